Background: an optimization exercise with open tools, aiming at small area, a short achievable clock period and few clock cycles per item. Do not read the settings as production practice. Where RTL was checked, it was by simulation tests only, not by an equivalence proof against the original. Order is by start time. A run may have started before the one above it ended, and the first run may already hold edits. Not every run is shown, and edits may drop behaviour that the tests do not exercise. No functional check of the RTL was part of runs 2 to 4, 8, 9, 12 to 15 and 17 to 30. Power is estimated from default activity; no workload was simulated.

**flow/config.mk**
```make
export PLATFORM = sky130hd
export DESIGN_NAME = fft_bitrev_buf
export DESIGN_NICKNAME = fft_bitrev_buf
export VERILOG_FILES = /design/flow/design.v
export SDC_FILE = /design/flow/constraint.sdc
export NUM_CORES = 4
export LEC_CHECK = 0
export CAP_MARGIN = 20
export CORE_MARGIN = 2
export CORE_UTILIZATION = 40
export SETUP_SLACK_MARGIN = 0.3
export SLEW_MARGIN = 20
```
**flow/constraint.sdc**
```tcl
create_clock -name core_clock -period 6.5 [get_ports {clk}]
set_input_delay 1.3000 -clock core_clock [delete_from_list [all_inputs] [get_ports {clk}]]
set_output_delay 1.3000 -clock core_clock [all_outputs]
set_load 0.01 [all_outputs]
```
**flow/design.v**
```verilog
module fft_pingpong_mem
(
  input  logic        clk,
  input  logic        we,
  input  logic        wr_bank,
  input  logic [5:0]  wr_addr,
  input  logic [19:0] wr_data,
  input  logic        rd_bank,
  input  logic [5:0]  rd_addr,
  output logic [19:0] rd_data
);
  localparam int FFT_DATA_WD  = 10;
  localparam int FFT_PTS_LOG2 = 6;
  localparam int FFT_PTS      = 1 << FFT_PTS_LOG2;
  typedef logic [FFT_PTS_LOG2-1:0] idx_t;
  typedef logic [FFT_DATA_WD-1:0]  smp_t;
  typedef struct packed {
    smp_t re;
    smp_t im;
  } cplx_t;
  localparam idx_t IDX_LAST = idx_t'(FFT_PTS - 1);
  function automatic idx_t bitrev(input idx_t v);
    idx_t r;
    r = '0;
    for (int i = 0; i < FFT_PTS_LOG2; i++)
      r[i] = v[FFT_PTS_LOG2-1-i];
    bitrev = r;
  endfunction
  logic [2*FFT_DATA_WD-1:0] mem [2*FFT_PTS];
  always_ff @(posedge clk) begin
    if (we)
      mem[{wr_bank, wr_addr}] <= wr_data;
  end
  assign rd_data = mem[{rd_bank, rd_addr}];
endmodule
module fft_bitrev_buf
(
  input  logic clk,
  input  logic rst,
  input  logic din_vld,
  input  logic din_last,
  input  logic [9:0] din_re,
  input  logic [9:0] din_im,
  input  logic dout_rdy,
  output logic din_rdy,
  output logic dout_vld,
  output logic dout_last,
  output logic [5:0] dout_idx,
  output logic [9:0] dout_re,
  output logic [9:0] dout_im,
  output logic err_frame
);
  localparam int FFT_DATA_WD  = 10;
  localparam int FFT_PTS_LOG2 = 6;
  localparam int FFT_PTS      = 1 << FFT_PTS_LOG2;
  typedef logic [FFT_PTS_LOG2-1:0] idx_t;
  typedef logic [FFT_DATA_WD-1:0]  smp_t;
  typedef struct packed {
    smp_t re;
    smp_t im;
  } cplx_t;
  localparam idx_t IDX_LAST = idx_t'(FFT_PTS - 1);
  function automatic idx_t bitrev(input idx_t v);
    idx_t r;
    r = '0;
    for (int i = 0; i < FFT_PTS_LOG2; i++)
      r[i] = v[FFT_PTS_LOG2-1-i];
    bitrev = r;
  endfunction
  idx_t       wr_cnt;
  idx_t       rd_cnt;
  idx_t       rd_addr;
  logic       wr_bank;
  logic       rd_bank;
  logic [1:0] full;
  logic [1:0] full_nxt;
  logic       wr_fire;
  logic       rd_fire;
  logic       wr_wrap;
  logic       rd_wrap;
  cplx_t      wr_data;
  cplx_t      rd_data;
  assign din_rdy  = !full[wr_bank];
  assign dout_vld = full[rd_bank];
  assign wr_fire = din_vld & din_rdy;
  assign rd_fire = dout_vld & dout_rdy;
  assign wr_wrap = (wr_cnt == IDX_LAST);
  assign rd_wrap = (rd_cnt == IDX_LAST);
  assign wr_data = {din_re, din_im};
  assign rd_addr = bitrev(rd_cnt);
  fft_pingpong_mem u_mem (
    .clk     (clk),
    .we      (wr_fire),
    .wr_bank (wr_bank),
    .wr_addr (wr_cnt),
    .wr_data (wr_data),
    .rd_bank (rd_bank),
    .rd_addr (rd_addr),
    .rd_data (rd_data)
  );
  always_comb begin
    full_nxt = full;
    if (wr_fire && wr_wrap)
      full_nxt[wr_bank] = 1'b1;
    if (rd_fire && rd_wrap)
      full_nxt[rd_bank] = 1'b0;
  end
  always_ff @(posedge clk) begin
    if (rst) begin
      wr_cnt    <= '0;
      rd_cnt    <= '0;
      wr_bank   <= 1'b0;
      rd_bank   <= 1'b0;
      full      <= '0;
      err_frame <= 1'b0;
    end else begin
      full <= full_nxt;
      if (wr_fire) begin
        wr_cnt <= wr_cnt + 1'b1;
        if (wr_wrap)
          wr_bank <= ~wr_bank;
        if (din_last != wr_wrap)
          err_frame <= 1'b1;
      end
      if (rd_fire) begin
        rd_cnt <= rd_cnt + 1'b1;
        if (rd_wrap)
          rd_bank <= ~rd_bank;
      end
    end
  end
  assign dout_re   = dout_vld ? rd_data.re : '0;
  assign dout_im   = dout_vld ? rd_data.im : '0;
  assign dout_idx  = dout_vld ? rd_addr : '0;
  assign dout_last = dout_vld & rd_wrap;
endmodule
```
**flow/run.sh**
```bash
#!/bin/bash
# synth_recipe.tcl (not shown) runs the flow's synth.tcl, then flattens the netlist and writes it again
# the make line also repeats each setting of config.mk as NAME=value (left out here)
make -C /OpenROAD-flow-scripts/flow DESIGN_CONFIG=/design/flow/config.mk WORK_HOME=/design/flow/orfs CLKGATE_MAP_FILE= SYNTH_SCRIPT=/design/flow/synth_recipe.tcl finish
```
==> out/results.tsv, run 1 <==
stage	metric	value	unit
detailed_routing	Vias	49500	
grt	gr usage total	21.4	%
synth	EDFF count, synth	2560	
clock_network	CTS tree	done	
clock_network	Sink Count	2577	
synth	adder-cell area share of the yosys netlist	0.0253	%
detailed_routing	final WL	271	mm
critical_path	max incr delay on CP	0.73	ns
critical_path	Critical Path RT	5.20	ns
die	num rows	182	
synth	XOR/XNOR Fraction of Synth Area	0.106	%
cells_and_area	Multi-input gate area	20800	µm²
sta	Final Max Tran Viols	0	
sta	Worst Skew	0.0745	ns
cells_and_area	Layout area overhead	14.8	%
clock_network	total CTS buffers	277	
place	Post-DP Area	105000	µm²
grt	vias in the first global route	48700	
synth	Post-Syn Area	99100	µm²
grt	largest net degree at the start of global routing	82	
critical_path	CP Launch Type	flip-flop	
clock_network	CTS hold repair buffers	0	
run_status	status	finished clean	
critical_path	Most common cell on crit path	buf_4	
synth	post-synthesis simple-gate area fraction	1.73	%
cells_and_area	final net count	4965	
synth	Compound-Gate Fraction of Synth Area	3.62	%
place	routability cong.	0.846	
place	DP HPWL	160	mm
cells_and_area	fraction of layout cells with a size suffix above 1	26.8	%
detailed_routing	drt first pass iters	7	
detailed_routing	wire per inst	32.1	µm
die	Core ar.	246000	µm²
synth	Mapped Cells	4575	
cells_and_area	final instance area	114000	µm²
critical_path	Crit Path Category	flip-flop to output port	
detailed_routing	drt via density	5.86	
flow_run	max cap viols	0	
grt	total grt overflow	0	
power_and_ir_drop	PwrDens	295	nW/µm²
min_path	Min-Delay Path Class	flip-flop to flip-flop	
grt	global-route wire length before repair	380	mm
clock_network	Clock Tree Buf Depth	4	
synth	async set-reset flop share out of synthesis	0	%
clock_network	htree depth	5	
sta	fin worst setup slack	0.274	ns
synth	post-synthesis mux area share	14.9	%
die	Starting Density	40.2	%
cells_and_area	commonest cells after routing, fill and taps aside	edfxtp_1 (2560), mux4_2 (527), clkbuf_16 (284)	
critical_path	r2r startpoint	wr_bank$_SDFFE_PP0N_	
detailed_routing	DR DRC count	0	
power_and_ir_drop	maximum VDD drop	0.000282	V
sta	worst rel slew slack	19.2	%
critical_path	WP buf/inv	4	
detailed_routing	Routed Antenna Nets	0	
critical_path	Worst path top cell family by delay	compound AO/OA/AOI/OAI gates	
critical_path	Critical Path AT	4.93	ns
critical_path	CP max FO	27	
sta	min Tclk post-route	6.23	ns
critical_path	Worst Setup SP	rd_cnt[2]$_SDFFE_PP0P_	
sta	RSZ-0062 raised after global routing	no	
min_path	Worst Hold Launch	err_frame$_SDFFE_PP0P_	
die	Die Ht	502	µm
sta	count of final setup violators	0	
place	Port Buffers	54	
critical_path	critical path capture point type	output port	
sta	achievable clock frequency	0.161	GHz
synth	most common flop cell mapped by yosys	edfxtp_1	
cells_and_area	# fillers	20200	
die	Die ar.	252000	µm²
clock_network	clock root cell	clkbuf_16	
sta	final hold violations	0	
die	Die W	502	µm
cells_and_area	most common cell after layout, fill and taps aside	edfxtp_1	
sta	crit share post-route	95.8	%
grt	initial antenna violation count	14	
power_and_ir_drop	P_leak	33.9	nW
critical_path	Slowest-stage cell, CP	and2_4	
synth	Warnings, synthesis	2	
clock_network	CTS clk-pin slew, worst paths	0.06	ns
detailed_routing	initial DRC count	6719	
cells_and_area	FF/Latch Area	77200	µm²
die	IO Pins	55	
synth	sequential area share after synthesis	77.9	%
sta	final setup TNS	0	ns
synth	main combinational cell family by area after synthesis	multiplexers	
synth	Avg Inst Size Synth	21.7	µm²
synth	syn_nets	4602	
critical_path	critical path, cell by cell	and2_4, buf_12, a22oi_1, a21oi_1, a211oi_1, buf_4, a211oi_2, buf_4, clkdlybuf4s50_1	
synth	Distinct cells, synth	59	
sta	Tightest Pin Transition	1.21	ns
clock_network	Worst-Skew Late Latency	0.92	ns
place	pre-CTS WS	0.427	ns
synth	synthesized flop and latch total	2577	
layout make-up:
cell class,instances,share of cell area [%]
well taps,3312,3.65
diodes,3,0.00660
multi-input cells,1730,18.3
clock buffers,361,6.51
repair buffers,350,2.78
flip-flops and latches,2577,67.9
inverters,2,0.00770
clock inverters,103,0.816
report_power, final:
group | internal, mW | total, mW | leakage (nW) | switching, mW
sequential | 18.3 | 18.3 | 23.2 | 0.00762
combinational | 0.0562 | 0.444 | 6.64 | 0.388
clock | 8.65 | 14.8 | 4.07 | 6.17
state kept, by name, summed over array words and instances (netlist names):
| register | flops |
|---|---|
| err_frame | 1 |
| full | 2 |
| rd_bank | 1 |
| rd_cnt | 6 |
| u_mem.mem | 2560 |
| wr_bank | 1 |
| wr_cnt | 6 |
worst paths after layout:
path,depth (start not counted),slack (ns),end
min reg2reg,2,0.48,err_frame$_SDFFE_PP0P_
max reg2reg,6,2.21,u_mem.mem[43][11]$_DFFE_PP_
max,9,0.27,dout_im[9]
min,2,0.48,err_frame$_SDFFE_PP0P_
worst register-to-register path, cell delays in order (launching register included):
cell     delay, ns
dfxtp_1       0.65
mux2i_1       0.73
nand2_1       0.33
nor2_1        0.32
nand3_2       0.57
buf_4         0.48
nor2_4        0.76
timing repair:
| action | 4_1_cts | 5_1_grt |
|---|---|---|
| cloned | 1 | 0 |
| resized for setup | 10 | 2 |
| setup endpoints to repair | 20 | 2 |
| setup buffers | 11 | 0 |
synthesized netlist by cell type, types with 13 or more instances:
master       n  area (µm²)
o211ai_1    21         158
a22oi_1    171        1280
mux2i_1    256        2560
buf_6       38         428
edfxtp_1  2560       76900
mux4_2     527       11900
nor3_1      25         125
clkbuf_1    76         285
a31oi_1     15        93.8
a211oi_1    76         571
o22ai_1     34         213
nand2_1     86         323
buf_2       78         390
nor2_1     193         724
buf_1       13        48.8
o21ai_0     55         275
nand3_1     30         150
a21oi_1     90         450
a221oi_1    17         149
nor2b_1     15        93.8
buf_4       57         428
dfxtp_1     17         340
per-layer routing:
| layer | track usage, % | up-vias | part of all wire (%) |
|---|---|---|---|
| met4 | 6.44 | 6 | 2.9 |
| li1 | - | 20000 | - |
| met3 | 3.66 | 387 | 8.0 |
| met5 | 0 | - | 0.014 |
| met2 | 34.2 | 2367 | 48 |
| met1 | 30.2 | 26700 | 41 |
cells by family after synthesis:
| group | Yosys count |
|---|---|
| buffers and inverters | 268 |
| DFF | 2577 |
| and+or+nand+nor | 392 |
| xor gates and xnor gates | 12 |
| muxes | 803 |
| AOI/OAI and AO/OA | 521 |
| adders and majority gates | 2 |
through the flow:
step,power [mW],std cells,hold WS [ns],util (%)
after floorplan,18.7,4575,0.474,-
after global placement,19.1,7957,0.467,42.7
after detailed placement,19.1,7958,0.468,42.7
after CTS,33.8,8434,0.486,46.2
after global routing,34.4,8437,0.507,46.2
final,33.6,8438,0.484,46.2
Testbench counts, summed over its fixed seeds: cycles 19,769, samples 16,384.
==> inputs of run 2 (changes only) <==
==> flow/design.v (replaced) <==
module fft_pingpong_mem
(
  input  logic        clk,
  input  logic        we,
  input  logic [5:0]  wr_addr,
  input  logic [19:0] wr_data,
  input  logic [5:0]  rd_addr,
  output logic [19:0] rd_data
);
  logic [19:0] mem [64];
  always_ff @(posedge clk) begin
    if (we)
      mem[wr_addr] <= wr_data;
  end
  assign rd_data = mem[rd_addr];
endmodule
module fft_bitrev_buf
(
  input  logic clk,
  input  logic rst,
  input  logic din_vld,
  input  logic din_last,
  input  logic [9:0] din_re,
  input  logic [9:0] din_im,
  input  logic dout_rdy,
  output logic din_rdy,
  output logic dout_vld,
  output logic dout_last,
  output logic [5:0] dout_idx,
  output logic [9:0] dout_re,
  output logic [9:0] dout_im,
  output logic err_frame
);
  function automatic logic [5:0] bitrev(input logic [5:0] v);
    logic [5:0] r;
    for (int i = 0; i < 6; i++)
      r[i] = v[5-i];
    bitrev = r;
  endfunction
  logic [5:0]  wr_cnt;      
  logic        wr_mode;     
  logic [5:0]  rd_cnt;      
  logic        rd_mode;     
  logic [5:0]  rd_addr;     
  logic        avail;       
  logic        rdy_q;
  logic        vld_q;
  logic [19:0] out_data;
  logic [5:0]  out_idx;
  logic        out_last;
  logic        wr_fire;
  logic        wr_wrap;
  logic        ld;
  logic        ld_wrap;
  logic        rd_fire;
  logic [19:0] rd_data;
  logic [5:0]  wr_addr;
  logic [5:0]  wr_cnt_n;
  logic [5:0]  rd_cnt_n;
  logic        avail_n;
  logic        rd_mode_n;
  assign din_rdy  = rdy_q;
  assign dout_vld = vld_q;
  assign wr_fire = din_vld & rdy_q;
  assign wr_wrap = (wr_cnt == 6'd63);
  assign rd_fire = vld_q & dout_rdy;
  assign ld      = (!vld_q | dout_rdy) & (avail | (wr_fire & wr_wrap));
  assign ld_wrap = (rd_cnt == 6'd63);
  assign wr_addr = wr_mode ? bitrev(wr_cnt) : wr_cnt;
  fft_pingpong_mem u_mem (
    .clk     (clk),
    .we      (wr_fire),
    .wr_addr (wr_addr),
    .wr_data ({din_re, din_im}),
    .rd_addr (rd_addr),
    .rd_data (rd_data)
  );
  always_comb begin
    wr_cnt_n  = wr_fire ? wr_cnt + 6'd1 : wr_cnt;
    rd_cnt_n  = ld ? rd_cnt + 6'd1 : rd_cnt;
    rd_mode_n = (ld & ld_wrap) ? ~rd_mode : rd_mode;
    avail_n   = avail;
    if (wr_fire & wr_wrap)
      avail_n = 1'b1;
    else if (ld & ld_wrap)
      avail_n = 1'b0;
  end
  always_ff @(posedge clk) begin
    if (rst) begin
      wr_cnt    <= '0;
      wr_mode   <= 1'b0;
      rd_cnt    <= '0;
      rd_mode   <= 1'b0;
      rd_addr   <= '0;
      avail     <= 1'b0;
      rdy_q     <= 1'b1;
      vld_q     <= 1'b0;
      err_frame <= 1'b0;
    end else begin
      wr_cnt  <= wr_cnt_n;
      rd_cnt  <= rd_cnt_n;
      rd_mode <= rd_mode_n;
      rd_addr <= rd_mode_n ? rd_cnt_n : bitrev(rd_cnt_n);
      avail   <= avail_n;
      rdy_q   <= !avail_n || (wr_cnt_n < rd_cnt_n);
      if (wr_fire) begin
        if (wr_wrap)
          wr_mode <= ~wr_mode;
        if (din_last != wr_wrap)
          err_frame <= 1'b1;
      end
      if (ld)
        vld_q <= 1'b1;
      else if (dout_rdy)
        vld_q <= 1'b0;
    end
  end
  always_ff @(posedge clk) begin
    if (rst) begin
      out_data <= '0;
      out_idx  <= '0;
      out_last <= 1'b0;
    end else if (ld) begin
      out_data <= rd_data;
      out_idx  <= bitrev(rd_cnt);
      out_last <= ld_wrap;
    end else if (dout_rdy) begin
      out_data <= '0;
      out_idx  <= '0;
      out_last <= 1'b0;
    end
  end
  assign dout_re   = out_data[19:10];
  assign dout_im   = out_data[9:0];
  assign dout_idx  = out_idx;
  assign dout_last = out_last;
endmodule
==> run 2 against run 1 <==
Still clean. Routed wire length shrank 53%. Synthesized cell count shrank 48%. Via count shrank 50%. Sequential power shrank 49%. Die area shrank 48%. Synthesized area shrank 48%. Critical endpoint is now u_mem.mem[12][1]$_DFFE_PP_. Highest routed layer is now met4.
==> out/results.tsv, run 2 <==
stage	metric	value	unit	change
grt	largest net degree at the start of global routing	80		-2.4%
clock_network	Worst-Skew Late Latency	0.74	ns	-0.18 ns
die	num rows	131		-28%
clock_network	Post-CTS Setup Bufs	0		-11
cells_and_area	Most flops, register	u_mem.mem		
power_and_ir_drop	internal power	13.9	mW	-49%
critical_path	Crit Path Category	input pin to flip-flop		
sta	final hold violations	0		unchanged
detailed_routing	Vias	24600		-50%
cells_and_area	most common cell after layout, fill and taps aside	edfxtp_1		
critical_path	Critical Path RT	6.84	ns	+1.64 ns
synth	EDFF count, synth	1280		-50%
place	routability cong.	0.905		+7.1%
sta	fin worst setup slack	2.64	ns	+2.37 ns
clock_network	CTS clk-pin slew, worst paths	0.06	ns	about the same
synth	sequential area share after synthesis	76.5	%	-1.4 points
place	Port Buffers	54		unchanged
synth	Synth top cells by count	edfxtp_1 (1280), mux4_2 (311), mux2i_1 (152), nand2_1 (100), nor2_1 (90)		
min_path	Min-Delay Path Class	flip-flop to flip-flop		
synth	Distinct cells, synth	51		-14%
detailed_routing	wire per inst	29.7	µm	-7.5%
power_and_ir_drop	net switching power	3.52	mW	-46%
sta	RSZ-0062 raised after global routing	no		
synth	Post-Syn Area	51500	µm²	-48%
sta	min Tclk post-route	3.86	ns	-2.37 ns
clock_network	Clock Tree Buf Depth	3		-1
flow_run	max cap viols	0		unchanged
die	IO Pins	55		unchanged
synth	async set-reset flop share out of synthesis	0	%	unchanged
detailed_routing	met2 wire len	61.2	mm	-53%
die	Core ar.	128000	µm²	-48%
detailed_routing	drt first pass iters	5		-2
cells_and_area	final instance area	58700	µm²	-48%
clock_network	htree depth	4		-1
sta	worst rel slew slack	23.1	%	+3.9 points
detailed_routing	final WL	127	mm	-53%
grt	total grt overflow	0		unchanged
detailed_routing	met1 wire length	53.5	mm	-52%
sta	count of final setup violators	0		unchanged
synth	Warnings, synthesis	2		unchanged
sta	worst hold slack	0.473	ns	-0.0103 ns
detailed_routing	Routed Antenna Nets	0		unchanged
run_status	status	finished clean		
detailed_routing	drt via density	5.74		-2.0%
sta	Worst Skew	0.0261	ns	-0.0484 ns
clock_network	Sink Count	1331		-48%
place	Post-DP Area	54000	µm²	-49%
critical_path	critical path capture point type	flip-flop		
sta	Final Max Tran Viols	0		unchanged
die	Starting Density	40.4	%	+0.13 points
cells_and_area	Layout area overhead	13.9	%	
synth	synth top area cells	edfxtp_1 (75%), mux4_2 (14%), mux2i_1 (3.0%)		
sta	achievable clock frequency	0.259	GHz	+61%
die	Die W	363	µm	-28%
synth	Synth top area share	74.6	%	-3.0 points
power_and_ir_drop	P_leak	17.1	nW	-49%
place	pre-CTS WS	1.87	ns	+1.45 ns
cells_and_area	biggest regs	u_mem.mem x1280, out_data x20		
grt	global-route wire length before repair	181	mm	-52%
cells_and_area	# fillers	10400		-49%
cells_and_area	final net count	2536		-49%
die	Die ar.	132000	µm²	-48%
cells_and_area	fraction of layout cells with a size suffix above 1	26.7	%	-0.089 points
critical_path	CP Launch Type	input pin		
sta	crit share post-route	59.3	%	-36 points
cells_and_area	max reg flops	1280		-50%
power_and_ir_drop	maximum VDD drop	0.000234	V	-17%
clock_network	clock root cell	clkbuf_16		
critical_path	Critical Path AT	4.20	ns	-0.73 ns
detailed_routing	DR DRC count	0		unchanged
clock_network	total CTS buffers	139		-50%
clock_network	CTS hold repair buffers	0		unchanged
grt	initial antenna violation count	2		-12
power_and_ir_drop	Seq pwr share	54.1	%	-0.4 points
power_and_ir_drop	Sw Ratio	20.2	%	+0.62 points
critical_path	CP max FO	20		-26%
detailed_routing	initial DRC count	3019		-55%
synth	cell taking the most area after synthesis	edfxtp_1		
die	Die Ht	363	µm	-28%
detailed_routing	Max Used Layer	met4		
synth	Avg Inst Size Synth	21.6	µm²	-0.23%
clock_network	PostCTS Resize Cnt	0		-10
sta	final setup TNS	0	ns	unchanged
power_and_ir_drop	PwrDens	297	nW/µm²	+0.43%
synth	syn_nets	2419		-47%
power_and_ir_drop	Final Total Pwr	17.4	mW	-48%
grt	gr usage total	19.3	%	-2.1 points
grt	vias in the first global route	24600		-49%
detailed_routing	met3 routed WL	9.55	mm	-56%
synth	most common cell in the netlist	edfxtp_1		
synth	synthesized flop and latch total	1331		-48%
cells_and_area	commonest cells after routing, fill and taps aside	edfxtp_1 (1280), mux4_2 (311), mux2i_1 (152)		
power_and_ir_drop	Clk network pwr share	44.4	%	+0.2 points
sta	Tightest Pin Transition	1.15	ns	-0.0564 ns
power_and_ir_drop	Comb pwr share	1.5	%	+0.2 points
clock_network	CTS tree	done		
place	DP HPWL	75.8	mm	-53%
synth	most common flop cell mapped by yosys	edfxtp_1		
synth	Mapped Cells	2386		-48%
## run 2: cell types whose count changed in the layout (fill, tap and decap cells not counted), moves of 31 or more
cell,change
a211oi_1,-68
a21oi_1,-72
a22oi_1,-151
buf_4,-240
clkbuf_1,-52
clkbuf_16,-142
dfxtp_1,+36
edfxtp_1,-1280
mux2i_1,-104
mux4_2,-216
nor2_1,-34
nor2_2,-87
o211ai_1,+31
o21ai_0,-47
## run 2: path summary, 6_finish.rpt
| kind | start | end | slack [ns] | cells after the start |
|---|---|---|---|---|
| max | din_vld | u_mem.mem[12][1]$_DFFE_PP_ | 2.64 | 5 |
| min | out_idx[3]$_SDFFE_PP0P_ | out_idx[3]$_SDFFE_PP0P_ | 0.47 | 2 |
| max reg2reg | wr_mode$_SDFFE_PP0P_ | u_mem.mem[59][3]$_DFFE_PP_ | 2.99 | 4 |
| min reg2reg | out_idx[3]$_SDFFE_PP0P_ | out_idx[3]$_SDFFE_PP0P_ | 0.47 | 2 |
## run 2: per-layer routing
metal	GRT usage, %	vias up
met4	5.30	0
met1	27.6	13200
met2	30.6	1004
met5	0	-
met3	3.46	158
li1	-	10200
## run 2: worst max-delay path, cell delays in order
cell	delay (ns)
clkdlybuf4s50_1	0.54
and2_1	0.42
and2_1	0.27
nand2_1	0.57
nor2_2	1.07
## run 2: cell type report
type	count	area, µm²	share of cell area [%]
Timing Repair Buffer	101	897	1.53
Tap cell	1662	2080	3.54
Multi-Input combinational cell	927	11800	20.1
Sequential cell	1331	39500	67.2
Clock buffer	168	3660	6.23
Inverter	3	11.3	0.0192
Clock inverter	85	781	1.33
Antenna cell	1	2.50	0.00426
## run 2: cell families after synthesis
family	share of synthesized area, %
AO/OA/AOI/OAI	1.85
XOR/XNOR	0.136
adder cells (fa/ha/maj)	0.194
buffers and inverters	1.36
flip-flops	76.5
multiplexers	17.4
AND/OR/NAND/NOR	2.48
## run 2: power by group through the flow
stage	combinational, mW	clock (mW)	sequential (mW)
2_1_floorplan	0.0435	0	9.60
3_3_place_gp	0.256	0	9.60
3_5_place_dp	0.267	0	9.60
4_1_cts	0.266	7.85	9.42
5_1_grt	0.278	8.17	9.42
6_report	0.261	7.73	9.42
## run 2: per-stage QoR
step,cells,utilization [%]
6_report,4278,46.0
5_1_grt,4277,46.0
4_1_cts,4277,45.8
3_5_place_dp,4024,42.3
3_3_place_gp,4021,42.3
2_1_floorplan,2386,-
==> inputs of run 3 (changes only) <==
--- a/flow/design.v
+++ b/flow/design.v
@@ -14,3 +14,7 @@
   end
-  assign rd_data = mem[rd_addr];
+  always_comb begin
+    rd_data = '0;
+    for (int k = 0; k < 64; k++)
+      rd_data = rd_data | (mem[k] & {20{rd_addr == 6'(k)}});
+  end
 endmodule
@@ -39,9 +43,12 @@
   endfunction
+  logic [19:0] in_data;     
+  logic        in_vld;
+  logic [5:0]  acc_cnt;     
   logic [5:0]  wr_cnt;      
-  logic        wr_mode;     
+  logic        wr_par;      
+  logic        free_q;      
   logic [5:0]  rd_cnt;      
-  logic        rd_mode;     
+  logic        rd_par;      
   logic [5:0]  rd_addr;     
-  logic        avail;       
-  logic        rdy_q;
+  logic [1:0]  n_full;      
   logic        vld_q;
@@ -50,3 +57,5 @@
   logic        out_last;
-  logic        wr_fire;
+  logic        acc;
+  logic        acc_wrap;
+  logic        we;
   logic        wr_wrap;
@@ -54,3 +63,2 @@
   logic        ld_wrap;
-  logic        rd_fire;
   logic [19:0] rd_data;
@@ -58,18 +66,20 @@
   logic [5:0]  wr_cnt_n;
+  logic        wr_par_n;
   logic [5:0]  rd_cnt_n;
-  logic        avail_n;
-  logic        rd_mode_n;
-  assign din_rdy  = rdy_q;
+  logic        rd_par_n;
+  logic        in_vld_n;
+  assign din_rdy  = !in_vld | free_q;
   assign dout_vld = vld_q;
-  assign wr_fire = din_vld & rdy_q;
-  assign wr_wrap = (wr_cnt == 6'd63);
-  assign rd_fire = vld_q & dout_rdy;
-  assign ld      = (!vld_q | dout_rdy) & (avail | (wr_fire & wr_wrap));
-  assign ld_wrap = (rd_cnt == 6'd63);
-  assign wr_addr = wr_mode ? bitrev(wr_cnt) : wr_cnt;
+  assign acc      = din_vld & din_rdy;
+  assign acc_wrap = (acc_cnt == 6'd63);
+  assign we       = in_vld & free_q;
+  assign wr_wrap  = (wr_cnt == 6'd63);
+  assign ld       = (!vld_q | dout_rdy) & ((n_full != 2'd0) | (acc & acc_wrap));
+  assign ld_wrap  = (rd_cnt == 6'd63);
+  assign wr_addr  = wr_par ? bitrev(wr_cnt) : wr_cnt;
   fft_pingpong_mem u_mem (
     .clk     (clk),
-    .we      (wr_fire),
+    .we      (we),
     .wr_addr (wr_addr),
-    .wr_data ({din_re, din_im}),
+    .wr_data (in_data),
     .rd_addr (rd_addr),
@@ -78,10 +88,7 @@
   always_comb begin
-    wr_cnt_n  = wr_fire ? wr_cnt + 6'd1 : wr_cnt;
-    rd_cnt_n  = ld ? rd_cnt + 6'd1 : rd_cnt;
-    rd_mode_n = (ld & ld_wrap) ? ~rd_mode : rd_mode;
-    avail_n   = avail;
-    if (wr_fire & wr_wrap)
-      avail_n = 1'b1;
-    else if (ld & ld_wrap)
-      avail_n = 1'b0;
+    wr_cnt_n = we ? wr_cnt + 6'd1 : wr_cnt;
+    wr_par_n = (we & wr_wrap) ? ~wr_par : wr_par;
+    rd_cnt_n = ld ? rd_cnt + 6'd1 : rd_cnt;
+    rd_par_n = (ld & ld_wrap) ? ~rd_par : rd_par;
+    in_vld_n = din_rdy ? din_vld : in_vld;
   end
@@ -89,9 +96,11 @@
     if (rst) begin
+      in_vld    <= 1'b0;
+      acc_cnt   <= '0;
       wr_cnt    <= '0;
-      wr_mode   <= 1'b0;
+      wr_par    <= 1'b0;
+      free_q    <= 1'b1;
       rd_cnt    <= '0;
-      rd_mode   <= 1'b0;
+      rd_par    <= 1'b0;
       rd_addr   <= '0;
-      avail     <= 1'b0;
-      rdy_q     <= 1'b1;
+      n_full    <= '0;
       vld_q     <= 1'b0;
@@ -99,12 +108,13 @@
     end else begin
+      in_vld  <= in_vld_n;
       wr_cnt  <= wr_cnt_n;
+      wr_par  <= wr_par_n;
       rd_cnt  <= rd_cnt_n;
-      rd_mode <= rd_mode_n;
-      rd_addr <= rd_mode_n ? rd_cnt_n : bitrev(rd_cnt_n);
-      avail   <= avail_n;
-      rdy_q   <= !avail_n || (wr_cnt_n < rd_cnt_n);
-      if (wr_fire) begin
-        if (wr_wrap)
-          wr_mode <= ~wr_mode;
-        if (din_last != wr_wrap)
+      rd_par  <= rd_par_n;
+      rd_addr <= rd_par_n ? rd_cnt_n : bitrev(rd_cnt_n);
+      free_q  <= (wr_par_n == rd_par_n) || (wr_cnt_n < rd_cnt_n);
+      n_full  <= n_full + 2'((acc & acc_wrap)) - 2'((ld & ld_wrap));
+      if (acc) begin
+        acc_cnt <= acc_cnt + 6'd1;
+        if (din_last != acc_wrap)
           err_frame <= 1'b1;
@@ -116,2 +126,6 @@
     end
+  end
+  always_ff @(posedge clk) begin
+    if (din_rdy)
+      in_data <= {din_re, din_im};
   end
--- a/flow/config.mk
+++ b/flow/config.mk
@@ -10,3 +10,3 @@
 export CORE_UTILIZATION = 40
-export SETUP_SLACK_MARGIN = 0.3
+export SETUP_SLACK_MARGIN = 3.8
 export SLEW_MARGIN = 20
==> run 3 against run 2 <==
Synthesized area is 2.3% lower. Synthesized cell count is 23% higher. Sequential cell count is 28 higher. Via count is 46% higher. Sequential share of layout area is 2.2 points lower. Largest cell class unchanged. Power is 1.2% higher. Combinational power is 7% lower. Still clean. Highest routed layer is now met5. Final area is 5.6% higher. Worst setup slack better by 0.95 ns. Routed wire length is 76% higher.
==> out/results.tsv, run 3 <==
stage	metric	value	unit	change
run_status	status	finished clean		
detailed_routing	drt first pass iters	8		+3
sta	crit share post-route	44.7	%	-15 points
synth	Distinct cells, synth	68		+33%
synth	synth top area cells	edfxtp_1 (78%), a22oi_1 (6.8%), and3_1 (2.6%)		
place	placed cells	4667		+16%
critical_path	critical path, cell by cell	buf_12, buf_4, nand4bb_4, nor2_4, buf_4, a2111oi_4, nand3_1, or4_4, o31a_1		
critical_path	Most common cell on crit path	buf_4		
synth	sequential area share after synthesis	79.8	%	+3.3 points
power_and_ir_drop	Final Total Pwr	17.6	mW	+1.2%
grt	total grt overflow	0		unchanged
die	num rows	130		-0.76%
die	Core ar.	125000	µm²	-1.9%
synth	Mapped Cells	2929		+23%
power_and_ir_drop	P_leak	20.5	nW	+20%
die	Starting Density	40.2	%	-0.16 points
synth	Synth top cells by count	edfxtp_1 (1300), a22oi_1 (459), and3_1 (209), nor2_1 (147), nand2_1 (89)		
sta	achievable clock frequency	0.344	GHz	+33%
cells_and_area	commonest cells after routing, fill and taps aside	edfxtp_1 (1300), a22oi_1 (452), buf_4 (246)		
critical_path	CP max FO	16		-20%
clock_network	Sink Count	1359		+2.1%
clock_network	Clock Tree Buf Depth	3		unchanged
sta	Tightest Pin Transition	1.07	ns	-0.0787 ns
detailed_routing	final WL	224	mm	+76%
synth	most common flop cell mapped by yosys	edfxtp_1		
power_and_ir_drop	maximum VDD drop	0.000257	V	+10%
grt	GR peak layer	met2		
sta	worst rel slew slack	28.2	%	+5.1 points
critical_path	critical path capture point type	flip-flop		
grt	grt met1 use	42.9	%	+15 points
cells_and_area	Most flops, register	u_mem.mem		
grt	initial antenna violation count	22		+20
detailed_routing	wire per inst	43.9	µm	+48%
die	Die W	359	µm	-1.1%
place	DP HPWL	122	mm	+61%
sta	final setup TNS	0	ns	unchanged
detailed_routing	drt via density	7.02		+22%
synth	Post-Syn Area	50400	µm²	-2.3%
detailed_routing	Vias	35800		+46%
cells_and_area	most common cell after layout, fill and taps aside	edfxtp_1		
sta	count of final setup violators	0		unchanged
sta	Final Max Tran Viols	0		unchanged
critical_path	Critical Path AT	3.58	ns	-0.62 ns
grt	met3 usage	13.6	%	+10 points
critical_path	Worst path top cell family by delay	simple AND/OR/NAND/NOR gates		
sta	min Tclk post-route	2.91	ns	-0.948 ns
critical_path	Crit Path Category	flip-flop to flip-flop		
cells_and_area	fraction of layout cells with a size suffix above 1	25.4	%	-1.3 points
clock_network	htree depth	4		unchanged
cells_and_area	Non-Filler Instances	5102		+19%
flow_run	max cap viols	0		unchanged
synth	EDFF count, synth	1300		+1.6%
clock_network	CTS tree	done		
critical_path	CP Launch Type	flip-flop		
sta	fin worst setup slack	3.59	ns	+0.948 ns
sta	RSZ-0062 raised after global routing	yes		
sta	worst hold slack	0.457	ns	-0.0163 ns
die	Die ar.	129000	µm²	-2.3%
cells_and_area	FF/Latch Area	40300	µm²	+2.1%
detailed_routing	DR DRC count	0		unchanged
clock_network	CTS clk-pin slew, worst paths	0.06	ns	about the same
clock_network	Worst-Skew Late Latency	0.80	ns	+0.06 ns
grt	largest net degree at the start of global routing	65		-19%
cells_and_area	# fillers	10200		-1.9%
clock_network	total CTS buffers	134		-3.6%
clock_network	CTS hold repair buffers	0		unchanged
synth	synthesized flop and latch total	1359		+2.1%
critical_path	WP buf/inv	3		+2
place	pre-CTS WS	2.27	ns	+0.400 ns
die	IO Pins	55		unchanged
die	Die Ht	359	µm	-1.1%
cells_and_area	biggest regs	u_mem.mem x1280, in_data x20, out_data x20		
synth	syn_nets	2965		+23%
place	Post-DP Area	54500	µm²	+0.96%
grt	GR Layer Usage met2	47.0	%	+16 points
grt	global-route wire length before repair	288	mm	+59%
sta	final hold violations	0		unchanged
grt	vias in the first global route	32000		+30%
critical_path	Critical Path RT	7.17	ns	+0.33 ns
synth	async set-reset flop share out of synthesis	0	%	unchanged
synth	Avg Inst Size Synth	17.2	µm²	-20%
critical_path	max incr delay on CP	0.57	ns	-0.50 ns
synth	Warnings, synthesis	2		unchanged
min_path	Min-Delay Path Class	flip-flop to flip-flop		
place	Port Buffers	54		unchanged
cells_and_area	fin util	49.5	%	+3.5 points
synth	cell taking the most area after synthesis	edfxtp_1		
synth	Synth top area share	77.5	%	+2.9 points
place	routability cong.	0.937		+3.5%
critical_path	Slowest-stage cell, CP	or4_4		
cells_and_area	final instance area	62000	µm²	+5.6%
detailed_routing	Routed Antenna Nets	0		unchanged
cells_and_area	final net count	3365		+33%
cells_and_area	Multi-input gate area	11300	µm²	-4.0%
clock_network	clock root cell	clkbuf_16		
detailed_routing	initial DRC count	8060		+170%
grt	gr usage total	33.5	%	+14 points
power_and_ir_drop	PwrDens	284	nW/µm²	-4.2%
sta	Worst Skew	0.0346	ns	+0.00848 ns
cells_and_area	Layout area overhead	23.1	%	
cells_and_area	max reg flops	1280		unchanged
synth	most common cell in the netlist	edfxtp_1		
==> run 3: final timing paths <==
check                     startpoint  cells after the start  slack, ns                         to
max            rd_addr[2]$_SDFF_PP0_                      9       3.59  out_data[10]$_SDFFE_PP0P_
min          out_idx[5]$_SDFFE_PP0P_                      2       0.46    out_idx[5]$_SDFFE_PP0P_
max reg2reg    rd_addr[2]$_SDFF_PP0_                      9       3.59  out_data[10]$_SDFFE_PP0P_
min reg2reg  out_idx[5]$_SDFFE_PP0P_                      2       0.46    out_idx[5]$_SDFFE_PP0P_
==> run 3: what timing repair did <==
item | 4_1_cts | 5_1_grt
gates cloned | 5 | 2
setup buffers | 107 | 62
setup endpoints to repair | 1328 | 1000
resized for setup | 353 | 135
pin swaps | 52 | 38
==> run 3: logic make-up after synthesis <==
logic type	synth area share (%)
flops	79.8
xor+xnor	0.330
fa+ha+maj	0.273
mux	0.253
simple gates	8.05
compound gates	9.83
buf+inv	1.41
==> run 3: per-layer routing <==
metal / vias to the layer above / share of wire, %
li1: 12900 / -
met1: 17700 / 33
met2: 4150 / 41
met3: 995 / 18
met4: 12 / 8.0
met5: - / 0.034
==> run 3: layout make-up <==
type,count,share of cell area (%)
Inverter,7,0.0605
Tap cell,1650,3.33
Timing Repair inverter,2,0.0182
Clock buffer,170,5.79
Multi-Input combinational cell,1415,18.3
Clock inverter,75,1.18
Timing Repair Buffer,410,6.30
Antenna cell,14,0.0565
Sequential cell,1359,65.0
==> run 3: worst reg2reg max path, cell delays in order (launching register included) <==
cell       delay [ns]
dfxtp_4          0.39
buf_12           0.17
buf_4            0.16
nand4bb_4        0.18
nor2_4           0.16
buf_4            0.24
a2111oi_4        0.44
nand3_1          0.20
or4_4            0.57
o31a_1           0.29
==> run 3: report_power, final <==
| group | internal [mW] | switching (mW) |
|---|---|---|
| clock | 4.31 | 3.47 |
| combinational | 0.0418 | 0.200 |
| sequential | 9.60 | 0.00822 |
| total | 14.0 | 3.68 |
==> inputs of run 4 (changes only) <==
--- a/flow/config.mk
+++ b/flow/config.mk
@@ -10,2 +10,5 @@
 export CORE_UTILIZATION = 40
+export CTS_BUF_LIST = sky130_fd_sc_hd__clkbuf_16
+export CTS_CLUSTER_DIAMETER = 80
+export CTS_CLUSTER_SIZE = 25
 export SETUP_SLACK_MARGIN = 3.8
==> run 4 against run 3 <==
Final cell count down 2.5%. Die area unchanged. Hold slack better by 0.0037 ns. Maximum frequency up 1.7%. Power down 19%. Combinational power about the same. Sequential power about the same. Critical path depth unchanged. Synthesized area unchanged. Utilization down 2.0 points.
==> out/results.tsv, run 4 <==
stage	metric	value	unit	change
cells_and_area	most common cell after layout, fill and taps aside	edfxtp_1		
grt	gr usage total	32.8	%	-0.67 points
detailed_routing	Routed Antenna Nets	0		unchanged
critical_path	Critical Path RT	7.08	ns	-0.09 ns
cells_and_area	Non-Filler Instances	4976		-2.5%
cells_and_area	final instance area	59500	µm²	-4.0%
critical_path	Worst Setup SP	rd_addr[5]$_SDFF_PP0_		
clock_network	CTS tree	done		
sta	Tightest Pin Transition	1.09	ns	+0.0206 ns
clock_network	Sink Count	1359		unchanged
die	Core ar.	125000	µm²	unchanged
detailed_routing	drt first pass iters	6		-2
synth	cell taking the most area after synthesis	edfxtp_1		
clock_network	Clock Tree Buf Depth	3		unchanged
die	Die W	359	µm	unchanged
cells_and_area	max reg flops	1280		unchanged
critical_path	Reg2Reg Depth	9		unchanged
cells_and_area	biggest regs	u_mem.mem x1280, in_data x20, out_data x20		
cells_and_area	Most flops, register	u_mem.mem		
sta	Worst Skew	0.0374	ns	+0.00282 ns
die	Die ar.	129000	µm²	unchanged
cells_and_area	Multi-input gate area	11300	µm²	-0.30%
sta	achievable clock frequency	0.350	GHz	+1.7%
synth	Warnings, synthesis	2		unchanged
sta	worst rel slew slack	26.8	%	-1.4 points
flow_run	max cap viols	0		unchanged
place	Post-DP Area	54500	µm²	unchanged
die	IO Pins	55		unchanged
synth	sequential area share after synthesis	79.8	%	unchanged
synth	Mapped Cells	2929		unchanged
detailed_routing	wire per inst	44.6	µm	+1.7%
synth	Synth top cells by count	edfxtp_1 (1300), a22oi_1 (459), and3_1 (209), nor2_1 (147), nand2_1 (89)		
detailed_routing	final WL	222	mm	-0.79%
detailed_routing	DR DRC count	0		unchanged
sta	min Tclk post-route	2.86	ns	-0.0486 ns
critical_path	CP Launch Type	flip-flop		
grt	global-route wire length before repair	283	mm	-1.6%
critical_path	r2r startpoint	rd_addr[5]$_SDFF_PP0_		
sta	worst hold slack	0.461	ns	+0.00373 ns
grt	total grt overflow	0		unchanged
critical_path	CP max FO	15		-1
clock_network	clock root cell	clkbuf_16		
critical_path	critical path capture point type	flip-flop		
sta	crit share post-route	44.0	%	-0.75 points
grt	initial antenna violation count	21		-4.5%
power_and_ir_drop	Final Total Pwr	14.4	mW	-19%
detailed_routing	drt via density	7.09		+1.0%
critical_path	Crit Path Category	flip-flop to flip-flop		
place	routability cong.	0.937		unchanged
place	placed cells	4667		unchanged
power_and_ir_drop	PwrDens	241	nW/µm²	-15%
power_and_ir_drop	maximum VDD drop	0.000236	V	-8.2%
die	Die Ht	359	µm	unchanged
clock_network	CTS clk-pin slew, worst paths	0.11	ns	+0.05 ns
clock_network	htree depth	2		-2
critical_path	capture point of the worst path	out_data[11]$_SDFFE_PP0P_		
detailed_routing	Vias	35300		-1.5%
cells_and_area	commonest cells after routing, fill and taps aside	edfxtp_1 (1300), a22oi_1 (455), buf_4 (267)		
critical_path	reg2reg end	out_data[11]$_SDFFE_PP0P_		
power_and_ir_drop	P_leak	19.5	nW	-4.9%
die	Starting Density	40.2	%	unchanged
synth	most common cell in the netlist	edfxtp_1		
sta	Final Max Tran Viols	0		unchanged
min_path	Min-Delay Path Class	flip-flop to flip-flop		
place	DP HPWL	122	mm	unchanged
cells_and_area	# fillers	10500		+2.9%
synth	syn_nets	2965		unchanged
synth	Synth top area share	77.5	%	unchanged
synth	Post-Syn Area	50400	µm²	unchanged
grt	vias in the first global route	31200		-2.5%
run_status	status	finished clean		
sta	final setup TNS	0	ns	unchanged
cells_and_area	fraction of layout cells with a size suffix above 1	22.3	%	-3.1 points
synth	Distinct cells, synth	68		unchanged
die	num rows	130		unchanged
critical_path	r2r setup slk	3.64	ns	+0.05 ns
detailed_routing	initial DRC count	8226		+2.1%
synth	async set-reset flop share out of synthesis	0	%	unchanged
synth	most common flop cell mapped by yosys	edfxtp_1		
sta	fin worst setup slack	3.64	ns	+0.0486 ns
cells_and_area	FF/Latch Area	40300	µm²	about the same
place	pre-CTS WS	2.27	ns	unchanged
cells_and_area	final net count	3296		-2.1%
synth	Avg Inst Size Synth	17.2	µm²	unchanged
synth	EDFF count, synth	1300		unchanged
clock_network	total CTS buffers	61		-54%
place	Port Buffers	54		unchanged
cells_and_area	Layout area overhead	18.2	%	
sta	final hold violations	0		unchanged
sta	RSZ-0062 raised after global routing	yes		
grt	largest net degree at the start of global routing	65		unchanged
cells_and_area	fin util	47.5	%	-2.0 points
clock_network	Worst-Skew Late Latency	0.75	ns	-0.05 ns
clock_network	CTS hold repair buffers	0		unchanged
synth	synth top area cells	edfxtp_1 (78%), a22oi_1 (6.8%), and3_1 (2.6%)		
critical_path	Critical Path AT	3.44	ns	-0.14 ns
synth	synthesized flop and latch total	1359		unchanged
sta	count of final setup violators	0		unchanged
[run 4: kinds of logic after synthesis]
group,count (synthesis),share of synthesized area [%]
and+or+nand+nor,726,8.05
DFF,1359,79.8
muxes,12,0.253
buffers and inverters,157,1.41
adders and majority gates,11,0.273
xor gates and xnor gates,19,0.330
AOI/OAI and AO/OA,645,9.83
[run 4: worst min-delay path by stage]
stage                                  from                 endpoint  slack (ns)  depth (start not counted)
detailed placement  out_idx[5]$_SDFFE_PP0P_  out_idx[5]$_SDFFE_PP0P_        0.46                          2
global route        out_idx[5]$_SDFFE_PP0P_  out_idx[5]$_SDFFE_PP0P_        0.50                          2
global placement    out_idx[5]$_SDFFE_PP0P_  out_idx[5]$_SDFFE_PP0P_        0.44                          2
CTS                 out_idx[5]$_SDFFE_PP0P_  out_idx[5]$_SDFFE_PP0P_        0.47                          2
floorplan           acc_cnt[5]$_SDFFE_PP0P_  acc_cnt[5]$_SDFFE_PP0P_        0.45                          2
finish              out_idx[5]$_SDFFE_PP0P_  out_idx[5]$_SDFFE_PP0P_        0.46                          2
[run 4: layout make-up]
cell class	count	share of cell area, %
Clock buffer	62	2.61
Timing Repair inverter	2	0.0189
Tap cell	1650	3.47
Clock inverter	52	0.425
Timing Repair Buffer	413	6.66
Sequential cell	1359	67.7
Multi-Input combinational cell	1416	19.0
Antenna cell	15	0.0631
Inverter	7	0.0631
[run 4: critical path, cell delays in order (launching register included)]
cell and delay, ns:
dfxtp_4 0.43, buf_6 0.16, or2_4 0.19, buf_4 0.23
nor2_2 0.07, buf_4 0.30, a2111oi_1 0.56, nand3_1 0.28
nor4_4 0.35, a311oi_1 0.16
[run 4: what timing repair did]
action                      CTS  global route
gates cloned                  5             8
gates resized for setup     308            98
pin swaps                    60            28
hold endpoints to repair      0             0
setup endpoints to repair  1331           963
setup buffers               105            62
[run 4: layer usage]
metal	vias up	routed length [µm]	GRT usage (%)
met5	-	43	0
met4	8	17200	20.1
met3	893	39000	11.8
met2	3929	91500	46.5
met1	17700	74300	43.1
li1	12700	-	-
[run 4: where the power goes]
group          internal (mW)  switching (mW)  total (mW)
Clock                   1.76            2.77        4.53
Combinational         0.0413           0.198       0.240
Sequential              9.59         0.00806        9.59
Total                   11.4            2.97        14.4
==> inputs of run 5 (changes only) <==
--- a/flow/design.v
+++ b/flow/design.v
@@ -6,3 +6,4 @@
   input  logic [19:0] wr_data,
-  input  logic [5:0]  rd_addr,
+  input  logic [7:0]  rd_hi,
+  input  logic [7:0]  rd_lo,
   output logic [19:0] rd_data
@@ -10,2 +11,3 @@
   logic [19:0] mem [64];
+  logic [19:0] grp [8];
   always_ff @(posedge clk) begin
@@ -15,5 +17,10 @@
   always_comb begin
+    for (int g = 0; g < 8; g++) begin
+      grp[g] = '0;
+      for (int l = 0; l < 8; l++)
+        grp[g] = grp[g] | (mem[8*g+l] & {20{rd_lo[l]}});
+    end
     rd_data = '0;
-    for (int k = 0; k < 64; k++)
-      rd_data = rd_data | (mem[k] & {20{rd_addr == 6'(k)}});
+    for (int g = 0; g < 8; g++)
+      rd_data = rd_data | (grp[g] & {20{rd_hi[g]}});
   end
@@ -43,2 +50,8 @@
   endfunction
+  function automatic logic [7:0] onehot3(input logic [2:0] v);
+    onehot3 = 8'd1 << v;
+  endfunction
+  function automatic logic [5:0] rd_slot(input logic p, input logic [5:0] c);
+    rd_slot = p ? c : bitrev(c);
+  endfunction
   logic [19:0] in_data;     
@@ -49,5 +62,7 @@
   logic        free_q;      
+  logic        rdy_q;
   logic [5:0]  rd_cnt;      
   logic        rd_par;      
-  logic [5:0]  rd_addr;     
+  logic [7:0]  rd_hi;       
+  logic [7:0]  rd_lo;       
   logic [1:0]  n_full;      
@@ -67,8 +82,12 @@
   logic        wr_par_n;
-  logic [5:0]  rd_cnt_n;
-  logic        rd_par_n;
+  logic [5:0]  rd_cnt_i;    
+  logic        rd_par_i;
+  logic [5:0]  slot_i;
+  logic        free_h;      
+  logic        free_l;      
+  logic        free_n;
   logic        in_vld_n;
-  assign din_rdy  = !in_vld | free_q;
+  assign din_rdy  = rdy_q;
   assign dout_vld = vld_q;
-  assign acc      = din_vld & din_rdy;
+  assign acc      = din_vld & rdy_q;
   assign acc_wrap = (acc_cnt == 6'd63);
@@ -84,3 +103,4 @@
     .wr_data (in_data),
-    .rd_addr (rd_addr),
+    .rd_hi   (rd_hi),
+    .rd_lo   (rd_lo),
     .rd_data (rd_data)
@@ -90,5 +110,9 @@
     wr_par_n = (we & wr_wrap) ? ~wr_par : wr_par;
-    rd_cnt_n = ld ? rd_cnt + 6'd1 : rd_cnt;
-    rd_par_n = (ld & ld_wrap) ? ~rd_par : rd_par;
-    in_vld_n = din_rdy ? din_vld : in_vld;
+    rd_cnt_i = rd_cnt + 6'd1;
+    rd_par_i = ld_wrap ? ~rd_par : rd_par;
+    slot_i   = rd_slot(rd_par_i, rd_cnt_i);
+    free_h   = (wr_par_n == rd_par)   || (wr_cnt_n < rd_cnt);
+    free_l   = (wr_par_n == rd_par_i) || (wr_cnt_n < rd_cnt_i);
+    free_n   = ld ? free_l : free_h;
+    in_vld_n = rdy_q ? din_vld : in_vld;
   end
@@ -101,5 +125,7 @@
       free_q    <= 1'b1;
+      rdy_q     <= 1'b1;
       rd_cnt    <= '0;
       rd_par    <= 1'b0;
-      rd_addr   <= '0;
+      rd_hi     <= 8'd1;
+      rd_lo     <= 8'd1;
       n_full    <= '0;
@@ -111,6 +137,10 @@
       wr_par  <= wr_par_n;
-      rd_cnt  <= rd_cnt_n;
-      rd_par  <= rd_par_n;
-      rd_addr <= rd_par_n ? rd_cnt_n : bitrev(rd_cnt_n);
-      free_q  <= (wr_par_n == rd_par_n) || (wr_cnt_n < rd_cnt_n);
+      free_q  <= free_n;
+      rdy_q   <= !in_vld_n || free_n;
+      if (ld) begin
+        rd_cnt <= rd_cnt_i;
+        rd_par <= rd_par_i;
+        rd_hi  <= onehot3(slot_i[5:3]);
+        rd_lo  <= onehot3(slot_i[2:0]);
+      end
       n_full  <= n_full + 2'((acc & acc_wrap)) - 2'((ld & ld_wrap));
@@ -128,3 +158,3 @@
   always_ff @(posedge clk) begin
-    if (din_rdy)
+    if (rdy_q)
       in_data <= {din_re, din_im};
--- a/flow/config.mk
+++ b/flow/config.mk
@@ -10,6 +10,3 @@
 export CORE_UTILIZATION = 40
-export CTS_BUF_LIST = sky130_fd_sc_hd__clkbuf_16
-export CTS_CLUSTER_DIAMETER = 80
-export CTS_CLUSTER_SIZE = 25
-export SETUP_SLACK_MARGIN = 3.8
+export SETUP_SLACK_MARGIN = 3.9
 export SLEW_MARGIN = 20
==> run 5 against run 4 <==
Still clean on timing, DRC and antenna. Combinational power rose by 7%. Critical path depth rose by 2. Hold slack improved by 0.013 ns. Clock power rose by 75%. Final area fell by 1.0%. Synthesized area fell by 0.39%. Sequential power rose by 0.9%. Routed wire length fell by 31%.
==> out/results.tsv, run 5 <==
stage	metric	value	unit	change
run_status	status	finished clean		
power_and_ir_drop	maximum VDD drop	0.000194	V	-18%
detailed_routing	Vias	29900		-15%
cells_and_area	commonest cells after routing, fill and taps aside	edfxtp_1 (1300), a22oi_1 (701), nand4_1 (166)		
die	Die W	358	µm	-0.20%
grt	vias in the first global route	28500		-8.8%
sta	crit share post-route	41.0	%	-3.0 points
die	Die ar.	128000	µm²	-0.39%
cells_and_area	# fillers	10100		-3.8%
cells_and_area	Most flops, register	u_mem.mem		
place	Post-DP Area	53000	µm²	-2.9%
synth	Mapped Cells	2856		-2.5%
critical_path	r2r setup slk	3.85	ns	+0.21 ns
sta	final setup TNS	0	ns	unchanged
cells_and_area	final instance area	58900	µm²	-1.0%
clock_network	clock root cell	clkbuf_16		
sta	worst rel slew slack	42.9	%	+16 points
synth	syn_nets	2896		-2.3%
cells_and_area	Layout area overhead	17.4	%	
clock_network	Sink Count	1370		+0.81%
critical_path	r2r startpoint	rd_lo[2]$_SDFFE_PP0P_		
power_and_ir_drop	P_leak	17.8	nW	-9.0%
die	Die Ht	358	µm	-0.20%
sta	achievable clock frequency	0.375	GHz	+7.2%
cells_and_area	diode count	0		-15
cells_and_area	FF/Latch Area	40500	µm²	+0.60%
grt	largest net degree at the start of global routing	69		+6.2%
power_and_ir_drop	PwrDens	303	nW/µm²	+26%
sta	final hold violations	0		unchanged
critical_path	Worst Setup SP	dout_rdy		
sta	Final Max Tran Viols	0		unchanged
synth	Synth top area share	77.8	%	+0.31 points
cells_and_area	final net count	3075		-6.7%
clock_network	CTS tree	done		
synth	Warnings, synthesis	3		+1
synth	most common flop cell mapped by yosys	edfxtp_1		
clock_network	total CTS buffers	138		+130%
clock_network	Clock Tree Buf Depth	3		unchanged
synth	EDFF count, synth	1300		unchanged
synth	Distinct cells, synth	57		-16%
power_and_ir_drop	Final Total Pwr	17.9	mW	+24%
die	Starting Density	40.4	%	+0.21 points
clock_network	CTS clk-pin slew, worst paths	0.06	ns	-0.05 ns
detailed_routing	drt via density	6.25		-12%
clock_network	htree depth	4		+2
critical_path	CP max FO	13		-2
grt	initial antenna violation count	8		-62%
grt	global-route wire length before repair	212	mm	-25%
critical_path	Reg2Reg Depth	6		-3
min_path	Hold Path Stages	1		-1
sta	worst hold slack	0.474	ns	+0.0134 ns
synth	Post-Syn Area	50200	µm²	-0.39%
min_path	Min-Delay Path Class	flip-flop to flip-flop		
detailed_routing	wire per inst	32.1	µm	-28%
detailed_routing	DR DRC count	0		unchanged
grt	gr usage total	23.5	%	-9.4 points
sta	min Tclk post-route	2.67	ns	-0.192 ns
sta	Worst Skew	0.0356	ns	-0.00181 ns
detailed_routing	Routed Antenna Nets	0		unchanged
cells_and_area	fraction of layout cells with a size suffix above 1	18.1	%	-4.2 points
critical_path	Critical Path RT	7.11	ns	+0.03 ns
critical_path	Critical Path AT	3.28	ns	-0.16 ns
place	routability cong.	0.853		-9.0%
sta	Tightest Pin Transition	0.856	ns	-0.236 ns
critical_path	critical path capture point type	flip-flop		
synth	synthesized flop and latch total	1370		+0.81%
detailed_routing	drt first pass iters	5		-1
grt	total grt overflow	0		unchanged
flow_run	max cap viols	0		unchanged
synth	cell taking the most area after synthesis	edfxtp_1		
min_path	Worst Hold Launch	rd_hi[4]$_SDFFE_PP0P_		
critical_path	CP Launch Type	input pin		
sta	count of final setup violators	0		unchanged
synth	sequential area share after synthesis	80.6	%	+0.75 points
synth	async set-reset flop share out of synthesis	0	%	unchanged
detailed_routing	final WL	154	mm	-31%
place	Port Buffers	54		unchanged
synth	Avg Inst Size Synth	17.6	µm²	+2.2%
synth	Synth top cells by count	edfxtp_1 (1300), a22oi_1 (720), nand4_1 (166), clkbuf_1 (104), nor2_1 (94)		
detailed_routing	initial DRC count	4958		-40%
clock_network	Worst-Skew Late Latency	0.76	ns	about the same
synth	synth top area cells	edfxtp_1 (78%), a22oi_1 (11%), dfxtp_1 (2.8%)		
die	IO Pins	55		unchanged
place	DP HPWL	74.0	mm	-39%
die	num rows	129		-0.77%
cells_and_area	fin util	47.5	%	-0.051 points
synth	most common cell in the netlist	edfxtp_1		
cells_and_area	most common cell after layout, fill and taps aside	edfxtp_1		
cells_and_area	biggest regs	u_mem.mem x1280, in_data x20, out_data x20		
critical_path	Crit Path Category	input pin to flip-flop		
cells_and_area	Multi-input gate area	9610	µm²	-15%
die	Core ar.	124000	µm²	-0.90%
sta	RSZ-0062 raised after global routing	yes		
cells_and_area	max reg flops	1280		unchanged
==> run 5: report_power, final <==
| group | internal (mW) | switching (mW) |
|---|---|---|
| Clock | 4.69 | 3.24 |
| Sequential | 9.67 | 0.00938 |
| Combinational | 0.0432 | 0.214 |
| Total | 14.4 | 3.46 |
==> run 5: worst paths after layout <==
path | endpoint
worst max-delay path | n_full[1]$_SDFF_PP0_
worst min-delay path | rd_hi[4]$_SDFFE_PP0P_
worst max register to register | out_data[3]$_SDFFE_PP0P_
worst min register to register | rd_hi[4]$_SDFFE_PP0P_
==> run 5: cell families (layout without fill, tap and decap cells) <==
logic type	count (synthesis)	count (layout)	synth area share (%)
mux	3	3	0.0623
compound gates	835	835	12.3
simple gates	406	422	4.41
flops	1370	1370	80.6
fa+ha+maj	15	15	0.374
buf+inv	203	476	1.75
xor+xnor	24	24	0.461
==> run 5: metal layers <==
| metal | GRT usage [%] | up-vias | part of all wire (%) |
|---|---|---|---|
| met4 | 8.90 | 6 | 3.7 |
| met5 | 0 | - | 0.028 |
| li1 | - | 12300 | - |
| met2 | 36.4 | 1968 | 46 |
| met3 | 5.99 | 290 | 12 |
| met1 | 32.0 | 15300 | 38 |
==> run 5: timing repair <==
item                                    4_1_cts  5_1_grt
hold buffers                                  0        0
resized for setup                           241       28
pin swaps                                    28        9
endpoints found under the setup margin     1167      959
setup buffers                                42       18
gates cloned                                 23        1
==> run 5: layout make-up <==
type                       count  area share (%)
timing repair buffer         212            3.63
inverter                      13          0.0913
clock inverter                61            1.07
timing repair inverter         1         0.00849
tap                         1637            3.48
sequential                  1370            68.8
multi-input combinational   1299            16.3
clock buffer                 189            6.63
==> run 5: stage by stage <==
step / instances / worst slack (ns)
2_1_floorplan: 2856 / 3.53
3_3_place_gp: 4448 / 2.08
3_5_place_dp: 4448 / 2.10
4_1_cts: 4763 / 3.78
5_1_grt: 4782 / 3.72
6_report: 4782 / 3.83
==> run 5: worst max-delay path, cell delays in order <==
cell,delay (ns)
dlygate4sd2_1,0.48
clkinv_4,0.27
nand2_2,0.23
nand3_2,0.13
inv_1,0.08
ha_1,0.22
inv_1,0.06
ha_2,0.19
xor2_2,0.13
xnor2_1,0.13
nor2_1,0.05
Testbench counts for the RTL of run 5, summed over its fixed seeds: cycles 19,909, samples 16,384.
==> inputs of run 6 (changes only) <==
--- a/flow/config.mk
+++ b/flow/config.mk
@@ -9,3 +9,6 @@
 export CORE_MARGIN = 2
-export CORE_UTILIZATION = 40
+export CORE_UTILIZATION = 60
+export CTS_BUF_LIST = sky130_fd_sc_hd__clkbuf_16
+export CTS_CLUSTER_DIAMETER = 80
+export CTS_CLUSTER_SIZE = 25
 export SETUP_SLACK_MARGIN = 3.9
==> run 6 against run 5 <==
Still clean on timing, DRC and antenna. Hold slack gained 0.0046 ns. Register-to-register slack about the same. Non-clock buffer count increased by 3. Sequential power barely moved. Clock power shrank 45%. Routed wire length is 2.6% lower. Clock skew shrank 0.019 ns. Power shrank 20%. Utilization rose by 19 points. Worst setup slack improved by 0.022 ns. First-iteration DRC count down 11%. Critical path type is now flip-flop to flip-flop.
==> out/results.tsv, run 6 <==
stage	metric	value	unit	change
synth	Synth top area share	77.8	%	unchanged
place	DP HPWL	73.9	mm	-0.15%
synth	main combinational cell family by area after synthesis	compound AO/OA/AOI/OAI gates		
synth	most common cell in the netlist	edfxtp_1		
run_status	status	finished clean		
synth	Compound-Gate Fraction of Synth Area	12.3	%	unchanged
sta	final setup TNS	0	ns	unchanged
detailed_routing	Vias	29500		-1.4%
sta	min Tclk post-route	2.64	ns	-0.0225 ns
sta	RSZ-0062 raised after global routing	yes		
cells_and_area	fraction of layout cells with a size suffix above 1	15.4	%	-2.7 points
critical_path	CP max FO	76		+63
synth	XOR/XNOR Fraction of Synth Area	0.461	%	unchanged
critical_path	critical path capture point type	flip-flop		
synth	post-synthesis simple-gate area fraction	4.41	%	unchanged
grt	initial antenna violation count	4		-4
place	pre-CTS WS	2.32	ns	+0.224 ns
critical_path	Critical Path AT	3.18	ns	-0.10 ns
sta	count of final setup violators	0		unchanged
synth	Distinct cells, synth	57		unchanged
sta	fin worst setup slack	3.86	ns	+0.0225 ns
synth	post-synthesis mux area share	0.0623	%	unchanged
grt	gr usage total	33.9	%	+10 points
cells_and_area	Most flops, register	u_mem.mem		
grt	largest net degree at the start of global routing	100		+45%
power_and_ir_drop	Seq pwr share	67.6	%	+13 points
clock_network	Clock Tree Buf Depth	3		unchanged
sta	Worst Skew	0.0170	ns	-0.0186 ns
power_and_ir_drop	Final Total Pwr	14.3	mW	-20%
die	Core ar.	83200	µm²	-33%
sta	Final Max Tran Viols	0		unchanged
die	Die Ht	293	µm	-18%
clock_network	clock root cell	clkbuf_16		
cells_and_area	max reg flops	1280		unchanged
critical_path	CP Launch Type	flip-flop		
detailed_routing	DR DRC count	0		unchanged
place	routability cong.	0.910		+6.8%
power_and_ir_drop	Sw Ratio	19.8	%	+0.45 points
cells_and_area	final net count	3003		-2.3%
sta	final hold violations	0		unchanged
clock_network	htree depth	2		-2
synth	sequential area share after synthesis	80.6	%	unchanged
synth	adder-cell area share of the yosys netlist	0.374	%	unchanged
detailed_routing	Routed Antenna Nets	0		unchanged
synth	Synth top cells by count	edfxtp_1 (1300), a22oi_1 (720), nand4_1 (166), clkbuf_1 (104), nor2_1 (94)		
sta	worst rel slew slack	21.7	%	-21 points
detailed_routing	final WL	150	mm	-2.6%
synth	Post-Syn Area	50200	µm²	unchanged
synth	cell taking the most area after synthesis	edfxtp_1		
synth	Warnings, synthesis	3		unchanged
sta	Tightest Pin Transition	1.17	ns	+0.317 ns
clock_network	CTS hold repair buffers	0		unchanged
die	num rows	106		-18%
cells_and_area	commonest cells after routing, fill and taps aside	edfxtp_1 (1300), a22oi_1 (698), nand4_1 (166)		
synth	async set-reset flop share out of synthesis	0	%	unchanged
clock_network	Worst-Skew Late Latency	0.68	ns	-0.08 ns
power_and_ir_drop	PwrDens	257	nW/µm²	-15%
cells_and_area	most common cell after layout, fill and taps aside	edfxtp_1		
clock_network	CTS clk-pin slew, worst paths	0.10	ns	+0.04 ns
synth	Avg Inst Size Synth	17.6	µm²	unchanged
grt	total grt overflow	0		unchanged
synth	most common flop cell mapped by yosys	edfxtp_1		
cells_and_area	fin util	66.9	%	+19 points
die	Starting Density	60.3	%	+20 points
detailed_routing	initial DRC count	4411		-11%
detailed_routing	drt first pass iters	6		+1
grt	vias in the first global route	27200		-4.5%
detailed_routing	drt via density	7.25		+16%
sta	achievable clock frequency	0.378	GHz	+0.85%
power_and_ir_drop	P_leak	16.5	nW	-7.3%
cells_and_area	Layout area overhead	10.9	%	
synth	syn_nets	2896		unchanged
clock_network	CTS tree	done		
sta	crit share post-route	40.7	%	-0.35 points
die	Die ar.	85900	µm²	-33%
power_and_ir_drop	Comb pwr share	1.8	%	+0.4 points
synth	EDFF count, synth	1300		unchanged
die	Die W	293	µm	-18%
synth	synthesized flop and latch total	1370		unchanged
grt	global-route wire length before repair	204	mm	-3.8%
flow_run	max cap viols	0		unchanged
critical_path	Critical Path RT	7.04	ns	-0.07 ns
critical_path	Crit Path Category	flip-flop to flip-flop		
clock_network	total CTS buffers	61		-56%
power_and_ir_drop	net switching power	2.84	mW	-18%
synth	synth top area cells	edfxtp_1 (78%), a22oi_1 (11%), dfxtp_1 (2.8%)		
place	Port Buffers	54		unchanged
detailed_routing	wire per inst	36.7	µm	+14%
cells_and_area	biggest regs	u_mem.mem x1280, in_data x20, out_data x20		
synth	Mapped Cells	2856		unchanged
min_path	Min-Delay Path Class	flip-flop to flip-flop		
clock_network	Sink Count	1370		unchanged
die	IO Pins	55		unchanged
power_and_ir_drop	internal power	11.5	mW	-20%
power_and_ir_drop	Clk network pwr share	30.5	%	-14 points
power_and_ir_drop	maximum VDD drop	0.000273	V	+41%
==> run 6: worst paths after layout <==
path | startpoint | endpoint | slack (ns) | cells after the start
max | rd_lo[6]$_SDFFE_PP0P_ | out_data[7]$_SDFFE_PP0P_ | 3.86 | 6
min | out_idx[0]$_SDFFE_PP0P_ | out_idx[0]$_SDFFE_PP0P_ | 0.48 | 2
max reg2reg | rd_lo[6]$_SDFFE_PP0P_ | out_data[7]$_SDFFE_PP0P_ | 3.86 | 6
min reg2reg | out_idx[0]$_SDFFE_PP0P_ | out_idx[0]$_SDFFE_PP0P_ | 0.48 | 2
==> run 6: power by group through the flow <==
stage / combinational, mW / sequential (mW) / clock [mW]
3_3_place_gp: 0.235 / 9.86 / 0
6_report: 0.264 / 9.66 / 4.36
3_5_place_dp: 0.246 / 9.87 / 0
5_1_grt: 0.275 / 9.67 / 4.67
2_1_floorplan: 0.0425 / 9.93 / 0
4_1_cts: 0.256 / 9.66 / 4.39
==> run 6: timing repair <==
item	4_1_cts	5_1_grt
pin swaps	29	11
gates resized for setup	203	56
setup endpoints to repair	1269	648
setup buffers	40	26
cloned	21	3
==> run 6: layout make-up <==
| type | instances | area [µm²] |
|---|---|---|
| diodes | 2 | 5.00 |
| repair inverters | 1 | 5.00 |
| multi-input cells | 1301 | 9710 |
| clock inverters | 27 | 166 |
| fillers | 5572 | 27500 |
| inverters | 13 | 53.8 |
| repair buffers | 215 | 2270 |
| clock buffers | 62 | 1550 |
| well taps | 1080 | 1350 |
| flip-flops and latches | 1370 | 40500 |
==> run 6: cell families (layout without fill, tap and decap cells) <==
kind of cell	after synthesis	after routing
mux	3	3
fa+ha+maj	15	15
flops	1370	1370
xor+xnor	24	24
buf+inv	203	318
compound gates	835	835
simple gates	406	424
other cells	0	2
==> run 6: metal layers <==
metal,vias to the layer above,global-route usage [%],share of wire [%]
met1,15300,50.0,39
met2,1902,52.4,47
met3,223,6.14,11
li1,12100,-,-
met5,-,0,0.017
met4,4,10.3,3.2
==> run 6: metrics by stage <==
step	cells	area (µm²)	hold slack [ns]
6_report	4071	55600	0.479
5_1_grt	4069	55600	0.505
4_1_cts	4040	55200	0.481
3_5_place_dp	3890	52300	0.468
3_3_place_gp	3890	52300	0.454
2_1_floorplan	2856	50200	0.467
==> run 6: worst max-delay path, stage by stage, from the launching register on <==
cell	delay [ns]
dfxtp_4	0.51
buf_16	0.29
a22oi_1	0.26
nand4_1	0.29
a22oi_2	0.57
and4_4	0.36
a211oi_1	0.08
==> inputs of run 7 (changes only) <==
--- a/flow/config.mk
+++ b/flow/config.mk
@@ -9,3 +9,3 @@
 export CORE_MARGIN = 2
-export CORE_UTILIZATION = 60
+export CORE_UTILIZATION = 40
 export CTS_BUF_LIST = sky130_fd_sc_hd__clkbuf_16
@@ -13,3 +13,3 @@
 export CTS_CLUSTER_SIZE = 25
-export SETUP_SLACK_MARGIN = 3.9
+export SETUP_SLACK_MARGIN = 4.1
 export SLEW_MARGIN = 20
==> run 7 against run 6 <==
Sequential cell count is the same. Highest routed layer unchanged. Sequential power is essentially flat. Sequential share of layout area shrank 1.4 points. Final cell count grew 14%.
==> out/results.tsv, run 7 <==
stage	metric	value	unit	change
run_status	status	finished clean		
detailed_routing	drt first pass iters	5		-1
power_and_ir_drop	Final Total Pwr	14.6	mW	+2.4%
synth	cell taking the most area after synthesis	edfxtp_1		
critical_path	Critical Path AT	1.25	ns	-1.93 ns
clock_network	CTS hold repair buffers	0		unchanged
synth	Distinct cells, synth	57		unchanged
min_path	worst min-delay path endpoint	rd_hi[7]$_SDFFE_PP0P_		
power_and_ir_drop	Comb pwr share	1.8	%	about the same
grt	largest net degree at the start of global routing	72		-28%
synth	Warnings, synthesis	3		unchanged
power_and_ir_drop	maximum VDD drop	0.000155	V	-43%
flow_run	max cap viols	0		unchanged
detailed_routing	wire per inst	32.9	µm	-10%
sta	RSZ-0062 raised after global routing	yes		
synth	Synth top cells by count	edfxtp_1 (1300), a22oi_1 (720), nand4_1 (166), clkbuf_1 (104), nor2_1 (94)		
power_and_ir_drop	PwrDens	258	nW/µm²	+0.24%
cells_and_area	fraction of layout cells with a size suffix above 1	17.4	%	+2.0 points
sta	min Tclk post-route	2.55	ns	-0.0951 ns
critical_path	CP max FO	2		-97%
synth	synth top area cells	edfxtp_1 (78%), a22oi_1 (11%), dfxtp_1 (2.8%)		
detailed_routing	initial DRC count	4423		+0.27%
critical_path	Crit Path Category	flip-flop to output port		
critical_path	CP Launch Type	flip-flop		
sta	Final Max Tran Viols	0		unchanged
sta	achievable clock frequency	0.392	GHz	+3.7%
power_and_ir_drop	internal power	11.8	mW	+2.7%
detailed_routing	Routed Antenna Nets	0		unchanged
clock_network	Worst-Skew Late Latency	0.67	ns	about the same
synth	async set-reset flop share out of synthesis	0	%	unchanged
cells_and_area	FF/Latch Area	40600	µm²	+0.16%
grt	global-route wire length before repair	210	mm	+2.9%
cells_and_area	most common cell after layout, fill and taps aside	edfxtp_1		
clock_network	total CTS buffers	66		+8.2%
sta	count of final setup violators	0		unchanged
clock_network	Clock Tree Buf Depth	3		unchanged
min_path	Worst Hold Launch	rd_hi[7]$_SDFFE_PP0P_		
synth	sequential area share after synthesis	80.6	%	unchanged
critical_path	reg2reg end	u_mem.mem[35][8]$_DFFE_PP_		
cells_and_area	Multi-input gate area	9590	µm²	-1.2%
synth	syn_nets	2896		unchanged
sta	crit share post-route	39.2	%	-1.5 points
synth	Mapped Cells	2856		unchanged
critical_path	Reg2Reg Depth	5		-1
clock_network	Sink Count	1370		unchanged
cells_and_area	commonest cells after routing, fill and taps aside	edfxtp_1 (1300), a22oi_1 (702), nand4_1 (166)		
min_path	Hold Path Stages	1		-1
cells_and_area	# fillers	10300		+85%
sta	final hold violations	0		unchanged
synth	Post-Syn Area	50200	µm²	unchanged
sta	worst rel slew slack	16.7	%	-5.1 points
cells_and_area	Most flops, register	u_mem.mem		
grt	initial antenna violation count	7		+3
power_and_ir_drop	Seq pwr share	66.0	%	-1.6 points
die	Die ar.	128000	µm²	+49%
detailed_routing	final WL	153	mm	+2.3%
detailed_routing	Vias	29500		+0.031%
cells_and_area	final net count	3023		+0.67%
grt	gr usage total	23.2	%	-11 points
synth	most common cell in the netlist	edfxtp_1		
clock_network	CTS clk-pin slew, worst paths	0.10	ns	about the same
cells_and_area	biggest regs	u_mem.mem x1280, in_data x20, out_data x20		
clock_network	CTS tree	done		
detailed_routing	DR DRC count	0		unchanged
critical_path	r2r startpoint	wr_par$_SDFF_PP0_		
power_and_ir_drop	net switching power	2.88	mW	+1.4%
critical_path	critical path capture point type	output port		
cells_and_area	max reg flops	1280		unchanged
clock_network	clock root cell	clkbuf_16		
critical_path	r2r setup slk	4.04	ns	+0.18 ns
synth	most common flop cell mapped by yosys	edfxtp_1		
grt	vias in the first global route	27600		+1.4%
die	Die W	358	µm	+22%
detailed_routing	drt via density	6.35		-12%
die	Starting Density	40.4	%	-20 points
sta	final setup TNS	0	ns	unchanged
die	Die Ht	358	µm	+22%
place	Port Buffers	54		unchanged
synth	Avg Inst Size Synth	17.6	µm²	unchanged
critical_path	Critical Path RT	5.20	ns	-1.84 ns
clock_network	htree depth	3		+1
grt	total grt overflow	0		unchanged
cells_and_area	Layout area overhead	13.3	%	
die	Core ar.	124000	µm²	+49%
sta	Tightest Pin Transition	1.25	ns	+0.0758 ns
synth	synthesized flop and latch total	1370		unchanged
power_and_ir_drop	Clk network pwr share	32.3	%	+1.8 points
power_and_ir_drop	P_leak	16.8	nW	+2.2%
die	IO Pins	55		unchanged
power_and_ir_drop	Sw Ratio	19.6	%	-0.19 points
die	num rows	129		+22%
synth	Synth top area share	77.8	%	unchanged
place	routability cong.	0.864		-5.1%
sta	Worst Skew	0.0316	ns	+0.0147 ns
place	DP HPWL	75.0	mm	+1.6%
synth	EDFF count, synth	1300		unchanged
min_path	Min-Delay Path Class	flip-flop to flip-flop		
run 7: critical path, cell delays in order, from the launching register on:
cell,delay (ns)
dfxtp_4,0.36
buf_12,0.12
buf_6,0.11
run 7: final cells by class:
class | count | share of cell area, %
Clock buffer | 71 | 3.13
Antenna cell | 2 | 0.00880
Multi-Input combinational cell | 1285 | 16.9
Timing Repair Buffer | 247 | 4.59
Sequential cell | 1370 | 71.4
Inverter | 13 | 0.0880
Tap cell | 1637 | 3.60
Clock inverter | 25 | 0.324
run 7: cell families after synthesis:
group | after synthesis | synth area share, %
flops | 1370 | 80.6
mux | 3 | 0.0623
buf+inv | 203 | 1.75
compound gates | 835 | 12.3
xor+xnor | 24 | 0.461
fa+ha+maj | 15 | 0.374
simple gates | 406 | 4.41
run 7: what timing repair did:
item,4_1_cts,5_1_grt
pin swaps,13,22
hold endpoints to repair,0,0
setup endpoints to repair,1343,1008
setup buffers,40,38
gates cloned,11,1
resized for setup,289,60
run 7: how the worst max path moves through the flow:
stage | cells after the start | start | to | slack [ns]
floorplan | 11 | din_vld | n_full[1]$_SDFF_PP0_ | 3.53
global placement | 11 | din_vld | n_full[1]$_SDFF_PP0_ | 2.93
detailed placement | 6 | din_vld | rd_lo[5]$_SDFFE_PP0P_ | 2.96
CTS | 2 | rdy_q$_SDFF_PP1_ | din_rdy | 3.81
global route | 2 | rdy_q$_SDFF_PP1_ | din_rdy | 3.91
finish | 2 | rdy_q$_SDFF_PP1_ | din_rdy | 3.95
run 7: power by group through the flow:
stage / registers [mW] / clock network (mW) / logic, mW
after global routing: 9.66 / 5.06 / 0.274
after floorplan: 9.93 / 0 / 0.0449
after global placement: 9.87 / 0 / 0.235
final: 9.66 / 4.72 / 0.262
after detailed placement: 9.87 / 0 / 0.248
after CTS: 9.66 / 4.78 / 0.253
run 7: through the flow:
stage / hold slack [ns] / utilization, % / instances / setup WS [ns] / instance area, µm²
detailed placement: 0.456 / 42.8 / 4462 / 2.96 / 53100
CTS: 0.477 / 45.3 / 4609 / 3.81 / 56300
floorplan: 0.467 / - / 2856 / 3.53 / 50500
global placement: 0.445 / 42.8 / 4462 / 2.93 / 53100
finish: 0.477 / 45.8 / 4650 / 3.95 / 56800
global route: 0.498 / 45.8 / 4648 / 3.91 / 56800
run 7: layer usage:
metal / vias up / track usage (%) / wire [µm]
li1: 12100 / - / -
met1: 15300 / 33.1 / 61200
met2: 1915 / 36.4 / 70600
met3: 179 / 4.32 / 17100
met4: 2 / 6.59 / 4170
met5: - / 0 / 11
==> inputs of run 8 (changes only) <==
--- a/flow/design.v
+++ b/flow/design.v
@@ -56,9 +56,5 @@
   endfunction
-  logic [19:0] in_data;     
-  logic        in_vld;
-  logic [5:0]  acc_cnt;     
   logic [5:0]  wr_cnt;      
   logic        wr_par;      
-  logic        free_q;      
-  logic        rdy_q;
+  logic        rdy_q;       
   logic [5:0]  rd_cnt;      
@@ -67,3 +63,3 @@
   logic [7:0]  rd_lo;       
-  logic [1:0]  n_full;      
+  logic        full_q;      
   logic        vld_q;
@@ -72,4 +68,2 @@
   logic        out_last;
-  logic        acc;
-  logic        acc_wrap;
   logic        we;
@@ -80,4 +74,4 @@
   logic [5:0]  wr_addr;
-  logic [5:0]  wr_cnt_n;
-  logic        wr_par_n;
+  logic [5:0]  wr_cnt_i;    
+  logic        wr_par_i;
   logic [5:0]  rd_cnt_i;    
@@ -85,13 +79,8 @@
   logic [5:0]  slot_i;
-  logic        free_h;      
-  logic        free_l;      
-  logic        free_n;
-  logic        in_vld_n;
+  logic [3:0]  free_c;      
   assign din_rdy  = rdy_q;
   assign dout_vld = vld_q;
-  assign acc      = din_vld & rdy_q;
-  assign acc_wrap = (acc_cnt == 6'd63);
-  assign we       = in_vld & free_q;
+  assign we       = din_vld & rdy_q;
   assign wr_wrap  = (wr_cnt == 6'd63);
-  assign ld       = (!vld_q | dout_rdy) & ((n_full != 2'd0) | (acc & acc_wrap));
+  assign ld       = (!vld_q | dout_rdy) & (full_q | (we & wr_wrap));
   assign ld_wrap  = (rd_cnt == 6'd63);
@@ -102,3 +91,3 @@
     .wr_addr (wr_addr),
-    .wr_data (in_data),
+    .wr_data ({din_re, din_im}),
     .rd_hi   (rd_hi),
@@ -108,4 +97,4 @@
   always_comb begin
-    wr_cnt_n = we ? wr_cnt + 6'd1 : wr_cnt;
-    wr_par_n = (we & wr_wrap) ? ~wr_par : wr_par;
+    wr_cnt_i = wr_cnt + 6'd1;
+    wr_par_i = wr_wrap ? ~wr_par : wr_par;
     rd_cnt_i = rd_cnt + 6'd1;
@@ -113,6 +102,6 @@
     slot_i   = rd_slot(rd_par_i, rd_cnt_i);
-    free_h   = (wr_par_n == rd_par)   || (wr_cnt_n < rd_cnt);
-    free_l   = (wr_par_n == rd_par_i) || (wr_cnt_n < rd_cnt_i);
-    free_n   = ld ? free_l : free_h;
-    in_vld_n = rdy_q ? din_vld : in_vld;
+    free_c[0] = (wr_par   == rd_par)   || (wr_cnt   < rd_cnt);
+    free_c[1] = (wr_par   == rd_par_i) || (wr_cnt   < rd_cnt_i);
+    free_c[2] = (wr_par_i == rd_par)   || (wr_cnt_i < rd_cnt);
+    free_c[3] = (wr_par_i == rd_par_i) || (wr_cnt_i < rd_cnt_i);
   end
@@ -120,7 +109,4 @@
     if (rst) begin
-      in_vld    <= 1'b0;
-      acc_cnt   <= '0;
       wr_cnt    <= '0;
       wr_par    <= 1'b0;
-      free_q    <= 1'b1;
       rdy_q     <= 1'b1;
@@ -130,3 +116,3 @@
       rd_lo     <= 8'd1;
-      n_full    <= '0;
+      full_q    <= 1'b0;
       vld_q     <= 1'b0;
@@ -134,7 +120,9 @@
     end else begin
-      in_vld  <= in_vld_n;
-      wr_cnt  <= wr_cnt_n;
-      wr_par  <= wr_par_n;
-      free_q  <= free_n;
-      rdy_q   <= !in_vld_n || free_n;
+      rdy_q <= free_c[{we, ld}];
+      if (we) begin
+        wr_cnt <= wr_cnt_i;
+        wr_par <= wr_par_i;
+        if (din_last != wr_wrap)
+          err_frame <= 1'b1;
+      end
       if (ld) begin
@@ -145,8 +133,6 @@
       end
-      n_full  <= n_full + 2'((acc & acc_wrap)) - 2'((ld & ld_wrap));
-      if (acc) begin
-        acc_cnt <= acc_cnt + 6'd1;
-        if (din_last != acc_wrap)
-          err_frame <= 1'b1;
-      end
+      if (we & wr_wrap)
+        full_q <= 1'b1;
+      else if (ld & ld_wrap)
+        full_q <= 1'b0;
       if (ld)
@@ -156,6 +142,2 @@
     end
-  end
-  always_ff @(posedge clk) begin
-    if (rdy_q)
-      in_data <= {din_re, din_im};
   end
--- a/flow/config.mk
+++ b/flow/config.mk
@@ -13,3 +13,3 @@
 export CTS_CLUSTER_SIZE = 25
-export SETUP_SLACK_MARGIN = 4.1
+export SETUP_SLACK_MARGIN = 4.3
 export SLEW_MARGIN = 20
==> run 8 against run 7 <==
Still clean on timing, DRC and antenna. Sequential power fell by 2%. Combinational power rose by 54%. Final area rose by 6.2%. Via count increased by 5.9%. Die area decreased by 1.9%. Clock skew up 0.0099 ns. Critical path type unchanged.
==> out/results.tsv, run 8 <==
stage	metric	value	unit	change
die	IO Pins	55		unchanged
critical_path	reg2reg end	out_data[19]$_SDFFE_PP0P_		
clock_network	htree depth	2		-1
synth	sequential area share after synthesis	80.6	%	about the same
critical_path	WP buf/inv	1		-1
power_and_ir_drop	P_leak	18.1	nW	+7.4%
power_and_ir_drop	Comb pwr share	2.8	%	+1.0 points
power_and_ir_drop	Sw Ratio	20.7	%	+1.1 points
clock_network	Worst-Skew Late Latency	0.73	ns	+0.06 ns
synth	Avg Inst Size Synth	17.4	µm²	-0.96%
clock_network	CTS tree	done		
detailed_routing	drt via density	6.41		+1.0%
critical_path	max incr delay on CP	0.43	ns	+0.07 ns
synth	synth top area cells	edfxtp_1 (78%), a22oi_1 (11%), dfxtp_1 (2.5%)		
sta	achievable clock frequency	0.386	GHz	-1.7%
cells_and_area	most common cell after layout, fill and taps aside	edfxtp_1		
synth	Warnings, synthesis	3		unchanged
cells_and_area	Multi-input gate area	11000	µm²	+15%
sta	RSZ-0062 raised after global routing	yes		
grt	vias in the first global route	29400		+6.5%
critical_path	WP depth	1		-1
detailed_routing	final WL	165	mm	+8.1%
sta	Tightest Pin Transition	0.966	ns	-0.282 ns
critical_path	r2r setup slk	4.13	ns	+0.09 ns
cells_and_area	# fillers	9667		-6.5%
grt	global-route wire length before repair	224	mm	+6.7%
synth	syn_nets	2876		-0.69%
cells_and_area	commonest cells after routing, fill and taps aside	edfxtp_1 (1280), a22oi_1 (622), buf_4 (216)		
power_and_ir_drop	Seq pwr share	66.2	%	+0.2 points
detailed_routing	Vias	31300		+5.9%
synth	most common flop cell mapped by yosys	edfxtp_1		
synth	Synth top area share	78.1	%	+0.29 points
detailed_routing	Routed Antenna Nets	0		unchanged
cells_and_area	FF/Latch Area	39800	µm²	-1.9%
cells_and_area	Most flops, register	u_mem.mem		
synth	Post-Syn Area	49200	µm²	-1.9%
critical_path	Critical Path AT	1.29	ns	+0.04 ns
critical_path	Critical Path RT	5.20	ns	about the same
synth	async set-reset flop share out of synthesis	0	%	unchanged
flow_run	max cap viols	0		unchanged
synth	most common cell in the netlist	edfxtp_1		
power_and_ir_drop	PwrDens	237	nW/µm²	-8.0%
die	Die ar.	126000	µm²	-1.9%
die	Die Ht	355	µm	-0.94%
place	DP HPWL	77.5	mm	+3.3%
critical_path	Reg2Reg Depth	7		+2
cells_and_area	max reg flops	1280		unchanged
grt	GR peak layer	met2		
grt	met3 usage	5.32	%	+1.0 points
critical_path	critical path, cell by cell	buf_6		
clock_network	clock root cell	clkbuf_16		
die	num rows	128		-0.78%
clock_network	CTS clk-pin slew, worst paths	0.10	ns	about the same
clock_network	CTS hold repair buffers	0		unchanged
critical_path	CP Launch Type	flip-flop		
critical_path	Slowest-stage cell, CP	dfxtp_4		
power_and_ir_drop	internal power	11.3	mW	-3.7%
cells_and_area	fraction of layout cells with a size suffix above 1	26.6	%	+9.2 points
synth	EDFF count, synth	1280		-1.5%
synth	cell taking the most area after synthesis	edfxtp_1		
clock_network	total CTS buffers	61		-7.6%
critical_path	critical path capture point type	output port		
die	Die W	355	µm	-0.94%
grt	gr usage total	25.0	%	+1.9 points
sta	count of final setup violators	0		unchanged
run_status	status	finished clean		
die	Starting Density	40.4	%	about the same
cells_and_area	biggest regs	u_mem.mem x1280, out_data x20		
grt	grt met1 use	34.1	%	+0.99 points
detailed_routing	initial DRC count	5339		+21%
sta	final setup TNS	0	ns	unchanged
critical_path	Crit Path Category	flip-flop to output port		
sta	Worst Skew	0.0415	ns	+0.00989 ns
grt	initial antenna violation count	9		+2
critical_path	Worst path top cell family by delay	flip-flops		
power_and_ir_drop	Clk network pwr share	31.0	%	-1.3 points
critical_path	capture point of the worst path	dout_re[7]		
sta	crit share post-route	39.9	%	+0.66 points
critical_path	Worst Setup SP	out_data[17]$_SDFFE_PP0P_		
clock_network	Clock Tree Buf Depth	3		unchanged
cells_and_area	Layout area overhead	22.7	%	
detailed_routing	wire per inst	33.9	µm	+3.1%
detailed_routing	drt first pass iters	5		unchanged
synth	Synth top cells by count	edfxtp_1 (1280), a22oi_1 (720), nand4_1 (181), clkbuf_1 (152), nor2_1 (91)		
grt	GR Layer Usage met2	39.6	%	+3.3 points
synth	synthesized flop and latch total	1341		-2.1%
detailed_routing	DR DRC count	0		unchanged
clock_network	Sink Count	1341		-2.1%
sta	worst rel slew slack	35.6	%	+19 points
sta	min Tclk post-route	2.59	ns	+0.0431 ns
die	Core ar.	122000	µm²	-1.8%
place	routability cong.	0.872		+0.97%
power_and_ir_drop	maximum VDD drop	0.000228	V	+47%
grt	total grt overflow	0		unchanged
synth	Mapped Cells	2829		-0.95%
synth	Distinct cells, synth	51		-11%
critical_path	CP max FO	2		unchanged
sta	Final Max Tran Viols	0		unchanged
place	Port Buffers	54		unchanged
cells_and_area	fin util	49.5	%	+3.7 points
sta	final hold violations	0		unchanged
cells_and_area	final net count	3254		+7.6%
min_path	Min-Delay Path Class	flip-flop to flip-flop		
critical_path	r2r startpoint	rd_lo[4]$_SDFFE_PP0P_		
power_and_ir_drop	net switching power	2.97	mW	+3.1%
grt	largest net degree at the start of global routing	82		+14%
[run 8: cell count changes after synthesis, moves of 15 or more]
cell | previous run | this run
edfxtp_1 | 1300 | 1280
buf_2 | 83 | 24
and4_1 | 21 | 0
clkbuf_1 | 104 | 152
nand4_1 | 166 | 181
a211oi_1 | 23 | 1
nand3_1 | 24 | 41
[run 8: worst min path at each step]
stage | from | to | slack (ns) | depth (start not counted)
6_report | out_idx[5]$_SDFFE_PP0P_ | out_idx[5]$_SDFFE_PP0P_ | 0.48 | 2
5_1_grt | out_data[19]$_SDFFE_PP0P_ | out_data[19]$_SDFFE_PP0P_ | 0.50 | 2
3_5_place_dp | out_idx[5]$_SDFFE_PP0P_ | out_idx[5]$_SDFFE_PP0P_ | 0.46 | 2
4_1_cts | out_idx[5]$_SDFFE_PP0P_ | out_idx[5]$_SDFFE_PP0P_ | 0.48 | 2
2_1_floorplan | out_data[0]$_SDFFE_PP0P_ | out_data[0]$_SDFFE_PP0P_ | 0.49 | 2
3_3_place_gp | err_frame$_SDFFE_PP0P_ | err_frame$_SDFFE_PP0P_ | 0.47 | 2
[run 8: what timing repair did]
item | CTS | global route
endpoints found under the setup margin | 1362 | 805
cloned | 79 | 10
setup buffers | 269 | 51
gates resized for setup | 412 | 114
pin swaps | 156 | 117
[run 8: final cells by class]
class	count	share of cell area, %
Tap cell	1625	3.37
Sequential cell	1341	65.9
Multi-Input combinational cell	1349	18.3
Antenna cell	3	0.0124
Inverter	12	0.118
Clock inverter	42	0.352
Timing Repair Buffer	441	9.34
Clock buffer	63	2.61
Timing Repair inverter	1	0.0145
[run 8: per-layer routing]
metal,up-vias,share of wire (%)
met5,-,0.038
met4,10,4.3
met3,351,12
met2,2237,47
met1,16100,37
li1,12600,-
[run 8: metrics by stage]
step,instance area [µm²],hold WS [ns],instances,worst slack (ns),power [mW]
floorplan,50000,0.492,2829,3.95,9.76
global placement,52000,0.468,4360,2.55,9.97
detailed placement,52000,0.463,4360,2.54,9.98
CTS,59100,0.481,4813,3.89,14.3
global route,60400,0.501,4874,3.89,14.6
finish,60400,0.481,4877,3.91,14.3
[run 8: power groups by stage]
stage / logic, mW / registers [mW] / clock network [mW]
floorplan: 0.0907 / 9.67 / 0
global placement: 0.294 / 9.67 / 0
detailed placement: 0.302 / 9.67 / 0
CTS: 0.382 / 9.47 / 4.45
global route: 0.418 / 9.47 / 4.75
finish: 0.404 / 9.47 / 4.43
[run 8: cells by family after synthesis]
logic type | share of synthesized area, %
xor+xnor | 0.422
simple gates | 4.37
mux | 0.147
buf+inv | 1.66
flops | 80.6
compound gates | 12.3
fa+ha+maj | 0.559
==> inputs of run 9 (changes only) <==
--- a/flow/config.mk
+++ b/flow/config.mk
@@ -13,3 +13,3 @@
 export CTS_CLUSTER_SIZE = 25
-export SETUP_SLACK_MARGIN = 4.3
+export SETUP_SLACK_MARGIN = 4.1
 export SLEW_MARGIN = 20
==> run 9 against run 8 <==
Worst setup slack improved by 0.037 ns. Synthesized cell count unchanged. Sequential power about the same. Largest cell class unchanged.
==> out/results.tsv, run 9 <==
stage	metric	value	unit	change
grt	global-route wire length before repair	225	mm	+0.15%
critical_path	Worst Setup SP	out_data[16]$_SDFFE_PP0P_		
detailed_routing	final WL	163	mm	-1.6%
sta	Worst Skew	0.0343	ns	-0.00719 ns
sta	Tightest Pin Transition	1.07	ns	+0.107 ns
place	Port Buffers	54		unchanged
critical_path	r2r setup slk	3.99	ns	-0.14 ns
cells_and_area	fraction of layout cells with a size suffix above 1	23.1	%	-3.5 points
die	Die Ht	355	µm	unchanged
cells_and_area	max reg flops	1280		unchanged
critical_path	max incr delay on CP	0.45	ns	+0.02 ns
cells_and_area	Multi-input gate area	10500	µm²	-4.9%
critical_path	Reg2Reg Depth	9		+2
place	placed cells	4361		+0.023%
synth	sequential area share after synthesis	80.6	%	unchanged
power_and_ir_drop	maximum VDD drop	0.000242	V	+6.1%
detailed_routing	Routed Antenna Nets	0		unchanged
sta	worst rel slew slack	28.4	%	-7.2 points
synth	most common cell in the netlist	edfxtp_1		
clock_network	total CTS buffers	66		+8.2%
clock_network	CTS hold repair buffers	0		unchanged
cells_and_area	Layout area overhead	19.8	%	
synth	EDFF count, synth	1280		unchanged
place	routability cong.	0.920		+5.5%
critical_path	WP depth	1		unchanged
synth	async set-reset flop share out of synthesis	0	%	unchanged
clock_network	Worst-Skew Late Latency	0.67	ns	-0.06 ns
critical_path	r2r startpoint	wr_cnt[0]$_SDFFE_PP0P_		
clock_network	clock root cell	clkbuf_16		
clock_network	htree depth	3		+1
flow_run	max cap viols	0		unchanged
detailed_routing	initial DRC count	4687		-12%
detailed_routing	DR DRC count	0		unchanged
sta	final setup TNS	0	ns	unchanged
critical_path	WP buf/inv	1		unchanged
clock_network	CTS tree	done		
cells_and_area	most common cell after layout, fill and taps aside	edfxtp_1		
clock_network	Sink Count	1341		unchanged
critical_path	CP Launch Type	flip-flop		
synth	Warnings, synthesis	3		unchanged
detailed_routing	drt first pass iters	6		+1
synth	most common flop cell mapped by yosys	edfxtp_1		
die	Starting Density	40.4	%	unchanged
sta	count of final setup violators	0		unchanged
cells_and_area	final net count	3201		-1.6%
die	IO Pins	55		unchanged
sta	Final Max Tran Viols	0		unchanged
synth	synth top area cells	edfxtp_1 (78%), a22oi_1 (11%), dfxtp_1 (2.5%)		
synth	Synth top area share	78.1	%	unchanged
synth	cell taking the most area after synthesis	edfxtp_1		
sta	crit share post-route	39.3	%	-0.57 points
power_and_ir_drop	P_leak	17.5	nW	-3.2%
power_and_ir_drop	PwrDens	246	nW/µm²	+4.1%
cells_and_area	biggest regs	u_mem.mem x1280, out_data x20		
synth	Compound-Gate Fraction of Synth Area	12.3	%	unchanged
sta	min Tclk post-route	2.56	ns	-0.0373 ns
synth	main combinational cell family by area after synthesis	compound AO/OA/AOI/OAI gates		
grt	gr usage total	25.3	%	+0.25 points
cells_and_area	FF/Latch Area	39800	µm²	about the same
synth	Distinct cells, synth	51		unchanged
synth	Post-Syn Area	49200	µm²	unchanged
synth	post-synthesis simple-gate area fraction	4.37	%	unchanged
die	Die W	355	µm	unchanged
min_path	Min-Delay Path Class	flip-flop to flip-flop		
die	num rows	128		unchanged
cells_and_area	# fillers	9825		+1.6%
clock_network	CTS clk-pin slew, worst paths	0.09	ns	about the same
synth	Avg Inst Size Synth	17.4	µm²	unchanged
critical_path	Crit Path Category	flip-flop to output port		
detailed_routing	drt via density	6.43		+0.40%
synth	syn_nets	2876		unchanged
grt	largest net degree at the start of global routing	65		-21%
die	Core ar.	122000	µm²	unchanged
grt	vias in the first global route	29100		-0.74%
critical_path	critical path, cell by cell	buf_6		
clock_network	Clock Tree Buf Depth	3		unchanged
cells_and_area	commonest cells after routing, fill and taps aside	edfxtp_1 (1280), a22oi_1 (678), buf_4 (199)		
critical_path	critical path capture point type	output port		
min_path	Hold Path Stages	2		unchanged
sta	final hold violations	0		unchanged
cells_and_area	Most flops, register	u_mem.mem		
sta	achievable clock frequency	0.391	GHz	+1.5%
run_status	status	finished clean		
grt	total grt overflow	0		unchanged
critical_path	Critical Path AT	1.26	ns	-0.03 ns
synth	post-synthesis mux area share	0.147	%	unchanged
critical_path	Worst path top cell family by delay	flip-flops		
critical_path	Critical Path RT	5.20	ns	about the same
synth	Mapped Cells	2829		unchanged
synth	XOR/XNOR Fraction of Synth Area	0.422	%	unchanged
critical_path	Slowest-stage cell, CP	dfxtp_4		
detailed_routing	Vias	30900		-1.3%
place	DP HPWL	77.6	mm	+0.12%
critical_path	CP max FO	2		unchanged
sta	RSZ-0062 raised after global routing	yes		
min_path	Worst Hold Launch	out_data[19]$_SDFFE_PP0P_		
synth	Synth top cells by count	edfxtp_1 (1280), a22oi_1 (720), nand4_1 (181), clkbuf_1 (152), nor2_1 (91)		
cells_and_area	Non-Filler Instances	4796		-1.7%
synth	adder-cell area share of the yosys netlist	0.559	%	unchanged
detailed_routing	wire per inst	33.9	µm	about the same
die	Die ar.	126000	µm²	unchanged
grt	initial antenna violation count	2		-7
synth	synthesized flop and latch total	1341		unchanged
## run 9: cell counts after synthesis
Identical to the previous run, type by type.
## run 9: report_power, final
part           internal, mW  total, mW  leakage (nW)  switching [mW]
combinational        0.0837      0.387          4.54           0.303
sequential             9.46       9.47          12.0          0.0116
clock                  2.04       4.68         0.948            2.64
total                  11.6       14.5          17.5            2.96
## run 9: cells by family (layout without fill, tap and decap cells)
family | count (synthesis) | count (layout)
flops | 1341 | 1341
compound gates | 823 | 825
simple gates | 409 | 474
buf+inv | 205 | 478
fa+ha+maj | 22 | 22
xor+xnor | 22 | 22
mux | 7 | 7
other cells | 0 | 2
## run 9: stage by stage
| stage | hold WS [ns] | power, mW | area, µm² | utilization [%] | setup slack [ns] |
|---|---|---|---|---|---|
| after floorplan | 0.492 | 9.76 | 49900 | - | 3.95 |
| after global placement | 0.460 | 9.97 | 52000 | 42.7 | 2.68 |
| after detailed placement | 0.461 | 9.99 | 52000 | 42.7 | 2.61 |
| after CTS | 0.480 | 14.6 | 58200 | 47.7 | 3.94 |
| after global routing | 0.507 | 14.9 | 59000 | 48.4 | 3.94 |
| final | 0.482 | 14.5 | 59000 | 48.4 | 3.94 |
## run 9: tightest hold or removal path: stages, from the launching register on
cell	delay, ns
dfxtp_2	0.34
nand3_1	0.06
a21oi_1	0.06
## run 9: worst paths after layout
kind,end
hold / removal,out_data[19]$_SDFFE_PP0P_
hold reg to reg,out_data[19]$_SDFFE_PP0P_
setup reg to reg,rdy_q$_SDFF_PP1_
setup / recovery,dout_re[6]
## run 9: what timing repair did
item / 4_1_cts / 5_1_grt
pin swaps: 128 / 42
gates cloned: 77 / 1
setup endpoints to repair: 1362 / 893
gates resized for setup: 335 / 42
setup buffers: 227 / 45
## run 9: area by class of cell
| class | instances | share of cell area, % |
|---|---|---|
| Inverter | 12 | 0.0849 |
| Antenna cell | 2 | 0.00849 |
| Tap cell | 1625 | 3.45 |
| Clock inverter | 12 | 0.246 |
| Clock buffer | 71 | 3.01 |
| Timing Repair Buffer | 383 | 7.96 |
| Sequential cell | 1341 | 67.5 |
| Multi-Input combinational cell | 1350 | 17.8 |
## run 9: routing by layer
metal / GRT usage, % / share of wire, % / routed length, µm
met5: 0 / 0.0068 / 11
met4: 10.4 / 4.9 / 7920
met3: 7.37 / 13 / 20600
met2: 39.1 / 46 / 74500
met1: 33.6 / 37 / 59600
==> inputs of run 10 (changes only) <==
==> flow/design.v: back to that of run 5 <==
--- a/flow/config.mk
+++ b/flow/config.mk
@@ -13,3 +13,3 @@
 export CTS_CLUSTER_SIZE = 25
-export SETUP_SLACK_MARGIN = 4.1
+export SETUP_SLACK_MARGIN = 4.0
 export SLEW_MARGIN = 20
==> run 10 against run 9 <==
Routed wire length shrank 7.6%. Register-to-register slack lost 0.05 ns. Maximum frequency down 0.25%. Synthesized cell count rose by 0.95%. Non-clock buffer count fell by 168. Synthesized area increased by 1.9%. Final area is 4.1% lower.
==> out/results.tsv, run 10 <==
stage	metric	value	unit	change
clock_network	total CTS buffers	68		+3.0%
power_and_ir_drop	maximum VDD drop	0.000195	V	-19%
synth	EDFF count, synth	1300		+1.6%
grt	global-route wire length before repair	208	mm	-7.3%
flow_run	max cap viols	0		unchanged
clock_network	clock root cell	clkbuf_16		
clock_network	CTS clk-pin slew, worst paths	0.10	ns	about the same
min_path	Worst Hold Launch	err_frame$_SDFFE_PP0P_		
detailed_routing	DR DRC count	0		unchanged
synth	Distinct cells, synth	57		+12%
synth	cell taking the most area after synthesis	edfxtp_1		
critical_path	max incr delay on CP	0.58	ns	+0.13 ns
sta	count of final setup violators	0		unchanged
die	IO Pins	55		unchanged
min_path	Min-Delay Path Class	flip-flop to flip-flop		
grt	total grt overflow	0		unchanged
cells_and_area	max reg flops	1280		unchanged
power_and_ir_drop	Seq pwr share	65.7	%	+0.5 points
critical_path	reg2reg end	out_data[13]$_SDFFE_PP0P_		
sta	final setup TNS	0	ns	unchanged
critical_path	critical path, cell by cell	buf_16, a22oi_1, nand4_1, a22oi_1, and4_1, a211oi_1		
cells_and_area	Most flops, register	u_mem.mem		
sta	RSZ-0062 raised after global routing	yes		
sta	Tightest Pin Transition	1.21	ns	+0.141 ns
power_and_ir_drop	internal power	11.8	mW	+1.5%
power_and_ir_drop	net switching power	2.95	mW	about the same
cells_and_area	fin util	45.6	%	-2.8 points
critical_path	CP max FO	73		+71
critical_path	Critical Path AT	3.09	ns	+1.83 ns
place	Port Buffers	54		unchanged
clock_network	CTS hold repair buffers	0		unchanged
cells_and_area	most common cell after layout, fill and taps aside	edfxtp_1		
clock_network	CTS tree	done		
die	Core ar.	124000	µm²	+1.8%
synth	main combinational cell family by area after synthesis	compound AO/OA/AOI/OAI gates		
critical_path	Reg2Reg Depth	6		-3
cells_and_area	final net count	3006		-6.1%
synth	most common cell in the netlist	edfxtp_1		
synth	Warnings, synthesis	3		unchanged
synth	Compound-Gate Fraction of Synth Area	12.3	%	+0.086 points
clock_network	Clock Tree Buf Depth	3		unchanged
clock_network	Sink Count	1370		+2.2%
critical_path	Critical Path RT	7.03	ns	+1.83 ns
min_path	worst min-delay path endpoint	err_frame$_SDFFE_PP0P_		
critical_path	r2r setup slk	3.94	ns	-0.05 ns
synth	post-synthesis simple-gate area fraction	4.41	%	+0.034 points
sta	min Tclk post-route	2.56	ns	+0.00645 ns
min_path	Hold Path Stages	2		unchanged
synth	XOR/XNOR Fraction of Synth Area	0.461	%	+0.039 points
sta	Final Max Tran Viols	0		unchanged
detailed_routing	final WL	150	mm	-7.6%
synth	sequential area share after synthesis	80.6	%	about the same
critical_path	CP Launch Type	flip-flop		
clock_network	htree depth	3		unchanged
die	Die W	358	µm	+0.95%
detailed_routing	wire per inst	32.4	µm	-4.6%
sta	final hold violations	0		unchanged
power_and_ir_drop	Final Total Pwr	14.7	mW	+1.2%
synth	Mapped Cells	2856		+0.95%
synth	most common flop cell mapped by yosys	edfxtp_1		
critical_path	Crit Path Category	flip-flop to flip-flop		
power_and_ir_drop	PwrDens	260	nW/µm²	+5.5%
sta	Worst Skew	0.0497	ns	+0.0154 ns
die	Die Ht	358	µm	+0.95%
sta	worst hold slack	0.469	ns	-0.0121 ns
detailed_routing	initial DRC count	4773		+1.8%
power_and_ir_drop	Comb pwr share	1.8	%	-0.9 points
critical_path	Most common cell on crit path	a22oi_1		
grt	gr usage total	22.8	%	-2.5 points
detailed_routing	Routed Antenna Nets	0		unchanged
cells_and_area	# fillers	10300		+4.9%
detailed_routing	drt first pass iters	6		unchanged
die	num rows	129		+0.78%
synth	Post-Syn Area	50200	µm²	+1.9%
synth	adder-cell area share of the yosys netlist	0.374	%	-0.19 points
synth	Avg Inst Size Synth	17.6	µm²	+0.97%
critical_path	critical path capture point type	flip-flop		
detailed_routing	drt via density	6.31		-1.9%
synth	Synth top area share	77.8	%	-0.29 points
cells_and_area	biggest regs	u_mem.mem x1280, in_data x20, out_data x20		
synth	post-synthesis mux area share	0.0623	%	-0.085 points
synth	synthesized flop and latch total	1370		+2.2%
critical_path	r2r startpoint	rd_lo[7]$_SDFFE_PP0P_		
synth	synth top area cells	edfxtp_1 (78%), a22oi_1 (11%), dfxtp_1 (2.8%)		
cells_and_area	fraction of layout cells with a size suffix above 1	15.6	%	-7.4 points
detailed_routing	Vias	29300		-5.0%
power_and_ir_drop	P_leak	16.7	nW	-4.6%
sta	worst rel slew slack	19.0	%	-9.4 points
power_and_ir_drop	Sw Ratio	20.1	%	-0.25 points
synth	Synth top cells by count	edfxtp_1 (1300), a22oi_1 (720), nand4_1 (166), clkbuf_1 (104), nor2_1 (94)		
grt	vias in the first global route	27800		-4.7%
synth	syn_nets	2896		+0.70%
critical_path	Slowest-stage cell, CP	a22oi_1		
die	Die ar.	128000	µm²	+1.9%
cells_and_area	commonest cells after routing, fill and taps aside	edfxtp_1 (1300), a22oi_1 (702), nand4_1 (166)		
place	DP HPWL	74.2	mm	-4.4%
sta	achievable clock frequency	0.390	GHz	-0.25%
run_status	status	finished clean		
grt	initial antenna violation count	8		+6
cells_and_area	Layout area overhead	12.8	%	
power_and_ir_drop	Clk network pwr share	32.6	%	+0.4 points
grt	largest net degree at the start of global routing	90		+38%
die	Starting Density	40.4	%	about the same
clock_network	Worst-Skew Late Latency	0.69	ns	+0.02 ns
sta	crit share post-route	39.4	%	+0.099 points
synth	async set-reset flop share out of synthesis	0	%	unchanged
place	routability cong.	0.868		-5.6%
run 10: changes by cell type after synthesis, moves of 15 or more:
cell and delta:
nand4_1 -15, a211oi_1 +22, clkbuf_1 -48, edfxtp_1 +20, buf_2 +59, and4_1 +21, nand3_1 -17
run 10: final cells by class:
class	instances	area [µm²]	area share [%]
diodes	1	2.50	0.00442
repair buffers	215	2300	4.06
multi-input cells	1297	9590	16.9
well taps	1637	2050	3.62
inverters	13	56.3	0.0995
clock inverters	41	305	0.540
flip-flops and latches	1370	40600	71.7
repair inverters	1	5.00	0.00885
clock buffers	69	1730	3.05
run 10: metal layers:
| layer | part of all wire (%) | global-route usage (%) | vias up |
|---|---|---|---|
| met5 | 0.019 | 0 | - |
| met4 | 4.1 | 7.66 | 4 |
| met3 | 9.7 | 3.88 | 281 |
| met2 | 47 | 36.1 | 1745 |
| met1 | 40 | 32.0 | 15200 |
| li1 | - | - | 12100 |
run 10: cell families after synthesis:
group / after synthesis
multiplexers: 3
AND/OR/NAND/NOR: 406
XOR/XNOR: 24
AO/OA/AOI/OAI: 835
adder cells (fa/ha/maj): 15
flip-flops: 1370
buffers and inverters: 203
run 10: how the worst max path moves through the flow:
| stage | startpoint | end | slack (ns) | cells past startpoint |
|---|---|---|---|---|
| 2_1_floorplan | din_vld | n_full[1]$_SDFF_PP0_ | 3.53 | 11 |
| 3_3_place_gp | dout_rdy | n_full[1]$_SDFF_PP0_ | 2.06 | 11 |
| 3_5_place_dp | dout_rdy | n_full[1]$_SDFF_PP0_ | 2.08 | 11 |
| 4_1_cts | in_vld$_SDFF_PP0_ | free_q$_SDFF_PP1_ | 3.81 | 8 |
| 5_1_grt | out_data[10]$_SDFFE_PP0P_ | dout_re[0] | 3.92 | 1 |
| 6_report | rd_lo[7]$_SDFFE_PP0P_ | out_data[13]$_SDFFE_PP0P_ | 3.94 | 6 |
run 10: worst max-delay path, delay by kind of cell, from the launching register on:
| kind | cells | cell delay (ns) |
|---|---|---|
| compound gates | 3 | 0.91 |
| simple gates | 2 | 0.63 |
| flops | 1 | 0.51 |
| buf+inv | 1 | 0.30 |
run 10: power by group through the flow:
stage          sequential [mW]  combinational (mW)  clock [mW]
2_1_floorplan             9.93              0.0436           0
3_3_place_gp              9.86               0.232           0
3_5_place_dp              9.87               0.245           0
4_1_cts                   9.66               0.254        4.85
5_1_grt                   9.66               0.270        5.15
6_report                  9.66               0.257        4.79
run 10: through the flow:
| step | std cells | worst slack, ns | area (µm²) |
|---|---|---|---|
| after floorplan | 2856 | 3.53 | 50300 |
| after global placement | 4453 | 2.06 | 53000 |
| after detailed placement | 4453 | 2.08 | 53000 |
| after CTS | 4626 | 3.81 | 56200 |
| after global routing | 4643 | 3.92 | 56600 |
| final | 4644 | 3.94 | 56600 |
run 10: what timing repair did:
| item | CTS | global route |
|---|---|---|
| endpoints found under the setup margin | 1223 | 765 |
| gates cloned | 20 | 0 |
| pin swaps | 23 | 12 |
| resized for setup | 258 | 44 |
| setup buffers | 43 | 17 |
| endpoints found under the hold margin | 0 | 0 |
Testbench counts for the RTL of run 10, summed over its fixed seeds: cycles 19,909, samples 16,384.
==> inputs of run 11 (changes only) <==
--- a/flow/config.mk
+++ b/flow/config.mk
@@ -11,4 +11,4 @@
 export CTS_BUF_LIST = sky130_fd_sc_hd__clkbuf_16
-export CTS_CLUSTER_DIAMETER = 80
-export CTS_CLUSTER_SIZE = 25
+export CTS_CLUSTER_DIAMETER = 100
+export CTS_CLUSTER_SIZE = 32
 export SETUP_SLACK_MARGIN = 4.0
==> run 11 against run 10 <==
Die area did not move. Critical path depth is the same. Final area fell by 0.16%. Via count rose by 0.57%. Critical endpoint is now out_data[8]$_SDFFE_PP0P_. Combinational power about the same. Largest power group unchanged.
==> out/results.tsv, run 11 <==
stage	metric	value	unit	change
run_status	status	finished clean		
flow_run	max cap viols	0		unchanged
sta	final setup TNS	0	ns	unchanged
critical_path	CP Launch Type	flip-flop		
power_and_ir_drop	internal power	11.3	mW	-4.1%
power_and_ir_drop	Final Total Pwr	14.1	mW	-4.3%
cells_and_area	most common cell after layout, fill and taps aside	edfxtp_1		
detailed_routing	Vias	29500		+0.57%
grt	global-route wire length before repair	209	mm	+0.47%
clock_network	htree depth	2		-1
grt	met3 usage	5.06	%	+1.2 points
clock_network	clock root cell	clkbuf_16		
synth	Synth top area share	77.8	%	unchanged
synth	Warnings, synthesis	3		unchanged
clock_network	CTS clk-pin slew, worst paths	0.12	ns	+0.02 ns
detailed_routing	initial DRC count	4535		-5.0%
power_and_ir_drop	PwrDens	249	nW/µm²	-4.1%
sta	worst rel slew slack	20.9	%	+1.9 points
critical_path	r2r setup slk	3.90	ns	-0.04 ns
synth	Avg Inst Size Synth	17.6	µm²	unchanged
power_and_ir_drop	Seq pwr share	68.6	%	+2.9 points
sta	final hold violations	0		unchanged
detailed_routing	DR DRC count	0		unchanged
die	Die W	358	µm	unchanged
critical_path	Crit Path Category	flip-flop to flip-flop		
detailed_routing	final WL	151	mm	+0.60%
clock_network	Clock Tree Buf Depth	3		unchanged
die	num rows	129		unchanged
cells_and_area	biggest regs	u_mem.mem x1280, in_data x20, out_data x20		
synth	Distinct cells, synth	57		unchanged
synth	Post-Syn Area	50200	µm²	unchanged
synth	synthesized flop and latch total	1370		unchanged
synth	syn_nets	2896		unchanged
power_and_ir_drop	Sw Ratio	20.0	%	-0.11 points
grt	GR Layer Usage met2	36.1	%	about the same
grt	initial antenna violation count	6		-2
cells_and_area	final net count	3015		+0.30%
place	Port Buffers	54		unchanged
cells_and_area	commonest cells after routing, fill and taps aside	edfxtp_1 (1300), a22oi_1 (701), nand4_1 (166)		
grt	total grt overflow	0		unchanged
grt	vias in the first global route	28000		+0.74%
synth	async set-reset flop share out of synthesis	0	%	unchanged
power_and_ir_drop	P_leak	16.6	nW	-0.60%
detailed_routing	Routed Antenna Nets	0		unchanged
die	Die Ht	358	µm	unchanged
critical_path	CP max FO	67		-8.2%
die	Core ar.	124000	µm²	unchanged
power_and_ir_drop	Comb pwr share	1.8	%	about the same
synth	sequential area share after synthesis	80.6	%	unchanged
synth	EDFF count, synth	1300		unchanged
power_and_ir_drop	maximum VDD drop	0.000191	V	-2.1%
synth	Mapped Cells	2856		unchanged
die	Starting Density	40.4	%	unchanged
cells_and_area	Multi-input gate area	9610	µm²	+0.26%
synth	cell taking the most area after synthesis	edfxtp_1		
detailed_routing	drt via density	6.34		+0.49%
cells_and_area	max reg flops	1280		unchanged
sta	crit share post-route	40.0	%	+0.57 points
synth	synth top area cells	edfxtp_1 (78%), a22oi_1 (11%), dfxtp_1 (2.8%)		
sta	Worst Skew	0.0391	ns	-0.0107 ns
cells_and_area	# fillers	10300		+0.30%
sta	Tightest Pin Transition	1.18	ns	-0.0291 ns
synth	Synth top cells by count	edfxtp_1 (1300), a22oi_1 (720), nand4_1 (166), clkbuf_1 (104), nor2_1 (94)		
cells_and_area	FF/Latch Area	40600	µm²	unchanged
sta	Final Max Tran Viols	0		unchanged
die	IO Pins	55		unchanged
min_path	Min-Delay Path Class	flip-flop to flip-flop		
grt	grt met1 use	31.2	%	-0.85 points
cells_and_area	fraction of layout cells with a size suffix above 1	16.0	%	+0.38 points
clock_network	Worst-Skew Late Latency	0.70	ns	about the same
critical_path	critical path capture point type	flip-flop		
synth	most common cell in the netlist	edfxtp_1		
clock_network	total CTS buffers	51		-25%
sta	RSZ-0062 raised after global routing	yes		
synth	most common flop cell mapped by yosys	edfxtp_1		
grt	GR peak layer	met2		
critical_path	Critical Path RT	7.07	ns	+0.04 ns
cells_and_area	Layout area overhead	12.6	%	
place	DP HPWL	74.2	mm	unchanged
grt	gr usage total	22.9	%	+0.11 points
clock_network	CTS tree	done		
power_and_ir_drop	Clk network pwr share	29.5	%	-3.1 points
detailed_routing	drt first pass iters	6		unchanged
grt	largest net degree at the start of global routing	90		unchanged
cells_and_area	Most flops, register	u_mem.mem		
sta	min Tclk post-route	2.60	ns	+0.0368 ns
power_and_ir_drop	net switching power	2.81	mW	-4.8%
sta	achievable clock frequency	0.385	GHz	-1.4%
clock_network	Sink Count	1370		unchanged
die	Die ar.	128000	µm²	unchanged
place	routability cong.	0.868		unchanged
critical_path	Critical Path AT	3.17	ns	+0.08 ns
sta	count of final setup violators	0		unchanged
detailed_routing	wire per inst	32.5	µm	+0.51%
run 11: cell counts after synthesis:
No cell type changed its count.
run 11: cells by family (layout without fill, tap and decap cells):
logic type | Yosys count | after routing | synth area share [%]
AOI/OAI and AO/OA | 835 | 835 | 12.3
xor gates and xnor gates | 24 | 24 | 0.461
adders and majority gates | 15 | 15 | 0.374
buffers and inverters | 203 | 342 | 1.75
DFF | 1370 | 1370 | 80.6
muxes | 3 | 3 | 0.0623
other | 0 | 2 | 0
and+or+nand+nor | 406 | 420 | 4.41
run 11: what timing repair did:
| action | in CTS | in global routing |
|---|---|---|
| resized for setup | 286 | 37 |
| setup endpoints to repair | 1222 | 1180 |
| gates cloned | 20 | 1 |
| setup buffers | 58 | 27 |
| pin swaps | 29 | 11 |
| endpoints found under the hold margin | 0 | 0 |
| hold buffers | 0 | 0 |
run 11: metrics by stage:
stage	hold WS, ns	worst slack [ns]	cells	util [%]	cell area (µm²)
final	0.475	3.90	4648	45.5	56500
after global routing	0.499	3.89	4646	45.5	56500
after CTS	0.475	3.87	4618	45.2	56100
after detailed placement	0.455	2.08	4453	42.7	53000
after global placement	0.437	2.06	4453	42.7	53000
after floorplan	0.467	3.53	2856	-	50300
run 11: power by group through the flow:
stage	clock, mW	sequential (mW)	combinational, mW
after floorplan	0	9.93	0.0436
after global placement	0	9.86	0.232
after detailed placement	0	9.87	0.245
after CTS	4.22	9.66	0.255
after global routing	4.51	9.66	0.271
final	4.16	9.66	0.258
run 11: layout make-up:
cell class	instances	share of cell area [%]
repair inverters	1	0.00886
well taps	1637	3.63
multi-input cells	1297	17.0
diodes	2	0.00886
clock inverters	34	0.427
repair buffers	241	4.68
flip-flops and latches	1370	71.8
inverters	13	0.0997
clock buffers	53	2.35
run 11: routing by layer:
| metal | part of all wire [%] | up-vias |
|---|---|---|
| li1 | - | 12100 |
| met1 | 39 | 15300 |
| met2 | 46 | 1792 |
| met3 | 11 | 291 |
| met4 | 4.2 | 6 |
| met5 | 0.026 | - |
run 11: critical path: stages, from the launching register on:
cell,delay (ns)
dfxtp_4,0.44
buf_16,0.20
a22oi_1,0.32
nand4_1,0.17
a22oi_1,0.72
and4_1,0.33
a211oi_1,0.08
run 11: final timing paths:
path                                        startpoint                  endpoint  depth (start not counted)
worst max-delay path             rd_lo[5]$_SDFFE_PP0P_  out_data[8]$_SDFFE_PP0P_                          6
worst min-delay path            err_frame$_SDFFE_PP0P_    err_frame$_SDFFE_PP0P_                          2
worst max register to register   rd_lo[5]$_SDFFE_PP0P_  out_data[8]$_SDFFE_PP0P_                          6
worst min register to register  err_frame$_SDFFE_PP0P_    err_frame$_SDFFE_PP0P_                          2
==> inputs of run 12 (changes only) <==
--- a/flow/design.v
+++ b/flow/design.v
@@ -58,3 +58,2 @@
   logic        in_vld;
-  logic [5:0]  acc_cnt;     
   logic [5:0]  wr_cnt;      
@@ -92,3 +91,3 @@
   assign acc      = din_vld & rdy_q;
-  assign acc_wrap = (acc_cnt == 6'd63);
+  assign acc_wrap = in_vld ? (wr_cnt == 6'd62) : (wr_cnt == 6'd63);
   assign we       = in_vld & free_q;
@@ -121,3 +120,2 @@
       in_vld    <= 1'b0;
-      acc_cnt   <= '0;
       wr_cnt    <= '0;
@@ -146,7 +144,4 @@
       n_full  <= n_full + 2'((acc & acc_wrap)) - 2'((ld & ld_wrap));
-      if (acc) begin
-        acc_cnt <= acc_cnt + 6'd1;
-        if (din_last != acc_wrap)
-          err_frame <= 1'b1;
-      end
+      if (acc && (din_last != acc_wrap))
+        err_frame <= 1'b1;
       if (ld)
--- a/flow/config.mk
+++ b/flow/config.mk
@@ -9,6 +9,6 @@
 export CORE_MARGIN = 2
-export CORE_UTILIZATION = 40
+export CORE_UTILIZATION = 55
 export CTS_BUF_LIST = sky130_fd_sc_hd__clkbuf_16
-export CTS_CLUSTER_DIAMETER = 100
-export CTS_CLUSTER_SIZE = 32
+export CTS_CLUSTER_DIAMETER = 80
+export CTS_CLUSTER_SIZE = 25
 export SETUP_SLACK_MARGIN = 4.0
==> run 12 against run 11 <==
Still clean. Sequential power shrank 0.4%. Final cell count fell by 11%. Synthesized area shrank 0.56%. Die area is 27% lower. Non-clock buffer count shrank 9.
==> out/results.tsv, run 12 <==
stage	metric	value	unit	change
critical_path	CP max FO	2		-97%
synth	syn_nets	2865		-1.1%
grt	gr usage total	32.3	%	+9.4 points
grt	initial antenna violation count	7		+1
power_and_ir_drop	internal power	11.5	mW	+1.8%
detailed_routing	drt via density	7.06		+11%
synth	post-synthesis mux area share	0.168	%	+0.11 points
cells_and_area	Layout area overhead	11.9	%	
cells_and_area	fin util	62.0	%	+17 points
sta	achievable clock frequency	0.387	GHz	+0.61%
detailed_routing	wire per inst	36.9	µm	+13%
sta	final hold violations	0		unchanged
synth	Synth top cells by count	edfxtp_1 (1300), a22oi_1 (720), clkbuf_1 (164), nand4_1 (163), nor2_1 (86)		
power_and_ir_drop	net switching power	2.84	mW	+0.87%
synth	EDFF count, synth	1300		unchanged
detailed_routing	initial DRC count	4319		-4.8%
die	IO Pins	55		unchanged
critical_path	Crit Path Category	flip-flop to output port		
place	DP HPWL	75.5	mm	+1.8%
clock_network	total CTS buffers	61		+20%
detailed_routing	drt first pass iters	6		unchanged
cells_and_area	final instance area	55800	µm²	-1.1%
sta	Worst Skew	0.0188	ns	-0.0203 ns
cells_and_area	biggest regs	u_mem.mem x1280, in_data x20, out_data x20		
sta	worst hold slack	0.483	ns	+0.00750 ns
clock_network	CTS hold repair buffers	0		unchanged
cells_and_area	Most flops, register	u_mem.mem		
critical_path	Critical Path RT	5.20	ns	-1.87 ns
clock_network	Sink Count	1364		-0.44%
sta	worst rel slew slack	35.6	%	+15 points
cells_and_area	commonest cells after routing, fill and taps aside	edfxtp_1 (1300), a22oi_1 (701), nand4_1 (163)		
synth	Avg Inst Size Synth	17.7	µm²	+0.53%
die	Core ar.	90000	µm²	-27%
min_path	Worst Hold Launch	err_frame$_SDFFE_PP0P_		
sta	count of final setup violators	0		unchanged
clock_network	htree depth	2		unchanged
critical_path	Critical Path AT	1.28	ns	-1.89 ns
flow_run	max cap viols	0		unchanged
synth	async set-reset flop share out of synthesis	0	%	unchanged
critical_path	CP Launch Type	flip-flop		
cells_and_area	max reg flops	1280		unchanged
cells_and_area	most common cell after layout, fill and taps aside	edfxtp_1		
clock_network	CTS tree	done		
synth	Post-Syn Area	49900	µm²	-0.56%
die	Die Ht	305	µm	-15%
power_and_ir_drop	Seq pwr share	67.3	%	-1.3 points
clock_network	Worst-Skew Late Latency	0.69	ns	about the same
die	Die W	305	µm	-15%
run_status	status	finished clean		
synth	synth top area cells	edfxtp_1 (78%), a22oi_1 (11%), dfxtp_1 (2.6%)		
synth	Compound-Gate Fraction of Synth Area	12.5	%	+0.14 points
synth	synthesized flop and latch total	1364		-0.44%
sta	crit share post-route	39.7	%	-0.24 points
min_path	Min-Delay Path Class	flip-flop to flip-flop		
detailed_routing	final WL	153	mm	+1.2%
clock_network	clock root cell	clkbuf_16		
detailed_routing	Vias	29300		-0.58%
critical_path	Worst Setup SP	rdy_q$_SDFF_PP1_		
clock_network	Clock Tree Buf Depth	3		unchanged
synth	main combinational cell family by area after synthesis	compound AO/OA/AOI/OAI gates		
place	Post-DP Area	52300	µm²	-1.4%
synth	most common flop cell mapped by yosys	edfxtp_1		
sta	Final Max Tran Viols	0		unchanged
synth	Distinct cells, synth	57		unchanged
grt	vias in the first global route	27500		-1.6%
power_and_ir_drop	Sw Ratio	19.8	%	-0.14 points
power_and_ir_drop	Clk network pwr share	30.8	%	+1.3 points
synth	XOR/XNOR Fraction of Synth Area	0.298	%	-0.16 points
synth	Synth top area share	78.3	%	+0.44 points
synth	cell taking the most area after synthesis	edfxtp_1		
grt	global-route wire length before repair	212	mm	+1.5%
grt	total grt overflow	0		unchanged
synth	Warnings, synthesis	3		unchanged
die	num rows	110		-15%
synth	sequential area share after synthesis	80.8	%	+0.22 points
place	Port Buffers	54		unchanged
power_and_ir_drop	Comb pwr share	1.9	%	about the same
cells_and_area	# fillers	6477		-37%
sta	final setup TNS	0	ns	unchanged
sta	RSZ-0062 raised after global routing	yes		
critical_path	critical path capture point type	output port		
clock_network	CTS clk-pin slew, worst paths	0.10	ns	-0.02 ns
power_and_ir_drop	P_leak	16.6	nW	about the same
detailed_routing	Routed Antenna Nets	0		unchanged
place	routability cong.	0.898		+3.4%
synth	most common cell in the netlist	edfxtp_1		
sta	Tightest Pin Transition	0.966	ns	-0.219 ns
cells_and_area	fraction of layout cells with a size suffix above 1	16.4	%	+0.39 points
die	Starting Density	55.4	%	+15 points
grt	largest net degree at the start of global routing	65		-28%
cells_and_area	final net count	2984		-1.0%
synth	adder-cell area share of the yosys netlist	0.376	%	+0.0021 points
power_and_ir_drop	maximum VDD drop	0.000246	V	+29%
detailed_routing	DR DRC count	0		unchanged
sta	min Tclk post-route	2.58	ns	-0.0157 ns
synth	Mapped Cells	2825		-1.1%
die	Die ar.	93100	µm²	-27%
power_and_ir_drop	PwrDens	256	nW/µm²	+2.7%
synth	post-synthesis simple-gate area fraction	4.23	%	-0.18 points
critical_path	r2r startpoint	rd_lo[1]$_SDFFE_PP0P_		
[run 12: metal layers]
layer  global-route usage (%)  share of wire (%)  vias to the layer above
li1                         -                  -                    12000
met1                     47.0                 40                    15300
met2                     50.6                 47                     1821
met3                     5.95                 10                      239
met4                     9.21                3.2                        6
met5                        0               0.10                        -
[run 12: final cells by class]
type / instances / area (µm²) / share of cell area, %
well taps: 1176 / 1470 / 2.63
flip-flops and latches: 1364 / 40500 / 72.4
clock buffers: 63 / 1580 / 2.82
repair inverters: 1 / 5.00 / 0.00896
diodes: 1 / 2.50 / 0.00448
inverters: 13 / 61.3 / 0.110
multi-input cells: 1271 / 9570 / 17.1
clock inverters: 30 / 165 / 0.296
repair buffers: 232 / 2550 / 4.56
[run 12: per-stage QoR]
step	total power [mW]	cells	setup slack [ns]
floorplan	9.94	2825	3.68
global placement	10.1	3964	1.68
detailed placement	10.1	3964	1.48
CTS	14.3	4129	3.89
global route	14.6	4150	3.89
finish	14.3	4151	3.92
[run 12: logic make-up (layout without fill, tap and decap cells)]
logic type,after synthesis,count (layout)
and+or+nand+nor,380,393
adders and majority gates,15,15
other,0,1
AOI/OAI and AO/OA,838,838
xor gates and xnor gates,17,17
buffers and inverters,203,339
DFF,1364,1364
muxes,8,8
[run 12: final timing paths]
path / end / slack [ns] / cells past startpoint
min reg2reg: err_frame$_SDFFE_PP0P_ / 0.48 / 2
min: err_frame$_SDFFE_PP0P_ / 0.48 / 2
max: din_rdy / 3.92 / 2
max reg2reg: out_data[15]$_SDFFE_PP0P_ / 3.97 / 6
[run 12: worst max-delay path, stage by stage, from the launching register on]
cell     delay, ns
dfxtp_4       0.37
buf_12        0.12
buf_6         0.11
[run 12: power by group through the flow]
stage	logic [mW]	registers (mW)	clock network [mW]
after floorplan	0.0457	9.89	0
after global placement	0.235	9.83	0
after detailed placement	0.245	9.83	0
after CTS	0.260	9.62	4.43
after global routing	0.285	9.62	4.72
final	0.273	9.62	4.41
[run 12: what timing repair did]
| action | CTS | global route |
|---|---|---|
| gates cloned | 22 | 0 |
| setup buffers | 50 | 21 |
| pin swaps | 24 | 7 |
| resized for setup | 288 | 38 |
| endpoints found under the setup margin | 1354 | 750 |
==> inputs of run 13 (changes only) <==
--- a/flow/config.mk
+++ b/flow/config.mk
@@ -9,5 +9,5 @@
 export CORE_MARGIN = 2
-export CORE_UTILIZATION = 55
+export CORE_UTILIZATION = 65
 export CTS_BUF_LIST = sky130_fd_sc_hd__clkbuf_16
-export CTS_CLUSTER_DIAMETER = 80
+export CTS_CLUSTER_DIAMETER = 60
 export CTS_CLUSTER_SIZE = 25
==> run 13 against run 12 <==
Maximum frequency is 0.81% higher. First-iteration DRC count is 14% higher. Routed wire length is 5.2% lower. Final area is 0.51% higher. Clock power is 26% higher. Sequential cell count stayed put. Worst setup slack better by 0.021 ns. Critical path type is now flip-flop to flip-flop.
==> out/results.tsv, run 13 <==
stage	metric	value	unit	change
synth	async set-reset flop share out of synthesis	0	%	unchanged
synth	most common flop cell mapped by yosys	edfxtp_1		
place	routability cong.	0.893		-0.62%
clock_network	htree depth	3		+1
critical_path	critical path capture point type	flip-flop		
cells_and_area	fin util	73.9	%	+12 points
detailed_routing	DR DRC count	0		unchanged
clock_network	Clock Tree Buf Depth	3		unchanged
die	Core ar.	75900	µm²	-16%
sta	crit share post-route	39.4	%	-0.32 points
synth	cell taking the most area after synthesis	edfxtp_1		
clock_network	CTS hold repair buffers	0		unchanged
power_and_ir_drop	maximum VDD drop	0.000303	V	+23%
critical_path	Worst path top cell family by delay	compound AO/OA/AOI/OAI gates		
cells_and_area	Most flops, register	u_mem.mem		
detailed_routing	wire per inst	35.9	µm	-2.7%
grt	grt met1 use	52.3	%	+5.2 points
synth	synthesized flop and latch total	1364		unchanged
synth	Warnings, synthesis	3		unchanged
power_and_ir_drop	P_leak	16.9	nW	+1.7%
critical_path	Slowest-stage cell, CP	a22oi_1		
critical_path	Most common cell on crit path	a22oi_1		
die	num rows	101		-8.2%
sta	Final Max Tran Viols	0		unchanged
cells_and_area	biggest regs	u_mem.mem x1280, in_data x20, out_data x20		
critical_path	Critical Path RT	7.01	ns	+1.81 ns
clock_network	CTS clk-pin slew, worst paths	0.09	ns	about the same
grt	GR peak layer	met2		
detailed_routing	drt via density	7.32		+3.7%
sta	min Tclk post-route	2.56	ns	-0.0209 ns
clock_network	clock root cell	clkbuf_16		
clock_network	total CTS buffers	78		+28%
min_path	Min-Delay Path Class	flip-flop to flip-flop		
grt	largest net degree at the start of global routing	103		+58%
grt	met3 usage	7.09	%	+1.1 points
flow_run	max cap viols	0		unchanged
synth	sequential area share after synthesis	80.8	%	unchanged
synth	Synth top cells by count	edfxtp_1 (1300), a22oi_1 (720), clkbuf_1 (164), nand4_1 (163), nor2_1 (86)		
sta	Worst Skew	0.0321	ns	+0.0133 ns
detailed_routing	initial DRC count	4912		+14%
cells_and_area	Non-Filler Instances	4046		-2.5%
detailed_routing	Routed Antenna Nets	0		unchanged
sta	worst rel slew slack	37.8	%	+2.2 points
detailed_routing	drt first pass iters	6		unchanged
cells_and_area	commonest cells after routing, fill and taps aside	edfxtp_1 (1300), a22oi_1 (705), nand4_1 (163)		
synth	syn_nets	2865		unchanged
synth	EDFF count, synth	1300		unchanged
die	Die W	281	µm	-7.9%
cells_and_area	final net count	2996		+0.40%
place	Port Buffers	54		unchanged
clock_network	CTS tree	done		
sta	final setup TNS	0	ns	unchanged
min_path	Hold Path Stages	2		unchanged
die	Starting Density	65.7	%	+10 points
synth	Avg Inst Size Synth	17.7	µm²	unchanged
synth	Distinct cells, synth	57		unchanged
grt	total grt overflow	0		unchanged
clock_network	Sink Count	1364		unchanged
critical_path	CP Launch Type	flip-flop		
critical_path	Reg2Reg Depth	6		unchanged
critical_path	Critical Path AT	3.08	ns	+1.80 ns
critical_path	WP buf/inv	1		-1
synth	Synth top area share	78.3	%	unchanged
sta	achievable clock frequency	0.390	GHz	+0.81%
critical_path	critical path, cell by cell	buf_12, a22oi_1, nand4_1, a22oi_1, and4_1, a211oi_1		
run_status	status	finished clean		
critical_path	Crit Path Category	flip-flop to flip-flop		
synth	Mapped Cells	2825		unchanged
synth	synth top area cells	edfxtp_1 (78%), a22oi_1 (11%), dfxtp_1 (2.6%)		
sta	count of final setup violators	0		unchanged
grt	vias in the first global route	27400		-0.49%
critical_path	CP max FO	94		+92
grt	gr usage total	36.1	%	+3.8 points
synth	most common cell in the netlist	edfxtp_1		
grt	GR Layer Usage met2	54.7	%	+4.1 points
die	Die ar.	79000	µm²	-15%
detailed_routing	final WL	145	mm	-5.2%
sta	final hold violations	0		unchanged
cells_and_area	fraction of layout cells with a size suffix above 1	17.5	%	+1.1 points
grt	initial antenna violation count	7		unchanged
critical_path	max incr delay on CP	0.69	ns	+0.32 ns
die	Die Ht	281	µm	-7.9%
cells_and_area	Layout area overhead	12.5	%	
cells_and_area	max reg flops	1280		unchanged
grt	global-route wire length before repair	199	mm	-6.1%
sta	Tightest Pin Transition	0.932	ns	-0.0332 ns
place	placed cells	3828		-3.4%
place	DP HPWL	72.8	mm	-3.6%
sta	RSZ-0062 raised after global routing	yes		
cells_and_area	most common cell after layout, fill and taps aside	edfxtp_1		
power_and_ir_drop	PwrDens	275	nW/µm²	+7.4%
die	IO Pins	55		unchanged
clock_network	Worst-Skew Late Latency	0.67	ns	-0.02 ns
critical_path	WP depth	6		+4
synth	Post-Syn Area	49900	µm²	unchanged
detailed_routing	Vias	29600		+1.0%
==> run 13: cell families after synthesis <==
group	count (synthesis)	share of synthesized area [%]
XOR/XNOR	17	0.298
AO/OA/AOI/OAI	838	12.5
flip-flops	1364	80.8
buffers and inverters	203	1.62
adder cells (fa/ha/maj)	15	0.376
multiplexers	8	0.168
AND/OR/NAND/NOR	380	4.23
==> run 13: metal layers <==
metal  wire, µm  part of all wire, %  vias up
li1           -                    -    12100
met1      54000                   37    15100
met2      66800                   46     2139
met3      18100                   12      296
met4       6220                  4.3        2
met5         13               0.0090        -
==> run 13: metrics by stage <==
stage	instance area, µm²	power (mW)	hold slack, ns	worst slack [ns]
after global routing	56100	15.7	0.489	3.95
after detailed placement	52100	10.1	0.457	1.52
after floorplan	50100	9.94	0.476	3.68
after global placement	52100	10.1	0.464	1.74
after CTS	55500	15.4	0.471	3.83
final	56100	15.4	0.469	3.94
==> run 13: cell type report <==
cell class	instances	area (µm²)
fill	4537	19800
tap	1030	1290
timing repair buffer	237	2330
clock inverter	58	666
multi-input combinational	1261	9340
inverter	13	57.6
antenna	2	5.00
clock buffer	80	2000
sequential	1364	40400
timing repair inverter	1	5.00
==> run 13: worst paths after layout <==
| check | slack [ns] | from | end |
|---|---|---|---|
| max | 3.94 | rd_lo[0]$_SDFFE_PP1P_ | out_data[19]$_SDFFE_PP0P_ |
| min | 0.47 | out_idx[4]$_SDFFE_PP0P_ | out_idx[4]$_SDFFE_PP0P_ |
| max reg2reg | 3.94 | rd_lo[0]$_SDFFE_PP1P_ | out_data[19]$_SDFFE_PP0P_ |
| min reg2reg | 0.47 | out_idx[4]$_SDFFE_PP0P_ | out_idx[4]$_SDFFE_PP0P_ |
==> run 13: power by group <==
part / switching, mW / internal, mW
clock: 2.93 / 2.61
sequential: 0.00682 / 9.61
combinational: 0.223 / 0.0489
==> run 13: tightest hold or removal path, cell delays in order, from the launching register on <==
cell	delay [ns]
dfxtp_2	0.32
nand3_1	0.06
a21oi_1	0.06
==> run 13: what timing repair did <==
item	CTS	global route
endpoints found under the setup margin	1353	849
setup buffers	25	44
gates cloned	7	2
pin swaps	6	21
resized for setup	237	45
hold endpoints to repair	0	0
==> inputs of run 14 (changes only) <==
--- a/flow/design.v
+++ b/flow/design.v
@@ -61,3 +61,4 @@
   logic        free_q;      
-  logic        rdy_q;
+  logic        rdy_q;       
+  logic        in_free;     
   logic [5:0]  rd_cnt;      
@@ -90,3 +91,4 @@
   assign dout_vld = vld_q;
-  assign acc      = din_vld & rdy_q;
+  assign in_free  = !in_vld | free_q;
+  assign acc      = din_vld & in_free;
   assign acc_wrap = in_vld ? (wr_cnt == 6'd62) : (wr_cnt == 6'd63);
@@ -115,3 +117,3 @@
     free_n   = ld ? free_l : free_h;
-    in_vld_n = rdy_q ? din_vld : in_vld;
+    in_vld_n = in_free ? din_vld : in_vld;
   end
@@ -153,3 +155,3 @@
   always_ff @(posedge clk) begin
-    if (rdy_q)
+    if (in_free)
       in_data <= {din_re, din_im};
--- a/flow/config.mk
+++ b/flow/config.mk
@@ -9,7 +9,7 @@
 export CORE_MARGIN = 2
-export CORE_UTILIZATION = 65
+export CORE_UTILIZATION = 55
 export CTS_BUF_LIST = sky130_fd_sc_hd__clkbuf_16
-export CTS_CLUSTER_DIAMETER = 60
+export CTS_CLUSTER_DIAMETER = 80
 export CTS_CLUSTER_SIZE = 25
-export SETUP_SLACK_MARGIN = 4.0
+export SETUP_SLACK_MARGIN = 4.1
 export SLEW_MARGIN = 20
==> run 14 against run 13 <==
Sequential cell count is the same. Worst setup slack gained 0.0064 ns. Final cell count grew 4.2%. Largest power group unchanged. Via count shrank 0.16%. Critical path type is now flip-flop to output port. Critical path depth shrank 5. Largest cell class unchanged. Hold slack gained 0.015 ns. Critical endpoint is now dout_re[5]. Clock skew grew 0.0042 ns. Sequential share of layout area shrank 0.65 points.
==> out/results.tsv, run 14 <==
stage	metric	value	unit	change
run_status	status	finished clean		
synth	EDFF count, synth	1300		unchanged
grt	global-route wire length before repair	207	mm	+4.0%
critical_path	Critical Path AT	1.26	ns	-1.82 ns
clock_network	Clock Tree Buf Depth	3		unchanged
synth	Synth top cells by count	edfxtp_1 (1300), a22oi_1 (720), nand4_1 (182), clkbuf_1 (144), nor2_1 (92)		
clock_network	total CTS buffers	61		-22%
detailed_routing	drt first pass iters	9		+3
synth	most common cell in the netlist	edfxtp_1		
critical_path	critical path, cell by cell	buf_6		
synth	Warnings, synthesis	3		unchanged
cells_and_area	Layout area overhead	13.9	%	
critical_path	Worst path top cell family by delay	flip-flops		
grt	gr usage total	31.6	%	-4.5 points
sta	fin worst setup slack	3.94	ns	+0.00644 ns
synth	Avg Inst Size Synth	17.7	µm²	+0.20%
detailed_routing	final WL	153	mm	+5.1%
place	DP HPWL	74.8	mm	+2.7%
grt	largest net degree at the start of global routing	104		+0.97%
power_and_ir_drop	PwrDens	252	nW/µm²	-8.5%
place	pre-CTS WS	2.61	ns	+1.08 ns
sta	final hold violations	0		unchanged
sta	Worst Skew	0.0363	ns	+0.00420 ns
place	Port Buffers	54		unchanged
grt	vias in the first global route	27100		-0.99%
synth	Synth top area share	78.5	%	+0.21 points
synth	synthesized flop and latch total	1364		unchanged
synth	Post-Syn Area	49800	µm²	-0.27%
critical_path	CP Launch Type	flip-flop		
synth	Distinct cells, synth	53		-7.0%
detailed_routing	Vias	29600		-0.16%
die	num rows	110		+8.9%
sta	crit share post-route	39.3	%	-0.099 points
sta	min Tclk post-route	2.56	ns	-0.00644 ns
clock_network	CTS tree	done		
power_and_ir_drop	P_leak	17.1	nW	+1.2%
detailed_routing	Routed Antenna Nets	0		unchanged
clock_network	htree depth	2		-1
clock_network	Sink Count	1364		unchanged
flow_run	max cap viols	0		unchanged
critical_path	Slowest-stage cell, CP	dfxtp_4		
critical_path	CP max FO	2		-98%
sta	RSZ-0062 raised after global routing	yes		
synth	sequential area share after synthesis	81.0	%	+0.22 points
detailed_routing	initial DRC count	4848		-1.3%
clock_network	Worst-Skew Late Latency	0.70	ns	+0.03 ns
grt	total grt overflow	0		unchanged
place	routability cong.	0.907		+1.6%
grt	initial antenna violation count	3		-4
critical_path	Crit Path Category	flip-flop to output port		
die	Die ar.	92900	µm²	+18%
synth	async set-reset flop share out of synthesis	0	%	unchanged
cells_and_area	biggest regs	u_mem.mem x1280, in_data x20, out_data x20		
clock_network	CTS hold repair buffers	0		unchanged
synth	Mapped Cells	2812		-0.46%
power_and_ir_drop	maximum VDD drop	0.000203	V	-33%
min_path	Min-Delay Path Class	flip-flop to flip-flop		
cells_and_area	most common cell after layout, fill and taps aside	edfxtp_1		
synth	cell taking the most area after synthesis	edfxtp_1		
die	Starting Density	55.4	%	-10 points
die	IO Pins	55		unchanged
synth	syn_nets	2852		-0.45%
die	Die Ht	305	µm	+8.4%
synth	synth top area cells	edfxtp_1 (78%), a22oi_1 (11%), dfxtp_1 (2.6%)		
sta	count of final setup violators	0		unchanged
cells_and_area	fraction of layout cells with a size suffix above 1	18.7	%	+1.2 points
cells_and_area	final net count	3034		+1.3%
cells_and_area	Most flops, register	u_mem.mem		
clock_network	clock root cell	clkbuf_16		
sta	achievable clock frequency	0.391	GHz	+0.25%
detailed_routing	DR DRC count	0		unchanged
sta	final setup TNS	0	ns	unchanged
cells_and_area	commonest cells after routing, fill and taps aside	edfxtp_1 (1300), a22oi_1 (690), nand4_1 (182)		
critical_path	max incr delay on CP	0.43	ns	-0.26 ns
critical_path	Critical Path RT	5.20	ns	-1.81 ns
critical_path	critical path capture point type	output port		
detailed_routing	wire per inst	36.2	µm	+0.92%
die	Die W	305	µm	+8.4%
detailed_routing	drt via density	7.02		-4.1%
sta	worst rel slew slack	26.8	%	-11 points
synth	most common flop cell mapped by yosys	edfxtp_1		
sta	Tightest Pin Transition	1.10	ns	+0.164 ns
die	Core ar.	89900	µm²	+18%
clock_network	CTS clk-pin slew, worst paths	0.10	ns	about the same
sta	Final Max Tran Viols	0		unchanged
cells_and_area	max reg flops	1280		unchanged
critical_path	WP buf/inv	1		unchanged
[run 14: changes by cell type after synthesis, sizes merged, moves of 17 or more]
cell,delta
a211oi,-24
and4,-19
buf,+17
clkbuf,-20
nand2,+18
nand4,+19
[run 14: layout make-up]
class | instances | area (µm²)
clock inverter | 42 | 186
inverter | 12 | 55.1
sequential | 1364 | 40500
clock buffer | 63 | 1580
tap | 1176 | 1470
antenna | 2 | 5.00
multi-input combinational | 1269 | 9660
fill | 6248 | 33200
timing repair buffer | 286 | 3260
[run 14: report_power, final]
part	internal, mW	total, mW	switching, mW
sequential	9.61	9.62	0.00988
combinational	0.0467	0.260	0.213
clock	1.77	4.37	2.61
total	11.4	14.3	2.83
[run 14: logic make-up (layout without fill, tap and decap cells)]
family | after synthesis | count (layout) | synth area share [%]
AOI/OAI and AO/OA | 796 | 799 | 11.9
xor gates and xnor gates | 21 | 21 | 0.407
adders and majority gates | 15 | 15 | 0.377
buffers and inverters | 199 | 403 | 1.63
DFF | 1364 | 1364 | 81.0
muxes | 12 | 12 | 0.322
other | 0 | 2 | 0
and+or+nand+nor | 405 | 422 | 4.37
[run 14: timing repair]
action | CTS | global route
pin swaps | 44 | 24
resized for setup | 334 | 57
gates cloned | 25 | 5
setup buffers | 76 | 49
setup endpoints to repair | 1341 | 557
[run 14: final timing paths]
path                            slack [ns]                       from  depth (start not counted)                   endpoint
worst max-delay path                  3.94  out_data[15]$_SDFFE_PP0P_                          1                 dout_re[5]
worst min-delay path                  0.48    out_idx[0]$_SDFFE_PP0P_                          2    out_idx[0]$_SDFFE_PP0P_
worst min register to register        0.48    out_idx[0]$_SDFFE_PP0P_                          2    out_idx[0]$_SDFFE_PP0P_
worst max register to register        4.03      rd_lo[5]$_SDFFE_PP0P_                          7  out_data[19]$_SDFFE_PP0P_
[run 14: layer usage]
layer / track usage (%) / part of all wire (%) / vias up
met2: 48.6 / 47 / 1940
met3: 6.59 / 11 / 254
met5: 0 / 0.0085 / -
met4: 9.94 / 3.5 / 2
li1: - / - / 12100
met1: 45.8 / 39 / 15300
[run 14: metrics by stage]
step                cell area, µm²  std cells  power [mW]  utilization, %  hold slack, ns
floorplan                    49900       2812        9.93               -           0.476
global placement             52100       3950        10.1            58.0           0.462
detailed placement           52200       3952        10.1            58.0           0.469
CTS                          55900       4158        14.3            62.2           0.486
global route                 56700       4212        14.6            63.0           0.508
finish                       56700       4214        14.3            63.1           0.484
==> inputs of run 15 (changes only) <==
--- a/flow/config.mk
+++ b/flow/config.mk
@@ -13,3 +13,3 @@
 export CTS_CLUSTER_SIZE = 25
-export SETUP_SLACK_MARGIN = 4.1
+export SETUP_SLACK_MARGIN = 4.2
 export SLEW_MARGIN = 20
==> run 15 against run 14 <==
Still clean. Final area grew 0.52%. Register-to-register slack gained 0.03 ns. Utilization grew 0.33 points. Hold slack lost 0.0047 ns. Clock power is essentially flat. Synthesized cell count is the same. Sequential share of layout area shrank 0.38 points. Routed wire length grew 3.7%.
==> out/results.tsv, run 15 <==
stage	metric	value	unit	change
run_status	status	finished clean		
sta	worst rel slew slack	38.4	%	+12 points
grt	initial antenna violation count	8		+5
power_and_ir_drop	Comb pwr share	1.9	%	about the same
clock_network	total CTS buffers	61		unchanged
cells_and_area	max reg flops	1280		unchanged
critical_path	CP max FO	2		unchanged
clock_network	Clock Tree Buf Depth	3		unchanged
die	Die ar.	92900	µm²	unchanged
clock_network	htree depth	2		unchanged
critical_path	critical path, cell by cell	buf_6		
cells_and_area	commonest cells after routing, fill and taps aside	edfxtp_1 (1300), a22oi_1 (680), nand4_1 (182)		
cells_and_area	most common cell after layout, fill and taps aside	edfxtp_1		
sta	Worst Skew	0.0247	ns	-0.0115 ns
critical_path	max incr delay on CP	0.42	ns	about the same
die	Die W	305	µm	unchanged
flow_run	max cap viols	0		unchanged
cells_and_area	biggest regs	u_mem.mem x1280, in_data x20, out_data x20		
power_and_ir_drop	Final Total Pwr	14.3	mW	+0.11%
die	IO Pins	55		unchanged
sta	Tightest Pin Transition	0.924	ns	-0.173 ns
sta	achievable clock frequency	0.397	GHz	+1.6%
cells_and_area	# fillers	6248		unchanged
die	Starting Density	55.4	%	unchanged
cells_and_area	fraction of layout cells with a size suffix above 1	18.9	%	+0.19 points
synth	EDFF count, synth	1300		unchanged
critical_path	Critical Path AT	1.22	ns	-0.04 ns
grt	vias in the first global route	27400		+0.84%
power_and_ir_drop	Clk network pwr share	30.7	%	about the same
sta	Final Max Tran Viols	0		unchanged
critical_path	Slowest-stage cell, CP	dfxtp_4		
cells_and_area	Layout area overhead	14.5	%	
detailed_routing	drt first pass iters	6		-3
place	Post-DP Area	52200	µm²	about the same
cells_and_area	final net count	3048		+0.46%
place	DP HPWL	75.4	mm	+0.84%
power_and_ir_drop	maximum VDD drop	0.000219	V	+7.9%
critical_path	critical path capture point type	output port		
sta	final setup TNS	0	ns	unchanged
critical_path	WP buf/inv	1		unchanged
clock_network	Sink Count	1364		unchanged
detailed_routing	DR DRC count	0		unchanged
die	Core ar.	89900	µm²	unchanged
synth	Synth top area share	78.5	%	unchanged
power_and_ir_drop	Sw Ratio	20.0	%	+0.12 points
synth	Distinct cells, synth	53		unchanged
synth	async set-reset flop share out of synthesis	0	%	unchanged
detailed_routing	Routed Antenna Nets	0		unchanged
min_path	Min-Delay Path Class	flip-flop to flip-flop		
critical_path	Critical Path RT	5.20	ns	about the same
place	pre-CTS WS	2.55	ns	-0.0576 ns
power_and_ir_drop	P_leak	17.2	nW	+0.43%
synth	Synth top cells by count	edfxtp_1 (1300), a22oi_1 (720), nand4_1 (182), clkbuf_1 (144), nor2_1 (92)		
power_and_ir_drop	PwrDens	251	nW/µm²	-0.40%
synth	most common cell in the netlist	edfxtp_1		
clock_network	CTS hold repair buffers	0		unchanged
power_and_ir_drop	net switching power	2.85	mW	+0.72%
place	Port Buffers	54		unchanged
synth	syn_nets	2852		unchanged
detailed_routing	initial DRC count	5043		+4.0%
synth	sequential area share after synthesis	81.0	%	unchanged
synth	synth top area cells	edfxtp_1 (78%), a22oi_1 (11%), dfxtp_1 (2.6%)		
sta	final hold violations	0		unchanged
synth	Warnings, synthesis	3		unchanged
critical_path	Worst path top cell family by delay	flip-flops		
power_and_ir_drop	internal power	11.4	mW	about the same
critical_path	CP Launch Type	flip-flop		
synth	Avg Inst Size Synth	17.7	µm²	unchanged
clock_network	Worst-Skew Late Latency	0.68	ns	-0.02 ns
die	Die Ht	305	µm	unchanged
grt	largest net degree at the start of global routing	109		+4.8%
detailed_routing	drt via density	7.09		+0.94%
synth	most common flop cell mapped by yosys	edfxtp_1		
sta	crit share post-route	38.7	%	-0.61 points
synth	Mapped Cells	2812		unchanged
cells_and_area	Multi-input gate area	9710	µm²	+0.43%
sta	fin worst setup slack	3.98	ns	+0.0394 ns
grt	gr usage total	32.7	%	+1.1 points
synth	cell taking the most area after synthesis	edfxtp_1		
power_and_ir_drop	Seq pwr share	67.4	%	about the same
detailed_routing	Vias	30000		+1.4%
cells_and_area	Most flops, register	u_mem.mem		
grt	total grt overflow	0		unchanged
synth	Post-Syn Area	49800	µm²	unchanged
place	routability cong.	0.909		+0.18%
die	num rows	110		unchanged
detailed_routing	wire per inst	37.3	µm	+3.1%
sta	count of final setup violators	0		unchanged
synth	synthesized flop and latch total	1364		unchanged
clock_network	CTS clk-pin slew, worst paths	0.10	ns	about the same
clock_network	CTS tree	done		
critical_path	Crit Path Category	flip-flop to output port		
cells_and_area	final instance area	57000	µm²	+0.52%
sta	RSZ-0062 raised after global routing	yes		
grt	global-route wire length before repair	213	mm	+2.9%
cells_and_area	FF/Latch Area	40400	µm²	about the same
detailed_routing	final WL	158	mm	+3.7%
clock_network	clock root cell	clkbuf_16		
sta	min Tclk post-route	2.52	ns	-0.0394 ns
## run 15: area by class of cell
type	count	area share, %
sequential	1364	71.0
timing repair buffer	296	6.17
inverter	12	0.0923
tap	1176	2.58
multi-input combinational	1273	17.0
clock inverter	52	0.424
antenna	1	0.00439
clock buffer	61	2.68
## run 15: cell families (layout without fill, tap and decap cells)
logic type / count (synthesis) / count (layout) / synth area share (%)
multiplexers: 12 / 12 / 0.322
flip-flops: 1364 / 1364 / 81.0
buffers and inverters: 199 / 421 / 1.63
XOR/XNOR: 21 / 21 / 0.407
other: 0 / 1 / 0
AND/OR/NAND/NOR: 405 / 427 / 4.37
adder cells (fa/ha/maj): 15 / 15 / 0.377
AO/OA/AOI/OAI: 796 / 798 / 11.9
## run 15: worst paths after layout
kind / start / to / slack (ns) / cells after the start
setup / recovery: out_data[12]$_SDFFE_PP0P_ / dout_re[2] / 3.98 / 1
hold / removal: out_idx[3]$_SDFFE_PP0P_ / out_idx[3]$_SDFFE_PP0P_ / 0.48 / 2
setup reg to reg: wr_cnt[1]$_SDFF_PP0_ / rdy_q$_SDFF_PP1_ / 4.06 / 12
hold reg to reg: out_idx[3]$_SDFFE_PP0P_ / out_idx[3]$_SDFFE_PP0P_ / 0.48 / 2
## run 15: layer usage
metal / part of all wire [%] / global-route usage [%] / wire (µm) / up-vias
met4: 3.8 / 9.64 / 6030 / 2
met1: 38 / 47.8 / 59800 / 15500
met2: 46 / 51.1 / 72800 / 2171
li1: - / - / - / 12100
met5: 0.011 / 0 / 18 / -
met3: 12 / 5.82 / 19400 / 263
## run 15: repair_timing
item / in CTS / in global routing
setup buffers: 96 / 40
gates resized for setup: 329 / 78
endpoints found under the hold margin: 0 / 0
pin swaps: 38 / 32
cloned: 27 / 10
endpoints found under the setup margin: 1319 / 798
## run 15: stage by stage
| step | hold WS [ns] | utilization [%] | std cells |
|---|---|---|---|
| after CTS | 0.480 | 62.4 | 4184 |
| after global routing | 0.495 | 63.4 | 4234 |
| final | 0.480 | 63.4 | 4235 |
| after detailed placement | 0.463 | 58.1 | 3948 |
| after floorplan | 0.476 | - | 2812 |
| after global placement | 0.458 | 58.1 | 3948 |
## run 15: power groups by stage
stage / Sequential (mW) / Combinational, mW / Clock (mW)
detailed placement: 9.83 / 0.249 / 0
CTS: 9.62 / 0.261 / 4.39
finish: 9.62 / 0.274 / 4.38
global route: 9.62 / 0.285 / 4.69
global placement: 9.83 / 0.237 / 0
floorplan: 9.89 / 0.0439 / 0
==> inputs of run 16 (changes only) <==
--- a/flow/design.v
+++ b/flow/design.v
@@ -58,2 +58,3 @@
   logic        in_vld;
+  logic [5:0]  acc_cnt;     
   logic [5:0]  wr_cnt;      
@@ -61,4 +62,3 @@
   logic        free_q;      
-  logic        rdy_q;       
-  logic        in_free;     
+  logic        rdy_q;
   logic [5:0]  rd_cnt;      
@@ -91,5 +91,4 @@
   assign dout_vld = vld_q;
-  assign in_free  = !in_vld | free_q;
-  assign acc      = din_vld & in_free;
-  assign acc_wrap = in_vld ? (wr_cnt == 6'd62) : (wr_cnt == 6'd63);
+  assign acc      = din_vld & rdy_q;
+  assign acc_wrap = (acc_cnt == 6'd63);
   assign we       = in_vld & free_q;
@@ -117,3 +116,3 @@
     free_n   = ld ? free_l : free_h;
-    in_vld_n = in_free ? din_vld : in_vld;
+    in_vld_n = rdy_q ? din_vld : in_vld;
   end
@@ -122,2 +121,3 @@
       in_vld    <= 1'b0;
+      acc_cnt   <= '0;
       wr_cnt    <= '0;
@@ -146,4 +146,7 @@
       n_full  <= n_full + 2'((acc & acc_wrap)) - 2'((ld & ld_wrap));
-      if (acc && (din_last != acc_wrap))
-        err_frame <= 1'b1;
+      if (acc) begin
+        acc_cnt <= acc_cnt + 6'd1;
+        if (din_last != acc_wrap)
+          err_frame <= 1'b1;
+      end
       if (ld)
@@ -155,3 +158,3 @@
   always_ff @(posedge clk) begin
-    if (in_free)
+    if (rdy_q)
       in_data <= {din_re, din_im};
--- a/flow/config.mk
+++ b/flow/config.mk
@@ -13,3 +13,3 @@
 export CTS_CLUSTER_SIZE = 25
-export SETUP_SLACK_MARGIN = 4.2
+export SETUP_SLACK_MARGIN = 4.0
 export SLEW_MARGIN = 20
==> run 16 against run 15 <==
Critical path depth rose by 1. Critical path type unchanged. Worst setup slack got worse by 0.033 ns. Combinational power fell by 7%. Critical endpoint is now din_rdy. Sequential cell count rose by 6. Die area rose by 0.83%. Hold slack got worse by 0.0050 ns. Largest power group unchanged. Sequential share of layout area rose by 2.0 points. Global-route usage fell by 1.6 points.
==> out/results.tsv, run 16 <==
stage	metric	value	unit	change
run_status	status	finished clean		
synth	Warnings, synthesis	3		unchanged
synth	Post-Syn Area	50200	µm²	+0.83%
die	num rows	110		unchanged
cells_and_area	fin util	61.6	%	-1.8 points
place	pre-CTS WS	2.12	ns	-0.433 ns
die	Die Ht	306	µm	+0.41%
critical_path	CP max FO	2		unchanged
place	DP HPWL	73.2	mm	-3.0%
detailed_routing	wire per inst	35.7	µm	-4.4%
sta	count of final setup violators	0		unchanged
detailed_routing	drt first pass iters	7		+1
synth	synthesized flop and latch total	1370		+0.44%
power_and_ir_drop	PwrDens	263	nW/µm²	+5.0%
synth	async set-reset flop share out of synthesis	0	%	unchanged
sta	RSZ-0062 raised after global routing	yes		
cells_and_area	max reg flops	1280		unchanged
sta	achievable clock frequency	0.392	GHz	-1.3%
min_path	Min-Delay Path Class	flip-flop to flip-flop		
grt	vias in the first global route	27300		-0.39%
clock_network	Clock Tree Buf Depth	3		unchanged
detailed_routing	Vias	29000		-3.2%
sta	worst rel slew slack	42.1	%	+3.7 points
sta	final hold violations	0		unchanged
die	IO Pins	55		unchanged
sta	Tightest Pin Transition	0.868	ns	-0.0555 ns
power_and_ir_drop	Comb pwr share	1.8	%	about the same
synth	synth top area cells	edfxtp_1 (78%), a22oi_1 (11%), dfxtp_1 (2.8%)		
die	Core ar.	90100	µm²	+0.31%
cells_and_area	commonest cells after routing, fill and taps aside	edfxtp_1 (1300), a22oi_1 (705), nand4_1 (166)		
synth	Synth top area share	77.8	%	-0.65 points
synth	cell taking the most area after synthesis	edfxtp_1		
die	Die W	306	µm	+0.41%
cells_and_area	Layout area overhead	10.7	%	
synth	Synth top cells by count	edfxtp_1 (1300), a22oi_1 (720), nand4_1 (166), clkbuf_1 (104), nor2_1 (94)		
synth	most common flop cell mapped by yosys	edfxtp_1		
clock_network	CTS tree	done		
detailed_routing	final WL	148	mm	-6.1%
power_and_ir_drop	internal power	11.7	mW	+2.3%
detailed_routing	initial DRC count	4538		-10%
grt	initial antenna violation count	8		unchanged
power_and_ir_drop	maximum VDD drop	0.000260	V	+18%
die	Starting Density	55.7	%	+0.29 points
grt	global-route wire length before repair	205	mm	-3.8%
synth	syn_nets	2896		+1.5%
cells_and_area	final net count	2983		-2.1%
sta	final setup TNS	0	ns	unchanged
power_and_ir_drop	P_leak	16.5	nW	-3.8%
cells_and_area	Non-Filler Instances	4160		-1.8%
synth	most common cell in the netlist	edfxtp_1		
clock_network	clock root cell	clkbuf_16		
detailed_routing	DR DRC count	0		unchanged
clock_network	CTS clk-pin slew, worst paths	0.10	ns	about the same
critical_path	critical path capture point type	output port		
clock_network	total CTS buffers	66		+8.2%
detailed_routing	drt via density	6.98		-1.5%
sta	Final Max Tran Viols	0		unchanged
cells_and_area	Multi-input gate area	9430	µm²	-2.8%
cells_and_area	biggest regs	u_mem.mem x1280, in_data x20, out_data x20		
cells_and_area	Most flops, register	u_mem.mem		
synth	Avg Inst Size Synth	17.6	µm²	-0.72%
critical_path	Critical Path RT	5.20	ns	about the same
sta	fin worst setup slack	3.95	ns	-0.0329 ns
critical_path	CP Launch Type	flip-flop		
power_and_ir_drop	Seq pwr share	66.2	%	-1.2 points
power_and_ir_drop	net switching power	2.92	mW	+2.5%
grt	total grt overflow	0		unchanged
clock_network	Worst-Skew Late Latency	0.66	ns	-0.02 ns
cells_and_area	# fillers	6453		+3.3%
place	Port Buffers	54		unchanged
critical_path	Crit Path Category	flip-flop to output port		
grt	largest net degree at the start of global routing	68		-38%
synth	Mapped Cells	2856		+1.6%
die	Die ar.	93700	µm²	+0.83%
cells_and_area	most common cell after layout, fill and taps aside	edfxtp_1		
sta	min Tclk post-route	2.55	ns	+0.0329 ns
clock_network	CTS hold repair buffers	0		unchanged
place	routability cong.	0.844		-7.1%
place	placed cells	3995		+1.2%
synth	Distinct cells, synth	57		+7.5%
sta	Worst Skew	0.0293	ns	+0.00460 ns
synth	EDFF count, synth	1300		unchanged
clock_network	htree depth	3		+1
grt	gr usage total	31.1	%	-1.6 points
flow_run	max cap viols	0		unchanged
detailed_routing	Routed Antenna Nets	0		unchanged
cells_and_area	fraction of layout cells with a size suffix above 1	14.7	%	-4.2 points
critical_path	Critical Path AT	1.25	ns	+0.03 ns
power_and_ir_drop	Sw Ratio	20.0	%	+0.031 points
synth	sequential area share after synthesis	80.6	%	-0.43 points
power_and_ir_drop	Clk network pwr share	32.1	%	+1.4 points
sta	crit share post-route	39.2	%	+0.51 points
cells_and_area	FF/Latch Area	40500	µm²	+0.24%
clock_network	Sink Count	1370		+0.44%
-- run 16: cell types whose count changed after synthesis, sizes merged, moves of 5 or more --
cell | previous run | this run
nand3 | 42 | 24
a22o | 10 | 0
a21oi | 31 | 41
o31ai | 1 | 12
clkbuf | 144 | 104
dfxtp | 64 | 70
nand3b | 2 | 7
nand4 | 183 | 166
buf | 43 | 86
and4 | 1 | 22
a211oi | 0 | 24
mux2 | 6 | 1
-- run 16: power groups by stage --
stage | combinational (mW) | clock [mW] | sequential, mW
floorplan | 0.0436 | 0 | 9.93
global placement | 0.235 | 0 | 9.86
detailed placement | 0.244 | 0 | 9.87
CTS | 0.250 | 4.74 | 9.66
global route | 0.269 | 5.02 | 9.66
finish | 0.256 | 4.69 | 9.66
-- run 16: stage by stage --
stage | power (mW) | cell area [µm²] | hold slack, ns
floorplan | 9.97 | 50300 | 0.467
global placement | 10.1 | 52400 | 0.459
detailed placement | 10.1 | 52400 | 0.462
CTS | 14.6 | 55200 | 0.474
global route | 15.0 | 55500 | 0.490
finish | 14.6 | 55500 | 0.475
-- run 16: final timing paths --
kind / to / from / slack [ns] / cells after the start
hold / removal: out_idx[0]$_SDFFE_PP0P_ / out_idx[0]$_SDFFE_PP0P_ / 0.47 / 2
setup reg to reg: out_data[7]$_SDFFE_PP0P_ / rd_lo[4]$_SDFFE_PP0P_ / 4.00 / 6
hold reg to reg: out_idx[0]$_SDFFE_PP0P_ / out_idx[0]$_SDFFE_PP0P_ / 0.47 / 2
setup / recovery: din_rdy / rdy_q$_SDFF_PP1_ / 3.95 / 2
-- run 16: cell families (layout without fill, tap and decap cells) --
family	count (synthesis)	in the layout	share of synthesized area [%]
flops	1370	1370	80.6
buf+inv	203	323	1.75
compound gates	835	835	12.3
xor+xnor	24	24	0.461
other cells	0	1	0
simple gates	406	413	4.41
mux	3	3	0.0623
fa+ha+maj	15	15	0.374
-- run 16: per-layer routing --
metal / routed length, µm / track usage, %
met2: 70300 / 49.5
met3: 14400 / 5.32
met4: 4470 / 8.55
met1: 59300 / 45.0
met5: 12 / 0
-- run 16: repair_timing --
item / CTS / global route
setup buffers: 25 / 17
pin swaps: 11 / 12
gates cloned: 11 / 3
endpoints found under the setup margin: 1358 / 929
gates resized for setup: 230 / 40
-- run 16: final cells by class --
| class | count | share of cell area, % |
|---|---|---|
| inverter | 13 | 0.101 |
| timing repair buffer | 201 | 3.71 |
| multi-input combinational | 1290 | 17.0 |
| clock inverter | 40 | 0.473 |
| clock buffer | 68 | 3.06 |
| sequential | 1370 | 73.0 |
| antenna | 1 | 0.00451 |
| timing repair inverter | 1 | 0.00901 |
| tap | 1176 | 2.65 |
-- run 16: critical path: stages (launching register included) --
cell     delay [ns]
dfxtp_4        0.36
buf_12         0.12
buf_6          0.11
Testbench counts for the RTL of run 16, summed over its fixed seeds: cycles 19,909, samples 16,384.
==> inputs of run 17 (changes only) <==
--- a/flow/design.v
+++ b/flow/design.v
@@ -12,5 +12,12 @@
   logic [19:0] grp [8];
-  always_ff @(posedge clk) begin
-    if (we)
-      mem[wr_addr] <= wr_data;
+  for (genvar k = 0; k < 64; k++) begin : g_row
+    logic sel;
+    assign sel = we & (wr_addr == 6'(k));
+    fft_mem_row u_row (
+      .clk  (clk),
+      .load (sel),
+      .hold (!sel),
+      .d    (wr_data),
+      .q    (mem[k])
+    );
   end
@@ -26,2 +33,13 @@
   end
+endmodule
+module fft_mem_row
+(
+  input  logic        clk,
+  input  logic        load,
+  input  logic        hold,
+  input  logic [19:0] d,
+  output logic [19:0] q
+);
+  always_ff @(posedge clk)
+    q <= (d & {20{load}}) | (q & {20{hold}});
 endmodule
@@ -58,3 +76,2 @@
   logic        in_vld;
-  logic [5:0]  acc_cnt;     
   logic [5:0]  wr_cnt;      
@@ -62,3 +79,4 @@
   logic        free_q;      
-  logic        rdy_q;
+  logic        rdy_q;       
+  logic        in_free;     
   logic [5:0]  rd_cnt;      
@@ -91,4 +109,5 @@
   assign dout_vld = vld_q;
-  assign acc      = din_vld & rdy_q;
-  assign acc_wrap = (acc_cnt == 6'd63);
+  assign in_free  = !in_vld | free_q;
+  assign acc      = din_vld & in_free;
+  assign acc_wrap = in_vld ? (wr_cnt == 6'd62) : (wr_cnt == 6'd63);
   assign we       = in_vld & free_q;
@@ -116,3 +135,3 @@
     free_n   = ld ? free_l : free_h;
-    in_vld_n = rdy_q ? din_vld : in_vld;
+    in_vld_n = in_free ? din_vld : in_vld;
   end
@@ -121,3 +140,2 @@
       in_vld    <= 1'b0;
-      acc_cnt   <= '0;
       wr_cnt    <= '0;
@@ -146,7 +164,4 @@
       n_full  <= n_full + 2'((acc & acc_wrap)) - 2'((ld & ld_wrap));
-      if (acc) begin
-        acc_cnt <= acc_cnt + 6'd1;
-        if (din_last != acc_wrap)
-          err_frame <= 1'b1;
-      end
+      if (acc && (din_last != acc_wrap))
+        err_frame <= 1'b1;
       if (ld)
@@ -158,3 +173,3 @@
   always_ff @(posedge clk) begin
-    if (rdy_q)
+    if (in_free)
       in_data <= {din_re, din_im};
--- a/flow/config.mk
+++ b/flow/config.mk
@@ -13,3 +13,4 @@
 export CTS_CLUSTER_SIZE = 25
-export SETUP_SLACK_MARGIN = 4.0
+export SETUP_SLACK_MARGIN = 4.1
 export SLEW_MARGIN = 20
+export SYNTH_HIERARCHICAL = 1
==> run 17 against run 16 <==
Sequential cell count fell by 6. Via count rose by 49%. Critical endpoint is now dout_im[0]. Still clean on timing, DRC and antenna. Critical path depth fell by 1.
==> out/results.tsv, run 17 <==
stage	metric	value	unit	change
run_status	status	finished clean		
cells_and_area	biggest regs	u_mem.g_row.u_row.q x1280, in_data x20, out_data x20		
sta	worst hold slack	0.478	ns	+0.00353 ns
detailed_routing	DR DRC count	0		unchanged
detailed_routing	Routed Antenna Nets	0		unchanged
sta	Worst Skew	0.0227	ns	-0.00667 ns
grt	global-route wire length before repair	284	mm	+38%
clock_network	htree depth	2		-1
clock_network	total CTS buffers	61		-7.6%
power_and_ir_drop	PwrDens	240	nW/µm²	-8.7%
synth	async set-reset flop share out of synthesis	0	%	unchanged
place	pre-CTS WS	2.60	ns	+0.488 ns
synth	Avg Inst Size Synth	11.5	µm²	-34%
cells_and_area	most common cell after layout, fill and taps aside	dfxtp_1		
sta	final setup TNS	0	ns	unchanged
sta	RSZ-0062 raised after global routing	yes		
clock_network	CTS clk-pin slew, worst paths	0.10	ns	about the same
detailed_routing	drt first pass iters	6		-1
clock_network	CTS tree	done		
detailed_routing	drt via density	7.57		+8.4%
synth	Synth top area share	53.1	%	-25 points
die	Starting Density	55.4	%	-0.28 points
critical_path	critical path capture point type	output port		
cells_and_area	FF/Latch Area	27600	µm²	-32%
cells_and_area	# fillers	7337		+14%
sta	Final Max Tran Viols	0		unchanged
synth	most common flop cell mapped by yosys	dfxtp_1		
synth	synthesized flop and latch total	1364		-0.44%
sta	Tightest Pin Transition	1.25	ns	+0.386 ns
sta	achievable clock frequency	0.388	GHz	-1.1%
sta	worst rel slew slack	16.3	%	-26 points
clock_network	Clock Tree Buf Depth	3		unchanged
min_path	Hold Path Stages	2		unchanged
min_path	Min-Delay Path Class	flip-flop to flip-flop		
detailed_routing	initial DRC count	7274		+60%
clock_network	CTS hold repair buffers	0		unchanged
synth	cell taking the most area after synthesis	dfxtp_1		
sta	fin worst setup slack	3.92	ns	-0.0273 ns
critical_path	Crit Path Category	flip-flop to output port		
clock_network	Sink Count	1364		-0.44%
critical_path	Critical Path RT	5.20	ns	about the same
place	Port Buffers	54		unchanged
critical_path	CP max FO	2		unchanged
synth	Synth top cells by count	dfxtp_1 (1344), a22o_1 (1280), a22oi_1 (710), buf_2 (204), nand4_1 (184)		
power_and_ir_drop	maximum VDD drop	0.000235	V	-9.5%
min_path	Worst Hold Launch	out_idx[4]$_SDFFE_PP0P_		
detailed_routing	wire per inst	35.5	µm	-0.54%
synth	Distinct cells, synth	55		-3.5%
clock_network	Worst-Skew Late Latency	0.73	ns	+0.07 ns
cells_and_area	Layout area overhead	11.7	%	
critical_path	Slowest-stage cell, CP	dfxtp_4		
critical_path	WP buf/inv	1		-1
power_and_ir_drop	P_leak	21.0	nW	+27%
cells_and_area	fin util	61.9	%	+0.28 points
die	num rows	111		+0.91%
critical_path	Worst path top cell family by delay	flip-flops		
die	Core ar.	91500	µm²	+1.5%
critical_path	Worst Setup SP	out_data[0]$_SDFFE_PP0P_		
flow_run	max cap viols	0		unchanged
die	IO Pins	55		unchanged
critical_path	WP depth	1		-1
place	routability cong.	0.923		+9.3%
synth	Warnings, synthesis	12		+9
synth	most common cell in the netlist	dfxtp_1		
grt	initial antenna violation count	6		-2
sta	final hold violations	0		unchanged
critical_path	max incr delay on CP	0.43	ns	+0.07 ns
place	DP HPWL	101	mm	+38%
synth	synth top area cells	dfxtp_1 (53%), a22o_1 (22%), a22oi_1 (11%)		
place	Post-DP Area	50500	µm²	-3.7%
critical_path	r2r startpoint	free_q$_SDFF_PP1_		
sta	count of final setup violators	0		unchanged
synth	Mapped Cells	4397		+54%
cells_and_area	max reg flops	1280		unchanged
critical_path	Reg2Reg Depth	10		+4
synth	EDFF count, synth	20		-98%
cells_and_area	Multi-input gate area	20600	µm²	+120%
die	Die Ht	308	µm	+0.50%
critical_path	critical path, cell by cell	buf_6		
cells_and_area	final net count	4547		+52%
cells_and_area	Most flops, register	u_mem.g_row.u_row.q		
cells_and_area	final instance area	56600	µm²	+2.0%
clock_network	clock root cell	clkbuf_16		
sta	min Tclk post-route	2.58	ns	+0.0273 ns
grt	gr usage total	40.5	%	+9.3 points
critical_path	Critical Path AT	1.28	ns	+0.03 ns
detailed_routing	final WL	203	mm	+37%
sta	crit share post-route	39.6	%	+0.42 points
grt	vias in the first global route	40600		+49%
critical_path	CP Launch Type	flip-flop		
synth	Post-Syn Area	50700	µm²	+1.0%
synth	sequential area share after synthesis	54.3	%	-26 points
detailed_routing	Vias	43200		+49%
die	Die W	308	µm	+0.50%
cells_and_area	commonest cells after routing, fill and taps aside	dfxtp_1 (1296), a22o_1 (1280), a22oi_1 (670)		
grt	total grt overflow	0		unchanged
die	Die ar.	94600	µm²	+1.0%
cells_and_area	fraction of layout cells with a size suffix above 1	17.6	%	+2.9 points
grt	largest net degree at the start of global routing	70		+2.9%
synth	syn_nets	4436		+53%
run 17: repair_timing:
action,4_1_cts,5_1_grt
setup endpoints to repair,1360,1220
pin swaps,16,34
setup buffers,204,58
cloned,75,5
gates resized for setup,488,111
run 17: through the flow:
stage	std cells	power [mW]
3_3_place_gp	5289	9.19
5_1_grt	5708	13.9
4_1_cts	5645	13.6
2_1_floorplan	4397	8.95
6_report	5709	13.6
3_5_place_dp	5289	9.21
run 17: Yosys stat by module, one instance, submodules excluded:
module | copies in the design | flip-flops and latches | area (µm²)
fft_bitrev_buf | 1 | 84 | 3680
fft_mem_row | 64 | 20 | 608
fft_pingpong_mem | 1 | 0 | 8080
run 17: kinds of logic (layout without fill, tap and decap cells):
| logic type | count (synthesis) | count (layout) | share of synthesized area [%] |
|---|---|---|---|
| other | 0 | 1 | 0 |
| DFF | 1364 | 1364 | 54.3 |
| muxes | 15 | 15 | 0.323 |
| xor gates and xnor gates | 20 | 20 | 0.388 |
| buffers and inverters | 523 | 645 | 6.65 |
| and+or+nand+nor | 389 | 392 | 4.14 |
| adders and majority gates | 15 | 15 | 0.365 |
| AOI/OAI and AO/OA | 2071 | 2071 | 33.9 |
run 17: final timing paths:
check                                               end  slack (ns)
worst max register to register        free_q$_SDFF_PP1_        3.93
worst min-delay path            out_idx[4]$_SDFFE_PP0P_        0.48
worst min register to register  out_idx[4]$_SDFFE_PP0P_        0.48
worst max-delay path                         dout_im[0]        3.92
run 17: cell type report:
cell class,instances,share of cell area [%]
clock buffers,64,2.83
diodes,1,0.00442
inverters,79,0.954
flip-flops and latches,1364,48.8
repair inverters,69,0.915
multi-input cells,2513,36.3
clock inverters,13,0.172
well taps,1186,2.62
repair buffers,420,7.39
run 17: power breakdown:
part / switching [mW] / internal [mW] / leakage [nW] / total [mW]
Combinational: 0.392 / 0.153 / 9.07 / 0.545
Clock: 2.72 / 1.81 / 0.862 / 4.52
Sequential: 0.0660 / 8.47 / 11.1 / 8.53
run 17: worst register-to-register path: stages (launching register included):
cell      delay (ns)
dfxtp_2         0.55
nand2_4         0.14
inv_4           0.11
nand4_1         0.15
xnor2_2         0.31
ha_1            0.31
a21oi_1         0.18
nor2_1          0.09
a211oi_1        0.32
a211oi_2        0.14
a32oi_1         0.18
run 17: per-layer routing:
| metal | GRT usage (%) | routed length [µm] | share of wire, % | vias to the layer above |
|---|---|---|---|---|
| li1 | - | - | - | 17700 |
| met1 | 55.5 | 79900 | 39 | 21800 |
| met2 | 58.9 | 85700 | 42 | 3241 |
| met3 | 10.5 | 25800 | 13 | 542 |
| met4 | 20.3 | 11100 | 5.5 | 12 |
| met5 | 0 | 100 | 0.049 | - |
==> inputs of run 18 (changes only) <==
--- a/flow/design.v
+++ b/flow/design.v
@@ -1,36 +1,2 @@
 module fft_pingpong_mem
-(
-  input  logic        clk,
-  input  logic        we,
-  input  logic [5:0]  wr_addr,
-  input  logic [19:0] wr_data,
-  input  logic [7:0]  rd_hi,
-  input  logic [7:0]  rd_lo,
-  output logic [19:0] rd_data
-);
-  logic [19:0] mem [64];
-  logic [19:0] grp [8];
-  for (genvar k = 0; k < 64; k++) begin : g_row
-    logic sel;
-    assign sel = we & (wr_addr == 6'(k));
-    fft_mem_row u_row (
-      .clk  (clk),
-      .load (sel),
-      .hold (!sel),
-      .d    (wr_data),
-      .q    (mem[k])
-    );
-  end
-  always_comb begin
-    for (int g = 0; g < 8; g++) begin
-      grp[g] = '0;
-      for (int l = 0; l < 8; l++)
-        grp[g] = grp[g] | (mem[8*g+l] & {20{rd_lo[l]}});
-    end
-    rd_data = '0;
-    for (int g = 0; g < 8; g++)
-      rd_data = rd_data | (grp[g] & {20{rd_hi[g]}});
-  end
-endmodule
-module fft_mem_row
 (
@@ -97,2 +63,4 @@
   logic [19:0] rd_data;
+  logic [19:0] mem [64];
+  logic [19:0] grp [8];
   logic [5:0]  wr_addr;
@@ -117,11 +85,23 @@
   assign wr_addr  = wr_par ? bitrev(wr_cnt) : wr_cnt;
-  fft_pingpong_mem u_mem (
-    .clk     (clk),
-    .we      (we),
-    .wr_addr (wr_addr),
-    .wr_data (in_data),
-    .rd_hi   (rd_hi),
-    .rd_lo   (rd_lo),
-    .rd_data (rd_data)
-  );
+  for (genvar k = 0; k < 64; k++) begin : g_mem
+    logic sel;
+    assign sel = we & (wr_addr == 6'(k));
+    fft_pingpong_mem u_ent (
+      .clk  (clk),
+      .load (sel),
+      .hold (!sel),
+      .d    (in_data),
+      .q    (mem[k])
+    );
+  end
+  always_comb begin
+    for (int g = 0; g < 8; g++) begin
+      grp[g] = '0;
+      for (int l = 0; l < 8; l++)
+        grp[g] = grp[g] | (mem[8*g+l] & {20{rd_lo[l]}});
+    end
+    rd_data = '0;
+    for (int g = 0; g < 8; g++)
+      rd_data = rd_data | (grp[g] & {20{rd_hi[g]}});
+  end
   always_comb begin
==> run 18 against run 17 <==
Utilization is 0.62 points lower. Final cell count is 1.7% lower. Die area is 0.18% higher. Hold slack hardly changed. Synthesized cell count is 1.0% higher. Routed wire length is 2.3% lower. Worst setup slack better by 0.046 ns. Via count is 3.1% lower. Critical endpoint is now out_data[9]$_SDFFE_PP0P_. Highest routed layer is now met4.
==> out/results.tsv, run 18 <==
stage	metric	value	unit	change
synth	synth top area cells	dfxtp_1 (53%), a22o_1 (22%), a22oi_1 (11%)		
critical_path	Worst Setup SP	rd_lo[0]$_SDFFE_PP1P_		
sta	min Tclk post-route	2.53	ns	-0.0458 ns
place	DP HPWL	101	mm	-0.11%
clock_network	CTS tree	done		
synth	syn_nets	4482		+1.0%
power_and_ir_drop	PwrDens	241	nW/µm²	+0.28%
critical_path	CP max FO	20		+18
die	Die ar.	94800	µm²	+0.18%
synth	Post-Syn Area	50800	µm²	+0.18%
place	placed cells	5339		+0.95%
detailed_routing	drt first pass iters	8		+2
synth	EDFF count, synth	20		unchanged
min_path	Min-Delay Path Class	flip-flop to flip-flop		
cells_and_area	final net count	4450		-2.1%
die	num rows	111		unchanged
synth	Synth top area share	53.0	%	-0.094 points
min_path	Worst Hold Launch	g_mem[57].u_ent.q[9]$_DFF_P_		
synth	most common flop cell mapped by yosys	dfxtp_1		
clock_network	htree depth	2		unchanged
cells_and_area	Layout area overhead	10.4	%	
die	Core ar.	91500	µm²	unchanged
sta	final setup TNS	0	ns	unchanged
synth	Distinct cells, synth	58		+5.5%
place	pre-CTS WS	2.72	ns	+0.114 ns
detailed_routing	initial DRC count	6078		-16%
place	routability cong.	0.926		+0.39%
grt	gr usage total	39.2	%	-1.3 points
clock_network	total CTS buffers	61		unchanged
power_and_ir_drop	P_leak	20.8	nW	-0.91%
sta	final hold violations	0		unchanged
synth	Mapped Cells	4442		+1.0%
clock_network	clock root cell	clkbuf_16		
power_and_ir_drop	maximum VDD drop	0.000236	V	+0.53%
synth	async set-reset flop share out of synthesis	0	%	unchanged
cells_and_area	# fillers	7333		-0.055%
cells_and_area	Most flops, register	g_mem.u_ent.q		
cells_and_area	most common cell after layout, fill and taps aside	dfxtp_1		
synth	Avg Inst Size Synth	11.4	µm²	-0.84%
cells_and_area	final instance area	56100	µm²	-1.0%
cells_and_area	Non-Filler Instances	5611		-1.7%
synth	most common cell in the netlist	dfxtp_1		
sta	Worst Skew	0.0432	ns	+0.0206 ns
run_status	status	finished clean		
cells_and_area	fraction of layout cells with a size suffix above 1	16.1	%	-1.5 points
place	Port Buffers	54		unchanged
sta	achievable clock frequency	0.395	GHz	+1.8%
place	Post-DP Area	51000	µm²	+1.1%
sta	worst rel slew slack	26.6	%	+10 points
clock_network	CTS clk-pin slew, worst paths	0.10	ns	about the same
critical_path	Critical Path AT	3.06	ns	+1.78 ns
cells_and_area	max reg flops	1280		unchanged
die	Starting Density	55.5	%	+0.098 points
detailed_routing	wire per inst	35.3	µm	-0.64%
synth	Synth top cells by count	dfxtp_1 (1344), a22o_1 (1280), a22oi_1 (720), clkbuf_1 (162), nand4_1 (162)		
synth	sequential area share after synthesis	54.2	%	-0.096 points
critical_path	Crit Path Category	flip-flop to flip-flop		
critical_path	Critical Path RT	7.03	ns	+1.83 ns
grt	initial antenna violation count	5		-1
sta	worst hold slack	0.478	ns	-0.000111 ns
clock_network	CTS hold repair buffers	0		unchanged
cells_and_area	biggest regs	g_mem.u_ent.q x1280, in_data x20, out_data x20		
cells_and_area	commonest cells after routing, fill and taps aside	dfxtp_1 (1295), a22o_1 (1280), a22oi_1 (669)		
clock_network	Worst-Skew Late Latency	0.72	ns	about the same
grt	total grt overflow	0		unchanged
die	IO Pins	55		unchanged
grt	vias in the first global route	38400		-5.3%
synth	synthesized flop and latch total	1364		unchanged
sta	count of final setup violators	0		unchanged
detailed_routing	Vias	41900		-3.1%
synth	Warnings, synthesis	11		-1
synth	cell taking the most area after synthesis	dfxtp_1		
detailed_routing	final WL	198	mm	-2.3%
grt	largest net degree at the start of global routing	107		+53%
critical_path	r2r startpoint	rd_lo[0]$_SDFFE_PP1P_		
critical_path	critical path capture point type	flip-flop		
sta	crit share post-route	38.9	%	-0.71 points
clock_network	Clock Tree Buf Depth	3		unchanged
detailed_routing	DR DRC count	0		unchanged
detailed_routing	Routed Antenna Nets	0		unchanged
sta	Tightest Pin Transition	1.10	ns	-0.154 ns
sta	Final Max Tran Viols	0		unchanged
sta	fin worst setup slack	3.97	ns	+0.0458 ns
flow_run	max cap viols	0		unchanged
die	Die Ht	308	µm	about the same
clock_network	Sink Count	1364		unchanged
detailed_routing	drt via density	7.46		-1.4%
sta	RSZ-0062 raised after global routing	yes		
die	Die W	308	µm	about the same
grt	global-route wire length before repair	276	mm	-2.9%
critical_path	CP Launch Type	flip-flop		
==> run 18: power breakdown <==
group / internal (mW) / total [mW] / leakage, nW / switching [mW]
Sequential: 8.47 / 8.52 / 11.1 / 0.0577
Combinational: 0.152 / 0.507 / 8.91 / 0.355
Clock: 1.76 / 4.47 / 0.835 / 2.71
==> run 18: logic make-up after synthesis <==
kind of cell / synth area share (%)
fa+ha+maj: 0.370
mux: 0.165
compound gates: 34.3
xor+xnor: 0.380
buf+inv: 6.02
flops: 54.2
simple gates: 4.54
==> run 18: final timing paths <==
path,end,slack (ns),cells past startpoint
max,out_data[9]$_SDFFE_PP0P_,3.97,7
min,g_mem[57].u_ent.q[9]$_DFF_P_,0.48,1
max reg2reg,out_data[9]$_SDFFE_PP0P_,3.97,7
min reg2reg,g_mem[57].u_ent.q[9]$_DFF_P_,0.48,1
==> run 18: layout make-up <==
cell class / count / area, µm² / share of cell area [%]
sequential: 1364 / 27600 / 49.2
multi-input combinational: 2587 / 21400 / 38.1
timing repair buffer: 329 / 3440 / 6.14
clock buffer: 62 / 1550 / 2.77
tap: 1186 / 1480 / 2.65
inverter: 41 / 292 / 0.520
timing repair inverter: 26 / 196 / 0.350
clock inverter: 14 / 110 / 0.196
antenna: 2 / 5.00 / 0.00893
==> run 18: metal layers <==
| metal | up-vias | track usage, % | part of all wire [%] |
|---|---|---|---|
| li1 | 17600 | - | - |
| met1 | 21000 | 57.0 | 41 |
| met2 | 2825 | 55.9 | 42 |
| met3 | 446 | 8.32 | 12 |
| met4 | 0 | 16.7 | 4.6 |
| met5 | - | 0 | 0 |
==> run 18: worst max-delay path, cell delays in order, from the launching register on <==
cell	delay, ns
dfxtp_4	0.41
buf_6	0.22
buf_4	0.26
a22oi_1	0.31
nand4_1	0.15
a22oi_2	0.55
and4_4	0.36
a211oi_1	0.09
==> run 18: Yosys stat by module, one instance, submodules excluded <==
module | cells | flops+latches | copies in the design | area [µm²]
fft_bitrev_buf | 1626 | 84 | 1 | 11900
fft_pingpong_mem | 44 | 20 | 64 | 608
==> run 18: repair_timing <==
item                                   4_1_cts  5_1_grt
setup buffers                              105       47
setup endpoints to repair                 1359     1108
resized for setup                          461      106
pin swaps                                   24       35
gates cloned                                33        9
endpoints found under the hold margin        0        0
==> run 18: stage by stage <==
step                      power, mW  utilization [%]
after floorplan                8.94                -
after global placement         9.16             55.7
after detailed placement       9.16             55.8
after CTS                      13.5             60.1
after global routing           13.8             61.2
final                          13.5             61.3
==> inputs of run 19 (changes only) <==
--- a/flow/design.v
+++ b/flow/design.v
@@ -3,9 +3,25 @@
   input  logic        clk,
-  input  logic        load,
-  input  logic        hold,
-  input  logic [19:0] d,
-  output logic [19:0] q
+  input  logic        we,
+  input  logic [5:0]  wr_addr,
+  input  logic [19:0] wr_data,
+  input  logic [7:0]  rd_hi,
+  input  logic [7:0]  rd_lo,
+  output logic [19:0] rd_data
 );
-  always_ff @(posedge clk)
-    q <= (d & {20{load}}) | (q & {20{hold}});
+  logic [19:0] mem [64];
+  logic [19:0] grp [8];
+  always_ff @(posedge clk) begin
+    if (we)
+      mem[wr_addr] <= wr_data;
+  end
+  always_comb begin
+    for (int g = 0; g < 8; g++) begin
+      grp[g] = '0;
+      for (int l = 0; l < 8; l++)
+        grp[g] = grp[g] | (mem[8*g+l] & {20{rd_lo[l]}});
+    end
+    rd_data = '0;
+    for (int g = 0; g < 8; g++)
+      rd_data = rd_data | (grp[g] & {20{rd_hi[g]}});
+  end
 endmodule
@@ -63,4 +79,2 @@
   logic [19:0] rd_data;
-  logic [19:0] mem [64];
-  logic [19:0] grp [8];
   logic [5:0]  wr_addr;
@@ -85,23 +99,11 @@
   assign wr_addr  = wr_par ? bitrev(wr_cnt) : wr_cnt;
-  for (genvar k = 0; k < 64; k++) begin : g_mem
-    logic sel;
-    assign sel = we & (wr_addr == 6'(k));
-    fft_pingpong_mem u_ent (
-      .clk  (clk),
-      .load (sel),
-      .hold (!sel),
-      .d    (in_data),
-      .q    (mem[k])
-    );
-  end
-  always_comb begin
-    for (int g = 0; g < 8; g++) begin
-      grp[g] = '0;
-      for (int l = 0; l < 8; l++)
-        grp[g] = grp[g] | (mem[8*g+l] & {20{rd_lo[l]}});
-    end
-    rd_data = '0;
-    for (int g = 0; g < 8; g++)
-      rd_data = rd_data | (grp[g] & {20{rd_hi[g]}});
-  end
+  fft_pingpong_mem u_mem (
+    .clk     (clk),
+    .we      (we),
+    .wr_addr (wr_addr),
+    .wr_data (in_data),
+    .rd_hi   (rd_hi),
+    .rd_lo   (rd_lo),
+    .rd_data (rd_data)
+  );
   always_comb begin
--- a/flow/config.mk
+++ b/flow/config.mk
@@ -13,4 +13,3 @@
 export CTS_CLUSTER_SIZE = 25
-export SETUP_SLACK_MARGIN = 4.1
+export SETUP_SLACK_MARGIN = 4.0
 export SLEW_MARGIN = 20
-export SYNTH_HIERARCHICAL = 1
==> run 19 against run 18 <==
Final cell count shrank 27%. Clock skew is 0.022 ns lower. Sequential share of layout area rose by 24 points. Critical path depth unchanged. Synthesized cell count shrank 37%. Hold slack got worse by 0.0040 ns. Clock power fell by 3%. Sequential cell count unchanged. Power up 5.2%. Clock-buffer cell count did not move. First-iteration DRC count down 26%. Maximum frequency is 0.54% lower. Critical endpoint is now out_data[3]$_SDFFE_PP0P_. Largest cell class unchanged. Largest power group unchanged. Highest routed layer unchanged.
==> out/results.tsv, run 19 <==
stage	metric	value	unit	change
sta	final setup TNS	0	ns	unchanged
cells_and_area	most common cell after layout, fill and taps aside	edfxtp_1		
critical_path	Reg2Reg Depth	7		unchanged
synth	Synth top area share	78.5	%	+25 points
synth	EDFF count, synth	1300		+6400%
place	Post-DP Area	52100	µm²	+2.1%
grt	GR Layer Usage met2	46.5	%	-9.4 points
place	pre-CTS WS	2.63	ns	-0.0863 ns
critical_path	CP Launch Type	flip-flop		
synth	sequential area share after synthesis	81.0	%	+27 points
grt	gr usage total	30.8	%	-8.4 points
sta	Worst Skew	0.0210	ns	-0.0222 ns
run_status	status	finished clean		
critical_path	reg2reg end	out_data[3]$_SDFFE_PP0P_		
synth	Synth top cells by count	edfxtp_1 (1300), a22oi_1 (720), nand4_1 (182), clkbuf_1 (144), nor2_1 (92)		
synth	syn_nets	2852		-36%
power_and_ir_drop	PwrDens	257	nW/µm²	+6.6%
clock_network	htree depth	2		unchanged
critical_path	Slowest-stage cell, CP	dfxtp_4		
cells_and_area	# fillers	6404		-13%
cells_and_area	final net count	2945		-34%
place	routability cong.	0.892		-3.6%
detailed_routing	drt via density	7.06		-5.4%
sta	worst rel slew slack	37.1	%	+10 points
min_path	Hold Path Stages	2		+1
synth	Avg Inst Size Synth	17.7	µm²	+55%
die	Die ar.	92900	µm²	-2.0%
clock_network	clock root cell	clkbuf_16		
detailed_routing	Vias	29100		-30%
power_and_ir_drop	internal power	11.4	mW	+9.7%
grt	grt met1 use	45.9	%	-11 points
synth	Post-Syn Area	49800	µm²	-2.0%
die	Die W	305	µm	-0.99%
die	Core ar.	89900	µm²	-1.8%
detailed_routing	DR DRC count	0		unchanged
sta	Tightest Pin Transition	0.941	ns	-0.160 ns
power_and_ir_drop	Final Total Pwr	14.2	mW	+5.2%
critical_path	Crit Path Category	flip-flop to flip-flop		
flow_run	max cap viols	0		unchanged
die	IO Pins	55		unchanged
grt	met3 usage	5.51	%	-2.8 points
power_and_ir_drop	Comb pwr share	1.8	%	-2.0 points
sta	RSZ-0062 raised after global routing	yes		
cells_and_area	fraction of layout cells with a size suffix above 1	15.5	%	-0.64 points
synth	most common cell in the netlist	edfxtp_1		
cells_and_area	biggest regs	u_mem.mem x1280, in_data x20, out_data x20		
power_and_ir_drop	maximum VDD drop	0.000218	V	-7.6%
detailed_routing	initial DRC count	4494		-26%
power_and_ir_drop	Seq pwr share	67.7	%	+4.6 points
grt	global-route wire length before repair	202	mm	-27%
place	placed cells	3953		-26%
grt	total grt overflow	0		unchanged
synth	synth top area cells	edfxtp_1 (78%), a22oi_1 (11%), dfxtp_1 (2.6%)		
synth	most common flop cell mapped by yosys	edfxtp_1		
synth	synthesized flop and latch total	1364		unchanged
sta	count of final setup violators	0		unchanged
critical_path	Worst path top cell family by delay	compound AO/OA/AOI/OAI gates		
synth	cell taking the most area after synthesis	edfxtp_1		
cells_and_area	Layout area overhead	11.1	%	
critical_path	CP max FO	44		+120%
cells_and_area	commonest cells after routing, fill and taps aside	edfxtp_1 (1300), a22oi_1 (693), nand4_1 (182)		
detailed_routing	drt first pass iters	5		-3
critical_path	critical path capture point type	flip-flop		
min_path	Min-Delay Path Class	flip-flop to flip-flop		
sta	Final Max Tran Viols	0		unchanged
clock_network	total CTS buffers	61		unchanged
clock_network	CTS clk-pin slew, worst paths	0.10	ns	about the same
sta	min Tclk post-route	2.54	ns	+0.0137 ns
cells_and_area	Non-Filler Instances	4122		-27%
critical_path	max incr delay on CP	0.53	ns	-0.02 ns
place	Port Buffers	54		unchanged
critical_path	critical path, cell by cell	buf_6, a22oi_1, nand4_1, a22oi_2, nand4_1, nand2_1, a21oi_1		
power_and_ir_drop	net switching power	2.81	mW	-10%
grt	GR peak layer	met2		
die	num rows	110		-0.90%
sta	worst hold slack	0.474	ns	-0.00404 ns
clock_network	CTS tree	done		
synth	Distinct cells, synth	53		-8.6%
synth	Warnings, synthesis	3		-8
clock_network	Clock Tree Buf Depth	3		unchanged
cells_and_area	fin util	61.5	%	+0.26 points
grt	vias in the first global route	26800		-30%
detailed_routing	Routed Antenna Nets	0		unchanged
synth	Mapped Cells	2812		-37%
critical_path	WP buf/inv	1		-1
die	Die Ht	305	µm	-0.99%
critical_path	r2r setup slk	3.96	ns	about the same
cells_and_area	final instance area	55300	µm²	-1.4%
cells_and_area	max reg flops	1280		unchanged
clock_network	Worst-Skew Late Latency	0.69	ns	-0.03 ns
critical_path	Critical Path RT	7.05	ns	+0.02 ns
detailed_routing	final WL	150	mm	-24%
cells_and_area	Most flops, register	u_mem.mem		
critical_path	Most common cell on crit path	nand4_1		
place	DP HPWL	72.5	mm	-28%
power_and_ir_drop	P_leak	16.5	nW	-21%
min_path	Worst Hold Launch	out_idx[3]$_SDFFE_PP0P_		
min_path	worst min-delay path endpoint	out_idx[3]$_SDFFE_PP0P_		
grt	initial antenna violation count	2		-3
die	Starting Density	55.4	%	-0.11 points
critical_path	Critical Path AT	3.09	ns	+0.03 ns
synth	async set-reset flop share out of synthesis	0	%	unchanged
power_and_ir_drop	Clk network pwr share	30.5	%	-2.6 points
detailed_routing	wire per inst	36.3	µm	+3.0%
sta	achievable clock frequency	0.393	GHz	-0.54%
sta	crit share post-route	39.1	%	+0.21 points
critical_path	r2r startpoint	rd_lo[7]$_SDFFE_PP0P_		
sta	fin worst setup slack	3.96	ns	-0.0137 ns
power_and_ir_drop	Sw Ratio	19.8	%	-3.3 points
clock_network	Sink Count	1364		unchanged
grt	largest net degree at the start of global routing	93		-13%
sta	final hold violations	0		unchanged
run 19: how the worst max path moves through the flow:
stage	start	to	slack, ns	cells after the start
after floorplan	wr_par$_SDFF_PP0_	u_mem.mem[10][0]$_DFFE_PP_	3.73	5
final	rd_lo[7]$_SDFFE_PP0P_	out_data[3]$_SDFFE_PP0P_	3.96	7
after detailed placement	dout_rdy	n_full[1]$_SDFF_PP0_	2.63	10
after global routing	wr_par$_SDFF_PP0_	u_mem.mem[45][5]$_DFFE_PP_	3.87	5
after global placement	dout_rdy	n_full[1]$_SDFF_PP0_	2.63	10
after CTS	rdy_q$_SDFF_PP1_	din_rdy	3.87	1
run 19: final cells by class:
class                   instances  area (µm²)  area share [%]
clock inverters                41         173           0.312
inverters                      12        52.6          0.0951
well taps                    1176        1470            2.66
repair buffers                206        2230            4.03
clock buffers                  62        1550            2.81
multi-input cells            1260        9350            16.9
diodes                          1        2.50         0.00453
flip-flops and latches       1364       40500            73.2
run 19: repair_timing:
item | in CTS | in global routing
gates cloned | 11 | 8
setup buffers | 28 | 18
pin swaps | 17 | 19
resized for setup | 234 | 70
hold buffers | 0 | 0
endpoints found under the setup margin | 1167 | 824
run 19: power groups by stage:
stage / logic (mW) / clock network, mW / registers, mW
final: 0.256 / 4.33 / 9.62
after CTS: 0.246 / 4.35 / 9.62
after global routing: 0.267 / 4.65 / 9.62
after detailed placement: 0.239 / 0 / 9.83
after floorplan: 0.0431 / 0 / 9.89
after global placement: 0.228 / 0 / 9.83
run 19: worst register-to-register path, cell delays in order (launching register included):
cell and delay, ns:
dfxtp_4 0.53, buf_6 0.32, a22oi_1 0.30, nand4_1 0.26, a22oi_2 0.52, nand4_1 0.28
nand2_1 0.14, a21oi_1 0.07
run 19: cells by family (layout without fill, tap and decap cells):
kind of cell / Yosys count / count (layout) / share of synthesized area (%)
muxes: 12 / 12 / 0.322
and+or+nand+nor: 405 / 413 / 4.37
buffers and inverters: 199 / 321 / 1.63
AOI/OAI and AO/OA: 796 / 799 / 11.9
DFF: 1364 / 1364 / 81.0
other: 0 / 1 / 0
xor gates and xnor gates: 21 / 21 / 0.407
adders and majority gates: 15 / 15 / 0.377
run 19: metal layers:
layer | part of all wire (%) | up-vias
met1 | 40 | 15100
met3 | 11 | 242
li1 | - | 11900
met4 | 3.7 | 0
met5 | 0 | -
met2 | 45 | 1886
==> inputs of run 20 (changes only) <==
--- a/flow/design.v
+++ b/flow/design.v
@@ -3,25 +3,9 @@
   input  logic        clk,
-  input  logic        we,
-  input  logic [5:0]  wr_addr,
-  input  logic [19:0] wr_data,
-  input  logic [7:0]  rd_hi,
-  input  logic [7:0]  rd_lo,
-  output logic [19:0] rd_data
+  input  logic        load,
+  input  logic        hold,
+  input  logic [19:0] d,
+  output logic [19:0] q
 );
-  logic [19:0] mem [64];
-  logic [19:0] grp [8];
-  always_ff @(posedge clk) begin
-    if (we)
-      mem[wr_addr] <= wr_data;
-  end
-  always_comb begin
-    for (int g = 0; g < 8; g++) begin
-      grp[g] = '0;
-      for (int l = 0; l < 8; l++)
-        grp[g] = grp[g] | (mem[8*g+l] & {20{rd_lo[l]}});
-    end
-    rd_data = '0;
-    for (int g = 0; g < 8; g++)
-      rd_data = rd_data | (grp[g] & {20{rd_hi[g]}});
-  end
+  always_ff @(posedge clk)
+    q <= (d & {20{load}}) | (q & {20{hold}});
 endmodule
@@ -79,2 +63,4 @@
   logic [19:0] rd_data;
+  logic [19:0] mem [64];
+  logic [19:0] grp [8];
   logic [5:0]  wr_addr;
@@ -99,11 +85,23 @@
   assign wr_addr  = wr_par ? bitrev(wr_cnt) : wr_cnt;
-  fft_pingpong_mem u_mem (
-    .clk     (clk),
-    .we      (we),
-    .wr_addr (wr_addr),
-    .wr_data (in_data),
-    .rd_hi   (rd_hi),
-    .rd_lo   (rd_lo),
-    .rd_data (rd_data)
-  );
+  for (genvar k = 0; k < 64; k++) begin : g_mem
+    logic sel;
+    assign sel = we & (wr_addr == 6'(k));
+    fft_pingpong_mem u_ent (
+      .clk  (clk),
+      .load (sel),
+      .hold (!sel),
+      .d    (in_data),
+      .q    (mem[k])
+    );
+  end
+  always_comb begin
+    for (int g = 0; g < 8; g++) begin
+      grp[g] = '0;
+      for (int l = 0; l < 8; l++)
+        grp[g] = grp[g] | (mem[8*g+l] & {20{rd_lo[l]}});
+    end
+    rd_data = '0;
+    for (int g = 0; g < 8; g++)
+      rd_data = rd_data | (grp[g] & {20{rd_hi[g]}});
+  end
   always_comb begin
--- a/flow/config.mk
+++ b/flow/config.mk
@@ -15 +15,2 @@
 export SLEW_MARGIN = 20
+export SYNTH_HIERARCHICAL = 1
==> run 20 against run 19 <==
Still clean. Die area grew 2.0%. Clock-buffer cell count rose by 1. Register-to-register slack got worse by 0.08 ns. Synthesized cell count rose by 58%. Critical path depth down 1. Critical endpoint is now out_data[10]$_SDFFE_PP0P_.
==> out/results.tsv, run 20 <==
stage	metric	value	unit	change
run_status	status	finished clean		
sta	final setup TNS	0	ns	unchanged
cells_and_area	Layout area overhead	8.09	%	
sta	Worst Skew	0.0330	ns	+0.0120 ns
cells_and_area	commonest cells after routing, fill and taps aside	dfxtp_1 (1295), a22o_1 (1280), a22oi_1 (697)		
synth	synthesized flop and latch total	1364		unchanged
synth	Compound-Gate Fraction of Synth Area	34.3	%	+22 points
critical_path	CP Launch Type	flip-flop		
min_path	Hold Path Stages	1		-1
power_and_ir_drop	Comb pwr share	3.5	%	+1.7 points
die	IO Pins	55		unchanged
cells_and_area	biggest regs	g_mem.u_ent.q x1280, in_data x20, out_data x20		
critical_path	r2r startpoint	rd_lo[3]$_SDFFE_PP0P_		
clock_network	Worst-Skew Late Latency	0.74	ns	+0.05 ns
synth	EDFF count, synth	20		-98%
synth	Synth top cells by count	dfxtp_1 (1344), a22o_1 (1280), a22oi_1 (720), clkbuf_1 (162), nand4_1 (162)		
clock_network	Clock Tree Buf Depth	3		unchanged
cells_and_area	final net count	4387		+49%
cells_and_area	fraction of layout cells with a size suffix above 1	13.7	%	-1.8 points
power_and_ir_drop	PwrDens	246	nW/µm²	-4.2%
sta	Tightest Pin Transition	1.11	ns	+0.173 ns
synth	Warnings, synthesis	11		+8
clock_network	CTS tree	done		
clock_network	Sink Count	1364		unchanged
synth	main combinational cell family by area after synthesis	compound AO/OA/AOI/OAI gates		
detailed_routing	DR DRC count	0		unchanged
detailed_routing	drt via density	7.51		+6.3%
detailed_routing	Vias	41700		+43%
critical_path	reg2reg end	out_data[10]$_SDFFE_PP0P_		
grt	global-route wire length before repair	277	mm	+37%
die	Die W	308	µm	+1.0%
synth	Mapped Cells	4442		+58%
synth	most common cell in the netlist	dfxtp_1		
clock_network	CTS hold repair buffers	0		unchanged
place	pre-CTS WS	2.75	ns	+0.121 ns
critical_path	CP max FO	88		+100%
grt	vias in the first global route	38100		+42%
synth	syn_nets	4482		+57%
sta	achievable clock frequency	0.381	GHz	-3.0%
detailed_routing	drt first pass iters	6		+1
synth	post-synthesis mux area share	0.165	%	-0.16 points
sta	min Tclk post-route	2.62	ns	+0.0782 ns
cells_and_area	max reg flops	1280		unchanged
synth	Avg Inst Size Synth	11.4	µm²	-35%
grt	total grt overflow	0		unchanged
die	Starting Density	55.5	%	+0.11 points
grt	initial antenna violation count	12		+10
detailed_routing	Routed Antenna Nets	0		unchanged
detailed_routing	initial DRC count	6242		+39%
min_path	worst min-delay path endpoint	g_mem[20].u_ent.q[0]$_DFF_P_		
power_and_ir_drop	Final Total Pwr	13.5	mW	-4.9%
place	routability cong.	0.901		+0.92%
min_path	Min-Delay Path Class	flip-flop to flip-flop		
power_and_ir_drop	net switching power	3.12	mW	+11%
sta	Final Max Tran Viols	0		unchanged
cells_and_area	Most flops, register	g_mem.u_ent.q		
cells_and_area	most common cell after layout, fill and taps aside	dfxtp_1		
synth	adder-cell area share of the yosys netlist	0.370	%	-0.0075 points
critical_path	Critical Path RT	7.10	ns	+0.05 ns
sta	count of final setup violators	0		unchanged
sta	RSZ-0062 raised after global routing	yes		
critical_path	r2r setup slk	3.88	ns	-0.08 ns
sta	crit share post-route	40.3	%	+1.2 points
place	DP HPWL	101	mm	+39%
clock_network	clock root cell	clkbuf_16		
synth	post-synthesis simple-gate area fraction	4.54	%	+0.17 points
die	num rows	111		+0.91%
synth	async set-reset flop share out of synthesis	0	%	unchanged
sta	final hold violations	0		unchanged
min_path	Worst Hold Launch	g_mem[20].u_ent.q[0]$_DFF_P_		
synth	XOR/XNOR Fraction of Synth Area	0.380	%	-0.028 points
clock_network	htree depth	2		unchanged
critical_path	critical path capture point type	flip-flop		
detailed_routing	wire per inst	35.2	µm	-3.2%
flow_run	max cap viols	0		unchanged
synth	cell taking the most area after synthesis	dfxtp_1		
die	Die Ht	308	µm	+1.0%
place	Port Buffers	54		unchanged
die	Die ar.	94800	µm²	+2.0%
place	placed cells	5329		+35%
grt	gr usage total	39.5	%	+8.7 points
critical_path	Critical Path AT	3.22	ns	+0.13 ns
sta	fin worst setup slack	3.88	ns	-0.0782 ns
power_and_ir_drop	internal power	10.4	mW	-8.9%
synth	sequential area share after synthesis	54.2	%	-27 points
synth	synth top area cells	dfxtp_1 (53%), a22o_1 (22%), a22oi_1 (11%)		
synth	Synth top area share	53.0	%	-25 points
clock_network	total CTS buffers	61		unchanged
clock_network	CTS clk-pin slew, worst paths	0.10	ns	about the same
power_and_ir_drop	Clk network pwr share	33.4	%	+2.9 points
power_and_ir_drop	Seq pwr share	63.1	%	-4.6 points
power_and_ir_drop	maximum VDD drop	0.000262	V	+20%
critical_path	Reg2Reg Depth	6		-1
sta	worst rel slew slack	25.8	%	-11 points
power_and_ir_drop	Sw Ratio	23.1	%	+3.3 points
synth	Post-Syn Area	50800	µm²	+2.0%
synth	most common flop cell mapped by yosys	dfxtp_1		
critical_path	Crit Path Category	flip-flop to flip-flop		
synth	Distinct cells, synth	58		+9.4%
power_and_ir_drop	P_leak	20.0	nW	+21%
detailed_routing	final WL	195	mm	+30%
die	Core ar.	91500	µm²	+1.8%
cells_and_area	Non-Filler Instances	5555		+35%
grt	largest net degree at the start of global routing	89		-4.3%
==> run 20: changes by cell type after synthesis, sizes merged, moves of 25 or more <==
cell,change
nor2,-25
nand2,+37
edfxtp,-1280
a22o,+1270
inv,+29
dfxtp,+1280
buf,+252
==> run 20: final cells by class <==
cell class | instances | area [µm²]
diodes | 6 | 15.0
clock buffers | 63 | 1580
clock inverters | 16 | 109
fillers | 7568 | 36600
inverters | 41 | 289
multi-input cells | 2590 | 20900
flip-flops and latches | 1364 | 27600
well taps | 1186 | 1480
repair buffers | 261 | 2610
repair inverters | 28 | 206
==> run 20: Yosys stat by module (local to each module, per instance) <==
module	flops+latches	times used	area [µm²]	cells inside
fft_bitrev_buf	84	1	11900	1626
fft_pingpong_mem	20	64	608	44
==> run 20: power groups by stage <==
stage               sequential (mW)  combinational [mW]  clock (mW)
floorplan                      8.78               0.161           0
detailed placement             8.71               0.431           0
CTS                            8.51               0.445        4.53
finish                         8.51               0.474        4.51
global placement               8.71               0.427           0
global route                   8.53               0.483        4.81
==> run 20: worst max-delay path by stage <==
stage | startpoint | endpoint | slack [ns] | cells after the start
global route | wr_par$_SDFF_PP0_ | g_mem[50].u_ent.q[14]$_DFF_P_ | 3.90 | 5
floorplan | din_vld | n_full[1]$_SDFF_PP0_ | 3.76 | 10
CTS | wr_cnt[4]$_SDFF_PP0_ | g_mem[33].u_ent.q[17]$_DFF_P_ | 3.73 | 7
global placement | dout_rdy | free_q$_SDFF_PP1_ | 2.77 | 6
detailed placement | dout_rdy | free_q$_SDFF_PP1_ | 2.75 | 6
finish | rd_lo[3]$_SDFFE_PP0P_ | out_data[10]$_SDFFE_PP0P_ | 3.88 | 6
==> run 20: routing by layer <==
layer / share of wire, % / GRT usage (%)
met1: 42 / 57.4
met2: 42 / 56.2
met3: 12 / 8.93
met4: 4.2 / 16.1
met5: 0.023 / 0
==> run 20: metrics by stage <==
| stage | hold slack [ns] | utilization (%) | instance area [µm²] |
|---|---|---|---|
| 6_report | 0.478 | 60.0 | 54900 |
| 5_1_grt | 0.487 | 59.9 | 54900 |
| 4_1_cts | 0.481 | 59.3 | 54300 |
| 3_5_place_dp | 0.453 | 55.6 | 50900 |
| 3_3_place_gp | 0.452 | 55.6 | 50900 |
| 2_1_floorplan | 0.440 | - | 50800 |
==> run 20: worst max-delay path, cell delays in order (launching register included) <==
cell and delay [ns]:
dfxtp_4 0.46, buf_12 0.25, a22oi_1 0.30, nand4_1 0.26, a22oi_2 0.54, and4_1 0.38
a211oi_2 0.09
==> run 20: kinds of logic (layout without fill, tap and decap cells) <==
group                    Yosys count  in the layout
AO/OA/AOI/OAI                   2108           2108
flip-flops                      1364           1364
buffers and inverters            498            409
AND/OR/NAND/NOR                  427            437
XOR/XNOR                          22             22
adder cells (fa/ha/maj)           15             15
multiplexers                       8              8
other                              0              6
==> run 20: what timing repair did <==
action	CTS	global route
setup buffers	69	32
setup endpoints to repair	1359	610
gates cloned	36	4
resized for setup	386	62
pin swaps	18	8
==> inputs of run 21 (changes only) <==
--- a/flow/design.v
+++ b/flow/design.v
@@ -3,9 +3,27 @@
   input  logic        clk,
-  input  logic        load,
-  input  logic        hold,
-  input  logic [19:0] d,
-  output logic [19:0] q
+  input  logic        we,
+  input  logic [7:0]  wr_hi,
+  input  logic [7:0]  wr_lo,
+  input  logic [19:0] wr_data,
+  input  logic [7:0]  rd_hi,
+  input  logic [7:0]  rd_lo,
+  output logic [19:0] rd_data
 );
-  always_ff @(posedge clk)
-    q <= (d & {20{load}}) | (q & {20{hold}});
+  logic [19:0] mem [64];
+  logic [19:0] grp [8];
+  always_ff @(posedge clk) begin
+    for (int k = 0; k < 64; k++)
+      if (we && wr_hi[k/8] && wr_lo[k%8])
+        mem[k] <= wr_data;
+  end
+  always_comb begin
+    for (int g = 0; g < 8; g++) begin
+      grp[g] = '0;
+      for (int l = 0; l < 8; l++)
+        grp[g] = grp[g] | (mem[8*g+l] & {20{rd_lo[l]}});
+    end
+    rd_data = '0;
+    for (int g = 0; g < 8; g++)
+      rd_data = rd_data | (grp[g] & {20{rd_hi[g]}});
+  end
 endmodule
@@ -63,5 +81,5 @@
   logic [19:0] rd_data;
-  logic [19:0] mem [64];
-  logic [19:0] grp [8];
-  logic [5:0]  wr_addr;
+  logic [7:0]  wr_hi;       
+  logic [7:0]  wr_lo;       
+  logic [5:0]  slot_w;
   logic [5:0]  wr_cnt_n;
@@ -84,24 +102,12 @@
   assign ld_wrap  = (rd_cnt == 6'd63);
-  assign wr_addr  = wr_par ? bitrev(wr_cnt) : wr_cnt;
-  for (genvar k = 0; k < 64; k++) begin : g_mem
-    logic sel;
-    assign sel = we & (wr_addr == 6'(k));
-    fft_pingpong_mem u_ent (
-      .clk  (clk),
-      .load (sel),
-      .hold (!sel),
-      .d    (in_data),
-      .q    (mem[k])
-    );
-  end
-  always_comb begin
-    for (int g = 0; g < 8; g++) begin
-      grp[g] = '0;
-      for (int l = 0; l < 8; l++)
-        grp[g] = grp[g] | (mem[8*g+l] & {20{rd_lo[l]}});
-    end
-    rd_data = '0;
-    for (int g = 0; g < 8; g++)
-      rd_data = rd_data | (grp[g] & {20{rd_hi[g]}});
-  end
+  fft_pingpong_mem u_mem (
+    .clk     (clk),
+    .we      (free_q),
+    .wr_hi   (wr_hi),
+    .wr_lo   (wr_lo),
+    .wr_data (in_data),
+    .rd_hi   (rd_hi),
+    .rd_lo   (rd_lo),
+    .rd_data (rd_data)
+  );
   always_comb begin
@@ -109,2 +115,3 @@
     wr_par_n = (we & wr_wrap) ? ~wr_par : wr_par;
+    slot_w   = wr_par_n ? bitrev(wr_cnt_n) : wr_cnt_n;
     rd_cnt_i = rd_cnt + 6'd1;
@@ -122,2 +129,4 @@
       wr_par    <= 1'b0;
+      wr_hi     <= 8'd1;
+      wr_lo     <= 8'd1;
       free_q    <= 1'b1;
@@ -135,2 +144,4 @@
       wr_par  <= wr_par_n;
+      wr_hi   <= onehot3(slot_w[5:3]);
+      wr_lo   <= onehot3(slot_w[2:0]);
       free_q  <= free_n;
--- a/flow/config.mk
+++ b/flow/config.mk
@@ -15,2 +15 @@
 export SLEW_MARGIN = 20
-export SYNTH_HIERARCHICAL = 1
==> run 21 against run 20 <==
Sequential cell count up 16. Via count down 30%. Die area down 0.69%. Power up 9.3%. Synthesized cell count down 35%. Combinational power down 42%. Routed wire length down 23%.
==> out/results.tsv, run 21 <==
stage	metric	value	unit	change
synth	sequential area share after synthesis	80.6	%	+26 points
place	routability cong.	0.885		-1.8%
synth	post-synthesis simple-gate area fraction	4.85	%	+0.30 points
synth	most common flop cell mapped by yosys	edfxtp_1		
place	placed cells	4025		-24%
critical_path	CP max FO	58		-34%
synth	async set-reset flop share out of synthesis	0	%	unchanged
synth	Mapped Cells	2878		-35%
power_and_ir_drop	maximum VDD drop	0.000193	V	-26%
detailed_routing	DR DRC count	0		unchanged
detailed_routing	initial DRC count	4601		-26%
synth	Post-Syn Area	50400	µm²	-0.69%
synth	Distinct cells, synth	62		+6.9%
critical_path	CP Launch Type	flip-flop		
grt	initial antenna violation count	6		-6
detailed_routing	Routed Antenna Nets	0		unchanged
synth	post-synthesis mux area share	0.144	%	-0.021 points
die	Core ar.	91200	µm²	-0.30%
grt	vias in the first global route	27300		-28%
cells_and_area	final instance area	55500	µm²	+1.2%
die	Starting Density	55.3	%	-0.22 points
min_path	Min-Delay Path Class	flip-flop to flip-flop		
die	Die W	307	µm	-0.34%
sta	Worst Skew	0.0324	ns	-0.000580 ns
die	IO Pins	55		unchanged
power_and_ir_drop	P_leak	17.0	nW	-15%
cells_and_area	final net count	2984		-32%
synth	Avg Inst Size Synth	17.5	µm²	+53%
sta	final setup TNS	0	ns	unchanged
sta	RSZ-0062 raised after global routing	yes		
synth	Warnings, synthesis	4		-7
sta	achievable clock frequency	0.380	GHz	-0.30%
synth	cell taking the most area after synthesis	edfxtp_1		
detailed_routing	drt via density	6.98		-7.0%
place	Post-DP Area	52600	µm²	+3.3%
synth	Synth top area share	77.4	%	+24 points
critical_path	Critical Path AT	3.15	ns	-0.07 ns
sta	worst rel slew slack	39.6	%	+14 points
synth	EDFF count, synth	1300		+6400%
die	num rows	111		unchanged
cells_and_area	Layout area overhead	10.2	%	
grt	total grt overflow	0		unchanged
run_status	status	finished clean		
critical_path	critical path capture point type	flip-flop		
synth	XOR/XNOR Fraction of Synth Area	0.447	%	+0.067 points
die	Die ar.	94100	µm²	-0.69%
sta	count of final setup violators	0		unchanged
synth	main combinational cell family by area after synthesis	compound AO/OA/AOI/OAI gates		
grt	gr usage total	31.3	%	-8.2 points
sta	Final Max Tran Viols	0		unchanged
detailed_routing	drt first pass iters	6		unchanged
place	DP HPWL	75.0	mm	-25%
clock_network	Sink Count	1380		+1.2%
cells_and_area	Non-Filler Instances	4165		-25%
detailed_routing	final WL	150	mm	-23%
grt	global-route wire length before repair	207	mm	-25%
clock_network	clock root cell	clkbuf_16		
synth	Synth top cells by count	edfxtp_1 (1300), a22oi_1 (720), nand4_1 (184), clkbuf_1 (180), dfxtp_1 (80)		
die	Die Ht	307	µm	-0.34%
detailed_routing	Vias	29100		-30%
critical_path	Critical Path RT	7.02	ns	-0.08 ns
clock_network	Worst-Skew Late Latency	0.66	ns	-0.08 ns
critical_path	Crit Path Category	flip-flop to flip-flop		
flow_run	max cap viols	0		unchanged
synth	syn_nets	2918		-35%
clock_network	htree depth	3		+1
power_and_ir_drop	Final Total Pwr	14.8	mW	+9.3%
grt	largest net degree at the start of global routing	81		-9.0%
place	Port Buffers	54		unchanged
clock_network	Clock Tree Buf Depth	3		unchanged
clock_network	CTS tree	done		
clock_network	CTS clk-pin slew, worst paths	0.10	ns	about the same
cells_and_area	commonest cells after routing, fill and taps aside	edfxtp_1 (1300), a22oi_1 (691), nand4_1 (184)		
synth	synthesized flop and latch total	1380		+1.2%
detailed_routing	wire per inst	36.0	µm	+2.4%
synth	Compound-Gate Fraction of Synth Area	11.9	%	-22 points
sta	Tightest Pin Transition	0.903	ns	-0.211 ns
cells_and_area	Most flops, register	u_mem.mem		
power_and_ir_drop	PwrDens	266	nW/µm²	+8.0%
cells_and_area	most common cell after layout, fill and taps aside	edfxtp_1		
sta	min Tclk post-route	2.63	ns	+0.00796 ns
synth	synth top area cells	edfxtp_1 (77%), a22oi_1 (11%), dfxtp_1 (3.2%)		
cells_and_area	biggest regs	u_mem.mem x1280, in_data x20, out_data x20		
sta	final hold violations	0		unchanged
clock_network	total CTS buffers	66		+8.2%
sta	crit share post-route	40.5	%	+0.12 points
synth	most common cell in the netlist	edfxtp_1		
cells_and_area	max reg flops	1280		unchanged
clock_network	CTS hold repair buffers	0		unchanged
cells_and_area	fraction of layout cells with a size suffix above 1	12.0	%	-1.7 points
synth	adder-cell area share of the yosys netlist	0.372	%	+0.0026 points
run 21: cell count changes after synthesis, moves of 18 or more:
cell / before / now
buf_2: 155 / 11
and4_1: 20 / 2
edfxtp_1: 20 / 1300
buf_6: 132 / 1
nand2_1: 97 / 47
clkbuf_1: 162 / 180
nor2_1: 68 / 38
a22o_1: 1280 / 5
inv_1: 40 / 14
and3_1: 3 / 68
dfxtp_1: 1344 / 80
nand4_1: 162 / 184
run 21: layout make-up:
class	instances	area [µm²]
diodes	2	5.00
clock buffers	71	1780
clock inverters	30	179
fillers	6603	35700
inverters	14	56.3
multi-input cells	1288	9280
flip-flops and latches	1380	40800
well taps	1186	1480
repair buffers	193	1980
repair inverters	1	5.00
run 21: cells by family after synthesis:
group / count (synthesis)
flip-flops: 1380
AO/OA/AOI/OAI: 815
AND/OR/NAND/NOR: 426
buffers and inverters: 213
XOR/XNOR: 22
adder cells (fa/ha/maj): 15
multiplexers: 7
run 21: final timing paths:
check	start	to	slack [ns]	cells past startpoint
setup / recovery	rd_lo[5]$_SDFFE_PP0P_	out_data[12]$_SDFFE_PP0P_	3.87	7
hold / removal	out_idx[1]$_SDFFE_PP0P_	out_idx[1]$_SDFFE_PP0P_	0.47	2
setup reg to reg	rd_lo[5]$_SDFFE_PP0P_	out_data[12]$_SDFFE_PP0P_	3.87	7
hold reg to reg	out_idx[1]$_SDFFE_PP0P_	out_idx[1]$_SDFFE_PP0P_	0.47	2
run 21: worst max-delay path: stages (launching register included):
cell	delay, ns
dfxtp_4	0.50
buf_16	0.24
a22oi_1	0.36
nand4_1	0.15
a22oi_2	0.49
nand4_1	0.28
nand2_1	0.13
a21oi_1	0.06
run 21: metrics by stage:
step | hold slack (ns) | setup WS (ns) | utilization [%]
after CTS | 0.473 | 3.99 | 60.6
after global placement | 0.461 | 2.29 | 57.6
after floorplan | 0.474 | 3.91 | -
after global routing | 0.488 | 3.95 | 60.9
final | 0.472 | 3.87 | 60.9
after detailed placement | 0.461 | 2.23 | 57.6
run 21: layer usage:
metal | vias to the layer above | GRT usage [%] | routed length [µm]
met4 | 4 | 11.0 | 5660
li1 | 12100 | - | -
met1 | 15100 | 45.0 | 59200
met3 | 259 | 4.57 | 14400
met5 | - | 0 | 28
met2 | 1634 | 49.4 | 70700
run 21: what timing repair did:
item | 4_1_cts | 5_1_grt
gates cloned | 9 | 0
resized for setup | 227 | 31
pin swaps | 5 | 8
setup endpoints to repair | 100 | 31
setup buffers | 20 | 7
run 21: where the power goes:
part / total (mW) / switching, mW / internal (mW)
logic: 0.277 / 0.222 / 0.0553
clock network: 4.72 / 2.68 / 2.04
registers: 9.75 / 0.0234 / 9.73
==> inputs of run 22 (changes only) <==
--- a/flow/design.v
+++ b/flow/design.v
@@ -3,27 +3,9 @@
   input  logic        clk,
-  input  logic        we,
-  input  logic [7:0]  wr_hi,
-  input  logic [7:0]  wr_lo,
-  input  logic [19:0] wr_data,
-  input  logic [7:0]  rd_hi,
-  input  logic [7:0]  rd_lo,
-  output logic [19:0] rd_data
+  input  logic        load,
+  input  logic        hold,
+  input  logic [19:0] d,
+  output logic [19:0] q
 );
-  logic [19:0] mem [64];
-  logic [19:0] grp [8];
-  always_ff @(posedge clk) begin
-    for (int k = 0; k < 64; k++)
-      if (we && wr_hi[k/8] && wr_lo[k%8])
-        mem[k] <= wr_data;
-  end
-  always_comb begin
-    for (int g = 0; g < 8; g++) begin
-      grp[g] = '0;
-      for (int l = 0; l < 8; l++)
-        grp[g] = grp[g] | (mem[8*g+l] & {20{rd_lo[l]}});
-    end
-    rd_data = '0;
-    for (int g = 0; g < 8; g++)
-      rd_data = rd_data | (grp[g] & {20{rd_hi[g]}});
-  end
+  always_ff @(posedge clk)
+    q <= (d & {20{load}}) | (q & {20{hold}});
 endmodule
@@ -81,2 +63,4 @@
   logic [19:0] rd_data;
+  logic [19:0] mem [64];
+  logic [19:0] grp [8];
   logic [7:0]  wr_hi;       
@@ -102,12 +86,23 @@
   assign ld_wrap  = (rd_cnt == 6'd63);
-  fft_pingpong_mem u_mem (
-    .clk     (clk),
-    .we      (free_q),
-    .wr_hi   (wr_hi),
-    .wr_lo   (wr_lo),
-    .wr_data (in_data),
-    .rd_hi   (rd_hi),
-    .rd_lo   (rd_lo),
-    .rd_data (rd_data)
-  );
+  for (genvar k = 0; k < 64; k++) begin : g_mem
+    logic sel;
+    assign sel = free_q & wr_hi[k/8] & wr_lo[k%8];
+    fft_pingpong_mem u_ent (
+      .clk  (clk),
+      .load (sel),
+      .hold (!sel),
+      .d    (in_data),
+      .q    (mem[k])
+    );
+  end
+  always_comb begin
+    for (int g = 0; g < 8; g++) begin
+      grp[g] = '0;
+      for (int l = 0; l < 8; l++)
+        grp[g] = grp[g] | (mem[8*g+l] & {20{rd_lo[l]}});
+    end
+    rd_data = '0;
+    for (int g = 0; g < 8; g++)
+      rd_data = rd_data | (grp[g] & {20{rd_hi[g]}});
+  end
   always_comb begin
--- a/flow/config.mk
+++ b/flow/config.mk
@@ -15 +15,2 @@
 export SLEW_MARGIN = 20
+export SYNTH_HIERARCHICAL = 1
==> run 22 against run 21 <==
Critical path depth shrank 6. Combinational power grew 140%. Worst setup slack gained 0.027 ns. Routed wire length grew 26%. Non-clock buffer count grew 7. Utilization shrank 2.2 points. Synthesized cell count grew 54%. Via count grew 40%. Clock skew grew 0.0055 ns. Die area grew 1.4%. Largest cell class unchanged.
==> out/results.tsv, run 22 <==
stage	metric	value	unit	change
power_and_ir_drop	P_leak	20.3	nW	+19%
critical_path	critical path capture point type	output port		
synth	synth top area cells	dfxtp_1 (53%), a22o_1 (22%), a22oi_1 (11%)		
synth	cell taking the most area after synthesis	dfxtp_1		
cells_and_area	Most flops, register	g_mem.u_ent.q		
place	DP HPWL	96.7	mm	+29%
sta	worst rel slew slack	20.9	%	-19 points
critical_path	reg2reg end	out_data[16]$_SDFFE_PP0P_		
sta	final setup TNS	0	ns	unchanged
grt	total grt overflow	0		unchanged
critical_path	WP depth	1		-6
clock_network	Worst-Skew Late Latency	0.74	ns	+0.08 ns
sta	count of final setup violators	0		unchanged
sta	achievable clock frequency	0.384	GHz	+1.0%
critical_path	r2r startpoint	rd_lo[0]$_SDFFE_PP1P_		
clock_network	Clock Tree Buf Depth	3		unchanged
cells_and_area	FF/Latch Area	28000	µm²	-31%
power_and_ir_drop	internal power	10.8	mW	-8.8%
run_status	status	finished clean		
cells_and_area	fraction of layout cells with a size suffix above 1	8.71	%	-3.2 points
sta	final hold violations	0		unchanged
detailed_routing	drt first pass iters	5		-1
synth	most common cell in the netlist	dfxtp_1		
synth	sequential area share after synthesis	54.4	%	-26 points
synth	most common flop cell mapped by yosys	dfxtp_1		
die	Core ar.	91900	µm²	+0.76%
sta	crit share post-route	40.1	%	-0.41 points
synth	Synth top area share	53.2	%	-24 points
grt	largest net degree at the start of global routing	84		+3.7%
synth	Mapped Cells	4440		+54%
place	routability cong.	0.902		+2.0%
cells_and_area	most common cell after layout, fill and taps aside	dfxtp_1		
die	IO Pins	55		unchanged
cells_and_area	Layout area overhead	5.48	%	
place	Port Buffers	54		unchanged
synth	Warnings, synthesis	11		+7
critical_path	CP Launch Type	flip-flop		
power_and_ir_drop	Clk network pwr share	32.1	%	about the same
synth	Synth top cells by count	dfxtp_1 (1360), a22o_1 (1280), a22oi_1 (720), buf_2 (224), nand4_1 (163)		
clock_network	Sink Count	1380		unchanged
sta	Final Max Tran Viols	0		unchanged
clock_network	CTS clk-pin slew, worst paths	0.11	ns	about the same
critical_path	max incr delay on CP	0.44	ns	-0.06 ns
detailed_routing	wire per inst	34.4	µm	-4.5%
grt	vias in the first global route	37500		+37%
power_and_ir_drop	net switching power	3.28	mW	+12%
clock_network	htree depth	2		-1
cells_and_area	fin util	58.7	%	-2.2 points
power_and_ir_drop	PwrDens	261	nW/µm²	-1.8%
critical_path	r2r setup slk	3.92	ns	+0.05 ns
clock_network	CTS tree	done		
cells_and_area	biggest regs	g_mem.u_ent.q x1280, in_data x20, out_data x20		
synth	Distinct cells, synth	64		+3.2%
synth	Post-Syn Area	51200	µm²	+1.5%
critical_path	Reg2Reg Depth	6		-1
cells_and_area	Non-Filler Instances	5505		+32%
sta	RSZ-0062 raised after global routing	yes		
synth	synthesized flop and latch total	1380		unchanged
grt	gr usage total	38.0	%	+6.8 points
clock_network	total CTS buffers	61		-7.6%
die	Die W	309	µm	+0.72%
critical_path	Slowest-stage cell, CP	dfxtp_4		
flow_run	max cap viols	0		unchanged
place	placed cells	5392		+34%
detailed_routing	Routed Antenna Nets	0		unchanged
detailed_routing	DR DRC count	0		unchanged
critical_path	CP max FO	2		-97%
grt	initial antenna violation count	3		-3
detailed_routing	Vias	40600		+40%
critical_path	Worst path top cell family by delay	flip-flops		
cells_and_area	final net count	4288		+44%
cells_and_area	max reg flops	1280		unchanged
critical_path	Critical Path RT	5.20	ns	-1.82 ns
cells_and_area	# fillers	7644		+16%
detailed_routing	final WL	190	mm	+26%
die	Die Ht	309	µm	+0.72%
power_and_ir_drop	Comb pwr share	4.7	%	+2.8 points
critical_path	Worst Setup SP	out_data[8]$_SDFFE_PP0P_		
critical_path	critical path, cell by cell	buf_6		
critical_path	WP buf/inv	1		unchanged
grt	global-route wire length before repair	269	mm	+30%
cells_and_area	commonest cells after routing, fill and taps aside	dfxtp_1 (1313), a22o_1 (1280), a22oi_1 (700)		
sta	Worst Skew	0.0380	ns	+0.00555 ns
synth	async set-reset flop share out of synthesis	0	%	unchanged
detailed_routing	initial DRC count	5635		+22%
clock_network	clock root cell	clkbuf_16		
synth	syn_nets	4480		+54%
synth	EDFF count, synth	20		-98%
cells_and_area	Multi-input gate area	20200	µm²	+120%
power_and_ir_drop	Seq pwr share	63.2	%	-2.9 points
critical_path	capture point of the worst path	dout_im[8]		
die	num rows	111		unchanged
power_and_ir_drop	maximum VDD drop	0.000289	V	+50%
detailed_routing	drt via density	7.38		+5.7%
critical_path	Crit Path Category	flip-flop to output port		
synth	Avg Inst Size Synth	11.5	µm²	-34%
die	Starting Density	55.6	%	+0.38 points
power_and_ir_drop	Sw Ratio	23.3	%	+3.5 points
die	Die ar.	95500	µm²	+1.4%
sta	min Tclk post-route	2.60	ns	-0.0268 ns
critical_path	Critical Path AT	1.30	ns	-1.85 ns
sta	Tightest Pin Transition	1.19	ns	+0.283 ns
min_path	Min-Delay Path Class	flip-flop to flip-flop		
## run 22: final cells by class
class                      instances  share of cell area (%)
antenna                            3                  0.0139
clock buffer                      65                    3.01
clock inverter                     9                  0.0812
inverter                          81                   0.696
multi-input combinational       2521                    37.4
sequential                      1380                    51.8
tap                             1243                    2.88
timing repair buffer             200                    4.04
timing repair inverter             3                  0.0325
## run 22: metrics by stage
| stage | hold WS (ns) | worst slack (ns) | power (mW) | cell area (µm²) |
|---|---|---|---|---|
| CTS | 0.482 | 3.74 | 14.1 | 53600 |
| finish | 0.479 | 3.90 | 14.1 | 54000 |
| global placement | 0.452 | 2.61 | 9.71 | 51200 |
| detailed placement | 0.453 | 2.58 | 9.72 | 51200 |
| floorplan | 0.440 | 3.70 | 9.46 | 51200 |
| global route | 0.490 | 3.80 | 14.4 | 53900 |
## run 22: kinds of logic (layout without fill, tap and decap cells)
group	Yosys count	after routing	share of synthesized area (%)
multiplexers	13	13	0.316
AO/OA/AOI/OAI	2122	2122	34.1
buffers and inverters	539	358	6.45
XOR/XNOR	16	16	0.338
adder cells (fa/ha/maj)	15	15	0.367
other	0	3	0
flip-flops	1380	1380	54.4
AND/OR/NAND/NOR	355	355	4.00
## run 22: worst min-delay path by stage
stage | startpoint | endpoint | slack (ns) | depth (start not counted)
6_report | g_mem[21].u_ent.q[7]$_DFF_P_ | g_mem[21].u_ent.q[7]$_DFF_P_ | 0.48 | 1
3_3_place_gp | g_mem[5].u_ent.q[1]$_DFF_P_ | g_mem[5].u_ent.q[1]$_DFF_P_ | 0.45 | 1
5_1_grt | g_mem[6].u_ent.q[4]$_DFF_P_ | g_mem[6].u_ent.q[4]$_DFF_P_ | 0.49 | 1
4_1_cts | g_mem[53].u_ent.q[9]$_DFF_P_ | g_mem[53].u_ent.q[9]$_DFF_P_ | 0.48 | 1
2_1_floorplan | g_mem[11].u_ent.q[17]$_DFF_P_ | g_mem[11].u_ent.q[17]$_DFF_P_ | 0.44 | 1
3_5_place_dp | g_mem[13].u_ent.q[11]$_DFF_P_ | g_mem[13].u_ent.q[11]$_DFF_P_ | 0.45 | 1
## run 22: what timing repair did
action / CTS / global route
pin swaps: 2 / 5
setup buffers: 16 / 10
setup endpoints to repair: 911 / 274
hold buffers: 0 / 0
gates resized for setup: 246 / 41
cloned: 5 / 5
## run 22: power by group through the flow
stage	clock [mW]	sequential (mW)	combinational, mW
floorplan	0	9.13	0.336
global placement	0	9.09	0.620
detailed placement	0	9.09	0.630
CTS	4.55	8.89	0.633
global route	4.82	8.93	0.687
finish	4.52	8.90	0.656
## run 22: modules after synthesis (local to each module, per instance)
module / cell area [µm²] / flops+latches / cells inside
fft_bitrev_buf: 12200 / 100 / 1624
fft_pingpong_mem: 608 / 20 / 44
## run 22: per-layer routing
layer / global-route usage, % / part of all wire, %
met1: 54.9 / 42
met2: 56.0 / 43
met3: 7.26 / 11
met4: 15.2 / 4.4
met5: 0 / 0.0069
## run 22: worst reg2reg max path: cells and delay by family (launching register included)
family          cells  cell delay (ns)
compound gates      3             1.05
simple gates        2             0.64
flops               1             0.49
buf+inv             1             0.28
==> inputs of run 23 (changes only) <==
--- a/flow/design.v
+++ b/flow/design.v
@@ -88,3 +88,3 @@
     logic sel;
-    assign sel = free_q & wr_hi[k/8] & wr_lo[k%8];
+    assign sel = wr_hi[k/8] & wr_lo[k%8];
     fft_pingpong_mem u_ent (
@@ -139,3 +139,3 @@
       wr_par  <= wr_par_n;
-      wr_hi   <= onehot3(slot_w[5:3]);
+      wr_hi   <= free_n ? onehot3(slot_w[5:3]) : 8'd0;
       wr_lo   <= onehot3(slot_w[2:0]);
@@ -162,5 +162,11 @@
   end
+  fft_pingpong_mem u_out (
+    .clk  (clk),
+    .load (ld & !rst),
+    .hold (!(ld | dout_rdy | rst)),
+    .d    (rd_data),
+    .q    (out_data)
+  );
   always_ff @(posedge clk) begin
     if (rst) begin
-      out_data <= '0;
       out_idx  <= '0;
@@ -168,3 +174,2 @@
     end else if (ld) begin
-      out_data <= rd_data;
       out_idx  <= bitrev(rd_cnt);
@@ -172,3 +177,2 @@
     end else if (dout_rdy) begin
-      out_data <= '0;
       out_idx  <= '0;
==> run 23 against run 22 <==
Still clean on timing, DRC and antenna. Final area fell by 0.65%. Sequential cell count did not move. Via count shrank 1.3%. Non-clock buffer count fell by 3. Combinational power decreased by 2%. Clock-buffer cell count decreased by 2. Sequential share of layout area is 0.39 points higher. Utilization shrank 0.21 points. First-iteration DRC count shrank 8.9%. Critical path type is now flip-flop to flip-flop. Largest power group unchanged. Highest routed layer unchanged.
==> out/results.tsv, run 23 <==
stage	metric	value	unit	change
synth	Post-Syn Area	50800	µm²	-0.69%
die	num rows	111		unchanged
synth	Synth top cells by count	dfxtp_1 (1360), a22o_1 (1302), a22oi_1 (720), nand4_1 (190), clkbuf_1 (175)		
cells_and_area	biggest regs	g_mem.u_ent.q x1280, in_data x20, u_out.q x20		
cells_and_area	most common cell after layout, fill and taps aside	dfxtp_1		
synth	synthesized flop and latch total	1380		unchanged
detailed_routing	Vias	40100		-1.3%
critical_path	Critical Path AT	3.21	ns	+1.91 ns
synth	Warnings, synthesis	11		unchanged
sta	worst hold slack	0.476	ns	-0.00308 ns
grt	largest net degree at the start of global routing	112		+33%
clock_network	htree depth	2		unchanged
detailed_routing	drt via density	7.39		about the same
clock_network	Clock Tree Buf Depth	3		unchanged
cells_and_area	# fillers	7730		+1.1%
detailed_routing	wire per inst	34.0	µm	-1.3%
critical_path	max incr delay on CP	0.53	ns	+0.09 ns
min_path	worst min-delay path endpoint	g_mem[43].u_ent.q[2]$_DFF_P_		
grt	GR peak layer	met2		
grt	global-route wire length before repair	264	mm	-1.7%
sta	min Tclk post-route	2.58	ns	-0.0213 ns
grt	vias in the first global route	37400		-0.17%
synth	Avg Inst Size Synth	11.5	µm²	-0.22%
critical_path	reg2reg end	u_out.q[3]$_DFF_P_		
critical_path	CP Launch Type	flip-flop		
sta	Tightest Pin Transition	1.09	ns	-0.0965 ns
place	Port Buffers	54		unchanged
critical_path	Critical Path RT	7.13	ns	+1.93 ns
cells_and_area	Layout area overhead	5.52	%	about the same
clock_network	total CTS buffers	61		unchanged
grt	gr usage total	37.3	%	-0.70 points
critical_path	Crit Path Category	flip-flop to flip-flop		
min_path	Hold Path Stages	1		unchanged
die	Starting Density	55.4	%	-0.22 points
detailed_routing	DR DRC count	0		unchanged
grt	grt met1 use	54.3	%	-0.61 points
sta	final hold violations	0		unchanged
min_path	Worst Hold Launch	g_mem[43].u_ent.q[2]$_DFF_P_		
place	routability cong.	0.875		-3.0%
synth	syn_nets	4459		-0.47%
synth	most common flop cell mapped by yosys	dfxtp_1		
cells_and_area	Most flops, register	g_mem.u_ent.q		
detailed_routing	Routed Antenna Nets	0		unchanged
grt	total grt overflow	0		unchanged
sta	Worst Skew	0.0303	ns	-0.00767 ns
die	Die W	308	µm	-0.34%
place	DP HPWL	96.6	mm	about the same
die	IO Pins	55		unchanged
synth	synth top area cells	dfxtp_1 (54%), a22o_1 (22%), a22oi_1 (11%)		
synth	sequential area share after synthesis	54.8	%	+0.38 points
power_and_ir_drop	PwrDens	259	nW/µm²	-0.49%
clock_network	clock root cell	clkbuf_16		
critical_path	r2r startpoint	rd_lo[2]$_SDFFE_PP0P_		
flow_run	max cap viols	0		unchanged
synth	Mapped Cells	4419		-0.47%
power_and_ir_drop	P_leak	20.0	nW	-1.1%
min_path	Min-Delay Path Class	flip-flop to flip-flop		
sta	worst rel slew slack	27.4	%	+6.5 points
critical_path	WP buf/inv	2		+1
synth	async set-reset flop share out of synthesis	0	%	unchanged
sta	RSZ-0062 raised after global routing	yes		
clock_network	CTS clk-pin slew, worst paths	0.10	ns	about the same
cells_and_area	commonest cells after routing, fill and taps aside	dfxtp_1 (1310), a22o_1 (1302), a22oi_1 (694)		
detailed_routing	drt first pass iters	8		+3
synth	cell taking the most area after synthesis	dfxtp_1		
detailed_routing	initial DRC count	5131		-8.9%
die	Die Ht	308	µm	-0.34%
critical_path	critical path capture point type	flip-flop		
clock_network	Sink Count	1380		unchanged
critical_path	CP max FO	26		+24
synth	EDFF count, synth	20		unchanged
critical_path	r2r setup slk	3.92	ns	about the same
sta	count of final setup violators	0		unchanged
critical_path	Worst path top cell family by delay	compound AO/OA/AOI/OAI gates		
grt	initial antenna violation count	1		-2
synth	most common cell in the netlist	dfxtp_1		
sta	crit share post-route	39.7	%	-0.33 points
sta	Final Max Tran Viols	0		unchanged
cells_and_area	fraction of layout cells with a size suffix above 1	9.31	%	+0.60 points
run_status	status	finished clean		
critical_path	Slowest-stage cell, CP	dfxtp_4		
clock_network	CTS tree	done		
clock_network	Worst-Skew Late Latency	0.73	ns	about the same
critical_path	Reg2Reg Depth	7		+1
power_and_ir_drop	maximum VDD drop	0.000242	V	-16%
critical_path	critical path, cell by cell	buf_4, buf_6, a22oi_1, nand4_1, a22oi_1, nand4_1, a22o_1		
cells_and_area	max reg flops	1280		unchanged
die	Core ar.	91700	µm²	-0.30%
detailed_routing	final WL	185	mm	-2.6%
cells_and_area	final net count	4272		-0.37%
grt	met3 usage	7.22	%	-0.040 points
synth	Synth top area share	53.6	%	+0.37 points
sta	achievable clock frequency	0.387	GHz	+0.82%
die	Die ar.	94800	µm²	-0.69%
grt	GR Layer Usage met2	55.4	%	-0.61 points
synth	Distinct cells, synth	63		-1.6%
clock_network	CTS hold repair buffers	0		unchanged
sta	final setup TNS	0	ns	unchanged
run 23: cell types whose count changed after synthesis, moves of 14 or more:
cell and change:
a211oi_1 -22, a21oi_1 -19, a22o_1 +22, and4_1 -24, buf_2 -85, clkbuf_1 +84
nand2_1 +14, nand3_1 -14, nand4_1 +27, nor2_1 +18
run 23: modules after synthesis (local to each module, per instance):
module            flops+latches  cells inside  area, µm²  times used
fft_pingpong_mem             20            44        608          65
fft_bitrev_buf               80          1559      11300           1
run 23: kinds of logic (layout without fill, tap and decap cells):
group                    after synthesis  in the layout  share of synthesized area (%)
multiplexers                           9              9                          0.195
adder cells (fa/ha/maj)               15             15                          0.369
buffers and inverters                530            353                           6.20
AO/OA/AOI/OAI                       2092           2092                           34.1
flip-flops                          1380           1380                           54.8
XOR/XNOR                              19             19                          0.369
other                                  0              1                              0
AND/OR/NAND/NOR                      374            374                           4.03
run 23: report_power, final:
group          switching (mW)  internal, mW
combinational           0.404         0.237
clock                    2.70          1.74
sequential              0.132          8.70
run 23: worst max path at each step:
stage	from	endpoint	slack [ns]	depth (start not counted)
final	rd_lo[2]$_SDFFE_PP0P_	u_out.q[3]$_DFF_P_	3.92	7
after global routing	free_q$_SDFF_PP1_	free_q$_SDFF_PP1_	3.87	12
after CTS	u_out.q[11]$_DFF_P_	dout_re[1]	3.75	1
after detailed placement	dout_rdy	rd_hi[1]$_SDFFE_PP0P_	2.98	5
after global placement	dout_rdy	u_out.q[10]$_DFF_P_	3.00	5
after floorplan	din_vld	u_out.q[0]$_DFF_P_	3.99	6
run 23: what timing repair did:
action	4_1_cts	5_1_grt
cloned	3	2
resized for setup	252	70
setup buffers	13	14
pin swaps	7	20
endpoints found under the setup margin	232	134
run 23: per-stage QoR:
step                cells  total power [mW]  utilization [%]  worst slack, ns  instance area, µm²
finish               5429              13.9             58.5             3.92               53600
global route         5428              14.3             58.5             3.87               53600
CTS                  5412              13.9             57.9             3.75               53100
detailed placement   5323              9.63             55.6             2.98               50900
global placement     5323              9.62             55.6             3.00               50900
floorplan            4419              9.37                -             3.99               50800
run 23: per-layer routing:
metal	up-vias	share of wire, %
met1	20300	43
met4	2	3.9
met5	-	0.0070
li1	17100	-
met2	2336	43
met3	327	10
run 23: area by class of cell:
type,instances,area [µm²],area share (%)
flip-flops and latches,1380,28000,52.2
clock buffers,63,1580,2.94
clock inverters,10,52.6,0.0980
repair inverters,3,17.5,0.0327
repair buffers,197,1860,3.47
multi-input cells,2509,20300,37.8
diodes,1,2.50,0.00467
inverters,80,357,0.665
well taps,1186,1480,2.77
==> inputs of run 24 (changes only) <==
--- a/flow/design.v
+++ b/flow/design.v
@@ -10,2 +10,17 @@
     q <= (d & {20{load}}) | (q & {20{hold}});
+endmodule
+module fft_sel_reg
+(
+  input  logic       clk,
+  input  logic       rst,
+  input  logic       en,
+  input  logic [7:0] d,
+  output logic [7:0] q
+);
+  always_ff @(posedge clk) begin
+    if (rst)
+      q <= 8'd1;
+    else if (en)
+      q <= d;
+  end
 endmodule
@@ -50,3 +65,4 @@
   logic [7:0]  rd_hi;       
-  logic [7:0]  rd_lo;       
+  logic [7:0]  rd_lo_a;     
+  logic [7:0]  rd_lo_b;     
   logic [1:0]  n_full;      
@@ -101,3 +117,3 @@
       for (int l = 0; l < 8; l++)
-        grp[g] = grp[g] | (mem[8*g+l] & {20{rd_lo[l]}});
+        grp[g] = grp[g] | (mem[8*g+l] & {{10{rd_lo_b[l]}}, {10{rd_lo_a[l]}}});
     end
@@ -107,2 +123,16 @@
   end
+  fft_sel_reg u_rd_lo_a (
+    .clk (clk),
+    .rst (rst),
+    .en  (ld),
+    .d   (onehot3(slot_i[2:0])),
+    .q   (rd_lo_a)
+  );
+  fft_sel_reg u_rd_lo_b (
+    .clk (clk),
+    .rst (rst),
+    .en  (ld),
+    .d   (onehot3(slot_i[2:0])),
+    .q   (rd_lo_b)
+  );
   always_comb begin
@@ -131,3 +161,2 @@
       rd_hi     <= 8'd1;
-      rd_lo     <= 8'd1;
       n_full    <= '0;
@@ -147,3 +176,2 @@
         rd_hi  <= onehot3(slot_i[5:3]);
-        rd_lo  <= onehot3(slot_i[2:0]);
       end
==> run 24 against run 23 <==
Power grew 2.9%. Maximum frequency grew 0.54%. Sequential cell count grew 8. Clock power grew 7.9%. Register-to-register slack is essentially flat. Highest routed layer unchanged.
==> out/results.tsv, run 24 <==
stage	metric	value	unit	change
detailed_routing	wire per inst	34.5	µm	+1.6%
sta	Final Max Tran Viols	0		unchanged
place	pre-CTS WS	2.50	ns	-0.477 ns
min_path	worst min-delay path endpoint	rd_hi[0]$_SDFFE_PP1P_		
detailed_routing	drt first pass iters	6		-2
synth	cell taking the most area after synthesis	dfxtp_1		
critical_path	reg2reg end	g_mem[33].u_ent.q[17]$_DFF_P_		
clock_network	Clock Tree Buf Depth	3		unchanged
die	IO Pins	55		unchanged
synth	most common flop cell mapped by yosys	dfxtp_1		
synth	Warnings, synthesis	12		+1
sta	final hold violations	0		unchanged
cells_and_area	final instance area	54400	µm²	+1.6%
critical_path	Crit Path Category	flip-flop to flip-flop		
clock_network	htree depth	3		+1
critical_path	Reg2Reg Depth	4		-3
critical_path	r2r startpoint	wr_lo[1]$_SDFF_PP0_		
synth	synthesized flop and latch total	1388		+0.58%
cells_and_area	most common cell after layout, fill and taps aside	dfxtp_1		
synth	async set-reset flop share out of synthesis	0	%	unchanged
clock_network	CTS clk-pin slew, worst paths	0.09	ns	about the same
critical_path	CP max FO	20		-23%
clock_network	Worst-Skew Late Latency	0.67	ns	-0.06 ns
place	Post-DP Area	51400	µm²	+0.85%
synth	Synth top cells by count	dfxtp_1 (1368), a22o_1 (1306), a22oi_1 (720), nand4_1 (185), clkbuf_1 (179)		
run_status	status	finished clean		
grt	gr usage total	38.7	%	+1.4 points
min_path	Hold Path Stages	1		unchanged
die	Die Ht	309	µm	+0.34%
cells_and_area	commonest cells after routing, fill and taps aside	dfxtp_1 (1308), a22o_1 (1306), a22oi_1 (700)		
sta	min Tclk post-route	2.57	ns	-0.0139 ns
sta	Tightest Pin Transition	1.11	ns	+0.0172 ns
power_and_ir_drop	Final Total Pwr	14.3	mW	+2.9%
synth	Synth top area share	53.5	%	-0.059 points
min_path	Min-Delay Path Class	flip-flop to flip-flop		
synth	Avg Inst Size Synth	11.5	µm²	about the same
cells_and_area	final net count	4324		+1.2%
cells_and_area	max reg flops	1280		unchanged
clock_network	clock root cell	clkbuf_16		
power_and_ir_drop	P_leak	20.5	nW	+2.0%
cells_and_area	fin util	59.2	%	+0.75 points
die	Die W	309	µm	+0.34%
synth	Mapped Cells	4451		+0.72%
power_and_ir_drop	maximum VDD drop	0.000240	V	-0.98%
synth	Post-Syn Area	51200	µm²	+0.70%
critical_path	Critical Path AT	3.16	ns	-0.05 ns
die	Die ar.	95500	µm²	+0.69%
sta	achievable clock frequency	0.389	GHz	+0.54%
sta	final setup TNS	0	ns	unchanged
clock_network	Sink Count	1388		+0.58%
clock_network	CTS hold repair buffers	0		unchanged
detailed_routing	final WL	192	mm	+3.9%
grt	total grt overflow	0		unchanged
synth	syn_nets	4491		+0.72%
grt	global-route wire length before repair	273	mm	+3.5%
detailed_routing	initial DRC count	5623		+9.6%
detailed_routing	Routed Antenna Nets	0		unchanged
critical_path	CP Launch Type	flip-flop		
flow_run	max cap viols	0		unchanged
place	DP HPWL	104	mm	+7.4%
die	Core ar.	91900	µm²	+0.30%
cells_and_area	Layout area overhead	6.44	%	
die	num rows	111		unchanged
sta	fin worst setup slack	3.93	ns	+0.0139 ns
detailed_routing	Vias	40600		+1.2%
place	Port Buffers	54		unchanged
place	routability cong.	0.863		-1.4%
cells_and_area	Most flops, register	g_mem.u_ent.q		
sta	crit share post-route	39.5	%	-0.21 points
power_and_ir_drop	PwrDens	263	nW/µm²	+1.3%
sta	count of final setup violators	0		unchanged
cells_and_area	biggest regs	g_mem.u_ent.q x1280, in_data x20, u_out.q x20		
sta	worst rel slew slack	26.2	%	-1.2 points
min_path	Worst Hold Launch	rd_hi[0]$_SDFFE_PP1P_		
critical_path	r2r setup slk	3.93	ns	about the same
detailed_routing	drt via density	7.32		-0.96%
clock_network	CTS tree	done		
sta	Worst Skew	0.0255	ns	-0.00485 ns
synth	Distinct cells, synth	62		-1.6%
sta	RSZ-0062 raised after global routing	yes		
grt	vias in the first global route	38300		+2.4%
critical_path	critical path capture point type	flip-flop		
grt	largest net degree at the start of global routing	65		-42%
synth	sequential area share after synthesis	54.7	%	-0.067 points
grt	initial antenna violation count	5		+4
detailed_routing	DR DRC count	0		unchanged
clock_network	total CTS buffers	66		+8.2%
cells_and_area	fraction of layout cells with a size suffix above 1	9.83	%	+0.52 points
synth	synth top area cells	dfxtp_1 (54%), a22o_1 (22%), a22oi_1 (11%)		
critical_path	Critical Path RT	7.09	ns	-0.04 ns
synth	most common cell in the netlist	dfxtp_1		
die	Starting Density	55.6	%	+0.22 points
synth	EDFF count, synth	20		unchanged
[run 24: cell families after synthesis]
group                      share of synthesized area [%]
AOI/OAI and AO/OA                                   33.7
and+or+nand+nor                                     4.07
buffers and inverters                               6.29
DFF                                                 54.7
adders and majority gates                          0.367
muxes                                              0.435
xor gates and xnor gates                           0.428
[run 24: timing repair]
action	in CTS	in global routing
gates resized for setup	256	64
endpoints found under the setup margin	200	245
cloned	5	1
pin swaps	12	21
setup buffers	19	21
[run 24: metrics by stage]
stage	instances	hold WS [ns]
after global routing	5547	0.477
after floorplan	4451	0.440
after CTS	5524	0.464
after detailed placement	5412	0.443
after global placement	5412	0.442
final	5548	0.460
[run 24: critical path, stage by stage (launching register included)]
cell	delay, ns
dfxtp_1	0.94
nand2_1	0.15
buf_4	0.30
inv_1	0.82
a22o_1	0.27
[run 24: report_power, final]
part           total [mW]  leakage [nW]  internal, mW  switching (mW)
registers            8.88          11.3          8.74           0.139
logic               0.638          8.19         0.237           0.401
clock network        4.79         0.958          2.02            2.77
total                14.3          20.5          11.0            3.31
[run 24: per-layer routing]
layer	track usage [%]	part of all wire (%)
met1	54.3	41
met2	56.4	42
met3	8.43	11
met4	19.0	5.6
met5	0	0.037
[run 24: cell type report]
type | instances | area (µm²)
fillers | 7642 | 37500
multi-input cells | 2527 | 20300
repair buffers | 221 | 2150
flip-flops and latches | 1388 | 28200
diodes | 1 | 2.50
clock buffers | 71 | 1780
repair inverters | 1 | 7.51
inverters | 79 | 342
clock inverters | 17 | 115
well taps | 1243 | 1560
[run 24: worst max-delay path by stage]
stage,from,cells after the start,to
6_report,wr_lo[1]$_SDFF_PP0_,4,g_mem[33].u_ent.q[17]$_DFF_P_
5_1_grt,rd_cnt[1]$_SDFFE_PP0P_,9,u_rd_lo_b.q[6]$_SDFFE_PP0P_
3_5_place_dp,din_vld,8,rd_cnt[2]$_SDFFE_PP0P_
4_1_cts,rd_cnt[0]$_SDFFE_PP0P_,9,u_rd_lo_a.q[3]$_SDFFE_PP0P_
2_1_floorplan,din_vld,8,n_full[0]$_SDFF_PP0_
3_3_place_gp,din_vld,8,rd_cnt[4]$_SDFFE_PP0P_
[run 24: modules after synthesis (local to each module, per instance)]
module,copies in the design,cell area (µm²)
fft_bitrev_buf,1,11000
fft_pingpong_mem,65,608
fft_sel_reg,2,290
==> inputs of run 25 (changes only) <==
--- a/flow/design.v
+++ b/flow/design.v
@@ -10,17 +10,2 @@
     q <= (d & {20{load}}) | (q & {20{hold}});
-endmodule
-module fft_sel_reg
-(
-  input  logic       clk,
-  input  logic       rst,
-  input  logic       en,
-  input  logic [7:0] d,
-  output logic [7:0] q
-);
-  always_ff @(posedge clk) begin
-    if (rst)
-      q <= 8'd1;
-    else if (en)
-      q <= d;
-  end
 endmodule
@@ -65,4 +50,3 @@
   logic [7:0]  rd_hi;       
-  logic [7:0]  rd_lo_a;     
-  logic [7:0]  rd_lo_b;     
+  logic [7:0]  rd_lo;       
   logic [1:0]  n_full;      
@@ -81,2 +65,4 @@
   logic [19:0] grp [8];
+  logic [7:0]  wr_hi_n;     
+  logic [7:0]  wr_lo_n;
   logic [7:0]  wr_hi;       
@@ -108,3 +94,3 @@
       .load (sel),
-      .hold (!sel),
+      .hold (wr_hi_n[k/8] | wr_lo_n[k%8]),
       .d    (in_data),
@@ -117,3 +103,3 @@
       for (int l = 0; l < 8; l++)
-        grp[g] = grp[g] | (mem[8*g+l] & {{10{rd_lo_b[l]}}, {10{rd_lo_a[l]}}});
+        grp[g] = grp[g] | (mem[8*g+l] & {20{rd_lo[l]}});
     end
@@ -123,16 +109,2 @@
   end
-  fft_sel_reg u_rd_lo_a (
-    .clk (clk),
-    .rst (rst),
-    .en  (ld),
-    .d   (onehot3(slot_i[2:0])),
-    .q   (rd_lo_a)
-  );
-  fft_sel_reg u_rd_lo_b (
-    .clk (clk),
-    .rst (rst),
-    .en  (ld),
-    .d   (onehot3(slot_i[2:0])),
-    .q   (rd_lo_b)
-  );
   always_comb begin
@@ -156,2 +128,4 @@
       wr_lo     <= 8'd1;
+      wr_hi_n   <= 8'hfe;
+      wr_lo_n   <= 8'hfe;
       free_q    <= 1'b1;
@@ -161,2 +135,3 @@
       rd_hi     <= 8'd1;
+      rd_lo     <= 8'd1;
       n_full    <= '0;
@@ -170,2 +145,4 @@
       wr_lo   <= onehot3(slot_w[2:0]);
+      wr_hi_n <= free_n ? ~onehot3(slot_w[5:3]) : 8'hff;
+      wr_lo_n <= ~onehot3(slot_w[2:0]);
       free_q  <= free_n;
@@ -176,2 +153,3 @@
         rd_hi  <= onehot3(slot_i[5:3]);
+        rd_lo  <= onehot3(slot_i[2:0]);
       end
==> run 25 against run 24 <==
Still clean. Synthesized cell count is 0.58% lower. Worst setup slack lost 0.12 ns. Register-to-register slack lost 0.12 ns. Die area is 0.53% higher. Via count increased by 0.87%. Sequential share of layout area increased by 0.085 points. First-iteration DRC count down 0.80%. Global-route usage fell by 0.061 points. Sequential cell count grew 8. Hold slack worse by 0.0073 ns. Sequential power increased by 2%. Critical endpoint is now rdy_q$_SDFF_PP1_.
==> out/results.tsv, run 25 <==
stage	metric	value	unit	change
run_status	status	finished clean		
clock_network	clock root cell	clkbuf_16		
synth	most common flop cell mapped by yosys	dfxtp_1		
synth	Post-Syn Area	51400	µm²	+0.53%
cells_and_area	Layout area overhead	6.13	%	
sta	worst rel slew slack	18.1	%	-8.0 points
die	IO Pins	55		unchanged
clock_network	Clock Tree Buf Depth	3		unchanged
clock_network	Worst-Skew Late Latency	0.69	ns	+0.02 ns
power_and_ir_drop	PwrDens	267	nW/µm²	+1.8%
critical_path	Reg2Reg Depth	12		+8
critical_path	reg2reg end	rdy_q$_SDFF_PP1_		
detailed_routing	drt via density	7.43		+1.6%
power_and_ir_drop	internal power	11.2	mW	+1.5%
detailed_routing	initial DRC count	5578		-0.80%
clock_network	Sink Count	1396		+0.58%
die	Core ar.	93000	µm²	+1.2%
grt	total grt overflow	0		unchanged
die	Die Ht	310	µm	+0.26%
cells_and_area	biggest regs	g_mem.u_ent.q x1280, in_data x20, u_out.q x20		
sta	worst hold slack	0.453	ns	-0.00729 ns
sta	Worst Skew	0.0258	ns	+0.000307 ns
critical_path	r2r setup slk	3.82	ns	-0.12 ns
detailed_routing	DR DRC count	0		unchanged
clock_network	CTS clk-pin slew, worst paths	0.10	ns	about the same
synth	EDFF count, synth	20		unchanged
detailed_routing	wire per inst	35.2	µm	+1.9%
clock_network	CTS tree	done		
critical_path	Critical Path RT	7.07	ns	-0.02 ns
critical_path	CP max FO	4		-80%
sta	min Tclk post-route	2.68	ns	+0.115 ns
grt	grt met1 use	54.6	%	+0.25 points
grt	GR peak layer	met2		
cells_and_area	fin util	58.7	%	-0.57 points
clock_network	htree depth	3		unchanged
min_path	worst min-delay path endpoint	out_idx[3]$_SDFFE_PP0P_		
sta	final setup TNS	0	ns	unchanged
die	Starting Density	55.3	%	-0.37 points
synth	syn_nets	4465		-0.58%
synth	Warnings, synthesis	11		-1
place	Post-DP Area	51400	µm²	about the same
sta	crit share post-route	41.3	%	+1.8 points
sta	count of final setup violators	0		unchanged
grt	gr usage total	38.7	%	-0.061 points
die	num rows	112		+0.90%
synth	Mapped Cells	4425		-0.58%
cells_and_area	fraction of layout cells with a size suffix above 1	9.94	%	+0.12 points
synth	Avg Inst Size Synth	11.6	µm²	+1.1%
sta	Tightest Pin Transition	1.23	ns	+0.122 ns
power_and_ir_drop	Comb pwr share	4.9	%	+0.4 points
power_and_ir_drop	Seq pwr share	62.0	%	about the same
detailed_routing	Routed Antenna Nets	0		unchanged
min_path	Worst Hold Launch	out_idx[3]$_SDFFE_PP0P_		
synth	sequential area share after synthesis	54.7	%	about the same
place	pre-CTS WS	2.44	ns	-0.0596 ns
cells_and_area	max reg flops	1280		unchanged
clock_network	total CTS buffers	66		unchanged
flow_run	max cap viols	0		unchanged
synth	synth top area cells	dfxtp_1 (54%), a22o_1 (22%), a22oi_1 (11%)		
place	routability cong.	0.851		-1.4%
clock_network	CTS hold repair buffers	0		unchanged
synth	cell taking the most area after synthesis	dfxtp_1		
power_and_ir_drop	P_leak	20.0	nW	-2.2%
grt	met3 usage	8.99	%	+0.56 points
grt	initial antenna violation count	15		+10
synth	synthesized flop and latch total	1396		+0.58%
critical_path	critical path capture point type	flip-flop		
power_and_ir_drop	Clk network pwr share	33.1	%	-0.4 points
critical_path	Critical Path AT	3.26	ns	+0.10 ns
synth	Synth top cells by count	dfxtp_1 (1376), a22o_1 (1308), a22oi_1 (721), nand4_1 (183), clkbuf_1 (166)		
cells_and_area	commonest cells after routing, fill and taps aside	dfxtp_1 (1327), a22o_1 (1308), a22oi_1 (701)		
die	Die ar.	96000	µm²	+0.53%
grt	largest net degree at the start of global routing	83		+28%
sta	fin worst setup slack	3.82	ns	-0.115 ns
die	Die W	310	µm	+0.26%
power_and_ir_drop	Sw Ratio	23.5	%	+0.35 points
detailed_routing	Vias	41000		+0.87%
detailed_routing	final WL	194	mm	+1.2%
place	Port Buffers	54		unchanged
place	DP HPWL	100	mm	-3.7%
cells_and_area	Most flops, register	g_mem.u_ent.q		
critical_path	CP Launch Type	flip-flop		
grt	vias in the first global route	37700		-1.5%
synth	async set-reset flop share out of synthesis	0	%	unchanged
cells_and_area	final net count	4251		-1.7%
synth	Synth top area share	53.6	%	about the same
synth	most common cell in the netlist	dfxtp_1		
cells_and_area	most common cell after layout, fill and taps aside	dfxtp_1		
sta	final hold violations	0		unchanged
sta	RSZ-0062 raised after global routing	yes		
power_and_ir_drop	maximum VDD drop	0.000196	V	-18%
sta	achievable clock frequency	0.373	GHz	-4.3%
grt	global-route wire length before repair	273	mm	-0.30%
sta	Final Max Tran Viols	0		unchanged
power_and_ir_drop	net switching power	3.43	mW	+3.6%
critical_path	r2r startpoint	wr_cnt[1]$_SDFF_PP0_		
cells_and_area	final instance area	54600	µm²	+0.24%
grt	GR Layer Usage met2	56.3	%	about the same
critical_path	Crit Path Category	flip-flop to flip-flop		
detailed_routing	drt first pass iters	6		unchanged
min_path	Min-Delay Path Class	flip-flop to flip-flop		
synth	Distinct cells, synth	56		-9.7%
min_path	Hold Path Stages	2		+1
==> run 25: cell count changes in the layout (fill, tap and decap cells not counted), sizes merged, moves of 8 or more <==
cell / previous run / this run
dfxtp: 1368 / 1376
or2: 4 / 66
mux2i: 20 / 9
nor2: 50 / 40
inv: 78 / 21
and2: 3 / 71
clkinvlp: 15 / 2
diode: 1 / 30
buf: 196 / 130
nand2: 87 / 22
==> run 25: what timing repair did <==
item                                   in CTS  in global routing
setup buffers                              34                 11
setup endpoints to repair                 103                 73
gates cloned                                5                  1
endpoints found under the hold margin       0                  0
pin swaps                                  20                 12
resized for setup                         274                 38
==> run 25: through the flow <==
step	cells	total power, mW
after detailed placement	5345	9.91
after CTS	5465	14.6
after global routing	5484	15.0
after floorplan	4425	9.62
final	5508	14.6
after global placement	5344	9.90
==> run 25: cell families after synthesis <==
family                   synth area share [%]
XOR/XNOR                                0.421
AND/OR/NAND/NOR                          5.01
multiplexers                            0.248
AO/OA/AOI/OAI                            33.6
buffers and inverters                    5.60
adder cells (fa/ha/maj)                 0.365
flip-flops                               54.7
==> run 25: Yosys stat by module, one instance, submodules excluded <==
module            times used  area [µm²]  flops+latches  cells
fft_pingpong_mem          65         608             20     44
fft_bitrev_buf             1       11900             96   1565
==> run 25: worst max-delay path, cell delays in order, from the launching register on <==
cell and delay [ns]:
dfxtp_4 0.39, and4_4 0.26, nand4_1 0.17, xnor2_2 0.22, ha_1 0.35, nand2_2 0.07
a311o_1 0.31, o211ai_1 0.09, buf_4 0.19, buf_6 0.11, a32oi_4 0.11, buf_6 0.17
nand2b_4 0.12
==> run 25: area by class of cell <==
cell class | instances | area (µm²)
fill | 7790 | 38500
antenna | 30 | 75.1
tap | 1254 | 1570
clock inverter | 8 | 48.8
inverter | 18 | 90.1
sequential | 1396 | 28300
multi-input combinational | 2574 | 21000
clock buffer | 73 | 1830
timing repair buffer | 155 | 1720
==> run 25: power groups by stage <==
| stage | Clock [mW] | Combinational (mW) | Sequential (mW) |
|---|---|---|---|
| floorplan | 0 | 0.365 | 9.26 |
| global placement | 0 | 0.661 | 9.24 |
| detailed placement | 0 | 0.675 | 9.24 |
| CTS | 4.85 | 0.685 | 9.04 |
| global route | 5.14 | 0.748 | 9.08 |
| finish | 4.83 | 0.713 | 9.05 |
==> run 25: how the worst max path moves through the flow <==
stage	startpoint	end	slack, ns
after global placement	din_vld	rd_hi[3]$_SDFFE_PP0P_	2.51
after global routing	wr_cnt[0]$_SDFF_PP0_	rdy_q$_SDFF_PP1_	3.73
after detailed placement	din_vld	rd_hi[3]$_SDFFE_PP0P_	2.44
after CTS	wr_cnt[1]$_SDFF_PP0_	wr_hi[5]$_SDFF_PP0_	3.91
after floorplan	din_vld	n_full[1]$_SDFF_PP0_	3.37
final	wr_cnt[1]$_SDFF_PP0_	rdy_q$_SDFF_PP1_	3.82
==> run 25: layer usage <==
layer	part of all wire, %	vias up
met5	0.11	-
met2	43	2534
li1	-	17200
met3	11	462
met1	42	20700
met4	4.8	26
==> inputs of run 26 (changes only) <==
--- a/flow/design.v
+++ b/flow/design.v
@@ -10,2 +10,17 @@
     q <= (d & {20{load}}) | (q & {20{hold}});
+endmodule
+module fft_sel_reg
+(
+  input  logic       clk,
+  input  logic       rst,
+  input  logic       en,
+  input  logic [7:0] d,
+  output logic [7:0] q
+);
+  always_ff @(posedge clk) begin
+    if (rst)
+      q <= 8'd1;
+    else if (en)
+      q <= d;
+  end
 endmodule
@@ -50,3 +65,4 @@
   logic [7:0]  rd_hi;       
-  logic [7:0]  rd_lo;       
+  logic [7:0]  rd_lo_a;     
+  logic [7:0]  rd_lo_b;     
   logic [1:0]  n_full;      
@@ -103,3 +119,3 @@
       for (int l = 0; l < 8; l++)
-        grp[g] = grp[g] | (mem[8*g+l] & {20{rd_lo[l]}});
+        grp[g] = grp[g] | (mem[8*g+l] & {{10{rd_lo_b[l]}}, {10{rd_lo_a[l]}}});
     end
@@ -109,2 +125,16 @@
   end
+  fft_sel_reg u_rd_lo_a (
+    .clk (clk),
+    .rst (rst),
+    .en  (ld),
+    .d   (onehot3(slot_i[2:0])),
+    .q   (rd_lo_a)
+  );
+  fft_sel_reg u_rd_lo_b (
+    .clk (clk),
+    .rst (rst),
+    .en  (ld),
+    .d   (onehot3(slot_i[2:0])),
+    .q   (rd_lo_b)
+  );
   always_comb begin
@@ -135,3 +165,2 @@
       rd_hi     <= 8'd1;
-      rd_lo     <= 8'd1;
       n_full    <= '0;
@@ -153,3 +182,2 @@
         rd_hi  <= onehot3(slot_i[5:3]);
-        rd_lo  <= onehot3(slot_i[2:0]);
       end
==> run 26 against run 25 <==
First-iteration DRC count rose by 12%. Still clean. Utilization up 0.13 points. Die area increased by 0.65%.
==> out/results.tsv, run 26 <==
stage	metric	value	unit	change
synth	async set-reset flop share out of synthesis	0	%	unchanged
grt	total grt overflow	0		unchanged
grt	vias in the first global route	38300		+1.7%
synth	Synth top area share	53.5	%	about the same
sta	RSZ-0062 raised after global routing	yes		
clock_network	Sink Count	1404		+0.57%
clock_network	Clock Tree Buf Depth	3		unchanged
cells_and_area	most common cell after layout, fill and taps aside	dfxtp_1		
cells_and_area	biggest regs	g_mem.u_ent.q x1280, in_data x20, u_out.q x20		
synth	synth top area cells	dfxtp_1 (54%), a22o_1 (22%), a22oi_1 (10%)		
run_status	status	finished clean		
power_and_ir_drop	PwrDens	264	nW/µm²	-1.1%
place	Post-DP Area	51700	µm²	+0.59%
detailed_routing	drt first pass iters	6		unchanged
synth	synthesized flop and latch total	1404		+0.57%
place	placed cells	5401		+1.0%
critical_path	max incr delay on CP	0.49	ns	+0.10 ns
sta	min Tclk post-route	2.66	ns	-0.0198 ns
critical_path	Critical Path AT	3.22	ns	-0.04 ns
power_and_ir_drop	P_leak	20.1	nW	+0.41%
critical_path	WP buf/inv	2		-1
detailed_routing	met1 wire length	81.3	mm	+0.99%
cells_and_area	final instance area	54900	µm²	+0.53%
sta	crit share post-route	41.0	%	-0.30 points
detailed_routing	Max Used Layer	met5		
sta	worst hold slack	0.478	ns	+0.0254 ns
cells_and_area	final net count	4308		+1.3%
clock_network	CTS hold repair buffers	0		unchanged
place	Port Buffers	54		unchanged
place	DP HPWL	106	mm	+5.8%
synth	syn_nets	4509		+0.99%
detailed_routing	met3 routed WL	22.1	mm	+4.0%
synth	most common flop cell mapped by yosys	dfxtp_1		
cells_and_area	fin util	58.8	%	+0.13 points
detailed_routing	met2 wire len	84.2	mm	+1.8%
sta	fin worst setup slack	3.84	ns	+0.0198 ns
place	routability cong.	0.913		+7.3%
synth	Distinct cells, synth	56		unchanged
clock_network	CTS tree	done		
synth	sequential area share after synthesis	54.7	%	about the same
synth	Synth top cells by count	dfxtp_1 (1384), a22o_1 (1300), a22oi_1 (721), nand4_1 (184), clkbuf_1 (170)		
sta	Worst Skew	0.0270	ns	+0.00121 ns
clock_network	Worst-Skew Late Latency	0.68	ns	about the same
critical_path	Slowest-stage cell, CP	or4_1		
clock_network	clock root cell	clkbuf_16		
grt	largest net degree at the start of global routing	70		-16%
critical_path	CP Launch Type	flip-flop		
critical_path	Critical Path RT	7.05	ns	-0.02 ns
die	IO Pins	55		unchanged
synth	Mapped Cells	4469		+0.99%
critical_path	Crit Path Category	flip-flop to flip-flop		
detailed_routing	Routed Antenna Nets	0		unchanged
sta	Tightest Pin Transition	1.25	ns	+0.0246 ns
clock_network	htree depth	3		unchanged
synth	EDFF count, synth	20		unchanged
min_path	Min-Delay Path Class	flip-flop to flip-flop		
power_and_ir_drop	maximum VDD drop	0.000245	V	+25%
die	num rows	112		unchanged
place	pre-CTS WS	2.58	ns	+0.136 ns
grt	initial antenna violation count	7		-8
power_and_ir_drop	Final Total Pwr	14.5	mW	-0.59%
synth	cell taking the most area after synthesis	dfxtp_1		
clock_network	CTS clk-pin slew, worst paths	0.09	ns	about the same
sta	count of final setup violators	0		unchanged
grt	gr usage total	38.7	%	about the same
die	Die W	311	µm	+0.33%
critical_path	critical path, cell by cell	buf_6, ha_1, o21a_1, inv_2, ha_1, o211ai_1, a311oi_2, o21ai_2, o32ai_4, or4_1		
sta	final hold violations	0		unchanged
sta	final setup TNS	0	ns	unchanged
critical_path	Most common cell on crit path	ha_1		
grt	global-route wire length before repair	279	mm	+2.3%
synth	Warnings, synthesis	12		+1
critical_path	critical path capture point type	flip-flop		
sta	achievable clock frequency	0.375	GHz	+0.74%
synth	Avg Inst Size Synth	11.6	µm²	-0.33%
cells_and_area	fraction of layout cells with a size suffix above 1	10.8	%	+0.82 points
cells_and_area	Layout area overhead	5.99	%	
flow_run	max cap viols	0		unchanged
die	Die ar.	96600	µm²	+0.65%
sta	worst rel slew slack	16.5	%	-1.6 points
cells_and_area	max reg flops	1280		unchanged
sta	Final Max Tran Viols	0		unchanged
detailed_routing	initial DRC count	6274		+12%
detailed_routing	final WL	198	mm	+2.0%
cells_and_area	commonest cells after routing, fill and taps aside	dfxtp_1 (1327), a22o_1 (1300), a22oi_1 (687)		
detailed_routing	wire per inst	35.7	µm	+1.5%
detailed_routing	Vias	41500		+1.4%
detailed_routing	drt via density	7.50		+0.84%
cells_and_area	Most flops, register	g_mem.u_ent.q		
critical_path	Worst path top cell family by delay	compound AO/OA/AOI/OAI gates		
synth	most common cell in the netlist	dfxtp_1		
cells_and_area	diode count	0		-100%
detailed_routing	DR DRC count	0		unchanged
clock_network	total CTS buffers	66		unchanged
die	Core ar.	93300	µm²	+0.30%
die	Die Ht	311	µm	+0.33%
die	Starting Density	55.5	%	+0.20 points
cells_and_area	Non-Filler Instances	5537		+0.53%
critical_path	CP max FO	6		+2
synth	Post-Syn Area	51800	µm²	+0.66%
## run 26: Yosys stat by module (local to each module, per instance)
module	times used	cells	area, µm²	flops+latches
fft_bitrev_buf	1	1557	11700	88
fft_pingpong_mem	65	44	608	20
fft_sel_reg	2	26	290	8
## run 26: kinds of logic after synthesis
kind of cell,Yosys count,synth area share (%)
fa+ha+maj,15,0.363
mux,24,0.469
buf+inv,459,5.60
simple gates,464,5.23
xor+xnor,19,0.365
compound gates,2084,33.3
flops,1404,54.7
## run 26: area by class of cell
cell class	count	area, µm²
fillers	7793	38500
clock inverters	12	58.8
well taps	1254	1570
flip-flops and latches	1404	28500
inverters	17	70.1
clock buffers	71	1780
multi-input cells	2608	21200
repair buffers	171	1660
## run 26: what timing repair did
item | CTS | global route
setup endpoints to repair | 102 | 85
setup buffers | 22 | 21
cloned | 2 | 4
resized for setup | 291 | 68
pin swaps | 23 | 24
## run 26: final timing paths
| check | start | endpoint | slack, ns | cells past startpoint |
|---|---|---|---|---|
| setup / recovery | wr_cnt[1]$_SDFF_PP0_ | wr_hi_n[6]$_SDFF_PP1_ | 3.84 | 10 |
| hold / removal | g_mem[17].u_ent.q[9]$_DFF_P_ | g_mem[17].u_ent.q[9]$_DFF_P_ | 0.48 | 1 |
| setup reg to reg | wr_cnt[1]$_SDFF_PP0_ | wr_hi_n[6]$_SDFF_PP1_ | 3.84 | 10 |
| hold reg to reg | g_mem[17].u_ent.q[9]$_DFF_P_ | g_mem[17].u_ent.q[9]$_DFF_P_ | 0.48 | 1 |
## run 26: power by group
part	internal, mW	total, mW	switching, mW
clock	1.98	4.77	2.79
sequential	8.88	9.06	0.176
combinational	0.271	0.682	0.411
## run 26: routing by layer
layer	up-vias	track usage, %
met3	467	8.36
met4	2	18.1
met1	21000	54.7
met5	-	0
met2	2697	56.2
li1	17400	-
==> inputs of run 27 (changes only) <==
--- a/flow/design.v
+++ b/flow/design.v
@@ -91,4 +91,3 @@
   logic [5:0]  slot_i;
-  logic        free_h;      
-  logic        free_l;      
+  logic [6:0]  occ;         
   logic        free_n;
@@ -146,5 +145,3 @@
     slot_i   = rd_slot(rd_par_i, rd_cnt_i);
-    free_h   = (wr_par_n == rd_par)   || (wr_cnt_n < rd_cnt);
-    free_l   = (wr_par_n == rd_par_i) || (wr_cnt_n < rd_cnt_i);
-    free_n   = ld ? free_l : free_h;
+    free_n   = ld || !((occ == 7'd64) || (we && (occ == 7'd63)));
     in_vld_n = in_free ? din_vld : in_vld;
@@ -161,2 +158,3 @@
       free_q    <= 1'b1;
+      occ       <= '0;
       rdy_q     <= 1'b1;
@@ -177,2 +175,3 @@
       free_q  <= free_n;
+      occ     <= occ + 7'(we) - 7'(ld);
       rdy_q   <= !in_vld_n || free_n;
==> run 27 against run 26 <==
Global-route usage is 0.55 points lower. Clock power is 6.1% higher. Sequential share of layout area hardly changed. Utilization is 0.66 points lower. Via count is 0.23% higher. First-iteration DRC count is 2.3% lower.
==> out/results.tsv, run 27 <==
stage	metric	value	unit	change
place	Port Buffers	54		unchanged
power_and_ir_drop	Comb pwr share	7.9	%	+3.2 points
synth	async set-reset flop share out of synthesis	0	%	unchanged
detailed_routing	drt via density	7.43		-0.95%
synth	syn_nets	4582		+1.6%
die	Core ar.	94700	µm²	+1.5%
synth	Synth top cells by count	dfxtp_1 (1391), a22o_1 (1301), a22oi_1 (720), nand4_1 (185), clkbuf_1 (172)		
clock_network	Clock Tree Buf Depth	3		unchanged
place	placed cells	5471		+1.3%
critical_path	max incr delay on CP	0.43	ns	-0.06 ns
cells_and_area	# fillers	7914		+1.6%
sta	achievable clock frequency	0.332	GHz	-11%
critical_path	Slowest-stage cell, CP	o41a_4		
critical_path	critical path, cell by cell	buf_8, inv_8, o41a_4, or2_4, inv_12, ha_4, inv_2, ha_4, fa_2, a21oi_2, o21bai_1, buf_4, buf_6, xnor2_2, nor2_1		
synth	synthesized flop and latch total	1411		+0.50%
critical_path	WP depth	15		+5
critical_path	Critical Path RT	7.04	ns	about the same
synth	most common flop cell mapped by yosys	dfxtp_1		
clock_network	CTS hold repair buffers	0		unchanged
clock_network	Worst-Skew Late Latency	0.68	ns	about the same
cells_and_area	fraction of layout cells with a size suffix above 1	9.26	%	-1.5 points
cells_and_area	Most flops, register	g_mem.u_ent.q		
power_and_ir_drop	Sw Ratio	24.6	%	+1.3 points
synth	cell taking the most area after synthesis	dfxtp_1		
clock_network	CTS tree	done		
cells_and_area	commonest cells after routing, fill and taps aside	dfxtp_1 (1336), a22o_1 (1301), a22oi_1 (687)		
clock_network	total CTS buffers	67		+1.5%
sta	Final Max Tran Viols	0		unchanged
power_and_ir_drop	P_leak	20.2	nW	+0.41%
sta	final setup TNS	0	ns	unchanged
die	num rows	113		+0.89%
sta	min Tclk post-route	3.01	ns	+0.345 ns
critical_path	critical path capture point type	flip-flop		
clock_network	Sink Count	1411		+0.50%
synth	Synth top area share	53.2	%	-0.35 points
synth	Distinct cells, synth	70		+25%
grt	largest net degree at the start of global routing	65		-7.1%
flow_run	max cap viols	0		unchanged
min_path	Min-Delay Path Class	flip-flop to flip-flop		
cells_and_area	final net count	4342		+0.79%
place	routability cong.	0.877		-3.9%
sta	Tightest Pin Transition	1.25	ns	-0.00625 ns
clock_network	clock root cell	clkbuf_16		
die	IO Pins	55		unchanged
clock_network	htree depth	3		unchanged
cells_and_area	Layout area overhead	5.15	%	
die	Starting Density	55.3	%	-0.18 points
detailed_routing	final WL	195	mm	-1.3%
min_path	Hold Path Stages	2		+1
critical_path	Reg2Reg Depth	14		+4
critical_path	WP buf/inv	6		+4
synth	Warnings, synthesis	12		unchanged
synth	EDFF count, synth	20		unchanged
grt	global-route wire length before repair	278	mm	-0.43%
place	DP HPWL	107	mm	+0.98%
sta	RSZ-0062 raised after global routing	yes		
detailed_routing	drt first pass iters	6		unchanged
cells_and_area	Non-Filler Instances	5603		+1.2%
detailed_routing	initial DRC count	6128		-2.3%
synth	most common cell in the netlist	dfxtp_1		
critical_path	CP Launch Type	input pin		
critical_path	Critical Path AT	3.55	ns	+0.33 ns
grt	total grt overflow	0		unchanged
synth	synth top area cells	dfxtp_1 (53%), a22o_1 (22%), a22oi_1 (10%)		
synth	Avg Inst Size Synth	11.5	µm²	-0.41%
detailed_routing	wire per inst	34.9	µm	-2.5%
sta	Worst Skew	0.0173	ns	-0.00965 ns
clock_network	CTS clk-pin slew, worst paths	0.09	ns	about the same
detailed_routing	DR DRC count	0		unchanged
cells_and_area	max reg flops	1280		unchanged
die	Die W	313	µm	+0.58%
critical_path	Worst path top cell family by delay	compound AO/OA/AOI/OAI gates		
run_status	status	finished clean		
detailed_routing	Vias	41600		+0.23%
cells_and_area	most common cell after layout, fill and taps aside	dfxtp_1		
power_and_ir_drop	PwrDens	284	nW/µm²	+7.5%
power_and_ir_drop	maximum VDD drop	0.000235	V	-4.2%
critical_path	CP max FO	2		-4
critical_path	Most common cell on crit path	ha_4		
grt	vias in the first global route	38800		+1.1%
sta	crit share post-route	46.3	%	+5.3 points
cells_and_area	biggest regs	g_mem.u_ent.q x1280, in_data x20, u_out.q x20		
sta	count of final setup violators	0		unchanged
synth	sequential area share after synthesis	54.3	%	-0.37 points
synth	Post-Syn Area	52400	µm²	+1.2%
detailed_routing	Routed Antenna Nets	0		unchanged
die	Die ar.	97700	µm²	+1.2%
grt	initial antenna violation count	5		-2
critical_path	Crit Path Category	input pin to flip-flop		
synth	Mapped Cells	4540		+1.6%
sta	final hold violations	0		unchanged
sta	worst rel slew slack	16.9	%	+0.42 points
grt	gr usage total	38.1	%	-0.55 points
power_and_ir_drop	internal power	11.8	mW	+6.1%
power_and_ir_drop	Clk network pwr share	32.3	%	-0.6 points
die	Die Ht	313	µm	+0.58%
power_and_ir_drop	net switching power	3.85	mW	+14%
power_and_ir_drop	Seq pwr share	59.8	%	-2.6 points
-- run 27: worst min-delay path, delay by kind of cell (launching register included) --
family | cells | cell delay, ns
flip-flops | 1 | 0.33
AND/OR/NAND/NOR | 1 | 0.07
AO/OA/AOI/OAI | 1 | 0.03
-- run 27: final cells by class --
cell class | count | area (µm²) | share of cell area, %
flip-flops and latches | 1411 | 28600 | 52.0
multi-input cells | 2659 | 21300 | 38.8
clock buffers | 73 | 1830 | 3.32
well taps | 1265 | 1580 | 2.87
repair buffers | 140 | 1360 | 2.47
clock inverters | 15 | 196 | 0.357
inverters | 20 | 97.6 | 0.177
diodes | 19 | 47.5 | 0.0863
repair inverters | 1 | 6.26 | 0.0114
-- run 27: path summary, 6_finish.rpt --
kind	start	to	slack (ns)
max	din_vld	occ[4]$_SDFF_PP0_	3.49
max reg2reg	free_q$_SDFF_PP1_	occ[4]$_SDFF_PP0_	3.56
min reg2reg	err_frame$_SDFFE_PP0P_	err_frame$_SDFFE_PP0P_	0.46
min	err_frame$_SDFFE_PP0P_	err_frame$_SDFFE_PP0P_	0.46
-- run 27: kinds of logic (layout without fill, tap and decap cells) --
group	Yosys count	count (layout)	synth area share (%)
buffers and inverters	471	249	5.63
adder cells (fa/ha/maj)	17	17	0.420
AND/OR/NAND/NOR	499	500	5.63
other	0	19	0
AO/OA/AOI/OAI	2106	2106	33.4
multiplexers	18	18	0.346
XOR/XNOR	18	18	0.301
flip-flops	1411	1411	54.3
-- run 27: metal layers --
metal  share of wire (%)  vias to the layer above  global-route usage, %
met5               0.013                        -                      0
met3                  11                      478                   9.33
met4                 5.0                        4                   17.7
li1                    -                    17500                      -
met1                  41                    20900                   53.3
met2                  43                     2691                   55.4
-- run 27: power groups by stage --
stage | clock network (mW) | logic [mW] | registers [mW]
final | 5.06 | 1.23 | 9.36
after global routing | 5.40 | 1.29 | 9.41
after CTS | 5.11 | 1.18 | 9.34
after detailed placement | 0 | 1.13 | 9.55
after global placement | 0 | 1.11 | 9.54
after floorplan | 0 | 0.648 | 9.58
-- run 27: per-stage QoR --
step | util [%] | power (mW) | instance area (µm²) | hold WS [ns] | setup WS [ns]
global route | 58.1 | 16.1 | 55000 | 0.489 | 3.41
global placement | 55.2 | 10.7 | 52300 | 0.452 | 1.59
CTS | 57.7 | 15.6 | 54700 | 0.468 | 3.54
detailed placement | 55.2 | 10.7 | 52300 | 0.453 | 1.59
floorplan | - | 10.2 | 52400 | 0.440 | 2.81
finish | 58.1 | 15.7 | 55100 | 0.463 | 3.49
-- run 27: Yosys stat by module (local to each module, per instance) --
module            cells  flops+latches  copies in the design
fft_sel_reg          26              8                     2
fft_pingpong_mem     44             20                    65
fft_bitrev_buf     1628             95                     1
-- run 27: what timing repair did --
action | CTS | global route
cloned | 1 | 1
setup buffers | 13 | 9
setup endpoints to repair | 112 | 82
pin swaps | 14 | 17
resized for setup | 254 | 34
==> inputs of run 28 (changes only) <==
--- a/flow/design.v
+++ b/flow/design.v
@@ -3,23 +3,26 @@
   input  logic        clk,
-  input  logic        load,
-  input  logic        hold,
-  input  logic [19:0] d,
-  output logic [19:0] q
+  input  logic        we,
+  input  logic [7:0]  wr_hi,
+  input  logic [7:0]  wr_lo,
+  input  logic [19:0] wr_data,
+  input  logic [7:0]  rd_hi,
+  input  logic [7:0]  rd_lo,
+  output logic [19:0] rd_data
 );
-  always_ff @(posedge clk)
-    q <= (d & {20{load}}) | (q & {20{hold}});
-endmodule
-module fft_sel_reg
-(
-  input  logic       clk,
-  input  logic       rst,
-  input  logic       en,
-  input  logic [7:0] d,
-  output logic [7:0] q
-);
+  logic [19:0] mem [64];
+  logic [19:0] grp [8];
   always_ff @(posedge clk) begin
-    if (rst)
-      q <= 8'd1;
-    else if (en)
-      q <= d;
+    for (int k = 0; k < 64; k++)
+      if (we && wr_hi[k/8] && wr_lo[k%8])
+        mem[k] <= wr_data;
+  end
+  always_comb begin
+    for (int g = 0; g < 8; g++) begin
+      grp[g] = '0;
+      for (int l = 0; l < 8; l++)
+        grp[g] = grp[g] | (mem[8*g+l] & {20{rd_lo[l]}});
+    end
+    rd_data = '0;
+    for (int g = 0; g < 8; g++)
+      rd_data = rd_data | (grp[g] & {20{rd_hi[g]}});
   end
@@ -65,4 +68,3 @@
   logic [7:0]  rd_hi;       
-  logic [7:0]  rd_lo_a;     
-  logic [7:0]  rd_lo_b;     
+  logic [7:0]  rd_lo;       
   logic [1:0]  n_full;      
@@ -79,6 +81,2 @@
   logic [19:0] rd_data;
-  logic [19:0] mem [64];
-  logic [19:0] grp [8];
-  logic [7:0]  wr_hi_n;     
-  logic [7:0]  wr_lo_n;
   logic [7:0]  wr_hi;       
@@ -103,36 +101,11 @@
   assign ld_wrap  = (rd_cnt == 6'd63);
-  for (genvar k = 0; k < 64; k++) begin : g_mem
-    logic sel;
-    assign sel = wr_hi[k/8] & wr_lo[k%8];
-    fft_pingpong_mem u_ent (
-      .clk  (clk),
-      .load (sel),
-      .hold (wr_hi_n[k/8] | wr_lo_n[k%8]),
-      .d    (in_data),
-      .q    (mem[k])
-    );
-  end
-  always_comb begin
-    for (int g = 0; g < 8; g++) begin
-      grp[g] = '0;
-      for (int l = 0; l < 8; l++)
-        grp[g] = grp[g] | (mem[8*g+l] & {{10{rd_lo_b[l]}}, {10{rd_lo_a[l]}}});
-    end
-    rd_data = '0;
-    for (int g = 0; g < 8; g++)
-      rd_data = rd_data | (grp[g] & {20{rd_hi[g]}});
-  end
-  fft_sel_reg u_rd_lo_a (
-    .clk (clk),
-    .rst (rst),
-    .en  (ld),
-    .d   (onehot3(slot_i[2:0])),
-    .q   (rd_lo_a)
-  );
-  fft_sel_reg u_rd_lo_b (
-    .clk (clk),
-    .rst (rst),
-    .en  (ld),
-    .d   (onehot3(slot_i[2:0])),
-    .q   (rd_lo_b)
+  fft_pingpong_mem u_mem (
+    .clk     (clk),
+    .we      (free_q),
+    .wr_hi   (wr_hi),
+    .wr_lo   (wr_lo),
+    .wr_data (in_data),
+    .rd_hi   (rd_hi),
+    .rd_lo   (rd_lo),
+    .rd_data (rd_data)
   );
@@ -155,4 +128,2 @@
       wr_lo     <= 8'd1;
-      wr_hi_n   <= 8'hfe;
-      wr_lo_n   <= 8'hfe;
       free_q    <= 1'b1;
@@ -163,2 +134,3 @@
       rd_hi     <= 8'd1;
+      rd_lo     <= 8'd1;
       n_full    <= '0;
@@ -170,6 +142,4 @@
       wr_par  <= wr_par_n;
-      wr_hi   <= free_n ? onehot3(slot_w[5:3]) : 8'd0;
+      wr_hi   <= onehot3(slot_w[5:3]);
       wr_lo   <= onehot3(slot_w[2:0]);
-      wr_hi_n <= free_n ? ~onehot3(slot_w[5:3]) : 8'hff;
-      wr_lo_n <= ~onehot3(slot_w[2:0]);
       free_q  <= free_n;
@@ -181,2 +151,3 @@
         rd_hi  <= onehot3(slot_i[5:3]);
+        rd_lo  <= onehot3(slot_i[2:0]);
       end
@@ -195,11 +166,5 @@
   end
-  fft_pingpong_mem u_out (
-    .clk  (clk),
-    .load (ld & !rst),
-    .hold (!(ld | dout_rdy | rst)),
-    .d    (rd_data),
-    .q    (out_data)
-  );
   always_ff @(posedge clk) begin
     if (rst) begin
+      out_data <= '0;
       out_idx  <= '0;
@@ -207,2 +172,3 @@
     end else if (ld) begin
+      out_data <= rd_data;
       out_idx  <= bitrev(rd_cnt);
@@ -210,2 +176,3 @@
     end else if (dout_rdy) begin
+      out_data <= '0;
       out_idx  <= '0;
--- a/flow/config.mk
+++ b/flow/config.mk
@@ -15,2 +15 @@
 export SLEW_MARGIN = 20
-export SYNTH_HIERARCHICAL = 1
==> run 28 against run 27 <==
Sequential power is 6.1% higher. Synthesized cell count is 36% lower. Hold slack better by 0.0097 ns. Clock power is 7.7% lower. Critical endpoint is now occ[6]$_SDFF_PP0_. Still clean. Power is 2.7% lower. Final area is 2.3% higher. Sequential cell count is 24 lower. Clock skew is 0.016 ns higher. Worst setup slack worse by 0.27 ns.
==> out/results.tsv, run 28 <==
stage	metric	value	unit	change
run_status	status	finished clean		
cells_and_area	most common cell after layout, fill and taps aside	edfxtp_1		
detailed_routing	final WL	149	mm	-24%
power_and_ir_drop	Sw Ratio	20.8	%	-3.8 points
cells_and_area	Most flops, register	u_mem.mem		
critical_path	Critical Path AT	3.81	ns	+0.26 ns
clock_network	Worst-Skew Late Latency	0.66	ns	-0.02 ns
synth	cell taking the most area after synthesis	edfxtp_1		
synth	async set-reset flop share out of synthesis	0	%	unchanged
critical_path	max incr delay on CP	0.47	ns	+0.04 ns
synth	Post-Syn Area	51000	µm²	-2.7%
power_and_ir_drop	Comb pwr share	4.1	%	-3.8 points
synth	most common flop cell mapped by yosys	edfxtp_1		
critical_path	CP max FO	2		unchanged
clock_network	CTS tree	done		
detailed_routing	initial DRC count	4602		-25%
flow_run	max cap viols	0		unchanged
sta	Tightest Pin Transition	1.16	ns	-0.0828 ns
die	Die Ht	308	µm	-1.3%
synth	Avg Inst Size Synth	17.6	µm²	+53%
sta	count of final setup violators	0		unchanged
clock_network	clock root cell	clkbuf_16		
cells_and_area	commonest cells after routing, fill and taps aside	edfxtp_1 (1300), a22oi_1 (713), nand4_1 (165)		
power_and_ir_drop	PwrDens	270	nW/µm²	-4.9%
place	routability cong.	0.829		-5.4%
synth	syn_nets	2934		-36%
cells_and_area	fraction of layout cells with a size suffix above 1	13.6	%	+4.4 points
cells_and_area	biggest regs	u_mem.mem x1280, in_data x20, out_data x20		
power_and_ir_drop	Clk network pwr share	30.7	%	-1.6 points
synth	Warnings, synthesis	4		-8
cells_and_area	Layout area overhead	10.5	%	
grt	initial antenna violation count	7		+2
critical_path	WP buf/inv	4		-2
critical_path	critical path, cell by cell	buf_12, inv_8, o41a_4, or2_4, inv_16, ha_4, inv_2, ha_4, fa_2, a21oi_2, o21bai_2, a21o_1, a21oi_2, mux2_2		
detailed_routing	Routed Antenna Nets	0		unchanged
detailed_routing	DR DRC count	0		unchanged
synth	Synth top area share	76.6	%	+23 points
die	Die ar.	95100	µm²	-2.6%
cells_and_area	max reg flops	1280		unchanged
clock_network	htree depth	3		unchanged
synth	EDFF count, synth	1300		+6400%
sta	worst rel slew slack	22.3	%	+5.4 points
die	Core ar.	91800	µm²	-3.1%
power_and_ir_drop	P_leak	17.3	nW	-14%
critical_path	Critical Path RT	7.03	ns	about the same
cells_and_area	fin util	61.4	%	+3.2 points
sta	final hold violations	0		unchanged
synth	Distinct cells, synth	68		-2.9%
critical_path	critical path capture point type	flip-flop		
critical_path	Slowest-stage cell, CP	o41a_4		
sta	final setup TNS	0	ns	unchanged
power_and_ir_drop	net switching power	3.16	mW	-18%
sta	Final Max Tran Viols	0		unchanged
clock_network	Clock Tree Buf Depth	3		unchanged
synth	Mapped Cells	2892		-36%
detailed_routing	drt via density	6.91		-7.0%
grt	largest net degree at the start of global routing	104		+60%
detailed_routing	Vias	29400		-29%
power_and_ir_drop	maximum VDD drop	0.000219	V	-6.6%
sta	min Tclk post-route	3.28	ns	+0.274 ns
clock_network	Sink Count	1387		-1.7%
synth	sequential area share after synthesis	80.0	%	+26 points
synth	synthesized flop and latch total	1387		-1.7%
grt	gr usage total	31.0	%	-7.1 points
sta	Worst Skew	0.0335	ns	+0.0161 ns
detailed_routing	drt first pass iters	6		unchanged
clock_network	total CTS buffers	66		-1.5%
critical_path	Worst path top cell family by delay	compound AO/OA/AOI/OAI gates		
power_and_ir_drop	internal power	12.1	mW	+2.2%
place	Port Buffers	54		unchanged
synth	most common cell in the netlist	edfxtp_1		
detailed_routing	wire per inst	34.9	µm	+0.19%
critical_path	r2r setup slk	3.27	ns	-0.29 ns
synth	Synth top cells by count	edfxtp_1 (1300), a22oi_1 (720), clkbuf_1 (176), nand4_1 (165), dfxtp_1 (87)		
place	DP HPWL	73.1	mm	-32%
grt	vias in the first global route	28000		-28%
cells_and_area	final net count	3015		-31%
die	Die W	308	µm	-1.3%
critical_path	Crit Path Category	input pin to flip-flop		
critical_path	CP Launch Type	input pin		
sta	RSZ-0062 raised after global routing	yes		
clock_network	CTS clk-pin slew, worst paths	0.09	ns	about the same
die	num rows	111		-1.8%
die	IO Pins	55		unchanged
sta	crit share post-route	50.5	%	+4.2 points
min_path	Min-Delay Path Class	flip-flop to flip-flop		
die	Starting Density	55.5	%	+0.24 points
grt	total grt overflow	0		unchanged
sta	achievable clock frequency	0.305	GHz	-8.3%
power_and_ir_drop	Seq pwr share	65.2	%	+5.4 points
synth	synth top area cells	edfxtp_1 (77%), a22oi_1 (11%), dfxtp_1 (3.4%)		
grt	global-route wire length before repair	208	mm	-25%
-- run 28: logic make-up after synthesis --
family | Yosys count | synth area share [%]
XOR/XNOR | 20 | 0.344
AO/OA/AOI/OAI | 844 | 12.4
multiplexers | 11 | 0.228
AND/OR/NAND/NOR | 389 | 4.73
adder cells (fa/ha/maj) | 17 | 0.432
buffers and inverters | 224 | 1.83
flip-flops | 1387 | 80.0
-- run 28: final cells by class --
type	instances	area, µm²
Clock buffer	71	1780
Fill cell	6573	35500
Timing Repair inverter	4	71.3
Tap cell	1243	1560
Antenna cell	4	10.0
Clock inverter	34	158
Multi-Input combinational cell	1282	9570
Inverter	19	97.6
Timing Repair Buffer	213	2200
Sequential cell	1387	40900
-- run 28: timing repair --
item	4_1_cts	5_1_grt
hold buffers	0	0
setup endpoints to repair	90	51
pin swaps	16	18
setup buffers	31	17
gates resized for setup	245	34
cloned	9	1
-- run 28: per-stage QoR --
| stage | instance area [µm²] | setup WS (ns) | power [mW] | hold slack, ns | cells |
|---|---|---|---|---|---|
| finish | 56300 | 3.22 | 15.2 | 0.472 | 4257 |
| global route | 56300 | 3.16 | 15.6 | 0.495 | 4253 |
| CTS | 55900 | 3.25 | 15.3 | 0.472 | 4235 |
| detailed placement | 53200 | 0.883 | 10.7 | 0.465 | 4090 |
| global placement | 53200 | 0.999 | 10.7 | 0.455 | 4090 |
| floorplan | 51100 | 2.53 | 10.4 | 0.477 | 2892 |
-- run 28: layer usage --
metal	wire length (µm)	global-route usage [%]	vias to the layer above
li1	-	-	12200
met1	59400	44.9	15300
met2	71300	49.8	1702
met3	13300	3.72	222
met4	4610	9.64	4
met5	27	0	-
-- run 28: worst paths after layout --
path | from | endpoint | cells past startpoint
max | din_vld | occ[6]$_SDFF_PP0_ | 14
min | out_idx[4]$_SDFFE_PP0P_ | out_idx[4]$_SDFFE_PP0P_ | 2
max reg2reg | wr_cnt[3]$_SDFF_PP0_ | occ[6]$_SDFF_PP0_ | 13
min reg2reg | out_idx[4]$_SDFFE_PP0P_ | out_idx[4]$_SDFFE_PP0P_ | 2
-- run 28: power by group through the flow --
stage / clock network [mW] / logic, mW / registers [mW]
finish: 4.67 / 0.628 / 9.93
global route: 5.02 / 0.668 / 9.94
CTS: 4.73 / 0.613 / 9.93
detailed placement: 0 / 0.558 / 10.1
global placement: 0 / 0.534 / 10.1
floorplan: 0 / 0.226 / 10.2
-- run 28: worst reg2reg max path: cells and delay by family (launching register included) --
family	cells	cell delay, ns
AO/OA/AOI/OAI	5	1.03
adder cells (fa/ha/maj)	3	0.66
buffers and inverters	2	0.11
flip-flops	1	0.48
multiplexers	1	0.33
AND/OR/NAND/NOR	2	0.52
==> inputs of run 29 (changes only) <==
--- a/flow/design.v
+++ b/flow/design.v
@@ -90,2 +90,4 @@
   logic [6:0]  occ;         
+  logic [6:0]  occ_h;       
+  logic [6:0]  occ_l;       
   logic        free_n;
@@ -119,2 +121,4 @@
     free_n   = ld || !((occ == 7'd64) || (we && (occ == 7'd63)));
+    occ_h    = we ? occ + 7'd1 : occ;
+    occ_l    = we ? occ : occ - 7'd1;
     in_vld_n = in_free ? din_vld : in_vld;
@@ -145,3 +149,3 @@
       free_q  <= free_n;
-      occ     <= occ + 7'(we) - 7'(ld);
+      occ     <= ld ? occ_l : occ_h;
       rdy_q   <= !in_vld_n || free_n;
==> run 29 against run 28 <==
Still clean on timing, DRC and antenna. Synthesized area fell by 0.73%. Worst setup slack improved by 0.61 ns. Utilization is 0.33 points lower. Combinational power decreased by 55%. Sequential power shrank 1%. Final area decreased by 0.98%. Routed wire length grew 1.7%. Die area fell by 0.72%. Power down 3.7%. Via count is 0.88% higher. Critical endpoint is now occ[6]$_SDFFE_PP0P_.
==> out/results.tsv, run 29 <==
stage	metric	value	unit	change
sta	count of final setup violators	0		unchanged
detailed_routing	wire per inst	36.0	µm	+3.1%
synth	cell taking the most area after synthesis	edfxtp_1		
clock_network	htree depth	3		unchanged
die	Die W	307	µm	-0.36%
cells_and_area	# fillers	6589		+0.24%
synth	Mapped Cells	2904		+0.41%
grt	total grt overflow	0		unchanged
synth	Synth top area share	77.2	%	+0.57 points
critical_path	Crit Path Category	input pin to flip-flop		
cells_and_area	Most flops, register	u_mem.mem		
synth	Warnings, synthesis	4		unchanged
clock_network	Clock Tree Buf Depth	3		unchanged
clock_network	Sink Count	1387		unchanged
min_path	worst min-delay path endpoint	out_idx[2]$_SDFFE_PP0P_		
critical_path	reg2reg end	occ[6]$_SDFFE_PP0P_		
grt	initial antenna violation count	9		+2
synth	sequential area share after synthesis	80.6	%	+0.59 points
detailed_routing	drt via density	7.06		+2.2%
synth	Distinct cells, synth	60		-12%
cells_and_area	fraction of layout cells with a size suffix above 1	12.5	%	-1.1 points
sta	Final Max Tran Viols	0		unchanged
min_path	Hold Path Stages	2		unchanged
sta	Worst Skew	0.0311	ns	-0.00234 ns
detailed_routing	final WL	151	mm	+1.7%
cells_and_area	commonest cells after routing, fill and taps aside	edfxtp_1 (1300), a22oi_1 (685), nand4_1 (165)		
cells_and_area	most common cell after layout, fill and taps aside	edfxtp_1		
synth	synthesized flop and latch total	1387		unchanged
synth	synth top area cells	edfxtp_1 (77%), a22oi_1 (10%), dfxtp_1 (3.4%)		
detailed_routing	initial DRC count	4735		+2.9%
power_and_ir_drop	internal power	11.8	mW	-2.5%
min_path	Min-Delay Path Class	flip-flop to flip-flop		
die	num rows	111		unchanged
clock_network	total CTS buffers	66		unchanged
grt	vias in the first global route	28100		+0.65%
critical_path	r2r startpoint	wr_cnt[0]$_SDFF_PP0_		
min_path	Worst Hold Launch	out_idx[2]$_SDFFE_PP0P_		
clock_network	clock root cell	clkbuf_16		
power_and_ir_drop	Sw Ratio	19.8	%	-0.97 points
die	Core ar.	91400	µm²	-0.45%
clock_network	CTS hold repair buffers	0		unchanged
cells_and_area	diode count	0		-4
clock_network	CTS clk-pin slew, worst paths	0.09	ns	about the same
sta	worst hold slack	0.468	ns	-0.00433 ns
detailed_routing	DR DRC count	0		unchanged
sta	achievable clock frequency	0.375	GHz	+23%
sta	min Tclk post-route	2.67	ns	-0.614 ns
critical_path	r2r setup slk	3.87	ns	+0.60 ns
synth	most common cell in the netlist	edfxtp_1		
detailed_routing	Vias	29700		+0.88%
sta	worst rel slew slack	37.5	%	+15 points
critical_path	Reg2Reg Depth	13		unchanged
detailed_routing	drt first pass iters	6		unchanged
synth	most common flop cell mapped by yosys	edfxtp_1		
cells_and_area	Layout area overhead	10.2	%	
power_and_ir_drop	maximum VDD drop	0.000234	V	+6.9%
synth	Avg Inst Size Synth	17.4	µm²	-1.1%
synth	async set-reset flop share out of synthesis	0	%	unchanged
grt	global-route wire length before repair	210	mm	+0.94%
die	Die Ht	307	µm	-0.36%
clock_network	Worst-Skew Late Latency	0.65	ns	about the same
power_and_ir_drop	P_leak	17.0	nW	-1.5%
cells_and_area	final net count	3026		+0.36%
flow_run	max cap viols	0		unchanged
critical_path	Critical Path AT	3.23	ns	-0.58 ns
critical_path	CP Launch Type	input pin		
place	pre-CTS WS	2.19	ns	+1.31 ns
critical_path	CP max FO	3		+1
critical_path	critical path capture point type	flip-flop		
place	DP HPWL	77.1	mm	+5.4%
power_and_ir_drop	net switching power	2.91	mW	-8.2%
grt	gr usage total	31.5	%	+0.54 points
power_and_ir_drop	PwrDens	263	nW/µm²	-2.7%
die	Starting Density	55.4	%	-0.16 points
sta	crit share post-route	41.1	%	-9.4 points
sta	final hold violations	0		unchanged
critical_path	Critical Path RT	7.07	ns	+0.04 ns
die	IO Pins	55		unchanged
synth	EDFF count, synth	1300		unchanged
sta	Tightest Pin Transition	0.937	ns	-0.226 ns
place	Port Buffers	54		unchanged
synth	Post-Syn Area	50600	µm²	-0.73%
sta	final setup TNS	0	ns	unchanged
power_and_ir_drop	Comb pwr share	1.9	%	-2.2 points
cells_and_area	biggest regs	u_mem.mem x1280, in_data x20, out_data x20		
grt	largest net degree at the start of global routing	78		-25%
place	routability cong.	0.870		+4.8%
synth	Synth top cells by count	edfxtp_1 (1300), a22oi_1 (701), clkbuf_1 (168), nand4_1 (165), dfxtp_1 (87)		
power_and_ir_drop	Clk network pwr share	31.3	%	+0.6 points
power_and_ir_drop	Final Total Pwr	14.7	mW	-3.7%
sta	RSZ-0062 raised after global routing	yes		
power_and_ir_drop	Seq pwr share	66.8	%	+1.6 points
detailed_routing	Routed Antenna Nets	0		unchanged
cells_and_area	max reg flops	1280		unchanged
synth	syn_nets	2940		+0.20%
sta	fin worst setup slack	3.83	ns	+0.614 ns
clock_network	CTS tree	done		
die	Die ar.	94400	µm²	-0.72%
run_status	status	finished clean		
[run 29: cell type report]
cell class                 count  area, µm²  area share [%]
clock inverter                24        126           0.227
tap                         1186       1480            2.66
multi-input combinational   1302       9250            16.6
timing repair inverter         1       11.3          0.0202
inverter                      15       82.6           0.148
timing repair buffer         217       2190            3.93
sequential                  1387      40900            73.3
clock buffer                  69       1730            3.10
[run 29: worst max-delay path by stage]
stage	from	endpoint	slack, ns
after floorplan	din_vld	occ[6]$_SDFFE_PP0P_	3.37
after global placement	din_vld	occ[6]$_SDFFE_PP0P_	2.33
after detailed placement	din_vld	occ[6]$_SDFFE_PP0P_	2.19
after CTS	din_vld	occ[6]$_SDFFE_PP0P_	3.87
after global routing	wr_cnt[0]$_SDFF_PP0_	occ[6]$_SDFFE_PP0P_	3.79
final	din_vld	occ[6]$_SDFFE_PP0P_	3.83
[run 29: kinds of logic after synthesis]
family,count (synthesis),synth area share (%)
muxes,11,0.230
and+or+nand+nor,412,4.53
buffers and inverters,215,1.67
AOI/OAI and AO/OA,843,12.2
xor gates and xnor gates,25,0.485
DFF,1387,80.6
adders and majority gates,11,0.287
[run 29: stage by stage]
| stage | area [µm²] | cells | utilization [%] |
|---|---|---|---|
| 2_1_floorplan | 50700 | 2904 | - |
| 3_3_place_gp | 52800 | 4058 | 57.8 |
| 3_5_place_dp | 52800 | 4058 | 57.8 |
| 4_1_cts | 55400 | 4181 | 60.6 |
| 5_1_grt | 55800 | 4201 | 61.0 |
| 6_report | 55800 | 4201 | 61.0 |
[run 29: what timing repair did]
action                     4_1_cts  5_1_grt
pin swaps                       11       17
setup endpoints to repair       98       56
setup buffers                   23       18
gates resized for setup        243       37
gates cloned                     7        2
[run 29: critical path, cell delays in order]
cell and delay, ns:
buf_6 0.09, nand4_4 0.10, a21o_4 0.27, buf_6 0.14, fa_2 0.38, nor2b_4 0.12, o31a_1 0.18, o21ai_2 0.08
a211o_1 0.28, a21o_1 0.16, a21oi_1 0.12
[run 29: power groups by stage]
stage / combinational, mW / sequential [mW] / clock (mW)
6_report: 0.285 / 9.80 / 4.59
5_1_grt: 0.300 / 9.80 / 4.93
4_1_cts: 0.279 / 9.79 / 4.65
3_5_place_dp: 0.276 / 10.0 / 0
3_3_place_gp: 0.265 / 10.0 / 0
2_1_floorplan: 0.0673 / 10.1 / 0
[run 29: metal layers]
layer  track usage (%)  up-vias  part of all wire (%)
met2              48.9     1847                    47
met3              6.76      286                    11
met5                 0        -                0.0066
met1              45.2    15400                    39
li1                  -    12200                     -
met4              10.0        2                   3.6
==> inputs of run 30 (changes only) <==
--- a/flow/design.v
+++ b/flow/design.v
@@ -90,4 +90,7 @@
   logic [6:0]  occ;         
+  logic [6:0]  occ_m;       
   logic [6:0]  occ_h;       
   logic [6:0]  occ_l;       
+  logic [6:0]  occ_mh;      
+  logic [6:0]  occ_ml;
   logic        free_n;
@@ -122,3 +125,5 @@
     occ_h    = we ? occ + 7'd1 : occ;
-    occ_l    = we ? occ : occ - 7'd1;
+    occ_l    = we ? occ : occ_m;
+    occ_mh   = we ? occ : occ_m;
+    occ_ml   = we ? occ_m : occ_m - 7'd1;
     in_vld_n = in_free ? din_vld : in_vld;
@@ -134,2 +139,3 @@
       occ       <= '0;
+      occ_m     <= 7'h7f;
       rdy_q     <= 1'b1;
@@ -150,2 +156,3 @@
       occ     <= ld ? occ_l : occ_h;
+      occ_m   <= ld ? occ_ml : occ_mh;
       rdy_q   <= !in_vld_n || free_n;
==> run 30 against run 29 <==
Utilization increased by 0.33 points. Worst setup slack improved by 0.16 ns. Final cell count increased by 2.8%. Hold slack improved by 0.0031 ns. Critical path type unchanged. Highest routed layer unchanged.
==> out/results.tsv, run 30 <==
stage	metric	value	unit	change
cells_and_area	commonest cells after routing, fill and taps aside	edfxtp_1 (1300), a22oi_1 (694), nand4_1 (165)		
detailed_routing	DR DRC count	0		unchanged
detailed_routing	Routed Antenna Nets	0		unchanged
synth	most common cell in the netlist	edfxtp_1		
grt	vias in the first global route	28300		+0.39%
detailed_routing	drt first pass iters	6		unchanged
cells_and_area	final net count	3061		+1.2%
clock_network	CTS clk-pin slew, worst paths	0.09	ns	about the same
grt	largest net degree at the start of global routing	79		+1.3%
synth	EDFF count, synth	1300		unchanged
critical_path	reg2reg end	out_data[7]$_SDFFE_PP0P_		
power_and_ir_drop	Final Total Pwr	15.0	mW	+2.2%
clock_network	CTS hold repair buffers	0		unchanged
clock_network	total CTS buffers	67		+1.5%
critical_path	r2r startpoint	rd_lo[1]$_SDFFE_PP0P_		
critical_path	Critical Path RT	7.02	ns	-0.05 ns
critical_path	Reg2Reg Depth	6		-7
detailed_routing	initial DRC count	4780		+0.95%
synth	Mapped Cells	2959		+1.9%
grt	initial antenna violation count	11		+2
grt	global-route wire length before repair	210	mm	+0.15%
sta	crit share post-route	38.6	%	-2.5 points
die	Die Ht	309	µm	+0.62%
die	Core ar.	91900	µm²	+0.61%
place	Port Buffers	54		unchanged
clock_network	clock root cell	clkbuf_16		
sta	min Tclk post-route	2.51	ns	-0.162 ns
clock_network	CTS tree	done		
critical_path	critical path capture point type	flip-flop		
critical_path	max incr delay on CP	0.57	ns	+0.19 ns
synth	syn_nets	2992		+1.8%
synth	synthesized flop and latch total	1394		+0.50%
clock_network	Clock Tree Buf Depth	3		unchanged
critical_path	r2r setup slk	4.02	ns	+0.15 ns
critical_path	Crit Path Category	input pin to flip-flop		
detailed_routing	Vias	30100		+1.5%
place	routability cong.	0.867		-0.31%
clock_network	Worst-Skew Late Latency	0.66	ns	about the same
sta	Final Max Tran Viols	0		unchanged
sta	count of final setup violators	0		unchanged
clock_network	htree depth	3		unchanged
die	Die ar.	95600	µm²	+1.2%
sta	Tightest Pin Transition	0.997	ns	+0.0602 ns
place	DP HPWL	75.1	mm	-2.5%
critical_path	Worst Setup SP	din_vld		
synth	Synth top cells by count	edfxtp_1 (1300), a22oi_1 (723), clkbuf_1 (178), nand4_1 (165), dfxtp_1 (94)		
sta	worst hold slack	0.471	ns	+0.00314 ns
sta	achievable clock frequency	0.399	GHz	+6.5%
synth	Avg Inst Size Synth	17.3	µm²	-0.62%
cells_and_area	fraction of layout cells with a size suffix above 1	12.5	%	-0.066 points
clock_network	Sink Count	1394		+0.50%
critical_path	Critical Path AT	3.03	ns	-0.20 ns
sta	fin worst setup slack	3.99	ns	+0.162 ns
synth	cell taking the most area after synthesis	edfxtp_1		
cells_and_area	max reg flops	1280		unchanged
power_and_ir_drop	PwrDens	266	nW/µm²	+1.0%
cells_and_area	biggest regs	u_mem.mem x1280, in_data x20, out_data x20		
min_path	Min-Delay Path Class	flip-flop to flip-flop		
synth	synth top area cells	edfxtp_1 (76%), a22oi_1 (11%), dfxtp_1 (3.7%)		
synth	Distinct cells, synth	76		+27%
synth	Post-Syn Area	51200	µm²	+1.3%
power_and_ir_drop	P_leak	17.3	nW	+1.6%
synth	sequential area share after synthesis	79.9	%	-0.73 points
detailed_routing	drt via density	6.97		-1.3%
flow_run	max cap viols	0		unchanged
critical_path	capture point of the worst path	n_full[1]$_SDFF_PP0_		
sta	RSZ-0062 raised after global routing	yes		
cells_and_area	Layout area overhead	10.1	%	about the same
detailed_routing	wire per inst	35.1	µm	-2.5%
critical_path	critical path, cell by cell	buf_12, inv_12, o41a_4, nor4_4, ha_1, inv_2, ha_4, xor2_2, xnor2_1, nor2_1		
cells_and_area	fin util	61.4	%	+0.33 points
sta	final hold violations	0		unchanged
place	pre-CTS WS	2.51	ns	+0.318 ns
power_and_ir_drop	maximum VDD drop	0.000209	V	-11%
grt	total grt overflow	0		unchanged
synth	Warnings, synthesis	4		unchanged
critical_path	CP max FO	5		+2
sta	Worst Skew	0.0334	ns	+0.00232 ns
cells_and_area	Most flops, register	u_mem.mem		
synth	most common flop cell mapped by yosys	edfxtp_1		
die	IO Pins	55		unchanged
synth	async set-reset flop share out of synthesis	0	%	unchanged
die	num rows	111		unchanged
run_status	status	finished clean		
critical_path	CP Launch Type	input pin		
detailed_routing	final WL	152	mm	+0.23%
cells_and_area	most common cell after layout, fill and taps aside	edfxtp_1		
sta	final setup TNS	0	ns	unchanged
synth	Synth top area share	76.2	%	-0.96 points
grt	gr usage total	31.2	%	-0.29 points
sta	worst rel slew slack	33.4	%	-4.2 points
cells_and_area	# fillers	6711		+1.9%
die	Starting Density	55.7	%	+0.36 points
critical_path	Slowest-stage cell, CP	o41a_4		
die	Die W	309	µm	+0.62%
-- run 30: cell types whose count changed in the layout (fill, tap and decap cells not counted), moves of 16 or more --
cell and change:
a211oi_1 +27, a41oi_1 -18, and3_1 +16, buf_6 -17, dfxtp_4 -18, nor2_1 -18
-- run 30: final cells by class --
| type | instances | area (µm²) | share of cell area [%] |
|---|---|---|---|
| flip-flops and latches | 1394 | 41000 | 72.7 |
| multi-input cells | 1342 | 9700 | 17.2 |
| repair buffers | 207 | 2080 | 3.69 |
| clock buffers | 71 | 1780 | 3.15 |
| well taps | 1243 | 1560 | 2.76 |
| clock inverters | 41 | 223 | 0.395 |
| inverters | 15 | 77.6 | 0.137 |
| diodes | 5 | 12.5 | 0.0222 |
| repair inverters | 1 | 5.00 | 0.00887 |
-- run 30: worst max-delay path: cells and delay by family --
kind | cells | cell delay (ns)
AO/OA/AOI/OAI | 1 | 0.57
XOR/XNOR | 2 | 0.28
adder cells (fa/ha/maj) | 2 | 0.42
AND/OR/NAND/NOR | 2 | 0.26
buffers and inverters | 3 | 0.19
-- run 30: power breakdown --
group          internal (mW)  switching (mW)  leakage [nW]
registers               9.85          0.0409          12.5
clock network           2.05            2.71          1.10
logic                 0.0725           0.267          3.67
total                   12.0            3.02          17.3
-- run 30: kinds of logic (layout without fill, tap and decap cells) --
group | after synthesis | in the layout | synth area share [%]
and+or+nand+nor | 422 | 423 | 4.98
other | 0 | 5 | 0
buffers and inverters | 224 | 335 | 1.76
AOI/OAI and AO/OA | 891 | 891 | 12.9
muxes | 1 | 1 | 0.0195
DFF | 1394 | 1394 | 79.9
adders and majority gates | 8 | 8 | 0.195
xor gates and xnor gates | 19 | 19 | 0.325
-- run 30: metrics by stage --
| stage | cell area (µm²) | cells |
|---|---|---|
| 3_5_place_dp | 53500 | 4159 |
| 3_3_place_gp | 53500 | 4159 |
| 2_1_floorplan | 51300 | 2959 |
| 4_1_cts | 56200 | 4304 |
| 5_1_grt | 56400 | 4315 |
| 6_report | 56400 | 4319 |
-- run 30: worst min path at each step --
stage	from	end	slack, ns	depth (start not counted)
after global placement	out_idx[1]$_SDFFE_PP0P_	out_idx[1]$_SDFFE_PP0P_	0.46	2
after detailed placement	out_idx[2]$_SDFFE_PP0P_	out_idx[2]$_SDFFE_PP0P_	0.46	2
after global routing	out_idx[3]$_SDFFE_PP0P_	out_idx[3]$_SDFFE_PP0P_	0.50	2
after CTS	out_idx[2]$_SDFFE_PP0P_	out_idx[2]$_SDFFE_PP0P_	0.47	2
after floorplan	occ[1]$_SDFFE_PP0P_	occ[1]$_SDFFE_PP0P_	0.47	2
final	out_idx[2]$_SDFFE_PP0P_	out_idx[2]$_SDFFE_PP0P_	0.47	2
-- run 30: routing by layer --
layer	vias up	GRT usage (%)	part of all wire, %
li1	12500	-	-
met1	15600	45.1	40
met3	216	5.50	10
met2	1735	49.2	47
met5	-	0	0.021
met4	4	9.37	2.8
-- run 30: what timing repair did --
item,in CTS,in global routing
setup buffers,25,9
gates cloned,8,1
gates resized for setup,235,28
setup endpoints to repair,111,56
pin swaps,11,6
==> inputs of run 31 (changes only) <==
--- a/flow/design.v
+++ b/flow/design.v
@@ -3,26 +3,23 @@
   input  logic        clk,
-  input  logic        we,
-  input  logic [7:0]  wr_hi,
-  input  logic [7:0]  wr_lo,
-  input  logic [19:0] wr_data,
-  input  logic [7:0]  rd_hi,
-  input  logic [7:0]  rd_lo,
-  output logic [19:0] rd_data
+  input  logic        load,
+  input  logic        hold,
+  input  logic [19:0] d,
+  output logic [19:0] q
 );
-  logic [19:0] mem [64];
-  logic [19:0] grp [8];
-  always_ff @(posedge clk) begin
-    for (int k = 0; k < 64; k++)
-      if (we && wr_hi[k/8] && wr_lo[k%8])
-        mem[k] <= wr_data;
-  end
-  always_comb begin
-    for (int g = 0; g < 8; g++) begin
-      grp[g] = '0;
-      for (int l = 0; l < 8; l++)
-        grp[g] = grp[g] | (mem[8*g+l] & {20{rd_lo[l]}});
-    end
-    rd_data = '0;
-    for (int g = 0; g < 8; g++)
-      rd_data = rd_data | (grp[g] & {20{rd_hi[g]}});
+  always_ff @(posedge clk)
+    q <= (d & {20{load}}) | (q & {20{hold}});
+endmodule
+module fft_sel_reg
+(
+  input  logic       clk,
+  input  logic       rst,
+  input  logic       en,
+  input  logic [7:0] d,
+  output logic [7:0] q
+);
+  always_ff @(posedge clk) begin
+    if (rst)
+      q <= 8'd1;
+    else if (en)
+      q <= d;
   end
@@ -68,3 +65,4 @@
   logic [7:0]  rd_hi;       
-  logic [7:0]  rd_lo;       
+  logic [7:0]  rd_lo_a;     
+  logic [7:0]  rd_lo_b;     
   logic [1:0]  n_full;      
@@ -81,2 +79,6 @@
   logic [19:0] rd_data;
+  logic [19:0] mem [64];
+  logic [19:0] grp [8];
+  logic [7:0]  wr_hi_n;     
+  logic [7:0]  wr_lo_n;
   logic [7:0]  wr_hi;       
@@ -106,11 +108,36 @@
   assign ld_wrap  = (rd_cnt == 6'd63);
-  fft_pingpong_mem u_mem (
-    .clk     (clk),
-    .we      (free_q),
-    .wr_hi   (wr_hi),
-    .wr_lo   (wr_lo),
-    .wr_data (in_data),
-    .rd_hi   (rd_hi),
-    .rd_lo   (rd_lo),
-    .rd_data (rd_data)
+  for (genvar k = 0; k < 64; k++) begin : g_mem
+    logic sel;
+    assign sel = wr_hi[k/8] & wr_lo[k%8];
+    fft_pingpong_mem u_ent (
+      .clk  (clk),
+      .load (sel),
+      .hold (wr_hi_n[k/8] | wr_lo_n[k%8]),
+      .d    (in_data),
+      .q    (mem[k])
+    );
+  end
+  always_comb begin
+    for (int g = 0; g < 8; g++) begin
+      grp[g] = '0;
+      for (int l = 0; l < 8; l++)
+        grp[g] = grp[g] | (mem[8*g+l] & {{10{rd_lo_b[l]}}, {10{rd_lo_a[l]}}});
+    end
+    rd_data = '0;
+    for (int g = 0; g < 8; g++)
+      rd_data = rd_data | (grp[g] & {20{rd_hi[g]}});
+  end
+  fft_sel_reg u_rd_lo_a (
+    .clk (clk),
+    .rst (rst),
+    .en  (ld),
+    .d   (onehot3(slot_i[2:0])),
+    .q   (rd_lo_a)
+  );
+  fft_sel_reg u_rd_lo_b (
+    .clk (clk),
+    .rst (rst),
+    .en  (ld),
+    .d   (onehot3(slot_i[2:0])),
+    .q   (rd_lo_b)
   );
@@ -137,2 +164,4 @@
       wr_lo     <= 8'd1;
+      wr_hi_n   <= 8'hfe;
+      wr_lo_n   <= 8'hfe;
       free_q    <= 1'b1;
@@ -144,3 +173,2 @@
       rd_hi     <= 8'd1;
-      rd_lo     <= 8'd1;
       n_full    <= '0;
@@ -152,4 +180,6 @@
       wr_par  <= wr_par_n;
-      wr_hi   <= onehot3(slot_w[5:3]);
+      wr_hi   <= free_n ? onehot3(slot_w[5:3]) : 8'd0;
       wr_lo   <= onehot3(slot_w[2:0]);
+      wr_hi_n <= free_n ? ~onehot3(slot_w[5:3]) : 8'hff;
+      wr_lo_n <= ~onehot3(slot_w[2:0]);
       free_q  <= free_n;
@@ -162,3 +192,2 @@
         rd_hi  <= onehot3(slot_i[5:3]);
-        rd_lo  <= onehot3(slot_i[2:0]);
       end
@@ -177,5 +206,11 @@
   end
+  fft_pingpong_mem u_out (
+    .clk  (clk),
+    .load (ld & !rst),
+    .hold (!(ld | dout_rdy | rst)),
+    .d    (rd_data),
+    .q    (out_data)
+  );
   always_ff @(posedge clk) begin
     if (rst) begin
-      out_data <= '0;
       out_idx  <= '0;
@@ -183,3 +218,2 @@
     end else if (ld) begin
-      out_data <= rd_data;
       out_idx  <= bitrev(rd_cnt);
@@ -187,3 +221,2 @@
     end else if (dout_rdy) begin
-      out_data <= '0;
       out_idx  <= '0;
--- a/flow/config.mk
+++ b/flow/config.mk
@@ -15 +15,2 @@
 export SLEW_MARGIN = 20
+export SYNTH_HIERARCHICAL = 1
==> run 31 against run 30 <==
Combinational power is 110% higher. Final area decreased by 2.7%. Synthesized cell count up 54%. Utilization is 3.5 points lower. Highest routed layer unchanged.
==> out/results.tsv, run 31 <==
stage	metric	value	unit	change
sta	crit share post-route	39.4	%	+0.81 points
die	IO Pins	55		unchanged
detailed_routing	final WL	195	mm	+29%
detailed_routing	drt via density	7.41		+6.3%
place	DP HPWL	107	mm	+42%
place	Port Buffers	54		unchanged
synth	Distinct cells, synth	72		-5.3%
cells_and_area	final net count	4341		+42%
power_and_ir_drop	Comb pwr share	4.9	%	+2.6 points
grt	GR Layer Usage met2	56.0	%	+6.7 points
cells_and_area	Non-Filler Instances	5601		+30%
sta	final hold violations	0		unchanged
die	Die W	313	µm	+1.3%
cells_and_area	Most flops, register	g_mem.u_ent.q		
synth	sequential area share after synthesis	54.4	%	-25 points
power_and_ir_drop	Sw Ratio	23.5	%	+3.4 points
sta	worst hold slack	0.469	ns	-0.00205 ns
cells_and_area	final instance area	54900	µm²	-2.7%
critical_path	critical path capture point type	flip-flop		
critical_path	Crit Path Category	flip-flop to flip-flop		
detailed_routing	Routed Antenna Nets	0		unchanged
critical_path	r2r setup slk	3.94	ns	-0.08 ns
power_and_ir_drop	PwrDens	269	nW/µm²	+1.2%
grt	largest net degree at the start of global routing	82		+3.8%
synth	Synth top cells by count	dfxtp_1 (1398), a22o_1 (1308), a22oi_1 (724), nand4_1 (185), clkbuf_1 (170)		
grt	vias in the first global route	38800		+37%
cells_and_area	fraction of layout cells with a size suffix above 1	8.60	%	-3.9 points
cells_and_area	Multi-input gate area	21300	µm²	+120%
power_and_ir_drop	P_leak	20.0	nW	+16%
cells_and_area	fin util	57.9	%	-3.5 points
cells_and_area	FF/Latch Area	28700	µm²	-30%
synth	async set-reset flop share out of synthesis	0	%	unchanged
sta	achievable clock frequency	0.391	GHz	-2.0%
cells_and_area	commonest cells after routing, fill and taps aside	dfxtp_1 (1346), a22o_1 (1308), a22oi_1 (703)		
sta	RSZ-0062 raised after global routing	yes		
detailed_routing	wire per inst	34.9	µm	-0.61%
critical_path	Critical Path RT	7.08	ns	+0.06 ns
die	Starting Density	55.4	%	-0.31 points
synth	synthesized flop and latch total	1418		+1.7%
min_path	Hold Path Stages	2		unchanged
clock_network	Clock Tree Buf Depth	3		unchanged
grt	GR peak layer	met2		
critical_path	reg2reg end	u_out.q[2]$_DFF_P_		
synth	Synth top area share	53.2	%	-23 points
die	Die ar.	98100	µm²	+2.6%
cells_and_area	# fillers	7994		+19%
critical_path	Critical Path AT	3.14	ns	+0.11 ns
grt	total grt overflow	0		unchanged
synth	Mapped Cells	4561		+54%
sta	Final Max Tran Viols	0		unchanged
sta	final setup TNS	0	ns	unchanged
sta	worst rel slew slack	18.0	%	-15 points
critical_path	r2r startpoint	u_rd_lo_a.q[5]$_SDFFE_PP0P_		
detailed_routing	drt first pass iters	6		unchanged
clock_network	Worst-Skew Late Latency	0.69	ns	+0.03 ns
synth	syn_nets	4594		+54%
grt	initial antenna violation count	9		-2
cells_and_area	max reg flops	1280		unchanged
power_and_ir_drop	Clk network pwr share	32.8	%	+1.0 points
sta	min Tclk post-route	2.56	ns	+0.0524 ns
synth	Warnings, synthesis	12		+8
synth	most common flop cell mapped by yosys	dfxtp_1		
run_status	status	finished clean		
critical_path	CP Launch Type	flip-flop		
clock_network	total CTS buffers	67		unchanged
clock_network	htree depth	3		unchanged
detailed_routing	initial DRC count	6099		+28%
place	placed cells	5485		+32%
sta	Tightest Pin Transition	1.23	ns	+0.231 ns
clock_network	CTS hold repair buffers	0		unchanged
sta	fin worst setup slack	3.94	ns	-0.0524 ns
grt	global-route wire length before repair	280	mm	+34%
detailed_routing	Vias	41500		+38%
grt	met3 usage	9.14	%	+3.6 points
die	Die Ht	313	µm	+1.3%
sta	count of final setup violators	0		unchanged
place	pre-CTS WS	2.64	ns	+0.135 ns
clock_network	CTS clk-pin slew, worst paths	0.10	ns	about the same
synth	EDFF count, synth	20		-98%
synth	Avg Inst Size Synth	11.5	µm²	-33%
grt	gr usage total	38.5	%	+7.3 points
power_and_ir_drop	net switching power	3.47	mW	+15%
power_and_ir_drop	Final Total Pwr	14.8	mW	-1.6%
synth	Post-Syn Area	52600	µm²	+2.6%
cells_and_area	most common cell after layout, fill and taps aside	dfxtp_1		
die	num rows	113		+1.8%
place	routability cong.	0.913		+5.4%
detailed_routing	DR DRC count	0		unchanged
min_path	Min-Delay Path Class	flip-flop to flip-flop		
sta	Worst Skew	0.0239	ns	-0.00951 ns
clock_network	Sink Count	1418		+1.7%
cells_and_area	biggest regs	g_mem.u_ent.q x1280, in_data x20, u_out.q x20		
die	Core ar.	94900	µm²	+3.2%
flow_run	max cap viols	0		unchanged
place	Post-DP Area	52400	µm²	-1.9%
min_path	worst min-delay path endpoint	err_frame$_SDFFE_PP0P_		
power_and_ir_drop	maximum VDD drop	0.000233	V	+12%
clock_network	clock root cell	clkbuf_16		
cells_and_area	Layout area overhead	4.41	%	
critical_path	CP max FO	59		+54
synth	cell taking the most area after synthesis	dfxtp_1		
power_and_ir_drop	internal power	11.3	mW	-5.7%
synth	synth top area cells	dfxtp_1 (53%), a22o_1 (22%), a22oi_1 (10%)		
critical_path	Reg2Reg Depth	6		unchanged
clock_network	CTS tree	done		
min_path	Worst Hold Launch	err_frame$_SDFFE_PP0P_		
synth	most common cell in the netlist	dfxtp_1		
power_and_ir_drop	Seq pwr share	62.3	%	-3.7 points
grt	grt met1 use	53.8	%	+8.7 points
## run 31: power by group through the flow
stage / logic (mW) / registers [mW] / clock network (mW)
after global placement: 0.681 / 9.39 / 0
after CTS: 0.704 / 9.18 / 4.89
after floorplan: 0.377 / 9.40 / 0
after detailed placement: 0.699 / 9.38 / 0
after global routing: 0.765 / 9.22 / 5.21
final: 0.726 / 9.19 / 4.84
## run 31: how the worst max path moves through the flow
| stage | start | slack, ns | to | cells past startpoint |
|---|---|---|---|---|
| after floorplan | din_vld | 3.83 | n_full[1]$_SDFF_PP0_ | 10 |
| after detailed placement | din_vld | 2.64 | occ[0]$_SDFFE_PP0P_ | 7 |
| final | u_rd_lo_a.q[5]$_SDFFE_PP0P_ | 3.94 | u_out.q[2]$_DFF_P_ | 6 |
| after global placement | din_vld | 2.36 | u_out.q[0]$_DFF_P_ | 6 |
| after global routing | u_out.q[8]$_DFF_P_ | 3.97 | dout_im[8] | 1 |
| after CTS | u_out.q[13]$_DFF_P_ | 3.97 | dout_re[3] | 1 |
## run 31: metal layers
layer	vias to the layer above	routed length [µm]
li1	17600	-
met1	20800	80100
met2	2643	83300
met3	462	21500
met4	2	10600
met5	-	14
## run 31: layout make-up
cell class,instances,area share (%)
sequential,1418,52.4
multi-input combinational,2675,38.7
clock buffer,72,3.28
tap,1265,2.88
timing repair buffer,130,2.42
inverter,16,0.132
clock inverter,13,0.125
antenna,12,0.0547
## run 31: what timing repair did
action                                  CTS  global route
resized for setup                       220            39
setup buffers                             6            11
gates cloned                              1             0
pin swaps                                 3            10
endpoints found under the setup margin  113            87
## run 31: cells by family after synthesis
kind of cell / after synthesis / synth area share (%)
AO/OA/AOI/OAI: 2118 / 33.4
flip-flops: 1418 / 54.4
AND/OR/NAND/NOR: 503 / 5.52
buffers and inverters: 469 / 5.67
XOR/XNOR: 25 / 0.445
multiplexers: 20 / 0.405
adder cells (fa/ha/maj): 8 / 0.190
## run 31: critical path: stages (launching register included)
cell,delay [ns]
dfxtp_4,0.50
buf_12,0.32
a22oi_1,0.34
nand4_1,0.30
a22oi_2,0.48
nand4_1,0.18
a22o_1,0.26
## run 31: Yosys stat by module (local to each module, per instance)
module	times used	cells
fft_sel_reg	2	26
fft_bitrev_buf	1	1649
fft_pingpong_mem	65	44
Testbench counts for the RTL of run 31, summed over its fixed seeds: cycles 19,909, samples 16,384.
==> inputs of run 32 (changes only) <==
--- a/flow/config.mk
+++ b/flow/config.mk
@@ -13,3 +13,3 @@
 export CTS_CLUSTER_SIZE = 25
-export SETUP_SLACK_MARGIN = 4.0
+export SETUP_SLACK_MARGIN = 4.1
 export SLEW_MARGIN = 20
==> run 32 against run 31 <==
Still clean. Final cell count up 0.98%. Power up 0.97%. Sequential power about the same. Final area up 1.8%. Sequential cell count unchanged. Register-to-register slack better by 0.03 ns. Largest cell class unchanged. Largest power group unchanged. Highest routed layer unchanged.
==> out/results.tsv, run 32 <==
stage	metric	value	unit	change
run_status	status	finished clean		
grt	initial antenna violation count	13		+4
grt	gr usage total	39.7	%	+1.2 points
cells_and_area	final instance area	55900	µm²	+1.8%
detailed_routing	Vias	42500		+2.4%
cells_and_area	commonest cells after routing, fill and taps aside	dfxtp_1 (1346), a22o_1 (1308), a22oi_1 (687)		
die	Starting Density	55.4	%	unchanged
place	DP HPWL	108	mm	+0.78%
cells_and_area	max reg flops	1280		unchanged
synth	main combinational cell family by area after synthesis	compound AO/OA/AOI/OAI gates		
cells_and_area	Layout area overhead	6.31	%	
flow_run	max cap viols	0		unchanged
cells_and_area	fraction of layout cells with a size suffix above 1	10.2	%	+1.6 points
synth	XOR/XNOR Fraction of Synth Area	0.445	%	unchanged
die	Die Ht	313	µm	unchanged
synth	Mapped Cells	4561		unchanged
grt	global-route wire length before repair	287	mm	+2.5%
cells_and_area	biggest regs	g_mem.u_ent.q x1280, in_data x20, u_out.q x20		
synth	syn_nets	4594		unchanged
sta	achievable clock frequency	0.396	GHz	+1.4%
clock_network	Clock Tree Buf Depth	3		unchanged
sta	Tightest Pin Transition	1.29	ns	+0.0622 ns
power_and_ir_drop	net switching power	3.53	mW	+1.8%
detailed_routing	initial DRC count	6380		+4.6%
sta	min Tclk post-route	2.52	ns	-0.0343 ns
detailed_routing	final WL	206	mm	+5.6%
sta	count of final setup violators	0		unchanged
power_and_ir_drop	P_leak	20.5	nW	+2.2%
power_and_ir_drop	Sw Ratio	23.7	%	+0.19 points
clock_network	Worst-Skew Late Latency	0.69	ns	about the same
cells_and_area	Multi-input gate area	21400	µm²	+0.58%
critical_path	Critical Path AT	1.22	ns	-1.92 ns
sta	final setup TNS	0	ns	unchanged
synth	post-synthesis simple-gate area fraction	5.52	%	unchanged
sta	Worst Skew	0.0244	ns	+0.000519 ns
sta	worst rel slew slack	14.0	%	-4.0 points
power_and_ir_drop	Seq pwr share	61.7	%	-0.6 points
synth	adder-cell area share of the yosys netlist	0.190	%	unchanged
critical_path	critical path, cell by cell	buf_6		
cells_and_area	most common cell after layout, fill and taps aside	dfxtp_1		
clock_network	CTS tree	done		
detailed_routing	drt via density	7.51		+1.4%
synth	most common cell in the netlist	dfxtp_1		
grt	total grt overflow	0		unchanged
power_and_ir_drop	maximum VDD drop	0.000226	V	-2.8%
clock_network	clock root cell	clkbuf_16		
critical_path	WP buf/inv	1		unchanged
critical_path	Crit Path Category	flip-flop to output port		
power_and_ir_drop	Final Total Pwr	14.9	mW	+0.97%
die	Die ar.	98100	µm²	unchanged
min_path	Min-Delay Path Class	flip-flop to flip-flop		
die	IO Pins	55		unchanged
synth	cell taking the most area after synthesis	dfxtp_1		
synth	synth top area cells	dfxtp_1 (53%), a22o_1 (22%), a22oi_1 (10%)		
sta	RSZ-0062 raised after global routing	yes		
clock_network	Sink Count	1418		unchanged
die	Die W	313	µm	unchanged
grt	largest net degree at the start of global routing	82		unchanged
sta	final hold violations	0		unchanged
critical_path	Slowest-stage cell, CP	dfxtp_4		
critical_path	CP Launch Type	flip-flop		
synth	Avg Inst Size Synth	11.5	µm²	unchanged
cells_and_area	Non-Filler Instances	5656		+0.98%
clock_network	htree depth	3		unchanged
critical_path	critical path capture point type	output port		
clock_network	CTS clk-pin slew, worst paths	0.10	ns	about the same
synth	post-synthesis mux area share	0.405	%	unchanged
cells_and_area	Most flops, register	g_mem.u_ent.q		
synth	Post-Syn Area	52600	µm²	unchanged
synth	most common flop cell mapped by yosys	dfxtp_1		
synth	synthesized flop and latch total	1418		unchanged
power_and_ir_drop	Comb pwr share	5.0	%	about the same
sta	crit share post-route	38.8	%	-0.53 points
synth	async set-reset flop share out of synthesis	0	%	unchanged
power_and_ir_drop	internal power	11.4	mW	+0.72%
detailed_routing	wire per inst	36.5	µm	+4.6%
die	num rows	113		unchanged
cells_and_area	final net count	4392		+1.2%
place	routability cong.	0.947		+3.7%
clock_network	total CTS buffers	67		unchanged
synth	Synth top area share	53.2	%	unchanged
detailed_routing	DR DRC count	0		unchanged
detailed_routing	Routed Antenna Nets	0		unchanged
grt	vias in the first global route	39200		+1.2%
critical_path	Critical Path RT	5.20	ns	-1.88 ns
synth	Warnings, synthesis	12		unchanged
place	Post-DP Area	52400	µm²	about the same
place	Port Buffers	54		unchanged
critical_path	max incr delay on CP	0.42	ns	-0.08 ns
synth	Compound-Gate Fraction of Synth Area	33.4	%	unchanged
cells_and_area	# fillers	7818		-2.2%
power_and_ir_drop	Clk network pwr share	33.3	%	+0.5 points
synth	sequential area share after synthesis	54.4	%	unchanged
synth	Synth top cells by count	dfxtp_1 (1398), a22o_1 (1308), a22oi_1 (724), nand4_1 (185), clkbuf_1 (170)		
critical_path	CP max FO	2		-97%
power_and_ir_drop	PwrDens	267	nW/µm²	-0.83%
place	placed cells	5487		+0.036%
detailed_routing	drt first pass iters	6		unchanged
sta	Final Max Tran Viols	0		unchanged
die	Core ar.	94900	µm²	unchanged
critical_path	Worst path top cell family by delay	flip-flops		
synth	Distinct cells, synth	72		unchanged
cells_and_area	FF/Latch Area	28700	µm²	about the same
synth	EDFF count, synth	20		unchanged
[run 32: cell counts after synthesis]
Identical to the previous run, type by type.
[run 32: final cells by class]
cell class                      count  share of cell area, %
Clock inverter                     12                  0.204
Tap cell                         1265                   2.83
Antenna cell                       17                 0.0761
Clock buffer                       72                   3.22
Sequential cell                  1418                   51.4
Multi-Input combinational cell   2676                   38.3
Inverter                           16                  0.116
Timing Repair Buffer              180                   3.86
[run 32: path summary, 6_finish.rpt]
path	from	to	slack, ns	depth (start not counted)
setup / recovery	u_out.q[2]$_DFF_P_	dout_im[2]	3.98	1
hold / removal	g_mem[15].u_ent.q[0]$_DFF_P_	g_mem[15].u_ent.q[0]$_DFF_P_	0.48	1
setup reg to reg	wr_lo[7]$_SDFF_PP0_	g_mem[47].u_ent.q[1]$_DFF_P_	3.98	2
hold reg to reg	g_mem[15].u_ent.q[0]$_DFF_P_	g_mem[15].u_ent.q[0]$_DFF_P_	0.48	1
[run 32: repair_timing]
| action | 4_1_cts | 5_1_grt |
|---|---|---|
| cloned | 3 | 8 |
| resized for setup | 273 | 38 |
| setup endpoints to repair | 119 | 107 |
| hold buffers | 0 | 0 |
| pin swaps | 23 | 16 |
| setup buffers | 28 | 29 |
[run 32: logic make-up after synthesis]
kind of cell	Yosys count
simple gates	503
buf+inv	469
compound gates	2118
flops	1418
mux	20
xor+xnor	25
fa+ha+maj	8
[run 32: per-stage QoR]
step / hold WS [ns] / worst slack (ns) / util (%)
2_1_floorplan: 0.440 / 3.83 / -
3_3_place_gp: 0.450 / 2.86 / 55.2
3_5_place_dp: 0.453 / 2.84 / 55.2
4_1_cts: 0.481 / 3.97 / 58.1
5_1_grt: 0.489 / 3.96 / 58.9
6_report: 0.478 / 3.98 / 58.9
[run 32: metal layers]
layer  vias up  part of all wire [%]  GRT usage, %
met5         -                 0.016             0
met4         6                   5.8          21.2
met3       514                    12          11.4
met2      2909                    41          55.9
met1     21400                    40          55.0
li1      17700                     -             -
[run 32: Yosys stat by module, one instance, submodules excluded]
module,cells,flops+latches,cell area [µm²],times used
fft_bitrev_buf,1649,102,12500,1
fft_pingpong_mem,44,20,608,65
fft_sel_reg,26,8,290,2
[run 32: power by group through the flow]
| stage | Clock [mW] | Combinational (mW) | Sequential, mW |
|---|---|---|---|
| 6_report | 4.95 | 0.747 | 9.20 |
| 5_1_grt | 5.27 | 0.780 | 9.23 |
| 4_1_cts | 4.97 | 0.716 | 9.19 |
| 3_5_place_dp | 0 | 0.707 | 9.39 |
| 3_3_place_gp | 0 | 0.693 | 9.39 |
| 2_1_floorplan | 0 | 0.378 | 9.40 |
==> inputs of run 33 (changes only) <==
--- a/flow/config.mk
+++ b/flow/config.mk
@@ -13,3 +13,4 @@
 export CTS_CLUSTER_SIZE = 25
-export SETUP_SLACK_MARGIN = 4.1
+export GPL_ROUTABILITY_DRIVEN = 0
+export SETUP_SLACK_MARGIN = 4.0
 export SLEW_MARGIN = 20
==> run 33 against run 32 <==
Still clean on timing, DRC and antenna. Worst setup slack got worse by 0.034 ns. Combinational power down 2.8%. Synthesized cell count is the same. Power down 0.96%. Sequential cell count unchanged. Largest cell class unchanged. Largest power group unchanged.
==> out/results.tsv, run 33 <==
stage	metric	value	unit	change
sta	min Tclk post-route	2.56	ns	+0.0343 ns
die	Core ar.	94900	µm²	unchanged
cells_and_area	fin util	57.9	%	-1.1 points
power_and_ir_drop	Sw Ratio	23.5	%	-0.19 points
synth	syn_nets	4594		unchanged
detailed_routing	initial DRC count	6099		-4.4%
grt	met3 usage	9.14	%	-2.2 points
critical_path	CP Launch Type	flip-flop		
sta	Worst Skew	0.0239	ns	-0.000519 ns
power_and_ir_drop	P_leak	20.0	nW	-2.2%
critical_path	Critical Path RT	7.08	ns	+1.88 ns
sta	count of final setup violators	0		unchanged
sta	fin worst setup slack	3.94	ns	-0.0343 ns
critical_path	r2r startpoint	u_rd_lo_a.q[5]$_SDFFE_PP0P_		
synth	cell taking the most area after synthesis	dfxtp_1		
sta	final setup TNS	0	ns	unchanged
detailed_routing	drt via density	7.41		-1.4%
synth	most common cell in the netlist	dfxtp_1		
power_and_ir_drop	net switching power	3.47	mW	-1.8%
synth	Avg Inst Size Synth	11.5	µm²	unchanged
detailed_routing	wire per inst	34.9	µm	-4.4%
cells_and_area	Layout area overhead	4.41	%	
detailed_routing	final WL	195	mm	-5.3%
detailed_routing	Vias	41500		-2.3%
synth	sequential area share after synthesis	54.4	%	unchanged
detailed_routing	drt first pass iters	6		unchanged
cells_and_area	final net count	4341		-1.2%
synth	Synth top area share	53.2	%	unchanged
cells_and_area	Multi-input gate area	21300	µm²	-0.57%
detailed_routing	Routed Antenna Nets	0		unchanged
synth	Warnings, synthesis	12		unchanged
power_and_ir_drop	Clk network pwr share	32.8	%	-0.5 points
grt	vias in the first global route	38800		-1.2%
grt	total grt overflow	0		unchanged
power_and_ir_drop	internal power	11.3	mW	-0.71%
synth	EDFF count, synth	20		unchanged
cells_and_area	most common cell after layout, fill and taps aside	dfxtp_1		
power_and_ir_drop	maximum VDD drop	0.000233	V	+2.9%
synth	most common flop cell mapped by yosys	dfxtp_1		
critical_path	critical path, cell by cell	buf_12, a22oi_1, nand4_1, a22oi_2, nand4_1, a22o_1		
synth	Post-Syn Area	52600	µm²	unchanged
place	pre-CTS WS	2.64	ns	-0.194 ns
cells_and_area	biggest regs	g_mem.u_ent.q x1280, in_data x20, u_out.q x20		
critical_path	Worst path top cell family by delay	compound AO/OA/AOI/OAI gates		
power_and_ir_drop	Comb pwr share	4.9	%	about the same
clock_network	Sink Count	1418		unchanged
grt	grt met1 use	53.8	%	-1.2 points
critical_path	Worst Setup SP	u_rd_lo_a.q[5]$_SDFFE_PP0P_		
place	Port Buffers	54		unchanged
clock_network	Clock Tree Buf Depth	3		unchanged
clock_network	total CTS buffers	67		unchanged
sta	Tightest Pin Transition	1.23	ns	-0.0622 ns
die	num rows	113		unchanged
cells_and_area	# fillers	7994		+2.3%
sta	Final Max Tran Viols	0		unchanged
clock_network	CTS hold repair buffers	0		unchanged
run_status	status	finished clean		
die	Die ar.	98100	µm²	unchanged
critical_path	reg2reg end	u_out.q[2]$_DFF_P_		
grt	GR peak layer	met2		
sta	worst rel slew slack	18.0	%	+4.0 points
clock_network	Worst-Skew Late Latency	0.69	ns	about the same
critical_path	Critical Path AT	3.14	ns	+1.92 ns
power_and_ir_drop	Seq pwr share	62.3	%	+0.6 points
critical_path	capture point of the worst path	u_out.q[2]$_DFF_P_		
clock_network	CTS tree	done		
place	DP HPWL	107	mm	-0.77%
sta	final hold violations	0		unchanged
clock_network	CTS clk-pin slew, worst paths	0.10	ns	about the same
die	Die Ht	313	µm	unchanged
critical_path	Most common cell on crit path	nand4_1		
critical_path	WP buf/inv	1		unchanged
synth	synth top area cells	dfxtp_1 (53%), a22o_1 (22%), a22oi_1 (10%)		
sta	crit share post-route	39.4	%	+0.53 points
grt	GR Layer Usage met2	56.0	%	about the same
clock_network	htree depth	3		unchanged
grt	gr usage total	38.5	%	-1.2 points
power_and_ir_drop	PwrDens	269	nW/µm²	+0.84%
critical_path	Slowest-stage cell, CP	dfxtp_4		
cells_and_area	fraction of layout cells with a size suffix above 1	8.60	%	-1.6 points
grt	initial antenna violation count	9		-4
synth	Mapped Cells	4561		unchanged
die	IO Pins	55		unchanged
synth	synthesized flop and latch total	1418		unchanged
grt	largest net degree at the start of global routing	82		unchanged
synth	Distinct cells, synth	72		unchanged
flow_run	max cap viols	0		unchanged
cells_and_area	max reg flops	1280		unchanged
die	Die W	313	µm	unchanged
critical_path	CP max FO	59		+57
grt	global-route wire length before repair	280	mm	-2.4%
cells_and_area	commonest cells after routing, fill and taps aside	dfxtp_1 (1346), a22o_1 (1308), a22oi_1 (703)		
critical_path	Reg2Reg Depth	6		+4
clock_network	clock root cell	clkbuf_16		
sta	achievable clock frequency	0.391	GHz	-1.3%
sta	RSZ-0062 raised after global routing	yes		
critical_path	critical path capture point type	flip-flop		
detailed_routing	DR DRC count	0		unchanged
synth	Synth top cells by count	dfxtp_1 (1398), a22o_1 (1308), a22oi_1 (724), nand4_1 (185), clkbuf_1 (170)		
critical_path	max incr delay on CP	0.50	ns	+0.08 ns
die	Starting Density	55.4	%	unchanged
critical_path	r2r setup slk	3.94	ns	-0.03 ns
cells_and_area	FF/Latch Area	28700	µm²	about the same
cells_and_area	Most flops, register	g_mem.u_ent.q		
critical_path	Crit Path Category	flip-flop to flip-flop		
critical_path	WP depth	6		+5
min_path	Min-Delay Path Class	flip-flop to flip-flop		
synth	async set-reset flop share out of synthesis	0	%	unchanged
[run 33: cell types whose count changed in the layout (fill, tap and decap cells not counted), sizes merged]
cell           before  now
buf               148  107
bufbuf              1    0
bufinv              2    0
clkbuf             80   72
clkdlybuf4s15       1    0
clkdlybuf4s50      21   22
diode              17   12
inv                23   26
nor3               10    9
[run 33: per-module statistics from Yosys (local to each module, per instance)]
module            flops+latches  cells inside  copies in the design
fft_bitrev_buf              102          1649                     1
fft_pingpong_mem             20            44                    65
fft_sel_reg                   8            26                     2
[run 33: final cells by class]
cell class                      count  area share, %
Antenna cell                       12         0.0547
Clock buffer                       72           3.28
Clock inverter                     13          0.125
Inverter                           16          0.132
Multi-Input combinational cell   2675           38.7
Sequential cell                  1418           52.4
Tap cell                         1265           2.88
Timing Repair Buffer              130           2.42
[run 33: cells by family after synthesis]
logic type,Yosys count,share of synthesized area (%)
AO/OA/AOI/OAI,2118,33.4
XOR/XNOR,25,0.445
adder cells (fa/ha/maj),8,0.190
buffers and inverters,469,5.67
flip-flops,1418,54.4
multiplexers,20,0.405
AND/OR/NAND/NOR,503,5.52
[run 33: what timing repair did]
| item | in CTS | in global routing |
|---|---|---|
| gates cloned | 1 | 0 |
| pin swaps | 3 | 10 |
| setup buffers | 6 | 11 |
| gates resized for setup | 220 | 39 |
| endpoints found under the setup margin | 113 | 87 |
[run 33: how the worst min path moves through the flow]
stage,start,end,slack [ns],cells after the start
6_report,err_frame$_SDFFE_PP0P_,err_frame$_SDFFE_PP0P_,0.47,2
5_1_grt,g_mem[7].u_ent.q[1]$_DFF_P_,g_mem[7].u_ent.q[1]$_DFF_P_,0.49,1
4_1_cts,rd_hi[1]$_SDFFE_PP0N_,rd_hi[1]$_SDFFE_PP0N_,0.47,2
3_5_place_dp,g_mem[15].u_ent.q[6]$_DFF_P_,g_mem[15].u_ent.q[6]$_DFF_P_,0.45,1
3_3_place_gp,rd_hi[1]$_SDFFE_PP0N_,rd_hi[1]$_SDFFE_PP0N_,0.45,2
2_1_floorplan,g_mem[0].u_ent.q[18]$_DFF_P_,g_mem[0].u_ent.q[18]$_DFF_P_,0.44,1
[run 33: metal layers]
metal	part of all wire [%]	wire [µm]
met1	41	80100
met2	43	83300
met3	11	21500
met4	5.4	10600
met5	0.0072	14
[run 33: power by group through the flow]
stage	clock [mW]	sequential (mW)	combinational [mW]
after detailed placement	0	9.38	0.699
after floorplan	0	9.40	0.377
after CTS	4.89	9.18	0.704
after global placement	0	9.39	0.681
after global routing	5.21	9.22	0.765
final	4.84	9.19	0.726
[run 33: worst register-to-register path: stages, from the launching register on]
cell	delay, ns
dfxtp_4	0.50
buf_12	0.32
a22oi_1	0.41
nand4_1	0.30
a22oi_2	0.48
nand4_1	0.18
a22o_1	0.26
[run 33: per-stage QoR]
stage,power [mW],std cells,cell area (µm²),hold slack (ns)
floorplan,9.78,4561,52600,0.440
global placement,10.1,5482,52400,0.452
detailed placement,10.1,5485,52400,0.453
CTS,14.8,5577,54600,0.470
global route,15.2,5590,54900,0.490
finish,14.8,5601,54900,0.469
==> inputs of run 34 (changes only) <==
--- a/flow/config.mk
+++ b/flow/config.mk
@@ -9,3 +9,3 @@
 export CORE_MARGIN = 2
-export CORE_UTILIZATION = 55
+export CORE_UTILIZATION = 60
 export CTS_BUF_LIST = sky130_fd_sc_hd__clkbuf_16
@@ -13,3 +13,2 @@
 export CTS_CLUSTER_SIZE = 25
-export GPL_ROUTABILITY_DRIVEN = 0
 export SETUP_SLACK_MARGIN = 4.0
==> run 34 against run 33 <==
Still clean on timing, DRC and antenna. Clock-buffer cell count rose by 1. Final cell count fell by 1.8%. Power rose by 0.34%. Clock power rose by 0.8%. Die area fell by 8.2%. Hold slack barely moved. Routed wire length fell by 3.4%. Utilization rose by 5.2 points. Clock skew fell by 0.0017 ns. Maximum frequency fell by 2.1%. Non-clock buffer count fell by 1. Register-to-register slack got worse by 0.05 ns.
==> out/results.tsv, run 34 <==
stage	metric	value	unit	change
die	IO Pins	55		unchanged
synth	syn_nets	4594		unchanged
detailed_routing	Vias	42000		+1.2%
synth	Synth top area share	53.2	%	unchanged
cells_and_area	final net count	4343		+0.046%
clock_network	CTS tree	done		
die	num rows	108		-4.4%
critical_path	r2r startpoint	u_rd_lo_a.q[7]$_SDFFE_PP0P_		
synth	most common flop cell mapped by yosys	dfxtp_1		
cells_and_area	FF/Latch Area	28700	µm²	about the same
clock_network	Worst-Skew Late Latency	0.67	ns	-0.02 ns
grt	total grt overflow	0		unchanged
synth	synth top area cells	dfxtp_1 (53%), a22o_1 (22%), a22oi_1 (10%)		
detailed_routing	DR DRC count	0		unchanged
die	Starting Density	60.6	%	+5.2 points
cells_and_area	Most flops, register	g_mem.u_ent.q		
power_and_ir_drop	P_leak	20.0	nW	about the same
cells_and_area	most common cell after layout, fill and taps aside	dfxtp_1		
sta	Tightest Pin Transition	1.25	ns	+0.0219 ns
min_path	Worst Hold Launch	out_idx[4]$_SDFFE_PP0P_		
detailed_routing	Max Used Layer	met5		
critical_path	Reg2Reg Depth	6		unchanged
critical_path	Crit Path Category	flip-flop to flip-flop		
sta	RSZ-0062 raised after global routing	yes		
place	routability cong.	0.907		
power_and_ir_drop	PwrDens	270	nW/µm²	+0.62%
critical_path	CP Launch Type	flip-flop		
sta	min Tclk post-route	2.61	ns	+0.0536 ns
detailed_routing	initial DRC count	6110		+0.18%
run_status	status	finished clean		
sta	Final Max Tran Viols	0		unchanged
clock_network	Sink Count	1418		unchanged
sta	worst rel slew slack	16.5	%	-1.5 points
grt	initial antenna violation count	10		+1
cells_and_area	fin util	63.1	%	+5.2 points
cells_and_area	commonest cells after routing, fill and taps aside	dfxtp_1 (1351), a22o_1 (1308), a22oi_1 (702)		
die	Core ar.	86800	µm²	-8.6%
sta	crit share post-route	40.2	%	+0.82 points
detailed_routing	drt via density	7.63		+3.1%
grt	global-route wire length before repair	272	mm	-3.0%
flow_run	max cap viols	0		unchanged
detailed_routing	met3 routed WL	24.3	mm	+13%
grt	largest net degree at the start of global routing	82		unchanged
cells_and_area	fraction of layout cells with a size suffix above 1	8.46	%	-0.14 points
clock_network	CTS clk-pin slew, worst paths	0.10	ns	about the same
synth	Distinct cells, synth	72		unchanged
grt	vias in the first global route	39100		+0.89%
cells_and_area	biggest regs	g_mem.u_ent.q x1280, in_data x20, u_out.q x20		
sta	final hold violations	0		unchanged
clock_network	Clock Tree Buf Depth	3		unchanged
place	Post-DP Area	52200	µm²	-0.43%
min_path	Min-Delay Path Class	flip-flop to flip-flop		
min_path	Hold Path Stages	1		-1
critical_path	critical path capture point type	flip-flop		
cells_and_area	Layout area overhead	4.12	%	
synth	Avg Inst Size Synth	11.5	µm²	unchanged
cells_and_area	Multi-input gate area	21300	µm²	about the same
place	pre-CTS WS	2.59	ns	-0.0563 ns
synth	Synth top cells by count	dfxtp_1 (1398), a22o_1 (1308), a22oi_1 (724), nand4_1 (185), clkbuf_1 (170)		
synth	EDFF count, synth	20		unchanged
sta	count of final setup violators	0		unchanged
clock_network	htree depth	3		unchanged
die	Die ar.	90000	µm²	-8.2%
clock_network	clock root cell	clkbuf_16		
place	DP HPWL	103	mm	-3.2%
synth	Mapped Cells	4561		unchanged
clock_network	total CTS buffers	67		unchanged
grt	gr usage total	40.4	%	+1.9 points
sta	achievable clock frequency	0.383	GHz	-2.1%
detailed_routing	met1 wire length	74.3	mm	-7.3%
detailed_routing	wire per inst	34.4	µm	-1.6%
power_and_ir_drop	maximum VDD drop	0.000271	V	+16%
cells_and_area	final instance area	54700	µm²	-0.28%
place	Port Buffers	54		unchanged
die	Die W	300	µm	-4.2%
sta	Worst Skew	0.0222	ns	-0.00169 ns
synth	Post-Syn Area	52600	µm²	unchanged
detailed_routing	drt first pass iters	6		unchanged
synth	synthesized flop and latch total	1418		unchanged
synth	Warnings, synthesis	12		unchanged
cells_and_area	# fillers	6989		-13%
die	Die Ht	300	µm	-4.2%
detailed_routing	final WL	189	mm	-3.4%
sta	final setup TNS	0	ns	unchanged
synth	most common cell in the netlist	dfxtp_1		
critical_path	Critical Path RT	7.06	ns	-0.02 ns
critical_path	CP max FO	41		-31%
detailed_routing	Routed Antenna Nets	0		unchanged
synth	cell taking the most area after synthesis	dfxtp_1		
synth	async set-reset flop share out of synthesis	0	%	unchanged
critical_path	Worst Setup SP	u_rd_lo_a.q[7]$_SDFFE_PP0P_		
synth	sequential area share after synthesis	54.4	%	unchanged
critical_path	Critical Path AT	3.18	ns	+0.04 ns
detailed_routing	met2 wire len	78.8	mm	-5.3%
sta	fin worst setup slack	3.89	ns	-0.0536 ns
cells_and_area	max reg flops	1280		unchanged
-- run 34: metal layers --
metal  vias up  GRT usage [%]
met5         -              0
met3       527           11.0
met1     20900           55.8
li1      17600              -
met4        12           22.4
met2      2938           57.3
-- run 34: final cells by class --
class	count	area share, %
Tap cell	1155	2.64
Antenna cell	16	0.0731
Clock inverter	13	0.167
Multi-Input combinational cell	2677	38.9
Sequential cell	1418	52.5
Inverter	16	0.133
Clock buffer	73	3.34
Timing Repair inverter	1	0.0160
Timing Repair Buffer	129	2.27
-- run 34: power breakdown --
group | total (mW) | switching [mW] | internal, mW
Clock | 4.88 | 2.81 | 2.07
Sequential | 9.19 | 0.202 | 8.99
Combinational | 0.730 | 0.442 | 0.288
-- run 34: logic make-up (layout without fill, tap and decap cells) --
kind of cell | count (synthesis) | after routing | synth area share, %
multiplexers | 20 | 20 | 0.405
XOR/XNOR | 25 | 25 | 0.445
other | 0 | 16 | 0
buffers and inverters | 469 | 232 | 5.67
AO/OA/AOI/OAI | 2118 | 2118 | 33.4
flip-flops | 1418 | 1418 | 54.4
AND/OR/NAND/NOR | 503 | 506 | 5.52
adder cells (fa/ha/maj) | 8 | 8 | 0.190
-- run 34: final timing paths --
path,slack (ns),endpoint
min reg2reg,0.47,out_idx[4]$_SDFFE_PP0P_
min,0.47,out_idx[4]$_SDFFE_PP0P_
max reg2reg,3.89,u_out.q[0]$_DFF_P_
max,3.89,u_out.q[0]$_DFF_P_
-- run 34: per-stage QoR --
stage / hold slack (ns) / instances / power [mW]
after CTS: 0.472 / 5473 / 14.8
after floorplan: 0.440 / 4561 / 9.78
after detailed placement: 0.453 / 5376 / 10.1
after global routing: 0.489 / 5488 / 15.2
final: 0.469 / 5498 / 14.8
after global placement: 0.452 / 5375 / 10.1
-- run 34: timing repair --
action,4_1_cts,5_1_grt
gates resized for setup,223,31
setup buffers,7,7
hold buffers,0,0
endpoints found under the setup margin,103,66
gates cloned,4,0
pin swaps,8,8
-- run 34: per-module statistics from Yosys (local to each module, per instance) --
module | flip-flops and latches | cells
fft_bitrev_buf | 102 | 1649
fft_pingpong_mem | 20 | 44
fft_sel_reg | 8 | 26
-- run 34: worst max-delay path, stage by stage, from the launching register on --
cell     delay [ns]
dfxtp_4        0.59
buf_6          0.37
a22oi_1        0.25
nand4_1        0.25
a22oi_1        0.52
nand4_1        0.16
a22o_1         0.26
==> inputs of run 35 (changes only) <==
--- a/flow/config.mk
+++ b/flow/config.mk
@@ -9,6 +9,6 @@
 export CORE_MARGIN = 2
-export CORE_UTILIZATION = 60
-export CTS_BUF_LIST = sky130_fd_sc_hd__clkbuf_16
-export CTS_CLUSTER_DIAMETER = 80
-export CTS_CLUSTER_SIZE = 25
+export CORE_UTILIZATION = 55
+export CTS_BUF_LIST = sky130_fd_sc_hd__clkbuf_8 sky130_fd_sc_hd__clkbuf_16
+export CTS_CLUSTER_DIAMETER = 60
+export CTS_CLUSTER_SIZE = 16
 export SETUP_SLACK_MARGIN = 4.0
==> run 35 against run 34 <==
Still clean on timing, DRC and antenna. Sequential power barely moved. Combinational power hardly changed. Maximum frequency rose by 2.4%. Global-route usage down 1.7 points. Critical path type is now flip-flop to output port. Largest cell class unchanged. Largest power group unchanged. Highest routed layer unchanged.
==> out/results.tsv, run 35 <==
stage	metric	value	unit	change
power_and_ir_drop	Comb pwr share	4.3	%	-0.6 points
sta	worst rel slew slack	16.6	%	+0.097 points
clock_network	Clock Tree Buf Depth	3		unchanged
critical_path	Slowest-stage cell, CP	dfxtp_4		
cells_and_area	FF/Latch Area	28700	µm²	about the same
detailed_routing	drt first pass iters	6		unchanged
critical_path	Worst Setup SP	u_out.q[10]$_DFF_P_		
synth	Avg Inst Size Synth	11.5	µm²	unchanged
grt	total grt overflow	0		unchanged
detailed_routing	DR DRC count	0		unchanged
die	Die W	313	µm	+4.4%
clock_network	total CTS buffers	113		+69%
cells_and_area	biggest regs	g_mem.u_ent.q x1280, in_data x20, u_out.q x20		
critical_path	CP Launch Type	flip-flop		
place	Port Buffers	54		unchanged
synth	cell taking the most area after synthesis	dfxtp_1		
detailed_routing	final WL	197	mm	+4.1%
cells_and_area	# fillers	7817		+12%
synth	Warnings, synthesis	12		unchanged
cells_and_area	max reg flops	1280		unchanged
detailed_routing	Vias	41900		-0.22%
power_and_ir_drop	Clk network pwr share	41.3	%	+8.3 points
clock_network	Sink Count	1418		unchanged
die	Die Ht	313	µm	+4.4%
power_and_ir_drop	Sw Ratio	23.5	%	+0.20 points
cells_and_area	most common cell after layout, fill and taps aside	dfxtp_1		
cells_and_area	final net count	4383		+0.92%
sta	min Tclk post-route	2.55	ns	-0.0604 ns
clock_network	htree depth	3		unchanged
synth	Synth top cells by count	dfxtp_1 (1398), a22o_1 (1308), a22oi_1 (724), nand4_1 (185), clkbuf_1 (170)		
sta	crit share post-route	39.3	%	-0.93 points
critical_path	Worst path top cell family by delay	flip-flops		
synth	sequential area share after synthesis	54.4	%	unchanged
cells_and_area	Most flops, register	g_mem.u_ent.q		
sta	Tightest Pin Transition	1.25	ns	-0.00146 ns
sta	final setup TNS	0	ns	unchanged
synth	Post-Syn Area	52600	µm²	unchanged
critical_path	WP depth	1		-5
clock_network	CTS tree	done		
sta	Final Max Tran Viols	0		unchanged
power_and_ir_drop	P_leak	20.9	nW	+4.2%
min_path	Min-Delay Path Class	flip-flop to flip-flop		
power_and_ir_drop	Seq pwr share	54.4	%	-7.7 points
critical_path	reg2reg end	u_out.q[11]$_DFF_P_		
critical_path	Critical Path RT	5.20	ns	-1.86 ns
synth	async set-reset flop share out of synthesis	0	%	unchanged
synth	EDFF count, synth	20		unchanged
flow_run	max cap viols	0		unchanged
critical_path	r2r setup slk	3.97	ns	+0.08 ns
sta	final hold violations	0		unchanged
detailed_routing	initial DRC count	5942		-2.7%
place	routability cong.	0.913		+0.65%
synth	synth top area cells	dfxtp_1 (53%), a22o_1 (22%), a22oi_1 (10%)		
critical_path	capture point of the worst path	dout_re[0]		
grt	vias in the first global route	39500		+0.94%
grt	largest net degree at the start of global routing	82		unchanged
sta	RSZ-0062 raised after global routing	yes		
critical_path	max incr delay on CP	0.41	ns	-0.18 ns
run_status	status	finished clean		
critical_path	critical path, cell by cell	buf_6		
critical_path	r2r startpoint	u_rd_lo_b.q[0]$_SDFFE_PP1P_		
cells_and_area	Layout area overhead	7.62	%	
cells_and_area	Non-Filler Instances	5690		+3.5%
place	placed cells	5485		+2.0%
die	Core ar.	94900	µm²	+9.4%
critical_path	Reg2Reg Depth	6		unchanged
power_and_ir_drop	internal power	12.9	mW	+14%
power_and_ir_drop	PwrDens	299	nW/µm²	+10%
clock_network	clock root cell	clkbuf_16		
die	IO Pins	55		unchanged
synth	syn_nets	4594		unchanged
die	Starting Density	55.4	%	-5.2 points
die	Die ar.	98100	µm²	+9.0%
clock_network	CTS clk-pin slew, worst paths	0.07	ns	-0.03 ns
cells_and_area	commonest cells after routing, fill and taps aside	dfxtp_1 (1348), a22o_1 (1308), a22oi_1 (704)		
cells_and_area	Multi-input gate area	21300	µm²	about the same
grt	gr usage total	38.8	%	-1.7 points
detailed_routing	drt via density	7.36		-3.6%
power_and_ir_drop	Final Total Pwr	16.9	mW	+14%
synth	Distinct cells, synth	72		unchanged
power_and_ir_drop	net switching power	3.98	mW	+15%
die	num rows	113		+4.6%
sta	Worst Skew	0.0275	ns	+0.00526 ns
detailed_routing	Routed Antenna Nets	0		unchanged
power_and_ir_drop	maximum VDD drop	0.000275	V	+1.5%
place	DP HPWL	107	mm	+3.3%
grt	initial antenna violation count	9		-1
grt	global-route wire length before repair	283	mm	+4.0%
cells_and_area	fraction of layout cells with a size suffix above 1	10.4	%	+1.9 points
critical_path	critical path capture point type	output port		
critical_path	CP max FO	2		-95%
synth	most common flop cell mapped by yosys	dfxtp_1		
synth	most common cell in the netlist	dfxtp_1		
detailed_routing	wire per inst	34.6	µm	+0.63%
sta	count of final setup violators	0		unchanged
critical_path	Critical Path AT	1.25	ns	-1.93 ns
clock_network	Worst-Skew Late Latency	0.72	ns	+0.05 ns
synth	synthesized flop and latch total	1418		unchanged
synth	Synth top area share	53.2	%	unchanged
critical_path	Crit Path Category	flip-flop to output port		
sta	achievable clock frequency	0.392	GHz	+2.4%
synth	Mapped Cells	4561		unchanged
critical_path	WP buf/inv	1		unchanged
clock_network	CTS hold repair buffers	0		unchanged
## run 35: cell count changes in the layout (fill, tap and decap cells not counted), moves of 9 or more
cell	delta
clkinv_4	+9
clkbuf_8	+9
clkbuf_16	+43
clkinv_2	+10
buf_2	-9
## run 35: final cells by class
cell class                 count  share of cell area [%]
clock inverter                55                    1.02
timing repair buffer         126                    2.30
sequential                  1418                    50.8
clock buffer                 125                    5.35
inverter                      16                   0.128
multi-input combinational   2675                    37.6
antenna                       10                  0.0442
tap                         1265                    2.80
## run 35: per-module statistics from Yosys (local to each module, per instance)
module / cells / flops+latches / area (µm²)
fft_bitrev_buf: 1649 / 102 / 12500
fft_pingpong_mem: 44 / 20 / 608
fft_sel_reg: 26 / 8 / 290
## run 35: per-layer routing
layer / up-vias / global-route usage [%] / share of wire (%)
met2: 2647 / 56.1 / 42
met1: 21000 / 54.1 / 41
met5: - / 0 / 0.015
met4: 4 / 19.4 / 5.4
met3: 499 / 9.27 / 11
li1: 17700 / - / -
## run 35: timing repair
action,in CTS,in global routing
setup buffers,6,7
gates cloned,1,0
setup endpoints to repair,113,84
pin swaps,3,9
resized for setup,224,33
## run 35: worst min-delay path by stage
stage	from	to	slack (ns)	cells after the start
floorplan	g_mem[0].u_ent.q[18]$_DFF_P_	g_mem[0].u_ent.q[18]$_DFF_P_	0.44	1
global placement	rd_hi[1]$_SDFFE_PP0N_	rd_hi[1]$_SDFFE_PP0N_	0.45	2
detailed placement	g_mem[15].u_ent.q[6]$_DFF_P_	g_mem[15].u_ent.q[6]$_DFF_P_	0.45	1
CTS	rd_hi[1]$_SDFFE_PP0N_	rd_hi[1]$_SDFFE_PP0N_	0.47	2
global route	g_mem[42].u_ent.q[3]$_DFF_P_	g_mem[42].u_ent.q[3]$_DFF_P_	0.48	1
finish	rd_hi[1]$_SDFFE_PP0N_	rd_hi[1]$_SDFFE_PP0N_	0.46	2
## run 35: logic make-up after synthesis
group                    after synthesis  share of synthesized area [%]
buffers and inverters                469                           5.67
AO/OA/AOI/OAI                       2118                           33.4
flip-flops                          1418                           54.4
XOR/XNOR                              25                          0.445
adder cells (fa/ha/maj)                8                          0.190
multiplexers                          20                          0.405
AND/OR/NAND/NOR                      503                           5.52
## run 35: through the flow
step	hold slack [ns]	utilization (%)	worst slack, ns	cell area, µm²
after floorplan	0.440	-	3.83	52600
after global placement	0.452	55.2	2.36	52400
after detailed placement	0.453	55.3	2.64	52400
after CTS	0.466	59.4	3.91	56300
after global routing	0.481	59.6	3.94	56600
final	0.464	59.6	3.95	56600
## run 35: power by group through the flow
stage | clock network [mW] | registers, mW | logic [mW]
after detailed placement | 0 | 9.38 | 0.699
after floorplan | 0 | 9.40 | 0.377
after global placement | 0 | 9.39 | 0.681
after CTS | 7.02 | 9.18 | 0.705
after global routing | 7.37 | 9.21 | 0.768
final | 6.97 | 9.19 | 0.730
==> inputs of run 36 (changes only) <==
--- a/flow/config.mk
+++ b/flow/config.mk
@@ -10,6 +10,6 @@
 export CORE_UTILIZATION = 55
-export CTS_BUF_LIST = sky130_fd_sc_hd__clkbuf_8 sky130_fd_sc_hd__clkbuf_16
-export CTS_CLUSTER_DIAMETER = 60
-export CTS_CLUSTER_SIZE = 16
-export SETUP_SLACK_MARGIN = 4.0
+export CTS_BUF_LIST = sky130_fd_sc_hd__clkbuf_16
+export CTS_CLUSTER_DIAMETER = 80
+export CTS_CLUSTER_SIZE = 25
+export SETUP_SLACK_MARGIN = 3.9
 export SLEW_MARGIN = 20
==> run 36 against run 35 <==
Still clean. Synthesized cell count stayed put. Register-to-register slack worse by 0.11 ns. Via count is essentially flat. Utilization fell by 2.0 points. Global-route usage rose by 0.074 points. Sequential share of layout area rose by 1.7 points. Power is 13% lower. Die area unchanged. Worst setup slack got worse by 0.085 ns. Clock skew fell by 0.0074 ns. Largest power group unchanged. Highest routed layer unchanged.
==> out/results.tsv, run 36 <==
stage	metric	value	unit	change
place	DP HPWL	108	mm	+1.4%
cells_and_area	commonest cells after routing, fill and taps aside	dfxtp_1 (1356), a22o_1 (1308), a22oi_1 (704)		
die	Starting Density	55.4	%	unchanged
grt	largest net degree at the start of global routing	78		-4.9%
die	Die ar.	98100	µm²	unchanged
critical_path	CP Launch Type	flip-flop		
grt	gr usage total	38.9	%	+0.074 points
cells_and_area	fraction of layout cells with a size suffix above 1	8.39	%	-2.0 points
synth	Mapped Cells	4561		unchanged
min_path	Min-Delay Path Class	flip-flop to flip-flop		
run_status	status	finished clean		
detailed_routing	initial DRC count	6168		+3.8%
synth	async set-reset flop share out of synthesis	0	%	unchanged
clock_network	CTS hold repair buffers	0		unchanged
die	Core ar.	94900	µm²	unchanged
detailed_routing	drt via density	7.46		+1.3%
critical_path	WP buf/inv	1		unchanged
sta	crit share post-route	40.6	%	+1.3 points
die	Die W	313	µm	unchanged
synth	Distinct cells, synth	72		unchanged
place	placed cells	5491		+0.11%
detailed_routing	Routed Antenna Nets	0		unchanged
sta	final hold violations	0		unchanged
critical_path	Critical Path RT	7.07	ns	+1.87 ns
sta	count of final setup violators	0		unchanged
cells_and_area	Most flops, register	g_mem.u_ent.q		
place	routability cong.	0.933		+2.2%
cells_and_area	biggest regs	g_mem.u_ent.q x1280, in_data x20, u_out.q x20		
critical_path	Critical Path AT	3.21	ns	+1.96 ns
cells_and_area	most common cell after layout, fill and taps aside	dfxtp_1		
synth	most common flop cell mapped by yosys	dfxtp_1		
synth	Warnings, synthesis	12		unchanged
critical_path	Most common cell on crit path	nand4_1		
grt	vias in the first global route	38800		-1.8%
clock_network	Clock Tree Buf Depth	3		unchanged
detailed_routing	drt first pass iters	7		+1
synth	syn_nets	4594		unchanged
synth	synth top area cells	dfxtp_1 (53%), a22o_1 (22%), a22oi_1 (10%)		
detailed_routing	final WL	197	mm	+0.36%
power_and_ir_drop	maximum VDD drop	0.000215	V	-22%
die	Die Ht	313	µm	unchanged
clock_network	Worst-Skew Late Latency	0.68	ns	-0.04 ns
cells_and_area	final net count	4346		-0.84%
synth	EDFF count, synth	20		unchanged
sta	Final Max Tran Viols	0		unchanged
sta	achievable clock frequency	0.379	GHz	-3.2%
detailed_routing	Vias	41900		-0.057%
critical_path	max incr delay on CP	0.49	ns	+0.08 ns
synth	Post-Syn Area	52600	µm²	unchanged
detailed_routing	DR DRC count	0		unchanged
clock_network	htree depth	3		unchanged
cells_and_area	Layout area overhead	4.02	%	
critical_path	CP max FO	57		+55
sta	Worst Skew	0.0201	ns	-0.00743 ns
sta	final setup TNS	0	ns	unchanged
synth	most common cell in the netlist	dfxtp_1		
critical_path	Crit Path Category	flip-flop to flip-flop		
clock_network	CTS clk-pin slew, worst paths	0.10	ns	+0.03 ns
power_and_ir_drop	PwrDens	270	nW/µm²	-9.5%
place	Port Buffers	54		unchanged
critical_path	critical path, cell by cell	buf_12, a22oi_1, nand4_1, a22oi_2, nand4_1, a22o_1		
cells_and_area	max reg flops	1280		unchanged
synth	Avg Inst Size Synth	11.5	µm²	unchanged
sta	Tightest Pin Transition	1.21	ns	-0.0413 ns
clock_network	clock root cell	clkbuf_16		
clock_network	total CTS buffers	67		-41%
cells_and_area	Non-Filler Instances	5613		-1.4%
sta	min Tclk post-route	2.64	ns	+0.0851 ns
clock_network	CTS tree	done		
grt	initial antenna violation count	16		+7
detailed_routing	wire per inst	35.2	µm	+1.7%
power_and_ir_drop	P_leak	20.0	nW	-4.2%
flow_run	max cap viols	0		unchanged
synth	sequential area share after synthesis	54.4	%	unchanged
synth	cell taking the most area after synthesis	dfxtp_1		
grt	total grt overflow	0		unchanged
die	num rows	113		unchanged
die	IO Pins	55		unchanged
synth	Synth top cells by count	dfxtp_1 (1398), a22o_1 (1308), a22oi_1 (724), nand4_1 (185), clkbuf_1 (170)		
grt	global-route wire length before repair	282	mm	-0.48%
sta	RSZ-0062 raised after global routing	yes		
synth	synthesized flop and latch total	1418		unchanged
clock_network	Sink Count	1418		unchanged
critical_path	critical path capture point type	flip-flop		
critical_path	Worst path top cell family by delay	compound AO/OA/AOI/OAI gates		
sta	worst rel slew slack	19.5	%	+2.9 points
critical_path	Slowest-stage cell, CP	dfxtp_4		
synth	Synth top area share	53.2	%	unchanged
-- run 36: cell count changes in the layout (fill, tap and decap cells not counted), sizes merged, moves of 6 or more --
cell / previous run / this run
bufinv: 7 / 1
inv: 41 / 25
clkdlybuf4s15: 0 / 6
diode: 10 / 21
clkinv: 22 / 2
clkbuf: 125 / 72
-- run 36: modules after synthesis, one instance, submodules excluded --
module,cells,area [µm²],times used,flops+latches
fft_sel_reg,26,290,2,8
fft_bitrev_buf,1649,12500,1,102
fft_pingpong_mem,44,608,65,20
-- run 36: path summary, 6_finish.rpt --
check	start	to	slack (ns)	depth (start not counted)
max reg2reg	u_rd_lo_b.q[2]$_SDFFE_PP0P_	u_out.q[19]$_DFF_P_	3.86	6
min reg2reg	g_mem[54].u_ent.q[16]$_DFF_P_	g_mem[54].u_ent.q[16]$_DFF_P_	0.48	1
max	u_rd_lo_b.q[2]$_SDFFE_PP0P_	u_out.q[19]$_DFF_P_	3.86	6
min	g_mem[54].u_ent.q[16]$_DFF_P_	g_mem[54].u_ent.q[16]$_DFF_P_	0.48	1
-- run 36: stage by stage --
stage          area [µm²]  util, %  power, mW  setup slack (ns)  hold WS, ns
4_1_cts             54500     57.4       14.8              3.85        0.481
3_3_place_gp        52400     55.2       10.1              2.38        0.452
3_5_place_dp        52400     55.2       10.1              2.67        0.453
6_report            54700     57.6       14.8              3.86        0.479
5_1_grt             54700     57.6       15.2              3.89        0.488
2_1_floorplan       52600        -       9.78              3.81        0.440
-- run 36: final cells by class --
class | count | area, µm²
timing repair buffer | 135 | 1190
sequential | 1418 | 28700
multi-input combinational | 2675 | 21200
clock buffer | 71 | 1780
fill | 7979 | 40200
tap | 1265 | 1580
clock inverter | 12 | 93.8
inverter | 16 | 67.6
antenna | 21 | 52.6
-- run 36: power breakdown --
| group | leakage (nW) | switching, mW | internal (mW) |
|---|---|---|---|
| Sequential | 11.5 | 0.203 | 8.99 |
| Clock | 0.940 | 2.83 | 2.02 |
| Combinational | 7.53 | 0.444 | 0.284 |
-- run 36: logic make-up after synthesis --
group,synth area share (%)
and+or+nand+nor,5.52
xor gates and xnor gates,0.445
adders and majority gates,0.190
muxes,0.405
AOI/OAI and AO/OA,33.4
buffers and inverters,5.67
DFF,54.4
-- run 36: repair_timing --
| action | CTS | global route |
|---|---|---|
| cloned | 1 | 0 |
| setup buffers | 8 | 6 |
| resized for setup | 166 | 31 |
| setup endpoints to repair | 98 | 38 |
| pin swaps | 4 | 7 |
-- run 36: per-layer routing --
layer / track usage (%) / vias up / share of wire (%) / routed length [µm]
met5: 0 / - / 0.046 / 91
met4: 19.9 / 6 / 5.4 / 10700
met3: 9.09 / 491 / 12 / 23200
met2: 55.4 / 2922 / 42 / 82800
met1: 54.8 / 20900 / 41 / 80500
li1: - / 17600 / - / -
==> inputs of run 37 (changes only) <==
--- a/flow/config.mk
+++ b/flow/config.mk
@@ -13,4 +13,5 @@
 export CTS_CLUSTER_SIZE = 25
-export SETUP_SLACK_MARGIN = 3.9
+export SETUP_SLACK_MARGIN = 4.0
 export SLEW_MARGIN = 20
 export SYNTH_HIERARCHICAL = 1
+export TNS_END_PERCENT = 10
==> run 37 against run 36 <==
Still clean on timing, DRC and antenna. Via count is essentially flat. Synthesized cell count is the same. Worst setup slack lost 0.0079 ns. Critical path depth is the same. Clock power is essentially flat. Sequential power is essentially flat. Critical path type unchanged.
==> out/results.tsv, run 37 <==
stage	metric	value	unit	change
sta	RSZ-0062 raised after global routing	yes		
synth	Post-Syn Area	52600	µm²	unchanged
synth	EDFF count, synth	20		unchanged
detailed_routing	drt via density	7.46		about the same
run_status	status	finished clean		
grt	vias in the first global route	38800		+0.0026%
cells_and_area	Most flops, register	g_mem.u_ent.q		
detailed_routing	DR DRC count	0		unchanged
synth	synthesized flop and latch total	1418		unchanged
synth	syn_nets	4594		unchanged
flow_run	max cap viols	0		unchanged
synth	most common flop cell mapped by yosys	dfxtp_1		
sta	crit share post-route	40.7	%	+0.12 points
synth	post-synthesis mux area share	0.405	%	unchanged
detailed_routing	initial DRC count	6085		-1.3%
power_and_ir_drop	PwrDens	270	nW/µm²	about the same
clock_network	total CTS buffers	67		unchanged
clock_network	Worst-Skew Late Latency	0.68	ns	about the same
synth	Synth top area share	53.2	%	unchanged
detailed_routing	drt first pass iters	8		+1
synth	Distinct cells, synth	72		unchanged
cells_and_area	fraction of layout cells with a size suffix above 1	8.43	%	+0.044 points
die	Starting Density	55.4	%	unchanged
synth	synth top area cells	dfxtp_1 (53%), a22o_1 (22%), a22oi_1 (10%)		
die	Core ar.	94900	µm²	unchanged
place	routability cong.	0.933		unchanged
critical_path	Crit Path Category	flip-flop to flip-flop		
cells_and_area	Layout area overhead	4.08	%	about the same
power_and_ir_drop	maximum VDD drop	0.000216	V	+0.31%
synth	Avg Inst Size Synth	11.5	µm²	unchanged
grt	largest net degree at the start of global routing	78		unchanged
clock_network	CTS hold repair buffers	0		unchanged
synth	main combinational cell family by area after synthesis	compound AO/OA/AOI/OAI gates		
place	Port Buffers	54		unchanged
cells_and_area	commonest cells after routing, fill and taps aside	dfxtp_1 (1357), a22o_1 (1308), a22oi_1 (704)		
grt	initial antenna violation count	15		-1
sta	final hold violations	0		unchanged
critical_path	CP Launch Type	flip-flop		
place	DP HPWL	108	mm	unchanged
min_path	Min-Delay Path Class	flip-flop to flip-flop		
power_and_ir_drop	Final Total Pwr	14.8	mW	about the same
die	Die Ht	313	µm	unchanged
synth	Compound-Gate Fraction of Synth Area	33.4	%	unchanged
clock_network	Sink Count	1418		unchanged
die	num rows	113		unchanged
cells_and_area	# fillers	7968		-0.14%
synth	adder-cell area share of the yosys netlist	0.190	%	unchanged
die	Die ar.	98100	µm²	unchanged
grt	global-route wire length before repair	282	mm	about the same
grt	total grt overflow	0		unchanged
cells_and_area	biggest regs	g_mem.u_ent.q x1280, in_data x20, u_out.q x20		
synth	post-synthesis simple-gate area fraction	5.52	%	unchanged
synth	Synth top cells by count	dfxtp_1 (1398), a22o_1 (1308), a22oi_1 (724), nand4_1 (185), clkbuf_1 (170)		
clock_network	clock root cell	clkbuf_16		
synth	XOR/XNOR Fraction of Synth Area	0.445	%	unchanged
cells_and_area	final net count	4347		+0.023%
sta	achievable clock frequency	0.378	GHz	-0.30%
critical_path	Critical Path RT	7.08	ns	about the same
synth	cell taking the most area after synthesis	dfxtp_1		
clock_network	CTS clk-pin slew, worst paths	0.10	ns	about the same
grt	gr usage total	38.9	%	about the same
critical_path	CP max FO	33		-42%
clock_network	htree depth	3		unchanged
cells_and_area	max reg flops	1280		unchanged
sta	count of final setup violators	0		unchanged
synth	Mapped Cells	4561		unchanged
detailed_routing	Vias	41800		-0.076%
synth	Warnings, synthesis	12		unchanged
sta	Tightest Pin Transition	1.26	ns	+0.0554 ns
synth	sequential area share after synthesis	54.4	%	unchanged
clock_network	CTS tree	done		
synth	most common cell in the netlist	dfxtp_1		
clock_network	Clock Tree Buf Depth	3		unchanged
detailed_routing	wire per inst	35.4	µm	+0.79%
power_and_ir_drop	P_leak	20.0	nW	about the same
sta	final setup TNS	0	ns	unchanged
die	Die W	313	µm	unchanged
sta	Final Max Tran Viols	0		unchanged
sta	min Tclk post-route	2.65	ns	+0.00786 ns
sta	worst rel slew slack	15.8	%	-3.7 points
detailed_routing	Routed Antenna Nets	0		unchanged
detailed_routing	final WL	199	mm	+0.62%
critical_path	Reg2Reg Depth	6		unchanged
sta	Worst Skew	0.0199	ns	-0.000179 ns
critical_path	Critical Path AT	3.23	ns	+0.02 ns
critical_path	critical path capture point type	flip-flop		
synth	async set-reset flop share out of synthesis	0	%	unchanged
min_path	Hold Path Stages	1		unchanged
die	IO Pins	55		unchanged
cells_and_area	most common cell after layout, fill and taps aside	dfxtp_1		
run 37: cell counts after synthesis:
Identical to the previous run, type by type.
run 37: logic make-up (layout without fill, tap and decap cells):
logic type      after synthesis  count (layout)
simple gates                503             504
xor+xnor                     25              25
buf+inv                     469             235
fa+ha+maj                     8               8
compound gates             2118            2118
other cells                   0              11
flops                      1418            1418
mux                          20              20
run 37: final cells by class:
cell class / instances / area, µm² / share of cell area (%)
Timing Repair Buffer: 136 / 1240 / 2.27
Antenna cell: 11 / 27.5 / 0.0503
Tap cell: 1265 / 1580 / 2.89
Sequential cell: 1418 / 28700 / 52.5
Multi-Input combinational cell: 2675 / 21200 / 38.8
Inverter: 16 / 67.6 / 0.123
Clock buffer: 71 / 1780 / 3.25
Clock inverter: 12 / 93.8 / 0.171
run 37: per-layer routing:
layer  track usage [%]  share of wire, %  routed length [µm]
met2              55.9                42               83300
met4              18.9               5.4               10800
met5                 0             0.021                  41
met3              9.29                12               24100
met1              54.7                41               80500
run 37: path summary, 6_finish.rpt:
| check | slack [ns] | to | start |
|---|---|---|---|
| max reg2reg | 3.85 | u_out.q[6]$_DFF_P_ | u_rd_lo_a.q[4]$_SDFFE_PP0P_ |
| max | 3.85 | u_out.q[6]$_DFF_P_ | u_rd_lo_a.q[4]$_SDFFE_PP0P_ |
| min | 0.48 | g_mem[54].u_ent.q[16]$_DFF_P_ | g_mem[54].u_ent.q[16]$_DFF_P_ |
| min reg2reg | 0.48 | g_mem[54].u_ent.q[16]$_DFF_P_ | g_mem[54].u_ent.q[16]$_DFF_P_ |
run 37: power breakdown:
| part | total, mW | internal [mW] | switching, mW |
|---|---|---|---|
| combinational | 0.731 | 0.284 | 0.447 |
| sequential | 9.20 | 8.99 | 0.203 |
| clock | 4.86 | 2.02 | 2.83 |
| total | 14.8 | 11.3 | 3.48 |
run 37: modules after synthesis, one instance, submodules excluded:
module,cells inside,copies in the design,flops+latches
fft_sel_reg,26,2,8
fft_bitrev_buf,1649,1,102
fft_pingpong_mem,44,65,20
run 37: worst max-delay path: stages (launching register included):
cell,delay [ns]
dfxtp_4,0.55
buf_4,0.39
a22oi_1,0.26
nand4_1,0.29
a22oi_1,0.61
nand4_1,0.17
a22o_1,0.26
run 37: what timing repair did:
action	in CTS	in global routing
setup endpoints to repair	105	100
resized for setup	160	39
cloned	1	1
setup buffers	7	6
pin swaps	4	12
run 37: metrics by stage:
step           setup WS [ns]  hold slack [ns]  utilization [%]  cell area [µm²]  cells
3_5_place_dp            2.67            0.453             55.2            52400   5491
3_3_place_gp            2.38            0.452             55.2            52400   5490
4_1_cts                 3.89            0.481             57.4            54400   5582
2_1_floorplan           3.81            0.440                -            52600   4561
6_report                3.85            0.478             57.7            54700   5604
5_1_grt                 3.89            0.488             57.7            54700   5600
==> inputs of run 38 (changes only) <==
--- a/flow/config.mk
+++ b/flow/config.mk
@@ -13,2 +13,3 @@
 export CTS_CLUSTER_SIZE = 25
+export PLACE_DENSITY = 0.8
 export SETUP_SLACK_MARGIN = 4.0
@@ -16,2 +17 @@
 export SYNTH_HIERARCHICAL = 1
-export TNS_END_PERCENT = 10
==> run 38 against run 37 <==
Clock skew up 0.016 ns. Critical path type unchanged. Critical endpoint is now u_out.q[10]$_DFF_P_. Still clean. Utilization about the same. Global-route usage down 3.7 points.
==> out/results.tsv, run 38 <==
stage	metric	value	unit	change
detailed_routing	final WL	183	mm	-8.0%
cells_and_area	fraction of layout cells with a size suffix above 1	8.22	%	-0.22 points
synth	most common flop cell mapped by yosys	dfxtp_1		
cells_and_area	final instance area	54700	µm²	about the same
clock_network	Sink Count	1418		unchanged
detailed_routing	Vias	42800		+2.3%
synth	most common cell in the netlist	dfxtp_1		
sta	min Tclk post-route	2.60	ns	-0.0488 ns
critical_path	Crit Path Category	flip-flop to flip-flop		
clock_network	CTS tree	done		
cells_and_area	Most flops, register	g_mem.u_ent.q		
grt	gr usage total	35.2	%	-3.7 points
sta	count of final setup violators	0		unchanged
grt	GR peak layer	met2		
die	IO Pins	55		unchanged
synth	EDFF count, synth	20		unchanged
grt	grt met1 use	45.4	%	-9.4 points
synth	syn_nets	4594		unchanged
run_status	status	finished clean		
cells_and_area	max reg flops	1280		unchanged
grt	met3 usage	10.9	%	+1.6 points
detailed_routing	drt first pass iters	9		+1
synth	sequential area share after synthesis	54.4	%	unchanged
flow_run	max cap viols	0		unchanged
die	Starting Density	55.4	%	unchanged
power_and_ir_drop	P_leak	20.0	nW	-0.37%
synth	Avg Inst Size Synth	11.5	µm²	unchanged
die	num rows	113		unchanged
power_and_ir_drop	PwrDens	268	nW/µm²	-0.86%
clock_network	clock root cell	clkbuf_16		
place	Post-DP Area	52300	µm²	-0.22%
detailed_routing	Routed Antenna Nets	0		unchanged
cells_and_area	biggest regs	g_mem.u_ent.q x1280, in_data x20, u_out.q x20		
place	Port Buffers	54		unchanged
sta	Tightest Pin Transition	1.27	ns	+0.00272 ns
sta	crit share post-route	39.9	%	-0.75 points
detailed_routing	wire per inst	32.6	µm	-7.9%
sta	worst rel slew slack	15.6	%	-0.18 points
synth	Synth top area share	53.2	%	unchanged
die	Core ar.	94900	µm²	unchanged
clock_network	total CTS buffers	67		unchanged
synth	cell taking the most area after synthesis	dfxtp_1		
sta	final setup TNS	0	ns	unchanged
die	Die W	313	µm	unchanged
grt	vias in the first global route	40300		+4.0%
min_path	Min-Delay Path Class	flip-flop to flip-flop		
place	routability cong.	0.980		+5.0%
cells_and_area	final net count	4337		-0.23%
die	Die ar.	98100	µm²	unchanged
grt	initial antenna violation count	14		-1
sta	achievable clock frequency	0.385	GHz	+1.9%
sta	final hold violations	0		unchanged
critical_path	CP Launch Type	flip-flop		
clock_network	Worst-Skew Late Latency	0.67	ns	about the same
clock_network	Clock Tree Buf Depth	3		unchanged
grt	total grt overflow	0		unchanged
clock_network	CTS clk-pin slew, worst paths	0.10	ns	about the same
synth	Mapped Cells	4561		unchanged
cells_and_area	most common cell after layout, fill and taps aside	dfxtp_1		
cells_and_area	Layout area overhead	4.01	%	about the same
detailed_routing	DR DRC count	0		unchanged
sta	Final Max Tran Viols	0		unchanged
synth	Post-Syn Area	52600	µm²	unchanged
synth	Synth top cells by count	dfxtp_1 (1398), a22o_1 (1308), a22oi_1 (724), nand4_1 (185), clkbuf_1 (170)		
synth	Distinct cells, synth	72		unchanged
sta	RSZ-0062 raised after global routing	yes		
die	Die Ht	313	µm	unchanged
grt	largest net degree at the start of global routing	65		-17%
grt	GR Layer Usage met2	50.5	%	-5.4 points
sta	Worst Skew	0.0356	ns	+0.0158 ns
detailed_routing	initial DRC count	7479		+23%
cells_and_area	commonest cells after routing, fill and taps aside	dfxtp_1 (1349), a22o_1 (1308), a22oi_1 (706)		
clock_network	htree depth	3		unchanged
critical_path	Critical Path AT	3.16	ns	-0.07 ns
synth	async set-reset flop share out of synthesis	0	%	unchanged
critical_path	CP max FO	42		+27%
power_and_ir_drop	maximum VDD drop	0.000199	V	-7.8%
synth	Warnings, synthesis	12		unchanged
synth	synthesized flop and latch total	1418		unchanged
synth	synth top area cells	dfxtp_1 (53%), a22o_1 (22%), a22oi_1 (10%)		
critical_path	Critical Path RT	7.07	ns	about the same
grt	global-route wire length before repair	263	mm	-6.5%
place	DP HPWL	98.2	mm	-9.4%
critical_path	critical path capture point type	flip-flop		
detailed_routing	drt via density	7.64		+2.4%
[run 38: cell counts after synthesis]
Identical to the previous run, type by type.
[run 38: final cells by class]
type                       count  area [µm²]
fill                        7720       40200
sequential                  1418       28700
multi-input combinational   2675       21200
clock buffer                  68        1700
tap                         1265        1580
timing repair buffer         126        1210
clock inverter                17         125
inverter                      16        67.6
antenna                       12        30.0
[run 38: path summary, 6_finish.rpt]
kind | cells after the start | end | startpoint | slack [ns]
setup / recovery | 6 | u_out.q[10]$_DFF_P_ | u_rd_lo_b.q[7]$_SDFFE_PP0P_ | 3.90
hold / removal | 1 | out_idx[0]$_SDFFE_PP0P_ | out_idx[0]$_SDFFE_PP0P_ | 0.47
setup reg to reg | 6 | u_out.q[10]$_DFF_P_ | u_rd_lo_b.q[7]$_SDFFE_PP0P_ | 3.90
hold reg to reg | 1 | out_idx[0]$_SDFFE_PP0P_ | out_idx[0]$_SDFFE_PP0P_ | 0.47
[run 38: critical path, stage by stage, from the launching register on]
cell,delay (ns)
dfxtp_4,0.61
buf_6,0.36
a22oi_1,0.24
nand4_1,0.13
a22oi_2,0.65
nand4_1,0.18
a22o_1,0.28
[run 38: cells by family after synthesis]
family	Yosys count	synth area share (%)
adder cells (fa/ha/maj)	8	0.190
flip-flops	1418	54.4
AND/OR/NAND/NOR	503	5.52
multiplexers	20	0.405
buffers and inverters	469	5.67
XOR/XNOR	25	0.445
AO/OA/AOI/OAI	2118	33.4
[run 38: where the power goes]
part	total [mW]	switching (mW)	internal, mW
clock network	4.73	2.81	1.92
logic	0.720	0.435	0.285
registers	9.19	0.200	8.99
total	14.6	3.44	11.2
[run 38: metal layers]
layer,wire (µm),up-vias,share of wire (%)
li1,-,17500,-
met1,66000,20900,36
met2,75400,3516,41
met3,27400,781,15
met4,13800,12,7.6
met5,83,-,0.045
[run 38: modules after synthesis (local to each module, per instance)]
module            times used  cell area, µm²  cells inside
fft_pingpong_mem          65             608            44
fft_sel_reg                2             290            26
fft_bitrev_buf             1           12500          1649
[run 38: per-stage QoR]
stage	std cells	util, %	hold slack, ns	power (mW)	setup WS [ns]
detailed placement	5477	55.1	0.453	10.1	2.72
global route	5586	57.6	0.490	15.0	3.97
floorplan	4561	-	0.440	9.78	3.83
finish	5597	57.6	0.470	14.6	3.90
CTS	5568	57.2	0.473	14.6	3.94
global placement	5476	55.1	0.452	10.0	2.45
[run 38: timing repair]
| item | 4_1_cts | 5_1_grt |
|---|---|---|
| setup buffers | 6 | 16 |
| hold buffers | 0 | 0 |
| resized for setup | 202 | 46 |
| cloned | 0 | 1 |
| endpoints found under the setup margin | 110 | 69 |
| pin swaps | 3 | 7 |

## separate check: timing with driven ports
The results above use ideal ports. As a check the final layouts listed here were re-extracted and re-timed, cells and wires unchanged. Step 1 assumes that a clkbuf_16 drives the clock port and a buf_2 every other input. Step 2 times the ports against the registers' clock, not the clock port: input delays grow and output delays shrink by t, the midpoint of the rising clock arrivals with the driver on. Three values: ideal, step 1, step 2; two values: the first two.
run	shift t [ns]	slack for setup (ns)	worst setup path at the end	cell pins on the clock port's net
run 1	0.992	0.274 / 0.175 / 1.167	register to output	1
run 2	0.801	2.643 / 2.679 / 1.878	input to register	1
run 3	0.860	3.591 / 3.591 / 3.095	input to register	1
run 4	0.806	3.640 / 3.640 / 3.147	input to register	1
run 5	0.817	3.833 / 3.816 / 3.066	input to register	1
run 6	0.742	3.855 / 3.855 / 3.412	input to register	1
run 7	0.731	3.950 / 3.874 / 3.550	input to register	1
run 8	0.784	3.907 / 3.831 / 3.591	input to register	1
run 9	0.724	3.944 / 3.875 / 3.347	input to register	1
run 10	0.744	3.938 / 3.877 / 3.383	input to register	1
run 11	0.758	3.901 / 3.858 / 3.369	input to register	1
run 12	0.753	3.917 / 3.842 / 3.493	input to register	1
run 13	0.723	3.938 / 3.906 / 3.465	input to register	1
run 14	0.756	3.944 / 3.874 / 3.504	input to register	1
run 15	0.734	3.984 / 3.918 / 3.446	input to register	1
run 16	0.718	3.951 / 3.877 / 3.418	input to register	1
run 17	0.790	3.923 / 3.854 / 3.445	input to register	1
run 18	0.768	3.969 / 3.936 / 3.385	input to register	1
run 19	0.750	3.956 / 3.897 / 3.555	input to register	1
run 20	0.792	3.877 / 3.877 / 3.481	input to register	1
run 21	0.718	3.869 / 3.869 / 3.472	input to register	1
run 22	0.790	3.896 / 3.825 / 3.598	input to register	1
run 23	0.794	3.917 / 3.841 / 3.417	input to register	1
run 24	0.728	3.931 / 3.931 / 3.395	input to register	1
run 25	0.755	3.816 / 3.816 / 3.256	input to register	1
run 26	0.740	3.836 / 3.836 / 3.191	input to register	1
run 27	0.738	3.491 / 3.513 / 2.775	input to register	1
run 28	0.713	3.218 / 3.225 / 2.512	input to register	1
run 29	0.717	3.832 / 3.856 / 3.139	input to register	1
run 30	0.718	3.994 / 3.973 / 3.272	input to register	1
run 31	0.752	3.941 / 3.903 / 3.371	input to register	1
run 32	0.750	3.975 / 3.904 / 3.484	input to register	1
run 33	0.752	3.941 / 3.903 / 3.371	input to register	1
run 34	0.728	3.888 / 3.888 / 3.491	input to register	1
run 35	0.786	3.948 / 3.871 / 3.554	input to register	1
run 36	0.747	3.863 / 3.849 / 3.571	input to register	1
run 37	0.749	3.855 / 3.836 / 3.605	input to register	1
run 38	0.726	3.904 / 3.904 / 3.403	input to register	1
After both steps setup and hold are still met in every run listed. The setup slack of run 5, which loses most, moves by -0.017 ns with the drivers and by -0.767 ns with both steps.
